Context: an optimization exercise on an open-source flow, tuned for small area, a short achievable clock period and few clock cycles. The choices shown serve that exercise and are no tape-out recipe.
Where RTL was checked, it was by simulation tests only, not by an equivalence proof against the original.
Order is by start time. A run may have started before the one above it ended, and the first run may already hold edits.
The series may have gaps, and a smaller design here may also do less where the tests do not look.
The RTL of runs 1, 8 to 10, 13 to 21, 25, 26, 32 and 33 was laid out without a check of its function.
Power is estimated from default activity; no workload was simulated.

==> design/flow/design.v <==
module rc_frame_drive_command (
    input  logic        clk,
    input  logic        rst_n,
    input  logic        rx_valid,
    output logic        rx_ready,
    input  logic [7:0]  rx_byte,
    input  logic        rx_buffer_end,
    input  logic        rx_quick_stop_enabled,
    output logic        cmd_valid,
    input  logic        cmd_ready,
    output logic        cmd_frame_valid,
    output logic signed [9:0] cmd_linear_velocity,
    output logic signed [9:0] cmd_angular_velocity,
    output logic        cmd_manual_mode,
    output logic        cmd_startup_set,
    output logic [2:0]  cmd_startup_value,
    output logic [1:0]  cmd_stop_code,
    input  logic        cfg_we,
    input  logic [7:0]  cfg_wdata
);
    localparam int FRAME_BYTES = 25;
    localparam int POS_W       = $clog2(FRAME_BYTES + 1);
    localparam int CH_W        = 11;
    localparam logic [7:0] HDR_BYTE = 8'h0f;
    localparam logic [7:0] FTR_BYTE = 8'h00;
    localparam int CH_CENTER  = 1000;
    localparam int SCALE_NUM  = 100;
    localparam int STEER_OFS  = 6246;
    localparam int DIV_SHIFT  = 27;
    localparam logic [17:0] DIV_RECIP = 18'd193398;
    localparam int SW_HI_MIN  = 1694;
    localparam int SW_LO_MAX  = 306;
    localparam logic [7:0] DEADBAND_RST = 8'd10;
    typedef enum logic [1:0] {
        SW_MID  = 2'b00,
        SW_UP   = 2'b01,
        SW_DOWN = 2'b11
    } sw_pos_t;
    localparam logic [2:0] STARTUP_NONE    = 3'd0;
    localparam logic [2:0] STARTUP_ENABLE  = 3'd1;
    localparam logic [2:0] STARTUP_STOP    = 3'd5;
    localparam logic [2:0] STARTUP_DISABLE = 3'd6;
    localparam logic [1:0] STOP_NONE = 2'd0;
    localparam logic [1:0] STOP_LOW  = 2'd1;
    localparam logic [1:0] STOP_HIGH = 2'd2;
    localparam logic [1:0] STOP_MID  = 2'd3;
    logic [7:0]             thr_reg;
    logic                   s1_vld_reg, s1_vld_next;
    logic [7:0]             s1_byte_reg;
    logic                   s1_end_reg;
    logic                   s1_qs_reg;
    logic [POS_W-1:0]       pos_reg, pos_next;
    logic [7:0]             store_reg [FRAME_BYTES];
    logic                   s2_vld_reg, s2_vld_next;
    logic                   s2_qs_reg;
    logic                   s2_fv_reg;
    logic signed [8:0]      s2_thr_reg;
    logic signed [8:0]      s2_str_reg;
    sw_pos_t                s2_sw4_reg, s2_sw9_reg, s2_sw11_reg;
    logic signed [8:0]      ch_thr_reg, ch_thr_next;
    logic signed [8:0]      ch_str_reg, ch_str_next;
    sw_pos_t                sw4_reg, sw4_next;
    sw_pos_t                sw9_reg, sw9_next;
    sw_pos_t                sw11_reg, sw11_next;
    sw_pos_t                prev_en_reg, prev_en_next;
    logic signed [9:0]      held_lin_reg, held_lin_next;
    logic signed [9:0]      held_ang_reg, held_ang_next;
    logic                   o_vld_reg, o_vld_next;
    logic                   o_fv_reg;
    logic                   o_manual_reg, o_manual_next;
    logic                   o_sset_reg, o_sset_next;
    logic [2:0]             o_sval_reg, o_sval_next;
    logic [1:0]             o_stop_reg, o_stop_next;
    logic                   out_free, s2_go, s2_ready, s1_go, s1_ready, rx_fire;
    logic                   pos_full;
    logic [POS_W-1:0]       pos_inc;
    logic [7:0]             byte_last;
    logic                   frame_ok;
    logic [CH_W-1:0]        raw_thr, raw_str, raw_sw4, raw_sw9, raw_sw11;
    logic signed [8:0]      thr_scaled, str_scaled;
    function automatic logic [7:0] div694(input logic [16:0] m);
        logic [34:0] p;
        p = 35'(m) * 35'(DIV_RECIP);
        div694 = p[DIV_SHIFT+7:DIV_SHIFT];
    endfunction
    function automatic logic signed [8:0] scale_stick(input logic [CH_W-1:0] raw,
                                                      input logic signed [17:0] ofs);
        logic signed [17:0] n;
        logic [16:0]        m;
        logic [7:0]         q;
        n = ($signed(18'(CH_CENTER)) - $signed({7'b0, raw})) * $signed(18'(SCALE_NUM))
            - ofs;
        m = n[17] ? 17'(-n) : 17'(n);
        q = div694(m);
        scale_stick = n[17] ? -$signed({1'b0, q}) : $signed({1'b0, q});
    endfunction
    function automatic sw_pos_t sw_decode(input logic [CH_W-1:0] raw, input logic invert);
        sw_pos_t hi, lo;
        hi = invert ? SW_DOWN : SW_UP;
        lo = invert ? SW_UP : SW_DOWN;
        if (raw >= CH_W'(SW_HI_MIN))
            sw_decode = hi;
        else if (raw <= CH_W'(SW_LO_MAX))
            sw_decode = lo;
        else
            sw_decode = SW_MID;
    endfunction
    function automatic logic [7:0] mag9(input logic signed [8:0] v);
        mag9 = v[8] ? 8'(-v) : 8'(v);
    endfunction
    always_comb
    begin
        out_free = !o_vld_reg || cmd_ready;
        s2_go    = s2_vld_reg && out_free;
        s2_ready = !s2_vld_reg || out_free;
        s1_go    = s1_vld_reg && (!s1_end_reg || s2_ready);
        s1_ready = !s1_vld_reg || s1_go;
        rx_fire  = rx_valid && s1_ready;
    end
    assign rx_ready = s1_ready;
    always_comb
    begin
        pos_full  = (pos_reg == POS_W'(FRAME_BYTES));
        pos_inc   = pos_full ? pos_reg : pos_reg + POS_W'(1);
        byte_last = (pos_reg == POS_W'(FRAME_BYTES - 1)) ? s1_byte_reg
                                                         : store_reg[FRAME_BYTES-1];
        frame_ok  = (pos_inc == POS_W'(FRAME_BYTES)) && (store_reg[0] == HDR_BYTE)
                    && (byte_last == FTR_BYTE);
        raw_thr   = {store_reg[3][5:0],  store_reg[2][7:3]};
        raw_str   = {store_reg[6][3:0],  store_reg[5][7:1]};
        raw_sw4   = {store_reg[7][6:0],  store_reg[6][7:4]};
        raw_sw9   = {store_reg[14][5:0], store_reg[13][7:3]};
        raw_sw11  = {store_reg[17][3:0], store_reg[16][7:1]};
        thr_scaled = scale_stick(raw_thr, 18'sd0);
        str_scaled = scale_stick(raw_str, $signed(18'(STEER_OFS)));
        if (s1_go && s1_end_reg)
            pos_next = '0;
        else if (s1_go)
            pos_next = pos_inc;
        else
            pos_next = pos_reg;
        if (rx_fire)
            s1_vld_next = 1'b1;
        else if (s1_go)
            s1_vld_next = 1'b0;
        else
            s1_vld_next = s1_vld_reg;
        if (s1_go && s1_end_reg)
            s2_vld_next = 1'b1;
        else if (s2_go)
            s2_vld_next = 1'b0;
        else
            s2_vld_next = s2_vld_reg;
    end
    always_comb
    begin
        logic signed [9:0] lin;
        logic signed [9:0] ang;
        logic              manual;
        ch_thr_next  = s2_fv_reg ? s2_thr_reg : ch_thr_reg;
        ch_str_next  = s2_fv_reg ? s2_str_reg : ch_str_reg;
        sw4_next     = s2_fv_reg ? s2_sw4_reg : sw4_reg;
        sw9_next     = s2_fv_reg ? s2_sw9_reg : sw9_reg;
        sw11_next    = s2_fv_reg ? s2_sw11_reg : sw11_reg;
        prev_en_next = s2_fv_reg ? sw11_reg : prev_en_reg;
        lin    = $signed({ch_thr_next[8], ch_thr_next}) + $signed({ch_thr_next, 1'b0});
        ang    = $signed({ch_str_next, 1'b0});
        manual = (sw9_next == SW_UP);
        held_lin_next = held_lin_reg;
        held_ang_next = held_ang_reg;
        if (manual)
        begin
            held_lin_next = (mag9(ch_thr_next) >= thr_reg) ? lin : '0;
            held_ang_next = (mag9(ch_str_next) >= thr_reg) ? ang : '0;
        end
        o_manual_next = manual;
        o_sset_next = 1'b0;
        o_sval_next = STARTUP_NONE;
        if (sw11_next == SW_MID)
        begin
            o_sset_next = 1'b1;
            o_sval_next = STARTUP_STOP;
        end
        else if (sw11_next == SW_UP && prev_en_next != SW_UP)
        begin
            o_sset_next = 1'b1;
            o_sval_next = STARTUP_ENABLE;
        end
        else if (sw11_next == SW_DOWN)
        begin
            o_sset_next = 1'b1;
            o_sval_next = STARTUP_DISABLE;
        end
        o_stop_next = STOP_NONE;
        if (s2_qs_reg)
        begin
            case (sw4_next)
                SW_DOWN: o_stop_next = STOP_LOW;
                SW_UP:   o_stop_next = STOP_HIGH;
                SW_MID:  o_stop_next = STOP_MID;
                default: o_stop_next = STOP_NONE;
            endcase
        end
        if (s2_go)
            o_vld_next = 1'b1;
        else if (cmd_ready)
            o_vld_next = 1'b0;
        else
            o_vld_next = o_vld_reg;
    end
    always_ff @(posedge clk or negedge rst_n)
    begin
        if (!rst_n)
        begin
            thr_reg      <= DEADBAND_RST;
            s1_vld_reg   <= 1'b0;
            s2_vld_reg   <= 1'b0;
            o_vld_reg    <= 1'b0;
            pos_reg      <= '0;
            ch_thr_reg   <= '0;
            ch_str_reg   <= '0;
            sw4_reg      <= SW_MID;
            sw9_reg      <= SW_MID;
            sw11_reg     <= SW_MID;
            prev_en_reg  <= SW_MID;
            held_lin_reg <= '0;
            held_ang_reg <= '0;
        end
        else
        begin
            if (cfg_we)
                thr_reg <= cfg_wdata;
            s1_vld_reg <= s1_vld_next;
            s2_vld_reg <= s2_vld_next;
            o_vld_reg  <= o_vld_next;
            pos_reg    <= pos_next;
            if (s2_go)
            begin
                ch_thr_reg   <= ch_thr_next;
                ch_str_reg   <= ch_str_next;
                sw4_reg      <= sw4_next;
                sw9_reg      <= sw9_next;
                sw11_reg     <= sw11_next;
                prev_en_reg  <= prev_en_next;
                held_lin_reg <= held_lin_next;
                held_ang_reg <= held_ang_next;
            end
        end
    end
    always_ff @(posedge clk)
    begin
        if (rx_fire)
        begin
            s1_byte_reg <= rx_byte;
            s1_end_reg  <= rx_buffer_end;
            s1_qs_reg   <= rx_quick_stop_enabled;
        end
        if (s1_go && !pos_full)
            store_reg[pos_reg] <= s1_byte_reg;
        if (s1_go && s1_end_reg)
        begin
            s2_qs_reg   <= s1_qs_reg;
            s2_fv_reg   <= frame_ok;
            s2_thr_reg  <= thr_scaled;
            s2_str_reg  <= str_scaled;
            s2_sw4_reg  <= sw_decode(raw_sw4, 1'b0);
            s2_sw9_reg  <= sw_decode(raw_sw9, 1'b1);
            s2_sw11_reg <= sw_decode(raw_sw11, 1'b1);
        end
        if (s2_go)
        begin
            o_fv_reg     <= s2_fv_reg;
            o_manual_reg <= o_manual_next;
            o_sset_reg   <= o_sset_next;
            o_sval_reg   <= o_sval_next;
            o_stop_reg   <= o_stop_next;
        end
    end
    assign cmd_valid            = o_vld_reg;
    assign cmd_frame_valid      = o_fv_reg;
    assign cmd_linear_velocity  = held_lin_reg;
    assign cmd_angular_velocity = held_ang_reg;
    assign cmd_manual_mode      = o_manual_reg;
    assign cmd_startup_set      = o_sset_reg;
    assign cmd_startup_value    = o_sval_reg;
    assign cmd_stop_code        = o_stop_reg;
endmodule
==> design/flow/run.sh <==
#!/bin/bash
# synth_recipe.tcl (not shown) runs the flow's synth.tcl, then flattens the netlist and writes it again
# the make line also repeats each setting of config.mk as NAME=value (left out here)
make -C /OpenROAD-flow-scripts/flow DESIGN_CONFIG=/design/flow/config.mk WORK_HOME=/design/flow/orfs CLKGATE_MAP_FILE= SYNTH_SCRIPT=/design/flow/synth_recipe.tcl finish
==> design/flow/config.mk <==
export PLATFORM = sky130hd
export DESIGN_NAME = rc_frame_drive_command
export DESIGN_NICKNAME = rc_frame_drive_command
export VERILOG_FILES = /design/flow/design.v
export SDC_FILE = /design/flow/constraint.sdc
export NUM_CORES = 4
export LEC_CHECK = 0
export CAP_MARGIN = 20
export CORE_MARGIN = 2
export CORE_UTILIZATION = 40
export SLEW_MARGIN = 20
==> design/flow/constraint.sdc <==
create_clock -name core_clock -period 13.0 [get_ports {clk}]
set_input_delay 2.6000 -clock core_clock [delete_from_list [all_inputs] [get_ports {clk}]]
set_output_delay 2.6000 -clock core_clock [all_outputs]
set_load 0.01 [all_outputs]
==> flow_metrics.py, run 1 <==
metrics = {
    "worst_setup_path": {
        "path_common_cell": "ha_1",
        "worstSetupStartpointType": "register",
        "cp_data_arrival_time_ps": 12500,
        "worst-path-buf-inv": 5,
        "rrSetupSlack_ps": 690,
        "slowest_stage": "fa_1",
        "r2r_end": "s2_str_reg[5]",
        "cp_data_required_time_ps": 13190,
        "cp_max_fo": 9,
        "r2r-start": "store_reg[5][2]",
        "r2r.worst_path.cells": 45,
        "cp_top_family": "adder cells",
        "crit_path_max_incr_delay_ps": 550,
        "cp-end-kind": "register",
        "crit_type": "register to register",
    },
    "global_routing": {
        "grt_pass1_vias": 15700,
        "grt_pass1_wl_mm": 80.3,
        "grt_max_degree": 62,
        "grt_usage_pct": 17.8,
        "antenna_found_initial": 0,
        "overflow": 0,
    },
    "timing": {
        "fin_crit_ps": 12310,
        "fmax_mhz": 81.3,
        "setup_viol": 0,
        "skew_ps": 12.5,
        "hold_violations": 0,
        "relSlewSlack_pct": 32.8,
        "tightest_slew_ps": 1000,
        "slew_viol_final": 0,
        "setup_ws_ps": 695,
        "layout_worst_path_cycle_share_pct": 94.7,
        "setup_tns_ps": 0,
    },
    "hold_path": {
        "worstHoldPathType": "register to register",
        "min_to": "ch_thr_reg[2]",
        "hold_path_startpoint": "ch_thr_reg[2]",
        "min_path_cells": 2,
    },
    "cts": {
        "clk_pin_slew_ps": 70,
        "cts_inserted_buffers": 17,
        "cts_tree": "built",
        "clockBufferDepth": 2,
        "post-cts-setup-buffers": 0,
        "insertion_delay_ps": 450,
        "root_buffer": "clkbuf_16",
        "cts_sinks": 176,
        "htree_levels": 4,
    },
    "detailed_routing": {
        "drc": 0,
        "drt_iter0_drc": 736,
        "wirelength_mm": 47.5,
        "firstDrtPassIters": 4,
        "ant_nets": 0,
        "avgRoutedWirePerCell_um": 16.4,
        "avgViaCountPerCell": 5.01,
        "route.vias.total": 14500,
    },
    "synthesis": {
        "avgSynthCellArea_um2": 10.4,
        "syn_inst": 2113,
        "syn_nets": 2744,
        "ys_types": 86,
        "synth_flop_cell": "edfxtp_1",
        "ys_top_cells_by_count": "424 x inv_1, 368 x ha_1, 240 x fa_1, 121 x nand2_1, 115 x edfxtp_1",
        "netlist_area_mm2": 0.0219,
        "synth.top_cell.area_share_pct": 22.0,
        "post-synth-top-count-cell": "inv_1",
        "ys_ff_latch": 176,
        "yosysWarnings": 1,
        "async_flop_share_pct": 34.7,
        "yosysSeqAreaShare_pct": 22.8,
        "ys_top_cells_by_area": "fa_1 22%, ha_1 21%, edfxtp_1 16%",
        "synth_edf_count": 115,
        "synth_area_leader_cell": "fa_1",
    },
    "final_layout": {
        "stdcell_area_mm2": 0.0241,
        "fin_cells": 2900,
        "syn_to_final_growth_pct": 10.0,
        "largest_reg_flops": 71,
        "finalNetCount": 2821,
        "layout-drive-gt1-share_pct": 5.58,
    },
    "floorplanning": {
        "rows": 85,
        "coreArea_mm2": 0.0539,
        "die_area_mm2": 0.0566,
        "fp.dieH_um": 238,
        "ios": 53,
        "initial_core_util_pct": 40.6,
        "die_width_um": 238,
    },
    "placed_design": {
        "gp_congestion": 0.971,
        "dp_slack_ps": 455,
        "port_buffers": 51,
        "place_hpwl_mm": 40.5,
        "dp.cells": 2867,
        "placed_area_mm2": 0.0234,
    },
    "job": {
        "drv_cap": 0,
    },
    "run_status": {
        "outcome": "timing/DRC/antenna clean",
    },
}
==> area by class of cell <==
type / count / area [µm²]
repair buffers: 86 / 768
clock buffers: 18 / 439
inverters: 425 / 1600
fillers: 4950 / 29800
well taps: 696 / 871
clock inverters: 14 / 164
flip-flops and latches: 176 / 4980
diodes: 1 / 2.50
multi-input cells: 1484 / 15300
==> how the worst max path moves through the flow <==
stage               startpoint            end  slack [ps]  cells after the start
2_1_floorplan  store_reg[5][1]  s2_str_reg[7]        1090                     44
3_3_place_gp   store_reg[5][2]  s2_str_reg[5]         730                     45
3_5_place_dp   store_reg[5][1]  s2_str_reg[7]         460                     43
4_1_cts        store_reg[5][1]  s2_str_reg[7]         460                     43
5_1_grt        store_reg[5][1]  s2_str_reg[5]          -9                     46
6_report       store_reg[5][2]  s2_str_reg[5]         690                     45
==> through the flow <==
| stage | utilization, % | hold slack (ps) |
|---|---|---|
| 6_report | 44.7 | 481 |
| 3_5_place_dp | 43.4 | 465 |
| 3_3_place_gp | 43.4 | 458 |
| 5_1_grt | 44.6 | 510 |
| 2_1_floorplan | - | 400 |
| 4_1_cts | 44.5 | 485 |
==> worst reg2reg max path: cells and delay by family (launching register included) <==
family	cells	cell delay, ps
adder cells (fa/ha/maj)	12	4570
AO/OA/AOI/OAI	10	2660
AND/OR/NAND/NOR	13	2550
XOR/XNOR	4	1000
buffers and inverters	5	580
flip-flops	1	430
multiplexers	1	270
==> timing repair <==
action	4_1_cts	5_1_grt
resized for setup	0	10
hold buffers	0	0
endpoints found under the setup margin	0	9
==> logic make-up after synthesis <==
group,count (synthesis),share of synthesized area [%]
AO/OA/AOI/OAI,302,9.53
buffers and inverters,453,7.83
AND/OR/NAND/NOR,367,8.20
adder cells (fa/ha/maj),608,43.0
multiplexers,34,1.62
flip-flops,176,22.8
other,1,0.0171
XOR/XNOR,172,7.04
==> routing by layer <==
layer	share of wire [%]	global-route usage (%)	vias to the layer above
li1	-	-	7181
met1	47	23.9	7096
met2	48	30.6	196
met3	3.2	2.31	45
met4	1.8	4.42	0
met5	0	0	-
==> cell usage in the layout, fill, tap and decap left out, types with 14 or more instances in the layout <==
cell and instances:
o21ai_0 69, clkbuf_16 17, and2_1 16, fa_1 240
xor2_1 57, a21o_1 33, or2_2 14, edfxtp_1 115
nand3_1 25, xnor2_1 105, nand2_1 119, nor2_1 74
o31ai_1 24, nand2b_1 22, ha_1 368, buf_4 35
clkdlybuf4s50_1 50, nor3_1 17, nor4_1 15, dfrtp_1 59
a21oi_1 62, inv_1 424, mux2i_1 23, nor2b_1 15
Power of run 1 is left out: the tool's default activity adds up to more than one toggle a clock period on the data nets, which glitch-free logic cannot reach.
==> run 2, diff against run 1 <==
==> design/flow/design.v (replaced) <==
module rc_frame_drive_command (
    input  logic        clk,
    input  logic        rst_n,
    input  logic        rx_valid,
    output logic        rx_ready,
    input  logic [7:0]  rx_byte,
    input  logic        rx_buffer_end,
    input  logic        rx_quick_stop_enabled,
    output logic        cmd_valid,
    input  logic        cmd_ready,
    output logic        cmd_frame_valid,
    output logic signed [9:0] cmd_linear_velocity,
    output logic signed [9:0] cmd_angular_velocity,
    output logic        cmd_manual_mode,
    output logic        cmd_startup_set,
    output logic [2:0]  cmd_startup_value,
    output logic [1:0]  cmd_stop_code,
    input  logic        cfg_we,
    input  logic [7:0]  cfg_wdata
);
    localparam logic [1:0] C4_DOWN = 2'd1;
    localparam logic [1:0] C4_UP   = 2'd2;
    localparam logic [1:0] C4_MID  = 2'd3;
    localparam logic [1:0] S11_MID  = 2'd0;
    localparam logic [1:0] S11_UP   = 2'd1;
    localparam logic [1:0] S11_DOWN = 2'd2;
    logic [4:0] cnt;             
    logic       ok;              
    logic       rdy;
    logic       cp, cp_qs;       
    logic       cp2;             
    logic       cv;
    logic [10:0] wt, ws;         
    logic        st, ss;         
    logic [8:0]  rem;
    logic        f_ge, f_le;     
    logic [1:0]  c4p;
    logic        sw9p;
    logic [1:0]  s11p;
    logic [7:0]  thr;
    logic        ht_s, hs_s;
    logic [7:0]  ht_q, hs_q;
    logic [1:0]  c4h;
    logic        sw9h;
    logic        sset;
    logic [2:0]  sval;
    logic [9:0]  lin, ang;
    logic        fv_o;
    logic [1:0]  stop_o;
    logic fire, fire_end, c1;
    assign fire     = rx_valid & rdy;
    assign fire_end = fire & rx_buffer_end;
    assign c1       = cp & ~cp2 & (~cv | cmd_ready);
    logic cp_n, cp2_n, cv_n;
    always_comb begin
        cp_n  = fire_end | (cp & ~c1);
        cp2_n = c1;
        cv_n  = cp2 | (cv & ~cmd_ready);
    end
    always_ff @(posedge clk or negedge rst_n) begin
        if (!rst_n) begin
            cnt <= '0;
            cp  <= 1'b0;
            cp2 <= 1'b0;
            cv  <= 1'b0;
            rdy <= 1'b1;
        end else begin
            if (fire)
                cnt <= rx_buffer_end ? 5'd0 : (cnt == 5'd25) ? cnt : cnt + 5'd1;
            cp  <= cp_n;
            cp2 <= cp2_n;
            cv  <= cv_n;
            rdy <= ~cp_n | (~cp2_n & ~cv_n);
        end
    end
    always_ff @(posedge clk) begin
        if (fire) begin
            if (rx_buffer_end && cnt < 5'd24)
                ok <= 1'b0;
            else if (cnt == 5'd0)
                ok <= (rx_byte == 8'h0f);
            else if (cnt == 5'd24)
                ok <= ok & (rx_byte == 8'h00);
        end
        if (fire_end)
            cp_qs <= rx_quick_stop_enabled;
    end
    always_ff @(posedge clk) begin
        if (fire) begin
            case (cnt)
                5'd6: begin    
                    f_ge <= rx_byte[7:4] >= 4'd14;
                    f_le <= rx_byte[7:4] <= 4'd2;
                end
                5'd13: begin   
                    f_ge <= rx_byte[7:3] >= 5'd30;
                    f_le <= rx_byte[7:3] <= 5'd18;
                end
                5'd16: begin   
                    f_ge <= rx_byte[7:1] >= 7'd30;
                    f_le <= rx_byte[7:1] <= 7'd50;
                end
                default: ;
            endcase
            if (cnt == 5'd7) begin    
                if (rx_byte[6:0] > 7'd105 || (rx_byte[6:0] == 7'd105 && f_ge))
                    c4p <= C4_UP;
                else if (rx_byte[6:0] < 7'd19 || (rx_byte[6:0] == 7'd19 && f_le))
                    c4p <= C4_DOWN;
                else
                    c4p <= C4_MID;
            end
            if (cnt == 5'd14)         
                sw9p <= rx_byte[5:0] < 6'd9 || (rx_byte[5:0] == 6'd9 && f_le);
            if (cnt == 5'd17) begin   
                if (rx_byte[3:0] > 4'd13 || (rx_byte[3:0] == 4'd13 && f_ge))
                    s11p <= S11_DOWN;
                else if (rx_byte[3:0] < 4'd2 || (rx_byte[3:0] == 4'd2 && f_le))
                    s11p <= S11_UP;
                else
                    s11p <= S11_MID;
            end
        end
    end
    logic        sel_s, d_init, d_step, d_corr;
    logic [10:0] wsrc, wnew, winc;
    logic [11:0] x;
    logic        xneg;
    logic [10:0] w;
    logic [9:0]  addend, t;
    logic        ge1, ge2;
    logic [9:0]  t1, t2;
    logic [8:0]  rem_n;
    logic        sgn_cur;
    logic [6:0]  cc;
    always_comb begin
        sel_s  = cnt >= 5'd14;
        d_init = (cnt == 5'd4) || (cnt == 5'd14);
        d_corr = (cnt == 5'd13) || (cnt == 5'd23);
        d_step = ((cnt >= 5'd5) && (cnt <= 5'd12)) || ((cnt >= 5'd15) && (cnt <= 5'd22));
        wsrc   = sel_s ? ws : wt;
        sgn_cur = sel_s ? ss : st;
        winc   = {wsrc[10:8], wsrc[7:0] + 8'd1};
        x    = {1'b0, wsrc} - (sel_s ? 12'd938 : 12'd1001);
        xneg = x[11];
        w    = xneg ? ~x[10:0] : x[10:0];
        cc = sel_s ? (sgn_cur ? 7'd23 : 7'd27) : (sgn_cur ? 7'd50 : 7'd0);
        addend = d_corr ? {2'b0, cc, 1'b0} : (wsrc[10] ? 10'd50 : 10'd0);
        t   = {rem, 1'b0} + addend;
        t1  = t - 10'd347;
        t2  = t - 10'd694;
        ge2 = t >= 10'd694;
        ge1 = t >= 10'd347;
        rem_n = ge2 ? t2[8:0] : ge1 ? t1[8:0] : t[8:0];
        if (d_init)
            wnew = {w[7:0], 3'b000};
        else if (d_corr)
            wnew = ge2 ? winc : wsrc;
        else if (ge2)
            wnew = {winc[9:0], 1'b0};
        else
            wnew = {wsrc[9:0], ge1};
    end
    always_ff @(posedge clk) begin
        if (fire) begin
            if (cnt == 5'd2)
                wt[4:0] <= rx_byte[7:3];
            if (cnt == 5'd3)
                wt[10:5] <= rx_byte[5:0];
            if (cnt == 5'd5)
                ws[6:0] <= rx_byte[7:1];
            if (cnt == 5'd6)
                ws[10:7] <= rx_byte[3:0];
            if (d_init || d_step || d_corr) begin
                if (sel_s)
                    ws <= wnew;
                else
                    wt <= wnew;
            end
            if (d_init) begin
                if (sel_s)
                    ss <= ~xneg;
                else
                    st <= ~xneg;
                rem <= 9'(w[10:8] * 6'd50);
            end else if (d_step)
                rem <= rem_n;
        end
    end
    logic [1:0] c4_new;
    logic [9:0] q3, q2;
    always_comb begin
        c4_new = ok ? c4p : c4h;
        q3 = {2'b0, ht_q} + {1'b0, ht_q, 1'b0};
        q2 = {1'b0, hs_q, 1'b0};
    end
    always_ff @(posedge clk or negedge rst_n) begin
        if (!rst_n) begin
            thr  <= 8'd10;
            ht_s <= 1'b0;
            ht_q <= '0;
            hs_s <= 1'b0;
            hs_q <= '0;
            c4h  <= C4_MID;
            sw9h <= 1'b0;
            sset <= 1'b1;
            sval <= 3'd5;
            lin  <= '0;
            ang  <= '0;
        end else begin
            if (cfg_we)
                thr <= cfg_wdata;
            if (c1 && ok) begin
                ht_s <= st;
                ht_q <= wt[7:0];
                hs_s <= ss;
                hs_q <= ws[7:0];
                c4h  <= c4p;
                sw9h <= sw9p;
                case (s11p)
                    S11_MID:  begin sset <= 1'b1; sval <= 3'd5; end
                    S11_DOWN: begin sset <= 1'b1; sval <= 3'd6; end
                    default: begin
                        sset <= sval[2];
                        sval <= {2'b00, sval[2]};
                    end
                endcase
            end
            if (cp2 && sw9h) begin
                lin <= (ht_q >= thr) ? (ht_s ? -q3 : q3) : '0;
                ang <= (hs_q >= thr) ? (hs_s ? -q2 : q2) : '0;
            end
        end
    end
    always_ff @(posedge clk) begin
        if (c1) begin
            fv_o   <= ok;
            stop_o <= cp_qs ? c4_new : 2'd0;
        end
    end
    assign rx_ready             = rdy;
    assign cmd_valid            = cv;
    assign cmd_frame_valid      = fv_o;
    assign cmd_linear_velocity  = lin;
    assign cmd_angular_velocity = ang;
    assign cmd_manual_mode      = sw9h;
    assign cmd_startup_set      = sset;
    assign cmd_startup_value    = sval;
    assign cmd_stop_code        = stop_o;
endmodule
==> flow_metrics.py, run 2 <==
metrics = {
    "worst_setup_path": {
        "crit_start": "cnt[2]",
        "r2r-start": "cnt[2]",
        "worstPathCellList": "a31o_1 -> mux2i_1 -> nor2b_1 -> a21oi_1 -> ha_1 -> fa_1 -> and3_1 -> or3_1 -> and2_0 -> a31o_2 -> a21oi_2 -> nand3_1 -> or4_1 -> nand3_1",
        "slowest_stage": "a31o_1",
        "cp_max_fo": 19,
        "cp_top_family": "simple AND/OR/NAND/NOR gates",
        "worst-path-buf-inv": 0,
        "cp_data_required_time_ps": 13230,
        "path_depth": 14,
        "crit_type": "register to register",
        "path_common_cell": "nand3_1",
        "crit_path_max_incr_delay_ps": 740,
        "r2r.worst_path.cells": 14,
        "cp-end-kind": "register",
        "cp_data_arrival_time_ps": 6030,
        "worstSetupStartpointType": "register",
        "rrSetupSlack_ps": 7200,
        "r2r_end": "rem[6]",
    },
    "cts": {
        "cts_sinks": 106,
        "hold_buffers": 0,
        "clk_pin_slew_ps": 80,
        "root_buffer": "clkbuf_16",
        "htree_levels": 3,
        "post-cts-setup-buffers": 0,
        "insertion_delay_ps": 370,
        "clockBufferDepth": 2,
        "post_cts_resized": 0,
        "cts_inserted_buffers": 9,
        "cts_tree": "built",
    },
    "hold_path": {
        "worstHoldPathType": "register to register",
        "min_to": "sval[2]",
        "min_path_cells": 1,
        "hold_path_startpoint": "s11p[0]",
    },
    "synthesis": {
        "netlist_area_mm2": 0.00801,
        "avgSynthCellArea_um2": 9.14,
        "ys_types": 84,
        "async_flop_share_pct": 57.5,
        "yosysSeqAreaShare_pct": 36.0,
        "synth.top_cell.area_share_pct": 16.9,
        "syn_nets": 951,
        "synth_area_leader_cell": "edfxtp_1",
        "ys_top_cells_by_area": "edfxtp_1 17%, dfrtp_1 17%, ha_1 7.7%",
        "ys_top_cells_by_count": "103 x nand2_1, 73 x nor2_1, 57 x o21ai_0, 53 x dfrtp_1, 49 x ha_1",
        "yosysWarnings": 1,
        "syn_inst": 877,
        "post-synth-top-count-cell": "nand2_1",
        "synth_flop_cell": "dfrtp_1",
        "ys_ff_latch": 106,
        "synth_edf_count": 45,
    },
    "floorplanning": {
        "coreArea_mm2": 0.0196,
        "die_width_um": 146,
        "die_area_mm2": 0.0212,
        "initial_core_util_pct": 40.9,
        "fp.dieH_um": 146,
        "rows": 51,
        "ios": 53,
    },
    "detailed_routing": {
        "avgViaCountPerCell": 5.71,
        "wirelength_mm": 20.5,
        "firstDrtPassIters": 6,
        "ant_nets": 0,
        "avgRoutedWirePerCell_um": 17.6,
        "met1Wirelength_mm": 9.56,
        "drt_iter0_drc": 487,
        "wl_met3_mm": 1.34,
        "route.vias.total": 6678,
        "top_layer_used": "met4",
        "wl_met2_mm": 9.33,
        "drc": 0,
    },
    "power": {
        "power.density_mw_per_mm2": 252,
        "p_clk_share_pct": 13.1,
        "p_leak_nw": 3.66,
        "p_sw_mw": 1.02,
        "pwr-share-comb_pct": 58.9,
        "ir_worst_vdd_mv": 0.106,
        "seqPwrFrac_pct": 28.0,
        "swShare_pct": 44.8,
        "intPower_mw": 1.26,
    },
    "run_status": {
        "outcome": "timing/DRC/antenna clean",
    },
    "global_routing": {
        "grt_max_degree": 62,
        "antenna_found_initial": 0,
        "grt_pass1_wl_mm": 33.2,
        "grt_pass1_vias": 6212,
        "grt_usage_pct": 19.4,
        "overflow": 0,
    },
    "final_layout": {
        "diodes": 0,
        "syn_to_final_growth_pct": 12.5,
        "stdcell_area_mm2": 0.00902,
        "finalNetCount": 973,
        "fin_util_pct": 46.0,
        "final_common_cell": "nand2_1",
        "layout.cells.most_common_list": "102 x nand2_1, 73 x nor2_1, 56 x o21ai_0",
        "layout-drive-gt1-share_pct": 9.18,
    },
    "placed_design": {
        "placed_area_mm2": 0.00869,
        "dp_slack_ps": 7310,
        "port_buffers": 51,
        "place_hpwl_mm": 15.3,
        "gp_congestion": 0.898,
    },
    "timing": {
        "skew_ps": 14.3,
        "layout_worst_path_cycle_share_pct": 44.6,
        "tightest_slew_ps": 1000,
        "setup_ws_ps": 7200,
        "relSlewSlack_pct": 32.6,
        "fin_crit_ps": 5800,
        "slew_viol_final": 0,
        "setup_tns_ps": 0,
        "setup_viol": 0,
        "rsz0062_at_grt": "no",
        "hold_violations": 0,
        "fmax_mhz": 172,
    },
    "job": {
        "drv_cap": 0,
    },
}
## run 2: cell types whose count changed in the layout (fill, tap and decap cells not counted), moves of 13 or more
cell	change
inv_1	-391
ha_1	-319
fa_1	-238
xnor2_1	-78
edfxtp_1	-70
xor2_1	-39
buf_4	-29
a21oi_1	-23
a21o_1	-20
mux2_2	+18
nand2_1	-17
nand2b_1	-14
o21ai_0	-13
## run 2: cell families after synthesis
logic type,after synthesis,synth area share (%)
other,1,0.0468
AND/OR/NAND/NOR,297,17.6
AO/OA/AOI/OAI,227,19.4
adder cells (fa/ha/maj),51,8.15
multiplexers,66,8.81
XOR/XNOR,48,5.68
buffers and inverters,81,4.29
flip-flops,106,36.0
## run 2: power groups by stage
stage	combinational, mW	clock, mW	sequential, mW
after detailed placement	1.33	0	0.642
after floorplan	1.02	0	0.603
after global placement	1.32	0	0.639
final	1.34	0.297	0.637
after global routing	1.48	0.318	0.659
after CTS	1.34	0.305	0.636
## run 2: cell type report
| cell class | instances | area (µm²) |
|---|---|---|
| clock buffer | 9 | 225 |
| clock inverter | 7 | 92.6 |
| fill | 1918 | 10600 |
| inverter | 35 | 136 |
| multi-input combinational | 690 | 4790 |
| sequential | 106 | 2890 |
| tap | 265 | 332 |
| timing repair buffer | 57 | 551 |
## run 2: metal layers
layer	up-vias	GRT usage [%]
met2	236	31.0
met4	0	4.95
met1	3188	27.2
li1	3233	-
met3	21	3.70
met5	-	0
## run 2: worst max path at each step
stage                     endpoint  slack, ps
after floorplan              ws[7]       8500
after global placement      rem[6]       7430
after detailed placement    rem[6]       7310
after CTS                   rem[6]       7290
after global routing        rem[5]       6750
final                       rem[6]       7200
## run 2: per-stage QoR
| step | hold WS (ps) | std cells | power [mW] |
|---|---|---|---|
| after global placement | 413 | 1153 | 1.96 |
| after floorplan | 407 | 877 | 1.62 |
| after detailed placement | 432 | 1153 | 1.97 |
| after CTS | 445 | 1169 | 2.28 |
| after global routing | 459 | 1169 | 2.46 |
| final | 439 | 1169 | 2.27 |
Testbench counts for the RTL of run 2, summed over its fixed seeds: cycles 48,105.
==> run 3, diff against run 2 <==
--- a/design/flow/design.v
+++ b/design/flow/design.v
@@ -32,2 +32,3 @@
     logic       cv;
+    logic       sel_s;           
     logic [10:0] wt, ws;         
@@ -40,4 +41,3 @@
     logic [7:0]  thr;
-    logic        ht_s, hs_s;
-    logic [7:0]  ht_q, hs_q;
+    logic [8:0]  ht, hs;         
     logic [1:0]  c4h;
@@ -52,3 +52,3 @@
     assign fire_end = fire & rx_buffer_end;
-    assign c1       = cp & ~cp2 & (~cv | cmd_ready);
+    assign c1       = cp & ~cp2 & ~cv;
     logic cp_n, cp2_n, cv_n;
@@ -83,2 +83,3 @@
                 ok <= ok & (rx_byte == 8'h00);
+            sel_s <= cnt >= 5'd13;
         end
@@ -124,4 +125,4 @@
     end
-    logic        sel_s, d_init, d_step, d_corr;
-    logic [10:0] wsrc, wnew, winc;
+    logic        d_init, d_step, d_corr, d_op;
+    logic [10:0] wsrc, wnew;
     logic [11:0] x;
@@ -129,35 +130,33 @@
     logic [10:0] w;
+    logic [8:0]  xin, yinc;
     logic [9:0]  addend, t;
-    logic        ge1, ge2;
-    logic [9:0]  t1, t2;
+    logic [10:0] t1, t2;
+    logic        ge1, ge2, sgn, ci;
+    logic [6:0]  cc;
     logic [8:0]  rem_n;
-    logic        sgn_cur;
-    logic [6:0]  cc;
     always_comb begin
-        sel_s  = cnt >= 5'd14;
         d_init = (cnt == 5'd4) || (cnt == 5'd14);
         d_corr = (cnt == 5'd13) || (cnt == 5'd23);
-        d_step = ((cnt >= 5'd5) && (cnt <= 5'd12)) || ((cnt >= 5'd15) && (cnt <= 5'd22));
+        d_op   = (cnt >= 5'd4) && (cnt <= 5'd23);
+        d_step = d_op && !d_init && !d_corr;
         wsrc   = sel_s ? ws : wt;
-        sgn_cur = sel_s ? ss : st;
-        winc   = {wsrc[10:8], wsrc[7:0] + 8'd1};
+        sgn    = sel_s ? ss : st;
         x    = {1'b0, wsrc} - (sel_s ? 12'd938 : 12'd1001);
         xneg = x[11];
-        w    = xneg ? ~x[10:0] : x[10:0];
-        cc = sel_s ? (sgn_cur ? 7'd23 : 7'd27) : (sgn_cur ? 7'd50 : 7'd0);
+        w    = x[10:0] ^ {11{xneg}};
+        cc = sel_s ? (sgn ? 7'd23 : 7'd27) : (sgn ? 7'd50 : 7'd0);
         addend = d_corr ? {2'b0, cc, 1'b0} : (wsrc[10] ? 10'd50 : 10'd0);
         t   = {rem, 1'b0} + addend;
-        t1  = t - 10'd347;
-        t2  = t - 10'd694;
-        ge2 = t >= 10'd694;
-        ge1 = t >= 10'd347;
+        t1  = {1'b0, t} - 11'd347;
+        t2  = {1'b0, t} - 11'd694;
+        ge1 = !t1[10];
+        ge2 = !t2[10];
         rem_n = ge2 ? t2[8:0] : ge1 ? t1[8:0] : t[8:0];
+        xin  = wsrc[8:0] ^ {9{d_corr & sgn}};
+        ci   = ge2 ^ (d_corr & sgn);
+        yinc = xin + {8'd0, ci};
         if (d_init)
             wnew = {w[7:0], 3'b000};
-        else if (d_corr)
-            wnew = ge2 ? winc : wsrc;
-        else if (ge2)
-            wnew = {winc[9:0], 1'b0};
         else
-            wnew = {wsrc[9:0], ge1};
+            wnew = {wsrc[9], yinc, ge1 & ~ge2 & ~d_corr};
     end
@@ -173,3 +172,3 @@
                 ws[10:7] <= rx_byte[3:0];
-            if (d_init || d_step || d_corr) begin
+            if (d_op) begin
                 if (sel_s)
@@ -190,7 +189,12 @@
     logic [1:0] c4_new;
-    logic [9:0] q3, q2;
+    logic [8:0] thrm;
+    logic [7:0] at, as;
+    logic       get, ges;
     always_comb begin
         c4_new = ok ? c4p : c4h;
-        q3 = {2'b0, ht_q} + {1'b0, ht_q, 1'b0};
-        q2 = {1'b0, hs_q, 1'b0};
+        thrm = {1'b0, thr} - 9'd1;
+        at   = ht[7:0] ^ {8{ht[8]}};
+        as   = hs[7:0] ^ {8{hs[8]}};
+        get  = ($signed({2'b00, at}) + $signed({~thrm[8], ~thrm}) + $signed({9'd0, ht[8]})) >= 0;
+        ges  = ($signed({2'b00, as}) + $signed({~thrm[8], ~thrm}) + $signed({9'd0, hs[8]})) >= 0;
     end
@@ -199,6 +203,4 @@
             thr  <= 8'd10;
-            ht_s <= 1'b0;
-            ht_q <= '0;
-            hs_s <= 1'b0;
-            hs_q <= '0;
+            ht   <= '0;
+            hs   <= '0;
             c4h  <= C4_MID;
@@ -213,6 +215,4 @@
             if (c1 && ok) begin
-                ht_s <= st;
-                ht_q <= wt[7:0];
-                hs_s <= ss;
-                hs_q <= ws[7:0];
+                ht   <= wt[9:1];
+                hs   <= ws[9:1];
                 c4h  <= c4p;
@@ -229,4 +229,4 @@
             if (cp2 && sw9h) begin
-                lin <= (ht_q >= thr) ? (ht_s ? -q3 : q3) : '0;
-                ang <= (hs_q >= thr) ? (hs_s ? -q2 : q2) : '0;
+                lin <= get ? {ht[8], ht} + {ht, 1'b0} : '0;
+                ang <= ges ? {hs, 1'b0} : '0;
             end
==> flow_metrics.py, run 3 <==
metrics = {
    "global_routing": {
        "grt_pass1_vias": 5632,
        "grt_usage_pct": 18.8,
        "overflow": 0,
        "grt_pass1_wl_mm": 29.5,
        "grt_max_degree": 62,
        "antenna_found_initial": 0,
    },
    "synthesis": {
        "yosysWarnings": 1,
        "synth_area_leader_cell": "edfxtp_1",
        "synth.top_cell.area_share_pct": 18.6,
        "ys_types": 65,
        "netlist_area_mm2": 0.00741,
        "synth_flop_cell": "dfrtp_1",
        "syn_nets": 879,
        "ys_top_cells_by_area": "edfxtp_1 19%, dfrtp_1 18%, ha_1 7.1%",
        "synth_edf_count": 46,
        "avgSynthCellArea_um2": 9.13,
        "ys_top_cells_by_count": "121 x nand2_1, 58 x nor2_1, 53 x dfrtp_1, 46 x edfxtp_1, 44 x o21ai_0",
        "yosysSeqAreaShare_pct": 39.4,
        "async_flop_share_pct": 57.0,
        "ys_ff_latch": 107,
        "post-synth-top-count-cell": "nand2_1",
        "syn_inst": 812,
    },
    "timing": {
        "rsz0062_at_grt": "no",
        "hold_violations": 0,
        "fin_crit_ps": 6410,
        "setup_ws_ps": 6590,
        "slew_viol_final": 0,
        "relSlewSlack_pct": 32.3,
        "fmax_mhz": 156,
        "holdWs_ps": 462,
        "setup_tns_ps": 0,
        "skew_ps": 11.5,
        "tightest_slew_ps": 1010,
        "layout_worst_path_cycle_share_pct": 49.3,
        "setup_viol": 0,
    },
    "floorplanning": {
        "coreArea_mm2": 0.0181,
        "die_width_um": 140,
        "initial_core_util_pct": 41.0,
        "ios": 53,
        "fp.dieH_um": 140,
        "die_area_mm2": 0.0196,
        "rows": 49,
    },
    "power": {
        "ir_worst_vdd_mv": 0.0845,
        "total_power_mw": 1.88,
        "p_leak_nw": 3.50,
        "power.density_mw_per_mm2": 224,
    },
    "detailed_routing": {
        "wirelength_mm": 18.1,
        "avgViaCountPerCell": 5.52,
        "ant_nets": 0,
        "wl_met2_mm": 8.21,
        "drt_iter0_drc": 392,
        "avgRoutedWirePerCell_um": 16.9,
        "wl_met3_um": 827,
        "firstDrtPassIters": 20,
        "route.vias.total": 5921,
        "drc": 0,
        "met1Wirelength_mm": 8.54,
        "top_layer_used": "met4",
    },
    "cts": {
        "post_cts_resized": 0,
        "htree_levels": 3,
        "cts_tree": "built",
        "cts_inserted_buffers": 9,
        "insertion_delay_ps": 370,
        "clk_pin_slew_ps": 80,
        "clockBufferDepth": 2,
        "root_buffer": "clkbuf_16",
        "cts_sinks": 107,
        "hold_buffers": 0,
        "post-cts-setup-buffers": 0,
    },
    "placed_design": {
        "gp_congestion": 0.871,
        "port_buffers": 51,
        "placed_area_mm2": 0.00810,
        "place_hpwl_mm": 13.4,
        "dp.cells": 1056,
        "dp_slack_ps": 6710,
    },
    "worst_setup_path": {
        "r2r-start": "cnt[1]",
        "cp_data_required_time_ps": 13110,
        "cp_max_fo": 14,
        "worstSetupStartpointType": "register",
        "cp_data_arrival_time_ps": 6510,
        "crit_start": "cnt[1]",
        "crit_type": "register to register",
        "cp-end-kind": "register",
    },
    "run_status": {
        "outcome": "timing/DRC/antenna clean",
    },
    "final_layout": {
        "syn_to_final_growth_pct": 13.1,
        "layout.cells.most_common_list": "121 x nand2_1, 58 x nor2_1, 53 x dfrtp_1",
        "fin_cells": 1072,
        "final_common_cell": "nand2_1",
        "layout-drive-gt1-share_pct": 6.76,
        "finalNetCount": 905,
        "stdcell_area_mm2": 0.00838,
        "diodes": 0,
        "fin_util_pct": 46.3,
    },
    "job": {
        "drv_cap": 0,
    },
    "hold_path": {
        "worstHoldPathType": "register to register",
        "hold_path_startpoint": "c4h[0]",
    },
}
-- run 3: cell types whose count changed after synthesis, sizes merged, moves of 9 or more --
cell   previous run  this run
a22o              0        18
mux2             30        14
nor2             74        58
xnor2            27        36
o31ai            18         8
o21ai            62        46
nand2           103       121
xor2             19        28
mux2i            36        27
-- run 3: kinds of logic after synthesis --
| family | share of synthesized area, % |
|---|---|
| xor gates and xnor gates | 7.57 |
| DFF | 39.4 |
| adders and majority gates | 7.63 |
| buffers and inverters | 3.66 |
| other | 0.0506 |
| muxes | 5.83 |
| and+or+nand+nor | 17.7 |
| AOI/OAI and AO/OA | 18.2 |
-- run 3: path summary, 6_finish.rpt --
path                          end  slack (ps)  cells after the start
setup / recovery            ws[9]        6590                     24
hold / removal             c4h[0]         460                      2
setup reg to reg            ws[9]        6590                     24
hold reg to reg            c4h[0]         460                      2
max in group asynchronous   hs[0]       10090                      2
min in group asynchronous  lin[0]        2410                      2
-- run 3: per-layer routing --
layer  GRT usage (%)  up-vias
li1                -     2959
met1            24.7     2769
met2            31.0      159
met3            3.59       34
met4            6.86        0
met5               0        -
-- run 3: critical path, cell delays in order (launching register included) --
cell and delay (ps):
dfrtp_1 450, inv_1 110, ha_1 260, nand3b_1 140
nand2_1 90, nand2_1 170, nor2_1 200, a21oi_1 70
ha_1 240, fa_1 420, a21o_1 220, a221oi_1 500
nor2_1 120, xor2_1 730, a21boi_1 870, nand2_1 90
o21ai_0 110, ha_1 190, inv_1 70, a21oi_1 280
nand3_1 120, a2bb2oi_1 220, xor2_1 100, a21oi_1 230
o21ai_0 130
-- run 3: power breakdown --
part | switching [mW] | total (mW) | internal [mW]
logic | 0.557 | 1.00 | 0.445
clock network | 0.136 | 0.267 | 0.131
registers | 0.113 | 0.607 | 0.493
total | 0.806 | 1.88 | 1.07
-- run 3: final cells by class --
| class | count | area, µm² |
|---|---|---|
| Multi-Input combinational cell | 635 | 4240 |
| Fill cell | 1767 | 9710 |
| Timing Repair Buffer | 57 | 551 |
| Clock inverter | 7 | 48.8 |
| Clock buffer | 9 | 225 |
| Tap cell | 229 | 287 |
| Sequential cell | 107 | 2920 |
| Inverter | 28 | 105 |
Testbench counts for the RTL of run 3, summed over its fixed seeds: cycles 48,105.
==> run 4, diff against run 3 <==
==> design/flow/flow/run.sh (new file) <==
#!/bin/bash
# Standard synthesis and layout; the layout's timing repair aims for extra
# setup slack (the clock period and constraints are unchanged).
set -euo pipefail
bash standard.sh synth > synth.log 2>&1
bash standard.sh SETUP_SLACK_MARGIN=9 finish > layout.log 2>&1
==> design/flow/standard.sh (new file) <==
#!/bin/bash
# synth_recipe.tcl (not shown) runs the flow's synth.tcl, then flattens the netlist and writes it again
# the make line also repeats each setting of config.mk as NAME=value (left out here)
make -C /OpenROAD-flow-scripts/flow DESIGN_CONFIG=/design/flow/config.mk WORK_HOME=/design/flow/orfs CLKGATE_MAP_FILE= SYNTH_SCRIPT=/design/flow/synth_recipe.tcl "${@:-finish}"
removed: design/flow/run.sh
==> flow_metrics.py, run 4 <==
metrics = {
    "timing": {
        "layout_worst_path_cycle_share_pct": 33.6,
        "setup_ws_ps": 8630,
        "skew_ps": 11.0,
        "relSlewSlack_pct": 30.1,
        "slew_viol_final": 0,
        "holdWs_ps": 459,
        "tightest_slew_ps": 1050,
        "setup_tns_ps": 0,
        "hold_violations": 0,
        "rsz0062_at_grt": "yes",
        "fmax_mhz": 229,
        "fin_crit_ps": 4370,
        "setup_viol": 0,
    },
    "worst_setup_path": {
        "worst-path-buf-inv": 2,
        "cp_data_required_time_ps": 13100,
        "crit_path_max_incr_delay_ps": 450,
        "worstSetupStartpointType": "register",
        "rrSetupSlack_ps": 8630,
        "cp_top_family": "simple AND/OR/NAND/NOR gates",
        "r2r_end": "wt[9]",
        "slowest_stage": "dfrtp_2",
        "r2r-start": "cnt[1]",
        "r2r.worst_path.cells": 22,
        "crit_start": "cnt[1]",
        "cp_max_fo": 8,
        "crit_type": "register to register",
        "cp-end-kind": "register",
        "worstPathCellList": "inv_2 -> ha_4 -> nand3b_1 -> nand2_2 -> nand2_4 -> nor2_2 -> ha_1 -> or2_2 -> and3_1 -> nor4b_4 -> o31ai_4 -> a21boi_4 -> nand2_2 -> o21ai_2 -> ha_2 -> inv_2 -> a21oi_4 -> a21oi_2 -> a2bb2oi_2 -> xor2_1 -> a21oi_1 -> a21oi_1",
        "cp_data_arrival_time_ps": 4470,
    },
    "synthesis": {
        "netlist_area_mm2": 0.00741,
        "ys_top_cells_by_area": "edfxtp_1 19%, dfrtp_1 18%, ha_1 7.1%",
        "ys_types": 65,
        "post-synth-top-count-cell": "nand2_1",
        "yosysSeqAreaShare_pct": 39.4,
        "syn_inst": 812,
        "synth_area_leader_cell": "edfxtp_1",
        "syn_nets": 879,
        "avgSynthCellArea_um2": 9.13,
        "async_flop_share_pct": 57.0,
        "synth_flop_cell": "dfrtp_1",
        "yosysWarnings": 1,
        "synth.top_cell.area_share_pct": 18.6,
        "ys_top_cells_by_count": "121 x nand2_1, 58 x nor2_1, 53 x dfrtp_1, 46 x edfxtp_1, 44 x o21ai_0",
        "ys_ff_latch": 107,
        "synth_edf_count": 46,
    },
    "global_routing": {
        "grt_max_degree": 62,
        "antenna_found_initial": 0,
        "overflow": 0,
        "grt_pass1_vias": 5791,
        "grt_pass1_wl_mm": 30.8,
        "grt_usage_pct": 19.5,
    },
    "cts": {
        "clockBufferDepth": 2,
        "root_buffer": "clkbuf_16",
        "cts_tree": "built",
        "insertion_delay_ps": 360,
        "htree_levels": 3,
        "cts_sinks": 107,
        "clk_pin_slew_ps": 70,
        "hold_buffers": 0,
        "cts_inserted_buffers": 9,
    },
    "power": {
        "total_power_mw": 2.09,
        "intPower_mw": 1.19,
        "swShare_pct": 42.9,
        "ir_worst_vdd_mv": 0.112,
        "pwr-share-comb_pct": 57.5,
        "p_clk_share_pct": 13.3,
        "p_leak_nw": 3.88,
        "power.density_mw_per_mm2": 223,
        "seqPwrFrac_pct": 29.3,
        "p_sw_mw": 0.897,
    },
    "floorplanning": {
        "initial_core_util_pct": 41.0,
        "rows": 49,
        "fp.dieH_um": 140,
        "die_area_mm2": 0.0196,
        "coreArea_mm2": 0.0181,
        "die_width_um": 140,
        "ios": 53,
    },
    "detailed_routing": {
        "avgViaCountPerCell": 5.57,
        "ant_nets": 0,
        "drt_iter0_drc": 339,
        "wirelength_mm": 19.7,
        "firstDrtPassIters": 17,
        "route.vias.total": 6267,
        "avgRoutedWirePerCell_um": 17.5,
        "drc": 0,
    },
    "run_status": {
        "outcome": "timing/DRC/antenna clean",
    },
    "hold_path": {
        "hold_path_startpoint": "sw9p",
        "min_to": "sw9h",
        "worstHoldPathType": "register to register",
        "min_path_cells": 2,
    },
    "placed_design": {
        "placed_area_mm2": 0.00820,
        "gp_congestion": 0.871,
        "dp.cells": 1056,
        "port_buffers": 51,
        "place_hpwl_mm": 13.5,
        "dp_slack_ps": 7390,
    },
    "final_layout": {
        "final_common_cell": "nand2_1",
        "stdcell_area_mm2": 0.00937,
        "layout.cells.most_common_list": "117 x nand2_1, 51 x nor2_1, 49 x dfrtp_1",
        "diodes": 0,
        "fin_cells": 1125,
        "finalNetCount": 958,
        "layout-drive-gt1-share_pct": 20.3,
        "fin_util_pct": 51.8,
        "syn_to_final_growth_pct": 26.5,
    },
    "job": {
        "drv_cap": 0,
    },
}
run 4: cell types whose count changed in the layout (fill, tap and decap cells not counted), moves of 5 or more:
cell,previous run,this run
o21ai_1,2,7
a21oi_1,41,33
nor2_1,58,51
buf_6,0,13
buf_4,6,43
ha_1,42,35
nor3_2,0,5
o21ai_0,44,36
xnor2_1,36,31
a21oi_2,0,6
nor3_1,20,15
run 4: repair_timing:
| action | CTS | global route |
|---|---|---|
| gates resized for setup | 53 | 52 |
| pin swaps | 22 | 24 |
| setup buffers | 32 | 19 |
| endpoints found under the setup margin | 66 | 30 |
| gates cloned | 1 | 1 |
run 4: how the worst max path moves through the flow:
stage | slack, ps | depth (start not counted) | endpoint
after floorplan | 8470 | 26 | wt[9]
after CTS | 8680 | 25 | wt[9]
after global placement | 7490 | 24 | wt[9]
final | 8630 | 22 | wt[9]
after detailed placement | 7390 | 24 | ws[9]
after global routing | 8430 | 25 | ws[9]
run 4: kinds of logic after synthesis:
family	share of synthesized area [%]
buffers and inverters	3.66
adders and majority gates	7.63
xor gates and xnor gates	7.57
AOI/OAI and AO/OA	18.2
DFF	39.4
muxes	5.83
and+or+nand+nor	17.7
other	0.0506
run 4: routing by layer:
layer | vias up | global-route usage [%] | share of wire, %
met2 | 129 | 32.7 | 49
li1 | 3085 | - | -
met5 | - | 0 | 0
met1 | 3020 | 26.6 | 45
met4 | 0 | 5.69 | 2.0
met3 | 33 | 2.63 | 3.6
run 4: power by group through the flow:
stage	Clock [mW]	Combinational, mW	Sequential [mW]
2_1_floorplan	0	0.779	0.579
3_3_place_gp	0	1.01	0.612
3_5_place_dp	0	1.02	0.614
4_1_cts	0.284	1.11	0.610
5_1_grt	0.295	1.32	0.628
6_report	0.278	1.20	0.612
run 4: layout make-up:
type	count	area, µm²
well taps	229	287
repair buffers	109	990
repair inverters	1	7.51
clock buffers	11	254
clock inverters	5	40.0
flip-flops and latches	107	2920
multi-input cells	635	4760
fillers	1687	8720
inverters	28	109
run 4: worst register-to-register path, stage by stage, from the launching register on:
cell	delay [ps]
dfrtp_2	450
inv_2	90
ha_4	140
nand3b_1	110
nand2_2	100
nand2_4	100
nor2_2	200
ha_1	340
or2_2	380
and3_1	290
nor4b_4	380
o31ai_4	130
a21boi_4	200
nand2_2	70
o21ai_2	60
ha_2	190
inv_2	50
a21oi_4	170
a21oi_2	80
a2bb2oi_2	140
xor2_1	150
a21oi_1	190
a21oi_1	100
==> run 5, diff against run 4 <==
--- a/design/flow/design.v
+++ b/design/flow/design.v
@@ -33,2 +33,3 @@
     logic       sel_s;           
+    logic       op_init, op_corr, op_any;  
     logic [10:0] wt, ws;         
@@ -83,3 +84,6 @@
                 ok <= ok & (rx_byte == 8'h00);
-            sel_s <= cnt >= 5'd13;
+            sel_s   <= cnt >= 5'd13;
+            op_init <= !rx_buffer_end && (cnt == 5'd3 || cnt == 5'd13);
+            op_corr <= !rx_buffer_end && (cnt == 5'd12 || cnt == 5'd22);
+            op_any  <= !rx_buffer_end && cnt >= 5'd3 && cnt <= 5'd22;
         end
@@ -130,13 +134,12 @@
     logic [10:0] w;
-    logic [8:0]  xin, yinc;
-    logic [9:0]  addend, t;
-    logic [10:0] t1, t2;
-    logic        ge1, ge2, sgn, ci;
-    logic [6:0]  cc;
+    logic [8:0]  xin, xinc, yinc;
+    logic [10:0] k0, k1, k2;
+    logic [10:0] t0, t1, t2;
+    logic        ge1, ge2, sgn, neg_corr;
     logic [8:0]  rem_n;
     always_comb begin
-        d_init = (cnt == 5'd4) || (cnt == 5'd14);
-        d_corr = (cnt == 5'd13) || (cnt == 5'd23);
-        d_op   = (cnt >= 5'd4) && (cnt <= 5'd23);
-        d_step = d_op && !d_init && !d_corr;
+        d_init = op_init;
+        d_corr = op_corr;
+        d_op   = op_any;
+        d_step = op_any & ~op_init & ~op_corr;
         wsrc   = sel_s ? ws : wt;
@@ -146,13 +149,20 @@
         w    = x[10:0] ^ {11{xneg}};
-        cc = sel_s ? (sgn ? 7'd23 : 7'd27) : (sgn ? 7'd50 : 7'd0);
-        addend = d_corr ? {2'b0, cc, 1'b0} : (wsrc[10] ? 10'd50 : 10'd0);
-        t   = {rem, 1'b0} + addend;
-        t1  = {1'b0, t} - 11'd347;
-        t2  = {1'b0, t} - 11'd694;
+        case ({d_corr, sel_s, d_corr ? sgn : wsrc[10]})
+            3'b000, 3'b010: begin k0 = 11'd0;  k1 = -11'sd347; k2 = -11'sd694; end
+            3'b001, 3'b011: begin k0 = 11'd50; k1 = -11'sd297; k2 = -11'sd644; end
+            3'b100:         begin k0 = 11'd0;  k1 = -11'sd347; k2 = -11'sd694; end
+            3'b101:         begin k0 = 11'd100; k1 = -11'sd247; k2 = -11'sd594; end
+            3'b110:         begin k0 = 11'd54; k1 = -11'sd293; k2 = -11'sd640; end
+            default:        begin k0 = 11'd46; k1 = -11'sd301; k2 = -11'sd648; end
+        endcase
+        t0  = {1'b0, rem, 1'b0} + k0;
+        t1  = {1'b0, rem, 1'b0} + k1;
+        t2  = {1'b0, rem, 1'b0} + k2;
         ge1 = !t1[10];
         ge2 = !t2[10];
-        rem_n = ge2 ? t2[8:0] : ge1 ? t1[8:0] : t[8:0];
-        xin  = wsrc[8:0] ^ {9{d_corr & sgn}};
-        ci   = ge2 ^ (d_corr & sgn);
-        yinc = xin + {8'd0, ci};
+        rem_n = ge2 ? t2[8:0] : ge1 ? t1[8:0] : t0[8:0];
+        neg_corr = d_corr & sgn;
+        xin  = wsrc[8:0] ^ {9{neg_corr}};
+        xinc = xin + 9'd1;
+        yinc = (ge2 ^ neg_corr) ? xinc : xin;
         if (d_init)
==> design/flow/flow/run.sh (replaced) <==
#!/bin/bash
# Standard synthesis and layout; ports are buffered with buf_2 cells and the
# layout's timing repair aims for extra setup slack (the clock period and
# constraints are unchanged).
set -euo pipefail
bash standard.sh synth > synth.log 2>&1
bash standard.sh "BUFFER_PORTS_ARGS=-buffer_cell sky130_fd_sc_hd__buf_2" SETUP_SLACK_MARGIN=9 finish > layout.log 2>&1
==> flow_metrics.py, run 5 <==
metrics = {
    "cts": {
        "cts_tree": "built",
        "htree_levels": 3,
        "post-cts-setup-buffers": 0,
        "clk_pin_slew_ps": 80,
        "root_buffer": "clkbuf_16",
        "cts_sinks": 110,
        "clockBufferDepth": 2,
        "insertion_delay_ps": 360,
        "cts_inserted_buffers": 9,
    },
    "power": {
        "power.density_mw_per_mm2": 263,
        "intPower_mw": 1.25,
        "p_leak_nw": 3.80,
        "p_sw_mw": 1.06,
        "swShare_pct": 45.7,
        "pwr-share-comb_pct": 57.2,
        "p_clk_share_pct": 12.3,
        "ir_worst_vdd_mv": 0.151,
        "seqPwrFrac_pct": 30.5,
    },
    "global_routing": {
        "grt_pass1_wl_mm": 31.7,
        "grt_usage_pct": 18.4,
        "antenna_found_initial": 0,
        "grt_pass1_vias": 5967,
        "grt_max_degree": 62,
        "overflow": 0,
    },
    "worst_setup_path": {
        "cp_data_required_time_ps": 13120,
        "crit_type": "primary input to register",
        "cp_max_fo": 16,
        "crit_start": "rx_valid",
        "cp_data_arrival_time_ps": 4090,
        "cp-end-kind": "register",
        "endpoint": "s11p[0]",
        "r2r-start": "sel_s",
        "rrSetupSlack_ps": 9220,
        "r2r.worst_path.cells": 13,
        "worstSetupStartpointType": "primary input",
        "r2r_end": "wt[5]",
    },
    "floorplanning": {
        "ios": 53,
        "rows": 51,
        "die_area_mm2": 0.0212,
        "initial_core_util_pct": 41.0,
        "fp.dieH_um": 146,
        "coreArea_mm2": 0.0196,
        "die_width_um": 146,
    },
    "hold_path": {
        "worstHoldPathType": "register to register",
    },
    "detailed_routing": {
        "firstDrtPassIters": 5,
        "avgRoutedWirePerCell_um": 16.4,
        "ant_nets": 0,
        "drc": 0,
        "wirelength_mm": 19.1,
        "route.vias.total": 6323,
        "avgViaCountPerCell": 5.46,
        "drt_iter0_drc": 357,
    },
    "synthesis": {
        "ys_top_cells_by_area": "edfxtp_1 18%, dfrtp_1 17%, ha_1 8.1%",
        "syn_inst": 868,
        "async_flop_share_pct": 55.5,
        "ys_types": 76,
        "synth.top_cell.area_share_pct": 18.3,
        "ys_ff_latch": 110,
        "synth_area_leader_cell": "edfxtp_1",
        "netlist_area_mm2": 0.00803,
        "yosysSeqAreaShare_pct": 37.4,
        "post-synth-top-count-cell": "nand2_1",
        "syn_nets": 947,
        "ys_top_cells_by_count": "134 x nand2_1, 57 x a21oi_1, 53 x dfrtp_1, 52 x ha_1, 49 x edfxtp_1",
        "synth_edf_count": 49,
        "avgSynthCellArea_um2": 9.26,
        "yosysWarnings": 1,
        "synth_flop_cell": "dfrtp_1",
    },
    "timing": {
        "relSlewSlack_pct": 33.4,
        "rsz0062_at_grt": "yes",
        "skew_ps": 7.30,
        "holdWs_ps": 463,
        "setup_tns_ps": 0,
        "fmax_mhz": 252,
        "hold_violations": 0,
        "fin_crit_ps": 3960,
        "setup_viol": 0,
        "tightest_slew_ps": 991,
        "layout_worst_path_cycle_share_pct": 30.5,
        "slew_viol_final": 0,
    },
    "final_layout": {
        "fin_util_pct": 45.0,
        "layout.cells.most_common_list": "134 x nand2_1, 55 x a21oi_1, 53 x dfrtp_1",
        "final_common_cell": "nand2_1",
        "fin_cells": 1159,
        "fillCellCount": 1917,
        "layout-drive-gt1-share_pct": 14.8,
        "diodes": 0,
        "syn_to_final_growth_pct": 9.62,
        "finalNetCount": 968,
    },
    "placed_design": {
        "place_hpwl_mm": 14.0,
        "dp.cells": 1142,
        "gp_congestion": 0.838,
        "port_buffers": 51,
    },
    "run_status": {
        "outcome": "timing/DRC/antenna clean",
    },
    "job": {
        "drv_cap": 0,
    },
}
[run 5: metal layers]
metal	up-vias	share of wire, %	wire (µm)	track usage, %
met5	-	0	0	0
met4	0	2.0	389	5.83
met3	26	4.9	933	2.76
met2	155	45	8640	28.6
met1	3003	48	9100	26.3
li1	3139	-	-	-
[run 5: what timing repair did]
| item | in CTS | in global routing |
|---|---|---|
| endpoints found under the hold margin | 0 | 0 |
| cloned | 1 | 0 |
| hold buffers | 0 | 0 |
| setup endpoints to repair | 30 | 37 |
| gates resized for setup | 5 | 7 |
[run 5: critical path, cell delays in order]
cell        delay [ps]
buf_2              100
nand2_1            450
clkinvlp_4         550
and4_1             400
[run 5: through the flow]
step	setup slack [ps]	area, µm²	total power [mW]
after floorplan	9090	8040	1.70
after global placement	8530	8450	2.01
after detailed placement	8490	8450	2.01
after CTS	9030	8780	2.32
after global routing	8930	8810	2.52
final	9040	8810	2.31
[run 5: area by class of cell]
cell class	count	area, µm²	share of cell area [%]
tap	265	332	3.76
multi-input combinational	683	4750	53.9
inverter	29	113	1.28
clock buffer	9	225	2.56
timing repair buffer	55	292	3.31
clock inverter	7	82.6	0.938
timing repair inverter	1	7.51	0.0852
sequential	110	3010	34.2
[run 5: worst min-delay path by stage]
stage                     endpoint    from  cells after the start
final                         sw9h    sw9p                      2
after global routing        c4h[0]  c4h[0]                      2
after CTS                   c4h[0]  c4h[0]                      2
after detailed placement      sw9h    sw9p                      2
after global placement      c4h[0]  c4h[0]                      2
after floorplan               sw9h    sw9p                      2
[run 5: power by group through the flow]
stage	sequential (mW)	combinational (mW)	clock, mW
2_1_floorplan	0.642	1.06	0
3_3_place_gp	0.710	1.30	0
3_5_place_dp	0.709	1.30	0
4_1_cts	0.703	1.32	0.294
5_1_grt	0.727	1.49	0.305
6_report	0.706	1.32	0.285
[run 5: logic make-up after synthesis]
group | count (synthesis) | share of synthesized area [%]
AOI/OAI and AO/OA | 209 | 17.4
xor gates and xnor gates | 70 | 7.72
adders and majority gates | 57 | 9.22
buffers and inverters | 75 | 3.92
DFF | 110 | 37.4
muxes | 53 | 7.20
other | 1 | 0.0467
and+or+nand+nor | 293 | 17.1
Testbench counts for the RTL of run 5, summed over its fixed seeds: cycles 48,105.
==> run 6, diff against run 5 <==
--- a/design/flow/flow/run.sh
+++ b/design/flow/flow/run.sh
@@ -6,2 +6,2 @@
 bash standard.sh synth > synth.log 2>&1
-bash standard.sh "BUFFER_PORTS_ARGS=-buffer_cell sky130_fd_sc_hd__buf_2" SETUP_SLACK_MARGIN=9 finish > layout.log 2>&1
+bash standard.sh "BUFFER_PORTS_ARGS=-buffer_cell sky130_fd_sc_hd__buf_2" SETUP_SLACK_MARGIN=9.5 finish > layout.log 2>&1
==> flow_metrics.py, run 6 <==
metrics = {
    "detailed_routing": {
        "avgRoutedWirePerCell_um": 16.9,
        "drc": 0,
        "firstDrtPassIters": 7,
        "ant_nets": 0,
        "route.vias.total": 6615,
        "drt_iter0_drc": 409,
        "avgViaCountPerCell": 5.48,
        "wirelength_mm": 20.4,
    },
    "synthesis": {
        "syn_inst": 868,
        "yosysSeqAreaShare_pct": 37.4,
        "post-synth-top-count-cell": "nand2_1",
        "ys_types": 76,
        "synth_flop_cell": "dfrtp_1",
        "synth_edf_count": 49,
        "synth_area_leader_cell": "edfxtp_1",
        "yosysWarnings": 1,
        "netlist_area_mm2": 0.00803,
        "avgSynthCellArea_um2": 9.26,
        "ys_top_cells_by_count": "134 x nand2_1, 57 x a21oi_1, 53 x dfrtp_1, 52 x ha_1, 49 x edfxtp_1",
        "async_flop_share_pct": 55.5,
        "synth.top_cell.area_share_pct": 18.3,
        "ys_ff_latch": 110,
        "ys_top_cells_by_area": "edfxtp_1 18%, dfrtp_1 17%, ha_1 8.1%",
        "syn_nets": 947,
    },
    "global_routing": {
        "grt_max_degree": 62,
        "grt_pass1_vias": 6214,
        "grt_usage_pct": 19.0,
        "antenna_found_initial": 0,
        "overflow": 0,
        "grt_pass1_wl_mm": 32.9,
    },
    "timing": {
        "layout_worst_path_cycle_share_pct": 27.8,
        "relSlewSlack_pct": 29.0,
        "rsz0062_at_grt": "yes",
        "holdWs_ps": 463,
        "setup_viol": 0,
        "setup_tns_ps": 0,
        "skew_ps": 6.71,
        "slew_viol_final": 0,
        "hold_violations": 0,
        "fmax_mhz": 277,
        "fin_crit_ps": 3610,
        "tightest_slew_ps": 1060,
    },
    "hold_path": {
        "hold_path_startpoint": "c4h[0]",
        "min_path_cells": 2,
        "worstHoldPathType": "register to register",
    },
    "worst_setup_path": {
        "crit_start": "sval[2]",
        "r2r.worst_path.cells": 15,
        "cp_max_fo": 2,
        "worstSetupStartpointType": "register",
        "crit_type": "register to output pin",
        "cp_data_arrival_time_ps": 1010,
        "crit_path_max_incr_delay_ps": 550,
        "worstPathCellList": "buf_6",
        "cp_data_required_time_ps": 10400,
        "cp_top_family": "flip-flops",
        "slowest_stage": "dfstp_2",
        "cp-end-kind": "output pin",
        "path_depth": 1,
        "r2r-start": "sel_s",
        "worst-path-buf-inv": 1,
    },
    "power": {
        "ir_worst_vdd_mv": 0.161,
        "total_power_mw": 2.50,
        "power.density_mw_per_mm2": 265,
        "p_leak_nw": 4.10,
    },
    "floorplanning": {
        "coreArea_mm2": 0.0196,
        "die_width_um": 146,
        "die_area_mm2": 0.0212,
        "ios": 53,
        "fp.dieH_um": 146,
        "initial_core_util_pct": 41.0,
        "rows": 51,
    },
    "run_status": {
        "outcome": "timing/DRC/antenna clean",
    },
    "placed_design": {
        "gp_congestion": 0.891,
        "place_hpwl_mm": 14.3,
        "placed_area_mm2": 0.00852,
        "port_buffers": 51,
    },
    "cts": {
        "clockBufferDepth": 2,
        "cts_sinks": 110,
        "insertion_delay_ps": 360,
        "cts_inserted_buffers": 9,
        "clk_pin_slew_ps": 80,
        "cts_tree": "built",
        "root_buffer": "clkbuf_16",
        "htree_levels": 3,
    },
    "final_layout": {
        "syn_to_final_growth_pct": 17.6,
        "layout-drive-gt1-share_pct": 21.5,
        "stdcell_area_mm2": 0.00945,
        "layout.cells.most_common_list": "133 x nand2_1, 53 x a21oi_1, 52 x dfrtp_1",
        "fillCellCount": 1848,
        "diodes": 0,
        "finalNetCount": 1016,
        "final_common_cell": "nand2_1",
    },
    "job": {
        "drv_cap": 0,
    },
}
==> run 6: cell counts after synthesis <==
Identical to the previous run, type by type.
==> run 6: metrics by stage <==
stage | setup slack, ps | std cells | util (%)
6_report | 9390 | 1207 | 48.2
5_1_grt | 9360 | 1207 | 48.2
4_1_cts | 9350 | 1173 | 46.1
3_5_place_dp | 8640 | 1142 | 43.5
3_3_place_gp | 8780 | 1142 | 43.5
2_1_floorplan | 9230 | 868 | -
==> run 6: worst paths after layout <==
| check | slack (ps) | end |
|---|---|---|
| setup / recovery | 9390 | cmd_startup_value[2] |
| hold / removal | 460 | c4h[0] |
| setup reg to reg | 9600 | rem[7] |
| hold reg to reg | 460 | c4h[0] |
| max in group asynchronous | 10070 | sw9h |
| min in group asynchronous | 2400 | sval[1] |
==> run 6: timing repair <==
item / in CTS / in global routing
hold buffers: 0 / 0
setup buffers: 13 / 33
resized for setup: 21 / 23
pin swaps: 5 / 8
setup endpoints to repair: 81 / 49
hold endpoints to repair: 0 / 0
gates cloned: 2 / 1
==> run 6: layout make-up <==
cell class | instances | area, µm² | share of cell area [%]
well taps | 265 | 332 | 3.51
repair inverters | 1 | 7.51 | 0.0795
multi-input cells | 683 | 4960 | 52.5
clock buffers | 10 | 233 | 2.46
inverters | 29 | 113 | 1.19
flip-flops and latches | 110 | 3010 | 31.9
repair buffers | 103 | 738 | 7.81
clock inverters | 6 | 55.1 | 0.583
==> run 6: logic make-up after synthesis <==
logic type | share of synthesized area (%)
and+or+nand+nor | 17.1
other | 0.0467
DFF | 37.4
adders and majority gates | 9.22
buffers and inverters | 3.92
AOI/OAI and AO/OA | 17.4
xor gates and xnor gates | 7.72
muxes | 7.20
==> run 6: worst register-to-register path: cells and delay by family (launching register included) <==
family | cells | cell delay [ps]
buffers and inverters | 4 | 650
XOR/XNOR | 3 | 640
AO/OA/AOI/OAI | 3 | 600
AND/OR/NAND/NOR | 3 | 520
flip-flops | 1 | 450
adder cells (fa/ha/maj) | 2 | 370
==> run 6: routing by layer <==
| metal | up-vias | GRT usage (%) | routed length, µm |
|---|---|---|---|
| met5 | - | 0 | 0 |
| met4 | 0 | 4.41 | 343 |
| met3 | 24 | 3.17 | 965 |
| met2 | 163 | 30.8 | 9460 |
| met1 | 3185 | 26.7 | 9590 |
| li1 | 3243 | - | - |
==> run 6: report_power, final <==
| group | internal, mW | switching [mW] | leakage [nW] |
|---|---|---|---|
| registers | 0.534 | 0.169 | 1.23 |
| clock network | 0.136 | 0.137 | 0.145 |
| logic | 0.715 | 0.811 | 2.73 |
| total | 1.38 | 1.12 | 4.10 |
==> run 7, diff against run 6 <==
--- a/design/flow/flow/run.sh
+++ b/design/flow/flow/run.sh
@@ -6,2 +6,2 @@
 bash standard.sh synth > synth.log 2>&1
-bash standard.sh "BUFFER_PORTS_ARGS=-buffer_cell sky130_fd_sc_hd__buf_2" SETUP_SLACK_MARGIN=9.5 finish > layout.log 2>&1
+bash standard.sh "BUFFER_PORTS_ARGS=-buffer_cell sky130_fd_sc_hd__buf_2" SETUP_SLACK_MARGIN=10 finish > layout.log 2>&1
==> flow_metrics.py, run 7 <==
metrics = {
    "global_routing": {
        "overflow": 0,
        "grt_pass1_wl_mm": 34.7,
        "grt_max_degree": 62,
        "grt_usage_pct": 20.2,
        "grt_pass1_vias": 6485,
        "antenna_found_initial": 0,
    },
    "cts": {
        "cts_sinks": 110,
        "clockBufferDepth": 2,
        "root_buffer": "clkbuf_16",
        "hold_buffers": 0,
        "cts_inserted_buffers": 9,
        "insertion_delay_ps": 360,
        "cts_tree": "built",
        "clk_pin_slew_ps": 70,
        "htree_levels": 3,
    },
    "final_layout": {
        "layout.cells.most_common_list": "124 x nand2_1, 82 x buf_4, 52 x dfrtp_1",
        "diodes": 0,
        "finalNetCount": 1079,
        "layout-drive-gt1-share_pct": 35.2,
        "final_common_cell": "nand2_1",
        "syn_to_final_growth_pct": 35.2,
        "fillCellCount": 1685,
    },
    "power": {
        "pwr-share-comb_pct": 64.3,
        "p_leak_nw": 4.67,
        "p_sw_mw": 1.24,
        "p_clk_share_pct": 10.6,
        "power.density_mw_per_mm2": 263,
        "seqPwrFrac_pct": 25.2,
        "ir_worst_vdd_mv": 0.141,
        "swShare_pct": 43.6,
        "intPower_mw": 1.61,
    },
    "timing": {
        "relSlewSlack_pct": 27.3,
        "skew_ps": 11.6,
        "setup_viol": 0,
        "tightest_slew_ps": 1080,
        "fin_crit_ps": 3600,
        "fmax_mhz": 278,
        "rsz0062_at_grt": "yes",
        "slew_viol_final": 0,
        "holdWs_ps": 462,
        "layout_worst_path_cycle_share_pct": 27.7,
        "hold_violations": 0,
        "setup_tns_ps": 0,
    },
    "worst_setup_path": {
        "cp-end-kind": "output pin",
        "crit_type": "register to output pin",
        "cp_top_family": "flip-flops",
        "cp_max_fo": 2,
        "slowest_stage": "dfstp_2",
        "worstSetupStartpointType": "register",
        "worstPathCellList": "buf_6",
        "worst-path-buf-inv": 1,
        "cp_data_required_time_ps": 10400,
        "cp_data_arrival_time_ps": 1000,
        "rrSetupSlack_ps": 9670,
        "crit_path_max_incr_delay_ps": 540,
    },
    "floorplanning": {
        "ios": 53,
        "die_width_um": 146,
        "fp.dieH_um": 146,
        "rows": 51,
        "initial_core_util_pct": 41.0,
        "die_area_mm2": 0.0212,
        "coreArea_mm2": 0.0196,
    },
    "synthesis": {
        "async_flop_share_pct": 55.5,
        "yosysWarnings": 1,
        "ys_types": 76,
        "synth_flop_cell": "dfrtp_1",
        "synth_area_leader_cell": "edfxtp_1",
        "syn_inst": 868,
        "synth.top_cell.area_share_pct": 18.3,
        "netlist_area_mm2": 0.00803,
        "yosysSeqAreaShare_pct": 37.4,
        "avgSynthCellArea_um2": 9.26,
        "synth_edf_count": 49,
        "post-synth-top-count-cell": "nand2_1",
        "ys_ff_latch": 110,
        "ys_top_cells_by_count": "134 x nand2_1, 57 x a21oi_1, 53 x dfrtp_1, 52 x ha_1, 49 x edfxtp_1",
        "syn_nets": 947,
        "ys_top_cells_by_area": "edfxtp_1 18%, dfrtp_1 17%, ha_1 8.1%",
    },
    "detailed_routing": {
        "firstDrtPassIters": 5,
        "wirelength_mm": 22.7,
        "avgRoutedWirePerCell_um": 17.9,
        "ant_nets": 0,
        "drt_iter0_drc": 492,
        "drc": 0,
        "avgViaCountPerCell": 5.49,
        "route.vias.total": 6975,
    },
    "hold_path": {
        "worstHoldPathType": "register to register",
    },
    "placed_design": {
        "place_hpwl_mm": 14.6,
        "gp_congestion": 0.821,
        "port_buffers": 51,
    },
    "run_status": {
        "outcome": "timing/DRC/antenna clean",
    },
    "job": {
        "drv_cap": 0,
    },
}
run 7: stage by stage:
stage | util [%] | total power [mW] | cells | instance area, µm² | worst slack, ps
final | 55.4 | 2.85 | 1270 | 10900 | 9400
after detailed placement | 44.6 | 2.08 | 1143 | 8750 | 8810
after CTS | 52.0 | 2.64 | 1229 | 10200 | 9390
after global routing | 55.4 | 3.06 | 1270 | 10900 | 9370
after global placement | 44.6 | 2.08 | 1143 | 8750 | 8850
after floorplan | - | 1.78 | 868 | 8550 | 9230
run 7: power groups by stage:
stage | sequential [mW] | combinational [mW] | clock, mW
4_1_cts | 0.711 | 1.62 | 0.308
5_1_grt | 0.736 | 2.00 | 0.321
6_report | 0.718 | 1.83 | 0.302
2_1_floorplan | 0.647 | 1.13 | 0
3_3_place_gp | 0.721 | 1.36 | 0
3_5_place_dp | 0.722 | 1.36 | 0
run 7: worst min-delay path, stage by stage (launching register included):
cell	delay, ps
dfstp_2	370
nand2_1	50
nand2_1	50
run 7: area by class of cell:
class                           instances  area [µm²]  area share, %
Tap cell                              265         332           3.05
Multi-Input combinational cell        683        5590           51.5
Sequential cell                       110        3010           27.7
Timing Repair Buffer                  166        1480           13.7
Timing Repair inverter                  1        7.51         0.0691
Inverter                               29         120           1.11
Clock inverter                          7        93.8          0.864
Clock buffer                            9         225           2.07
run 7: cell families (layout without fill, tap and decap cells):
kind of cell	Yosys count	count (layout)	synth area share (%)
other	1	1	0.0467
and+or+nand+nor	293	293	17.1
muxes	53	53	7.20
buffers and inverters	75	212	3.92
AOI/OAI and AO/OA	209	209	17.4
DFF	110	110	37.4
adders and majority gates	57	57	9.22
xor gates and xnor gates	70	70	7.72
run 7: final timing paths:
check,from,to,cells past startpoint
max in group asynchronous,rst_n,sw9h,2
worst max register to register,sel_s,rem[7],13
worst min-delay path,c4h[1],c4h[1],2
min in group asynchronous,rst_n,sval[1],2
worst min register to register,c4h[1],c4h[1],2
worst max-delay path,sval[2],cmd_startup_value[2],1
run 7: timing repair:
action,in CTS,in global routing
setup buffers,66,41
pin swaps,47,51
cloned,4,0
setup endpoints to repair,113,167
gates resized for setup,116,75
run 7: metal layers:
metal  track usage (%)  vias up  routed length [µm]
met2              32.3      211               10600
met3              3.89       36                1270
li1                  -     3363                   -
met4              4.90        0                 468
met5                 0        -                   0
met1              28.5     3365               10400
==> run 8, diff against run 7 <==
--- a/design/flow/design.v
+++ b/design/flow/design.v
@@ -28,3 +28,3 @@
     logic       ok;              
-    logic       rdy;
+    logic       rdy_n;           
     logic       cp, cp_qs;       
@@ -35,3 +35,2 @@
     logic [10:0] wt, ws;         
-    logic        st, ss;         
     logic [8:0]  rem;
@@ -45,4 +44,4 @@
     logic        sw9h;
-    logic        sset;
-    logic [2:0]  sval;
+    logic        sset_n;         
+    logic [2:0]  sval_x;         
     logic [9:0]  lin, ang;
@@ -51,3 +50,3 @@
     logic fire, fire_end, c1;
-    assign fire     = rx_valid & rdy;
+    assign fire     = rx_valid & ~rdy_n;
     assign fire_end = fire & rx_buffer_end;
@@ -66,3 +65,3 @@
             cv  <= 1'b0;
-            rdy <= 1'b1;
+            rdy_n <= 1'b0;
         end else begin
@@ -73,3 +72,3 @@
             cv  <= cv_n;
-            rdy <= ~cp_n | (~cp2_n & ~cv_n);
+            rdy_n <= cp_n & (cp2_n | cv_n);
         end
@@ -135,4 +134,5 @@
     logic [8:0]  xin, xinc, yinc;
-    logic [10:0] k0, k1, k2;
-    logic [10:0] t0, t1, t2;
+    logic [5:0]  a;
+    logic [9:0]  k1, k2;
+    logic [9:0]  u, v1, v2;
     logic        ge1, ge2, sgn, neg_corr;
@@ -145,3 +145,3 @@
         wsrc   = sel_s ? ws : wt;
-        sgn    = sel_s ? ss : st;
+        sgn    = wsrc[8];        
         x    = {1'b0, wsrc} - (sel_s ? 12'd938 : 12'd1001);
@@ -150,17 +150,19 @@
         case ({d_corr, sel_s, d_corr ? sgn : wsrc[10]})
-            3'b000, 3'b010: begin k0 = 11'd0;  k1 = -11'sd347; k2 = -11'sd694; end
-            3'b001, 3'b011: begin k0 = 11'd50; k1 = -11'sd297; k2 = -11'sd644; end
-            3'b100:         begin k0 = 11'd0;  k1 = -11'sd347; k2 = -11'sd694; end
-            3'b101:         begin k0 = 11'd100; k1 = -11'sd247; k2 = -11'sd594; end
-            3'b110:         begin k0 = 11'd54; k1 = -11'sd293; k2 = -11'sd640; end
-            default:        begin k0 = 11'd46; k1 = -11'sd301; k2 = -11'sd648; end
+            3'b000, 3'b010: a = 6'd0;
+            3'b001, 3'b011: a = 6'd25;
+            3'b100:         a = 6'd0;
+            3'b101:         a = 6'd50;
+            3'b110:         a = 6'd27;
+            default:        a = 6'd23;
         endcase
-        t0  = {1'b0, rem, 1'b0} + k0;
-        t1  = {1'b0, rem, 1'b0} + k1;
-        t2  = {1'b0, rem, 1'b0} + k2;
-        ge1 = !t1[10];
-        ge2 = !t2[10];
-        rem_n = ge2 ? t2[8:0] : ge1 ? t1[8:0] : t0[8:0];
+        k1  = {4'd0, a} - 10'd174;
+        k2  = {4'd0, a} - 10'd347;
+        u   = {1'b0, rem} + {4'd0, a};
+        v1  = {1'b0, rem} + k1;
+        v2  = {1'b0, rem} + k2;
+        ge1 = !v1[9];
+        ge2 = !v2[9];
+        rem_n = ge2 ? {v2[7:0], 1'b0} : ge1 ? {v1[7:0], 1'b1} : {u[7:0], 1'b0};
         neg_corr = d_corr & sgn;
-        xin  = wsrc[8:0] ^ {9{neg_corr}};
+        xin  = {wsrc[8] & ~d_corr, wsrc[7:0]} ^ {9{neg_corr}};
         xinc = xin + 9'd1;
@@ -168,3 +170,3 @@
         if (d_init)
-            wnew = {w[7:0], 3'b000};
+            wnew = {w[7:0], 2'b00, ~xneg};
         else
@@ -189,6 +191,2 @@
             if (d_init) begin
-                if (sel_s)
-                    ss <= ~xneg;
-                else
-                    st <= ~xneg;
                 rem <= 9'(w[10:8] * 6'd50);
@@ -217,4 +215,4 @@
             sw9h <= 1'b0;
-            sset <= 1'b1;
-            sval <= 3'd5;
+            sset_n <= 1'b0;
+            sval_x <= 3'd0;
             lin  <= '0;
@@ -230,7 +228,7 @@
                 case (s11p)
-                    S11_MID:  begin sset <= 1'b1; sval <= 3'd5; end
-                    S11_DOWN: begin sset <= 1'b1; sval <= 3'd6; end
+                    S11_MID:  begin sset_n <= 1'b0; sval_x <= 3'd0; end   
+                    S11_DOWN: begin sset_n <= 1'b0; sval_x <= 3'd3; end   
                     default: begin
-                        sset <= sval[2];
-                        sval <= {2'b00, sval[2]};
+                        sset_n <= sval_x[2];
+                        sval_x <= {1'b1, 1'b0, sval_x[2]};
                     end
@@ -250,3 +248,3 @@
     end
-    assign rx_ready             = rdy;
+    assign rx_ready             = ~rdy_n;
     assign cmd_valid            = cv;
@@ -256,4 +254,4 @@
     assign cmd_manual_mode      = sw9h;
-    assign cmd_startup_set      = sset;
-    assign cmd_startup_value    = sval;
+    assign cmd_startup_set      = ~sset_n;
+    assign cmd_startup_value    = {~sval_x[2], sval_x[1], ~sval_x[0]};
     assign cmd_stop_code        = stop_o;
--- a/design/flow/flow/run.sh
+++ b/design/flow/flow/run.sh
@@ -6,2 +6,2 @@
 bash standard.sh synth > synth.log 2>&1
-bash standard.sh "BUFFER_PORTS_ARGS=-buffer_cell sky130_fd_sc_hd__buf_2" SETUP_SLACK_MARGIN=10 finish > layout.log 2>&1
+bash standard.sh "BUFFER_PORTS_ARGS=-buffer_cell sky130_fd_sc_hd__buf_2" SETUP_SLACK_MARGIN=9.5 finish > layout.log 2>&1
==> flow_metrics.py, run 8 <==
metrics = {
    "final_layout": {
        "layout-drive-gt1-share_pct": 27.9,
        "diodes": 0,
        "final_common_cell": "nand2_1",
        "fillCellCount": 1847,
        "syn_to_final_growth_pct": 20.7,
        "layout.cells.most_common_list": "86 x nand2_1, 69 x buf_4, 57 x dfrtp_1",
        "finalNetCount": 1027,
    },
    "timing": {
        "tightest_slew_ps": 975,
        "fin_crit_ps": 3650,
        "slew_viol_final": 0,
        "layout_worst_path_cycle_share_pct": 28.0,
        "skew_ps": 8.38,
        "relSlewSlack_pct": 34.5,
        "fmax_mhz": 274,
        "hold_violations": 0,
        "rsz0062_at_grt": "yes",
        "setup_viol": 0,
        "setup_tns_ps": 0,
    },
    "floorplanning": {
        "ios": 53,
        "die_area_mm2": 0.0215,
        "fp.dieH_um": 147,
        "coreArea_mm2": 0.0201,
        "initial_core_util_pct": 40.5,
        "die_width_um": 147,
        "rows": 52,
    },
    "synthesis": {
        "synth_area_leader_cell": "dfrtp_1",
        "async_flop_share_pct": 56.5,
        "synth_flop_cell": "dfrtp_1",
        "netlist_area_mm2": 0.00815,
        "ys_ff_latch": 108,
        "yosysSeqAreaShare_pct": 36.1,
        "synth_edf_count": 47,
        "yosysWarnings": 1,
        "post-synth-top-count-cell": "nand2_1",
        "ys_top_cells_by_area": "dfrtp_1 18%, edfxtp_1 17%, ha_1 8.8%",
        "ys_top_cells_by_count": "91 x nand2_1, 57 x dfrtp_1, 57 x ha_1, 51 x nor2_1, 50 x a21oi_1",
        "syn_nets": 937,
        "synth.top_cell.area_share_pct": 17.5,
        "ys_types": 83,
        "avgSynthCellArea_um2": 9.59,
        "syn_inst": 850,
    },
    "cts": {
        "clockBufferDepth": 2,
        "cts_sinks": 108,
        "cts_inserted_buffers": 9,
        "root_buffer": "clkbuf_16",
        "hold_buffers": 0,
        "cts_tree": "built",
        "htree_levels": 3,
        "clk_pin_slew_ps": 80,
        "insertion_delay_ps": 370,
    },
    "placed_design": {
        "place_hpwl_mm": 14.5,
        "port_buffers": 51,
        "gp_congestion": 0.817,
    },
    "run_status": {
        "outcome": "timing/DRC/antenna clean",
    },
    "detailed_routing": {
        "route.vias.total": 6640,
        "wirelength_mm": 21.2,
        "drt_iter0_drc": 508,
        "avgRoutedWirePerCell_um": 17.4,
        "avgViaCountPerCell": 5.47,
        "drc": 0,
        "firstDrtPassIters": 5,
        "ant_nets": 0,
    },
    "worst_setup_path": {
        "crit_type": "register to register",
        "worstSetupStartpointType": "register",
        "cp-end-kind": "register",
        "r2r-start": "sel_s",
        "crit_start": "sel_s",
        "r2r.worst_path.cells": 14,
        "cp_data_arrival_time_ps": 3750,
        "cp_data_required_time_ps": 13110,
        "cp_max_fo": 7,
    },
    "global_routing": {
        "antenna_found_initial": 0,
        "grt_pass1_wl_mm": 33.9,
        "grt_pass1_vias": 6277,
        "grt_max_degree": 62,
        "overflow": 0,
        "grt_usage_pct": 19.8,
    },
    "power": {
        "power.density_mw_per_mm2": 260,
        "total_power_mw": 2.56,
        "p_leak_nw": 4.18,
        "ir_worst_vdd_mv": 0.110,
    },
    "job": {
        "drv_cap": 0,
    },
    "hold_path": {
        "min_path_cells": 1,
        "worstHoldPathType": "register to register",
        "hold_path_startpoint": "sw9p",
    },
}
run 8: changes by cell type in the layout (fill, tap and decap cells not counted), sizes merged, moves of 15 or more:
cell   before  now
inv        29   54
nand3      26   11
buf       164  122
nand2     135   91
mux2       22   45
run 8: routing by layer:
layer / global-route usage [%] / part of all wire (%) / vias up
met3: 3.04 / 5.4 / 32
met2: 30.4 / 47 / 214
met4: 7.57 / 2.0 / 0
met5: 0 / 0 / -
met1: 28.3 / 46 / 3185
li1: - / - / 3209
run 8: final cells by class:
cell class	instances	area [µm²]	share of cell area [%]
clock inverter	7	81.3	0.827
timing repair buffer	126	922	9.37
inverter	49	193	1.96
tap	270	338	3.43
multi-input combinational	645	5130	52.1
sequential	108	2940	29.9
clock buffer	9	225	2.29
timing repair inverter	1	7.51	0.0763
run 8: cell families after synthesis:
group                    Yosys count  synth area share, %
AND/OR/NAND/NOR                  236                 13.9
XOR/XNOR                          66                 7.19
adder cells (fa/ha/maj)           64                 10.5
flip-flops                       108                 36.1
multiplexers                      75                 10.2
buffers and inverters             97                 5.02
AO/OA/AOI/OAI                    203                 17.0
other                              1               0.0460
run 8: what timing repair did:
action / in CTS / in global routing
endpoints found under the setup margin: 91 / 56
setup buffers: 33 / 35
pin swaps: 11 / 25
resized for setup: 30 / 38
cloned: 3 / 0
endpoints found under the hold margin: 0 / 0
run 8: final timing paths:
path,slack (ps),end
worst max-delay path,9350,wt[9]
worst min-delay path,490,sw9h
worst max register to register,9350,wt[9]
worst min register to register,490,sw9h
max in group asynchronous,10070,cv
min in group asynchronous,2390,lin[7]
run 8: power breakdown:
group | total [mW] | switching (mW) | internal (mW) | leakage (nW)
Combinational | 1.61 | 0.834 | 0.771 | 2.82
Clock | 0.292 | 0.152 | 0.140 | 0.151
Sequential | 0.664 | 0.147 | 0.517 | 1.21
run 8: critical path, cell delays in order (launching register included):
cell and delay, ps:
edfxtp_1 450, buf_12 180, mux2i_4 190, a21o_1 210
ha_2 180, inv_1 60, ha_2 190, inv_2 40
fa_2 400, nor2b_4 170, o2111ai_4 130, a211o_1 360
a221o_1 410, a221oi_2 300, o21ai_1 120
run 8: metrics by stage:
step,cell area [µm²],util (%),setup WS (ps),std cells,hold WS (ps)
6_report,9840,48.9,9350,1215,487
4_1_cts,9420,46.9,9430,1180,490
3_3_place_gp,8680,43.2,8770,1128,459
5_1_grt,9840,48.9,9220,1215,521
3_5_place_dp,8680,43.2,8650,1128,465
2_1_floorplan,8350,-,9250,850,454
==> run 9, diff against run 8 <==
--- a/design/flow/config.mk
+++ b/design/flow/config.mk
@@ -9,3 +9,3 @@
 export CORE_MARGIN = 2
-export CORE_UTILIZATION = 40
+export CORE_UTILIZATION = 65
 export SLEW_MARGIN = 20
==> flow_metrics.py, run 9 <==
metrics = {
    "detailed_routing": {
        "ant_nets": 0,
        "drt_iter0_drc": 664,
        "avgViaCountPerCell": 6.25,
        "avgRoutedWirePerCell_um": 19.5,
        "route.vias.total": 6878,
        "wirelength_mm": 21.5,
        "drc": 0,
        "firstDrtPassIters": 5,
    },
    "hold_path": {
        "min_path_cells": 1,
        "worstHoldPathType": "register to register",
    },
    "final_layout": {
        "finalNetCount": 1014,
        "syn_to_final_growth_pct": 18.7,
        "final_common_cell": "nand2_1",
        "layout.cells.most_common_list": "85 x nand2_1, 57 x dfrtp_1, 53 x buf_4",
        "diodes": 0,
        "layout-drive-gt1-share_pct": 27.3,
    },
    "cts": {
        "clk_pin_slew_ps": 80,
        "cts_sinks": 108,
        "htree_levels": 3,
        "cts_inserted_buffers": 9,
        "root_buffer": "clkbuf_16",
        "cts_tree": "built",
        "clockBufferDepth": 2,
        "insertion_delay_ps": 370,
    },
    "global_routing": {
        "grt_pass1_vias": 6514,
        "overflow": 0,
        "grt_max_degree": 62,
        "grt_usage_pct": 32.4,
        "antenna_found_initial": 1,
        "grt_pass1_wl_mm": 33.5,
    },
    "power": {
        "total_power_mw": 2.58,
        "p_leak_nw": 4.13,
        "power.density_mw_per_mm2": 267,
        "pwr-share-comb_pct": 63.4,
        "p_sw_mw": 1.15,
        "ir_worst_vdd_mv": 0.176,
        "seqPwrFrac_pct": 25.8,
        "swShare_pct": 44.7,
        "intPower_mw": 1.43,
        "p_clk_share_pct": 10.7,
    },
    "synthesis": {
        "async_flop_share_pct": 56.5,
        "netlist_area_mm2": 0.00815,
        "synth.top_cell.area_share_pct": 17.5,
        "synth_flop_cell": "dfrtp_1",
        "ys_top_cells_by_area": "dfrtp_1 18%, edfxtp_1 17%, ha_1 8.8%",
        "avgSynthCellArea_um2": 9.59,
        "synth_comb_area_leader": "compound AO/OA/AOI/OAI gates",
        "synth_compound_area_share_pct": 17.0,
        "ys_ff_latch": 108,
        "synth_edf_count": 47,
        "synth_fa_ha_area_share_pct": 10.5,
        "yosys.area_share.simple_pct": 13.9,
        "syn_inst": 850,
        "synthXorXnorAreaFrac_pct": 7.19,
        "post-synth-top-count-cell": "nand2_1",
        "ys_top_cells_by_count": "91 x nand2_1, 57 x dfrtp_1, 57 x ha_1, 51 x nor2_1, 50 x a21oi_1",
        "synthMuxAreaShare_pct": 10.2,
        "ys_types": 83,
        "synth_area_leader_cell": "dfrtp_1",
        "syn_nets": 937,
        "yosysSeqAreaShare_pct": 36.1,
        "yosysWarnings": 1,
    },
    "timing": {
        "relSlewSlack_pct": 26.3,
        "rsz0062_at_grt": "yes",
        "skew_ps": 12.3,
        "slew_viol_final": 0,
        "tightest_slew_ps": 1100,
        "fmax_mhz": 268,
        "setup_tns_ps": 0,
        "fin_crit_ps": 3730,
        "setup_viol": 0,
        "hold_violations": 0,
        "layout_worst_path_cycle_share_pct": 28.7,
    },
    "floorplanning": {
        "rows": 40,
        "initial_core_util_pct": 67.3,
        "die_width_um": 116,
        "fp.dieH_um": 116,
        "die_area_mm2": 0.0134,
        "coreArea_mm2": 0.0121,
        "ios": 53,
    },
    "worst_setup_path": {
        "worstSetupStartpointType": "register",
        "worstPathCellList": "buf_6 -> buf_12 -> mux2i_4 -> a21o_1 -> buf_6 -> ha_4 -> inv_2 -> ha_4 -> inv_2 -> fa_2 -> nor2b_4 -> o2111ai_4 -> a211o_1 -> a221o_1 -> a221oi_2 -> o21ai_1",
        "cp-end-kind": "register",
        "crit_path_max_incr_delay_ps": 430,
        "cp_data_arrival_time_ps": 3830,
        "cp_max_fo": 6,
        "cp_data_required_time_ps": 13100,
        "r2r.worst_path.cells": 16,
        "slowest_stage": "edfxtp_1",
        "crit_type": "register to register",
    },
    "job": {
        "drv_cap": 0,
    },
    "placed_design": {
        "gp_congestion": 0.922,
        "place_hpwl_mm": 14.5,
        "port_buffers": 51,
    },
    "run_status": {
        "outcome": "timing/DRC/antenna clean",
    },
}
==> run 9: repair_timing <==
action / CTS / global route
setup endpoints to repair: 82 / 55
pin swaps: 21 / 14
setup buffers: 27 / 28
hold buffers: 0 / 0
gates resized for setup: 50 / 27
gates cloned: 4 / 0
==> run 9: path summary, 6_finish.rpt <==
kind / from / to / slack (ps)
hold / removal: sw9p / sw9h / 480
setup / recovery: sel_s / ws[9] / 9270
max in group asynchronous: rst_n / ht[2] / 10070
min in group asynchronous: rst_n / lin[0] / 2380
setup reg to reg: sel_s / ws[9] / 9270
hold reg to reg: sw9p / sw9h / 480
==> run 9: cell families after synthesis <==
family,after synthesis
and+or+nand+nor,236
xor gates and xnor gates,66
adders and majority gates,64
muxes,75
other,1
DFF,108
buffers and inverters,97
AOI/OAI and AO/OA,203
==> run 9: final cells by class <==
type                            instances  area [µm²]
Clock buffer                            9         225
Clock inverter                          7        68.8
Fill cell                             774        2440
Inverter                               49         188
Multi-Input combinational cell        645        5170
Sequential cell                       108        2940
Tap cell                              168         210
Timing Repair Buffer                  113         862
Timing Repair inverter                  1        7.51
==> run 9: layer usage <==
| metal | vias up | GRT usage [%] | share of wire (%) |
|---|---|---|---|
| li1 | 3191 | - | - |
| met1 | 3338 | 42.5 | 42 |
| met2 | 292 | 53.8 | 48 |
| met3 | 55 | 6.64 | 7.1 |
| met4 | 2 | 11.3 | 3.0 |
| met5 | - | 0 | 0.074 |
==> run 9: power by group through the flow <==
stage	sequential (mW)	clock, mW	combinational, mW
2_1_floorplan	0.615	0	1.11
5_1_grt	0.684	0.289	1.78
6_report	0.667	0.276	1.64
3_5_place_dp	0.668	0	1.36
3_3_place_gp	0.661	0	1.31
4_1_cts	0.660	0.277	1.51
==> run 9: critical path, delay by kind of cell (launching register included) <==
family	cells	cell delay (ps)
adder cells (fa/ha/maj)	3	660
AO/OA/AOI/OAI	6	1500
buffers and inverters	5	510
AND/OR/NAND/NOR	1	180
multiplexers	1	190
flip-flops	1	430
==> run 9: per-stage QoR <==
stage                     std cells  setup WS, ps  utilization, %  hold WS, ps  instance area [µm²]
final                          1100          9270            79.9          483                 9680
after global routing           1100          9170            79.9          495                 9680
after CTS                      1072          9420            77.1          489                 9340
after detailed placement       1025          8720            70.5          470                 8540
after global placement         1025          8830            70.5          464                 8540
after floorplan                 850          9250               -          454                 8350
==> run 10, diff against run 9 <==
--- a/design/flow/design.v
+++ b/design/flow/design.v
@@ -31,2 +31,4 @@
     logic       cp2;             
+    logic       busy;            
+    logic [3:0] k;               
     logic       cv;
@@ -52,8 +54,10 @@
     assign fire_end = fire & rx_buffer_end;
-    assign c1       = cp & ~cp2 & ~cv;
-    logic cp_n, cp2_n, cv_n;
+    assign c1       = cp & ~cp2 & ~busy & ~cv;
+    logic cp_n, cp2_n, cv_n, busy_n, last;
     always_comb begin
-        cp_n  = fire_end | (cp & ~c1);
-        cp2_n = c1;
-        cv_n  = cp2 | (cv & ~cmd_ready);
+        last   = busy & (k == 4'd9);
+        cp_n   = fire_end | (cp & ~c1);
+        cp2_n  = c1;
+        busy_n = (cp2 & sw9h) | (busy & ~last);
+        cv_n   = (cp2 & ~sw9h) | last | (cv & ~cmd_ready);
     end
@@ -65,2 +69,3 @@
             cv  <= 1'b0;
+            busy <= 1'b0;
             rdy_n <= 1'b0;
@@ -72,3 +77,4 @@
             cv  <= cv_n;
-            rdy_n <= cp_n & (cp2_n | cv_n);
+            busy <= busy_n;
+            rdy_n <= cp_n & (cp2_n | busy_n | cv_n);
         end
@@ -197,12 +203,36 @@
     logic [1:0] c4_new;
-    logic [8:0] thrm;
-    logic [7:0] at, as;
-    logic       get, ges;
+    logic       bt, bs, tb;      
+    logic       pt, ct;          
+    logic       nt, ns;          
+    logic       gt, gs;          
+    logic       mt, ms, lbit;
     always_comb begin
         c4_new = ok ? c4p : c4h;
-        thrm = {1'b0, thr} - 9'd1;
-        at   = ht[7:0] ^ {8{ht[8]}};
-        as   = hs[7:0] ^ {8{hs[8]}};
-        get  = ($signed({2'b00, at}) + $signed({~thrm[8], ~thrm}) + $signed({9'd0, ht[8]})) >= 0;
-        ges  = ($signed({2'b00, as}) + $signed({~thrm[8], ~thrm}) + $signed({9'd0, hs[8]})) >= 0;
+        bt   = (k == 4'd9) ? pt : ht[k];
+        bs   = hs[k];
+        tb   = thr[k[2:0]];
+        mt   = bt ^ (ht[8] & nt);
+        ms   = bs ^ (hs[8] & ns);
+        lbit = bt ^ pt ^ ct;
+    end
+    always_ff @(posedge clk) begin
+        if (cp2) begin
+            k  <= 4'd0;
+            pt <= 1'b0;
+            ct <= 1'b0;
+            nt <= 1'b0;
+            ns <= 1'b0;
+            gt <= 1'b1;
+            gs <= 1'b1;
+        end else if (busy) begin
+            k  <= k + 4'd1;
+            pt <= bt;
+            ct <= (bt & pt) | (bt & ct) | (pt & ct);
+            nt <= nt | bt;
+            ns <= ns | bs;
+            if (!k[3]) begin
+                gt <= (mt & ~tb) | (mt & gt) | (~tb & gt);
+                gs <= (ms & ~tb) | (ms & gs) | (~tb & gs);
+            end
+        end
     end
@@ -236,5 +266,6 @@
             end
-            if (cp2 && sw9h) begin
-                lin <= get ? {ht[8], ht} + {ht, 1'b0} : '0;
-                ang <= ges ? {hs, 1'b0} : '0;
+            if (busy) begin
+                lin <= (last && !gt) ? '0 : {lbit, lin[9:1]};
+                if (last)
+                    ang <= gs ? {hs, 1'b0} : '0;
             end
--- a/design/flow/config.mk
+++ b/design/flow/config.mk
@@ -9,3 +9,3 @@
 export CORE_MARGIN = 2
-export CORE_UTILIZATION = 65
+export CORE_UTILIZATION = 40
 export SLEW_MARGIN = 20
==> flow_metrics.py, run 10 <==
metrics = {
    "floorplanning": {
        "die_width_um": 145,
        "rows": 51,
        "initial_core_util_pct": 40.9,
        "die_area_mm2": 0.0211,
        "fp.dieH_um": 145,
        "coreArea_mm2": 0.0195,
        "ios": 53,
    },
    "worst_setup_path": {
        "cp_data_required_time_ps": 13140,
        "rrSetupSlack_ps": 9300,
        "crit_path_max_incr_delay_ps": 480,
        "endpoint": "wt[8]",
        "cp_max_fo": 5,
        "crit_type": "register to register",
        "r2r.worst_path.cells": 16,
        "worstPathCellList": "buf_12 -> mux2_4 -> nor2_4 -> a21o_1 -> inv_2 -> nor2_4 -> inv_2 -> ha_4 -> fa_1 -> and3b_2 -> o311a_4 -> or4_4 -> a22oi_4 -> nand2_1 -> a31oi_2 -> o21ai_1",
        "crit_start": "sel_s",
        "worstSetupStartpointType": "register",
        "r2r_end": "wt[8]",
        "slowest_stage": "fa_1",
        "cp_data_arrival_time_ps": 3840,
        "cp-end-kind": "register",
        "r2r-start": "sel_s",
    },
    "cts": {
        "htree_levels": 4,
        "cts_sinks": 119,
        "clk_pin_slew_ps": 60,
        "hold_buffers": 0,
        "cts_tree": "built",
        "root_buffer": "clkbuf_16",
        "insertion_delay_ps": 420,
        "cts_inserted_buffers": 17,
        "clockBufferDepth": 2,
    },
    "detailed_routing": {
        "ant_nets": 0,
        "drc": 0,
        "drt_iter0_drc": 439,
        "avgRoutedWirePerCell_um": 17.6,
        "wirelength_mm": 20.6,
        "avgViaCountPerCell": 5.43,
        "firstDrtPassIters": 5,
        "route.vias.total": 6361,
    },
    "timing": {
        "setup_ws_ps": 9300,
        "tightest_slew_ps": 1080,
        "slew_viol_final": 0,
        "fin_crit_ps": 3700,
        "hold_violations": 0,
        "setup_tns_ps": 0,
        "skew_ps": 13.7,
        "relSlewSlack_pct": 28.1,
        "rsz0062_at_grt": "yes",
        "layout_worst_path_cycle_share_pct": 28.4,
        "setup_viol": 0,
        "fmax_mhz": 271,
    },
    "synthesis": {
        "yosysWarnings": 1,
        "synthMuxAreaShare_pct": 13.7,
        "syn_nets": 883,
        "synth.top_cell.area_share_pct": 18.2,
        "synth_comb_area_leader": "compound AO/OA/AOI/OAI gates",
        "ys_ff_latch": 119,
        "synth_fa_ha_area_share_pct": 7.53,
        "yosys.area_share.simple_pct": 14.5,
        "ys_types": 77,
        "ys_top_cells_by_count": "100 x nand2_1, 58 x dfrtp_1, 58 x nor2_1, 47 x edfxtp_1, 45 x mux2_2",
        "synthXorXnorAreaFrac_pct": 5.27,
        "yosysSeqAreaShare_pct": 39.7,
        "synth_area_leader_cell": "dfrtp_1",
        "async_flop_share_pct": 52.1,
        "netlist_area_mm2": 0.00798,
        "synth_flop_cell": "dfrtp_1",
        "ys_top_cells_by_area": "dfrtp_1 18%, edfxtp_1 18%, mux2_2 6.4%",
        "synth_edf_count": 47,
        "post-synth-top-count-cell": "nand2_1",
        "avgSynthCellArea_um2": 9.77,
        "syn_inst": 817,
        "synth_compound_area_share_pct": 14.6,
    },
    "global_routing": {
        "antenna_found_initial": 0,
        "grt_usage_pct": 19.8,
        "grt_pass1_wl_mm": 33.4,
        "overflow": 0,
        "grt_pass1_vias": 6086,
        "grt_max_degree": 63,
    },
    "final_layout": {
        "final_common_cell": "nand2_1",
        "fin_util_pct": 50.0,
        "finalNetCount": 960,
        "syn_to_final_growth_pct": 22.3,
        "diodes": 0,
        "fillCellCount": 1802,
        "layout-drive-gt1-share_pct": 28.9,
        "layout.cells.most_common_list": "94 x nand2_1, 58 x dfrtp_1, 54 x nor2_1",
        "fin_cells": 1172,
    },
    "placed_design": {
        "port_buffers": 51,
        "gp_congestion": 0.865,
        "dp_slack_ps": 8850,
        "dp.cells": 1090,
        "place_hpwl_mm": 14.0,
    },
    "job": {
        "drv_cap": 0,
    },
    "hold_path": {
        "worstHoldPathType": "register to register",
    },
    "power": {
        "total_power_mw": 2.49,
        "p_leak_nw": 4.11,
        "ir_worst_vdd_mv": 0.123,
        "power.density_mw_per_mm2": 255,
    },
    "run_status": {
        "outcome": "timing/DRC/antenna clean",
    },
}
==> run 10: cell types whose count changed after synthesis, sizes merged, moves of 10 or more <==
cell | previous run | this run
a21o | 16 | 6
a21oi | 52 | 37
dfxtp | 0 | 10
ha | 57 | 36
mux2i | 30 | 43
nand3 | 11 | 22
xor2 | 24 | 11
==> run 10: report_power, final <==
group / internal, mW / switching, mW / total (mW)
clock: 0.303 / 0.200 / 0.503
combinational: 0.603 / 0.665 / 1.27
sequential: 0.560 / 0.161 / 0.721
==> run 10: cells by family after synthesis <==
group	count (synthesis)
and+or+nand+nor	249
xor gates and xnor gates	48
adders and majority gates	44
other	1
AOI/OAI and AO/OA	172
buffers and inverters	89
DFF	119
muxes	95
==> run 10: per-layer routing <==
metal | track usage, % | share of wire, %
met5 | 0 | 0
met4 | 5.05 | 1.8
met3 | 4.50 | 4.1
met2 | 32.1 | 48
met1 | 26.9 | 46
==> run 10: worst min-delay path by stage <==
| stage | cells past startpoint | from | slack [ps] | end |
|---|---|---|---|---|
| final | 2 | ns | 480 | ns |
| after CTS | 2 | ns | 480 | ns |
| after global routing | 2 | ang[8] | 490 | ang[8] |
| after floorplan | 0 | ok | 420 | fv_o |
| after global placement | 2 | ns | 450 | ns |
| after detailed placement | 2 | ns | 460 | ns |
==> run 10: worst max-delay path, delay by kind of cell (launching register included) <==
family	cells	cell delay, ps
AOI/OAI and AO/OA	5	820
adders and majority gates	2	630
buffers and inverters	3	270
DFF	1	430
muxes	1	320
and+or+nand+nor	5	950
==> run 10: area by class of cell <==
class	count	area, µm²	share of cell area, %
repair buffers	105	749	7.68
flip-flops and latches	119	3170	32.5
clock inverters	14	180	1.85
repair inverters	1	7.51	0.0769
multi-input cells	609	4710	48.3
clock buffers	18	450	4.62
inverters	41	161	1.65
well taps	265	332	3.40
==> run 10: through the flow <==
stage	hold WS [ps]	instance area, µm²
after floorplan	424	8130
after global placement	452	8480
after detailed placement	459	8480
after CTS	476	9530
after global routing	494	9760
final	477	9760
==> run 10: timing repair <==
action / in CTS / in global routing
pin swaps: 4 / 11
setup buffers: 29 / 18
gates cloned: 3 / 0
gates resized for setup: 32 / 26
setup endpoints to repair: 64 / 68
==> run 11, diff against run 10 <==
==> design/flow/design.v: back to that of run 5 <==
--- a/design/flow/config.mk
+++ b/design/flow/config.mk
@@ -7,2 +7,3 @@
 export LEC_CHECK = 0
+export ABC_AREA = 1
 export CAP_MARGIN = 20
==> flow_metrics.py, run 11 <==
metrics = {
    "run_status": {
        "outcome": "timing/DRC/antenna clean",
    },
    "detailed_routing": {
        "route.vias.total": 7144,
        "avgRoutedWirePerCell_um": 14.6,
        "wirelength_mm": 20.7,
        "drc": 0,
        "avgViaCountPerCell": 5.05,
        "drt_iter0_drc": 642,
        "firstDrtPassIters": 7,
        "ant_nets": 0,
    },
    "synthesis": {
        "post-synth-top-count-cell": "nand2_1",
        "synth_area_leader_cell": "edfxtp_1",
        "async_flop_share_pct": 55.5,
        "syn_inst": 1080,
        "netlist_area_mm2": 0.00797,
        "synth.top_cell.area_share_pct": 18.5,
        "avgSynthCellArea_um2": 7.38,
        "synth_edf_count": 49,
        "synth_flop_cell": "dfrtp_1",
        "ys_top_cells_by_count": "335 x nand2_1, 135 x inv_1, 90 x o21ai_0, 75 x nand3_1, 66 x nor2_1",
        "ys_ff_latch": 110,
        "ys_types": 49,
        "yosysSeqAreaShare_pct": 37.8,
        "syn_nets": 1159,
        "ys_top_cells_by_area": "edfxtp_1 18%, dfrtp_1 17%, nand2_1 16%",
        "yosysWarnings": 1,
    },
    "global_routing": {
        "grt_usage_pct": 19.5,
        "grt_max_degree": 62,
        "antenna_found_initial": 0,
        "grt_pass1_vias": 6731,
        "grt_pass1_wl_mm": 33.5,
        "overflow": 0,
    },
    "worst_setup_path": {
        "cp_data_arrival_time_ps": 1010,
        "slowest_stage": "dfstp_2",
        "cp_data_required_time_ps": 10400,
        "cp-end-kind": "output pin",
        "worstSetupStartpointType": "register",
        "cp_max_fo": 2,
        "worst-path-buf-inv": 1,
        "crit_path_max_incr_delay_ps": 550,
        "crit_type": "register to output pin",
        "worstPathCellList": "buf_6",
        "cp_top_family": "flip-flops",
    },
    "final_layout": {
        "diodes": 0,
        "syn_to_final_growth_pct": 13.3,
        "finalNetCount": 1225,
        "final_common_cell": "nand2_1",
        "layout.cells.most_common_list": "330 x nand2_1, 132 x inv_1, 89 x o21ai_0",
        "layout-drive-gt1-share_pct": 12.6,
    },
    "cts": {
        "clockBufferDepth": 2,
        "hold_buffers": 0,
        "cts_tree": "built",
        "htree_levels": 3,
        "cts_sinks": 110,
        "cts_inserted_buffers": 9,
        "clk_pin_slew_ps": 70,
        "root_buffer": "clkbuf_16",
        "insertion_delay_ps": 360,
    },
    "timing": {
        "setup_ws_ps": 9390,
        "setup_tns_ps": 0,
        "skew_ps": 7.83,
        "layout_worst_path_cycle_share_pct": 27.7,
        "fin_crit_ps": 3610,
        "hold_violations": 0,
        "setup_viol": 0,
        "rsz0062_at_grt": "yes",
        "relSlewSlack_pct": 28.0,
        "slew_viol_final": 0,
        "tightest_slew_ps": 1080,
        "fmax_mhz": 277,
    },
    "placed_design": {
        "port_buffers": 51,
        "dp_slack_ps": 8770,
        "gp_congestion": 0.945,
        "place_hpwl_mm": 15.8,
    },
    "power": {
        "power.density_mw_per_mm2": 232,
        "total_power_mw": 2.10,
        "ir_worst_vdd_mv": 0.105,
        "p_leak_nw": 4.53,
    },
    "floorplanning": {
        "die_width_um": 145,
        "initial_core_util_pct": 40.8,
        "coreArea_mm2": 0.0195,
        "fp.dieH_um": 145,
        "rows": 51,
        "ios": 53,
        "die_area_mm2": 0.0211,
    },
    "job": {
        "drv_cap": 0,
    },
    "hold_path": {
        "worstHoldPathType": "register to register",
    },
}
## run 11: cell count changes in the layout (fill, tap and decap cells not counted), moves of 25 or more
cell and delta:
nand2_1 +236, inv_1 +99, o21ai_0 +61, nand3_1 +55, mux2_2 -43, mux2i_1 -40
a21oi_1 +25
## run 11: per-layer routing
layer,share of wire (%),track usage (%)
met5,0,0
met4,1.7,6.08
met3,5.2,3.55
met2,48,32.8
met1,46,25.5
## run 11: tightest hold or removal path: cells and delay by family (launching register included)
kind | cells | cell delay [ps]
DFF | 1 | 320
and+or+nand+nor | 2 | 110
## run 11: area by class of cell
cell class / count / area [µm²]
Fill cell: 2004 / 10500
Multi-Input combinational cell: 803 / 4360
Tap cell: 265 / 332
Timing Repair Buffer: 79 / 503
Clock buffer: 9 / 225
Timing Repair inverter: 1 / 7.51
Sequential cell: 110 / 3010
Clock inverter: 7 / 48.8
Inverter: 142 / 541
## run 11: report_power, final
part / internal (mW) / switching, mW
Combinational: 0.465 / 0.753
Sequential: 0.515 / 0.101
Clock: 0.131 / 0.134
## run 11: cells by family (layout without fill, tap and decap cells)
group / after synthesis / after routing / synth area share, %
AND/OR/NAND/NOR: 517 / 517 / 27.1
AO/OA/AOI/OAI: 185 / 185 / 12.5
buffers and inverters: 167 / 238 / 8.47
flip-flops: 110 / 110 / 37.8
adder cells (fa/ha/maj): 56 / 56 / 9.17
XOR/XNOR: 43 / 43 / 4.82
other: 1 / 1 / 0.0471
multiplexers: 1 / 1 / 0.141
## run 11: path summary, 6_finish.rpt
| check | end | start | cells after the start | slack, ps |
|---|---|---|---|---|
| max in group asynchronous | cnt[3] | rst_n | 2 | 10070 |
| worst min-delay path | sw9h | sw9p | 2 | 460 |
| worst max-delay path | cmd_startup_value[0] | sval[0] | 1 | 9390 |
| worst max register to register | rem[7] | sel_s | 20 | 9760 |
| worst min register to register | sw9h | sw9p | 2 | 460 |
| min in group asynchronous | lin[6] | rst_n | 2 | 2390 |
## run 11: per-stage QoR
stage	cells	hold slack (ps)	cell area, µm²	util (%)
2_1_floorplan	1080	426	8000	-
3_3_place_gp	1373	446	8460	43.3
3_5_place_dp	1373	453	8460	43.3
4_1_cts	1396	469	8820	45.2
5_1_grt	1416	492	9020	46.2
6_report	1416	464	9020	46.2
## run 11: repair_timing
item / 4_1_cts / 5_1_grt
pin swaps: 0 / 1
cloned: 1 / 0
setup buffers: 6 / 20
endpoints found under the setup margin: 50 / 70
gates resized for setup: 7 / 12
Testbench counts for the RTL of run 11, summed over its fixed seeds: cycles 48,105.
==> run 12, diff against run 11 <==
--- a/design/flow/config.mk
+++ b/design/flow/config.mk
@@ -7,3 +7,2 @@
 export LEC_CHECK = 0
-export ABC_AREA = 1
 export CAP_MARGIN = 20
@@ -11,2 +10,5 @@
 export CORE_UTILIZATION = 40
+export CTS_BUF_LIST = sky130_fd_sc_hd__clkbuf_8
+export CTS_CLUSTER_DIAMETER = 100
+export CTS_CLUSTER_SIZE = 40
 export SLEW_MARGIN = 20
==> flow_metrics.py, run 12 <==
metrics = {
    "global_routing": {
        "antenna_found_initial": 0,
        "grt_usage_pct": 19.1,
        "grt_pass1_wl_mm": 33.0,
        "grt_max_degree": 62,
        "grt_pass1_vias": 6256,
        "overflow": 0,
    },
    "detailed_routing": {
        "ant_nets": 0,
        "wirelength_mm": 20.3,
        "drc": 0,
        "met1Wirelength_mm": 9.42,
        "top_layer_used": "met4",
        "wl_met2_mm": 9.53,
        "wl_met3_mm": 1.08,
        "drt_iter0_drc": 490,
        "avgRoutedWirePerCell_um": 16.8,
        "firstDrtPassIters": 5,
        "avgViaCountPerCell": 5.47,
        "route.vias.total": 6607,
    },
    "placed_design": {
        "gp_congestion": 0.891,
        "port_buffers": 51,
        "placed_area_mm2": 0.00852,
        "dp_slack_ps": 8640,
        "place_hpwl_mm": 14.3,
    },
    "synthesis": {
        "ys_types": 76,
        "syn_inst": 868,
        "yosysSeqAreaShare_pct": 37.4,
        "async_flop_share_pct": 55.5,
        "post-synth-top-count-cell": "nand2_1",
        "yosysWarnings": 1,
        "ys_top_cells_by_count": "134 x nand2_1, 57 x a21oi_1, 53 x dfrtp_1, 52 x ha_1, 49 x edfxtp_1",
        "avgSynthCellArea_um2": 9.26,
        "ys_top_cells_by_area": "edfxtp_1 18%, dfrtp_1 17%, ha_1 8.1%",
        "ys_ff_latch": 110,
        "synth_edf_count": 49,
        "synth_flop_cell": "dfrtp_1",
        "netlist_area_mm2": 0.00803,
        "synth_area_leader_cell": "edfxtp_1",
        "syn_nets": 947,
        "synth.top_cell.area_share_pct": 18.3,
    },
    "cts": {
        "clk_pin_slew_ps": 120,
        "cts_tree": "built",
        "insertion_delay_ps": 400,
        "cts_inserted_buffers": 9,
        "root_buffer": "clkbuf_8",
        "htree_levels": 3,
        "clockBufferDepth": 2,
        "cts_sinks": 110,
    },
    "job": {
        "drv_cap": 0,
    },
    "floorplanning": {
        "initial_core_util_pct": 41.0,
        "rows": 51,
        "ios": 53,
        "fp.dieH_um": 146,
        "coreArea_mm2": 0.0196,
        "die_width_um": 146,
        "die_area_mm2": 0.0212,
    },
    "timing": {
        "setup_ws_ps": 9330,
        "fin_crit_ps": 3670,
        "setup_viol": 0,
        "layout_worst_path_cycle_share_pct": 28.3,
        "tightest_slew_ps": 1060,
        "setup_tns_ps": 0,
        "fmax_mhz": 272,
        "relSlewSlack_pct": 28.8,
        "rsz0062_at_grt": "yes",
        "hold_violations": 0,
        "slew_viol_final": 0,
        "skew_ps": 12.1,
    },
    "power": {
        "ir_worst_vdd_mv": 0.161,
        "p_leak_nw": 4.06,
        "total_power_mw": 2.43,
        "power.density_mw_per_mm2": 260,
    },
    "worst_setup_path": {
        "cp_max_fo": 2,
        "crit_path_max_incr_delay_ps": 570,
        "cp_data_arrival_time_ps": 1070,
        "slowest_stage": "dfstp_2",
        "rrSetupSlack_ps": 9530,
        "cp-end-kind": "output pin",
        "r2r-start": "sel_s",
        "worst-path-buf-inv": 1,
        "cp_top_family": "flip-flops",
        "r2r.worst_path.cells": 13,
        "r2r_end": "rem[7]",
        "worstPathCellList": "buf_6",
        "worstSetupStartpointType": "register",
        "crit_type": "register to output pin",
        "cp_data_required_time_ps": 10400,
    },
    "hold_path": {
        "hold_path_startpoint": "c4h[1]",
        "min_to": "c4h[1]",
        "min_path_cells": 2,
        "worstHoldPathType": "register to register",
    },
    "final_layout": {
        "layout.cells.most_common_list": "133 x nand2_1, 53 x a21oi_1, 52 x dfrtp_1",
        "final_common_cell": "nand2_1",
        "fin_util_pct": 47.8,
        "multi_input_area_mm2": 0.00497,
        "stdcell_area_mm2": 0.00936,
        "fillCellCount": 1882,
        "syn_to_final_growth_pct": 16.5,
        "layout-drive-gt1-share_pct": 21.2,
        "diodes": 0,
        "seqCellArea_mm2": 0.00301,
        "finalNetCount": 1016,
    },
    "run_status": {
        "outcome": "timing/DRC/antenna clean",
    },
}
## run 12: cell count changes after synthesis, moves of 21 or more
cell	before	now
clkbuf_1	13	38
o21ai_0	90	43
mux2_2	1	22
inv_1	135	28
nand3_1	75	26
mux2i_1	0	28
xnor2_1	13	38
nand2_1	335	134
## run 12: how the worst max path moves through the flow
stage                         from              endpoint  slack, ps  cells after the start
after global placement       sel_s                 ws[8]       8780                     13
after CTS                  sval[2]  cmd_startup_value[2]       9280                      1
after global routing       sval[2]  cmd_startup_value[2]       9290                      1
after floorplan           rx_valid               s11p[0]       9230                      4
final                      sval[2]  cmd_startup_value[2]       9330                      1
after detailed placement     sel_s                 ws[8]       8640                     13
## run 12: layout make-up
cell class,count,share of cell area [%]
clock buffers,9,1.32
clock inverters,7,0.628
inverters,29,1.20
multi-input cells,683,53.1
flip-flops and latches,110,32.1
well taps,265,3.54
repair buffers,103,8.02
repair inverters,1,0.0802
## run 12: where the power goes
part | total, mW | internal (mW) | leakage, nW | switching [mW]
Combinational | 1.53 | 0.715 | 2.74 | 0.811
Sequential | 0.703 | 0.534 | 1.23 | 0.170
Clock | 0.203 | 0.0729 | 0.0999 | 0.130
Total | 2.43 | 1.32 | 4.06 | 1.11
## run 12: cells by family after synthesis
group / Yosys count / synth area share (%)
buffers and inverters: 75 / 3.92
XOR/XNOR: 70 / 7.72
AO/OA/AOI/OAI: 209 / 17.4
AND/OR/NAND/NOR: 293 / 17.1
multiplexers: 53 / 7.20
adder cells (fa/ha/maj): 57 / 9.22
flip-flops: 110 / 37.4
other: 1 / 0.0467
## run 12: what timing repair did
| action | in CTS | in global routing |
|---|---|---|
| gates cloned | 2 | 1 |
| setup buffers | 21 | 25 |
| hold buffers | 0 | 0 |
| pin swaps | 4 | 11 |
| setup endpoints to repair | 76 | 68 |
| resized for setup | 20 | 24 |
## run 12: layer usage
layer	vias to the layer above	global-route usage (%)
met2	173	30.8
met3	20	3.51
li1	3235	-
met4	0	4.51
met1	3179	26.7
met5	-	0
## run 12: stage by stage
step / hold WS, ps / instances
floorplan: 415 / 868
global placement: 446 / 1142
detailed placement: 455 / 1142
CTS: 472 / 1181
global route: 501 / 1207
finish: 469 / 1207
==> run 13, diff against run 12 <==
--- a/design/flow/design.v
+++ b/design/flow/design.v
@@ -28,3 +28,3 @@
     logic       ok;              
-    logic       rdy;
+    logic       rdy_n;           
     logic       cp, cp_qs;       
@@ -35,3 +35,2 @@
     logic [10:0] wt, ws;         
-    logic        st, ss;         
     logic [8:0]  rem;
@@ -45,4 +44,4 @@
     logic        sw9h;
-    logic        sset;
-    logic [2:0]  sval;
+    logic        sset_n;         
+    logic [2:0]  sval_x;         
     logic [9:0]  lin, ang;
@@ -51,3 +50,3 @@
     logic fire, fire_end, c1;
-    assign fire     = rx_valid & rdy;
+    assign fire     = rx_valid & ~rdy_n;
     assign fire_end = fire & rx_buffer_end;
@@ -66,3 +65,3 @@
             cv  <= 1'b0;
-            rdy <= 1'b1;
+            rdy_n <= 1'b0;
         end else begin
@@ -73,3 +72,3 @@
             cv  <= cv_n;
-            rdy <= ~cp_n | (~cp2_n & ~cv_n);
+            rdy_n <= cp_n & (cp2_n | cv_n);
         end
@@ -145,3 +144,3 @@
         wsrc   = sel_s ? ws : wt;
-        sgn    = sel_s ? ss : st;
+        sgn    = wsrc[8];        
         x    = {1'b0, wsrc} - (sel_s ? 12'd938 : 12'd1001);
@@ -164,3 +163,3 @@
         neg_corr = d_corr & sgn;
-        xin  = wsrc[8:0] ^ {9{neg_corr}};
+        xin  = {wsrc[8] & ~d_corr, wsrc[7:0]} ^ {9{neg_corr}};
         xinc = xin + 9'd1;
@@ -168,3 +167,3 @@
         if (d_init)
-            wnew = {w[7:0], 3'b000};
+            wnew = {w[7:0], 2'b00, ~xneg};
         else
@@ -189,6 +188,2 @@
             if (d_init) begin
-                if (sel_s)
-                    ss <= ~xneg;
-                else
-                    st <= ~xneg;
                 rem <= 9'(w[10:8] * 6'd50);
@@ -217,4 +212,4 @@
             sw9h <= 1'b0;
-            sset <= 1'b1;
-            sval <= 3'd5;
+            sset_n <= 1'b0;
+            sval_x <= 3'd0;
             lin  <= '0;
@@ -230,7 +225,7 @@
                 case (s11p)
-                    S11_MID:  begin sset <= 1'b1; sval <= 3'd5; end
-                    S11_DOWN: begin sset <= 1'b1; sval <= 3'd6; end
+                    S11_MID:  begin sset_n <= 1'b0; sval_x <= 3'd0; end   
+                    S11_DOWN: begin sset_n <= 1'b0; sval_x <= 3'd3; end   
                     default: begin
-                        sset <= sval[2];
-                        sval <= {2'b00, sval[2]};
+                        sset_n <= sval_x[2];
+                        sval_x <= {1'b1, 1'b0, sval_x[2]};
                     end
@@ -250,3 +245,3 @@
     end
-    assign rx_ready             = rdy;
+    assign rx_ready             = ~rdy_n;
     assign cmd_valid            = cv;
@@ -256,4 +251,4 @@
     assign cmd_manual_mode      = sw9h;
-    assign cmd_startup_set      = sset;
-    assign cmd_startup_value    = sval;
+    assign cmd_startup_set      = ~sset_n;
+    assign cmd_startup_value    = {~sval_x[2], sval_x[1], ~sval_x[0]};
     assign cmd_stop_code        = stop_o;
--- a/design/flow/config.mk
+++ b/design/flow/config.mk
@@ -7,2 +7,3 @@
 export LEC_CHECK = 0
+export ABC_AREA = 1
 export CAP_MARGIN = 20
@@ -10,5 +11,2 @@
 export CORE_UTILIZATION = 40
-export CTS_BUF_LIST = sky130_fd_sc_hd__clkbuf_8
-export CTS_CLUSTER_DIAMETER = 100
-export CTS_CLUSTER_SIZE = 40
 export SLEW_MARGIN = 20
==> flow_metrics.py, run 13 <==
metrics = {
    "timing": {
        "hold_violations": 0,
        "setup_viol": 0,
        "holdWs_ps": 469,
        "tightest_slew_ps": 911,
        "rsz0062_at_grt": "yes",
        "relSlewSlack_pct": 39.0,
        "slew_viol_final": 0,
        "setup_tns_ps": 0,
        "layout_worst_path_cycle_share_pct": 27.1,
        "fin_crit_ps": 3520,
        "fmax_mhz": 284,
        "setup_ws_ps": 9480,
        "skew_ps": 11.5,
    },
    "final_layout": {
        "multi_input_area_mm2": 0.00449,
        "seqCellArea_mm2": 0.00294,
        "layout.cells.most_common_list": "294 x nand2_1, 131 x inv_1, 77 x nand3_1",
        "layout-drive-gt1-share_pct": 15.4,
        "fillCellCount": 1993,
        "syn_to_final_growth_pct": 13.6,
        "fin_cells": 1405,
        "finalNetCount": 1214,
        "fin_util_pct": 46.7,
        "diodes": 0,
        "final_common_cell": "nand2_1",
    },
    "detailed_routing": {
        "top_layer_used": "met4",
        "firstDrtPassIters": 5,
        "route.vias.total": 7204,
        "ant_nets": 0,
        "wirelength_mm": 21.3,
        "drc": 0,
        "avgRoutedWirePerCell_um": 15.1,
        "met1Wirelength_mm": 10.3,
        "wl_met2_mm": 9.42,
        "drt_iter0_drc": 482,
        "wl_met3_mm": 1.23,
        "avgViaCountPerCell": 5.13,
    },
    "hold_path": {
        "hold_path_startpoint": "c4h[0]",
        "worstHoldPathType": "register to register",
        "min_path_cells": 2,
    },
    "worst_setup_path": {
        "r2r-start": "sel_s",
        "cp_data_required_time_ps": 10400,
        "worstSetupStartpointType": "register",
        "slowest_stage": "dfrtp_1",
        "crit_type": "register to output pin",
        "cp-end-kind": "output pin",
        "crit_path_max_incr_delay_ps": 400,
        "r2r.worst_path.cells": 21,
        "cp_data_arrival_time_ps": 920,
        "worst-path-buf-inv": 2,
        "cp_top_family": "flip-flops",
        "path_depth": 2,
        "rrSetupSlack_ps": 9690,
        "cp_max_fo": 2,
        "crit_start": "sval_x[2]",
        "worstPathCellList": "inv_2 -> buf_6",
    },
    "synthesis": {
        "syn_nets": 1149,
        "yosysSeqAreaShare_pct": 36.6,
        "ys_types": 56,
        "ys_top_cells_by_count": "299 x nand2_1, 137 x inv_1, 80 x nand3_1, 74 x o21ai_0, 62 x nor2_1",
        "post-synth-top-count-cell": "nand2_1",
        "synth.top_cell.area_share_pct": 17.7,
        "synth_area_leader_cell": "dfrtp_1",
        "synth_edf_count": 47,
        "avgSynthCellArea_um2": 7.52,
        "async_flop_share_pct": 56.5,
        "syn_inst": 1070,
        "ys_top_cells_by_area": "dfrtp_1 18%, edfxtp_1 18%, nand2_1 14%",
        "synth_flop_cell": "dfrtp_1",
        "ys_ff_latch": 108,
        "netlist_area_mm2": 0.00805,
        "yosysWarnings": 1,
    },
    "floorplanning": {
        "die_area_mm2": 0.0213,
        "ios": 53,
        "die_width_um": 146,
        "rows": 51,
        "initial_core_util_pct": 41.1,
        "coreArea_mm2": 0.0196,
        "fp.dieH_um": 146,
    },
    "placed_design": {
        "port_buffers": 51,
        "place_hpwl_mm": 16.3,
        "dp.cells": 1363,
        "gp_congestion": 0.928,
        "dp_slack_ps": 9040,
    },
    "power": {
        "ir_worst_vdd_mv": 0.0852,
        "p_leak_nw": 4.50,
        "power.density_mw_per_mm2": 229,
    },
    "cts": {
        "cts_tree": "built",
        "htree_levels": 3,
        "cts_sinks": 108,
        "clockBufferDepth": 2,
        "clk_pin_slew_ps": 80,
        "hold_buffers": 0,
        "insertion_delay_ps": 360,
        "cts_inserted_buffers": 9,
        "root_buffer": "clkbuf_16",
    },
    "global_routing": {
        "grt_usage_pct": 20.3,
        "grt_pass1_wl_mm": 34.9,
        "overflow": 0,
        "grt_pass1_vias": 6854,
        "grt_max_degree": 62,
        "antenna_found_initial": 0,
    },
    "run_status": {
        "outcome": "timing/DRC/antenna clean",
    },
    "job": {
        "drv_cap": 0,
    },
}
## run 13: cell types whose count changed after synthesis, moves of 27 or more
cell,change
nand2_1,+165
inv_1,+109
nand3_1,+54
o21ai_0,+31
xnor2_1,-30
mux2i_1,-28
clkbuf_1,-27
## run 13: stage by stage
step           area (µm²)  power, mW
6_report             9140       2.09
5_1_grt              9140       2.30
4_1_cts              8960       2.05
3_5_place_dp         8530       1.74
3_3_place_gp         8530       1.73
2_1_floorplan        8080       1.45
## run 13: area by class of cell
class | instances | share of cell area, %
clock buffer | 9 | 2.46
multi-input combinational | 788 | 49.2
clock inverter | 7 | 0.753
sequential | 108 | 32.2
inverter | 147 | 6.16
tap | 265 | 3.63
timing repair buffer | 80 | 5.58
timing repair inverter | 1 | 0.0821
## run 13: routing by layer
metal | global-route usage, % | up-vias
met5 | 0 | -
met2 | 31.0 | 217
met1 | 29.7 | 3304
met3 | 3.54 | 21
met4 | 5.00 | 0
li1 | - | 3662
## run 13: final timing paths
check | end
max | cmd_startup_value[2]
min | c4h[0]
max reg2reg | wt[6]
min reg2reg | c4h[0]
max in group asynchronous | hs[6]
min in group asynchronous | lin[7]
## run 13: report_power, final
part	leakage, nW	switching, mW	internal, mW
clock	0.146	0.138	0.135
combinational	3.13	0.744	0.469
sequential	1.22	0.108	0.497
## run 13: logic make-up (layout without fill, tap and decap cells)
logic type                 Yosys count  in the layout  synth area share, %
xor gates and xnor gates            40             40                 4.45
AOI/OAI and AO/OA                  184            184                 13.2
buffers and inverters              174            244                 9.03
DFF                                108            108                 36.6
adders and majority gates           56             56                 9.08
and+or+nand+nor                    506            506                 27.5
muxes                                1              1                0.140
other                                1              1               0.0466
## run 13: worst register-to-register path: stages, from the launching register on
cell	delay [ps]
edfxtp_1	410
buf_12	190
inv_4	130
nand2_1	110
nand2_4	120
nand2_8	110
inv_4	130
nand2_2	110
nand2_2	120
inv_1	50
ha_1	330
nand2_1	120
nor2_4	150
nand3_2	120
nand3_4	100
nand2_1	90
nand2_4	130
nand2_1	100
o21ai_1	120
nand3_1	110
nand3_1	120
o21ai_1	70
## run 13: repair_timing
item	in CTS	in global routing
gates cloned	1	0
resized for setup	15	21
setup buffers	11	14
endpoints found under the setup margin	38	63
hold endpoints to repair	0	0
pin swaps	2	0
==> run 14, diff against run 13 <==
--- a/design/flow/flow/run.sh
+++ b/design/flow/flow/run.sh
@@ -6,2 +6,2 @@
 bash standard.sh synth > synth.log 2>&1
-bash standard.sh "BUFFER_PORTS_ARGS=-buffer_cell sky130_fd_sc_hd__buf_2" SETUP_SLACK_MARGIN=9.5 finish > layout.log 2>&1
+bash standard.sh "BUFFER_PORTS_ARGS=-buffer_cell sky130_fd_sc_hd__buf_2" SETUP_SLACK_MARGIN=9.7 finish > layout.log 2>&1
==> flow_metrics.py, run 14 <==
metrics = {
    "run_status": {
        "outcome": "timing/DRC/antenna clean",
    },
    "floorplanning": {
        "die_area_mm2": 0.0213,
        "fp.dieH_um": 146,
        "die_width_um": 146,
        "ios": 53,
        "initial_core_util_pct": 41.1,
        "coreArea_mm2": 0.0196,
        "rows": 51,
    },
    "worst_setup_path": {
        "worstSetupStartpointType": "register",
        "r2r-start": "sel_s",
        "cp_data_arrival_time_ps": 930,
        "r2r.worst_path.cells": 23,
        "r2r_end": "ws[7]",
        "cp_max_fo": 2,
        "rrSetupSlack_ps": 9820,
        "crit_type": "register to output pin",
        "cp-end-kind": "output pin",
        "cp_data_required_time_ps": 10400,
    },
    "synthesis": {
        "yosysWarnings": 1,
        "post-synth-top-count-cell": "nand2_1",
        "ys_top_cells_by_count": "299 x nand2_1, 137 x inv_1, 80 x nand3_1, 74 x o21ai_0, 62 x nor2_1",
        "syn_nets": 1149,
        "ys_top_cells_by_area": "dfrtp_1 18%, edfxtp_1 18%, nand2_1 14%",
        "ys_ff_latch": 108,
        "netlist_area_mm2": 0.00805,
        "synth.top_cell.area_share_pct": 17.7,
        "synth_flop_cell": "dfrtp_1",
        "avgSynthCellArea_um2": 7.52,
        "synth_area_leader_cell": "dfrtp_1",
        "ys_types": 56,
        "syn_inst": 1070,
        "async_flop_share_pct": 56.5,
        "synth_edf_count": 47,
        "yosysSeqAreaShare_pct": 36.6,
    },
    "timing": {
        "rsz0062_at_grt": "yes",
        "hold_violations": 0,
        "skew_ps": 13.9,
        "setup_tns_ps": 0,
        "fmax_mhz": 283,
        "tightest_slew_ps": 847,
        "slew_viol_final": 0,
        "layout_worst_path_cycle_share_pct": 27.1,
        "setup_viol": 0,
        "fin_crit_ps": 3530,
        "relSlewSlack_pct": 43.5,
    },
    "final_layout": {
        "finalNetCount": 1238,
        "layout-drive-gt1-share_pct": 19.2,
        "final_common_cell": "nand2_1",
        "layout.cells.most_common_list": "289 x nand2_1, 125 x inv_1, 75 x nand3_1",
        "diodes": 0,
        "fin_cells": 1429,
        "syn_to_final_growth_pct": 18.9,
    },
    "detailed_routing": {
        "top_layer_used": "met4",
        "avgRoutedWirePerCell_um": 15.1,
        "firstDrtPassIters": 6,
        "drc": 0,
        "wl_met2_mm": 9.60,
        "met1Wirelength_mm": 10.2,
        "wl_met3_mm": 1.48,
        "route.vias.total": 7325,
        "drt_iter0_drc": 608,
        "wirelength_mm": 21.6,
        "avgViaCountPerCell": 5.13,
        "ant_nets": 0,
    },
    "cts": {
        "htree_levels": 3,
        "hold_buffers": 0,
        "clockBufferDepth": 2,
        "cts_tree": "built",
        "cts_inserted_buffers": 9,
        "cts_sinks": 108,
        "root_buffer": "clkbuf_16",
        "insertion_delay_ps": 360,
        "clk_pin_slew_ps": 90,
    },
    "job": {
        "drv_cap": 0,
    },
    "global_routing": {
        "grt_max_degree": 62,
        "grt_pass1_vias": 6731,
        "grt_usage_pct": 19.9,
        "grt_pass1_wl_mm": 34.5,
        "overflow": 0,
        "antenna_found_initial": 0,
    },
    "hold_path": {
        "min_path_cells": 2,
        "hold_path_startpoint": "c4h[0]",
        "min_to": "c4h[0]",
        "worstHoldPathType": "register to register",
    },
    "placed_design": {
        "port_buffers": 51,
        "place_hpwl_mm": 16.0,
        "gp_congestion": 0.911,
        "dp.cells": 1364,
    },
    "power": {
        "power.density_mw_per_mm2": 227,
        "p_leak_nw": 4.67,
        "ir_worst_vdd_mv": 0.0700,
    },
}
==> run 14: worst max-delay path by stage <==
stage,from,endpoint,cells after the start,slack [ps]
after floorplan,rx_valid,f_ge,4,9470
after global routing,sval_x[2],cmd_startup_value[2],2,9430
after detailed placement,sel_s,rem[1],18,9020
final,sval_x[2],cmd_startup_value[2],2,9470
after CTS,sval_x[2],cmd_startup_value[2],2,9450
after global placement,sel_s,rem[1],18,8960
==> run 14: worst max-delay path, cell delays in order (launching register included) <==
cell	delay [ps]
dfrtp_1	400
inv_2	70
buf_6	100
==> run 14: where the power goes <==
part / leakage [nW] / switching, mW / internal (mW)
combinational: 3.30 / 0.769 / 0.510
sequential: 1.22 / 0.106 / 0.496
clock: 0.152 / 0.149 / 0.139
total: 4.67 / 1.02 / 1.15
==> run 14: routing by layer <==
metal	GRT usage, %	vias to the layer above
li1	-	3711
met1	29.5	3327
met2	30.9	259
met3	2.79	28
met4	4.80	0
met5	0	-
==> run 14: area by class of cell <==
class	instances	area, µm²
fill	1957	10000
multi-input combinational	788	4630
sequential	108	2940
timing repair buffer	104	761
inverter	147	581
tap	265	332
clock buffer	9	225
clock inverter	7	88.8
timing repair inverter	1	7.51
==> run 14: what timing repair did <==
| action | in CTS | in global routing |
|---|---|---|
| resized for setup | 25 | 47 |
| setup endpoints to repair | 100 | 67 |
| setup buffers | 16 | 31 |
| pin swaps | 2 | 12 |
| gates cloned | 1 | 1 |
==> run 14: kinds of logic (layout without fill, tap and decap cells) <==
family / after synthesis / in the layout / share of synthesized area, %
simple gates: 506 / 506 / 27.5
compound gates: 184 / 184 / 13.2
buf+inv: 174 / 268 / 9.03
flops: 108 / 108 / 36.6
fa+ha+maj: 56 / 56 / 9.08
xor+xnor: 40 / 40 / 4.45
other cells: 1 / 1 / 0.0466
mux: 1 / 1 / 0.140
==> run 14: per-stage QoR <==
step	setup WS, ps	area (µm²)	utilization [%]	power (mW)	hold slack (ps)
after floorplan	9470	8160	-	1.45	426
after global placement	8960	8570	43.7	1.73	456
after detailed placement	9020	8570	43.7	1.73	460
after CTS	9450	9110	46.5	2.07	474
after global routing	9430	9570	48.9	2.37	491
final	9470	9570	48.9	2.17	469
==> run 15, diff against run 14 <==
--- a/design/flow/design.v
+++ b/design/flow/design.v
@@ -31,2 +31,4 @@
     logic       cp2;             
+    logic       busy;            
+    logic [3:0] k;               
     logic       cv;
@@ -52,8 +54,10 @@
     assign fire_end = fire & rx_buffer_end;
-    assign c1       = cp & ~cp2 & ~cv;
-    logic cp_n, cp2_n, cv_n;
+    assign c1       = cp & ~cp2 & ~busy & ~cv;
+    logic cp_n, cp2_n, cv_n, busy_n, last;
     always_comb begin
-        cp_n  = fire_end | (cp & ~c1);
-        cp2_n = c1;
-        cv_n  = cp2 | (cv & ~cmd_ready);
+        last   = busy & (k == 4'd9);
+        cp_n   = fire_end | (cp & ~c1);
+        cp2_n  = c1;
+        busy_n = (cp2 & sw9h) | (busy & ~last);
+        cv_n   = (cp2 & ~sw9h) | last | (cv & ~cmd_ready);
     end
@@ -65,2 +69,3 @@
             cv  <= 1'b0;
+            busy <= 1'b0;
             rdy_n <= 1'b0;
@@ -72,3 +77,4 @@
             cv  <= cv_n;
-            rdy_n <= cp_n & (cp2_n | cv_n);
+            busy <= busy_n;
+            rdy_n <= cp_n & (cp2_n | busy_n | cv_n);
         end
@@ -194,12 +200,36 @@
     logic [1:0] c4_new;
-    logic [8:0] thrm;
-    logic [7:0] at, as;
-    logic       get, ges;
+    logic       bt, bs, tb;      
+    logic       pt, ct;          
+    logic       nt, ns;          
+    logic       gt, gs;          
+    logic       mt, ms, lbit;
     always_comb begin
         c4_new = ok ? c4p : c4h;
-        thrm = {1'b0, thr} - 9'd1;
-        at   = ht[7:0] ^ {8{ht[8]}};
-        as   = hs[7:0] ^ {8{hs[8]}};
-        get  = ($signed({2'b00, at}) + $signed({~thrm[8], ~thrm}) + $signed({9'd0, ht[8]})) >= 0;
-        ges  = ($signed({2'b00, as}) + $signed({~thrm[8], ~thrm}) + $signed({9'd0, hs[8]})) >= 0;
+        bt   = (k == 4'd9) ? pt : ht[k];
+        bs   = hs[k];
+        tb   = thr[k[2:0]];
+        mt   = bt ^ (ht[8] & nt);
+        ms   = bs ^ (hs[8] & ns);
+        lbit = bt ^ pt ^ ct;
+    end
+    always_ff @(posedge clk) begin
+        if (cp2) begin
+            k  <= 4'd0;
+            pt <= 1'b0;
+            ct <= 1'b0;
+            nt <= 1'b0;
+            ns <= 1'b0;
+            gt <= 1'b1;
+            gs <= 1'b1;
+        end else if (busy) begin
+            k  <= k + 4'd1;
+            pt <= bt;
+            ct <= (bt & pt) | (bt & ct) | (pt & ct);
+            nt <= nt | bt;
+            ns <= ns | bs;
+            if (!k[3]) begin
+                gt <= (mt & ~tb) | (mt & gt) | (~tb & gt);
+                gs <= (ms & ~tb) | (ms & gs) | (~tb & gs);
+            end
+        end
     end
@@ -233,5 +263,6 @@
             end
-            if (cp2 && sw9h) begin
-                lin <= get ? {ht[8], ht} + {ht, 1'b0} : '0;
-                ang <= ges ? {hs, 1'b0} : '0;
+            if (busy) begin
+                lin <= (last && !gt) ? '0 : {lbit, lin[9:1]};
+                if (last)
+                    ang <= gs ? {hs, 1'b0} : '0;
             end
--- a/design/flow/flow/run.sh
+++ b/design/flow/flow/run.sh
@@ -6,2 +6,2 @@
 bash standard.sh synth > synth.log 2>&1
-bash standard.sh "BUFFER_PORTS_ARGS=-buffer_cell sky130_fd_sc_hd__buf_2" SETUP_SLACK_MARGIN=9.7 finish > layout.log 2>&1
+bash standard.sh "BUFFER_PORTS_ARGS=-buffer_cell sky130_fd_sc_hd__buf_2" SETUP_SLACK_MARGIN=9.5 finish > layout.log 2>&1
==> flow_metrics.py, run 15 <==
metrics = {
    "run_status": {
        "outcome": "timing/DRC/antenna clean",
    },
    "global_routing": {
        "use_met2_pct": 32.3,
        "grt_pass1_vias": 6503,
        "grt_pass1_wl_mm": 34.0,
        "grt-busiest-layer": "met2",
        "use_met3_pct": 3.47,
        "grt_max_degree": 63,
        "antenna_found_initial": 0,
        "grt_usage_pct": 21.2,
        "overflow": 0,
        "use_met1_pct": 30.6,
    },
    "worst_setup_path": {
        "r2r.worst_path.cells": 20,
        "crit_type": "register to output pin",
        "cp_data_required_time_ps": 10400,
        "cp-end-kind": "output pin",
        "crit_start": "sval_x[2]",
        "r2r_end": "rem[7]",
        "cp_data_arrival_time_ps": 980,
        "r2r-start": "sel_s",
        "endpoint": "cmd_startup_value[2]",
        "worstSetupStartpointType": "register",
        "rrSetupSlack_ps": 9770,
        "cp_max_fo": 2,
    },
    "timing": {
        "relSlewSlack_pct": 47.2,
        "hold_violations": 0,
        "setup_tns_ps": 0,
        "fin_crit_ps": 3580,
        "fmax_mhz": 279,
        "slew_viol_final": 0,
        "rsz0062_at_grt": "yes",
        "tightest_slew_ps": 792,
        "setup_viol": 0,
        "skew_ps": 12.2,
        "layout_worst_path_cycle_share_pct": 27.6,
    },
    "final_layout": {
        "fin_cells": 1399,
        "final_common_cell": "nand2_1",
        "layout.cells.most_common_list": "274 x nand2_1, 124 x inv_1, 86 x o21ai_0",
        "syn_to_final_growth_pct": 18.9,
        "finalNetCount": 1180,
        "layout-drive-gt1-share_pct": 15.7,
        "seqCellArea_mm2": 0.00317,
        "fillCellCount": 1947,
        "multi_input_area_mm2": 0.00408,
        "fin_util_pct": 48.0,
        "diodes": 0,
        "stdcell_area_mm2": 0.00928,
    },
    "synthesis": {
        "syn_nets": 1100,
        "ys_types": 53,
        "ys_top_cells_by_count": "276 x nand2_1, 130 x inv_1, 88 x o21ai_0, 80 x nor2_1, 76 x nand3_1",
        "avgSynthCellArea_um2": 7.49,
        "syn_inst": 1042,
        "synth.top_cell.area_share_pct": 18.6,
        "yosysSeqAreaShare_pct": 40.6,
        "async_flop_share_pct": 52.1,
        "post-synth-top-count-cell": "nand2_1",
        "ys_top_cells_by_area": "dfrtp_1 19%, edfxtp_1 18%, nand2_1 13%",
        "netlist_area_mm2": 0.00780,
        "synth_flop_cell": "dfrtp_1",
        "yosysWarnings": 1,
        "ys_ff_latch": 119,
        "synth_area_leader_cell": "dfrtp_1",
        "synth_edf_count": 47,
    },
    "placed_design": {
        "placed_area_mm2": 0.00828,
        "place_hpwl_mm": 15.5,
        "port_buffers": 51,
        "gp_congestion": 0.918,
        "dp.cells": 1331,
    },
    "cts": {
        "clk_pin_slew_ps": 60,
        "htree_levels": 4,
        "cts_inserted_buffers": 17,
        "root_buffer": "clkbuf_16",
        "cts_sinks": 119,
        "insertion_delay_ps": 430,
        "hold_buffers": 0,
        "cts_tree": "built",
        "clockBufferDepth": 2,
    },
    "power": {
        "total_power_mw": 2.26,
        "intPower_mw": 1.26,
        "pwr-share-comb_pct": 49.2,
        "seqPwrFrac_pct": 29.8,
        "p_sw_mw": 1.00,
        "ir_worst_vdd_mv": 0.112,
        "p_leak_nw": 4.38,
        "swShare_pct": 44.2,
        "p_clk_share_pct": 21.0,
        "power.density_mw_per_mm2": 244,
    },
    "floorplanning": {
        "die_area_mm2": 0.0206,
        "die_width_um": 144,
        "initial_core_util_pct": 40.4,
        "ios": 53,
        "fp.dieH_um": 144,
        "rows": 51,
        "coreArea_mm2": 0.0193,
    },
    "detailed_routing": {
        "route.vias.total": 7227,
        "avgViaCountPerCell": 5.17,
        "firstDrtPassIters": 5,
        "drc": 0,
        "avgRoutedWirePerCell_um": 15.2,
        "ant_nets": 0,
        "drt_iter0_drc": 496,
        "wirelength_mm": 21.3,
    },
    "hold_path": {
        "worstHoldPathType": "register to register",
        "hold_path_startpoint": "nt",
    },
    "job": {
        "drv_cap": 0,
    },
}
run 15: changes by cell type after synthesis, moves of 5 or more:
cell / change
nand3_2: -6
nand2_1: -23
o31ai_1: +7
nor2_2: -5
xor2_1: -20
nor2_1: +18
ha_1: -21
clkbuf_1: +5
a21oi_1: +10
o21ai_0: +14
inv_1: -7
dfxtp_1: +10
run 15: cell type report:
cell class | instances | share of cell area [%]
clock buffers | 19 | 5.12
clock inverters | 12 | 1.21
inverters | 137 | 5.61
multi-input cells | 757 | 44.0
flip-flops and latches | 119 | 34.1
well taps | 265 | 3.57
repair buffers | 89 | 6.27
repair inverters | 1 | 0.0809
run 15: cell families (layout without fill, tap and decap cells):
logic type / Yosys count / count (layout) / synth area share [%]
and+or+nand+nor: 482 / 482 / 26.2
AOI/OAI and AO/OA: 216 / 216 / 15.8
buffers and inverters: 166 / 258 / 8.61
DFF: 119 / 119 / 40.6
adders and majority gates: 35 / 35 / 6.00
xor gates and xnor gates: 19 / 19 / 2.23
muxes: 4 / 4 / 0.577
other: 1 / 1 / 0.0480
run 15: power groups by stage:
stage | clock network, mW | logic, mW | registers (mW)
floorplan | 0 | 0.772 | 0.634
global placement | 0 | 0.996 | 0.684
detailed placement | 0 | 1.00 | 0.684
CTS | 0.483 | 1.07 | 0.669
global route | 0.496 | 1.27 | 0.690
finish | 0.476 | 1.11 | 0.674
run 15: critical path, cell delays in order, from the launching register on:
cell and delay, ps:
dfrtp_1 380, inv_2 70, buf_6 100
run 15: worst min path at each step:
stage | end | cells past startpoint
final | nt | 1
after global routing | c4h[1] | 2
after CTS | nt | 1
after detailed placement | nt | 1
after global placement | nt | 1
after floorplan | sw9h | 2
run 15: what timing repair did:
item,in CTS,in global routing
gates resized for setup,9,23
endpoints found under the hold margin,0,0
cloned,1,0
pin swaps,1,1
setup buffers,28,8
setup endpoints to repair,60,86
run 15: metrics by stage:
| stage | worst slack [ps] | hold slack (ps) |
|---|---|---|
| 2_1_floorplan | 9470 | 430 |
| 3_3_place_gp | 8830 | 448 |
| 3_5_place_dp | 8690 | 453 |
| 4_1_cts | 9400 | 466 |
| 5_1_grt | 9400 | 496 |
| 6_report | 9420 | 461 |
run 15: per-layer routing:
metal	up-vias	wire length (µm)
li1	3630	-
met1	3346	10300
met2	219	9510
met3	32	1090
met4	0	397
met5	-	0
==> run 16, diff against run 15 <==
--- a/design/flow/design.v
+++ b/design/flow/design.v
@@ -31,4 +31,2 @@
     logic       cp2;             
-    logic       busy;            
-    logic [3:0] k;               
     logic       cv;
@@ -54,10 +52,8 @@
     assign fire_end = fire & rx_buffer_end;
-    assign c1       = cp & ~cp2 & ~busy & ~cv;
-    logic cp_n, cp2_n, cv_n, busy_n, last;
+    assign c1       = cp & ~cp2 & ~cv;
+    logic cp_n, cp2_n, cv_n;
     always_comb begin
-        last   = busy & (k == 4'd9);
-        cp_n   = fire_end | (cp & ~c1);
-        cp2_n  = c1;
-        busy_n = (cp2 & sw9h) | (busy & ~last);
-        cv_n   = (cp2 & ~sw9h) | last | (cv & ~cmd_ready);
+        cp_n  = fire_end | (cp & ~c1);
+        cp2_n = c1;
+        cv_n  = cp2 | (cv & ~cmd_ready);
     end
@@ -69,3 +65,2 @@
             cv  <= 1'b0;
-            busy <= 1'b0;
             rdy_n <= 1'b0;
@@ -77,4 +72,3 @@
             cv  <= cv_n;
-            busy <= busy_n;
-            rdy_n <= cp_n & (cp2_n | busy_n | cv_n);
+            rdy_n <= cp_n & (cp2_n | cv_n);
         end
@@ -140,4 +134,3 @@
     logic [8:0]  xin, xinc, yinc;
-    logic [10:0] k0, k1, k2;
-    logic [10:0] t0, t1, t2;
+    logic [8:0]  th1, th2, k0, k1, k2, kk;
     logic        ge1, ge2, sgn, neg_corr;
@@ -155,15 +148,13 @@
         case ({d_corr, sel_s, d_corr ? sgn : wsrc[10]})
-            3'b000, 3'b010: begin k0 = 11'd0;  k1 = -11'sd347; k2 = -11'sd694; end
-            3'b001, 3'b011: begin k0 = 11'd50; k1 = -11'sd297; k2 = -11'sd644; end
-            3'b100:         begin k0 = 11'd0;  k1 = -11'sd347; k2 = -11'sd694; end
-            3'b101:         begin k0 = 11'd100; k1 = -11'sd247; k2 = -11'sd594; end
-            3'b110:         begin k0 = 11'd54; k1 = -11'sd293; k2 = -11'sd640; end
-            default:        begin k0 = 11'd46; k1 = -11'sd301; k2 = -11'sd648; end
+            3'b000, 3'b010: begin th1 = 9'd174; th2 = 9'd347; k0 = 9'd0;  k1 = 9'(-347); k2 = 9'(-694); end
+            3'b001, 3'b011: begin th1 = 9'd149; th2 = 9'd322; k0 = 9'd50; k1 = 9'(-297); k2 = 9'(-644); end
+            3'b100:         begin th1 = 9'd174; th2 = 9'd347; k0 = 9'd0;  k1 = 9'd0;      k2 = 9'd0;      end
+            3'b101:         begin th1 = 9'd124; th2 = 9'd297; k0 = 9'd0;  k1 = 9'd0;      k2 = 9'd0;      end
+            3'b110:         begin th1 = 9'd147; th2 = 9'd320; k0 = 9'd0;  k1 = 9'd0;      k2 = 9'd0;      end
+            default:        begin th1 = 9'd151; th2 = 9'd324; k0 = 9'd0;  k1 = 9'd0;      k2 = 9'd0;      end
         endcase
-        t0  = {1'b0, rem, 1'b0} + k0;
-        t1  = {1'b0, rem, 1'b0} + k1;
-        t2  = {1'b0, rem, 1'b0} + k2;
-        ge1 = !t1[10];
-        ge2 = !t2[10];
-        rem_n = ge2 ? t2[8:0] : ge1 ? t1[8:0] : t0[8:0];
+        ge1 = rem >= th1;
+        ge2 = rem >= th2;
+        kk  = ge2 ? k2 : ge1 ? k1 : k0;
+        rem_n = {rem[7:0], 1'b0} + kk;
         neg_corr = d_corr & sgn;
@@ -200,36 +191,12 @@
     logic [1:0] c4_new;
-    logic       bt, bs, tb;      
-    logic       pt, ct;          
-    logic       nt, ns;          
-    logic       gt, gs;          
-    logic       mt, ms, lbit;
+    logic [8:0] thrm;
+    logic [7:0] at, as;
+    logic       get, ges;
     always_comb begin
         c4_new = ok ? c4p : c4h;
-        bt   = (k == 4'd9) ? pt : ht[k];
-        bs   = hs[k];
-        tb   = thr[k[2:0]];
-        mt   = bt ^ (ht[8] & nt);
-        ms   = bs ^ (hs[8] & ns);
-        lbit = bt ^ pt ^ ct;
-    end
-    always_ff @(posedge clk) begin
-        if (cp2) begin
-            k  <= 4'd0;
-            pt <= 1'b0;
-            ct <= 1'b0;
-            nt <= 1'b0;
-            ns <= 1'b0;
-            gt <= 1'b1;
-            gs <= 1'b1;
-        end else if (busy) begin
-            k  <= k + 4'd1;
-            pt <= bt;
-            ct <= (bt & pt) | (bt & ct) | (pt & ct);
-            nt <= nt | bt;
-            ns <= ns | bs;
-            if (!k[3]) begin
-                gt <= (mt & ~tb) | (mt & gt) | (~tb & gt);
-                gs <= (ms & ~tb) | (ms & gs) | (~tb & gs);
-            end
-        end
+        thrm = {1'b0, thr} - 9'd1;
+        at   = ht[7:0] ^ {8{ht[8]}};
+        as   = hs[7:0] ^ {8{hs[8]}};
+        get  = ($signed({2'b00, at}) + $signed({~thrm[8], ~thrm}) + $signed({9'd0, ht[8]})) >= 0;
+        ges  = ($signed({2'b00, as}) + $signed({~thrm[8], ~thrm}) + $signed({9'd0, hs[8]})) >= 0;
     end
@@ -263,6 +230,5 @@
             end
-            if (busy) begin
-                lin <= (last && !gt) ? '0 : {lbit, lin[9:1]};
-                if (last)
-                    ang <= gs ? {hs, 1'b0} : '0;
+            if (cp2 && sw9h) begin
+                lin <= get ? {ht[8], ht} + {ht, 1'b0} : '0;
+                ang <= ges ? {hs, 1'b0} : '0;
             end
==> flow_metrics.py, run 16 <==
metrics = {
    "run_status": {
        "outcome": "timing/DRC/antenna clean",
    },
    "timing": {
        "fmax_mhz": 270,
        "setup_ws_ps": 9300,
        "tightest_slew_ps": 1060,
        "skew_ps": 16.3,
        "setup_tns_ps": 0,
        "hold_violations": 0,
        "fin_crit_ps": 3700,
        "slew_viol_final": 0,
        "holdWs_ps": 461,
        "rsz0062_at_grt": "yes",
        "layout_worst_path_cycle_share_pct": 28.5,
        "relSlewSlack_pct": 28.8,
        "setup_viol": 0,
    },
    "worst_setup_path": {
        "cp_top_family": "compound AO/OA/AOI/OAI gates",
        "cp_max_fo": 4,
        "worst-path-buf-inv": 6,
        "crit_path_max_incr_delay_ps": 500,
        "cp_data_required_time_ps": 13070,
        "path_common_cell": "nand2_2",
        "crit_type": "register to register",
        "slowest_stage": "edfxtp_1",
        "worstSetupStartpointType": "register",
        "worstPathCellList": "buf_6 -> nand2_4 -> o21ai_4 -> nor2_2 -> inv_2 -> nand2_2 -> inv_2 -> buf_6 -> ha_4 -> nand2_2 -> nor2_4 -> nand2_2 -> o2111ai_2 -> nand2_2 -> buf_6 -> nand2_2 -> o21ai_2 -> ha_1 -> buf_4 -> a21oi_2 -> o21ai_2 -> a21oi_2 -> xor2_1 -> o21ai_1",
        "cp_data_arrival_time_ps": 3770,
        "cp-end-kind": "register",
    },
    "cts": {
        "cts_tree": "built",
        "cts_inserted_buffers": 9,
        "root_buffer": "clkbuf_16",
        "hold_buffers": 0,
        "clockBufferDepth": 2,
        "htree_levels": 3,
        "cts_sinks": 108,
        "insertion_delay_ps": 360,
        "clk_pin_slew_ps": 70,
    },
    "placed_design": {
        "dp_slack_ps": 8550,
        "gp_congestion": 0.931,
        "port_buffers": 51,
        "place_hpwl_mm": 14.7,
    },
    "floorplanning": {
        "rows": 50,
        "fp.dieH_um": 143,
        "initial_core_util_pct": 40.9,
        "die_width_um": 143,
        "die_area_mm2": 0.0203,
        "ios": 53,
        "coreArea_mm2": 0.0188,
    },
    "synthesis": {
        "syn_inst": 1004,
        "netlist_area_mm2": 0.00767,
        "synth_area_leader_cell": "dfrtp_1",
        "post-synth-top-count-cell": "nand2_1",
        "syn_nets": 1084,
        "yosysSeqAreaShare_pct": 38.3,
        "synth_flop_cell": "dfrtp_1",
        "synth.top_cell.area_share_pct": 18.6,
        "yosysWarnings": 1,
        "ys_top_cells_by_count": "284 x nand2_1, 127 x inv_1, 82 x o21ai_0, 66 x nand3_1, 58 x nor2_1",
        "ys_ff_latch": 108,
        "avgSynthCellArea_um2": 7.64,
        "synth_edf_count": 47,
        "ys_types": 48,
        "ys_top_cells_by_area": "dfrtp_1 19%, edfxtp_1 18%, nand2_1 14%",
        "async_flop_share_pct": 56.5,
    },
    "final_layout": {
        "final_common_cell": "nand2_1",
        "fillCellCount": 1861,
        "layout-drive-gt1-share_pct": 20.3,
        "syn_to_final_growth_pct": 18.2,
        "fin_util_pct": 48.3,
        "finalNetCount": 1169,
        "diodes": 0,
        "layout.cells.most_common_list": "271 x nand2_1, 117 x inv_1, 73 x o21ai_0",
    },
    "detailed_routing": {
        "wirelength_mm": 19.9,
        "firstDrtPassIters": 5,
        "avgViaCountPerCell": 5.16,
        "route.vias.total": 6857,
        "drt_iter0_drc": 429,
        "avgRoutedWirePerCell_um": 15.0,
        "drc": 0,
        "ant_nets": 0,
    },
    "global_routing": {
        "grt_pass1_vias": 6349,
        "grt_pass1_wl_mm": 31.8,
        "overflow": 0,
        "antenna_found_initial": 0,
        "grt_usage_pct": 19.7,
        "grt_max_degree": 62,
    },
    "power": {
        "p_leak_nw": 4.43,
        "power.density_mw_per_mm2": 232,
        "ir_worst_vdd_mv": 0.0760,
    },
    "job": {
        "drv_cap": 0,
    },
    "hold_path": {
        "worstHoldPathType": "register to register",
    },
}
==> run 16: path summary, 6_finish.rpt <==
path	startpoint	to	slack, ps	depth (start not counted)
setup / recovery	sel_s	rem[8]	9300	24
hold reg to reg	sw9p	sw9h	460	2
max in group asynchronous	rst_n	ht[8]	10060	2
min in group asynchronous	rst_n	lin[7]	2400	2
setup reg to reg	sel_s	rem[8]	9300	24
hold / removal	sw9p	sw9h	460	2
==> run 16: metrics by stage <==
step / area (µm²) / std cells / power (mW)
final: 9070 / 1328 / 2.10
after floorplan: 7730 / 1004 / 1.39
after detailed placement: 8150 / 1264 / 1.66
after global placement: 8150 / 1264 / 1.64
after CTS: 8820 / 1306 / 2.03
after global routing: 9070 / 1328 / 2.30
==> run 16: kinds of logic after synthesis <==
logic type / count (synthesis) / synth area share, %
xor+xnor: 37 / 4.22
flops: 108 / 38.3
fa+ha+maj: 57 / 9.49
mux: 1 / 0.147
simple gates: 472 / 26.8
compound gates: 169 / 12.7
buf+inv: 159 / 8.27
other cells: 1 / 0.0489
==> run 16: tightest hold or removal path: stages, from the launching register on <==
cell	delay [ps]
edfxtp_1	330
nand2_1	50
nand2_1	50
==> run 16: area by class of cell <==
type	instances	area (µm²)	share of cell area, %
timing repair inverter	1	7.51	0.0828
timing repair buffer	99	648	7.15
clock inverter	5	42.5	0.469
clock buffer	11	243	2.68
sequential	108	2940	32.5
tap	234	293	3.23
inverter	133	510	5.63
multi-input combinational	737	4380	48.3
==> run 16: timing repair <==
item,in CTS,in global routing
endpoints found under the hold margin,0,0
gates resized for setup,48,23
setup endpoints to repair,48,42
pin swaps,20,14
setup buffers,25,22
cloned,1,0
==> run 16: power by group <==
part | internal (mW) | switching, mW
Sequential | 0.502 | 0.107
Combinational | 0.492 | 0.732
Clock | 0.138 | 0.131
==> run 16: layer usage <==
metal  part of all wire [%]  GRT usage (%)  wire length, µm
met4                    2.1           5.84              416
met3                    5.0           3.67              999
met5                      0              0                0
met2                     48           32.7             9510
met1                     45           26.2             8950
==> run 17, diff against run 16 <==
--- a/design/flow/flow/run.sh
+++ b/design/flow/flow/run.sh
@@ -6,2 +6,2 @@
 bash standard.sh synth > synth.log 2>&1
-bash standard.sh "BUFFER_PORTS_ARGS=-buffer_cell sky130_fd_sc_hd__buf_2" SETUP_SLACK_MARGIN=9.5 finish > layout.log 2>&1
+bash standard.sh "BUFFER_PORTS_ARGS=-buffer_cell sky130_fd_sc_hd__buf_2" SETUP_SLACK_MARGIN=9.3 finish > layout.log 2>&1
==> flow_metrics.py, run 17 <==
metrics = {
    "floorplanning": {
        "ios": 53,
        "rows": 50,
        "fp.dieH_um": 143,
        "die_width_um": 143,
        "die_area_mm2": 0.0203,
        "initial_core_util_pct": 40.9,
        "coreArea_mm2": 0.0188,
    },
    "worst_setup_path": {
        "r2r.worst_path.cells": 27,
        "cp_data_required_time_ps": 13100,
        "crit_type": "register to register",
        "cp_max_fo": 5,
        "cp-end-kind": "register",
        "worstSetupStartpointType": "register",
        "cp_data_arrival_time_ps": 3750,
    },
    "synthesis": {
        "ys_ff_latch": 108,
        "yosysWarnings": 1,
        "ys_types": 48,
        "post-synth-top-count-cell": "nand2_1",
        "synth_edf_count": 47,
        "async_flop_share_pct": 56.5,
        "ys_top_cells_by_count": "284 x nand2_1, 127 x inv_1, 82 x o21ai_0, 66 x nand3_1, 58 x nor2_1",
        "avgSynthCellArea_um2": 7.64,
        "synth.top_cell.area_share_pct": 18.6,
        "synth_flop_cell": "dfrtp_1",
        "synth_area_leader_cell": "dfrtp_1",
        "yosysSeqAreaShare_pct": 38.3,
        "syn_nets": 1084,
        "syn_inst": 1004,
        "netlist_area_mm2": 0.00767,
        "ys_top_cells_by_area": "dfrtp_1 19%, edfxtp_1 18%, nand2_1 14%",
    },
    "placed_design": {
        "place_hpwl_mm": 14.4,
        "gp_congestion": 0.902,
        "port_buffers": 51,
    },
    "job": {
        "drv_cap": 0,
    },
    "cts": {
        "root_buffer": "clkbuf_16",
        "clk_pin_slew_ps": 80,
        "cts_tree": "built",
        "cts_sinks": 108,
        "cts_inserted_buffers": 9,
        "clockBufferDepth": 2,
        "hold_buffers": 0,
        "htree_levels": 3,
        "insertion_delay_ps": 360,
    },
    "detailed_routing": {
        "drc": 0,
        "firstDrtPassIters": 6,
        "avgViaCountPerCell": 5.18,
        "avgRoutedWirePerCell_um": 15.0,
        "ant_nets": 0,
        "drt_iter0_drc": 444,
        "wirelength_mm": 19.5,
        "route.vias.total": 6749,
    },
    "timing": {
        "layout_worst_path_cycle_share_pct": 28.1,
        "setup_viol": 0,
        "skew_ps": 10.2,
        "setup_tns_ps": 0,
        "tightest_slew_ps": 1030,
        "holdWs_ps": 465,
        "relSlewSlack_pct": 31.2,
        "fmax_mhz": 274,
        "slew_viol_final": 0,
        "hold_violations": 0,
        "rsz0062_at_grt": "yes",
        "fin_crit_ps": 3650,
    },
    "global_routing": {
        "grt_pass1_wl_mm": 30.8,
        "overflow": 0,
        "grt_pass1_vias": 6293,
        "grt_usage_pct": 19.0,
        "grt_max_degree": 62,
        "antenna_found_initial": 0,
    },
    "final_layout": {
        "diodes": 0,
        "layout.cells.most_common_list": "275 x nand2_1, 121 x inv_1, 76 x o21ai_0",
        "seqCellArea_mm2": 0.00294,
        "final_common_cell": "nand2_1",
        "finalNetCount": 1143,
        "syn_to_final_growth_pct": 14.4,
        "fillCellCount": 1858,
        "multi_input_area_mm2": 0.00426,
        "layout-drive-gt1-share_pct": 16.4,
    },
    "power": {
        "ir_worst_vdd_mv": 0.0800,
        "power.density_mw_per_mm2": 229,
        "p_leak_nw": 4.30,
    },
    "hold_path": {
        "worstHoldPathType": "register to register",
        "min_path_cells": 2,
    },
    "run_status": {
        "outcome": "timing/DRC/antenna clean",
    },
}
-- run 17: routing by layer --
layer / track usage, % / up-vias / routed length [µm]
met1: 25.9 / 3116 / 9050
met5: 0 / - / 0
met2: 31.4 / 181 / 9130
met3: 3.40 / 22 / 982
met4: 4.95 / 0 / 320
li1: - / 3430 / -
-- run 17: cells by family (layout without fill, tap and decap cells) --
kind of cell | Yosys count | after routing | share of synthesized area [%]
buffers and inverters | 159 | 223 | 8.27
DFF | 108 | 108 | 38.3
other | 1 | 1 | 0.0489
adders and majority gates | 57 | 57 | 9.49
muxes | 1 | 1 | 0.147
xor gates and xnor gates | 37 | 37 | 4.22
and+or+nand+nor | 472 | 472 | 26.8
AOI/OAI and AO/OA | 169 | 169 | 12.7
-- run 17: power by group --
part	switching [mW]	total, mW	internal [mW]
Sequential	0.100	0.602	0.502
Clock	0.134	0.287	0.153
Combinational	0.699	1.12	0.423
Total	0.933	2.01	1.08
-- run 17: worst max-delay path, stage by stage (launching register included) --
cell and delay, ps:
edfxtp_1 460, buf_12 180, nand2_2 70, o21ai_4 80, nor2_4 130, inv_2 70, o21ai_2 90, inv_2 70
ha_4 260, nand2_1 60, nor2_1 100, nand2_1 60, nand3_1 80, nand2_2 80, nand2_4 100, inv_1 70
nand2_2 80, o22ai_2 90, fa_2 390, a21oi_2 130, nor2_1 70, nor2_1 100, nor2_1 70, nor2_1 100
inv_1 60, a21oi_2 130, xor2_1 160, o21ai_1 70
-- run 17: repair_timing --
action,CTS,global route
setup endpoints to repair,8,5
gates resized for setup,13,32
pin swaps,2,16
gates cloned,1,2
setup buffers,3,14
endpoints found under the hold margin,0,0
-- run 17: cell type report --
cell class                 count  share of cell area, %
timing repair inverter         1                 0.0570
clock buffer                   9                   2.56
clock inverter                 7                  0.940
multi-input combinational    737                   48.5
tap                          234                   3.33
sequential                   108                   33.5
timing repair buffer          73                   5.33
inverter                     133                   5.81
-- run 17: stage by stage --
step / cell area, µm² / std cells / setup WS [ps] / util (%) / total power [mW]
2_1_floorplan: 7690 / 1004 / 9310 / - / 1.39
3_3_place_gp: 8130 / 1266 / 8860 / 43.3 / 1.63
3_5_place_dp: 8130 / 1266 / 8840 / 43.3 / 1.64
4_1_cts: 8510 / 1286 / 9250 / 45.4 / 1.95
5_1_grt: 8780 / 1302 / 9060 / 46.8 / 2.21
6_report: 8780 / 1302 / 9350 / 46.8 / 2.01
-- run 17: path summary, 6_finish.rpt --
check	from	end	slack (ps)
setup / recovery	sel_s	rem[7]	9350
hold / removal	c4h[0]	c4h[0]	470
setup reg to reg	sel_s	rem[7]	9350
hold reg to reg	c4h[0]	c4h[0]	470
max in group asynchronous	rst_n	ang[4]	10080
min in group asynchronous	rst_n	lin[6]	2390
==> run 18, diff against run 17 <==
--- a/design/flow/design.v
+++ b/design/flow/design.v
@@ -130,9 +130,8 @@
     logic [10:0] wsrc, wnew;
-    logic [11:0] x;
-    logic        xneg;
-    logic [10:0] w;
-    logic [8:0]  xin, xinc, yinc;
+    logic        neg;
     logic [8:0]  th1, th2, k0, k1, k2, kk;
-    logic        ge1, ge2, sgn, neg_corr;
-    logic [8:0]  rem_n;
+    logic [8:0]  xin, kq, base, binc, yinc;
+    logic [7:0]  aconst;
+    logic        ge1, ge2, ci;
+    logic [8:0]  rem_n, rem_i;
     always_comb begin
@@ -143,13 +142,9 @@
         wsrc   = sel_s ? ws : wt;
-        sgn    = wsrc[8];        
-        x    = {1'b0, wsrc} - (sel_s ? 12'd938 : 12'd1001);
-        xneg = x[11];
-        w    = x[10:0] ^ {11{xneg}};
-        case ({d_corr, sel_s, d_corr ? sgn : wsrc[10]})
-            3'b000, 3'b010: begin th1 = 9'd174; th2 = 9'd347; k0 = 9'd0;  k1 = 9'(-347); k2 = 9'(-694); end
-            3'b001, 3'b011: begin th1 = 9'd149; th2 = 9'd322; k0 = 9'd50; k1 = 9'(-297); k2 = 9'(-644); end
-            3'b100:         begin th1 = 9'd174; th2 = 9'd347; k0 = 9'd0;  k1 = 9'd0;      k2 = 9'd0;      end
-            3'b101:         begin th1 = 9'd124; th2 = 9'd297; k0 = 9'd0;  k1 = 9'd0;      k2 = 9'd0;      end
-            3'b110:         begin th1 = 9'd147; th2 = 9'd320; k0 = 9'd0;  k1 = 9'd0;      k2 = 9'd0;      end
-            default:        begin th1 = 9'd151; th2 = 9'd324; k0 = 9'd0;  k1 = 9'd0;      k2 = 9'd0;      end
+        neg   = sel_s ? (wsrc >= 11'd938) : (wsrc >= 11'd1001);
+        rem_i = (wsrc[10:8] == 3'd7) ? 9'd3 : 9'(wsrc[10:8] * 6'd50);
+        case ({d_corr, wsrc[10]})
+            2'b00:   begin th1 = 9'd174; th2 = 9'd347; k0 = 9'd0;  k1 = 9'(-347); k2 = 9'(-694); end
+            2'b01:   begin th1 = 9'd149; th2 = 9'd322; k0 = 9'd50; k1 = 9'(-297); k2 = 9'(-644); end
+            2'b10:   begin th1 = 9'd0;   th2 = 9'd33;  k0 = 9'd0;  k1 = 9'd0;      k2 = 9'd0;      end
+            default: begin th1 = 9'd0;   th2 = 9'd32;  k0 = 9'd0;  k1 = 9'd0;      k2 = 9'd0;      end
         endcase
@@ -159,8 +154,11 @@
         rem_n = {rem[7:0], 1'b0} + kk;
-        neg_corr = d_corr & sgn;
-        xin  = {wsrc[8] & ~d_corr, wsrc[7:0]} ^ {9{neg_corr}};
-        xinc = xin + 9'd1;
-        yinc = (ge2 ^ neg_corr) ? xinc : xin;
+        aconst = (sel_s ? 8'd135 : 8'd144) + {7'd0, wsrc[10]};
+        xin  = wsrc[8:0] ^ {9{d_corr}};
+        kq   = d_corr ? {1'b0, aconst} : 9'd0;
+        ci   = ge2 ^ d_corr;
+        base = xin + kq;
+        binc = base + 9'd1;
+        yinc = ci ? binc : base;
         if (d_init)
-            wnew = {w[7:0], 2'b00, ~xneg};
+            wnew = {wsrc[7:0], neg, 1'b0, (wsrc[10:8] == 3'd7)};
         else
@@ -185,3 +183,3 @@
             if (d_init) begin
-                rem <= 9'(w[10:8] * 6'd50);
+                rem <= rem_i;
             end else if (d_step)
--- a/design/flow/flow/run.sh
+++ b/design/flow/flow/run.sh
@@ -6,2 +6,2 @@
 bash standard.sh synth > synth.log 2>&1
-bash standard.sh "BUFFER_PORTS_ARGS=-buffer_cell sky130_fd_sc_hd__buf_2" SETUP_SLACK_MARGIN=9.3 finish > layout.log 2>&1
+bash standard.sh "BUFFER_PORTS_ARGS=-buffer_cell sky130_fd_sc_hd__buf_2" SETUP_SLACK_MARGIN=9.5 finish > layout.log 2>&1
==> flow_metrics.py, run 18 <==
metrics = {
    "run_status": {
        "outcome": "timing/DRC/antenna clean",
    },
    "cts": {
        "clk_pin_slew_ps": 70,
        "root_buffer": "clkbuf_16",
        "clockBufferDepth": 2,
        "insertion_delay_ps": 360,
        "cts_inserted_buffers": 9,
        "cts_tree": "built",
        "htree_levels": 3,
        "hold_buffers": 0,
        "cts_sinks": 108,
    },
    "floorplanning": {
        "ios": 53,
        "coreArea_mm2": 0.0186,
        "die_area_mm2": 0.0201,
        "die_width_um": 142,
        "fp.dieH_um": 142,
        "rows": 50,
        "initial_core_util_pct": 40.7,
    },
    "timing": {
        "slew_viol_final": 0,
        "fin_crit_ps": 3550,
        "rsz0062_at_grt": "yes",
        "fmax_mhz": 282,
        "layout_worst_path_cycle_share_pct": 27.3,
        "setup_viol": 0,
        "hold_violations": 0,
        "skew_ps": 11.7,
        "tightest_slew_ps": 789,
        "setup_tns_ps": 0,
        "relSlewSlack_pct": 47.3,
    },
    "synthesis": {
        "synth_edf_count": 47,
        "syn_inst": 965,
        "yosysWarnings": 1,
        "post-synth-top-count-cell": "nand2_1",
        "ys_types": 54,
        "avgSynthCellArea_um2": 7.85,
        "async_flop_share_pct": 56.5,
        "netlist_area_mm2": 0.00758,
        "yosysSeqAreaShare_pct": 38.8,
        "syn_nets": 1054,
        "synth_flop_cell": "dfrtp_1",
        "synth_area_leader_cell": "dfrtp_1",
        "ys_top_cells_by_area": "dfrtp_1 19%, edfxtp_1 19%, nand2_1 12%",
        "ys_ff_latch": 108,
        "ys_top_cells_by_count": "243 x nand2_1, 132 x inv_1, 83 x o21ai_0, 65 x nor2_1, 63 x ha_1",
        "synth.top_cell.area_share_pct": 18.8,
    },
    "worst_setup_path": {
        "path_common_cell": "buf_6",
        "cp_data_required_time_ps": 13100,
        "crit_path_max_incr_delay_ps": 440,
        "r2r_end": "rem[8]",
        "r2r.worst_path.cells": 23,
        "cp_data_arrival_time_ps": 3650,
        "path_depth": 23,
        "rrSetupSlack_ps": 9450,
        "cp_max_fo": 5,
        "r2r-start": "sel_s",
        "crit_start": "sel_s",
        "worst-path-buf-inv": 7,
        "worstSetupStartpointType": "register",
        "cp_top_family": "compound AO/OA/AOI/OAI gates",
        "worstPathCellList": "buf_12 -> buf_8 -> o21ai_4 -> nand2_4 -> buf_6 -> buf_6 -> ha_4 -> a21oi_2 -> o21ai_2 -> nand2_1 -> nand2_1 -> nand2_1 -> nand2_2 -> buf_4 -> buf_6 -> buf_6 -> a31oi_4 -> ha_4 -> a21oi_2 -> o21ai_1 -> a21oi_1 -> xnor2_1 -> o21ai_1",
        "cp-end-kind": "register",
        "crit_type": "register to register",
        "slowest_stage": "edfxtp_1",
        "endpoint": "rem[8]",
    },
    "power": {
        "ir_worst_vdd_mv": 0.0768,
        "power.density_mw_per_mm2": 233,
        "total_power_mw": 2.13,
        "p_leak_nw": 4.41,
    },
    "detailed_routing": {
        "route.vias.total": 6685,
        "drt_iter0_drc": 463,
        "avgRoutedWirePerCell_um": 15.1,
        "firstDrtPassIters": 5,
        "drc": 0,
        "wirelength_mm": 19.6,
        "ant_nets": 0,
        "avgViaCountPerCell": 5.16,
    },
    "final_layout": {
        "final_common_cell": "nand2_1",
        "layout.cells.most_common_list": "231 x nand2_1, 124 x inv_1, 72 x o21ai_0",
        "finalNetCount": 1145,
        "fin_util_pct": 49.2,
        "fillCellCount": 1817,
        "syn_to_final_growth_pct": 21.0,
        "layout-drive-gt1-share_pct": 20.1,
        "diodes": 0,
    },
    "job": {
        "drv_cap": 0,
    },
    "global_routing": {
        "antenna_found_initial": 0,
        "grt_max_degree": 62,
        "grt_usage_pct": 19.6,
        "overflow": 0,
        "grt_pass1_vias": 6225,
        "grt_pass1_wl_mm": 31.2,
    },
    "hold_path": {
        "worstHoldPathType": "register to register",
    },
    "placed_design": {
        "port_buffers": 51,
        "place_hpwl_mm": 14.3,
        "gp_congestion": 0.884,
    },
}
==> run 18: worst register-to-register path, delay by kind of cell (launching register included) <==
family | cells | cell delay [ps]
compound gates | 8 | 1020
flops | 1 | 440
buf+inv | 7 | 920
fa+ha+maj | 2 | 380
xor+xnor | 1 | 140
simple gates | 5 | 380
==> run 18: report_power, final <==
part,switching (mW),leakage [nW],internal [mW],total (mW)
sequential,0.107,1.22,0.499,0.606
clock,0.131,0.158,0.163,0.293
combinational,0.712,3.03,0.524,1.24
==> run 18: how the worst min path moves through the flow <==
stage | from | end | depth (start not counted)
detailed placement | sw9p | sw9h | 2
global placement | sw9p | sw9h | 2
CTS | sw9p | sw9h | 2
floorplan | sw9p | sw9h | 2
global route | sw9p | sw9h | 2
finish | sw9p | sw9h | 2
==> run 18: cell type report <==
class	instances	area (µm²)	share of cell area, %
flip-flops and latches	108	2940	32.1
clock inverters	6	67.6	0.736
well taps	234	293	3.19
multi-input cells	698	4360	47.6
repair inverters	1	7.51	0.0818
clock buffers	10	250	2.73
repair buffers	100	722	7.87
inverters	138	527	5.74
==> run 18: logic make-up (layout without fill, tap and decap cells) <==
logic type                 count (synthesis)  in the layout  share of synthesized area (%)
AOI/OAI and AO/OA                        178            178                           13.6
xor gates and xnor gates                  40             40                           4.62
adders and majority gates                 66             66                           11.2
buffers and inverters                    159            255                           8.48
DFF                                      108            108                           38.8
muxes                                      2              2                          0.281
other                                      1              1                         0.0495
and+or+nand+nor                          411            411                           23.0
==> run 18: per-layer routing <==
| metal | vias up | global-route usage (%) | part of all wire (%) |
|---|---|---|---|
| met2 | 202 | 32.8 | 47 |
| met4 | 0 | 4.42 | 1.9 |
| met1 | 3063 | 26.2 | 46 |
| met3 | 30 | 3.98 | 5.8 |
| met5 | - | 0 | 0 |
| li1 | 3390 | - | - |
==> run 18: per-stage QoR <==
step / cells / hold slack [ps] / worst slack, ps / instance area (µm²)
final: 1295 / 461 / 9450 / 9170
after global routing: 1295 / 486 / 9230 / 9170
after CTS: 1269 / 464 / 9450 / 8690
after detailed placement: 1233 / 447 / 8980 / 8060
after global placement: 1233 / 443 / 8990 / 8060
after floorplan: 965 / 426 / 9470 / 7610
==> run 18: repair_timing <==
action | CTS | global route
setup endpoints to repair | 33 | 59
endpoints found under the hold margin | 0 | 0
setup buffers | 18 | 26
resized for setup | 35 | 63
pin swaps | 12 | 36
gates cloned | 2 | 0
==> run 19, diff against run 18 <==
--- a/design/flow/flow/run.sh
+++ b/design/flow/flow/run.sh
@@ -6,2 +6,2 @@
 bash standard.sh synth > synth.log 2>&1
-bash standard.sh "BUFFER_PORTS_ARGS=-buffer_cell sky130_fd_sc_hd__buf_2" SETUP_SLACK_MARGIN=9.5 finish > layout.log 2>&1
+bash standard.sh "BUFFER_PORTS_ARGS=-buffer_cell sky130_fd_sc_hd__buf_2" SETUP_SLACK_MARGIN=9.3 finish > layout.log 2>&1
==> flow_metrics.py, run 19 <==
metrics = {
    "run_status": {
        "outcome": "timing/DRC/antenna clean",
    },
    "synthesis": {
        "ys_top_cells_by_count": "243 x nand2_1, 132 x inv_1, 83 x o21ai_0, 65 x nor2_1, 63 x ha_1",
        "synth_flop_cell": "dfrtp_1",
        "yosysWarnings": 1,
        "synth.top_cell.area_share_pct": 18.8,
        "synth_area_leader_cell": "dfrtp_1",
        "async_flop_share_pct": 56.5,
        "yosysSeqAreaShare_pct": 38.8,
        "post-synth-top-count-cell": "nand2_1",
        "syn_inst": 965,
        "ys_top_cells_by_area": "dfrtp_1 19%, edfxtp_1 19%, nand2_1 12%",
        "avgSynthCellArea_um2": 7.85,
        "netlist_area_mm2": 0.00758,
        "syn_nets": 1054,
        "ys_ff_latch": 108,
        "synth_edf_count": 47,
        "ys_types": 54,
    },
    "power": {
        "seqPwrFrac_pct": 30.6,
        "power.density_mw_per_mm2": 228,
        "p_sw_mw": 0.882,
        "p_leak_nw": 4.22,
        "p_clk_share_pct": 14.9,
        "pwr-share-comb_pct": 54.5,
        "total_power_mw": 1.96,
        "ir_worst_vdd_mv": 0.0774,
        "swShare_pct": 44.9,
        "intPower_mw": 1.08,
    },
    "worst_setup_path": {
        "cp_data_arrival_time_ps": 3540,
        "crit_type": "primary input to register",
        "worstPathCellList": "buf_2 -> nand2_2 -> clkinvlp_2",
        "r2r-start": "sel_s",
        "r2r_end": "rem[6]",
        "worstSetupStartpointType": "primary input",
        "cp_data_required_time_ps": 12900,
        "cp_max_fo": 14,
        "slowest_stage": "clkinvlp_2",
        "rrSetupSlack_ps": 9470,
        "cp-end-kind": "register",
        "crit_path_max_incr_delay_ps": 620,
        "r2r.worst_path.cells": 24,
        "worst-path-buf-inv": 2,
        "cp_top_family": "buffers and inverters",
    },
    "final_layout": {
        "final_common_cell": "nand2_1",
        "fin_cells": 1266,
        "layout-drive-gt1-share_pct": 13.8,
        "diodes": 0,
        "finalNetCount": 1116,
        "layout.cells.most_common_list": "236 x nand2_1, 130 x inv_1, 76 x o21ai_0",
        "syn_to_final_growth_pct": 13.7,
    },
    "cts": {
        "clk_pin_slew_ps": 80,
        "cts_inserted_buffers": 9,
        "htree_levels": 3,
        "cts_tree": "built",
        "clockBufferDepth": 2,
        "root_buffer": "clkbuf_16",
        "insertion_delay_ps": 350,
        "cts_sinks": 108,
    },
    "global_routing": {
        "overflow": 0,
        "antenna_found_initial": 0,
        "grt_max_degree": 62,
        "grt_pass1_vias": 6058,
        "grt_pass1_wl_mm": 30.9,
        "grt_usage_pct": 19.2,
    },
    "detailed_routing": {
        "wirelength_mm": 18.7,
        "drt_iter0_drc": 475,
        "firstDrtPassIters": 5,
        "avgRoutedWirePerCell_um": 14.8,
        "drc": 0,
        "avgViaCountPerCell": 5.13,
        "route.vias.total": 6495,
        "ant_nets": 0,
    },
    "floorplanning": {
        "coreArea_mm2": 0.0186,
        "ios": 53,
        "initial_core_util_pct": 40.7,
        "fp.dieH_um": 142,
        "die_area_mm2": 0.0201,
        "rows": 50,
        "die_width_um": 142,
    },
    "timing": {
        "slew_viol_final": 0,
        "fmax_mhz": 275,
        "rsz0062_at_grt": "yes",
        "hold_violations": 0,
        "skew_ps": 13.4,
        "layout_worst_path_cycle_share_pct": 28.0,
        "tightest_slew_ps": 803,
        "setup_viol": 0,
        "setup_tns_ps": 0,
        "relSlewSlack_pct": 46.5,
        "fin_crit_ps": 3640,
    },
    "placed_design": {
        "port_buffers": 51,
        "place_hpwl_mm": 14.2,
        "dp.cells": 1233,
        "gp_congestion": 0.914,
    },
    "job": {
        "drv_cap": 0,
    },
    "hold_path": {
        "hold_path_startpoint": "sw9p",
        "worstHoldPathType": "register to register",
        "min_path_cells": 2,
        "min_to": "sw9h",
    },
}
[run 19: changes by cell type in the layout (fill, tap and decap cells not counted), sizes merged]
| cell | before | now |
|---|---|---|
| clkinv | 5 | 2 |
| clkbuf | 10 | 11 |
| buf | 99 | 70 |
| clkinvlp | 2 | 4 |
[run 19: cell families after synthesis]
| family | after synthesis | synth area share, % |
|---|---|---|
| adder cells (fa/ha/maj) | 66 | 11.2 |
| AND/OR/NAND/NOR | 411 | 23.0 |
| flip-flops | 108 | 38.8 |
| multiplexers | 2 | 0.281 |
| other | 1 | 0.0495 |
| AO/OA/AOI/OAI | 178 | 13.6 |
| XOR/XNOR | 40 | 4.62 |
| buffers and inverters | 159 | 8.48 |
[run 19: worst max path at each step]
| stage | startpoint | end | slack, ps | cells past startpoint |
|---|---|---|---|---|
| floorplan | sel_s | rem[7] | 9380 | 22 |
| global placement | op_corr | rem[7] | 8920 | 21 |
| detailed placement | op_corr | rem[7] | 8740 | 21 |
| CTS | rx_valid | f_ge | 9360 | 5 |
| global route | sel_s | rem[7] | 9230 | 23 |
| finish | rx_valid | ws[3] | 9360 | 3 |
[run 19: metal layers]
| layer | up-vias | global-route usage (%) | part of all wire [%] |
|---|---|---|---|
| met5 | - | 0 | 0 |
| met4 | 0 | 5.37 | 1.6 |
| met3 | 20 | 2.63 | 5.3 |
| met2 | 186 | 30.8 | 45 |
| met1 | 2970 | 27.2 | 48 |
| li1 | 3319 | - | - |
[run 19: repair_timing]
item                                    in CTS  in global routing
endpoints found under the setup margin      19                 29
setup buffers                                7                  8
hold buffers                                 0                  0
resized for setup                           14                 25
gates cloned                                 1                  1
pin swaps                                    0                 10
[run 19: worst register-to-register path, delay by kind of cell, from the launching register on]
family | cells | cell delay, ps
buf+inv | 7 | 930
simple gates | 11 | 860
compound gates | 4 | 540
fa+ha+maj | 2 | 530
flops | 1 | 440
[run 19: stage by stage]
stage	utilization, %	hold slack (ps)	instance area, µm²	setup WS (ps)
3_3_place_gp	43.1	443	8040	8920
6_report	46.2	459	8620	9360
2_1_floorplan	-	426	7590	9380
5_1_grt	46.2	488	8620	9230
3_5_place_dp	43.1	449	8040	8740
4_1_cts	45.5	469	8480	9360
[run 19: layout make-up]
cell class	instances	area, µm²
timing repair inverter	1	5.00
multi-input combinational	698	4090
timing repair buffer	71	443
sequential	108	2940
clock inverter	5	65.1
fill	1920	10000
inverter	138	527
clock buffer	11	254
tap	234	293
[run 19: power by group through the flow]
stage | clock network, mW | registers (mW) | logic [mW]
2_1_floorplan | 0 | 0.581 | 0.766
3_3_place_gp | 0 | 0.606 | 0.988
6_report | 0.292 | 0.601 | 1.07
3_5_place_dp | 0 | 0.609 | 0.998
4_1_cts | 0.301 | 0.601 | 1.03
5_1_grt | 0.313 | 0.617 | 1.23
==> run 20, diff against run 19 <==
--- a/design/flow/design.v
+++ b/design/flow/design.v
@@ -132,5 +132,4 @@
     logic [8:0]  th1, th2, k0, k1, k2, kk;
-    logic [8:0]  xin, kq, base, binc, yinc;
-    logic [7:0]  aconst;
-    logic        ge1, ge2, ci;
+    logic [8:0]  ax, sum, yinc;
+    logic        ge1, ge2;
     logic [8:0]  rem_n, rem_i;
@@ -144,7 +143,9 @@
         rem_i = (wsrc[10:8] == 3'd7) ? 9'd3 : 9'(wsrc[10:8] * 6'd50);
-        case ({d_corr, wsrc[10]})
-            2'b00:   begin th1 = 9'd174; th2 = 9'd347; k0 = 9'd0;  k1 = 9'(-347); k2 = 9'(-694); end
-            2'b01:   begin th1 = 9'd149; th2 = 9'd322; k0 = 9'd50; k1 = 9'(-297); k2 = 9'(-644); end
-            2'b10:   begin th1 = 9'd0;   th2 = 9'd33;  k0 = 9'd0;  k1 = 9'd0;      k2 = 9'd0;      end
-            default: begin th1 = 9'd0;   th2 = 9'd32;  k0 = 9'd0;  k1 = 9'd0;      k2 = 9'd0;      end
+        case ({d_corr, d_corr & sel_s, wsrc[10]})
+            3'b000:  begin th1 = 9'd174; th2 = 9'd347; k0 = 9'd0;  k1 = 9'(-347); k2 = 9'(-694); end
+            3'b001:  begin th1 = 9'd149; th2 = 9'd322; k0 = 9'd50; k1 = 9'(-297); k2 = 9'(-644); end
+            3'b100:  begin th1 = 9'd0;   th2 = 9'd33;  k0 = 9'd0;  k1 = 9'd145;    k2 = 9'd144;    end
+            3'b101:  begin th1 = 9'd0;   th2 = 9'd32;  k0 = 9'd0;  k1 = 9'd146;    k2 = 9'd145;    end
+            3'b110:  begin th1 = 9'd0;   th2 = 9'd33;  k0 = 9'd0;  k1 = 9'd136;    k2 = 9'd135;    end
+            default: begin th1 = 9'd0;   th2 = 9'd32;  k0 = 9'd0;  k1 = 9'd137;    k2 = 9'd136;    end
         endcase
@@ -153,10 +154,6 @@
         kk  = ge2 ? k2 : ge1 ? k1 : k0;
-        rem_n = {rem[7:0], 1'b0} + kk;
-        aconst = (sel_s ? 8'd135 : 8'd144) + {7'd0, wsrc[10]};
-        xin  = wsrc[8:0] ^ {9{d_corr}};
-        kq   = d_corr ? {1'b0, aconst} : 9'd0;
-        ci   = ge2 ^ d_corr;
-        base = xin + kq;
-        binc = base + 9'd1;
-        yinc = ci ? binc : base;
+        ax  = d_corr ? ~wsrc[8:0] : {rem[7:0], 1'b0};
+        sum = ax + kk;
+        rem_n = sum;
+        yinc = wsrc[8:0] + {8'd0, ge2};
         if (d_init)
@@ -164,3 +161,3 @@
         else
-            wnew = {wsrc[9], yinc, ge1 & ~ge2 & ~d_corr};
+            wnew = d_corr ? {wsrc[9], sum, 1'b0} : {wsrc[9], yinc, ge1 & ~ge2};
     end
@@ -203,4 +200,2 @@
             thr  <= 8'd10;
-            ht   <= '0;
-            hs   <= '0;
             c4h  <= C4_MID;
@@ -215,4 +210,2 @@
             if (c1 && ok) begin
-                ht   <= wt[9:1];
-                hs   <= ws[9:1];
                 c4h  <= c4p;
@@ -235,2 +228,8 @@
     always_ff @(posedge clk) begin
+        if (c1 && ok) begin
+            ht <= wt[9:1];
+            hs <= ws[9:1];
+        end
+    end
+    always_ff @(posedge clk) begin
         if (c1) begin
==> flow_metrics.py, run 20 <==
metrics = {
    "worst_setup_path": {
        "r2r.worst_path.cells": 26,
        "crit_type": "register to register",
        "cp_data_arrival_time_ps": 4120,
        "rrSetupSlack_ps": 8970,
        "crit_start": "sel_s",
        "cp_max_fo": 5,
        "path_depth": 26,
        "crit_path_max_incr_delay_ps": 400,
        "cp-end-kind": "register",
        "r2r_end": "ws[4]",
        "endpoint": "ws[4]",
        "cp_top_family": "simple AND/OR/NAND/NOR gates",
        "worst-path-buf-inv": 9,
        "r2r-start": "sel_s",
        "slowest_stage": "edfxtp_1",
        "cp_data_required_time_ps": 13090,
        "worstSetupStartpointType": "register",
    },
    "timing": {
        "setup_viol": 0,
        "fin_crit_ps": 4030,
        "tightest_slew_ps": 1050,
        "fmax_mhz": 248,
        "skew_ps": 9.27,
        "relSlewSlack_pct": 29.7,
        "slew_viol_final": 0,
        "hold_violations": 0,
        "setup_tns_ps": 0,
        "layout_worst_path_cycle_share_pct": 31.0,
        "rsz0062_at_grt": "yes",
    },
    "detailed_routing": {
        "route.vias.total": 6274,
        "wirelength_mm": 19.1,
        "avgRoutedWirePerCell_um": 16.0,
        "ant_nets": 0,
        "drt_iter0_drc": 523,
        "avgViaCountPerCell": 5.26,
        "firstDrtPassIters": 5,
        "drc": 0,
    },
    "global_routing": {
        "grt_usage_pct": 19.5,
        "grt_pass1_vias": 5879,
        "antenna_found_initial": 0,
        "overflow": 0,
        "grt_pass1_wl_mm": 30.6,
        "grt_max_degree": 44,
    },
    "placed_design": {
        "place_hpwl_mm": 14.2,
        "port_buffers": 51,
        "gp_congestion": 0.881,
    },
    "synthesis": {
        "netlist_area_mm2": 0.00736,
        "avgSynthCellArea_um2": 8.29,
        "synth_edf_count": 65,
        "async_flop_share_pct": 39.8,
        "ys_ff_latch": 108,
        "yosysSeqAreaShare_pct": 41.2,
        "syn_nets": 967,
        "ys_top_cells_by_area": "edfxtp_1 27%, dfrtp_1 13%, nand2_1 9.6%",
        "post-synth-top-count-cell": "nand2_1",
        "synth_area_leader_cell": "edfxtp_1",
        "syn_inst": 887,
        "synth.top_cell.area_share_pct": 26.5,
        "ys_top_cells_by_count": "189 x nand2_1, 121 x inv_1, 95 x o21ai_0, 65 x edfxtp_1, 55 x ha_1",
        "ys_types": 55,
        "yosysWarnings": 1,
        "synth_flop_cell": "edfxtp_1",
    },
    "final_layout": {
        "final_common_cell": "nand2_1",
        "fin_util_pct": 48.0,
        "finalNetCount": 1039,
        "multi_input_area_mm2": 0.00398,
        "seqCellArea_mm2": 0.00303,
        "syn_to_final_growth_pct": 17.6,
        "layout.cells.most_common_list": "185 x nand2_1, 112 x inv_1, 76 x o21ai_0",
        "layout-drive-gt1-share_pct": 19.2,
        "diodes": 0,
        "fillCellCount": 1799,
    },
    "cts": {
        "root_buffer": "clkbuf_16",
        "clockBufferDepth": 2,
        "cts_sinks": 108,
        "cts_inserted_buffers": 9,
        "clk_pin_slew_ps": 80,
        "cts_tree": "built",
        "htree_levels": 3,
        "insertion_delay_ps": 360,
        "hold_buffers": 0,
    },
    "hold_path": {
        "worstHoldPathType": "register to register",
    },
    "floorplanning": {
        "die_area_mm2": 0.0195,
        "die_width_um": 140,
        "ios": 53,
        "initial_core_util_pct": 40.8,
        "fp.dieH_um": 140,
        "rows": 49,
        "coreArea_mm2": 0.0180,
    },
    "power": {
        "p_leak_nw": 3.98,
        "ir_worst_vdd_mv": 0.0966,
        "power.density_mw_per_mm2": 230,
        "total_power_mw": 1.99,
    },
    "run_status": {
        "outcome": "timing/DRC/antenna clean",
    },
    "job": {
        "drv_cap": 0,
    },
}
==> run 20: cell count changes in the layout (fill, tap and decap cells not counted), sizes merged, moves of 14 or more <==
cell	delta
nand2	-53
edfxtp	+18
nor2	-16
buf	+14
dfrtp	-18
o21ai	+15
==> run 20: per-layer routing <==
metal | GRT usage (%) | part of all wire, %
met5 | 0 | 0
met3 | 2.82 | 6.1
met4 | 4.32 | 1.5
met2 | 31.9 | 46
met1 | 27.7 | 46
==> run 20: logic make-up (layout without fill, tap and decap cells) <==
group | count (synthesis) | after routing | share of synthesized area (%)
AO/OA/AOI/OAI | 196 | 196 | 16.0
XOR/XNOR | 31 | 31 | 3.69
adder cells (fa/ha/maj) | 57 | 57 | 9.90
buffers and inverters | 151 | 228 | 8.32
flip-flops | 108 | 108 | 41.2
multiplexers | 1 | 1 | 0.153
other | 1 | 1 | 0.0510
AND/OR/NAND/NOR | 342 | 342 | 20.7
==> run 20: how the worst min path moves through the flow <==
stage / start / to / cells past startpoint
5_1_grt: wt[3] / ht[2] / 0
6_report: sw9p / sw9h / 2
4_1_cts: sw9p / sw9h / 2
3_3_place_gp: wt[3] / ht[2] / 0
2_1_floorplan: sw9p / sw9h / 2
3_5_place_dp: sw9p / sw9h / 2
==> run 20: where the power goes <==
part	total (mW)	switching (mW)	internal (mW)
Clock	0.289	0.136	0.153
Combinational	1.10	0.652	0.448
Sequential	0.600	0.0936	0.506
Total	1.99	0.882	1.11
==> run 20: what timing repair did <==
item | CTS | global route
setup buffers | 18 | 11
pin swaps | 32 | 15
cloned | 1 | 1
setup endpoints to repair | 35 | 35
resized for setup | 41 | 20
==> run 20: through the flow <==
stage	area [µm²]	cells	hold slack (ps)	setup WS [ps]
2_1_floorplan	7450	887	426	9180
3_3_place_gp	7870	1145	432	8490
3_5_place_dp	7880	1146	448	8390
4_1_cts	8510	1181	465	9150
5_1_grt	8650	1193	487	8750
6_report	8650	1193	460	8970
==> run 20: cell type report <==
cell class / count / area share [%]
timing repair inverter: 1 / 0.0579
clock inverter: 7 / 0.984
timing repair buffer: 85 / 6.41
sequential: 108 / 35.1
multi-input combinational: 628 / 46.0
inverter: 126 / 5.63
clock buffer: 9 / 2.60
tap: 229 / 3.31
==> run 20: worst register-to-register path, stage by stage (launching register included) <==
cell	delay [ps]
edfxtp_1	400
buf_12	140
inv_8	30
nor2_4	110
inv_2	60
o21ai_4	100
inv_2	90
nor2_4	150
inv_4	80
ha_4	160
or2_4	220
a211oi_2	180
nand4_1	200
buf_4	210
nor2_4	130
nand2_2	80
nand3_4	100
buf_4	110
inv_2	40
ha_4	240
nand3_1	90
nand3_2	120
buf_4	130
xor2_2	140
o21ai_0	110
o22ai_2	250
o21ai_1	90
==> run 21, diff against run 20 <==
--- a/design/flow/flow/run.sh
+++ b/design/flow/flow/run.sh
@@ -6,2 +6,2 @@
 bash standard.sh synth > synth.log 2>&1
-bash standard.sh "BUFFER_PORTS_ARGS=-buffer_cell sky130_fd_sc_hd__buf_2" SETUP_SLACK_MARGIN=9.3 finish > layout.log 2>&1
+bash standard.sh "BUFFER_PORTS_ARGS=-buffer_cell sky130_fd_sc_hd__buf_2" SETUP_SLACK_MARGIN=9.0 finish > layout.log 2>&1
==> flow_metrics.py, run 21 <==
metrics = {
    "final_layout": {
        "final_common_cell": "nand2_1",
        "finalNetCount": 1029,
        "layout-drive-gt1-share_pct": 17.8,
        "fin_cells": 1183,
        "layout.cells.most_common_list": "184 x nand2_1, 114 x inv_1, 87 x o21ai_0",
        "syn_to_final_growth_pct": 16.0,
        "fillCellCount": 1817,
        "diodes": 0,
    },
    "timing": {
        "rsz0062_at_grt": "yes",
        "slew_viol_final": 0,
        "holdWs_ps": 469,
        "hold_violations": 0,
        "fin_crit_ps": 4060,
        "layout_worst_path_cycle_share_pct": 31.2,
        "tightest_slew_ps": 1020,
        "setup_ws_ps": 8940,
        "setup_tns_ps": 0,
        "fmax_mhz": 246,
        "relSlewSlack_pct": 31.9,
        "skew_ps": 9.54,
        "setup_viol": 0,
    },
    "cts": {
        "htree_levels": 3,
        "insertion_delay_ps": 360,
        "cts_tree": "built",
        "clk_pin_slew_ps": 90,
        "clockBufferDepth": 2,
        "cts_inserted_buffers": 9,
        "cts_sinks": 108,
        "root_buffer": "clkbuf_16",
    },
    "power": {
        "power.density_mw_per_mm2": 228,
        "ir_worst_vdd_mv": 0.0960,
        "total_power_mw": 1.95,
        "p_leak_nw": 3.92,
    },
    "job": {
        "drv_cap": 0,
    },
    "synthesis": {
        "yosysSeqAreaShare_pct": 41.2,
        "avgSynthCellArea_um2": 8.29,
        "synth_flop_cell": "edfxtp_1",
        "async_flop_share_pct": 39.8,
        "synth_edf_count": 65,
        "syn_inst": 887,
        "ys_ff_latch": 108,
        "ys_top_cells_by_area": "edfxtp_1 27%, dfrtp_1 13%, nand2_1 9.6%",
        "ys_top_cells_by_count": "189 x nand2_1, 121 x inv_1, 95 x o21ai_0, 65 x edfxtp_1, 55 x ha_1",
        "netlist_area_mm2": 0.00736,
        "post-synth-top-count-cell": "nand2_1",
        "synth.top_cell.area_share_pct": 26.5,
        "syn_nets": 967,
        "yosysWarnings": 1,
        "ys_types": 55,
        "synth_area_leader_cell": "edfxtp_1",
    },
    "worst_setup_path": {
        "crit_path_max_incr_delay_ps": 440,
        "cp-end-kind": "register",
        "cp_data_required_time_ps": 13120,
        "rrSetupSlack_ps": 8940,
        "worstPathCellList": "buf_12 -> buf_6 -> o21ai_4 -> inv_2 -> nor2_4 -> inv_4 -> ha_4 -> or2_4 -> a211oi_2 -> nand4_1 -> buf_4 -> nor2_4 -> o31ai_2 -> ha_1 -> nand2_1 -> inv_1 -> nand4_1 -> nand3_2 -> xnor2_2 -> nand2_1 -> nand3_1 -> o21ai_2 -> o21ai_1 -> inv_1",
        "cp_top_family": "simple AND/OR/NAND/NOR gates",
        "crit_type": "register to register",
        "worst-path-buf-inv": 7,
        "slowest_stage": "edfxtp_1",
        "cp_max_fo": 5,
        "worstSetupStartpointType": "register",
        "cp_data_arrival_time_ps": 4180,
    },
    "floorplanning": {
        "initial_core_util_pct": 40.8,
        "die_area_mm2": 0.0195,
        "ios": 53,
        "rows": 49,
        "coreArea_mm2": 0.0180,
        "die_width_um": 140,
        "fp.dieH_um": 140,
    },
    "detailed_routing": {
        "drt_iter0_drc": 508,
        "top_layer_used": "met4",
        "met1Wirelength_mm": 8.84,
        "drc": 0,
        "ant_nets": 0,
        "wl_met2_mm": 8.96,
        "wl_met3_mm": 1.22,
        "avgViaCountPerCell": 5.37,
        "firstDrtPassIters": 5,
        "route.vias.total": 6356,
        "wirelength_mm": 19.4,
        "avgRoutedWirePerCell_um": 16.4,
    },
    "placed_design": {
        "dp.cells": 1145,
        "dp_slack_ps": 8290,
        "port_buffers": 51,
        "gp_congestion": 0.884,
        "place_hpwl_mm": 14.4,
    },
    "global_routing": {
        "antenna_found_initial": 0,
        "overflow": 0,
        "grt_pass1_vias": 6147,
        "grt_pass1_wl_mm": 31.3,
        "grt_max_degree": 44,
        "grt_usage_pct": 20.1,
    },
    "hold_path": {
        "worstHoldPathType": "register to register",
    },
    "run_status": {
        "outcome": "timing/DRC/antenna clean",
    },
}
-- run 21: cell counts after synthesis --
No cell type changed its count.
-- run 21: routing by layer --
metal / up-vias / global-route usage (%)
li1: 3149 / -
met1: 2958 / 27.7
met2: 222 / 32.7
met3: 27 / 3.44
met4: 0 / 5.74
met5: - / 0
-- run 21: worst paths after layout --
check / startpoint / end / depth (start not counted)
max in group asynchronous: rst_n / c4h[0] / 2
worst min-delay path: c4h[0] / c4h[0] / 2
min in group asynchronous: rst_n / ang[1] / 1
worst max-delay path: sel_s / wt[7] / 24
worst min register to register: c4h[0] / c4h[0] / 2
worst max register to register: sel_s / wt[7] / 24
-- run 21: kinds of logic after synthesis --
| group | share of synthesized area (%) |
|---|---|
| AOI/OAI and AO/OA | 16.0 |
| xor gates and xnor gates | 3.69 |
| adders and majority gates | 9.90 |
| buffers and inverters | 8.32 |
| DFF | 41.2 |
| muxes | 0.153 |
| other | 0.0510 |
| and+or+nand+nor | 20.7 |
-- run 21: cell type report --
class	count	area [µm²]	area share, %
Clock buffer	9	225	2.64
Clock inverter	7	76.3	0.894
Inverter	126	482	5.64
Multi-Input combinational cell	628	3910	45.8
Sequential cell	108	3030	35.5
Tap cell	229	287	3.36
Timing Repair Buffer	76	524	6.14
-- run 21: worst min-delay path: stages, from the launching register on --
cell     delay (ps)
dfstp_2         380
nand2_1          50
nand2_1          40
-- run 21: power by group --
| group | total [mW] | internal (mW) | switching, mW |
|---|---|---|---|
| clock network | 0.287 | 0.139 | 0.148 |
| logic | 1.06 | 0.423 | 0.638 |
| registers | 0.599 | 0.506 | 0.0928 |
-- run 21: stage by stage --
| stage | util (%) | area [µm²] |
|---|---|---|
| floorplan | - | 7370 |
| global placement | 43.3 | 7800 |
| detailed placement | 43.3 | 7800 |
| CTS | 46.0 | 8300 |
| global route | 47.4 | 8540 |
| finish | 47.4 | 8540 |
-- run 21: what timing repair did --
item,in CTS,in global routing
pin swaps,6,23
endpoints found under the setup margin,27,19
cloned,1,0
hold buffers,0,0
setup buffers,10,10
gates resized for setup,24,36
==> run 22, diff against run 21 <==
--- a/design/flow/design.v
+++ b/design/flow/design.v
@@ -132,4 +132,5 @@
     logic [8:0]  th1, th2, k0, k1, k2, kk;
-    logic [8:0]  ax, sum, yinc;
-    logic        ge1, ge2;
+    logic [8:0]  xin, kq, base, binc, yinc;
+    logic [7:0]  aconst;
+    logic        ge1, ge2, ci;
     logic [8:0]  rem_n, rem_i;
@@ -143,9 +144,7 @@
         rem_i = (wsrc[10:8] == 3'd7) ? 9'd3 : 9'(wsrc[10:8] * 6'd50);
-        case ({d_corr, d_corr & sel_s, wsrc[10]})
-            3'b000:  begin th1 = 9'd174; th2 = 9'd347; k0 = 9'd0;  k1 = 9'(-347); k2 = 9'(-694); end
-            3'b001:  begin th1 = 9'd149; th2 = 9'd322; k0 = 9'd50; k1 = 9'(-297); k2 = 9'(-644); end
-            3'b100:  begin th1 = 9'd0;   th2 = 9'd33;  k0 = 9'd0;  k1 = 9'd145;    k2 = 9'd144;    end
-            3'b101:  begin th1 = 9'd0;   th2 = 9'd32;  k0 = 9'd0;  k1 = 9'd146;    k2 = 9'd145;    end
-            3'b110:  begin th1 = 9'd0;   th2 = 9'd33;  k0 = 9'd0;  k1 = 9'd136;    k2 = 9'd135;    end
-            default: begin th1 = 9'd0;   th2 = 9'd32;  k0 = 9'd0;  k1 = 9'd137;    k2 = 9'd136;    end
+        case ({d_corr, wsrc[10]})
+            2'b00:   begin th1 = 9'd174; th2 = 9'd347; k0 = 9'd0;  k1 = 9'(-347); k2 = 9'(-694); end
+            2'b01:   begin th1 = 9'd149; th2 = 9'd322; k0 = 9'd50; k1 = 9'(-297); k2 = 9'(-644); end
+            2'b10:   begin th1 = 9'd0;   th2 = 9'd33;  k0 = 9'd0;  k1 = 9'd0;      k2 = 9'd0;      end
+            default: begin th1 = 9'd0;   th2 = 9'd32;  k0 = 9'd0;  k1 = 9'd0;      k2 = 9'd0;      end
         endcase
@@ -154,6 +153,10 @@
         kk  = ge2 ? k2 : ge1 ? k1 : k0;
-        ax  = d_corr ? ~wsrc[8:0] : {rem[7:0], 1'b0};
-        sum = ax + kk;
-        rem_n = sum;
-        yinc = wsrc[8:0] + {8'd0, ge2};
+        rem_n = {rem[7:0], 1'b0} + kk;
+        aconst = (sel_s ? 8'd135 : 8'd144) + {7'd0, wsrc[10]};
+        xin  = wsrc[8:0] ^ {9{d_corr}};
+        kq   = d_corr ? {1'b0, aconst} : 9'd0;
+        ci   = ge2 ^ d_corr;
+        base = xin + kq;
+        binc = base + 9'd1;
+        yinc = ci ? binc : base;
         if (d_init)
@@ -161,3 +164,3 @@
         else
-            wnew = d_corr ? {wsrc[9], sum, 1'b0} : {wsrc[9], yinc, ge1 & ~ge2};
+            wnew = {wsrc[9], yinc, ge1 & ~ge2 & ~d_corr};
     end
--- a/design/flow/flow/run.sh
+++ b/design/flow/flow/run.sh
@@ -6,2 +6,2 @@
 bash standard.sh synth > synth.log 2>&1
-bash standard.sh "BUFFER_PORTS_ARGS=-buffer_cell sky130_fd_sc_hd__buf_2" SETUP_SLACK_MARGIN=9.0 finish > layout.log 2>&1
+bash standard.sh "BUFFER_PORTS_ARGS=-buffer_cell sky130_fd_sc_hd__buf_2" SETUP_SLACK_MARGIN=9.1 finish > layout.log 2>&1
==> flow_metrics.py, run 22 <==
metrics = {
    "cts": {
        "root_buffer": "clkbuf_16",
        "hold_buffers": 0,
        "htree_levels": 3,
        "clockBufferDepth": 2,
        "insertion_delay_ps": 350,
        "cts_sinks": 108,
        "clk_pin_slew_ps": 70,
        "cts_tree": "built",
        "cts_inserted_buffers": 9,
    },
    "placed_design": {
        "gp_congestion": 0.903,
        "dp_slack_ps": 8560,
        "dp.cells": 1170,
        "placed_area_mm2": 0.00788,
        "port_buffers": 51,
        "place_hpwl_mm": 13.7,
    },
    "final_layout": {
        "stdcell_area_mm2": 0.00824,
        "finalNetCount": 1044,
        "fin_util_pct": 45.6,
        "layout-drive-gt1-share_pct": 11.6,
        "layout.cells.most_common_list": "222 x nand2_1, 110 x inv_1, 73 x o21ai_0",
        "diodes": 0,
        "fin_cells": 1189,
        "final_common_cell": "nand2_1",
        "syn_to_final_growth_pct": 10.9,
    },
    "job": {
        "drv_cap": 0,
    },
    "synthesis": {
        "async_flop_share_pct": 39.8,
        "synth_comb_area_leader": "simple AND/OR/NAND/NOR gates",
        "synth_flop_cell": "edfxtp_1",
        "avgSynthCellArea_um2": 8.18,
        "ys_ff_latch": 108,
        "synth_area_leader_cell": "edfxtp_1",
        "ys_top_cells_by_area": "edfxtp_1 26%, dfrtp_1 13%, nand2_1 11%",
        "yosys.area_share.simple_pct": 22.8,
        "syn_nets": 997,
        "synth_compound_area_share_pct": 12.0,
        "netlist_area_mm2": 0.00743,
        "synthXorXnorAreaFrac_pct": 4.72,
        "synth_fa_ha_area_share_pct": 11.4,
        "synth_edf_count": 65,
        "ys_types": 54,
        "syn_inst": 908,
        "yosysSeqAreaShare_pct": 40.8,
        "ys_top_cells_by_count": "223 x nand2_1, 112 x inv_1, 76 x o21ai_0, 65 x edfxtp_1, 63 x ha_1",
        "post-synth-top-count-cell": "nand2_1",
        "synth.top_cell.area_share_pct": 26.3,
        "yosysWarnings": 1,
        "synthMuxAreaShare_pct": 0.690,
    },
    "power": {
        "swShare_pct": 43.4,
        "power.density_mw_per_mm2": 209,
        "total_power_mw": 1.72,
        "intPower_mw": 0.973,
        "seqPwrFrac_pct": 34.0,
        "p_sw_mw": 0.746,
        "p_clk_share_pct": 16.0,
        "p_leak_nw": 3.93,
        "pwr-share-comb_pct": 49.9,
        "ir_worst_vdd_mv": 0.129,
    },
    "worst_setup_path": {
        "crit_type": "primary input to register",
        "worstPathCellList": "buf_2 -> nand2_1 -> clkinvlp_4 -> o21ai_0 -> inv_1",
        "crit_path_max_incr_delay_ps": 600,
        "cp_data_required_time_ps": 13110,
        "slowest_stage": "clkinvlp_4",
        "cp_max_fo": 28,
        "cp_data_arrival_time_ps": 3880,
        "worstSetupStartpointType": "primary input",
        "cp-end-kind": "register",
    },
    "floorplanning": {
        "die_width_um": 140,
        "coreArea_mm2": 0.0181,
        "rows": 49,
        "die_area_mm2": 0.0197,
        "initial_core_util_pct": 41.1,
        "ios": 53,
        "fp.dieH_um": 140,
    },
    "hold_path": {
        "worstHoldPathType": "register to register",
    },
    "global_routing": {
        "grt_max_degree": 44,
        "grt_usage_pct": 18.3,
        "antenna_found_initial": 0,
        "grt_pass1_wl_mm": 29.3,
        "grt_pass1_vias": 5895,
        "overflow": 0,
    },
    "detailed_routing": {
        "route.vias.total": 6091,
        "drt_iter0_drc": 324,
        "firstDrtPassIters": 5,
        "ant_nets": 0,
        "wirelength_mm": 17.7,
        "avgRoutedWirePerCell_um": 14.9,
        "avgViaCountPerCell": 5.12,
        "drc": 0,
    },
    "timing": {
        "relSlewSlack_pct": 38.1,
        "fin_crit_ps": 3770,
        "holdWs_ps": 453,
        "slew_viol_final": 0,
        "setup_ws_ps": 9230,
        "rsz0062_at_grt": "yes",
        "layout_worst_path_cycle_share_pct": 29.0,
        "setup_viol": 0,
        "setup_tns_ps": 0,
        "fmax_mhz": 265,
        "tightest_slew_ps": 928,
        "hold_violations": 0,
        "skew_ps": 8.75,
    },
    "run_status": {
        "outcome": "timing/DRC/antenna clean",
    },
}
[run 22: changes by cell type after synthesis, sizes merged, moves of 5 or more]
cell | previous run | this run
nand3 | 57 | 66
ha | 55 | 63
inv | 125 | 118
o211ai | 15 | 10
o21ai | 108 | 82
nand4 | 13 | 5
xor2 | 25 | 34
nor2 | 51 | 65
nand2 | 196 | 231
[run 22: path summary, 6_finish.rpt]
| path | from | to | slack [ps] | cells after the start |
|---|---|---|---|---|
| setup / recovery | rx_valid | f_ge | 9230 | 5 |
| hold / removal | sw9p | sw9h | 450 | 2 |
| setup reg to reg | sel_s | ws[7] | 9390 | 18 |
| hold reg to reg | sw9p | sw9h | 450 | 2 |
| max in group asynchronous | rst_n | cnt[0] | 10260 | 2 |
| min in group asynchronous | rst_n | ang[9] | 2320 | 2 |
[run 22: cell families (layout without fill, tap and decap cells)]
family | count (synthesis) | count (layout)
buf+inv | 140 | 192
other cells | 1 | 1
fa+ha+maj | 66 | 66
simple gates | 391 | 391
mux | 5 | 5
xor+xnor | 40 | 40
flops | 108 | 108
compound gates | 157 | 157
[run 22: layout make-up]
| type | instances | area (µm²) |
|---|---|---|
| Clock buffer | 11 | 233 |
| Fill cell | 1836 | 9840 |
| Sequential cell | 108 | 3030 |
| Clock inverter | 5 | 58.8 |
| Timing Repair Buffer | 57 | 304 |
| Multi-Input combinational cell | 660 | 3870 |
| Inverter | 119 | 457 |
| Tap cell | 229 | 287 |
[run 22: critical path, delay by kind of cell]
family,cells,cell delay [ps]
AND/OR/NAND/NOR,1,250
AO/OA/AOI/OAI,1,240
buffers and inverters,3,780
[run 22: power by group through the flow]
stage / registers, mW / clock network, mW / logic (mW)
finish: 0.585 / 0.276 / 0.859
global route: 0.597 / 0.294 / 1.00
CTS: 0.584 / 0.282 / 0.855
detailed placement: 0.596 / 0 / 0.842
global placement: 0.597 / 0 / 0.830
floorplan: 0.573 / 0 / 0.632
[run 22: layer usage]
metal  wire (µm)  global-route usage, %  up-vias
met5           0                      0        -
met4         225                   3.72        0
met3         730                   3.08       18
met2        8290                   30.9      133
met1        8440                   25.0     2815
li1            -                      -     3125
[run 22: repair_timing]
action	in CTS	in global routing
setup endpoints to repair	20	4
setup buffers	2	1
resized for setup	1	13
pin swaps	0	1
Testbench counts for the RTL of run 22, summed over its fixed seeds: cycles 48,105.
==> run 23, diff against run 22 <==
--- a/design/flow/flow/run.sh
+++ b/design/flow/flow/run.sh
@@ -6,2 +6,2 @@
 bash standard.sh synth > synth.log 2>&1
-bash standard.sh "BUFFER_PORTS_ARGS=-buffer_cell sky130_fd_sc_hd__buf_2" SETUP_SLACK_MARGIN=9.1 finish > layout.log 2>&1
+bash standard.sh "BUFFER_PORTS_ARGS=-buffer_cell sky130_fd_sc_hd__buf_2" SETUP_SLACK_MARGIN=9.3 finish > layout.log 2>&1
==> flow_metrics.py, run 23 <==
metrics = {
    "synthesis": {
        "ys_top_cells_by_count": "223 x nand2_1, 112 x inv_1, 76 x o21ai_0, 65 x edfxtp_1, 63 x ha_1",
        "yosys.area_share.simple_pct": 22.8,
        "netlist_area_mm2": 0.00743,
        "ys_top_cells_by_area": "edfxtp_1 26%, dfrtp_1 13%, nand2_1 11%",
        "synth_compound_area_share_pct": 12.0,
        "async_flop_share_pct": 39.8,
        "synthXorXnorAreaFrac_pct": 4.72,
        "synth_fa_ha_area_share_pct": 11.4,
        "synth.top_cell.area_share_pct": 26.3,
        "avgSynthCellArea_um2": 8.18,
        "yosysSeqAreaShare_pct": 40.8,
        "synthMuxAreaShare_pct": 0.690,
        "syn_inst": 908,
        "yosysWarnings": 1,
        "post-synth-top-count-cell": "nand2_1",
        "synth_flop_cell": "edfxtp_1",
        "synth_edf_count": 65,
        "ys_types": 54,
        "ys_ff_latch": 108,
        "synth_comb_area_leader": "simple AND/OR/NAND/NOR gates",
        "syn_nets": 997,
        "synth_area_leader_cell": "edfxtp_1",
    },
    "floorplanning": {
        "ios": 53,
        "initial_core_util_pct": 41.1,
        "fp.dieH_um": 140,
        "rows": 49,
        "die_area_mm2": 0.0197,
        "die_width_um": 140,
        "coreArea_mm2": 0.0181,
    },
    "worst_setup_path": {
        "slowest_stage": "clkinvlp_2",
        "endpoint": "wt[0]",
        "worst-path-buf-inv": 2,
        "r2r.worst_path.cells": 22,
        "worstSetupStartpointType": "primary input",
        "cp_max_fo": 14,
        "cp_data_required_time_ps": 12880,
        "rrSetupSlack_ps": 9420,
        "cp-end-kind": "register",
        "r2r_end": "rem[7]",
        "r2r-start": "sel_s",
        "path_depth": 3,
        "crit_type": "primary input to register",
        "cp_top_family": "buffers and inverters",
        "cp_data_arrival_time_ps": 3600,
        "crit_path_max_incr_delay_ps": 670,
        "crit_start": "rx_valid",
        "worstPathCellList": "buf_2 -> nand2_2 -> clkinvlp_2",
    },
    "global_routing": {
        "grt_pass1_vias": 5869,
        "grt_max_degree": 44,
        "overflow": 0,
        "antenna_found_initial": 0,
        "grt_pass1_wl_mm": 29.0,
        "grt_usage_pct": 18.3,
    },
    "hold_path": {
        "worstHoldPathType": "register to register",
    },
    "detailed_routing": {
        "ant_nets": 0,
        "firstDrtPassIters": 5,
        "drt_iter0_drc": 382,
        "avgViaCountPerCell": 5.13,
        "avgRoutedWirePerCell_um": 14.9,
        "route.vias.total": 6115,
        "drc": 0,
        "wirelength_mm": 17.8,
    },
    "timing": {
        "skew_ps": 12.8,
        "rsz0062_at_grt": "yes",
        "fin_crit_ps": 3710,
        "layout_worst_path_cycle_share_pct": 28.6,
        "hold_violations": 0,
        "slew_viol_final": 0,
        "relSlewSlack_pct": 40.9,
        "setup_viol": 0,
        "tightest_slew_ps": 887,
        "fmax_mhz": 269,
        "setup_ws_ps": 9290,
        "setup_tns_ps": 0,
        "holdWs_ps": 457,
    },
    "placed_design": {
        "dp_slack_ps": 8600,
        "gp_congestion": 0.901,
        "port_buffers": 51,
        "place_hpwl_mm": 13.7,
    },
    "power": {
        "ir_worst_vdd_mv": 0.132,
        "power.density_mw_per_mm2": 208,
        "total_power_mw": 1.72,
        "p_leak_nw": 3.94,
    },
    "final_layout": {
        "finalNetCount": 1047,
        "layout-drive-gt1-share_pct": 12.7,
        "syn_to_final_growth_pct": 11.3,
        "layout.cells.most_common_list": "221 x nand2_1, 110 x inv_1, 71 x o21ai_0",
        "diodes": 0,
        "fin_util_pct": 45.7,
        "final_common_cell": "nand2_1",
    },
    "cts": {
        "insertion_delay_ps": 360,
        "cts_tree": "built",
        "clk_pin_slew_ps": 70,
        "clockBufferDepth": 2,
        "htree_levels": 3,
        "cts_inserted_buffers": 9,
        "root_buffer": "clkbuf_16",
        "hold_buffers": 0,
        "cts_sinks": 108,
    },
    "job": {
        "drv_cap": 0,
    },
    "run_status": {
        "outcome": "timing/DRC/antenna clean",
    },
}
## run 23: cell types whose count changed in the layout (fill, tap and decap cells not counted), moves of 2 or more
| cell | before | now |
|---|---|---|
| buf_4 | 5 | 7 |
| o21ai_0 | 73 | 71 |
| nor2_1 | 58 | 56 |
| nor2_2 | 6 | 8 |
## run 23: final cells by class
type / instances / area (µm²)
clock buffers: 12 / 246
clock inverters: 4 / 26.3
fillers: 1791 / 9820
inverters: 119 / 453
multi-input cells: 660 / 3900
flip-flops and latches: 108 / 3030
well taps: 229 / 287
repair buffers: 59 / 319
repair inverters: 1 / 5.00
## run 23: kinds of logic (layout without fill, tap and decap cells)
| group | after synthesis | after routing |
|---|---|---|
| compound gates | 157 | 157 |
| xor+xnor | 40 | 40 |
| fa+ha+maj | 66 | 66 |
| buf+inv | 140 | 195 |
| flops | 108 | 108 |
| mux | 5 | 5 |
| other cells | 1 | 1 |
| simple gates | 391 | 391 |
## run 23: power breakdown
group | switching (mW) | internal (mW) | total, mW
combinational | 0.551 | 0.327 | 0.878
clock | 0.124 | 0.136 | 0.260
sequential | 0.0834 | 0.502 | 0.586
## run 23: how the worst min path moves through the flow
stage	start	endpoint	slack, ps	depth (start not counted)
after global routing	c4h[1]	c4h[1]	480	2
after floorplan	sw9p	sw9h	430	2
final	sw9p	sw9h	460	2
after detailed placement	sw9p	sw9h	440	2
after global placement	sw9p	sw9h	440	2
after CTS	sw9p	sw9h	460	2
## run 23: through the flow
stage                     cell area [µm²]  cells
after floorplan                      7440    908
after global placement               7890   1170
after detailed placement             7890   1170
after CTS                            8190   1188
after global routing                 8270   1192
final                                8270   1192
## run 23: layer usage
| metal | part of all wire (%) | vias to the layer above | GRT usage, % |
|---|---|---|---|
| li1 | - | 3126 | - |
| met1 | 47 | 2832 | 24.8 |
| met2 | 48 | 137 | 30.7 |
| met3 | 4.3 | 20 | 3.28 |
| met4 | 1.3 | 0 | 4.25 |
| met5 | 0 | - | 0 |
## run 23: tightest hold or removal path: cells and delay by family (launching register included)
family	cells	cell delay, ps
flip-flops	1	320
AND/OR/NAND/NOR	2	100
## run 23: what timing repair did
action                                  4_1_cts  5_1_grt
endpoints found under the setup margin       23       19
setup buffers                                 2        3
cloned                                        0        1
pin swaps                                     0        3
hold endpoints to repair                      0        0
gates resized for setup                       4       18
==> run 24, diff against run 23 <==
--- a/design/flow/config.mk
+++ b/design/flow/config.mk
@@ -11,2 +11,3 @@
 export CORE_UTILIZATION = 40
+export CTS_CLUSTER_SIZE = 30
 export SLEW_MARGIN = 20
==> flow_metrics.py, run 24 <==
metrics = {
    "run_status": {
        "outcome": "timing/DRC/antenna clean",
    },
    "hold_path": {
        "worstHoldPathType": "register to register",
    },
    "floorplanning": {
        "die_area_mm2": 0.0197,
        "fp.dieH_um": 140,
        "die_width_um": 140,
        "ios": 53,
        "rows": 49,
        "initial_core_util_pct": 41.1,
        "coreArea_mm2": 0.0181,
    },
    "power": {
        "power.density_mw_per_mm2": 208,
        "seqPwrFrac_pct": 34.0,
        "swShare_pct": 44.0,
        "p_sw_mw": 0.759,
        "total_power_mw": 1.72,
        "intPower_mw": 0.965,
        "p_clk_share_pct": 15.1,
        "p_leak_nw": 3.94,
        "pwr-share-comb_pct": 51.0,
        "ir_worst_vdd_mv": 0.132,
    },
    "synthesis": {
        "post-synth-top-count-cell": "nand2_1",
        "synthXorXnorAreaFrac_pct": 4.72,
        "synth_comb_area_leader": "simple AND/OR/NAND/NOR gates",
        "async_flop_share_pct": 39.8,
        "syn_nets": 997,
        "ys_ff_latch": 108,
        "yosysWarnings": 1,
        "yosysSeqAreaShare_pct": 40.8,
        "synth_fa_ha_area_share_pct": 11.4,
        "synth_flop_cell": "edfxtp_1",
        "synth_compound_area_share_pct": 12.0,
        "ys_types": 54,
        "synth_area_leader_cell": "edfxtp_1",
        "synth_edf_count": 65,
        "synthMuxAreaShare_pct": 0.690,
        "yosys.area_share.simple_pct": 22.8,
        "syn_inst": 908,
        "ys_top_cells_by_area": "edfxtp_1 26%, dfrtp_1 13%, nand2_1 11%",
        "netlist_area_mm2": 0.00743,
        "ys_top_cells_by_count": "223 x nand2_1, 112 x inv_1, 76 x o21ai_0, 65 x edfxtp_1, 63 x ha_1",
        "avgSynthCellArea_um2": 8.18,
        "synth.top_cell.area_share_pct": 26.3,
    },
    "timing": {
        "slew_viol_final": 0,
        "hold_violations": 0,
        "rsz0062_at_grt": "yes",
        "fmax_mhz": 269,
        "setup_tns_ps": 0,
        "skew_ps": 12.8,
        "tightest_slew_ps": 887,
        "layout_worst_path_cycle_share_pct": 28.6,
        "setup_viol": 0,
        "relSlewSlack_pct": 40.9,
        "holdWs_ps": 457,
        "fin_crit_ps": 3710,
    },
    "final_layout": {
        "syn_to_final_growth_pct": 11.3,
        "layout-drive-gt1-share_pct": 12.7,
        "final_common_cell": "nand2_1",
        "layout.cells.most_common_list": "221 x nand2_1, 110 x inv_1, 71 x o21ai_0",
        "diodes": 0,
        "fin_cells": 1192,
        "fillCellCount": 1791,
        "finalNetCount": 1047,
    },
    "global_routing": {
        "antenna_found_initial": 0,
        "use_met3_pct": 3.28,
        "grt-busiest-layer": "met2",
        "use_met2_pct": 30.7,
        "overflow": 0,
        "grt_pass1_vias": 5869,
        "grt_pass1_wl_mm": 29.0,
        "grt_max_degree": 44,
        "grt_usage_pct": 18.3,
        "use_met1_pct": 24.8,
    },
    "detailed_routing": {
        "drt_iter0_drc": 382,
        "avgViaCountPerCell": 5.13,
        "route.vias.total": 6115,
        "ant_nets": 0,
        "drc": 0,
        "firstDrtPassIters": 5,
        "avgRoutedWirePerCell_um": 14.9,
        "wirelength_mm": 17.8,
    },
    "cts": {
        "hold_buffers": 0,
        "cts_inserted_buffers": 9,
        "root_buffer": "clkbuf_16",
        "clk_pin_slew_ps": 70,
        "insertion_delay_ps": 360,
        "cts_tree": "built",
        "htree_levels": 3,
        "clockBufferDepth": 2,
        "cts_sinks": 108,
    },
    "job": {
        "drv_cap": 0,
    },
    "worst_setup_path": {
        "cp_data_arrival_time_ps": 3600,
        "worstSetupStartpointType": "primary input",
        "cp-end-kind": "register",
        "cp_data_required_time_ps": 12880,
        "crit_type": "primary input to register",
        "cp_max_fo": 14,
        "rrSetupSlack_ps": 9420,
    },
    "placed_design": {
        "gp_congestion": 0.901,
        "place_hpwl_mm": 13.7,
        "dp.cells": 1170,
        "port_buffers": 51,
    },
}
run 24: cell counts in the layout (fill, tap and decap cells not counted):
No cell type changed its count.
run 24: per-stage QoR:
step / instance area (µm²) / worst slack (ps) / util [%]
after floorplan: 7440 / 9380 / -
after global placement: 7890 / 8720 / 43.6
after detailed placement: 7890 / 8600 / 43.6
after CTS: 8190 / 9300 / 45.3
after global routing: 8270 / 9120 / 45.7
final: 8270 / 9290 / 45.7
run 24: repair_timing:
action	CTS	global route
cloned	0	1
gates resized for setup	4	18
setup endpoints to repair	23	19
pin swaps	0	3
setup buffers	2	3
run 24: critical path: stages:
cell and delay [ps]:
buf_2 100, nand2_2 220, clkinvlp_2 670
run 24: kinds of logic (layout without fill, tap and decap cells):
family,Yosys count,in the layout
mux,5,5
compound gates,157,157
simple gates,391,391
buf+inv,140,195
fa+ha+maj,66,66
other cells,1,1
flops,108,108
xor+xnor,40,40
run 24: final cells by class:
type / instances / area (µm²) / share of cell area, %
Inverter: 119 / 453 / 5.48
Tap cell: 229 / 287 / 3.47
Clock buffer: 12 / 246 / 2.98
Timing Repair Buffer: 59 / 319 / 3.86
Sequential cell: 108 / 3030 / 36.7
Clock inverter: 4 / 26.3 / 0.318
Timing Repair inverter: 1 / 5.00 / 0.0605
Multi-Input combinational cell: 660 / 3900 / 47.2
run 24: final timing paths:
check,startpoint,to,depth (start not counted)
hold reg to reg,sw9p,sw9h,2
min in group asynchronous,rst_n,ang[3],2
hold / removal,sw9p,sw9h,2
max in group asynchronous,rst_n,c4h[0],2
setup / recovery,rx_valid,wt[0],3
setup reg to reg,sel_s,rem[7],22
run 24: metal layers:
layer / vias up / part of all wire [%]
met3: 20 / 4.3
met5: - / 0
met2: 137 / 48
li1: 3126 / -
met4: 0 / 1.3
met1: 2832 / 47
run 24: power by group through the flow:
stage / combinational (mW) / clock (mW) / sequential [mW]
2_1_floorplan: 0.633 / 0 / 0.573
3_3_place_gp: 0.834 / 0 / 0.595
3_5_place_dp: 0.845 / 0 / 0.595
4_1_cts: 0.859 / 0.266 / 0.584
5_1_grt: 1.01 / 0.276 / 0.597
6_report: 0.878 / 0.260 / 0.586
==> run 25, diff against run 24 <==
--- a/design/flow/design.v
+++ b/design/flow/design.v
@@ -49,8 +49,24 @@
     logic [1:0]  stop_o;
+    logic       bt_v, bt_end, bt_qs;
+    logic [7:0] bt_byte;
+    logic       acc;
+    assign acc = rx_valid & ~rdy_n;
+    always_ff @(posedge clk or negedge rst_n) begin
+        if (!rst_n)
+            bt_v <= 1'b0;
+        else
+            bt_v <= acc;
+    end
+    always_ff @(posedge clk) begin
+        bt_byte <= rx_byte;
+        bt_end  <= rx_buffer_end;
+        bt_qs   <= rx_quick_stop_enabled;
+    end
     logic fire, fire_end, c1;
-    assign fire     = rx_valid & ~rdy_n;
-    assign fire_end = fire & rx_buffer_end;
+    assign fire     = bt_v;
+    assign fire_end = fire & bt_end;
     assign c1       = cp & ~cp2 & ~cv;
-    logic cp_n, cp2_n, cv_n;
+    logic cp_n, cp2_n, cv_n, acc_end;
     always_comb begin
+        acc_end = acc & rx_buffer_end;
         cp_n  = fire_end | (cp & ~c1);
@@ -68,3 +84,3 @@
             if (fire)
-                cnt <= rx_buffer_end ? 5'd0 : (cnt == 5'd25) ? cnt : cnt + 5'd1;
+                cnt <= bt_end ? 5'd0 : (cnt == 5'd25) ? cnt : cnt + 5'd1;
             cp  <= cp_n;
@@ -72,3 +88,3 @@
             cv  <= cv_n;
-            rdy_n <= cp_n & (cp2_n | cv_n);
+            rdy_n <= (cp_n & acc_end) | ((cp_n | acc_end) & (cp2_n | cv_n));
         end
@@ -77,15 +93,15 @@
         if (fire) begin
-            if (rx_buffer_end && cnt < 5'd24)
+            if (bt_end && cnt < 5'd24)
                 ok <= 1'b0;
             else if (cnt == 5'd0)
-                ok <= (rx_byte == 8'h0f);
+                ok <= (bt_byte == 8'h0f);
             else if (cnt == 5'd24)
-                ok <= ok & (rx_byte == 8'h00);
+                ok <= ok & (bt_byte == 8'h00);
             sel_s   <= cnt >= 5'd13;
-            op_init <= !rx_buffer_end && (cnt == 5'd3 || cnt == 5'd13);
-            op_corr <= !rx_buffer_end && (cnt == 5'd12 || cnt == 5'd22);
-            op_any  <= !rx_buffer_end && cnt >= 5'd3 && cnt <= 5'd22;
+            op_init <= !bt_end && (cnt == 5'd3 || cnt == 5'd13);
+            op_corr <= !bt_end && (cnt == 5'd12 || cnt == 5'd22);
+            op_any  <= !bt_end && cnt >= 5'd3 && cnt <= 5'd22;
         end
         if (fire_end)
-            cp_qs <= rx_quick_stop_enabled;
+            cp_qs <= bt_qs;
     end
@@ -95,12 +111,12 @@
                 5'd6: begin    
-                    f_ge <= rx_byte[7:4] >= 4'd14;
-                    f_le <= rx_byte[7:4] <= 4'd2;
+                    f_ge <= bt_byte[7:4] >= 4'd14;
+                    f_le <= bt_byte[7:4] <= 4'd2;
                 end
                 5'd13: begin   
-                    f_ge <= rx_byte[7:3] >= 5'd30;
-                    f_le <= rx_byte[7:3] <= 5'd18;
+                    f_ge <= bt_byte[7:3] >= 5'd30;
+                    f_le <= bt_byte[7:3] <= 5'd18;
                 end
                 5'd16: begin   
-                    f_ge <= rx_byte[7:1] >= 7'd30;
-                    f_le <= rx_byte[7:1] <= 7'd50;
+                    f_ge <= bt_byte[7:1] >= 7'd30;
+                    f_le <= bt_byte[7:1] <= 7'd50;
                 end
@@ -109,5 +125,5 @@
             if (cnt == 5'd7) begin    
-                if (rx_byte[6:0] > 7'd105 || (rx_byte[6:0] == 7'd105 && f_ge))
+                if (bt_byte[6:0] > 7'd105 || (bt_byte[6:0] == 7'd105 && f_ge))
                     c4p <= C4_UP;
-                else if (rx_byte[6:0] < 7'd19 || (rx_byte[6:0] == 7'd19 && f_le))
+                else if (bt_byte[6:0] < 7'd19 || (bt_byte[6:0] == 7'd19 && f_le))
                     c4p <= C4_DOWN;
@@ -117,7 +133,7 @@
             if (cnt == 5'd14)         
-                sw9p <= rx_byte[5:0] < 6'd9 || (rx_byte[5:0] == 6'd9 && f_le);
+                sw9p <= bt_byte[5:0] < 6'd9 || (bt_byte[5:0] == 6'd9 && f_le);
             if (cnt == 5'd17) begin   
-                if (rx_byte[3:0] > 4'd13 || (rx_byte[3:0] == 4'd13 && f_ge))
+                if (bt_byte[3:0] > 4'd13 || (bt_byte[3:0] == 4'd13 && f_ge))
                     s11p <= S11_DOWN;
-                else if (rx_byte[3:0] < 4'd2 || (rx_byte[3:0] == 4'd2 && f_le))
+                else if (bt_byte[3:0] < 4'd2 || (bt_byte[3:0] == 4'd2 && f_le))
                     s11p <= S11_UP;
@@ -169,9 +185,9 @@
             if (cnt == 5'd2)
-                wt[4:0] <= rx_byte[7:3];
+                wt[4:0] <= bt_byte[7:3];
             if (cnt == 5'd3)
-                wt[10:5] <= rx_byte[5:0];
+                wt[10:5] <= bt_byte[5:0];
             if (cnt == 5'd5)
-                ws[6:0] <= rx_byte[7:1];
+                ws[6:0] <= bt_byte[7:1];
             if (cnt == 5'd6)
-                ws[10:7] <= rx_byte[3:0];
+                ws[10:7] <= bt_byte[3:0];
             if (d_op) begin
--- a/design/flow/config.mk
+++ b/design/flow/config.mk
@@ -11,3 +11,2 @@
 export CORE_UTILIZATION = 40
-export CTS_CLUSTER_SIZE = 30
 export SLEW_MARGIN = 20
==> flow_metrics.py, run 25 <==
metrics = {
    "power": {
        "power.density_mw_per_mm2": 220,
        "intPower_mw": 1.21,
        "p_leak_nw": 4.33,
        "total_power_mw": 2.02,
        "swShare_pct": 40.3,
        "p_clk_share_pct": 24.4,
        "seqPwrFrac_pct": 31.0,
        "p_sw_mw": 0.815,
        "pwr-share-comb_pct": 44.6,
        "ir_worst_vdd_mv": 0.106,
    },
    "synthesis": {
        "netlist_area_mm2": 0.00773,
        "synth_flop_cell": "edfxtp_1",
        "synth.top_cell.area_share_pct": 25.3,
        "yosysSeqAreaShare_pct": 42.2,
        "yosysWarnings": 1,
        "ys_top_cells_by_count": "224 x nand2_1, 126 x inv_1, 83 x o21ai_0, 65 x edfxtp_1, 63 x ha_1",
        "synth_edf_count": 65,
        "ys_top_cells_by_area": "edfxtp_1 25%, dfrtp_1 13%, nand2_1 11%",
        "ys_ff_latch": 119,
        "syn_inst": 925,
        "post-synth-top-count-cell": "nand2_1",
        "avgSynthCellArea_um2": 8.35,
        "async_flop_share_pct": 37.0,
        "synth_area_leader_cell": "edfxtp_1",
        "ys_types": 61,
        "syn_nets": 1014,
    },
    "placed_design": {
        "place_hpwl_mm": 13.8,
        "port_buffers": 51,
        "gp_congestion": 0.910,
        "dp_slack_ps": 8420,
        "dp.cells": 1221,
    },
    "floorplanning": {
        "fp.dieH_um": 143,
        "ios": 53,
        "die_width_um": 143,
        "coreArea_mm2": 0.0188,
        "initial_core_util_pct": 41.0,
        "rows": 50,
        "die_area_mm2": 0.0204,
    },
    "global_routing": {
        "use_met1_pct": 24.2,
        "antenna_found_initial": 0,
        "grt_max_degree": 45,
        "grt_pass1_wl_mm": 29.9,
        "grt-busiest-layer": "met2",
        "grt_usage_pct": 18.4,
        "use_met2_pct": 30.7,
        "overflow": 0,
        "use_met3_pct": 3.22,
        "grt_pass1_vias": 6163,
    },
    "worst_setup_path": {
        "cp_data_required_time_ps": 10400,
        "worstSetupStartpointType": "register",
        "cp-end-kind": "output pin",
        "cp_max_fo": 2,
        "cp_data_arrival_time_ps": 990,
        "crit_type": "register to output pin",
    },
    "cts": {
        "clockBufferDepth": 2,
        "insertion_delay_ps": 420,
        "htree_levels": 4,
        "cts_inserted_buffers": 17,
        "hold_buffers": 0,
        "root_buffer": "clkbuf_16",
        "cts_tree": "built",
        "clk_pin_slew_ps": 60,
        "cts_sinks": 119,
    },
    "final_layout": {
        "fin_util_pct": 48.7,
        "fillCellCount": 1797,
        "final_common_cell": "nand2_1",
        "finalNetCount": 1088,
        "fin_cells": 1272,
        "layout.cells.most_common_list": "214 x nand2_1, 121 x inv_1, 77 x o21ai_0",
        "syn_to_final_growth_pct": 18.7,
        "diodes": 0,
        "layout-drive-gt1-share_pct": 17.0,
    },
    "timing": {
        "hold_violations": 0,
        "setup_ws_ps": 9410,
        "rsz0062_at_grt": "yes",
        "slew_viol_final": 0,
        "fmax_mhz": 279,
        "setup_tns_ps": 0,
        "skew_ps": 12.2,
        "setup_viol": 0,
        "relSlewSlack_pct": 39.2,
        "fin_crit_ps": 3590,
        "layout_worst_path_cycle_share_pct": 27.6,
        "tightest_slew_ps": 912,
    },
    "detailed_routing": {
        "avgRoutedWirePerCell_um": 14.2,
        "ant_nets": 0,
        "drc": 0,
        "firstDrtPassIters": 5,
        "wirelength_mm": 18.1,
        "avgViaCountPerCell": 5.04,
        "route.vias.total": 6414,
        "drt_iter0_drc": 371,
    },
    "hold_path": {
        "worstHoldPathType": "register to register",
    },
    "job": {
        "drv_cap": 0,
    },
    "run_status": {
        "outcome": "timing/DRC/antenna clean",
    },
}
-- run 25: cell count changes in the layout (fill, tap and decap cells not counted), sizes merged, moves of 3 or more --
cell    before  now
nand4        5    9
o21ai       82   90
nor3         8   11
nand3b       7    3
o31ai        1    5
nor2        65   55
clkbuf      12   21
buf         59   73
a21oi       35   40
nand3       66   60
a31oi        5    2
inv        118  132
clkinv       3    7
dfxtp        0   10
-- run 25: worst paths after layout --
check	endpoint	slack (ps)	depth (start not counted)	start
hold reg to reg	cp_qs	410	0	bt_qs
min in group asynchronous	ang[6]	2260	2	rst_n
max in group asynchronous	cnt[1]	10310	2	rst_n
setup reg to reg	rem[7]	9500	24	sel_s
hold / removal	cp_qs	410	0	bt_qs
setup / recovery	rx_ready	9410	2	rdy_n
-- run 25: power by group through the flow --
stage / Clock [mW] / Sequential, mW / Combinational, mW
after floorplan: 0 / 0.618 / 0.603
after global placement: 0 / 0.634 / 0.806
after detailed placement: 0 / 0.635 / 0.814
after CTS: 0.501 / 0.623 / 0.840
after global routing: 0.518 / 0.638 / 1.03
final: 0.493 / 0.627 / 0.901
-- run 25: logic make-up after synthesis --
family / synth area share (%)
and+or+nand+nor: 21.6
adders and majority gates: 11.1
xor gates and xnor gates: 4.78
muxes: 0.405
other: 0.0485
buffers and inverters: 7.79
DFF: 42.2
AOI/OAI and AO/OA: 12.1
-- run 25: routing by layer --
layer / wire length [µm] / share of wire, %
met1: 8410 / 46
met2: 8710 / 48
met3: 704 / 3.9
met4: 294 / 1.6
met5: 0 / 0
-- run 25: what timing repair did --
item	CTS	global route
pin swaps	1	12
endpoints found under the setup margin	24	16
setup buffers	7	12
gates resized for setup	11	36
-- run 25: area by class of cell --
cell class                 instances  area [µm²]  share of cell area, %
tap                              260         325                   3.55
sequential                       119        3260                   35.5
clock inverter                    11         133                   1.45
multi-input combinational        656        4020                   43.8
clock buffer                      21         503                   5.48
timing repair buffer              73         424                   4.62
inverter                         132         509                   5.55
-- run 25: metrics by stage --
step                area [µm²]  hold slack [ps]
global placement          8230              391
finish                    9170              411
global route              9170              425
detailed placement        8230              397
floorplan                 7730              386
CTS                       8950              415
-- run 25: worst max-delay path, cell delays in order (launching register included) --
cell	delay [ps]
dfrtp_1	390
inv_1	70
buf_2	120
==> run 26, diff against run 25 <==
--- a/design/flow/flow/run.sh
+++ b/design/flow/flow/run.sh
@@ -6,2 +6,2 @@
 bash standard.sh synth > synth.log 2>&1
-bash standard.sh "BUFFER_PORTS_ARGS=-buffer_cell sky130_fd_sc_hd__buf_2" SETUP_SLACK_MARGIN=9.3 finish > layout.log 2>&1
+bash standard.sh "BUFFER_PORTS_ARGS=-buffer_cell sky130_fd_sc_hd__buf_2" SETUP_SLACK_MARGIN=9.5 finish > layout.log 2>&1
==> flow_metrics.py, run 26 <==
metrics = {
    "global_routing": {
        "grt_pass1_vias": 5992,
        "grt_max_degree": 45,
        "overflow": 0,
        "antenna_found_initial": 0,
        "grt_usage_pct": 18.2,
        "grt_pass1_wl_mm": 29.3,
    },
    "final_layout": {
        "fillCellCount": 1787,
        "finalNetCount": 1111,
        "layout-drive-gt1-share_pct": 19.8,
        "final_common_cell": "nand2_1",
        "syn_to_final_growth_pct": 20.9,
        "diodes": 0,
        "fin_cells": 1295,
        "layout.cells.most_common_list": "212 x nand2_1, 120 x inv_1, 76 x o21ai_0",
    },
    "power": {
        "seqPwrFrac_pct": 30.5,
        "p_sw_mw": 0.832,
        "pwr-share-comb_pct": 47.3,
        "swShare_pct": 40.7,
        "ir_worst_vdd_mv": 0.105,
        "p_leak_nw": 4.43,
        "power.density_mw_per_mm2": 219,
        "intPower_mw": 1.21,
        "p_clk_share_pct": 22.2,
    },
    "floorplanning": {
        "fp.dieH_um": 143,
        "ios": 53,
        "die_area_mm2": 0.0204,
        "rows": 50,
        "coreArea_mm2": 0.0188,
        "initial_core_util_pct": 41.0,
        "die_width_um": 143,
    },
    "worst_setup_path": {
        "cp_top_family": "flip-flops",
        "crit_path_max_incr_delay_ps": 380,
        "worstPathCellList": "inv_1 -> buf_2",
        "cp_max_fo": 2,
        "slowest_stage": "dfrtp_1",
        "cp_data_required_time_ps": 10400,
        "path_depth": 2,
        "cp_data_arrival_time_ps": 980,
        "worst-path-buf-inv": 2,
        "crit_type": "register to output pin",
        "cp-end-kind": "output pin",
        "worstSetupStartpointType": "register",
        "r2r.worst_path.cells": 27,
    },
    "timing": {
        "hold_violations": 0,
        "relSlewSlack_pct": 37.9,
        "slew_viol_final": 0,
        "fin_crit_ps": 3580,
        "layout_worst_path_cycle_share_pct": 27.6,
        "setup_viol": 0,
        "skew_ps": 9.73,
        "tightest_slew_ps": 931,
        "fmax_mhz": 279,
        "setup_tns_ps": 0,
        "rsz0062_at_grt": "yes",
    },
    "cts": {
        "root_buffer": "clkbuf_16",
        "htree_levels": 4,
        "insertion_delay_ps": 410,
        "clk_pin_slew_ps": 60,
        "cts_inserted_buffers": 17,
        "cts_sinks": 119,
        "clockBufferDepth": 2,
        "cts_tree": "built",
    },
    "hold_path": {
        "min_path_cells": 0,
        "worstHoldPathType": "register to register",
    },
    "synthesis": {
        "synth_area_leader_cell": "edfxtp_1",
        "ys_types": 61,
        "syn_nets": 1014,
        "netlist_area_mm2": 0.00773,
        "ys_top_cells_by_area": "edfxtp_1 25%, dfrtp_1 13%, nand2_1 11%",
        "ys_ff_latch": 119,
        "synth.top_cell.area_share_pct": 25.3,
        "synth_flop_cell": "edfxtp_1",
        "avgSynthCellArea_um2": 8.35,
        "async_flop_share_pct": 37.0,
        "synth_edf_count": 65,
        "syn_inst": 925,
        "yosysWarnings": 1,
        "yosysSeqAreaShare_pct": 42.2,
        "post-synth-top-count-cell": "nand2_1",
        "ys_top_cells_by_count": "224 x nand2_1, 126 x inv_1, 83 x o21ai_0, 65 x edfxtp_1, 63 x ha_1",
    },
    "detailed_routing": {
        "avgViaCountPerCell": 4.89,
        "ant_nets": 0,
        "route.vias.total": 6338,
        "drt_iter0_drc": 388,
        "drc": 0,
        "firstDrtPassIters": 6,
        "wirelength_mm": 18.5,
        "avgRoutedWirePerCell_um": 14.3,
    },
    "placed_design": {
        "gp_congestion": 0.868,
        "place_hpwl_mm": 13.7,
        "dp.cells": 1221,
        "port_buffers": 51,
    },
    "job": {
        "drv_cap": 0,
    },
    "run_status": {
        "outcome": "timing/DRC/antenna clean",
    },
}
run 26: cell counts after synthesis:
Identical to the previous run, type by type.
run 26: final cells by class:
| cell class | instances | area, µm² | share of cell area, % |
|---|---|---|---|
| clock buffers | 17 | 425 | 4.55 |
| clock inverters | 15 | 153 | 1.63 |
| inverters | 132 | 510 | 5.46 |
| multi-input cells | 656 | 4060 | 43.4 |
| flip-flops and latches | 119 | 3260 | 34.9 |
| well taps | 260 | 325 | 3.48 |
| repair buffers | 96 | 613 | 6.56 |
run 26: what timing repair did:
item	CTS	global route
gates resized for setup	22	38
setup buffers	22	20
pin swaps	4	30
endpoints found under the setup margin	52	41
hold buffers	0	0
run 26: logic make-up after synthesis:
kind of cell | after synthesis | share of synthesized area (%)
and+or+nand+nor | 380 | 21.6
adders and majority gates | 67 | 11.1
buffers and inverters | 150 | 7.79
other | 1 | 0.0485
DFF | 119 | 42.2
AOI/OAI and AO/OA | 165 | 12.1
xor gates and xnor gates | 40 | 4.78
muxes | 3 | 0.405
run 26: path summary, 6_finish.rpt:
| path | from | endpoint | slack [ps] |
|---|---|---|---|
| max reg2reg | sel_s | rem[8] | 9480 |
| min in group asynchronous | rst_n | ang[4] | 2260 |
| min | bt_qs | cp_qs | 410 |
| min reg2reg | bt_qs | cp_qs | 410 |
| max in group asynchronous | rst_n | cnt[0] | 10310 |
| max | sval_x[2] | cmd_startup_value[2] | 9420 |
run 26: power by group through the flow:
stage	clock network, mW	logic (mW)	registers [mW]
finish	0.455	0.968	0.624
global route	0.483	1.10	0.637
CTS	0.466	0.884	0.622
detailed placement	0	0.814	0.636
global placement	0	0.808	0.635
floorplan	0	0.606	0.619
run 26: per-stage QoR:
stage / hold WS, ps / area [µm²] / total power, mW / worst slack (ps) / utilization (%)
2_1_floorplan: 386 / 7740 / 1.22 / 9510 / -
3_3_place_gp: 389 / 8240 / 1.44 / 8830 / 43.8
3_5_place_dp: 398 / 8240 / 1.45 / 8700 / 43.8
4_1_cts: 412 / 9050 / 1.97 / 9390 / 48.1
5_1_grt: 438 / 9340 / 2.22 / 9230 / 49.6
6_report: 409 / 9340 / 2.05 / 9420 / 49.6
run 26: worst reg2reg max path, stage by stage (launching register included):
cell and delay [ps]:
edfxtp_1 400, buf_6 150, inv_8 40, or2_4 120, o21ai_4 80, buf_6 130, nor2_4 150, inv_1 110
ha_4 220, a21oi_1 130, o21ai_1 80, nand2_1 70, nand2_1 50, nand2_1 60, nand2_2 80, nand3_2 80
o21ai_2 60, ha_1 310, nand3_2 80, nand2_2 60, nand2_2 80, nand2_2 60, a21oi_2 160, nor2_2 60
o21ai_1 140, nand2_1 80, xnor2_1 150, o21ai_1 70
run 26: per-layer routing:
metal  up-vias  track usage, %  share of wire, %
li1       3275               -                 -
met1      2889            24.0                46
met2       150            31.1                49
met3        24            2.78               4.0
met4         0            5.26               1.5
met5         -               0                 0
==> run 27, diff against run 26 <==
==> design/flow/design.v: back to that of run 22 <==
--- a/design/flow/flow/run.sh
+++ b/design/flow/flow/run.sh
@@ -6,2 +6,2 @@
 bash standard.sh synth > synth.log 2>&1
-bash standard.sh "BUFFER_PORTS_ARGS=-buffer_cell sky130_fd_sc_hd__buf_2" SETUP_SLACK_MARGIN=9.5 finish > layout.log 2>&1
+bash standard.sh "BUFFER_PORTS_ARGS=-buffer_cell sky130_fd_sc_hd__buf_2" SETUP_SLACK_MARGIN=9.3 finish > layout.log 2>&1
--- a/design/flow/config.mk
+++ b/design/flow/config.mk
@@ -11,2 +11,3 @@
 export CORE_UTILIZATION = 40
+export PLACE_DENSITY = 0.8
 export SLEW_MARGIN = 20
==> flow_metrics.py, run 27 <==
metrics = {
    "worst_setup_path": {
        "cp_data_arrival_time_ps": 3570,
        "r2r_end": "wt[8]",
        "r2r-start": "sel_s",
        "cp-end-kind": "register",
        "rrSetupSlack_ps": 9380,
        "cp_max_fo": 14,
        "worstSetupStartpointType": "primary input",
        "crit_start": "rx_valid",
        "crit_type": "primary input to register",
        "r2r.worst_path.cells": 21,
        "cp_data_required_time_ps": 12890,
    },
    "detailed_routing": {
        "avgViaCountPerCell": 5.36,
        "drt_iter0_drc": 619,
        "drc": 0,
        "avgRoutedWirePerCell_um": 14.8,
        "route.vias.total": 6416,
        "firstDrtPassIters": 6,
        "ant_nets": 0,
        "wirelength_mm": 17.8,
    },
    "synthesis": {
        "avgSynthCellArea_um2": 8.18,
        "syn_nets": 997,
        "async_flop_share_pct": 39.8,
        "synthMuxAreaShare_pct": 0.690,
        "synth_compound_area_share_pct": 12.0,
        "synth_area_leader_cell": "edfxtp_1",
        "yosys.area_share.simple_pct": 22.8,
        "ys_top_cells_by_area": "edfxtp_1 26%, dfrtp_1 13%, nand2_1 11%",
        "synth_edf_count": 65,
        "ys_ff_latch": 108,
        "netlist_area_mm2": 0.00743,
        "synth_fa_ha_area_share_pct": 11.4,
        "synth_comb_area_leader": "simple AND/OR/NAND/NOR gates",
        "synthXorXnorAreaFrac_pct": 4.72,
        "syn_inst": 908,
        "ys_types": 54,
        "synth_flop_cell": "edfxtp_1",
        "yosysSeqAreaShare_pct": 40.8,
        "yosysWarnings": 1,
        "ys_top_cells_by_count": "223 x nand2_1, 112 x inv_1, 76 x o21ai_0, 65 x edfxtp_1, 63 x ha_1",
        "synth.top_cell.area_share_pct": 26.3,
        "post-synth-top-count-cell": "nand2_1",
    },
    "placed_design": {
        "gp_congestion": 0.915,
        "port_buffers": 51,
        "placed_area_mm2": 0.00788,
        "place_hpwl_mm": 13.3,
    },
    "hold_path": {
        "worstHoldPathType": "register to register",
        "min_to": "sw9h",
        "hold_path_startpoint": "sw9p",
        "min_path_cells": 2,
    },
    "power": {
        "ir_worst_vdd_mv": 0.0896,
        "p_leak_nw": 3.98,
        "power.density_mw_per_mm2": 210,
    },
    "floorplanning": {
        "rows": 49,
        "die_width_um": 140,
        "coreArea_mm2": 0.0181,
        "fp.dieH_um": 140,
        "die_area_mm2": 0.0197,
        "ios": 53,
        "initial_core_util_pct": 41.1,
    },
    "timing": {
        "fmax_mhz": 272,
        "rsz0062_at_grt": "yes",
        "slew_viol_final": 0,
        "setup_viol": 0,
        "relSlewSlack_pct": 36.8,
        "skew_ps": 10.6,
        "layout_worst_path_cycle_share_pct": 28.3,
        "fin_crit_ps": 3680,
        "setup_tns_ps": 0,
        "hold_violations": 0,
        "tightest_slew_ps": 949,
    },
    "cts": {
        "clk_pin_slew_ps": 70,
        "cts_tree": "built",
        "clockBufferDepth": 2,
        "cts_sinks": 108,
        "root_buffer": "clkbuf_16",
        "insertion_delay_ps": 360,
        "cts_inserted_buffers": 9,
        "htree_levels": 3,
    },
    "final_layout": {
        "diodes": 0,
        "layout-drive-gt1-share_pct": 13.7,
        "multi_input_area_mm2": 0.00393,
        "finalNetCount": 1053,
        "final_common_cell": "nand2_1",
        "stdcell_area_mm2": 0.00835,
        "fillCellCount": 1679,
        "syn_to_final_growth_pct": 12.4,
        "layout.cells.most_common_list": "219 x nand2_1, 110 x inv_1, 72 x o21ai_0",
        "seqCellArea_mm2": 0.00303,
    },
    "global_routing": {
        "grt_pass1_vias": 5936,
        "antenna_found_initial": 0,
        "grt_usage_pct": 17.8,
        "grt_pass1_wl_mm": 28.4,
        "grt_max_degree": 44,
        "overflow": 0,
    },
    "job": {
        "drv_cap": 0,
    },
    "run_status": {
        "outcome": "timing/DRC/antenna clean",
    },
}
-- run 27: changes by cell type after synthesis, sizes merged, moves of 3 or more --
| cell | delta |
|---|---|
| inv | -11 |
| dfxtp | -10 |
| o21ai | -8 |
| o31ai | -4 |
| nand3b | +4 |
| nor3 | -3 |
| nand4 | -4 |
| buf | +3 |
| nor2 | +10 |
| nand3 | +6 |
| a21oi | -5 |
| a31oi | +3 |
-- run 27: per-layer routing --
metal	share of wire (%)	global-route usage [%]	vias up
li1	-	-	3150
met2	48	29.6	247
met1	44	22.8	2981
met3	6.1	2.91	38
met5	0	0	-
met4	2.6	7.92	0
-- run 27: kinds of logic after synthesis --
family	Yosys count
other	1
AOI/OAI and AO/OA	157
xor gates and xnor gates	40
and+or+nand+nor	391
adders and majority gates	66
DFF	108
muxes	5
buffers and inverters	140
-- run 27: area by class of cell --
type,instances,area share [%]
well taps,229,3.43
multi-input cells,660,47.0
repair buffers,65,4.49
flip-flops and latches,108,36.3
inverters,119,5.45
clock buffers,9,2.70
clock inverters,7,0.584
repair inverters,1,0.0599
-- run 27: repair_timing --
| action | 4_1_cts | 5_1_grt |
|---|---|---|
| gates resized for setup | 4 | 23 |
| pin swaps | 0 | 1 |
| gates cloned | 0 | 1 |
| setup buffers | 2 | 10 |
| setup endpoints to repair | 21 | 17 |
| hold buffers | 0 | 0 |
| hold endpoints to repair | 0 | 0 |
-- run 27: stage by stage --
step | setup slack, ps | utilization, % | hold slack (ps) | instances | total power [mW]
after floorplan | 9380 | - | 426 | 908 | 1.21
after global placement | 8780 | 43.6 | 442 | 1169 | 1.40
after detailed placement | 8590 | 43.6 | 447 | 1169 | 1.44
after CTS | 9310 | 45.3 | 466 | 1187 | 1.71
after global routing | 9170 | 46.2 | 488 | 1198 | 1.89
final | 9320 | 46.2 | 459 | 1198 | 1.75
-- run 27: worst max-delay path, cell delays in order --
cell,delay [ps]
buf_2,100
nand2_2,210
clkinvlp_2,650
-- run 27: power by group --
group          leakage [nW]  switching (mW)  total [mW]  internal, mW
clock                 0.138           0.131       0.262         0.131
combinational          2.68           0.563       0.905         0.342
sequential             1.16          0.0849       0.587         0.502
-- run 27: how the worst max path moves through the flow --
stage	endpoint
2_1_floorplan	f_ge
3_3_place_gp	rem[7]
3_5_place_dp	rem[7]
4_1_cts	rem[7]
5_1_grt	wt[8]
6_report	wt[7]
Testbench counts for the RTL of run 27, summed over its fixed seeds: cycles 48,105.
==> run 28, diff against run 27 <==
--- a/design/flow/flow/run.sh
+++ b/design/flow/flow/run.sh
@@ -6,2 +6,2 @@
 bash standard.sh synth > synth.log 2>&1
-bash standard.sh "BUFFER_PORTS_ARGS=-buffer_cell sky130_fd_sc_hd__buf_2" SETUP_SLACK_MARGIN=9.3 finish > layout.log 2>&1
+bash standard.sh "BUFFER_PORTS_ARGS=-buffer_cell sky130_fd_sc_hd__buf_2" SETUP_SLACK_MARGIN=9.5 finish > layout.log 2>&1
--- a/design/flow/config.mk
+++ b/design/flow/config.mk
@@ -11,3 +11,2 @@
 export CORE_UTILIZATION = 40
-export PLACE_DENSITY = 0.8
 export SLEW_MARGIN = 20
==> flow_metrics.py, run 28 <==
metrics = {
    "run_status": {
        "outcome": "timing/DRC/antenna clean",
    },
    "floorplanning": {
        "die_width_um": 140,
        "ios": 53,
        "initial_core_util_pct": 41.1,
        "coreArea_mm2": 0.0181,
        "rows": 49,
        "fp.dieH_um": 140,
        "die_area_mm2": 0.0197,
    },
    "final_layout": {
        "seqCellArea_mm2": 0.00303,
        "stdcell_area_mm2": 0.00864,
        "multi_input_area_mm2": 0.00403,
        "fin_cells": 1215,
        "final_common_cell": "nand2_1",
        "layout.cells.most_common_list": "215 x nand2_1, 105 x inv_1, 68 x o21ai_0",
        "layout-drive-gt1-share_pct": 17.5,
        "finalNetCount": 1070,
        "syn_to_final_growth_pct": 16.3,
        "diodes": 0,
        "fillCellCount": 1781,
    },
    "worst_setup_path": {
        "crit_type": "register to output pin",
        "slowest_stage": "dfrtp_1",
        "crit_path_max_incr_delay_ps": 400,
        "cp_max_fo": 2,
        "worstPathCellList": "inv_2 -> buf_6",
        "cp-end-kind": "output pin",
        "cp_data_arrival_time_ps": 910,
        "worstSetupStartpointType": "register",
        "cp_data_required_time_ps": 10400,
    },
    "detailed_routing": {
        "wirelength_mm": 17.9,
        "ant_nets": 0,
        "drt_iter0_drc": 412,
        "firstDrtPassIters": 8,
        "route.vias.total": 6256,
        "drc": 0,
        "avgViaCountPerCell": 5.15,
        "avgRoutedWirePerCell_um": 14.7,
    },
    "timing": {
        "skew_ps": 10.3,
        "rsz0062_at_grt": "yes",
        "setup_tns_ps": 0,
        "tightest_slew_ps": 777,
        "slew_viol_final": 0,
        "setup_ws_ps": 9490,
        "hold_violations": 0,
        "relSlewSlack_pct": 47.6,
        "fin_crit_ps": 3510,
        "setup_viol": 0,
        "layout_worst_path_cycle_share_pct": 27.0,
        "fmax_mhz": 285,
    },
    "synthesis": {
        "yosysSeqAreaShare_pct": 40.8,
        "syn_nets": 997,
        "synth_flop_cell": "edfxtp_1",
        "async_flop_share_pct": 39.8,
        "post-synth-top-count-cell": "nand2_1",
        "ys_top_cells_by_area": "edfxtp_1 26%, dfrtp_1 13%, nand2_1 11%",
        "netlist_area_mm2": 0.00743,
        "ys_ff_latch": 108,
        "yosysWarnings": 1,
        "synth.top_cell.area_share_pct": 26.3,
        "ys_types": 54,
        "ys_top_cells_by_count": "223 x nand2_1, 112 x inv_1, 76 x o21ai_0, 65 x edfxtp_1, 63 x ha_1",
        "synth_area_leader_cell": "edfxtp_1",
        "synth_edf_count": 65,
        "syn_inst": 908,
        "avgSynthCellArea_um2": 8.18,
    },
    "power": {
        "power.density_mw_per_mm2": 213,
        "p_leak_nw": 4.10,
        "total_power_mw": 1.84,
        "ir_worst_vdd_mv": 0.146,
    },
    "placed_design": {
        "dp.cells": 1169,
        "port_buffers": 51,
        "place_hpwl_mm": 13.7,
        "gp_congestion": 0.918,
        "dp_slack_ps": 8780,
        "placed_area_mm2": 0.00790,
    },
    "cts": {
        "cts_sinks": 108,
        "hold_buffers": 0,
        "root_buffer": "clkbuf_16",
        "cts_inserted_buffers": 9,
        "clockBufferDepth": 2,
        "clk_pin_slew_ps": 70,
        "insertion_delay_ps": 350,
        "htree_levels": 3,
        "cts_tree": "built",
    },
    "hold_path": {
        "worstHoldPathType": "register to register",
    },
    "global_routing": {
        "overflow": 0,
        "grt_pass1_wl_mm": 29.4,
        "grt_max_degree": 44,
        "antenna_found_initial": 0,
        "grt_usage_pct": 18.6,
        "grt_pass1_vias": 5991,
    },
    "job": {
        "drv_cap": 0,
    },
}
## run 28: cell counts after synthesis
Identical to the previous run, type by type.
## run 28: timing repair
item                       4_1_cts  5_1_grt
cloned                           1        0
pin swaps                        2       11
gates resized for setup         12       48
setup buffers                    8       21
setup endpoints to repair       33       49
## run 28: layer usage
metal / vias up / share of wire (%) / global-route usage [%]
met2: 155 / 48 / 31.2
met5: - / 0 / 0
met1: 2904 / 45 / 24.3
li1: 3172 / - / -
met4: 0 / 1.8 / 5.90
met3: 25 / 5.2 / 3.56
## run 28: critical path: cells and delay by family (launching register included)
kind     cells  cell delay, ps
buf+inv      2             160
flops        1             400
## run 28: cell families after synthesis
logic type | after synthesis | share of synthesized area (%)
adder cells (fa/ha/maj) | 66 | 11.4
XOR/XNOR | 40 | 4.72
flip-flops | 108 | 40.8
AO/OA/AOI/OAI | 157 | 12.0
multiplexers | 5 | 0.690
other | 1 | 0.0505
AND/OR/NAND/NOR | 391 | 22.8
buffers and inverters | 140 | 7.53
## run 28: area by class of cell
type / count / area share (%)
clock inverter: 5 / 0.680
timing repair inverter: 1 / 0.0869
sequential: 108 / 35.1
multi-input combinational: 660 / 46.6
clock buffer: 11 / 2.81
tap: 229 / 3.31
inverter: 119 / 5.30
timing repair buffer: 82 / 6.11
## run 28: final timing paths
| kind | from | end | slack [ps] | cells past startpoint |
|---|---|---|---|---|
| max in group asynchronous | rst_n | cnt[0] | 10370 | 1 |
| setup / recovery | sval_x[2] | cmd_startup_value[2] | 9490 | 2 |
| min in group asynchronous | rst_n | ang[9] | 2230 | 1 |
| setup reg to reg | sel_s | rem[7] | 9550 | 21 |
| hold / removal | sw9p | sw9h | 450 | 2 |
| hold reg to reg | sw9p | sw9h | 450 | 2 |
## run 28: power breakdown
part	switching (mW)	internal [mW]	total, mW
Combinational	0.582	0.392	0.974
Clock	0.123	0.156	0.279
Sequential	0.0841	0.502	0.586
Total	0.790	1.05	1.84
## run 28: stage by stage
stage | util [%] | hold WS, ps
after floorplan | - | 426
after global placement | 43.7 | 441
after detailed placement | 43.7 | 434
after CTS | 45.9 | 456
after global routing | 47.8 | 478
final | 47.8 | 445
==> run 29, diff against run 28 <==
--- a/design/flow/flow/run.sh
+++ b/design/flow/flow/run.sh
@@ -6,2 +6,2 @@
 bash standard.sh synth > synth.log 2>&1
-bash standard.sh "BUFFER_PORTS_ARGS=-buffer_cell sky130_fd_sc_hd__buf_2" SETUP_SLACK_MARGIN=9.5 finish > layout.log 2>&1
+bash standard.sh "BUFFER_PORTS_ARGS=-buffer_cell sky130_fd_sc_hd__buf_2" SETUP_SLACK_MARGIN=9.6 finish > layout.log 2>&1
==> flow_metrics.py, run 29 <==
metrics = {
    "synthesis": {
        "synth_edf_count": 65,
        "synth_flop_cell": "edfxtp_1",
        "post-synth-top-count-cell": "nand2_1",
        "ys_top_cells_by_area": "edfxtp_1 26%, dfrtp_1 13%, nand2_1 11%",
        "yosysWarnings": 1,
        "async_flop_share_pct": 39.8,
        "synthXorXnorAreaFrac_pct": 4.72,
        "synthMuxAreaShare_pct": 0.690,
        "synth.top_cell.area_share_pct": 26.3,
        "synth_compound_area_share_pct": 12.0,
        "syn_nets": 997,
        "yosys.area_share.simple_pct": 22.8,
        "syn_inst": 908,
        "ys_top_cells_by_count": "223 x nand2_1, 112 x inv_1, 76 x o21ai_0, 65 x edfxtp_1, 63 x ha_1",
        "avgSynthCellArea_um2": 8.18,
        "yosysSeqAreaShare_pct": 40.8,
        "ys_types": 54,
        "netlist_area_mm2": 0.00743,
        "synth_fa_ha_area_share_pct": 11.4,
        "synth_comb_area_leader": "simple AND/OR/NAND/NOR gates",
        "synth_area_leader_cell": "edfxtp_1",
        "ys_ff_latch": 108,
    },
    "placed_design": {
        "place_hpwl_mm": 13.6,
        "gp_congestion": 0.897,
        "port_buffers": 51,
        "placed_area_mm2": 0.00791,
    },
    "timing": {
        "setup_tns_ps": 0,
        "tightest_slew_ps": 971,
        "slew_viol_final": 0,
        "fin_crit_ps": 3530,
        "layout_worst_path_cycle_share_pct": 27.2,
        "rsz0062_at_grt": "yes",
        "skew_ps": 16.9,
        "hold_violations": 0,
        "relSlewSlack_pct": 35.3,
        "fmax_mhz": 283,
        "setup_viol": 0,
    },
    "detailed_routing": {
        "avgViaCountPerCell": 5.11,
        "avgRoutedWirePerCell_um": 15.0,
        "drt_iter0_drc": 286,
        "ant_nets": 0,
        "route.vias.total": 6219,
        "wirelength_mm": 18.3,
        "drc": 0,
        "firstDrtPassIters": 5,
    },
    "global_routing": {
        "overflow": 0,
        "grt_pass1_vias": 5962,
        "antenna_found_initial": 0,
        "grt_usage_pct": 18.3,
        "grt_max_degree": 44,
        "grt_pass1_wl_mm": 29.2,
    },
    "floorplanning": {
        "rows": 49,
        "die_area_mm2": 0.0197,
        "initial_core_util_pct": 41.1,
        "die_width_um": 140,
        "coreArea_mm2": 0.0181,
        "ios": 53,
        "fp.dieH_um": 140,
    },
    "power": {
        "power.density_mw_per_mm2": 214,
        "total_power_mw": 1.86,
        "p_leak_nw": 4.10,
        "ir_worst_vdd_mv": 0.111,
    },
    "cts": {
        "cts_inserted_buffers": 9,
        "clockBufferDepth": 2,
        "hold_buffers": 0,
        "cts_sinks": 108,
        "cts_tree": "built",
        "clk_pin_slew_ps": 70,
        "htree_levels": 3,
        "root_buffer": "clkbuf_16",
        "insertion_delay_ps": 350,
    },
    "worst_setup_path": {
        "r2r.worst_path.cells": 22,
        "cp_data_required_time_ps": 10400,
        "crit_type": "register to output pin",
        "worstSetupStartpointType": "register",
        "cp_max_fo": 2,
        "cp_data_arrival_time_ps": 930,
        "cp-end-kind": "output pin",
    },
    "final_layout": {
        "layout-drive-gt1-share_pct": 18.9,
        "layout.cells.most_common_list": "213 x nand2_1, 104 x inv_1, 67 x o21ai_0",
        "finalNetCount": 1072,
        "stdcell_area_mm2": 0.00870,
        "multi_input_area_mm2": 0.00408,
        "final_common_cell": "nand2_1",
        "diodes": 0,
        "fin_util_pct": 48.1,
        "fillCellCount": 1754,
        "seqCellArea_mm2": 0.00303,
        "syn_to_final_growth_pct": 17.1,
    },
    "job": {
        "drv_cap": 0,
    },
    "hold_path": {
        "min_path_cells": 2,
        "worstHoldPathType": "register to register",
    },
    "run_status": {
        "outcome": "timing/DRC/antenna clean",
    },
}
-- run 29: changes by cell type in the layout (fill, tap and decap cells not counted), sizes merged --
cell / before / now
bufinv: 1 / 0
clkinvlp: 2 / 3
inv: 118 / 120
buf: 82 / 84
clkinv: 4 / 2
-- run 29: final timing paths --
path | start | slack [ps] | endpoint
worst max-delay path | sval_x[2] | 9470 | cmd_startup_value[2]
worst min-delay path | c4h[1] | 470 | c4h[1]
worst max register to register | sel_s | 9610 | rem[7]
worst min register to register | c4h[1] | 470 | c4h[1]
max in group asynchronous | rst_n | 9990 | sval_x[2]
min in group asynchronous | rst_n | 2390 | ang[5]
-- run 29: critical path, stage by stage (launching register included) --
cell and delay [ps]:
dfrtp_1 380, inv_1 80, buf_2 130
-- run 29: logic make-up (layout without fill, tap and decap cells) --
logic type	count (synthesis)	after routing
AO/OA/AOI/OAI	157	157
XOR/XNOR	40	40
adder cells (fa/ha/maj)	66	66
buffers and inverters	140	220
flip-flops	108	108
multiplexers	5	5
other	1	1
AND/OR/NAND/NOR	391	391
-- run 29: cell type report --
class	instances	share of cell area, %
multi-input cells	660	46.9
flip-flops and latches	108	34.9
repair buffers	84	6.20
inverters	119	5.28
well taps	229	3.29
clock buffers	11	2.92
clock inverters	5	0.475
repair inverters	1	0.0863
-- run 29: metal layers --
layer	global-route usage, %	vias to the layer above	wire, µm	part of all wire (%)
li1	-	3186	-	-
met1	24.4	2867	8380	46
met2	31.0	146	8750	48
met3	3.49	20	901	4.9
met4	4.52	0	228	1.2
met5	0	-	0	0
-- run 29: metrics by stage --
| stage | std cells | setup WS, ps | hold slack [ps] |
|---|---|---|---|
| floorplan | 908 | 9460 | 426 |
| global placement | 1169 | 8960 | 441 |
| detailed placement | 1169 | 8840 | 447 |
| CTS | 1203 | 9460 | 463 |
| global route | 1217 | 9380 | 484 |
| finish | 1217 | 9470 | 467 |
-- run 29: where the power goes --
part	switching, mW	total (mW)	internal (mW)
Combinational	0.593	0.994	0.402
Sequential	0.0874	0.589	0.502
Clock	0.131	0.276	0.145
Total	0.811	1.86	1.05
-- run 29: what timing repair did --
action | 4_1_cts | 5_1_grt
pin swaps | 2 | 20
gates resized for setup | 12 | 56
setup buffers | 17 | 14
gates cloned | 1 | 0
setup endpoints to repair | 85 | 49
==> run 30, diff against run 29 <==
--- a/design/flow/flow/run.sh
+++ b/design/flow/flow/run.sh
@@ -6,2 +6,2 @@
 bash standard.sh synth > synth.log 2>&1
-bash standard.sh "BUFFER_PORTS_ARGS=-buffer_cell sky130_fd_sc_hd__buf_2" SETUP_SLACK_MARGIN=9.6 finish > layout.log 2>&1
+bash standard.sh "BUFFER_PORTS_ARGS=-buffer_cell sky130_fd_sc_hd__buf_2" SETUP_SLACK_MARGIN=9.4 finish > layout.log 2>&1
==> flow_metrics.py, run 30 <==
metrics = {
    "cts": {
        "root_buffer": "clkbuf_16",
        "htree_levels": 3,
        "cts_tree": "built",
        "insertion_delay_ps": 350,
        "cts_sinks": 108,
        "clk_pin_slew_ps": 70,
        "hold_buffers": 0,
        "cts_inserted_buffers": 9,
        "clockBufferDepth": 2,
    },
    "worst_setup_path": {
        "cp_data_arrival_time_ps": 3560,
        "cp_data_required_time_ps": 12980,
        "cp-end-kind": "register",
        "slowest_stage": "a21oi_1",
        "worst-path-buf-inv": 1,
        "crit_type": "primary input to register",
        "worstPathCellList": "buf_2 -> nand2_4 -> a21oi_1",
        "cp_max_fo": 9,
        "worstSetupStartpointType": "primary input",
        "crit_path_max_incr_delay_ps": 740,
        "cp_top_family": "compound AO/OA/AOI/OAI gates",
    },
    "floorplanning": {
        "die_area_mm2": 0.0197,
        "rows": 49,
        "ios": 53,
        "die_width_um": 140,
        "fp.dieH_um": 140,
        "coreArea_mm2": 0.0181,
        "initial_core_util_pct": 41.1,
    },
    "final_layout": {
        "layout.cells.most_common_list": "217 x nand2_1, 108 x inv_1, 70 x o21ai_0",
        "multi_input_area_mm2": 0.00393,
        "syn_to_final_growth_pct": 12.3,
        "fin_util_pct": 46.1,
        "finalNetCount": 1051,
        "layout-drive-gt1-share_pct": 14.2,
        "seqCellArea_mm2": 0.00303,
        "stdcell_area_mm2": 0.00834,
        "diodes": 0,
        "final_common_cell": "nand2_1",
        "fin_cells": 1196,
        "fillCellCount": 1782,
    },
    "global_routing": {
        "grt_max_degree": 44,
        "antenna_found_initial": 0,
        "grt_pass1_wl_mm": 28.9,
        "grt_pass1_vias": 5880,
        "grt_usage_pct": 18.2,
        "overflow": 0,
    },
    "detailed_routing": {
        "firstDrtPassIters": 5,
        "avgRoutedWirePerCell_um": 14.7,
        "route.vias.total": 6151,
        "avgViaCountPerCell": 5.14,
        "ant_nets": 0,
        "drc": 0,
        "drt_iter0_drc": 425,
        "wirelength_mm": 17.6,
    },
    "timing": {
        "layout_worst_path_cycle_share_pct": 27.6,
        "holdWs_ps": 463,
        "rsz0062_at_grt": "yes",
        "setup_viol": 0,
        "tightest_slew_ps": 935,
        "relSlewSlack_pct": 37.6,
        "skew_ps": 8.40,
        "fmax_mhz": 279,
        "hold_violations": 0,
        "fin_crit_ps": 3590,
        "setup_tns_ps": 0,
        "slew_viol_final": 0,
    },
    "power": {
        "power.density_mw_per_mm2": 208,
        "ir_worst_vdd_mv": 0.121,
        "p_leak_nw": 3.96,
    },
    "synthesis": {
        "ys_top_cells_by_count": "223 x nand2_1, 112 x inv_1, 76 x o21ai_0, 65 x edfxtp_1, 63 x ha_1",
        "syn_inst": 908,
        "synth_flop_cell": "edfxtp_1",
        "synth.top_cell.area_share_pct": 26.3,
        "ys_top_cells_by_area": "edfxtp_1 26%, dfrtp_1 13%, nand2_1 11%",
        "yosysSeqAreaShare_pct": 40.8,
        "async_flop_share_pct": 39.8,
        "ys_ff_latch": 108,
        "synth_area_leader_cell": "edfxtp_1",
        "ys_types": 54,
        "syn_nets": 997,
        "yosysWarnings": 1,
        "synth_edf_count": 65,
        "post-synth-top-count-cell": "nand2_1",
        "netlist_area_mm2": 0.00743,
        "avgSynthCellArea_um2": 8.18,
    },
    "placed_design": {
        "dp.cells": 1170,
        "gp_congestion": 0.893,
        "port_buffers": 51,
        "place_hpwl_mm": 13.6,
        "placed_area_mm2": 0.00790,
    },
    "job": {
        "drv_cap": 0,
    },
    "hold_path": {
        "worstHoldPathType": "register to register",
    },
    "run_status": {
        "outcome": "timing/DRC/antenna clean",
    },
}
## run 30: cell counts after synthesis
No cell type changed its count.
## run 30: cells by family after synthesis
logic type / count (synthesis) / synth area share [%]
flip-flops: 108 / 40.8
XOR/XNOR: 40 / 4.72
multiplexers: 5 / 0.690
AO/OA/AOI/OAI: 157 / 12.0
adder cells (fa/ha/maj): 66 / 11.4
buffers and inverters: 140 / 7.53
AND/OR/NAND/NOR: 391 / 22.8
other: 1 / 0.0505
## run 30: path summary, 6_finish.rpt
| path | start | end | slack, ps | cells after the start |
|---|---|---|---|---|
| max | rx_valid | rem[6] | 9410 | 3 |
| max reg2reg | sel_s | rem[7] | 9590 | 22 |
| min in group asynchronous | rst_n | ang[5] | 2220 | 1 |
| max in group asynchronous | rst_n | cnt[0] | 10370 | 1 |
| min reg2reg | c4h[0] | c4h[0] | 460 | 2 |
| min | c4h[0] | c4h[0] | 460 | 2 |
## run 30: stage by stage
stage / setup slack [ps] / total power, mW
after floorplan: 9440 / 1.21
after global placement: 8830 / 1.43
after detailed placement: 8700 / 1.44
after CTS: 9400 / 1.71
after global routing: 9290 / 1.90
final: 9410 / 1.74
## run 30: tightest hold or removal path, stage by stage, from the launching register on
cell     delay [ps]
dfstp_2         370
nand2_1          50
nand2_1          40
## run 30: report_power, final
group	internal [mW]	switching, mW
Sequential	0.502	0.0813
Clock	0.131	0.125
Combinational	0.339	0.560
Total	0.972	0.767
## run 30: area by class of cell
type	count	share of cell area (%)
Clock buffer	9	2.70
Clock inverter	7	0.600
Inverter	119	5.49
Multi-Input combinational cell	660	47.1
Sequential cell	108	36.3
Tap cell	229	3.43
Timing Repair Buffer	63	4.26
Timing Repair inverter	1	0.0600
## run 30: routing by layer
| layer | wire length [µm] | GRT usage, % |
|---|---|---|
| met1 | 8120 | 24.7 |
| met2 | 8370 | 30.4 |
| met3 | 851 | 2.94 |
| met4 | 275 | 4.78 |
| met5 | 0 | 0 |
## run 30: what timing repair did
action                                  4_1_cts  5_1_grt
endpoints found under the setup margin       25       40
setup buffers                                 3        6
pin swaps                                     1        3
gates resized for setup                       5       30
cloned                                        1        0
hold endpoints to repair                      0        0
==> run 31, diff against run 30 <==
--- a/design/flow/config.mk
+++ b/design/flow/config.mk
@@ -11,2 +11,3 @@
 export CORE_UTILIZATION = 40
+export CTS_BUF_LIST = sky130_fd_sc_hd__clkbuf_8
 export SLEW_MARGIN = 20
==> flow_metrics.py, run 31 <==
metrics = {
    "global_routing": {
        "grt_pass1_vias": 5869,
        "grt_usage_pct": 18.1,
        "antenna_found_initial": 0,
        "grt_pass1_wl_mm": 28.8,
        "grt_max_degree": 44,
        "overflow": 0,
    },
    "placed_design": {
        "place_hpwl_mm": 13.6,
        "dp_slack_ps": 8700,
        "gp_congestion": 0.893,
        "port_buffers": 51,
    },
    "power": {
        "swShare_pct": 45.3,
        "ir_worst_vdd_mv": 0.122,
        "p_leak_nw": 3.94,
        "power.density_mw_per_mm2": 203,
        "intPower_mw": 0.925,
        "p_sw_mw": 0.767,
        "total_power_mw": 1.69,
        "p_clk_share_pct": 11.2,
        "pwr-share-comb_pct": 54.3,
        "seqPwrFrac_pct": 34.6,
    },
    "synthesis": {
        "synth_comb_area_leader": "simple AND/OR/NAND/NOR gates",
        "synthMuxAreaShare_pct": 0.690,
        "synth_fa_ha_area_share_pct": 11.4,
        "ys_top_cells_by_count": "223 x nand2_1, 112 x inv_1, 76 x o21ai_0, 65 x edfxtp_1, 63 x ha_1",
        "ys_ff_latch": 108,
        "syn_nets": 997,
        "yosysWarnings": 1,
        "avgSynthCellArea_um2": 8.18,
        "synth_edf_count": 65,
        "syn_inst": 908,
        "ys_types": 54,
        "yosysSeqAreaShare_pct": 40.8,
        "netlist_area_mm2": 0.00743,
        "synth_compound_area_share_pct": 12.0,
        "synth_area_leader_cell": "edfxtp_1",
        "synth_flop_cell": "edfxtp_1",
        "synth.top_cell.area_share_pct": 26.3,
        "async_flop_share_pct": 39.8,
        "yosys.area_share.simple_pct": 22.8,
        "synthXorXnorAreaFrac_pct": 4.72,
        "post-synth-top-count-cell": "nand2_1",
        "ys_top_cells_by_area": "edfxtp_1 26%, dfrtp_1 13%, nand2_1 11%",
    },
    "timing": {
        "relSlewSlack_pct": 54.5,
        "layout_worst_path_cycle_share_pct": 27.5,
        "setup_tns_ps": 0,
        "rsz0062_at_grt": "yes",
        "setup_viol": 0,
        "tightest_slew_ps": 678,
        "slew_viol_final": 0,
        "setup_ws_ps": 9430,
        "hold_violations": 0,
        "holdWs_ps": 467,
        "fin_crit_ps": 3570,
        "skew_ps": 12.7,
        "fmax_mhz": 280,
    },
    "worst_setup_path": {
        "r2r.worst_path.cells": 22,
        "cp_data_arrival_time_ps": 970,
        "worstSetupStartpointType": "register",
        "crit_type": "register to output pin",
        "r2r_end": "rem[7]",
        "rrSetupSlack_ps": 9580,
        "cp-end-kind": "output pin",
        "cp_data_required_time_ps": 10400,
        "r2r-start": "sel_s",
        "cp_max_fo": 2,
    },
    "floorplanning": {
        "coreArea_mm2": 0.0181,
        "die_area_mm2": 0.0197,
        "fp.dieH_um": 140,
        "rows": 49,
        "ios": 53,
        "initial_core_util_pct": 41.1,
        "die_width_um": 140,
    },
    "job": {
        "drv_cap": 0,
    },
    "detailed_routing": {
        "avgRoutedWirePerCell_um": 14.8,
        "ant_nets": 0,
        "avgViaCountPerCell": 5.17,
        "wirelength_mm": 17.8,
        "drt_iter0_drc": 379,
        "drc": 0,
        "firstDrtPassIters": 5,
        "route.vias.total": 6215,
    },
    "final_layout": {
        "syn_to_final_growth_pct": 12.3,
        "fin_util_pct": 46.1,
        "layout.cells.most_common_list": "217 x nand2_1, 107 x inv_1, 69 x o21ai_0",
        "final_common_cell": "nand2_1",
        "diodes": 0,
        "finalNetCount": 1056,
        "fillCellCount": 1779,
        "layout-drive-gt1-share_pct": 15.4,
    },
    "run_status": {
        "outcome": "timing/DRC/antenna clean",
    },
    "cts": {
        "clockBufferDepth": 2,
        "hold_buffers": 0,
        "cts_tree": "built",
        "root_buffer": "clkbuf_8",
        "clk_pin_slew_ps": 110,
        "cts_inserted_buffers": 9,
        "insertion_delay_ps": 390,
        "cts_sinks": 108,
        "htree_levels": 3,
    },
    "hold_path": {
        "worstHoldPathType": "register to register",
        "min_path_cells": 2,
        "min_to": "c4h[0]",
        "hold_path_startpoint": "c4h[0]",
    },
}
run 31: worst max-delay path, stage by stage (launching register included):
cell     delay [ps]
dfrtp_1         390
inv_1            70
buf_2           130
run 31: how the worst max path moves through the flow:
| stage | start | endpoint | depth (start not counted) |
|---|---|---|---|
| floorplan | rx_valid | f_ge | 4 |
| global placement | sel_s | rem[7] | 22 |
| detailed placement | sel_s | rem[7] | 22 |
| CTS | sel_s | rem[7] | 22 |
| global route | sel_s | rem[7] | 22 |
| finish | sval_x[2] | cmd_startup_value[2] | 2 |
run 31: layout make-up:
class / count / area, µm² / area share, %
Multi-Input combinational cell: 660 / 3980 / 47.7
Clock buffer: 9 / 124 / 1.49
Inverter: 119 / 458 / 5.49
Clock inverter: 7 / 50.0 / 0.600
Timing Repair Buffer: 68 / 402 / 4.82
Sequential cell: 108 / 3030 / 36.4
Timing Repair inverter: 1 / 5.00 / 0.0600
Tap cell: 229 / 287 / 3.44
run 31: routing by layer:
layer	up-vias	global-route usage (%)	share of wire, %
met3	30	2.94	4.8
met4	0	5.10	1.9
li1	3141	-	-
met2	159	30.1	47
met1	2885	24.6	46
met5	-	0	0
run 31: logic make-up after synthesis:
family / Yosys count
muxes: 5
AOI/OAI and AO/OA: 157
adders and majority gates: 66
and+or+nand+nor: 391
xor gates and xnor gates: 40
buffers and inverters: 140
other: 1
DFF: 108
run 31: stage by stage:
step           std cells  cell area, µm²
2_1_floorplan        908            7440
3_3_place_gp        1170            7900
3_5_place_dp        1170            7900
4_1_cts             1188            8100
5_1_grt             1201            8340
6_report            1201            8340
run 31: power groups by stage:
| stage | sequential [mW] | clock (mW) | combinational (mW) |
|---|---|---|---|
| 6_report | 0.584 | 0.189 | 0.918 |
| 3_3_place_gp | 0.593 | 0 | 0.835 |
| 2_1_floorplan | 0.573 | 0 | 0.634 |
| 3_5_place_dp | 0.594 | 0 | 0.843 |
| 4_1_cts | 0.582 | 0.197 | 0.859 |
| 5_1_grt | 0.597 | 0.209 | 1.05 |
run 31: repair_timing:
item / CTS / global route
endpoints found under the setup margin: 24 / 32
setup buffers: 2 / 12
pin swaps: 0 / 6
resized for setup: 5 / 41
gates cloned: 0 / 1
==> run 32, diff against run 31 <==
--- a/design/flow/design.v
+++ b/design/flow/design.v
@@ -132,3 +132,3 @@
     logic [8:0]  th1, th2, k0, k1, k2, kk;
-    logic [8:0]  xin, kq, base, binc, yinc;
+    logic [8:0]  xin, kq, yinc;
     logic [7:0]  aconst;
@@ -158,5 +158,3 @@
         ci   = ge2 ^ d_corr;
-        base = xin + kq;
-        binc = base + 9'd1;
-        yinc = ci ? binc : base;
+        yinc = xin + kq + {8'd0, ci};
         if (d_init)
--- a/design/flow/flow/run.sh
+++ b/design/flow/flow/run.sh
@@ -6,2 +6,2 @@
 bash standard.sh synth > synth.log 2>&1
-bash standard.sh "BUFFER_PORTS_ARGS=-buffer_cell sky130_fd_sc_hd__buf_2" SETUP_SLACK_MARGIN=9.4 finish > layout.log 2>&1
+bash standard.sh "BUFFER_PORTS_ARGS=-buffer_cell sky130_fd_sc_hd__buf_2" SETUP_SLACK_MARGIN=9.5 finish > layout.log 2>&1
--- a/design/flow/config.mk
+++ b/design/flow/config.mk
@@ -11,3 +11,2 @@
 export CORE_UTILIZATION = 40
-export CTS_BUF_LIST = sky130_fd_sc_hd__clkbuf_8
 export SLEW_MARGIN = 20
==> flow_metrics.py, run 32 <==
metrics = {
    "run_status": {
        "outcome": "timing/DRC/antenna clean",
    },
    "worst_setup_path": {
        "r2r_end": "ws[9]",
        "rrSetupSlack_ps": 9550,
        "cp_data_arrival_time_ps": 930,
        "cp_max_fo": 2,
        "r2r-start": "sel_s",
        "crit_type": "register to output pin",
        "r2r.worst_path.cells": 25,
        "worstSetupStartpointType": "register",
        "cp_data_required_time_ps": 10400,
        "cp-end-kind": "output pin",
    },
    "synthesis": {
        "async_flop_share_pct": 39.8,
        "synth_edf_count": 65,
        "synth_area_leader_cell": "edfxtp_1",
        "ys_top_cells_by_area": "edfxtp_1 27%, dfrtp_1 13%, nand2_1 12%",
        "syn_inst": 898,
        "yosysSeqAreaShare_pct": 41.4,
        "syn_nets": 985,
        "ys_ff_latch": 108,
        "synth_flop_cell": "edfxtp_1",
        "avgSynthCellArea_um2": 8.15,
        "netlist_area_mm2": 0.00732,
        "ys_types": 45,
        "yosysWarnings": 1,
        "post-synth-top-count-cell": "nand2_1",
        "ys_top_cells_by_count": "237 x nand2_1, 110 x inv_1, 74 x o21ai_0, 66 x nand3_1, 65 x edfxtp_1",
        "synth.top_cell.area_share_pct": 26.7,
    },
    "timing": {
        "fmax_mhz": 284,
        "skew_ps": 9.20,
        "hold_violations": 0,
        "relSlewSlack_pct": 31.9,
        "slew_viol_final": 0,
        "fin_crit_ps": 3530,
        "setup_tns_ps": 0,
        "setup_viol": 0,
        "layout_worst_path_cycle_share_pct": 27.1,
        "rsz0062_at_grt": "yes",
        "tightest_slew_ps": 1020,
        "setup_ws_ps": 9470,
    },
    "power": {
        "power.density_mw_per_mm2": 206,
        "p_leak_nw": 4.06,
        "ir_worst_vdd_mv": 0.118,
    },
    "floorplanning": {
        "die_area_mm2": 0.0194,
        "fp.dieH_um": 139,
        "coreArea_mm2": 0.0180,
        "rows": 49,
        "initial_core_util_pct": 40.7,
        "ios": 53,
        "die_width_um": 139,
    },
    "placed_design": {
        "dp.cells": 1157,
        "dp_slack_ps": 8770,
        "port_buffers": 51,
        "placed_area_mm2": 0.00783,
        "gp_congestion": 0.903,
        "place_hpwl_mm": 13.4,
    },
    "cts": {
        "root_buffer": "clkbuf_16",
        "cts_tree": "built",
        "clk_pin_slew_ps": 80,
        "cts_inserted_buffers": 9,
        "hold_buffers": 0,
        "clockBufferDepth": 2,
        "insertion_delay_ps": 360,
        "cts_sinks": 108,
        "htree_levels": 3,
    },
    "global_routing": {
        "grt_pass1_vias": 5841,
        "grt_pass1_wl_mm": 29.2,
        "grt_usage_pct": 18.6,
        "antenna_found_initial": 0,
        "grt_max_degree": 44,
        "overflow": 0,
    },
    "final_layout": {
        "final_common_cell": "nand2_1",
        "layout-drive-gt1-share_pct": 18.3,
        "fin_util_pct": 47.9,
        "stdcell_area_mm2": 0.00860,
        "multi_input_area_mm2": 0.00391,
        "layout.cells.most_common_list": "227 x nand2_1, 102 x inv_1, 69 x o21ai_0",
        "fin_cells": 1218,
        "fillCellCount": 1748,
        "syn_to_final_growth_pct": 17.5,
        "seqCellArea_mm2": 0.00303,
        "diodes": 0,
        "finalNetCount": 1071,
    },
    "detailed_routing": {
        "firstDrtPassIters": 5,
        "route.vias.total": 6304,
        "ant_nets": 0,
        "avgRoutedWirePerCell_um": 14.9,
        "drt_iter0_drc": 414,
        "wirelength_mm": 18.1,
        "drc": 0,
        "avgViaCountPerCell": 5.18,
    },
    "job": {
        "drv_cap": 0,
    },
    "hold_path": {
        "worstHoldPathType": "register to register",
        "min_to": "ht[2]",
        "min_path_cells": 0,
        "hold_path_startpoint": "wt[3]",
    },
}
[run 32: cell count changes after synthesis, sizes merged, moves of 4 or more]
| cell | change |
|---|---|
| inv | -5 |
| a21oi | +6 |
| nor2 | -6 |
| nand2 | +10 |
| mux2i | -4 |
| o211ai | +12 |
| xor2 | -6 |
| a31oi | -4 |
| nand3b | -4 |
[run 32: power breakdown]
group / switching, mW / total (mW) / internal [mW]
Clock: 0.139 / 0.274 / 0.135
Combinational: 0.536 / 0.909 / 0.373
Sequential: 0.0856 / 0.586 / 0.500
Total: 0.761 / 1.77 / 1.01
[run 32: worst max-delay path, cell delays in order (launching register included)]
cell	delay, ps
dfrtp_1	400
inv_2	70
buf_6	100
[run 32: cell families after synthesis]
| logic type | share of synthesized area [%] |
|---|---|
| adders and majority gates | 11.4 |
| buffers and inverters | 7.64 |
| xor gates and xnor gates | 4.43 |
| muxes | 0.615 |
| DFF | 41.4 |
| other | 0.0512 |
| and+or+nand+nor | 22.8 |
| AOI/OAI and AO/OA | 11.7 |
[run 32: layer usage]
metal	up-vias	share of wire [%]	global-route usage, %
met5	-	0	0
met4	0	2.2	5.79
met3	36	5.9	3.65
met2	192	48	30.9
met1	2903	44	24.7
li1	3173	-	-
[run 32: stage by stage]
step                hold slack [ps]  power, mW
floorplan                       426       1.16
global placement                432       1.37
detailed placement              434       1.38
CTS                             456       1.70
global route                    465       1.92
finish                          457       1.77
[run 32: how the worst max path moves through the flow]
| stage | to | start | slack [ps] | depth (start not counted) |
|---|---|---|---|---|
| 5_1_grt | rem[7] | sel_s | 9310 | 22 |
| 3_3_place_gp | ws[9] | sel_s | 8910 | 24 |
| 6_report | cmd_startup_value[2] | sval_x[2] | 9470 | 2 |
| 3_5_place_dp | wt[9] | op_corr | 8770 | 22 |
| 4_1_cts | cmd_startup_set | sset_n | 9460 | 2 |
| 2_1_floorplan | f_ge | rx_valid | 9470 | 4 |
[run 32: cell type report]
class / instances / area share [%]
multi-input cells: 654 / 45.5
flip-flops and latches: 108 / 35.3
repair buffers: 96 / 7.23
inverters: 114 / 5.15
well taps: 229 / 3.33
clock buffers: 9 / 2.62
clock inverters: 7 / 0.815
repair inverters: 1 / 0.0873
[run 32: repair_timing]
| action | CTS | global route |
|---|---|---|
| setup buffers | 16 | 28 |
| gates resized for setup | 15 | 21 |
| gates cloned | 1 | 0 |
| endpoints found under the setup margin | 37 | 53 |
| pin swaps | 8 | 12 |
==> run 33, diff against run 32 <==
--- a/design/flow/flow/run.sh
+++ b/design/flow/flow/run.sh
@@ -6,2 +6,2 @@
 bash standard.sh synth > synth.log 2>&1
-bash standard.sh "BUFFER_PORTS_ARGS=-buffer_cell sky130_fd_sc_hd__buf_2" SETUP_SLACK_MARGIN=9.5 finish > layout.log 2>&1
+bash standard.sh "BUFFER_PORTS_ARGS=-buffer_cell sky130_fd_sc_hd__buf_2" SETUP_SLACK_MARGIN=9.4 finish > layout.log 2>&1
==> flow_metrics.py, run 33 <==
metrics = {
    "placed_design": {
        "place_hpwl_mm": 13.4,
        "port_buffers": 51,
        "dp.cells": 1158,
        "placed_area_mm2": 0.00781,
        "gp_congestion": 0.916,
    },
    "floorplanning": {
        "rows": 49,
        "die_area_mm2": 0.0194,
        "initial_core_util_pct": 40.7,
        "ios": 53,
        "fp.dieH_um": 139,
        "coreArea_mm2": 0.0180,
        "die_width_um": 139,
    },
    "cts": {
        "htree_levels": 3,
        "hold_buffers": 0,
        "root_buffer": "clkbuf_16",
        "cts_sinks": 108,
        "clk_pin_slew_ps": 70,
        "cts_tree": "built",
        "cts_inserted_buffers": 9,
        "insertion_delay_ps": 360,
        "clockBufferDepth": 2,
    },
    "global_routing": {
        "grt_max_degree": 44,
        "use_met2_pct": 31.5,
        "use_met3_pct": 3.54,
        "grt_usage_pct": 18.4,
        "use_met1_pct": 23.9,
        "grt-busiest-layer": "met2",
        "overflow": 0,
        "antenna_found_initial": 0,
        "grt_pass1_vias": 5747,
        "grt_pass1_wl_mm": 28.8,
    },
    "timing": {
        "fmax_mhz": 275,
        "tightest_slew_ps": 909,
        "relSlewSlack_pct": 39.4,
        "rsz0062_at_grt": "yes",
        "holdWs_ps": 445,
        "setup_viol": 0,
        "hold_violations": 0,
        "setup_tns_ps": 0,
        "fin_crit_ps": 3640,
        "skew_ps": 7.93,
        "layout_worst_path_cycle_share_pct": 28.0,
        "slew_viol_final": 0,
    },
    "final_layout": {
        "stdcell_area_mm2": 0.00830,
        "layout-drive-gt1-share_pct": 14.9,
        "final_common_cell": "nand2_1",
        "finalNetCount": 1043,
        "syn_to_final_growth_pct": 13.4,
        "fin_util_pct": 46.2,
        "seqCellArea_mm2": 0.00303,
        "layout.cells.most_common_list": "229 x nand2_1, 105 x inv_1, 71 x o21ai_0",
        "fin_cells": 1190,
        "multi_input_area_mm2": 0.00386,
        "fillCellCount": 1751,
        "diodes": 0,
    },
    "power": {
        "p_leak_nw": 3.91,
        "ir_worst_vdd_mv": 0.0921,
        "power.density_mw_per_mm2": 204,
    },
    "hold_path": {
        "min_to": "sw9h",
        "hold_path_startpoint": "sw9p",
        "min_path_cells": 2,
        "worstHoldPathType": "register to register",
    },
    "synthesis": {
        "netlist_area_mm2": 0.00732,
        "yosysWarnings": 1,
        "ys_types": 45,
        "ys_top_cells_by_count": "237 x nand2_1, 110 x inv_1, 74 x o21ai_0, 66 x nand3_1, 65 x edfxtp_1",
        "syn_nets": 985,
        "yosysSeqAreaShare_pct": 41.4,
        "ys_ff_latch": 108,
        "synth.top_cell.area_share_pct": 26.7,
        "synth_edf_count": 65,
        "post-synth-top-count-cell": "nand2_1",
        "ys_top_cells_by_area": "edfxtp_1 27%, dfrtp_1 13%, nand2_1 12%",
        "async_flop_share_pct": 39.8,
        "syn_inst": 898,
        "synth_flop_cell": "edfxtp_1",
        "synth_area_leader_cell": "edfxtp_1",
        "avgSynthCellArea_um2": 8.15,
    },
    "worst_setup_path": {
        "crit_type": "register to register",
        "cp_max_fo": 4,
        "cp_data_required_time_ps": 13110,
        "cp-end-kind": "register",
        "r2r_end": "wt[9]",
        "r2r-start": "sel_s",
        "worstSetupStartpointType": "register",
        "rrSetupSlack_ps": 9360,
        "cp_data_arrival_time_ps": 3750,
        "r2r.worst_path.cells": 24,
    },
    "detailed_routing": {
        "ant_nets": 0,
        "drt_iter0_drc": 416,
        "avgViaCountPerCell": 5.18,
        "wirelength_mm": 17.8,
        "route.vias.total": 6159,
        "avgRoutedWirePerCell_um": 14.9,
        "firstDrtPassIters": 6,
        "drc": 0,
    },
    "job": {
        "drv_cap": 0,
    },
    "run_status": {
        "outcome": "timing/DRC/antenna clean",
    },
}
run 33: cell counts after synthesis:
No cell type changed its count.
run 33: where the power goes:
group	switching [mW]	internal, mW	total (mW)
Sequential	0.0828	0.500	0.583
Combinational	0.527	0.321	0.848
Clock	0.130	0.131	0.261
run 33: critical path, stage by stage (launching register included):
cell and delay, ps:
edfxtp_1 520, buf_6 180, o21ai_4 190, nand2_4 110, ha_4 310, nand2_4 50
nor3_4 170, nand3_2 100, nand3_2 110, xor2_1 150, inv_1 70, fa_2 370
inv_2 70, fa_2 200, inv_2 40, nand3_2 50, nand2_2 60, nand2_2 80
nand2_2 80, nand3_2 90, nand2_1 50, nand2_1 60, nand3_2 80, nand3_2 110
nand2_1 60
run 33: layout make-up:
type / count / share of cell area, %
flip-flops and latches: 108 / 36.5
repair inverters: 1 / 0.0904
multi-input cells: 654 / 46.5
inverters: 114 / 5.34
well taps: 229 / 3.45
clock buffers: 9 / 2.71
repair buffers: 68 / 4.73
clock inverters: 7 / 0.618
run 33: logic make-up after synthesis:
group | count (synthesis) | synth area share [%]
compound gates | 152 | 11.7
xor+xnor | 37 | 4.43
fa+ha+maj | 64 | 11.4
buf+inv | 136 | 7.64
flops | 108 | 41.4
mux | 4 | 0.615
other cells | 1 | 0.0512
simple gates | 396 | 22.8
run 33: per-stage QoR:
| step | power (mW) | setup slack (ps) |
|---|---|---|
| detailed placement | 1.38 | 8770 |
| finish | 1.69 | 9360 |
| floorplan | 1.16 | 9450 |
| global placement | 1.37 | 8880 |
| global route | 1.84 | 9170 |
| CTS | 1.66 | 9390 |
run 33: worst max-delay path by stage:
stage	from	end	slack, ps	cells past startpoint
after floorplan	rx_valid	f_ge	9450	4
after global placement	sel_s	wt[9]	8880	24
after detailed placement	sel_s	wt[9]	8770	24
final	sel_s	wt[9]	9360	24
after global routing	sel_s	wt[7]	9170	24
after CTS	sel_s	ws[9]	9390	23
run 33: per-layer routing:
| layer | vias up | part of all wire, % | wire, µm |
|---|---|---|---|
| met5 | - | 0 | 0 |
| met4 | 0 | 1.7 | 308 |
| met3 | 25 | 5.5 | 985 |
| met2 | 185 | 49 | 8710 |
| met1 | 2831 | 44 | 7750 |
| li1 | 3118 | - | - |
run 33: timing repair:
| action | 4_1_cts | 5_1_grt |
|---|---|---|
| gates resized for setup | 6 | 24 |
| hold endpoints to repair | 0 | 0 |
| pin swaps | 9 | 15 |
| cloned | 1 | 0 |
| setup endpoints to repair | 25 | 44 |
| setup buffers | 12 | 3 |
==> run 34, diff against run 33 <==
--- a/design/flow/design.v
+++ b/design/flow/design.v
@@ -132,3 +132,3 @@
     logic [8:0]  th1, th2, k0, k1, k2, kk;
-    logic [8:0]  xin, kq, yinc;
+    logic [8:0]  xin, kq, base, binc, yinc;
     logic [7:0]  aconst;
@@ -158,3 +158,5 @@
         ci   = ge2 ^ d_corr;
-        yinc = xin + kq + {8'd0, ci};
+        base = xin + kq;
+        binc = base + 9'd1;
+        yinc = ci ? binc : base;
         if (d_init)
==> design/flow/run.sh (new file) <==
#!/bin/bash
# synth_recipe.tcl (not shown) runs the flow's synth.tcl, then flattens the netlist and writes it again
# the make line also repeats each setting of config.mk as NAME=value (left out here)
make -C /OpenROAD-flow-scripts/flow DESIGN_CONFIG=/design/flow/config.mk WORK_HOME=/design/flow/orfs CLKGATE_MAP_FILE= SYNTH_SCRIPT=/design/flow/synth_recipe.tcl finish
--- a/design/flow/config.mk
+++ b/design/flow/config.mk
@@ -11,2 +11,3 @@
 export CORE_UTILIZATION = 40
+export SETUP_SLACK_MARGIN = 5
 export SLEW_MARGIN = 20
removed: design/flow/flow/run.sh
removed: design/flow/standard.sh
==> flow_metrics.py, run 34 <==
metrics = {
    "final_layout": {
        "fillCellCount": 1790,
        "finalNetCount": 1041,
        "seqCellArea_mm2": 0.00303,
        "final_common_cell": "nand2_1",
        "diodes": 0,
        "syn_to_final_growth_pct": 13.4,
        "layout-drive-gt1-share_pct": 5.43,
        "layout.cells.most_common_list": "223 x nand2_1, 111 x inv_1, 76 x o21ai_0",
        "fin_cells": 1186,
        "multi_input_area_mm2": 0.00384,
    },
    "synthesis": {
        "avgSynthCellArea_um2": 8.18,
        "syn_inst": 908,
        "synth.top_cell.area_share_pct": 26.3,
        "yosysSeqAreaShare_pct": 40.8,
        "synth_comb_area_leader": "simple AND/OR/NAND/NOR gates",
        "synth_fa_ha_area_share_pct": 11.4,
        "synth_compound_area_share_pct": 12.0,
        "synth_edf_count": 65,
        "yosys.area_share.simple_pct": 22.8,
        "ys_top_cells_by_area": "edfxtp_1 26%, dfrtp_1 13%, nand2_1 11%",
        "syn_nets": 997,
        "ys_ff_latch": 108,
        "ys_top_cells_by_count": "223 x nand2_1, 112 x inv_1, 76 x o21ai_0, 65 x edfxtp_1, 63 x ha_1",
        "synthMuxAreaShare_pct": 0.690,
        "synthXorXnorAreaFrac_pct": 4.72,
        "ys_types": 54,
        "async_flop_share_pct": 39.8,
        "synth_flop_cell": "edfxtp_1",
        "synth_area_leader_cell": "edfxtp_1",
        "yosysWarnings": 1,
        "post-synth-top-count-cell": "nand2_1",
        "netlist_area_mm2": 0.00743,
    },
    "worst_setup_path": {
        "cp_data_arrival_time_ps": 4600,
        "crit_type": "register to register",
        "r2r-start": "sel_s",
        "crit_start": "sel_s",
        "cp-end-kind": "register",
        "cp_data_required_time_ps": 13080,
        "cp_max_fo": 19,
        "worstSetupStartpointType": "register",
    },
    "detailed_routing": {
        "wirelength_mm": 17.4,
        "drc": 0,
        "ant_nets": 0,
        "drt_iter0_drc": 325,
        "firstDrtPassIters": 5,
        "avgViaCountPerCell": 5.11,
        "avgRoutedWirePerCell_um": 14.7,
        "route.vias.total": 6066,
    },
    "global_routing": {
        "grt_pass1_vias": 5735,
        "grt_pass1_wl_mm": 28.6,
        "grt_max_degree": 44,
        "overflow": 0,
        "grt_usage_pct": 17.9,
        "antenna_found_initial": 0,
    },
    "power": {
        "swShare_pct": 42.7,
        "seqPwrFrac_pct": 34.3,
        "p_clk_share_pct": 14.7,
        "p_sw_mw": 0.738,
        "total_power_mw": 1.73,
        "pwr-share-comb_pct": 51.0,
        "p_leak_nw": 3.88,
        "ir_worst_vdd_mv": 0.0994,
        "intPower_mw": 0.988,
        "power.density_mw_per_mm2": 205,
    },
    "floorplanning": {
        "coreArea_mm2": 0.0181,
        "ios": 53,
        "initial_core_util_pct": 41.1,
        "fp.dieH_um": 140,
        "die_width_um": 140,
        "rows": 49,
        "die_area_mm2": 0.0197,
    },
    "timing": {
        "layout_worst_path_cycle_share_pct": 34.8,
        "relSlewSlack_pct": 42.1,
        "skew_ps": 10.8,
        "fin_crit_ps": 4530,
        "holdWs_ps": 459,
        "rsz0062_at_grt": "no",
        "slew_viol_final": 0,
        "fmax_mhz": 221,
        "setup_tns_ps": 0,
        "setup_viol": 0,
        "hold_violations": 0,
        "tightest_slew_ps": 869,
    },
    "cts": {
        "post-cts-setup-buffers": 0,
        "cts_sinks": 108,
        "post_cts_resized": 0,
        "clockBufferDepth": 2,
        "insertion_delay_ps": 350,
        "root_buffer": "clkbuf_16",
        "cts_inserted_buffers": 9,
        "cts_tree": "built",
        "hold_buffers": 0,
        "clk_pin_slew_ps": 80,
        "htree_levels": 3,
    },
    "job": {
        "drv_cap": 0,
    },
    "placed_design": {
        "place_hpwl_mm": 13.4,
        "port_buffers": 51,
        "gp_congestion": 0.899,
        "dp.cells": 1169,
    },
    "run_status": {
        "outcome": "timing/DRC/antenna clean",
    },
    "hold_path": {
        "hold_path_startpoint": "sw9p",
        "worstHoldPathType": "register to register",
    },
}
==> run 34: worst paths after layout <==
check	to	cells after the start	slack, ps
max	rem[7]	22	8470
min	sw9h	2	460
max reg2reg	rem[7]	22	8470
min reg2reg	sw9h	2	460
max in group asynchronous	sw9h	1	10320
min in group asynchronous	ang[5]	1	2250
==> run 34: cells by family (layout without fill, tap and decap cells) <==
logic type	count (synthesis)	in the layout
adders and majority gates	66	66
DFF	108	108
buffers and inverters	140	189
xor gates and xnor gates	40	40
muxes	5	5
AOI/OAI and AO/OA	157	157
and+or+nand+nor	391	391
other	1	1
==> run 34: layer usage <==
metal	part of all wire, %	global-route usage (%)	vias to the layer above
met5	0	0	-
met4	1.7	4.47	0
met3	4.6	2.80	20
met2	46	29.3	149
met1	48	24.9	2783
li1	-	-	3114
==> run 34: power groups by stage <==
stage | registers (mW) | logic, mW | clock network (mW)
2_1_floorplan | 0.573 | 0.632 | 0
4_1_cts | 0.592 | 0.881 | 0.261
6_report | 0.591 | 0.880 | 0.254
3_5_place_dp | 0.599 | 0.874 | 0
3_3_place_gp | 0.598 | 0.864 | 0
5_1_grt | 0.605 | 1.01 | 0.274
==> run 34: area by class of cell <==
type	count	area share, %
Clock buffer	10	2.72
Clock inverter	6	0.460
Inverter	119	5.30
Multi-Input combinational cell	660	45.6
Sequential cell	108	36.0
Tap cell	229	3.40
Timing Repair Buffer	54	6.53
==> run 34: worst max-delay path, cell delays in order, from the launching register on <==
cell and delay (ps):
edfxtp_1 840, inv_2 270, or2_1 300, o21ai_2 140
nand2_1 260, ha_1 350, nand2_1 50, o21a_1 170
o21ai_0 170, nand2_1 70, nand2_1 60, nand2_1 40
nand2_1 100, nand3_1 100, o21ai_0 140, inv_1 90
fa_1 420, o21ai_0 240, nand2_1 100, nand2_1 70
a21oi_1 70, xor2_1 130, o22ai_1 80
==> run 34: stage by stage <==
| step | worst slack (ps) | instance area (µm²) | util (%) |
|---|---|---|---|
| after floorplan | 9110 | 7430 | - |
| after global placement | 8220 | 8130 | 44.9 |
| after detailed placement | 8160 | 8130 | 44.9 |
| after CTS | 8490 | 8390 | 46.4 |
| after global routing | 8090 | 8420 | 46.6 |
| final | 8470 | 8420 | 46.6 |
Testbench counts for the RTL of run 34, summed over its fixed seeds: cycles 48,105.
==> run 35, diff against run 34 <==
==> design/flow/flow/run.sh (new file) <==
#!/bin/bash
# Standard synthesis and layout; ports are buffered with buf_2 cells and the
# layout's timing repair aims for extra setup slack (the clock period and
# constraints are unchanged).
set -euo pipefail
bash standard.sh synth > synth.log 2>&1
bash standard.sh "BUFFER_PORTS_ARGS=-buffer_cell sky130_fd_sc_hd__buf_2" SETUP_SLACK_MARGIN=9.4 finish > layout.log 2>&1
==> design/flow/standard.sh (new file) <==
#!/bin/bash
# synth_recipe.tcl (not shown) runs the flow's synth.tcl, then flattens the netlist and writes it again
# the make line also repeats each setting of config.mk as NAME=value (left out here)
make -C /OpenROAD-flow-scripts/flow DESIGN_CONFIG=/design/flow/config.mk WORK_HOME=/design/flow/orfs CLKGATE_MAP_FILE= SYNTH_SCRIPT=/design/flow/synth_recipe.tcl "${@:-finish}"
--- a/design/flow/config.mk
+++ b/design/flow/config.mk
@@ -11,3 +11,3 @@
 export CORE_UTILIZATION = 40
-export SETUP_SLACK_MARGIN = 5
+export CTS_BUF_LIST = sky130_fd_sc_hd__clkbuf_8 sky130_fd_sc_hd__clkbuf_16
 export SLEW_MARGIN = 20
removed: design/flow/run.sh
==> flow_metrics.py, run 35 <==
metrics = {
    "run_status": {
        "outcome": "timing/DRC/antenna clean",
    },
    "detailed_routing": {
        "avgRoutedWirePerCell_um": 14.7,
        "avgViaCountPerCell": 5.14,
        "ant_nets": 0,
        "firstDrtPassIters": 5,
        "drc": 0,
        "wirelength_mm": 17.6,
        "drt_iter0_drc": 425,
        "route.vias.total": 6151,
    },
    "timing": {
        "skew_ps": 8.40,
        "setup_viol": 0,
        "relSlewSlack_pct": 37.6,
        "layout_worst_path_cycle_share_pct": 27.6,
        "rsz0062_at_grt": "yes",
        "tightest_slew_ps": 935,
        "hold_violations": 0,
        "setup_tns_ps": 0,
        "fin_crit_ps": 3590,
        "slew_viol_final": 0,
        "fmax_mhz": 279,
    },
    "floorplanning": {
        "ios": 53,
        "fp.dieH_um": 140,
        "rows": 49,
        "initial_core_util_pct": 41.1,
        "die_area_mm2": 0.0197,
        "die_width_um": 140,
        "coreArea_mm2": 0.0181,
    },
    "power": {
        "total_power_mw": 1.74,
        "power.density_mw_per_mm2": 208,
        "p_leak_nw": 3.96,
        "ir_worst_vdd_mv": 0.121,
    },
    "cts": {
        "clk_pin_slew_ps": 70,
        "clockBufferDepth": 2,
        "htree_levels": 3,
        "hold_buffers": 0,
        "cts_sinks": 108,
        "insertion_delay_ps": 350,
        "cts_tree": "built",
        "root_buffer": "clkbuf_16",
        "cts_inserted_buffers": 9,
    },
    "synthesis": {
        "post-synth-top-count-cell": "nand2_1",
        "synth_edf_count": 65,
        "synth.top_cell.area_share_pct": 26.3,
        "ys_top_cells_by_area": "edfxtp_1 26%, dfrtp_1 13%, nand2_1 11%",
        "yosysSeqAreaShare_pct": 40.8,
        "syn_nets": 997,
        "ys_types": 54,
        "ys_top_cells_by_count": "223 x nand2_1, 112 x inv_1, 76 x o21ai_0, 65 x edfxtp_1, 63 x ha_1",
        "netlist_area_mm2": 0.00743,
        "synth_flop_cell": "edfxtp_1",
        "avgSynthCellArea_um2": 8.18,
        "yosysWarnings": 1,
        "synth_area_leader_cell": "edfxtp_1",
        "ys_ff_latch": 108,
        "syn_inst": 908,
        "async_flop_share_pct": 39.8,
    },
    "worst_setup_path": {
        "slowest_stage": "a21oi_1",
        "r2r.worst_path.cells": 22,
        "path_depth": 3,
        "worst-path-buf-inv": 1,
        "worstSetupStartpointType": "primary input",
        "cp-end-kind": "register",
        "worstPathCellList": "buf_2 -> nand2_4 -> a21oi_1",
        "crit_type": "primary input to register",
        "r2r-start": "sel_s",
        "cp_data_arrival_time_ps": 3560,
        "cp_data_required_time_ps": 12980,
        "crit_start": "rx_valid",
        "cp_max_fo": 9,
        "cp_top_family": "compound AO/OA/AOI/OAI gates",
        "crit_path_max_incr_delay_ps": 740,
    },
    "job": {
        "drv_cap": 0,
    },
    "global_routing": {
        "grt_usage_pct": 18.2,
        "overflow": 0,
        "grt_pass1_wl_mm": 28.9,
        "grt_max_degree": 44,
        "grt_pass1_vias": 5880,
        "antenna_found_initial": 0,
    },
    "hold_path": {
        "min_path_cells": 2,
        "hold_path_startpoint": "c4h[0]",
        "worstHoldPathType": "register to register",
    },
    "placed_design": {
        "port_buffers": 51,
        "place_hpwl_mm": 13.6,
        "gp_congestion": 0.893,
    },
    "final_layout": {
        "layout-drive-gt1-share_pct": 14.2,
        "finalNetCount": 1051,
        "syn_to_final_growth_pct": 12.3,
        "final_common_cell": "nand2_1",
        "diodes": 0,
        "layout.cells.most_common_list": "217 x nand2_1, 108 x inv_1, 70 x o21ai_0",
        "fillCellCount": 1782,
    },
}
-- run 35: cell counts after synthesis --
Identical to the previous run, type by type.
-- run 35: layout make-up --
| type | count | area [µm²] | share of cell area (%) |
|---|---|---|---|
| Clock buffer | 9 | 225 | 2.70 |
| Inverter | 119 | 458 | 5.49 |
| Multi-Input combinational cell | 660 | 3930 | 47.1 |
| Timing Repair inverter | 1 | 5.00 | 0.0600 |
| Clock inverter | 7 | 50.0 | 0.600 |
| Timing Repair Buffer | 63 | 355 | 4.26 |
| Sequential cell | 108 | 3030 | 36.3 |
| Tap cell | 229 | 287 | 3.43 |
-- run 35: logic make-up after synthesis --
group | share of synthesized area (%)
adders and majority gates | 11.4
AOI/OAI and AO/OA | 12.0
buffers and inverters | 7.53
other | 0.0505
muxes | 0.690
xor gates and xnor gates | 4.72
DFF | 40.8
and+or+nand+nor | 22.8
-- run 35: layer usage --
metal	track usage (%)	routed length (µm)	vias up	share of wire [%]
met5	0	0	-	0
met4	4.78	275	0	1.6
met3	2.94	851	27	4.8
met2	30.4	8370	146	47
met1	24.7	8120	2850	46
li1	-	-	3128	-
-- run 35: where the power goes --
part | internal, mW | total, mW | switching, mW
combinational | 0.339 | 0.899 | 0.560
clock | 0.131 | 0.256 | 0.125
sequential | 0.502 | 0.583 | 0.0813
total | 0.972 | 1.74 | 0.767
-- run 35: timing repair --
action	in CTS	in global routing
gates resized for setup	5	30
endpoints found under the setup margin	25	40
gates cloned	1	0
setup buffers	3	6
pin swaps	1	3
-- run 35: worst reg2reg max path, delay by kind of cell (launching register included) --
family / cells / cell delay, ps
adders and majority gates: 2 / 660
DFF: 1 / 470
and+or+nand+nor: 9 / 590
AOI/OAI and AO/OA: 7 / 860
xor gates and xnor gates: 1 / 140
buffers and inverters: 3 / 440
-- run 35: final timing paths --
| path | to | slack [ps] |
|---|---|---|
| min | c4h[0] | 460 |
| min reg2reg | c4h[0] | 460 |
| max reg2reg | rem[7] | 9590 |
| max in group asynchronous | cnt[0] | 10370 |
| max | rem[6] | 9410 |
| min in group asynchronous | ang[5] | 2220 |
-- run 35: per-stage QoR --
stage,std cells,utilization (%),setup slack [ps],hold WS [ps],cell area [µm²]
final,1196,46.1,9410,463,8340
after global routing,1196,46.1,9290,484,8340
after CTS,1190,45.4,9400,463,8220
after detailed placement,1170,43.7,8700,446,7900
after global placement,1170,43.7,8830,444,7900
after floorplan,908,-,9440,426,7440

## re-timing with driven ports
Ports are ideal in the flow. The routed layouts listed here were re-timed in OpenROAD.
Step 1 (the two cells are an assumption about what drives the block):
set clk [get_ports {clk}]
set_driving_cell -lib_cell sky130_fd_sc_hd__clkbuf_16 $clk
set_driving_cell -lib_cell sky130_fd_sc_hd__buf_2 [delete_from_list [all_inputs] $clk]
Step 2 adds t to the input delays and takes it off the output delays; t is the mean of the earliest and latest rising clock arrival at the registers after step 1. Input paths then give back, and output paths get back, about the clock's delay inside the block.
Three values: no drivers, after step 1, after step 2; two values: the first two.
run	t (ns)	setup WS [ns]	worst setup path at the end
run 1	0.495	0.695 / 0.695 / 0.695	register to register
run 2	0.405	7.198 / 7.198 / 7.198	register to register
run 3	0.408	6.593 / 6.593 / 6.593	register to register
run 4	0.396	8.633 / 8.633 / 8.633	register to register
run 5	0.403	9.037 / 9.061 / 8.659	input to register
run 6	0.398	9.390 / 9.345 / 9.319	input to register
run 7	0.396	9.405 / 9.363 / 9.432	input to register
run 8	0.411	9.355 / 9.355 / 9.164	input to register
run 9	0.407	9.267 / 9.267 / 9.204	input to register
run 10	0.458	9.304 / 9.304 / 9.219	input to register
run 11	0.407	9.393 / 9.345 / 9.197	input to register
run 12	0.438	9.326 / 9.285 / 9.157	input to register
run 13	0.400	9.475 / 9.426 / 9.177	input to register
run 14	0.401	9.472 / 9.425 / 9.353	input to register
run 15	0.473	9.416 / 9.370 / 9.255	input to register
run 16	0.391	9.301 / 9.301 / 9.215	input to register
run 17	0.398	9.347 / 9.319 / 9.032	input to register
run 18	0.398	9.448 / 9.441 / 9.202	input to register
run 19	0.390	9.362 / 9.388 / 8.998	input to register
run 20	0.398	8.973 / 8.973 / 8.912	input to register
run 21	0.406	8.942 / 8.942 / 8.769	input to register
run 22	0.382	9.227 / 9.247 / 8.866	input to register
run 23	0.395	9.288 / 9.307 / 8.912	input to register
run 24	0.395	9.288 / 9.307 / 8.912	input to register
run 25	0.452	9.411 / 9.369 / 9.498	register to register
run 26	0.449	9.416 / 9.376 / 9.479	register to register
run 27	0.398	9.321 / 9.341 / 8.943	input to register
run 28	0.395	9.489 / 9.444 / 9.197	input to register
run 29	0.387	9.470 / 9.428 / 9.277	input to register
run 30	0.385	9.415 / 9.435 / 9.050	input to register
run 31	0.414	9.430 / 9.396 / 9.057	input to register
run 32	0.399	9.474 / 9.432 / 9.220	input to register
run 33	0.396	9.361 / 9.361 / 9.073	input to register
run 34	0.377	8.473 / 8.473 / 8.473	register to register
run 35	0.385	9.415 / 9.435 / 9.050	input to register
After both steps setup and hold are still met in every run listed.
